Context: an optimization exercise on an open-source flow, tuned for small area and a short achievable clock period. The choices shown serve that exercise and are no tape-out recipe.
At most, simulation tests tie the RTL to the original design; equivalence was not proved.
The runs stand in the order in which they began. Some may have run side by side, so a run need not build on the results above it, and the first need not be the original design.
The series may have gaps, and a smaller design here may also do less where the tests do not look.
No functional check of the RTL was part of runs 5 to 13, 20, 32 and 33.
No activity file was given, so power comes from the tool's default toggle rates.

### design/flow/config.mk
export PLATFORM = sky130hd
export DESIGN_NAME = dual_issue_decode
export DESIGN_NICKNAME = dual_issue_decode
export VERILOG_FILES = /design/flow/design.v
export SDC_FILE = /design/flow/constraint.sdc
export NUM_CORES = 4
export LEC_CHECK = 0
export CAP_MARGIN = 20
export CORE_MARGIN = 2
export CORE_UTILIZATION = 18
export GPL_ROUTABILITY_DRIVEN = 1
export PLACE_DENSITY = 0.35
export SLEW_MARGIN = 20
### design/flow/constraint.sdc
create_clock -name core_clock -period 9.0 [get_ports {clk}]
set_input_delay 1.8000 -clock core_clock [delete_from_list [all_inputs] [get_ports {clk}]]
set_output_delay 1.8000 -clock core_clock [all_outputs]
set_load 0.01 [all_outputs]
### design/flow/design.v
package spu_isa_pkg;
	localparam int NUM_REGS = 128;
	typedef logic [31:0]	instr_t;
	typedef logic [6:0]		reg_addr_t;
	typedef logic [10:0]	opcode_t;	 
	typedef logic [7:0]		pc_t;
	typedef logic [1:0]		unit_t;
	localparam int RT_LSB     = 0;
	localparam int RA_LSB     = 7;
	localparam int RB_LSB     = 14;
	localparam int RT_RRR_LSB = 21;	 
	localparam int OPW_RRR  = 4;
	localparam int OPW_RI18 = 7;
	localparam int OPW_RI10 = 8;
	localparam int OPW_RI16 = 9;
	localparam int OPW_RR   = 11;	 
	localparam unit_t UNIT_FP   = 2'd0;
	localparam unit_t UNIT_FX2  = 2'd1;	 
	localparam unit_t UNIT_FX1  = 2'd3;	 
	localparam unit_t UNIT_PERM = 2'd0;
	localparam unit_t UNIT_LS   = 2'd1;
	localparam unit_t UNIT_BR   = 2'd2;
	localparam opcode_t OP_MPYA   = 11'b1100_0000000;	 
	localparam opcode_t OP_FMA    = 11'b1110_0000000;	 
	localparam opcode_t OP_ILA    = 11'b0100001_0000;	 
	localparam opcode_t OP_AI     = 11'b00011100_000;	 
	localparam opcode_t OP_A      = 11'b00011000000;
	localparam opcode_t OP_AND    = 11'b00011000001;
	localparam opcode_t OP_SHL    = 11'b00001011011;
	localparam opcode_t OP_MPY    = 11'b01111000100;
	localparam opcode_t OP_NOP    = 11'b01000000001;
	localparam opcode_t OP_LQD    = 11'b00110100_000;	 
	localparam opcode_t OP_STQD   = 11'b00100100_000;	 
	localparam opcode_t OP_BR     = 11'b001100100_00;	 
	localparam opcode_t OP_BRZ    = 11'b001000000_00;	 
	localparam opcode_t OP_LQX    = 11'b00111000100;
	localparam opcode_t OP_ROTQBY = 11'b00111011100;
	localparam opcode_t OP_LNOP   = 11'b00000000001;
endpackage
package spu_pipe_pkg;
	typedef enum logic [1:0] {
		PIPE_NONE = 2'd0,	 
		PIPE_EVEN = 2'd1,
		PIPE_ODD  = 2'd2
	} pipe_t;
	typedef logic [2:0] lat_t;	 
	localparam lat_t LAT_FP   = 3'd6;
	localparam lat_t LAT_FX2  = 3'd3;
	localparam lat_t LAT_FX1  = 3'd1;
	localparam lat_t LAT_PERM = 3'd3;
	localparam lat_t LAT_LS   = 3'd5;
	localparam lat_t LAT_BR   = 3'd1;
	localparam int SB_DEPTH = 6;	 
endpackage
module instr_decoder (
	input  spu_isa_pkg::instr_t		instr,
	output spu_pipe_pkg::pipe_t		pipe,
	output spu_isa_pkg::opcode_t	op,
	output spu_isa_pkg::unit_t		unit,
	output spu_isa_pkg::reg_addr_t	rt,
	output spu_isa_pkg::reg_addr_t	ra,
	output spu_isa_pkg::reg_addr_t	rb,
	output spu_isa_pkg::reg_addr_t	rc,
	output logic					reg_write,
	output logic					ra_used,
	output logic					rb_used,
	output logic					rc_used
);
	spu_isa_pkg::opcode_t	op_field;
	logic [3:0]	use_flags;	 
	function automatic logic prefix_hit(spu_isa_pkg::opcode_t field, spu_isa_pkg::opcode_t code, int width);
		prefix_hit = (((field ^ code) >> (11 - width)) == 11'd0);
	endfunction
	assign op_field = instr[32-1 -: 11];
	assign ra = instr[spu_isa_pkg::RA_LSB +: 7];
	assign rb = instr[spu_isa_pkg::RB_LSB +: 7];
	assign rc = instr[spu_isa_pkg::RT_LSB +: 7];	 
	assign {reg_write, ra_used, rb_used, rc_used} = use_flags;
	always_comb begin
		pipe = spu_pipe_pkg::PIPE_NONE;
		op = '0;
		unit = '0;
		rt = instr[spu_isa_pkg::RT_LSB +: 7];
		use_flags = 4'b0000;
		if (prefix_hit(op_field, spu_isa_pkg::OP_MPYA, spu_isa_pkg::OPW_RRR) || prefix_hit(op_field, spu_isa_pkg::OP_FMA, spu_isa_pkg::OPW_RRR)) begin
			pipe = spu_pipe_pkg::PIPE_EVEN;
			op = prefix_hit(op_field, spu_isa_pkg::OP_MPYA, spu_isa_pkg::OPW_RRR) ? spu_isa_pkg::OP_MPYA : spu_isa_pkg::OP_FMA;
			unit = spu_isa_pkg::UNIT_FP;
			rt = instr[spu_isa_pkg::RT_RRR_LSB +: 7];
			use_flags = 4'b1111;
		end else if (prefix_hit(op_field, spu_isa_pkg::OP_ILA, spu_isa_pkg::OPW_RI18)) begin
			pipe = spu_pipe_pkg::PIPE_EVEN;
			op = spu_isa_pkg::OP_ILA;
			unit = spu_isa_pkg::UNIT_FX1;
			use_flags = 4'b1000;	 
		end else if (prefix_hit(op_field, spu_isa_pkg::OP_AI, spu_isa_pkg::OPW_RI10)) begin
			pipe = spu_pipe_pkg::PIPE_EVEN;
			op = spu_isa_pkg::OP_AI;
			unit = spu_isa_pkg::UNIT_FX1;
			use_flags = 4'b1100;
		end else if (op_field == spu_isa_pkg::OP_A || op_field == spu_isa_pkg::OP_AND) begin
			pipe = spu_pipe_pkg::PIPE_EVEN;
			op = op_field;
			unit = spu_isa_pkg::UNIT_FX1;
			use_flags = 4'b1110;
		end else if (op_field == spu_isa_pkg::OP_SHL) begin
			pipe = spu_pipe_pkg::PIPE_EVEN;
			op = spu_isa_pkg::OP_SHL;
			unit = spu_isa_pkg::UNIT_FX2;
			use_flags = 4'b1110;
		end else if (op_field == spu_isa_pkg::OP_MPY) begin
			pipe = spu_pipe_pkg::PIPE_EVEN;
			op = spu_isa_pkg::OP_MPY;
			unit = spu_isa_pkg::UNIT_FP;
			use_flags = 4'b1110;
		end else if (op_field == spu_isa_pkg::OP_NOP) begin
			pipe = spu_pipe_pkg::PIPE_EVEN;
			op = spu_isa_pkg::OP_NOP;
			unit = spu_isa_pkg::UNIT_FP;
		end else if (prefix_hit(op_field, spu_isa_pkg::OP_LQD, spu_isa_pkg::OPW_RI10)) begin
			pipe = spu_pipe_pkg::PIPE_ODD;
			op = spu_isa_pkg::OP_LQD;
			unit = spu_isa_pkg::UNIT_LS;
			use_flags = 4'b1100;
		end else if (prefix_hit(op_field, spu_isa_pkg::OP_STQD, spu_isa_pkg::OPW_RI10)) begin
			pipe = spu_pipe_pkg::PIPE_ODD;
			op = spu_isa_pkg::OP_STQD;
			unit = spu_isa_pkg::UNIT_LS;
			use_flags = 4'b0101;	 
		end else if (prefix_hit(op_field, spu_isa_pkg::OP_BR, spu_isa_pkg::OPW_RI16)) begin
			pipe = spu_pipe_pkg::PIPE_ODD;
			op = spu_isa_pkg::OP_BR;
			unit = spu_isa_pkg::UNIT_BR;
		end else if (prefix_hit(op_field, spu_isa_pkg::OP_BRZ, spu_isa_pkg::OPW_RI16)) begin
			pipe = spu_pipe_pkg::PIPE_ODD;
			op = spu_isa_pkg::OP_BRZ;
			unit = spu_isa_pkg::UNIT_BR;
			use_flags = 4'b0001;	 
		end else if (op_field == spu_isa_pkg::OP_LQX) begin
			pipe = spu_pipe_pkg::PIPE_ODD;
			op = spu_isa_pkg::OP_LQX;
			unit = spu_isa_pkg::UNIT_LS;
			use_flags = 4'b1110;
		end else if (prefix_hit(op_field, spu_isa_pkg::OP_ROTQBY, spu_isa_pkg::OPW_RR)) begin
			pipe = spu_pipe_pkg::PIPE_ODD;
			op = spu_isa_pkg::OP_ROTQBY;
			unit = spu_isa_pkg::UNIT_PERM;
			use_flags = 4'b1110;
		end else if (op_field == spu_isa_pkg::OP_LNOP) begin
			pipe = spu_pipe_pkg::PIPE_ODD;
			op = spu_isa_pkg::OP_LNOP;
			unit = spu_isa_pkg::UNIT_PERM;
		end
		if (pipe == spu_pipe_pkg::PIPE_NONE) begin
			rt = '0;
		end
	end
endmodule
module hazard_check (
	input  spu_pipe_pkg::pipe_t				pipe_first,
	input  spu_pipe_pkg::pipe_t				pipe_second,
	input  spu_isa_pkg::reg_addr_t			rt_first,
	input  spu_isa_pkg::reg_addr_t			ra_first,
	input  spu_isa_pkg::reg_addr_t			rb_first,
	input  spu_isa_pkg::reg_addr_t			rc_first,
	input  logic							reg_write_first,
	input  logic							ra_used_first,
	input  logic							rb_used_first,
	input  logic							rc_used_first,
	input  spu_isa_pkg::reg_addr_t			rt_second,
	input  spu_isa_pkg::reg_addr_t			ra_second,
	input  spu_isa_pkg::reg_addr_t			rb_second,
	input  spu_isa_pkg::reg_addr_t			rc_second,
	input  logic							reg_write_second,
	input  logic							ra_used_second,
	input  logic							rb_used_second,
	input  logic							rc_used_second,
	input  logic [spu_isa_pkg::NUM_REGS-1:0]	busy,
	output logic							stall_first,
	output logic							stall_second
);
	logic	busy_second;	 
	logic	same_pipe;		 
	logic	same_dest;		 
	logic	raw_pair;		 
	assign stall_first = (ra_used_first && busy[ra_first])
		|| (rb_used_first && busy[rb_first])
		|| (rc_used_first && busy[rc_first]);
	assign busy_second = (ra_used_second && busy[ra_second])
		|| (rb_used_second && busy[rb_second])
		|| (rc_used_second && busy[rc_second]);
	assign same_pipe = (pipe_second != spu_pipe_pkg::PIPE_NONE) && (pipe_second == pipe_first);
	assign same_dest = reg_write_first && reg_write_second && (rt_first == rt_second);
	assign raw_pair = reg_write_first
		&& ((ra_used_second && (ra_second == rt_first))
		|| (rb_used_second && (rb_second == rt_first))
		|| (rc_used_second && (rc_second == rt_first)));
	assign stall_second = stall_first || same_pipe || same_dest || raw_pair || busy_second;
endmodule
module dest_scoreboard (
	input  logic								clk,
	input  logic								reset,
	input  spu_isa_pkg::reg_addr_t				issue_even_rt,
	input  spu_isa_pkg::reg_addr_t				issue_odd_rt,
	input  logic								issue_even_write,
	input  logic								issue_odd_write,
	input  spu_isa_pkg::unit_t					issue_even_unit,
	input  spu_isa_pkg::unit_t					issue_odd_unit,
	output logic [spu_isa_pkg::NUM_REGS-1:0]	busy
);
	spu_isa_pkg::reg_addr_t	st_rt		[2][spu_pipe_pkg::SB_DEPTH];
	logic		st_wr		[2][spu_pipe_pkg::SB_DEPTH];
	spu_pipe_pkg::lat_t		st_lat		[2][spu_pipe_pkg::SB_DEPTH];
	spu_isa_pkg::reg_addr_t	hist_rt		[2][1:spu_pipe_pkg::SB_DEPTH-1];
	logic		hist_wr		[2][1:spu_pipe_pkg::SB_DEPTH-1];
	spu_pipe_pkg::lat_t		hist_lat	[2][1:spu_pipe_pkg::SB_DEPTH-1];
	function automatic spu_pipe_pkg::lat_t unit_latency(logic odd, spu_isa_pkg::unit_t unit);
		if (odd) begin
			case (unit)
				spu_isa_pkg::UNIT_PERM: unit_latency = spu_pipe_pkg::LAT_PERM;
				spu_isa_pkg::UNIT_LS:   unit_latency = spu_pipe_pkg::LAT_LS;
				spu_isa_pkg::UNIT_BR:   unit_latency = spu_pipe_pkg::LAT_BR;
				default:   unit_latency = '0;
			endcase
		end else begin
			case (unit)
				spu_isa_pkg::UNIT_FP:  unit_latency = spu_pipe_pkg::LAT_FP;
				spu_isa_pkg::UNIT_FX2: unit_latency = spu_pipe_pkg::LAT_FX2;
				spu_isa_pkg::UNIT_FX1: unit_latency = spu_pipe_pkg::LAT_FX1;
				default:  unit_latency = '0;	 
			endcase
		end
	endfunction
	always_comb begin
		st_rt[0][0] = issue_even_rt;
		st_wr[0][0] = issue_even_write;
		st_lat[0][0] = unit_latency(1'b0, issue_even_unit);
		st_rt[1][0] = issue_odd_rt;
		st_wr[1][0] = issue_odd_write;
		st_lat[1][0] = unit_latency(1'b1, issue_odd_unit);
		for (int p = 0; p < 2; p++) begin
			for (int k = 1; k < spu_pipe_pkg::SB_DEPTH; k++) begin
				st_rt[p][k] = hist_rt[p][k];
				st_wr[p][k] = hist_wr[p][k];
				st_lat[p][k] = hist_lat[p][k];
			end
		end
	end
	always_ff @(posedge clk) begin
		for (int p = 0; p < 2; p++) begin
			for (int k = 1; k < spu_pipe_pkg::SB_DEPTH; k++) begin
				hist_rt[p][k] <= st_rt[p][k-1];
				hist_lat[p][k] <= st_lat[p][k-1];
				if (reset) begin
					hist_wr[p][k] <= 1'b0;
				end else begin
					hist_wr[p][k] <= st_wr[p][k-1];
				end
			end
		end
	end
	always_comb begin
		busy = '0;
		for (int p = 0; p < 2; p++) begin
			for (int k = 0; k < spu_pipe_pkg::SB_DEPTH; k++) begin
				if (st_wr[p][k] && (k < st_lat[p][k])) begin
					busy[st_rt[p][k]] = 1'b1;	 
				end
			end
		end
	end
endmodule
module issue_control (
	input  logic					clk,
	input  logic					reset,
	input  spu_isa_pkg::instr_t		instr_first,
	input  spu_isa_pkg::instr_t		instr_second,
	input  spu_isa_pkg::pc_t		pc,
	input  logic					branch_taken,
	input  spu_isa_pkg::pc_t		branch_pc,
	input  spu_pipe_pkg::pipe_t		pipe_first,
	input  spu_isa_pkg::opcode_t	op_first,
	input  spu_isa_pkg::unit_t		unit_first,
	input  spu_isa_pkg::reg_addr_t	rt_first,
	input  logic					reg_write_first,
	input  spu_pipe_pkg::pipe_t		pipe_second,
	input  spu_isa_pkg::opcode_t	op_second,
	input  spu_isa_pkg::unit_t		unit_second,
	input  spu_isa_pkg::reg_addr_t	rt_second,
	input  logic					reg_write_second,
	input  logic					stall_first,
	input  logic					stall_second,
	output spu_isa_pkg::instr_t		sel_first,
	output spu_isa_pkg::instr_t		sel_second,
	output spu_isa_pkg::instr_t		even_instr,
	output spu_isa_pkg::opcode_t	even_op,
	output spu_isa_pkg::unit_t		even_unit,
	output spu_isa_pkg::reg_addr_t	even_rt,
	output logic					even_write,
	output spu_isa_pkg::instr_t		odd_instr,
	output spu_isa_pkg::opcode_t	odd_op,
	output spu_isa_pkg::unit_t		odd_unit,
	output spu_isa_pkg::reg_addr_t	odd_rt,
	output logic					odd_write,
	output logic					first_odd,
	output logic					stall,
	output spu_isa_pkg::pc_t		stall_pc
);
	spu_isa_pkg::instr_t	q_first, q_second;	 
	spu_isa_pkg::pc_t	sel_pc;
	logic	go_first, go_second;
	assign sel_first = stall ? q_first : instr_first;
	assign sel_second = stall ? q_second : instr_second;
	assign sel_pc = stall ? stall_pc : pc;	 
	assign go_first = !branch_taken && !stall_first;
	assign go_second = !branch_taken && !stall_second;
	always_ff @(posedge clk) begin
		if (reset) begin
			{even_instr, even_op, even_unit, even_rt, even_write} <= '0;
			{odd_instr, odd_op, odd_unit, odd_rt, odd_write} <= '0;
			first_odd <= 1'b0;
			stall <= 1'b0;
			stall_pc <= '0;
		end else begin
			if (go_first && (pipe_first == spu_pipe_pkg::PIPE_EVEN)) begin
				{even_instr, even_op, even_unit, even_rt, even_write} <=
					{sel_first, op_first, unit_first, rt_first, reg_write_first};
			end else if (go_second && (pipe_second == spu_pipe_pkg::PIPE_EVEN)) begin
				{even_instr, even_op, even_unit, even_rt, even_write} <=
					{sel_second, op_second, unit_second, rt_second, reg_write_second};
			end else begin
				{even_instr, even_op, even_unit, even_rt, even_write} <= '0;
			end
			if (go_first && (pipe_first == spu_pipe_pkg::PIPE_ODD)) begin
				{odd_instr, odd_op, odd_unit, odd_rt, odd_write} <=
					{sel_first, op_first, unit_first, rt_first, reg_write_first};
			end else if (go_second && (pipe_second == spu_pipe_pkg::PIPE_ODD)) begin
				{odd_instr, odd_op, odd_unit, odd_rt, odd_write} <=
					{sel_second, op_second, unit_second, rt_second, reg_write_second};
			end else begin
				{odd_instr, odd_op, odd_unit, odd_rt, odd_write} <= '0;
			end
			first_odd <= go_first && (pipe_first == spu_pipe_pkg::PIPE_ODD);
			if (branch_taken) begin
				stall <= 1'b1;
				stall_pc <= branch_pc + spu_isa_pkg::pc_t'(2);	 
			end else if (stall_first || stall_second) begin
				stall <= 1'b1;
				stall_pc <= sel_pc;
			end else begin
				stall <= 1'b0;
			end
		end
	end
	always_ff @(posedge clk) begin
		if (branch_taken) begin
			q_first <= '0;
			q_second <= '0;
		end else if (stall_first) begin
			q_first <= sel_first;	 
			q_second <= sel_second;
		end else if (stall_second) begin
			q_first <= '0;
			q_second <= sel_second;
		end
	end
endmodule
module dual_issue_decode (
	input  logic					clk,
	input  logic					reset,
	input  spu_isa_pkg::instr_t		instr_first,
	input  spu_isa_pkg::instr_t		instr_second,
	input  spu_isa_pkg::pc_t		pc,
	input  spu_isa_pkg::pc_t		branch_pc,
	input  logic					branch_taken,
	output spu_isa_pkg::instr_t		even_instr,
	output spu_isa_pkg::opcode_t	even_op,
	output spu_isa_pkg::unit_t		even_unit,
	output spu_isa_pkg::reg_addr_t	even_rt,
	output logic					even_write,
	output spu_isa_pkg::instr_t		odd_instr,
	output spu_isa_pkg::opcode_t	odd_op,
	output spu_isa_pkg::unit_t		odd_unit,
	output spu_isa_pkg::reg_addr_t	odd_rt,
	output logic					odd_write,
	output logic					first_odd,
	output logic					stall,
	output spu_isa_pkg::pc_t		stall_pc
);
	spu_isa_pkg::instr_t					sel_first, sel_second;
	spu_pipe_pkg::pipe_t					pipe_first, pipe_second;
	spu_isa_pkg::opcode_t				op_first, op_second;
	spu_isa_pkg::unit_t					unit_first, unit_second;
	spu_isa_pkg::reg_addr_t				rt_first, rt_second;
	spu_isa_pkg::reg_addr_t				ra_first, ra_second;
	spu_isa_pkg::reg_addr_t				rb_first, rb_second;
	spu_isa_pkg::reg_addr_t				rc_first, rc_second;
	logic					reg_write_first, reg_write_second;
	logic					ra_used_first, ra_used_second;
	logic					rb_used_first, rb_used_second;
	logic					rc_used_first, rc_used_second;
	logic					stall_first, stall_second;
	logic [spu_isa_pkg::NUM_REGS-1:0]	busy;	 
	instr_decoder u_dec_first (
		.instr(sel_first), .pipe(pipe_first), .op(op_first), .unit(unit_first),
		.rt(rt_first), .ra(ra_first), .rb(rb_first), .rc(rc_first),
		.reg_write(reg_write_first), .ra_used(ra_used_first),
		.rb_used(rb_used_first), .rc_used(rc_used_first)
	);
	instr_decoder u_dec_second (
		.instr(sel_second), .pipe(pipe_second), .op(op_second), .unit(unit_second),
		.rt(rt_second), .ra(ra_second), .rb(rb_second), .rc(rc_second),
		.reg_write(reg_write_second), .ra_used(ra_used_second),
		.rb_used(rb_used_second), .rc_used(rc_used_second)
	);
	hazard_check u_hazard_check (
		.pipe_first(pipe_first), .pipe_second(pipe_second),
		.rt_first(rt_first), .ra_first(ra_first), .rb_first(rb_first), .rc_first(rc_first),
		.reg_write_first(reg_write_first), .ra_used_first(ra_used_first),
		.rb_used_first(rb_used_first), .rc_used_first(rc_used_first),
		.rt_second(rt_second), .ra_second(ra_second), .rb_second(rb_second),
		.rc_second(rc_second), .reg_write_second(reg_write_second),
		.ra_used_second(ra_used_second), .rb_used_second(rb_used_second),
		.rc_used_second(rc_used_second), .busy(busy),
		.stall_first(stall_first), .stall_second(stall_second)
	);
	dest_scoreboard u_dest_scoreboard (
		.clk(clk), .reset(reset),
		.issue_even_rt(even_rt), .issue_odd_rt(odd_rt),
		.issue_even_write(even_write), .issue_odd_write(odd_write),
		.issue_even_unit(even_unit), .issue_odd_unit(odd_unit),
		.busy(busy)
	);
	issue_control u_issue_control (
		.clk(clk), .reset(reset),
		.instr_first(instr_first), .instr_second(instr_second), .pc(pc),
		.branch_taken(branch_taken), .branch_pc(branch_pc),
		.pipe_first(pipe_first), .op_first(op_first), .unit_first(unit_first),
		.rt_first(rt_first), .reg_write_first(reg_write_first),
		.pipe_second(pipe_second), .op_second(op_second), .unit_second(unit_second),
		.rt_second(rt_second), .reg_write_second(reg_write_second),
		.stall_first(stall_first), .stall_second(stall_second),
		.sel_first(sel_first), .sel_second(sel_second),
		.even_instr(even_instr), .even_op(even_op), .even_unit(even_unit),
		.even_rt(even_rt), .even_write(even_write),
		.odd_instr(odd_instr), .odd_op(odd_op), .odd_unit(odd_unit),
		.odd_rt(odd_rt), .odd_write(odd_write),
		.first_odd(first_odd), .stall(stall), .stall_pc(stall_pc)
	);
endmodule
### design/flow/run.sh
#!/bin/bash
# synth_recipe.tcl (not shown) runs the flow's synth.tcl, then flattens the netlist and writes it again
# the make line also repeats each setting of config.mk as NAME=value (left out here)
make -C /OpenROAD-flow-scripts/flow DESIGN_CONFIG=/design/flow/config.mk WORK_HOME=/design/flow/orfs CLKGATE_MAP_FILE= SYNTH_SCRIPT=/design/flow/synth_recipe.tcl finish
==> impl_metrics.env, run 1 <==
export IMPL_dpl_cell_count=8059
export IMPL_initial_core_util=0.181
export IMPL_htreeDepth=2
export IMPL_cts_sinks=288
export IMPL_worst_path_max_delay_cell="a311oi_1"
export IMPL_die_area_um2=199000
export IMPL_cp_data_required_time_ns=9.60
export IMPL_criticalPathCategory="reg -> reg"
export IMPL_multi_input_area_um2=28500
export IMPL_ys_seq_area_frac=0.164
export IMPL_rows=162
export IMPL_postCtsHoldBufs=0
export IMPL_cp_num_buf_inv=3
export IMPL_yosysWarnings=9
export IMPL_coreArea_um2=195000
export IMPL_finalNetCount=5688
export IMPL_timing_hold_ws_ns=0.329
export IMPL_crit_path_max_fanout=12
export IMPL_clkTransAtPathRegs_ns=0.06
export IMPL_clk_latency_ns=0.69
export IMPL_cts_tree="done"
export IMPL_syn_inst=5134
export IMPL_post_cts_buffers=0
export IMPL_grt_max_degree=67
export IMPL_leakage_nw=14.2
export IMPL_viasPerCell=6.92
export IMPL_cp_slowest_stage_delay_ns=1.03
export IMPL_layoutNonFillerInstCount=8173
export IMPL_synthDistinctLibCells=109
export IMPL_syn_area_um2=35200
export IMPL_ys_async_sr_fraction=0
export IMPL_path_cells="or3_1 > nor2_1 > or3_1 > o32ai_1 > a311oi_1 > nand4_1 > buf_4 > o211ai_1 > o311ai_0 > a21oi_1 > nor4_1 > a311oi_2 > nand4_2 > buf_4 > or3_1 > or2_2 > buf_4 > o22ai_1"
export IMPL_port_buffers=198
export IMPL_finalClockSkew_ns=0.0363
export IMPL_cts_root_buffer="clkbuf_16"
export IMPL_fmax_ghz=0.120
export IMPL_worst_pin_slew_ns=1.33
export IMPL_maxCapViolations=0
export IMPL_hp_class="reg -> reg"
export IMPL_drt_wl_total_mm=431
export IMPL_seq_area_um2=5770
export IMPL_period_share=0.926
export IMPL_gp_congestion=1.14
export IMPL_rsz0062_at_grt="false"
export IMPL_grt_overflow_total=0
export IMPL_grt_use_total=0.416
export IMPL_fillers=21900
export IMPL_hpwl_mm=341
export IMPL_io_pins=199
export IMPL_antenna_left=0
export IMPL_post_cts_resize_count=0
export IMPL_post_route_min_period_ns=8.34
export IMPL_ys_ff_latch=288
export IMPL_cp_end_kind="flop"
export IMPL_synth_edf_count=0
export IMPL_pwr_density_cell_nw_per_um2=134
export IMPL_finalHoldViolations=0
export IMPL_grt_pass1_wl_mm=550
export IMPL_wl_per_cell_um=52.7
export IMPL_die_h_um=446
export IMPL_firstDrtPassIters=10
export IMPL_drc=0
export IMPL_cts_path_max_buffers=3
export IMPL_die_w_um=446
export IMPL_max_slew_margin=0.111
export IMPL_setup_violations=0
export IMPL_cp_arrival_ns=8.93
export IMPL_grt_pass1_vias=51900
export IMPL_drive_gt1_frac=0.178
export IMPL_timing_final_max_slew_violations=0
export IMPL_cts_buffers=40
export IMPL_status="finished clean"
export IMPL_area_growth_pct=29.9
export IMPL_antenna_found_initial=58
export IMPL_synth_avg_cell_area_um2=6.85
export IMPL_setup_tns_final_ns=0
export IMPL_vias=56600
export IMPL_ir_drop_mv=0.113
export IMPL_dominantRegCellSynth="dfxtp_1"
export IMPL_path_delay_family="simple AND/OR/NAND/NOR gates"
export IMPL_start_kind="flop"
export IMPL_first_iter_violations=9781
-- worst register-to-register path, delay by kind of cell, from the launching register on --
family	cells	cell delay (ns)
compound gates	7	3.03
buf+inv	3	0.91
flops	1	0.59
simple gates	8	3.75
-- cell families after synthesis --
| kind of cell | after synthesis | share of synthesized area |
|---|---|---|
| buffers and inverters | 473 | 0.0555 |
| AND/OR/NAND/NOR | 2195 | 0.314 |
| adder cells (fa/ha/maj) | 42 | 0.0149 |
| multiplexers | 167 | 0.0526 |
| XOR/XNOR | 63 | 0.0157 |
| flip-flops | 288 | 0.164 |
| other | 1 | 0.000107 |
| AO/OA/AOI/OAI | 1905 | 0.383 |
-- final timing paths --
path / startpoint / to / slack [ns] / cells past startpoint
worst max-delay path: u_dest_scoreboard.hist_rt[1][2] / u_issue_control.even_op[0] / 0.66 / 18
worst min-delay path: u_dest_scoreboard.hist_lat[2][0] / u_dest_scoreboard.hist_lat[3][0] / 0.33 / 0
worst max register to register: u_dest_scoreboard.hist_rt[1][2] / u_issue_control.even_op[0] / 0.66 / 18
worst min register to register: u_dest_scoreboard.hist_lat[2][0] / u_dest_scoreboard.hist_lat[3][0] / 0.33 / 0
-- routing by layer --
metal | track usage | share of wire
met1 | 0.498 | 0.38
met3 | 0.190 | 0.13
met2 | 0.570 | 0.39
met5 | 0.00952 | 0.0014
met4 | 0.319 | 0.095
-- cells in the mapped netlist (all sizes together) (64+ instances only) --
cell,count,share of area
nor2,624,0.067
mux2i,109,0.031
o22ai,490,0.090
inv,64,0.0068
clkbuf,282,0.030
nor4,193,0.036
nand2,297,0.032
nand3,288,0.041
a21oi,168,0.024
o21ai,316,0.045
a211oi,86,0.019
nor3,367,0.054
nand4,80,0.014
buf,127,0.019
dfxtp,288,0.16
o32ai,255,0.064
o211ai,92,0.020
-- metrics by stage --
stage          power, mW  worst slack [ns]  cell area (µm²)   util
3_3_place_gp        4.38              1.21            44100  0.226
2_1_floorplan       2.92              3.23            35200      -
4_1_cts             6.02              1.33            45500  0.234
6_report            6.12             0.664            45700  0.235
5_1_grt             6.25             0.802            45600  0.234
3_5_place_dp        4.34              1.33            44200  0.227
-- flip-flops by register name, indices dropped and copies added (netlist names), 10 cells and up --
signal and cells:
u_dest_scoreboard.hist_rt 70, u_dest_scoreboard.hist_lat 28, u_issue_control.q_first 32, u_issue_control.odd_op 11, u_issue_control.q_second 32, u_issue_control.even_op 11
u_issue_control.even_instr 32, u_dest_scoreboard.hist_wr 10, u_issue_control.odd_instr 32
-- layout by cell type, fill, tap and decap left out, drive strengths merged, types with 53 or more instances in the layout --
| cell | n |
|---|---|
| o22ai | 490 |
| clkdlybuf4s50 | 196 |
| a22oi | 56 |
| o211ai | 92 |
| clkbuf | 53 |
| inv | 66 |
| a211oi | 86 |
| o32ai | 255 |
| nand2b | 56 |
| a21oi | 168 |
| nand3 | 288 |
| nand2 | 297 |
| nor2 | 624 |
| nand4 | 80 |
| o21ai | 316 |
| nor4 | 193 |
| dfxtp | 288 |
| nor3 | 367 |
| buf | 595 |
| mux2i | 109 |
-- report_power, final --
group | switching (mW) | internal, mW
Combinational | 2.15 | 0.859
Sequential | 0.115 | 1.36
Clock | 0.737 | 0.899
-- final cells by class --
class                   count  share of cell area
diodes                     39             0.00214
clock buffers              52              0.0240
clock inverters            19             0.00435
well taps                2542              0.0696
multi-input cells        4377               0.623
repair buffers            792               0.145
inverters                  64             0.00526
flip-flops and latches    288               0.126
==> run 2: changes to the inputs <==
==> design/flow/design.v (replaced) <==
module dual_issue_decode (
	input  logic			clk,
	input  logic			reset,
	input  logic [31:0]		instr_first,
	input  logic [31:0]		instr_second,
	input  logic [7:0]		pc,
	input  logic [7:0]		branch_pc,
	input  logic			branch_taken,
	output logic [31:0]		even_instr,
	output logic [10:0]		even_op,
	output logic [1:0]		even_unit,
	output logic [6:0]		even_rt,
	output logic			even_write,
	output logic [31:0]		odd_instr,
	output logic [10:0]		odd_op,
	output logic [1:0]		odd_unit,
	output logic [6:0]		odd_rt,
	output logic			odd_write,
	output logic			first_odd,
	output logic			stall,
	output logic [7:0]		stall_pc
);
	logic [31:0] ew, ow;
	assign ew = even_instr;
	assign ow = odd_instr;
	logic e_rrr, e_ila, e_ai, e_nop, e_fx1, e_shl;
	assign e_rrr = ew[31];
	assign e_ila = ~ew[31] & ew[30] & ~ew[29] & ew[25];
	assign e_ai  = ~ew[31] & ew[28] & ew[26];
	assign e_nop = ~ew[31] & ew[30] & ~ew[29] & ~ew[25];
	assign e_fx1 = e_ila | (~ew[31] & ~ew[30] & ew[28]);
	assign e_shl = ~ew[31] & ~ew[30] & ~ew[28] & ew[27];
	assign even_op    = {ew[31:28], ew[27:25] & {3{~e_rrr}}, ew[24] & ~e_rrr & ~e_ila,
		ew[23:21] & {3{~(e_rrr | e_ila | e_ai)}}};
	assign even_unit  = {e_fx1, e_fx1 | e_shl};
	assign even_rt    = e_rrr ? ew[27:21] : ew[6:0];
	assign even_write = (ew[31] | ew[30] | ew[28] | ew[27]) & ~e_nop;
	logic o_ri10, o_ri16;
	assign o_ri10 = ow[29] & ~ow[27] & ow[26];
	assign o_ri16 = ow[29] & ~ow[27] & ~ow[26];
	assign odd_op    = {ow[31:24], ow[23] & ~o_ri10, ow[22:21] & {2{~(o_ri10 | o_ri16)}}};
	assign odd_unit  = {o_ri16, o_ri10 | (ow[27] & ~ow[25])};
	assign odd_rt    = ow[6:0];
	assign odd_write = ow[27] | (ow[28] & ow[26]);
	logic [5:1][6:0]	e_rt;
	logic [5:1]			e_al;	 
	logic [2:1]			e_lg;	 
	logic [4:1][6:0]	o_rt;
	logic [4:1]			o_al;
	logic [2:1]			o_lg;	 
	always_ff @(posedge clk) begin
		e_rt[1] <= even_rt;
		o_rt[1] <= odd_rt;
		for (int k = 2; k <= 5; k++) e_rt[k] <= e_rt[k-1];
		for (int k = 2; k <= 4; k++) o_rt[k] <= o_rt[k-1];
		e_lg[1] <= ~even_unit[0];	 
		e_lg[2] <= e_lg[1];
		o_lg[1] <= odd_unit[0];	 
		o_lg[2] <= o_lg[1];
		if (reset) begin
			for (int k = 1; k <= 5; k++) e_al[k] <= 1'b0;
			for (int k = 1; k <= 4; k++) o_al[k] <= 1'b0;
		end else begin
			e_al[1] <= even_write & ~even_unit[1];	 
			e_al[2] <= e_al[1];
			e_al[3] <= e_al[2] & e_lg[2];
			e_al[4] <= e_al[3];
			e_al[5] <= e_al[4];
			o_al[1] <= odd_write;					 
			o_al[2] <= o_al[1];
			o_al[3] <= o_al[2] & o_lg[2];
			o_al[4] <= o_al[3];
		end
	end
	function automatic logic busy(input logic [6:0] r,
		input logic ew_, input logic [6:0] ert, input logic ow_, input logic [6:0] ort,
		input logic [5:1][6:0] ert_h, input logic [5:1] eal,
		input logic [4:1][6:0] ort_h, input logic [4:1] oal);
		logic b;
		b = (ew_ && r == ert) || (ow_ && r == ort);
		for (int k = 1; k <= 5; k++) b = b || (eal[k] && r == ert_h[k]);
		for (int k = 1; k <= 4; k++) b = b || (oal[k] && r == ort_h[k]);
		busy = b;
	endfunction
	logic [31:0]	q_first, q_second;	 
	logic			qf_v, qs_v;			 
	logic [31:0]	f, s;
	logic			f_v, s_v;
	assign f = stall ? q_first : instr_first;
	assign s = stall ? q_second : instr_second;
	assign f_v = ~stall | qf_v;
	assign s_v = ~stall | qs_v;
	function automatic logic [6:0] dec(input logic [31:0] w);
		logic [10:0] o;
		logic ev, od, wr, ua, ub, uc, rrr;
		o = w[31:21];
		ev = 1'b0; od = 1'b0; wr = 1'b0; ua = 1'b0; ub = 1'b0; uc = 1'b0; rrr = 1'b0;
		if (o[10:7] == 4'b1100 || o[10:7] == 4'b1110) begin
			ev = 1'b1; wr = 1'b1; ua = 1'b1; ub = 1'b1; uc = 1'b1; rrr = 1'b1;
		end else if (o[10:4] == 7'b0100001) begin
			ev = 1'b1; wr = 1'b1;
		end else if (o[10:3] == 8'b00011100) begin
			ev = 1'b1; wr = 1'b1; ua = 1'b1;
		end else if (o == 11'b00011000000 || o == 11'b00011000001 || o == 11'b00001011011
				|| o == 11'b01111000100) begin
			ev = 1'b1; wr = 1'b1; ua = 1'b1; ub = 1'b1;
		end else if (o == 11'b01000000001) begin
			ev = 1'b1;
		end else if (o[10:3] == 8'b00110100) begin
			od = 1'b1; wr = 1'b1; ua = 1'b1;
		end else if (o[10:3] == 8'b00100100) begin
			od = 1'b1; ua = 1'b1; uc = 1'b1;
		end else if (o[10:2] == 9'b001100100) begin
			od = 1'b1;
		end else if (o[10:2] == 9'b001000000) begin
			od = 1'b1; uc = 1'b1;
		end else if (o == 11'b00111000100 || o == 11'b00111011100) begin
			od = 1'b1; wr = 1'b1; ua = 1'b1; ub = 1'b1;
		end else if (o == 11'b00000000001) begin
			od = 1'b1;
		end
		dec = {ev, od, wr, ua, ub, uc, rrr};
	endfunction
	logic [6:0] df, ds;
	logic f_ev, f_od, f_wr, f_ua, f_ub, f_uc;
	logic s_ev, s_od, s_wr, s_ua, s_ub, s_uc;
	assign df = dec(f);
	assign ds = dec(s);
	assign {f_ev, f_od, f_wr, f_ua, f_ub, f_uc} = df[6:1] & {6{f_v}};
	assign {s_ev, s_od, s_wr, s_ua, s_ub, s_uc} = ds[6:1] & {6{s_v}};
	logic [6:0] f_rt, s_rt;
	assign f_rt = df[0] ? f[27:21] : f[6:0];
	assign s_rt = ds[0] ? s[27:21] : s[6:0];
	logic stall_first, stall_second, busy_second, same_pipe, same_dest, raw_pair;
	assign stall_first =
		   (f_ua && busy(f[13:7],  even_write, even_rt, odd_write, odd_rt, e_rt, e_al, o_rt, o_al))
		|| (f_ub && busy(f[20:14], even_write, even_rt, odd_write, odd_rt, e_rt, e_al, o_rt, o_al))
		|| (f_uc && busy(f[6:0],   even_write, even_rt, odd_write, odd_rt, e_rt, e_al, o_rt, o_al));
	assign busy_second =
		   (s_ua && busy(s[13:7],  even_write, even_rt, odd_write, odd_rt, e_rt, e_al, o_rt, o_al))
		|| (s_ub && busy(s[20:14], even_write, even_rt, odd_write, odd_rt, e_rt, e_al, o_rt, o_al))
		|| (s_uc && busy(s[6:0],   even_write, even_rt, odd_write, odd_rt, e_rt, e_al, o_rt, o_al));
	assign same_pipe = (s_ev && f_ev) || (s_od && f_od);
	assign same_dest = f_wr && s_wr && (f_rt == s_rt);
	assign raw_pair = f_wr && ((s_ua && s[13:7] == f_rt) || (s_ub && s[20:14] == f_rt)
		|| (s_uc && s[6:0] == f_rt));
	assign stall_second = stall_first || same_pipe || same_dest || raw_pair || busy_second;
	logic go_first, go_second, f_to_even, f_to_odd, s_to_even, s_to_odd;
	assign go_first = ~branch_taken & ~stall_first;
	assign go_second = ~branch_taken & ~stall_second;
	assign f_to_even = ~reset & go_first & f_ev;
	assign f_to_odd = ~reset & go_first & f_od;
	assign s_to_even = ~reset & go_second & s_ev;	 
	assign s_to_odd = ~reset & go_second & s_od;
	always_ff @(posedge clk) begin
		even_instr <= ({32{f_to_even}} & f) | ({32{s_to_even}} & s);
		odd_instr <= ({32{f_to_odd}} & f) | ({32{s_to_odd}} & s);
		first_odd <= f_to_odd;
		q_first <= f;
		q_second <= s;
		qf_v <= ~branch_taken & stall_first;
		qs_v <= ~branch_taken;
		if (reset) begin
			stall <= 1'b0;
			stall_pc <= '0;
		end else if (branch_taken) begin
			stall <= 1'b1;
			stall_pc <= branch_pc + 8'd2;
		end else if (stall_second) begin
			stall <= 1'b1;
			stall_pc <= stall ? stall_pc : pc;
		end else begin
			stall <= 1'b0;
		end
	end
endmodule
==> run 2 against run 1 <==
Worst hold slack gained 0.018 ns. Largest power group is now the clock network. Global-route usage fell by 26 points. Die area decreased by 57%. Critical endpoint is now odd_instr[25]. Final area shrank 59%. Utilization fell by 0.79 points. Worst setup slack better by 2.5 ns. Highest routed layer unchanged. Power is 50% lower.
==> impl_metrics.env, run 2 <==
export IMPL_grt_use_total=0.160
export IMPL_cp_startpoint="instr_first[2]"
export IMPL_path_cells="clkdlybuf4s50_1 > mux2i_4 > clkinv_2 > xnor2_1 > nand4_1 > nor2_1 > or3_1 > nor3_2 > o32ai_2 > nor3_4 > nand2_2 > o22ai_1"
export IMPL_finalClockSkew_ns=0.0220
export IMPL_min_from="e_lg[1]"
export IMPL_synthDistinctLibCells=90
export IMPL_start_kind="input pin"
export IMPL_ys_seq_area_frac=0.289
export IMPL_post_cts_resize_count=0
export IMPL_largest_reg_flops=35
export IMPL_drc=0
export IMPL_finalWorstSetupSlack_ns=3.18
export IMPL_path_delay_family="simple AND/OR/NAND/NOR gates"
export IMPL_timing_final_max_slew_violations=0
export IMPL_rsz0062_at_grt="false"
export IMPL_cp_data_required_time_ns=9.44
export IMPL_post_route_min_period_ns=5.82
export IMPL_die_h_um=292
export IMPL_postCtsHoldBufs=0
export IMPL_first_iter_violations=918
export IMPL_hpwl_mm=48.4
export IMPL_clkTransAtPathRegs_ns=0.06
export IMPL_grt_pass1_vias=12400
export IMPL_grt_overflow_total=0
export IMPL_status="finished clean"
export IMPL_firstDrtPassIters=5
export IMPL_power_mw=3.07
export IMPL_use_met3=0.0218
export IMPL_fmax_ghz=0.172
export IMPL_antennaDiodeCount=0
export IMPL_io_pins=199
export IMPL_synth_avg_cell_area_um2=9.50
export IMPL_grt_busiest_layer="met2"
export IMPL_yosys_area_top_type="dfxtp_1"
export IMPL_initial_core_util=0.182
export IMPL_final_area_um2=18700
export IMPL_met1_usage=0.207
export IMPL_drt_wl_total_mm=70.1
export IMPL_antenna_found_initial=2
export IMPL_antenna_left=0
export IMPL_regMostFlops="e_rt"
export IMPL_timing_hold_ws_ns=0.347
export IMPL_dominantRegCellSynth="dfxtp_1"
export IMPL_max_slew_margin=0.242
export IMPL_finalHoldViolations=0
export IMPL_cts_path_max_buffers=3
export IMPL_die_w_um=292
export IMPL_final_cell_mix="xnor2_1, dfxtp_1, clkdlybuf4s50_1, xor2_1, nand4_1"
export IMPL_port_buffers=198
export IMPL_synth_edf_count=0
export IMPL_reg2reg_from="stall"
export IMPL_crit_path_max_fanout=31
export IMPL_synth_most_common_cell="xnor2_1"
export IMPL_rows=105
export IMPL_cts_tree="done"
export IMPL_yosys_top_cells_count="xnor2_1, dfxtp_1, xor2_1, nand4_1, inv_1"
export IMPL_worst_path_max_delay_cell="mux2i_4"
export IMPL_criticalPathCategory="in -> reg"
export IMPL_layout_commonest_cell="xnor2_1"
export IMPL_yosysTopAreaCellShare=0.289
export IMPL_post_dp_cell_area_um2=17600
export IMPL_die_area_um2=85500
export IMPL_cts_sinks=216
export IMPL_finalNetCount=1764
export IMPL_ir_drop_mv=0.103
export IMPL_grt_pass1_wl_mm=98.0
export IMPL_gr_usage_met2=0.273
export IMPL_period_share=0.647
export IMPL_hp_class="reg -> reg"
export IMPL_cp_arrival_ns=6.25
export IMPL_setup_tns_final_ns=0
export IMPL_pwr_density_cell_nw_per_um2=164
export IMPL_syn_inst=1576
export IMPL_leakage_nw=6.44
export IMPL_cp_end_kind="flop"
export IMPL_yosysWarnings=1
export IMPL_syn_area_um2=15000
export IMPL_setup_violations=0
export IMPL_drive_gt1_frac=0.134
export IMPL_clk_latency_ns=0.54
export IMPL_cts_buffers=34
export IMPL_cts_root_buffer="clkbuf_16"
export IMPL_synth_area_top_cells="dfxtp_1, xnor2_1, xor2_1, mux2i_4, nand4_1"
export IMPL_wl_per_cell_um=25.3
export IMPL_viasPerCell=4.42
export IMPL_dpl_cell_count=2714
export IMPL_fillers=8924
export IMPL_ys_ff_latch=216
export IMPL_grt_max_degree=106
export IMPL_vias=12300
export IMPL_maxCapViolations=0
export IMPL_gp_congestion=0.850
export IMPL_ys_async_sr_fraction=0
export IMPL_layoutNonFillerInstCount=2773
export IMPL_cp_num_buf_inv=2
export IMPL_cp_slowest_stage_delay_ns=0.70
export IMPL_htreeDepth=2
export IMPL_post_cts_buffers=0
export IMPL_area_growth_pct=24.6
export IMPL_utilization=0.227
export IMPL_dp_slack_ns=2.66
export IMPL_coreArea_um2=82200
export IMPL_worst_pin_slew_ns=1.11
run 2: changes by cell type after synthesis, moves of 243 or more:
cell and delta:
o21ai_0 -257, nor3_1 -342, xnor2_1 +285, nor2_1 -555, o22ai_1 -450, o32ai_1 -254
nand3_1 -274, clkbuf_1 -243, nand2_1 -270
run 2: final cells by class:
| type | count | area [µm²] | area share |
|---|---|---|---|
| multi-input cells | 1115 | 9320 | 0.500 |
| flip-flops and latches | 216 | 4330 | 0.232 |
| repair buffers | 235 | 2270 | 0.122 |
| well taps | 1070 | 1340 | 0.0717 |
| clock buffers | 47 | 1000 | 0.0536 |
| inverters | 78 | 295 | 0.0158 |
| clock inverters | 12 | 105 | 0.00563 |
run 2: cells by family (layout without fill, tap and decap cells):
kind of cell,count (synthesis),after routing,share of synthesized area
xor gates and xnor gates,497,497,0.291
DFF,216,216,0.289
muxes,83,83,0.0907
buffers and inverters,246,372,0.0888
adders and majority gates,1,1,0.000835
other,1,2,0.000250
AOI/OAI and AO/OA,182,182,0.102
and+or+nand+nor,350,350,0.138
run 2: worst paths after layout:
kind	slack [ns]	cells past startpoint	endpoint
setup / recovery	3.18	12	odd_instr[25]
hold / removal	0.35	0	e_lg[2]
setup reg to reg	3.25	12	odd_instr[25]
hold reg to reg	0.35	0	e_lg[2]
run 2: layer usage:
metal / routed length, µm / up-vias / part of all wire
li1: - / 5577 / -
met1: 30500 / 6121 / 0.44
met2: 33700 / 447 / 0.48
met3: 3520 / 119 / 0.050
met4: 2390 / 2 / 0.034
met5: 12 / - / 0.00017
run 2: worst register-to-register path, cell delays in order, from the launching register on:
cell,delay [ns]
dfxtp_4,0.84
buf_12,0.54
mux2i_4,0.98
clkinv_2,0.45
xnor2_1,0.23
nand4_1,0.13
nor2_1,0.08
or3_1,0.42
nor3_2,0.33
o32ai_2,0.21
nor3_4,0.43
nand2_2,0.65
o22ai_1,0.36
run 2: power breakdown:
part / switching (mW) / internal [mW]
Clock: 0.524 / 0.807
Combinational: 0.395 / 0.285
Sequential: 0.0571 / 0.999
Total: 0.976 / 2.09
==> run 3: changes to the inputs <==
--- a/design/flow/config.mk
+++ b/design/flow/config.mk
@@ -9,5 +9,5 @@
 export CORE_MARGIN = 2
-export CORE_UTILIZATION = 18
-export GPL_ROUTABILITY_DRIVEN = 1
-export PLACE_DENSITY = 0.35
+export CORE_UTILIZATION = 45
+export PLACE_DENSITY = 0.6
+export SETUP_SLACK_MARGIN = 5
 export SLEW_MARGIN = 20
==> run 3 against run 2 <==
First-iteration DRC count rose by 110%. Cell count fell by 11%. Worst hold slack got worse by 0.014 ns. Synthesized area unchanged. Clock power fell by 32%. Still clean on timing, DRC and antenna. Die area is 59% lower. Count of clock-buffer cells in the layout decreased by 15. Sequential power about the same. Global-route usage grew 20 points. Utilization grew 48 points. Sequential share of layout area fell by 4.3 points. Critical path type unchanged.
==> impl_metrics.env, run 3 <==
export IMPL_rr_worst_depth=14
export IMPL_cp_num_buf_inv=4
export IMPL_setup_tns_final_ns=0
export IMPL_htreeDepth=1
export IMPL_antenna_found_initial=1
export IMPL_syn_area_um2=15000
export IMPL_clk_latency_ns=0.56
export IMPL_intPower_mw=2.06
export IMPL_largest_reg_flops=35
export IMPL_switching_power_mw=1.00
export IMPL_cp_end_kind="flop"
export IMPL_fillers=2302
export IMPL_synth_most_common_cell="xnor2_1"
export IMPL_yosys_top_cells_count="xnor2_1, dfxtp_1, xor2_1, nand4_1, inv_1"
export IMPL_finalHoldViolations=0
export IMPL_pwr_density_cell_nw_per_um2=133
export IMPL_ir_drop_mv=0.177
export IMPL_grt_max_degree=80
export IMPL_cts_path_max_buffers=3
export IMPL_grt_use_total=0.361
export IMPL_synth_area_top_cells="dfxtp_1, xnor2_1, xor2_1, mux2i_4, nand4_1"
export IMPL_cp_slowest_stage_delay_ns=0.63
export IMPL_die_h_um=186
export IMPL_layout_commonest_cell="xnor2_1"
export IMPL_cp_common_cell="buf_12"
export IMPL_power_frac_seq=0.345
export IMPL_max_slew_margin=0.374
export IMPL_antenna_left=0
export IMPL_fmax_ghz=0.234
export IMPL_dominantRegCellSynth="dfxtp_1"
export IMPL_reg2reg_setup_slack_ns=4.87
export IMPL_drt_wl_total_mm=69.5
export IMPL_die_area_um2=34800
export IMPL_initial_core_util=0.459
export IMPL_cp_arrival_ns=4.74
export IMPL_final_cell_mix="xnor2_1, buf_4, dfxtp_1, xor2_1, clkdlybuf4s50_1"
export IMPL_ys_async_sr_fraction=0
export IMPL_timing_final_max_slew_violations=0
export IMPL_ys_seq_area_frac=0.289
export IMPL_finalNetCount=2095
export IMPL_cp_data_required_time_ns=9.47
export IMPL_grt_pass1_vias=14000
export IMPL_rsz0062_at_grt="true"
export IMPL_hpwl_mm=37.2
export IMPL_synth_avg_cell_area_um2=9.50
export IMPL_vias=15100
export IMPL_dpl_cell_count=2071
export IMPL_hp_class="reg -> reg"
export IMPL_cts_buffers=24
export IMPL_status="finished clean"
export IMPL_grt_overflow_total=0
export IMPL_ys_ff_latch=216
export IMPL_clkTransAtPathRegs_ns=0.06
export IMPL_p_clk_frac=0.296
export IMPL_rows=66
export IMPL_power_mw=3.06
export IMPL_layoutNonFillerInstCount=2467
export IMPL_post_dp_cell_area_um2=16700
export IMPL_yosysWarnings=1
export IMPL_period_share=0.474
export IMPL_first_iter_violations=1932
export IMPL_die_w_um=186
export IMPL_firstDrtPassIters=6
export IMPL_area_growth_pct=53.3
export IMPL_regMostFlops="e_rt"
export IMPL_p_comb_frac=0.359
export IMPL_switching_share=0.327
export IMPL_final_area_um2=23000
export IMPL_yosys_area_top_type="dfxtp_1"
export IMPL_leakage_nw=8.92
export IMPL_crit_path_max_fanout=8
export IMPL_synthDistinctLibCells=90
export IMPL_cts_sinks=216
export IMPL_grt_pass1_wl_mm=94.0
export IMPL_post_route_min_period_ns=4.27
export IMPL_start_kind="input pin"
export IMPL_cts_tree="done"
export IMPL_path_cells="buf_6 > mux2i_4 > buf_12 > buf_16 > xnor2_4 > nor4_2 > nand4_1 > o211ai_1 > or4_4 > a21oi_4 > o211a_4 > nand3_4 > buf_12 > o22ai_2"
export IMPL_drc=0
export IMPL_worstHoldPathCells=0
export IMPL_io_pins=199
export IMPL_wl_per_cell_um=28.2
export IMPL_setup_violations=0
export IMPL_coreArea_um2=32600
export IMPL_drive_gt1_frac=0.360
export IMPL_synth_edf_count=0
export IMPL_finalClockSkew_ns=0.0217
export IMPL_worst_path_max_delay_cell="or4_4"
export IMPL_criticalPathCategory="in -> reg"
export IMPL_viasPerCell=6.12
export IMPL_yosysTopAreaCellShare=0.289
export IMPL_maxCapViolations=0
export IMPL_critical_path_depth=14
export IMPL_gp_congestion=0.979
export IMPL_syn_inst=1576
export IMPL_postCtsHoldBufs=0
export IMPL_path_delay_family="simple AND/OR/NAND/NOR gates"
export IMPL_cts_root_buffer="clkbuf_16"
export IMPL_worst_pin_slew_ns=0.936
export IMPL_port_buffers=198
run 3: cell counts after synthesis:
Identical to the previous run, type by type.
run 3: timing repair:
item | in CTS | in global routing
gates cloned | 21 | 7
pin swaps | 78 | 105
hold endpoints to repair | 0 | 0
setup endpoints to repair | 93 | 76
setup buffers | 239 | 89
resized for setup | 302 | 207
run 3: routing by layer:
layer / vias up / share of wire / GRT usage
met5: - / 0.00016 / 0
met4: 2 / 0.096 / 0.271
met3: 462 / 0.12 / 0.0720
met2: 1230 / 0.43 / 0.557
met1: 7140 / 0.36 / 0.446
li1: 6273 / - / -
run 3: stage by stage:
step	setup WS (ns)	hold slack (ns)	utilization
after floorplan	4.86	0.310	-
after global placement	3.20	0.317	0.511
after detailed placement	3.14	0.315	0.511
after CTS	4.91	0.333	0.652
after global routing	4.70	0.346	0.704
final	4.73	0.333	0.704
run 3: path summary, 6_finish.rpt:
path,end,startpoint
max,odd_instr[14],instr_second[16]
min,e_lg[2],e_lg[1]
max reg2reg,odd_instr[14],stall
min reg2reg,e_lg[2],e_lg[1]
run 3: layout make-up:
type | instances | area, µm² | share of cell area
clock inverters | 7 | 46.3 | 0.00202
repair buffers | 567 | 6120 | 0.267
multi-input cells | 1124 | 11000 | 0.477
inverters | 78 | 303 | 0.0132
clock buffers | 32 | 641 | 0.0279
flip-flops and latches | 216 | 4340 | 0.189
diodes | 1 | 2.50 | 0.000109
well taps | 442 | 553 | 0.0241
run 3: cells by family after synthesis:
logic type | count (synthesis) | share of synthesized area
buffers and inverters | 246 | 0.0888
DFF | 216 | 0.289
adders and majority gates | 1 | 0.000835
muxes | 83 | 0.0907
other | 1 | 0.000250
xor gates and xnor gates | 497 | 0.291
and+or+nand+nor | 350 | 0.138
AOI/OAI and AO/OA | 182 | 0.102
run 3: power by group through the flow:
stage	logic [mW]	clock network (mW)	registers, mW
final	1.10	0.907	1.06
after global routing	1.13	0.951	1.06
after CTS	0.933	0.908	1.05
after detailed placement	0.641	0	1.07
after global placement	0.634	0	1.07
after floorplan	0.471	0	1.05
==> run 4: changes to the inputs <==
--- a/design/flow/config.mk
+++ b/design/flow/config.mk
@@ -11,3 +11,2 @@
 export PLACE_DENSITY = 0.6
-export SETUP_SLACK_MARGIN = 5
 export SLEW_MARGIN = 20
==> run 4 against run 3 <==
Synthesized area is the same. Power shrank 9.5%. Wire length shrank 23%. Clock power grew 18%. Highest routed layer unchanged. Largest cell class unchanged. Critical path type unchanged. Die area is the same. Combinational power shrank 41%.
==> impl_metrics.env, run 4 <==
export IMPL_status="finished clean"
export IMPL_clkTransAtPathRegs_ns=0.06
export IMPL_leakage_nw=6.21
export IMPL_firstDrtPassIters=5
export IMPL_synth_most_common_cell="xnor2_1"
export IMPL_rows=66
export IMPL_criticalPathCategory="in -> reg"
export IMPL_post_cts_buffers=0
export IMPL_syn_area_um2=15000
export IMPL_final_area_um2=17500
export IMPL_synth_area_top_cells="dfxtp_1, xnor2_1, xor2_1, mux2i_4, nand4_1"
export IMPL_pwr_density_cell_nw_per_um2=158
export IMPL_synth_edf_count=0
export IMPL_ys_async_sr_fraction=0
export IMPL_post_dp_cell_area_um2=16600
export IMPL_rsz0062_at_grt="false"
export IMPL_yosys_top_cells_count="xnor2_1, dfxtp_1, xor2_1, nand4_1, inv_1"
export IMPL_post_cts_resize_count=0
export IMPL_cts_tree="done"
export IMPL_reg2reg_setup_slack_ns=3.72
export IMPL_synth_avg_cell_area_um2=9.50
export IMPL_antennaDiodeCount=0
export IMPL_drc=0
export IMPL_grt_pass1_wl_mm=79.2
export IMPL_area_growth_pct=16.9
export IMPL_viasPerCell=5.81
export IMPL_max_slew_margin=0.221
export IMPL_drive_gt1_frac=0.118
export IMPL_grt_overflow_total=0
export IMPL_drt_wl_total_mm=53.8
export IMPL_clk_latency_ns=0.55
export IMPL_yosys_area_top_type="dfxtp_1"
export IMPL_cts_path_max_buffers=3
export IMPL_start_kind="input pin"
export IMPL_rr_worst_depth=11
export IMPL_largest_reg_flops=35
export IMPL_first_iter_violations=1070
export IMPL_ir_drop_mv=0.130
export IMPL_post_route_min_period_ns=5.37
export IMPL_vias=12300
export IMPL_antenna_found_initial=1
export IMPL_maxCapViolations=0
export IMPL_ys_ff_latch=216
export IMPL_path_cells="clkdlybuf4s50_1 > mux2i_4 > xnor2_1 > nor4_1 > nand4_1 > nand4_1 > nor4_1 > o32ai_2 > nor3_4 > nand2_2 > o22ai_1"
export IMPL_reg2reg_from="stall"
export IMPL_gp_congestion=0.950
export IMPL_cts_sinks=216
export IMPL_cp_end_kind="flop"
export IMPL_die_w_um=186
export IMPL_yosysTopAreaCellShare=0.289
export IMPL_die_area_um2=34800
export IMPL_dominantRegCellSynth="dfxtp_1"
export IMPL_path_delay_family="simple AND/OR/NAND/NOR gates"
export IMPL_holdPathEnd="e_lg[2]"
export IMPL_coreArea_um2=32600
export IMPL_setup_tns_final_ns=0
export IMPL_finalHoldViolations=0
export IMPL_cts_root_buffer="clkbuf_16"
export IMPL_initial_core_util=0.459
export IMPL_syn_inst=1576
export IMPL_cts_buffers=26
export IMPL_htreeDepth=1
export IMPL_worstHoldPathCells=0
export IMPL_worst_path_max_delay_cell="mux2i_4"
export IMPL_die_h_um=186
export IMPL_port_buffers=198
export IMPL_r2r_end="odd_instr[22]"
export IMPL_io_pins=199
export IMPL_yosysWarnings=1
export IMPL_fmax_ghz=0.186
export IMPL_layout_commonest_cell="xnor2_1"
export IMPL_timing_final_max_slew_violations=0
export IMPL_period_share=0.597
export IMPL_ys_seq_area_frac=0.289
export IMPL_power_mw=2.77
export IMPL_cp_slowest_stage_delay_ns=0.81
export IMPL_min_from="e_lg[1]"
export IMPL_grt_pass1_vias=11800
export IMPL_finalNetCount=1735
export IMPL_crit_path_max_fanout=31
export IMPL_cp_data_required_time_ns=9.38
export IMPL_final_cell_mix="xnor2_1, dfxtp_1, clkdlybuf4s50_1, xor2_1, nand4_1"
export IMPL_hpwl_mm=36.2
export IMPL_synthDistinctLibCells=90
export IMPL_antenna_left=0
export IMPL_grt_use_total=0.301
export IMPL_finalClockSkew_ns=0.0118
export IMPL_hp_class="reg -> reg"
export IMPL_grt_max_degree=108
export IMPL_worst_pin_slew_ns=1.14
export IMPL_setup_violations=0
export IMPL_cp_arrival_ns=5.76
export IMPL_postCtsHoldBufs=0
export IMPL_cp_num_buf_inv=1
export IMPL_regMostFlops="e_rt"
export IMPL_wl_per_cell_um=25.4
-- run 4: cell counts after synthesis --
Identical to the previous run, type by type.
-- run 4: power by group --
group | switching, mW | leakage (nW) | internal (mW)
clock | 0.455 | 0.417 | 0.618
sequential | 0.0528 | 1.77 | 0.998
combinational | 0.369 | 4.03 | 0.279
-- run 4: per-layer routing --
metal | vias to the layer above | track usage | wire length (µm)
met4 | 2 | 0.143 | 2580
met1 | 5950 | 0.391 | 22200
met2 | 658 | 0.489 | 24500
met5 | - | 0 | 13
li1 | 5511 | - | -
met3 | 150 | 0.0461 | 4490
-- run 4: kinds of logic after synthesis --
group / after synthesis / synth area share
XOR/XNOR: 497 / 0.291
AND/OR/NAND/NOR: 350 / 0.138
flip-flops: 216 / 0.289
multiplexers: 83 / 0.0907
buffers and inverters: 246 / 0.0888
AO/OA/AOI/OAI: 182 / 0.102
adder cells (fa/ha/maj): 1 / 0.000835
other: 1 / 0.000250
-- run 4: worst max-delay path by stage --
| stage | from | end | cells after the start |
|---|---|---|---|
| 6_report | instr_first[18] | odd_instr[22] | 11 |
| 5_1_grt | instr_first[28] | stall_pc[2] | 11 |
| 4_1_cts | instr_first[2] | odd_instr[21] | 12 |
| 3_5_place_dp | instr_first[2] | odd_instr[21] | 12 |
| 3_3_place_gp | instr_first[15] | odd_instr[29] | 11 |
| 2_1_floorplan | instr_first[2] | odd_instr[16] | 12 |
-- run 4: final cells by class --
cell class	count	area, µm²
well taps	442	553
multi-input cells	1115	9320
fillers	3001	15100
flip-flops and latches	216	4330
repair buffers	214	2130
inverters	78	295
clock buffers	31	699
clock inverters	17	170
-- run 4: stage by stage --
| stage | cells | util | setup WS (ns) | hold slack, ns |
|---|---|---|---|---|
| after floorplan | 1577 | - | 4.85 | 0.310 |
| after global placement | 2064 | 0.509 | 3.26 | 0.313 |
| after detailed placement | 2064 | 0.509 | 3.16 | 0.314 |
| after CTS | 2112 | 0.536 | 3.69 | 0.327 |
| after global routing | 2113 | 0.537 | 3.39 | 0.330 |
| final | 2113 | 0.537 | 3.63 | 0.326 |
==> run 5: changes to the inputs <==
--- a/design/flow/design.v
+++ b/design/flow/design.v
@@ -22,5 +22,8 @@
 );
+	logic [31:0] a, b;			 
+	logic av, bv;				 
+	logic fo;					 
 	logic [31:0] ew, ow;
-	assign ew = even_instr;
-	assign ow = odd_instr;
+	assign ew = a;
+	assign ow = b;
 	logic e_rrr, e_ila, e_ai, e_nop, e_fx1, e_shl;
@@ -32,7 +35,12 @@
 	assign e_shl = ~ew[31] & ~ew[30] & ~ew[28] & ew[27];
+	logic [6:0] e_rt0;
+	logic e_wr0;
+	assign e_rt0 = e_rrr ? ew[27:21] : ew[6:0];
+	assign e_wr0 = (ew[31] | ew[30] | ew[28] | ew[27]) & ~e_nop;
+	assign even_instr = ew & {32{av}};
 	assign even_op    = {ew[31:28], ew[27:25] & {3{~e_rrr}}, ew[24] & ~e_rrr & ~e_ila,
-		ew[23:21] & {3{~(e_rrr | e_ila | e_ai)}}};
-	assign even_unit  = {e_fx1, e_fx1 | e_shl};
-	assign even_rt    = e_rrr ? ew[27:21] : ew[6:0];
-	assign even_write = (ew[31] | ew[30] | ew[28] | ew[27]) & ~e_nop;
+		ew[23:21] & {3{~(e_rrr | e_ila | e_ai)}}} & {11{av}};
+	assign even_unit  = {e_fx1, e_fx1 | e_shl} & {2{av}};
+	assign even_rt    = e_rt0 & {7{av}};
+	assign even_write = e_wr0 & av;
 	logic o_ri10, o_ri16;
@@ -40,6 +48,9 @@
 	assign o_ri16 = ow[29] & ~ow[27] & ~ow[26];
-	assign odd_op    = {ow[31:24], ow[23] & ~o_ri10, ow[22:21] & {2{~(o_ri10 | o_ri16)}}};
-	assign odd_unit  = {o_ri16, o_ri10 | (ow[27] & ~ow[25])};
-	assign odd_rt    = ow[6:0];
-	assign odd_write = ow[27] | (ow[28] & ow[26]);
+	logic o_ls;
+	assign o_ls = o_ri10 | (ow[27] & ~ow[25]);
+	assign odd_instr = ow & {32{bv}};
+	assign odd_op    = {ow[31:24], ow[23] & ~o_ri10, ow[22:21] & {2{~(o_ri10 | o_ri16)}}} & {11{bv}};
+	assign odd_unit  = {o_ri16, o_ls} & {2{bv}};
+	assign odd_rt    = ow[6:0] & {7{bv}};
+	assign odd_write = (ow[27] | (ow[28] & ow[26])) & bv;
 	logic [5:1][6:0]	e_rt;
@@ -51,9 +62,9 @@
 	always_ff @(posedge clk) begin
-		e_rt[1] <= even_rt;
-		o_rt[1] <= odd_rt;
+		e_rt[1] <= e_rt0;
+		o_rt[1] <= ow[6:0];
 		for (int k = 2; k <= 5; k++) e_rt[k] <= e_rt[k-1];
 		for (int k = 2; k <= 4; k++) o_rt[k] <= o_rt[k-1];
-		e_lg[1] <= ~even_unit[0];	 
+		e_lg[1] <= ~(e_fx1 | e_shl);	 
 		e_lg[2] <= e_lg[1];
-		o_lg[1] <= odd_unit[0];	 
+		o_lg[1] <= o_ls;	 
 		o_lg[2] <= o_lg[1];
@@ -63,3 +74,3 @@
 		end else begin
-			e_al[1] <= even_write & ~even_unit[1];	 
+			e_al[1] <= even_write & ~e_fx1;	 
 			e_al[2] <= e_al[1];
@@ -84,3 +95,2 @@
 	endfunction
-	logic [31:0]	q_first, q_second;	 
 	logic			qf_v, qs_v;			 
@@ -88,4 +98,4 @@
 	logic			f_v, s_v;
-	assign f = stall ? q_first : instr_first;
-	assign s = stall ? q_second : instr_second;
+	assign f = stall ? (fo ? b : a) : instr_first;
+	assign s = stall ? (fo ? a : b) : instr_second;
 	assign f_v = ~stall | qf_v;
@@ -135,9 +145,9 @@
 	assign stall_first =
-		   (f_ua && busy(f[13:7],  even_write, even_rt, odd_write, odd_rt, e_rt, e_al, o_rt, o_al))
-		|| (f_ub && busy(f[20:14], even_write, even_rt, odd_write, odd_rt, e_rt, e_al, o_rt, o_al))
-		|| (f_uc && busy(f[6:0],   even_write, even_rt, odd_write, odd_rt, e_rt, e_al, o_rt, o_al));
+		   (f_ua && busy(f[13:7],  even_write, e_rt0, odd_write, ow[6:0], e_rt, e_al, o_rt, o_al))
+		|| (f_ub && busy(f[20:14], even_write, e_rt0, odd_write, ow[6:0], e_rt, e_al, o_rt, o_al))
+		|| (f_uc && busy(f[6:0],   even_write, e_rt0, odd_write, ow[6:0], e_rt, e_al, o_rt, o_al));
 	assign busy_second =
-		   (s_ua && busy(s[13:7],  even_write, even_rt, odd_write, odd_rt, e_rt, e_al, o_rt, o_al))
-		|| (s_ub && busy(s[20:14], even_write, even_rt, odd_write, odd_rt, e_rt, e_al, o_rt, o_al))
-		|| (s_uc && busy(s[6:0],   even_write, even_rt, odd_write, odd_rt, e_rt, e_al, o_rt, o_al));
+		   (s_ua && busy(s[13:7],  even_write, e_rt0, odd_write, ow[6:0], e_rt, e_al, o_rt, o_al))
+		|| (s_ub && busy(s[20:14], even_write, e_rt0, odd_write, ow[6:0], e_rt, e_al, o_rt, o_al))
+		|| (s_uc && busy(s[6:0],   even_write, e_rt0, odd_write, ow[6:0], e_rt, e_al, o_rt, o_al));
 	assign same_pipe = (s_ev && f_ev) || (s_od && f_od);
@@ -147,15 +157,12 @@
 	assign stall_second = stall_first || same_pipe || same_dest || raw_pair || busy_second;
-	logic go_first, go_second, f_to_even, f_to_odd, s_to_even, s_to_odd;
+	logic go_first, go_second;
 	assign go_first = ~branch_taken & ~stall_first;
 	assign go_second = ~branch_taken & ~stall_second;
-	assign f_to_even = ~reset & go_first & f_ev;
-	assign f_to_odd = ~reset & go_first & f_od;
-	assign s_to_even = ~reset & go_second & s_ev;	 
-	assign s_to_odd = ~reset & go_second & s_od;
 	always_ff @(posedge clk) begin
-		even_instr <= ({32{f_to_even}} & f) | ({32{s_to_even}} & s);
-		odd_instr <= ({32{f_to_odd}} & f) | ({32{s_to_odd}} & s);
-		first_odd <= f_to_odd;
-		q_first <= f;
-		q_second <= s;
+		a <= f_ev ? f : s;
+		b <= f_od ? f : s;
+		fo <= f_od;
+		av <= ~reset & (f_ev ? go_first : (s_ev & go_second));
+		bv <= ~reset & (f_od ? go_first : (s_od & go_second));
+		first_odd <= ~reset & go_first & f_od;
 		qf_v <= ~branch_taken & stall_first;
==> design/flow/flow/run.sh (new file) <==
#!/bin/bash
# Standard layout, with plain buf_1 cells as the port buffers.
set -euo pipefail
export BUFFER_PORTS_ARGS="-buffer_cell sky130_fd_sc_hd__buf_1"
bash standard.sh > standard_flow.log 2>&1
==> design/flow/standard.sh (new file) <==
#!/bin/bash
# synth_recipe.tcl (not shown) runs the flow's synth.tcl, then flattens the netlist and writes it again
# the make line also repeats each setting of config.mk as NAME=value (left out here)
make -C /OpenROAD-flow-scripts/flow DESIGN_CONFIG=/design/flow/config.mk WORK_HOME=/design/flow/orfs CLKGATE_MAP_FILE= SYNTH_SCRIPT=/design/flow/synth_recipe.tcl "${@:-finish}"
removed: design/flow/run.sh
==> run 5 against run 4 <==
Highest routed layer unchanged. Synthesized cell count increased by 49%. Power up 27%. Worst hold slack improved by 0.012 ns. Critical path depth rose by 1. Sequential cell count is 61 lower. Clock skew increased by 0.0024 ns. Critical endpoint is now stall_pc[0]. First-iteration DRC count grew to 3.0 times the previous value. Combinational power rose to 2.6 times the previous value. Final area increased by 10%. Still clean on timing, DRC and antenna. Synthesized area rose by 19%.
==> impl_metrics.env, run 5 <==
export IMPL_power_frac_seq=0.307
export IMPL_switching_share=0.499
export IMPL_wl_per_cell_um=33.7
export IMPL_ys_seq_area_frac=0.174
export IMPL_die_w_um=203
export IMPL_cts_buffers=17
export IMPL_io_pins=199
export IMPL_top_regs="e_rt x35, a x32, b x32"
export IMPL_cts_path_max_buffers=2
export IMPL_timing_final_max_slew_violations=0
export IMPL_power_mw=3.51
export IMPL_syn_inst=2348
export IMPL_cts_tree="done"
export IMPL_period_share=0.650
export IMPL_htreeDepth=4
export IMPL_rr_worst_depth=12
export IMPL_antenna_left=0
export IMPL_crit_path_max_fanout=41
export IMPL_grt_max_degree=179
export IMPL_yosysTopAreaCellShare=0.174
export IMPL_drc=0
export IMPL_dominantRegCellSynth="dfxtp_1"
export IMPL_status="finished clean"
export IMPL_fmax_ghz=0.171
export IMPL_intPower_mw=1.76
export IMPL_cts_root_buffer="clkbuf_16"
export IMPL_cp_end_kind="flop"
export IMPL_timing_hold_ws_ns=0.337
export IMPL_p_comb_frac=0.478
export IMPL_path_delay_family="compound AO/OA/AOI/OAI gates"
export IMPL_synthDistinctLibCells=90
export IMPL_port_buffers=198
export IMPL_grt_pass1_wl_mm=141
export IMPL_setup_violations=0
export IMPL_path_cells="buf_4 > mux2i_1 > a21o_1 > nor2_1 > nand4b_1 > nor4_1 > nor3_1 > a31oi_1 > nor2_1 > o2111ai_4 > o22ai_4 > mux2_4"
export IMPL_switching_power_mw=1.75
export IMPL_worstHoldPathCells=0
export IMPL_grt_use_total=0.468
export IMPL_firstDrtPassIters=10
export IMPL_wl_met1_mm=34.7
export IMPL_clk_latency_ns=0.48
export IMPL_die_h_um=203
export IMPL_drive_gt1_frac=0.0858
export IMPL_largest_reg_flops=35
export IMPL_initial_core_util=0.453
export IMPL_grt_pass1_vias=19800
export IMPL_cts_sinks=155
export IMPL_rows=73
export IMPL_synth_edf_count=0
export IMPL_rsz0062_at_grt="false"
export IMPL_first_iter_violations=3178
export IMPL_final_cell_mix="xnor2_1, buf_1, xor2_1, dfxtp_1, nand2_1"
export IMPL_finalWorstSetupSlack_ns=3.15
export IMPL_route_met3_wl_mm=14.0
export IMPL_criticalPathCategory="reg -> reg"
export IMPL_synth_avg_cell_area_um2=7.61
export IMPL_cp_common_cell="nor2_1"
export IMPL_maxCapViolations=0
export IMPL_top_layer="met5"
export IMPL_post_route_min_period_ns=5.85
export IMPL_ir_drop_mv=0.135
export IMPL_hp_class="reg -> reg"
export IMPL_viasPerCell=7.09
export IMPL_wl_met2_mm=40.6
export IMPL_leakage_nw=6.60
export IMPL_finalHoldViolations=0
export IMPL_antenna_found_initial=4
export IMPL_critical_path_depth=12
export IMPL_synth_most_common_cell="xnor2_1"
export IMPL_max_slew_margin=0.155
export IMPL_yosys_area_top_type="dfxtp_1"
export IMPL_ys_async_sr_fraction=0
export IMPL_die_area_um2=41300
export IMPL_setup_tns_final_ns=0
export IMPL_yosysWarnings=1
export IMPL_worst_pin_slew_ns=1.27
export IMPL_yosys_top_cells_count="xnor2_1, xor2_1, dfxtp_1, nand2_1, nor2_1"
export IMPL_cp_data_required_time_ns=9.36
export IMPL_clkTransAtPathRegs_ns=0.08
export IMPL_dp_slack_ns=3.50
export IMPL_grt_overflow_total=0
export IMPL_antennaDiodeCount=0
export IMPL_post_dp_cell_area_um2=18700
export IMPL_coreArea_um2=39500
export IMPL_postCtsHoldBufs=0
export IMPL_post_cts_buffers=0
export IMPL_syn_area_um2=17900
export IMPL_worst_path_max_delay_cell="a21o_1"
export IMPL_cp_slowest_stage_delay_ns=0.88
export IMPL_finalNetCount=2472
export IMPL_regMostFlops="e_rt"
export IMPL_final_area_um2=19300
export IMPL_gp_congestion=1.08
export IMPL_start_kind="flop"
export IMPL_pwr_density_cell_nw_per_um2=182
export IMPL_cp_num_buf_inv=1
export IMPL_synth_area_top_cells="dfxtp_1, xnor2_1, xor2_1, mux2i_1, o22ai_1"
export IMPL_layout_commonest_cell="xnor2_1"
export IMPL_vias=20700
export IMPL_ys_ff_latch=155
export IMPL_finalClockSkew_ns=0.0142
export IMPL_post_cts_resize_count=0
export IMPL_cp_arrival_ns=6.21
export IMPL_area_growth_pct=7.84
export IMPL_drt_wl_total_mm=98.5
export IMPL_p_clk_frac=0.215
export IMPL_hpwl_mm=68.4
-- run 5: changes by cell type after synthesis, moves of 70 or more --
cell / previous run / this run
o21ai_0: 12 / 95
and2_1: 7 / 81
nand3_1: 13 / 91
clkbuf_1: 37 / 113
nand2_1: 27 / 118
o22ai_1: 22 / 92
-- run 5: worst paths after layout --
| path | endpoint | startpoint | slack, ns |
|---|---|---|---|
| setup reg to reg | stall_pc[0] | fo | 3.15 |
| hold / removal | o_lg[2] | o_lg[1] | 0.34 |
| hold reg to reg | o_lg[2] | o_lg[1] | 0.34 |
| setup / recovery | stall_pc[0] | fo | 3.15 |
-- run 5: final cells by class --
class,count,area (µm²)
Clock buffer,17,425
Timing Repair Buffer,286,1420
Inverter,66,248
Multi-Input combinational cell,1862,13200
Fill cell,3983,20200
Tap cell,525,657
Clock inverter,15,170
Sequential cell,155,3110
-- run 5: cells by family (layout without fill, tap and decap cells) --
family,count (synthesis),after routing,share of synthesized area
xor gates and xnor gates,445,445,0.218
AOI/OAI and AO/OA,605,605,0.240
DFF,155,155,0.174
muxes,121,121,0.0769
and+or+nand+nor,690,690,0.204
adders and majority gates,1,1,0.000700
buffers and inverters,331,384,0.0871
-- run 5: per-stage QoR --
stage	util	instances
after floorplan	-	2348
final	0.488	2926
after CTS	0.488	2926
after global placement	0.473	2894
after detailed placement	0.473	2894
after global routing	0.488	2926
-- run 5: power groups by stage --
stage,registers [mW],logic (mW),clock network (mW)
6_report,1.08,1.68,0.756
5_1_grt,1.07,1.74,0.789
4_1_cts,1.05,1.59,0.757
3_5_place_dp,1.06,1.58,0
3_3_place_gp,1.06,1.57,0
2_1_floorplan,0.868,1.18,0
-- run 5: metal layers --
metal  vias to the layer above  GRT usage
met3                       658      0.187
met1                      9709      0.549
met5                         -          0
met4                         6      0.346
met2                      1790      0.686
li1                       8579          -
==> run 6: changes to the inputs <==
==> design/flow/run.sh (new file) <==
#!/bin/bash
# synth_recipe.tcl (not shown) runs the flow's synth.tcl, then flattens the netlist and writes it again
# the make line also repeats each setting of config.mk as NAME=value (left out here)
make -C /OpenROAD-flow-scripts/flow DESIGN_CONFIG=/design/flow/config.mk WORK_HOME=/design/flow/orfs CLKGATE_MAP_FILE= SYNTH_SCRIPT=/design/flow/synth_recipe.tcl finish
removed: design/flow/flow/run.sh
removed: design/flow/standard.sh
==> run 6 against run 5 <==
Sequential power hardly changed. Register-to-register slack improved by 0.34 ns. Fmax grew 4.2%. Synthesized area unchanged. Cell count about the same. First-iteration DRC count fell by 6.0%. Worst setup slack improved by 0.24 ns. Largest cell class unchanged.
==> impl_metrics.env, run 6 <==
export IMPL_die_h_um=203
export IMPL_gp_congestion=1.09
export IMPL_cp_num_buf_inv=1
export IMPL_yosysWarnings=1
export IMPL_crit_path_max_fanout=8
export IMPL_use_met3=0.177
export IMPL_synthDistinctLibCells=90
export IMPL_path_delay_family="simple AND/OR/NAND/NOR gates"
export IMPL_timing_final_max_slew_violations=0
export IMPL_io_pins=199
export IMPL_synth_most_common_cell="xnor2_1"
export IMPL_setup_violations=0
export IMPL_gr_usage_met2=0.704
export IMPL_cp_end_kind="flop"
export IMPL_rsz0062_at_grt="false"
export IMPL_cts_sinks=155
export IMPL_fmax_ghz=0.178
export IMPL_wl_met1_mm=35.6
export IMPL_reg2reg_setup_slack_ns=3.49
export IMPL_start_kind="input pin"
export IMPL_die_w_um=203
export IMPL_top_layer="met4"
export IMPL_post_route_min_period_ns=5.61
export IMPL_htreeDepth=4
export IMPL_wl_met2_mm=41.6
export IMPL_synth_area_top_cells="dfxtp_1, xnor2_1, xor2_1, mux2i_1, o22ai_1"
export IMPL_reg2reg_from="fo"
export IMPL_fillers=3975
export IMPL_met1_usage=0.557
export IMPL_r2r_end="stall_pc[1]"
export IMPL_max_slew_margin=0.0657
export IMPL_largest_reg_flops=35
export IMPL_grt_pass1_wl_mm=141
export IMPL_yosysTopAreaCellShare=0.174
export IMPL_grt_use_total=0.469
export IMPL_route_met3_wl_mm=13.2
export IMPL_coreArea_um2=39500
export IMPL_path_cells="clkdlybuf4s50_1 > xor2_1 > nor4_1 > nand4_1 > o211ai_1 > nor4_1 > and4_1 > nand4_1 > a221oi_2 > nand2_1 > o22ai_4 > mux2_4"
export IMPL_setup_tns_final_ns=0
export IMPL_ys_async_sr_fraction=0
export IMPL_grt_max_degree=86
export IMPL_port_buffers=198
export IMPL_grt_pass1_vias=19900
export IMPL_drt_wl_total_mm=98.5
export IMPL_synth_avg_cell_area_um2=7.61
export IMPL_ys_ff_latch=155
export IMPL_cts_root_buffer="clkbuf_16"
export IMPL_maxCapViolations=0
export IMPL_status="finished clean"
export IMPL_grt_busiest_layer="met2"
export IMPL_syn_area_um2=17900
export IMPL_postCtsHoldBufs=0
export IMPL_holdPathEnd="o_lg[2]"
export IMPL_criticalPathCategory="in -> reg"
export IMPL_cp_arrival_ns=5.97
export IMPL_worstHoldPathCells=0
export IMPL_period_share=0.624
export IMPL_initial_core_util=0.453
export IMPL_clkTransAtPathRegs_ns=0.06
export IMPL_yosys_top_cells_count="xnor2_1, xor2_1, dfxtp_1, nand2_1, nor2_1"
export IMPL_leakage_nw=7.06
export IMPL_hpwl_mm=69.1
export IMPL_finalNetCount=2469
export IMPL_pwr_density_cell_nw_per_um2=174
export IMPL_dpl_cell_count=2890
export IMPL_seq_area_um2=3110
export IMPL_drc=0
export IMPL_cts_path_max_buffers=2
export IMPL_cts_buffers=17
export IMPL_dominantRegCellSynth="dfxtp_1"
export IMPL_clk_latency_ns=0.48
export IMPL_drive_gt1_frac=0.0814
export IMPL_cp_data_required_time_ns=9.36
export IMPL_worst_path_max_delay_cell="clkdlybuf4s50_1"
export IMPL_vias=20700
export IMPL_finalClockSkew_ns=0.0132
export IMPL_grt_overflow_total=0
export IMPL_hp_class="reg -> reg"
export IMPL_layoutNonFillerInstCount=2927
export IMPL_die_area_um2=41300
export IMPL_first_iter_violations=2987
export IMPL_firstDrtPassIters=6
export IMPL_worst_pin_slew_ns=1.39
export IMPL_antenna_found_initial=5
export IMPL_finalHoldViolations=0
export IMPL_yosys_area_top_type="dfxtp_1"
export IMPL_synth_edf_count=0
export IMPL_min_from="o_lg[1]"
export IMPL_top_regs="e_rt x35, a x32, b x32"
export IMPL_regMostFlops="e_rt"
export IMPL_cp_slowest_stage_delay_ns=1.00
export IMPL_multi_input_area_um2=13200
export IMPL_rows=73
export IMPL_viasPerCell=7.07
export IMPL_cts_tree="done"
export IMPL_syn_inst=2348
export IMPL_post_cts_resize_count=0
export IMPL_post_cts_buffers=0
export IMPL_antenna_left=0
export IMPL_area_growth_pct=14.6
export IMPL_ir_drop_mv=0.138
export IMPL_wl_per_cell_um=33.7
## run 6: report_power, final
part | switching, mW | internal (mW)
clock network | 0.331 | 0.443
logic | 1.07 | 0.641
registers | 0.304 | 0.781
total | 1.70 | 1.87
## run 6: final cells by class
| class | count | share of cell area |
|---|---|---|
| antenna | 5 | 0.000611 |
| clock buffer | 21 | 0.0220 |
| clock inverter | 10 | 0.00697 |
| inverter | 66 | 0.0121 |
| multi-input combinational | 1862 | 0.646 |
| sequential | 155 | 0.152 |
| tap | 525 | 0.0321 |
| timing repair buffer | 283 | 0.128 |
## run 6: cell families after synthesis
group / Yosys count / share of synthesized area
AO/OA/AOI/OAI: 605 / 0.240
adder cells (fa/ha/maj): 1 / 0.000700
AND/OR/NAND/NOR: 690 / 0.204
flip-flops: 155 / 0.174
multiplexers: 121 / 0.0769
buffers and inverters: 331 / 0.0871
XOR/XNOR: 445 / 0.218
## run 6: worst max path at each step
stage	startpoint	endpoint	slack, ns	cells past startpoint
after floorplan	instr_second[28]	stall_pc[0]	4.45	12
after global placement	instr_first[30]	stall_pc[2]	3.18	12
after detailed placement	instr_first[30]	stall_pc[0]	3.17	12
after CTS	instr_first[30]	stall_pc[1]	3.65	12
after global routing	instr_first[30]	stall_pc[1]	3.31	12
final	instr_first[3]	stall_pc[1]	3.39	12
## run 6: worst register-to-register path, cell delays in order (launching register included)
cell,delay (ns)
dfxtp_4,0.96
mux2i_1,1.13
a21oi_2,0.57
xnor2_1,0.32
nand3_1,0.12
nor4_1,1.16
nor4_1,0.12
a31oi_1,0.24
a221oi_2,0.10
nand2_1,0.18
o22ai_4,0.16
mux2_4,0.34
## run 6: through the flow
| step | instance area [µm²] | setup slack (ns) | util | hold slack, ns | power, mW |
|---|---|---|---|---|---|
| after floorplan | 17900 | 4.45 | - | 0.310 | 2.05 |
| after global placement | 19900 | 3.18 | 0.503 | 0.314 | 2.68 |
| after detailed placement | 19900 | 3.17 | 0.503 | 0.320 | 2.68 |
| after CTS | 20400 | 3.65 | 0.518 | 0.334 | 3.45 |
| after global routing | 20500 | 3.31 | 0.519 | 0.356 | 3.65 |
| final | 20500 | 3.39 | 0.519 | 0.332 | 3.57 |
==> run 7: changes to the inputs <==
==> design/flow/flow/run.sh (new file) <==
#!/bin/bash
# The standard layout, with two changes:
#  - synthesis maps with an area-oriented ABC script (flow/abc_area.script),
#    otherwise the same as synth_recipe.tcl;
#  - the port buffers are plain buf_1 cells.
set -euo pipefail
HERE=$(pwd)
export BUFFER_PORTS_ARGS="-buffer_cell sky130_fd_sc_hd__buf_1"
export MY_ABC_SCRIPT=$HERE/flow/abc_area.script
sed "s#SYNTH_SCRIPT=[^ ]*#SYNTH_SCRIPT=$HERE/flow/synth.tcl#" standard.sh > own_standard.sh
bash own_standard.sh > flow_make.log 2>&1
==> design/flow/flow/abc_area.script (new file) <==
strash
dch
map -a
topo
stime -c
buffer -c
upsize -c
dnsize -c
==> design/flow/flow/synth.tcl (new file) <==
# The standard synthesis (synth_recipe.tcl), with ABC's mapping script replaced
# by the area-oriented one next to this file.
proc synth {args} { yosys synth -nofsm -noshare {*}$args }
proc abc {args} {
  set i [lsearch -exact $args -script]
  if { $i >= 0 && [info exists ::env(MY_ABC_SCRIPT)] } {
    set args [lreplace $args $i [expr {$i + 1}] -script $::env(MY_ABC_SCRIPT)]
  }
  yosys abc {*}$args
}
source $::env(SCRIPTS_DIR)/synth.tcl
# left out here: clear keep_hierarchy, flatten, clean up, hide names made inside functions, write 1_2_yosys.v
==> design/flow/standard.sh (new file) <==
#!/bin/bash
# synth_recipe.tcl (not shown) runs the flow's synth.tcl, then flattens the netlist and writes it again
# the make line also repeats each setting of config.mk as NAME=value (left out here)
make -C /OpenROAD-flow-scripts/flow DESIGN_CONFIG=/design/flow/config.mk WORK_HOME=/design/flow/orfs CLKGATE_MAP_FILE= SYNTH_SCRIPT=/design/flow/synth_recipe.tcl "${@:-finish}"
removed: design/flow/run.sh
==> run 7 against run 6 <==
Via count is 17% lower. Critical endpoint is now stall_pc[0]. Critical path depth grew 4. Sequential share of layout area grew 6.3 points. Largest power group unchanged. Final area shrank 29%. Highest routed layer unchanged. Fmax rose by 8.2%. Wire length is 27% lower. Die area fell by 25%. Sequential cell count unchanged.
==> impl_metrics.env, run 7 <==
export IMPL_finalClockSkew_ns=0.0161
export IMPL_worst_pin_slew_ns=1.16
export IMPL_dominantRegCellSynth="dfxtp_1"
export IMPL_drc=0
export IMPL_final_cell_mix="nand2_1, buf_1, inv_1, nor2_1, o22ai_1"
export IMPL_period_share=0.577
export IMPL_die_w_um=175
export IMPL_initial_core_util=0.459
export IMPL_antenna_found_initial=2
export IMPL_route_met3_wl_mm=11.7
export IMPL_post_cts_buffers=0
export IMPL_antenna_left=0
export IMPL_synth_most_common_cell="nand2_1"
export IMPL_cp_num_buf_inv=4
export IMPL_regMostFlops="e_rt"
export IMPL_vias=17100
export IMPL_postCtsHoldBufs=0
export IMPL_leakage_nw=5.92
export IMPL_timing_final_max_slew_violations=0
export IMPL_top_regs="e_rt x35, a x32, b x32"
export IMPL_clk_latency_ns=0.46
export IMPL_hpwl_mm=50.4
export IMPL_pwr_density_cell_nw_per_um2=196
export IMPL_post_route_min_period_ns=5.19
export IMPL_syn_area_um2=13200
export IMPL_syn_inst=1996
export IMPL_wl_met1_mm=27.8
export IMPL_ir_drop_mv=0.100
export IMPL_drt_wl_total_mm=72.4
export IMPL_criticalPathCategory="reg -> reg"
export IMPL_post_cts_resize_count=0
export IMPL_firstDrtPassIters=9
export IMPL_die_h_um=175
export IMPL_die_area_um2=30800
export IMPL_cts_path_max_buffers=2
export IMPL_synth_edf_count=0
export IMPL_cp_end_kind="flop"
export IMPL_grt_use_total=0.455
export IMPL_wl_per_cell_um=29.1
export IMPL_grt_max_degree=70
export IMPL_start_kind="flop"
export IMPL_synthDistinctLibCells=58
export IMPL_grt_pass1_vias=15200
export IMPL_fillers=3000
export IMPL_cp_slowest_stage_delay_ns=0.80
export IMPL_grt_overflow_total=0
export IMPL_drive_gt1_frac=0.0861
export IMPL_path_cells="buf_4 > inv_2 > buf_4 > nor2_1 > o21ai_2 > inv_1 > o21ai_2 > o221ai_1 > nor4_1 > o2111ai_1 > nand4_1 > nand3_2 > nand3_2 > o21a_4 > o21ai_0 > a31oi_1"
export IMPL_area_growth_pct=9.21
export IMPL_coreArea_um2=28900
export IMPL_cp_data_required_time_ns=9.37
export IMPL_gr_usage_met2=0.612
export IMPL_switching_power_mw=1.33
export IMPL_htreeDepth=4
export IMPL_path_delay_family="compound AO/OA/AOI/OAI gates"
export IMPL_status="finished clean"
export IMPL_cts_sinks=155
export IMPL_cp_arrival_ns=5.56
export IMPL_ys_async_sr_fraction=0
export IMPL_use_met3=0.189
export IMPL_viasPerCell=6.89
export IMPL_p_comb_frac=0.382
export IMPL_synth_avg_cell_area_um2=6.63
export IMPL_hp_class="reg -> reg"
export IMPL_ys_ff_latch=155
export IMPL_maxCapViolations=0
export IMPL_yosys_top_cells_count="nand2_1, inv_1, nor2_1, o22ai_1, dfxtp_1"
export IMPL_yosys_area_top_type="dfxtp_1"
export IMPL_met1_usage=0.595
export IMPL_rsz0062_at_grt="false"
export IMPL_intPower_mw=1.50
export IMPL_rows=62
export IMPL_finalHoldViolations=0
export IMPL_clkTransAtPathRegs_ns=0.07
export IMPL_wl_met2_mm=27.2
export IMPL_layout_commonest_cell="nand2_1"
export IMPL_largest_reg_flops=35
export IMPL_yosysTopAreaCellShare=0.234
export IMPL_port_buffers=198
export IMPL_grt_busiest_layer="met2"
export IMPL_cts_tree="done"
export IMPL_power_frac_seq=0.356
export IMPL_crit_path_max_fanout=52
export IMPL_switching_share=0.470
export IMPL_worst_path_max_delay_cell="o21ai_2"
export IMPL_yosysWarnings=1
export IMPL_fmax_ghz=0.193
export IMPL_synth_area_top_cells="dfxtp_1, nand2_1, o22ai_1, a221oi_1, xor2_1"
export IMPL_p_clk_frac=0.261
export IMPL_top_layer="met4"
export IMPL_utilization=0.501
export IMPL_setup_violations=0
export IMPL_grt_pass1_wl_mm=103
export IMPL_finalNetCount=2172
export IMPL_io_pins=199
export IMPL_max_slew_margin=0.228
export IMPL_ys_seq_area_frac=0.234
export IMPL_first_iter_violations=2769
export IMPL_setup_tns_final_ns=0
export IMPL_gp_congestion=1.12
export IMPL_cts_root_buffer="clkbuf_16"
export IMPL_cts_buffers=17
## run 7: changes by cell type after synthesis, moves of 81 or more
cell      before  now
and2_1        81    0
nand2_1      118  283
inv_1         59  197
xor2_1       190   92
a221oi_1      28  114
xnor2_1      255   10
## run 7: power groups by stage
stage                     Sequential [mW]  Clock [mW]  Combinational (mW)
after detailed placement             1.00           0                1.01
after global routing                 1.01       0.765                1.13
after global placement               1.01           0                1.01
final                                1.01       0.741                1.08
after CTS                           0.989       0.734                1.02
after floorplan                     0.863           0               0.760
## run 7: cell families (layout without fill, tap and decap cells)
logic type	count (synthesis)	count (layout)	share of synthesized area
AOI/OAI and AO/OA	702	702	0.349
and+or+nand+nor	630	630	0.210
buffers and inverters	406	511	0.138
DFF	155	155	0.234
xor gates and xnor gates	102	102	0.0675
adders and majority gates	1	1	0.000945
other	0	1	0
## run 7: path summary, 6_finish.rpt
| kind | startpoint | to | slack (ns) | cells past startpoint |
|---|---|---|---|---|
| worst max-delay path | fo | stall_pc[0] | 3.81 | 16 |
| worst max register to register | fo | stall_pc[0] | 3.81 | 16 |
| worst min-delay path | e_lg[1] | e_lg[2] | 0.34 | 0 |
| worst min register to register | e_lg[1] | e_lg[2] | 0.34 | 0 |
## run 7: per-stage QoR
stage | instance area (µm²) | hold slack [ns] | power [mW] | instances | worst slack, ns
5_1_grt | 14500 | 0.354 | 2.91 | 2485 | 3.62
2_1_floorplan | 13200 | 0.310 | 1.62 | 1996 | 5.03
3_5_place_dp | 13900 | 0.317 | 2.02 | 2453 | 3.85
4_1_cts | 14400 | 0.343 | 2.74 | 2485 | 3.96
6_report | 14500 | 0.341 | 2.84 | 2486 | 3.81
3_3_place_gp | 13900 | 0.319 | 2.02 | 2453 | 3.91
## run 7: area by class of cell
cell class	count	area (µm²)	area share
antenna	1	2.50	0.000173
tap	384	480	0.0332
timing repair buffer	239	1050	0.0727
inverter	240	903	0.0625
multi-input combinational	1435	8340	0.577
clock inverter	14	134	0.00926
clock buffer	18	439	0.0304
sequential	155	3100	0.215
==> run 8: changes to the inputs <==
--- a/design/flow/config.mk
+++ b/design/flow/config.mk
@@ -9,4 +9,5 @@
 export CORE_MARGIN = 2
-export CORE_UTILIZATION = 45
-export PLACE_DENSITY = 0.6
+export CORE_UTILIZATION = 35
+export PLACE_DENSITY = 0.5
+export SETUP_SLACK_MARGIN = 4.7
 export SLEW_MARGIN = 20
==> run 8 against run 7 <==
Still clean on timing, DRC and antenna. Cell count grew 9.8%. Power increased by 4.5%. Clock skew fell by 0.0079 ns. Combinational power increased by 14%. Critical path type is now in -> reg.
==> impl_metrics.env, run 8 <==
export IMPL_path_cells="buf_1 > nand2_1 > o21ai_4 > inv_2 > nand2_1 > a2111oi_0 > o2111ai_1 > nand3_2 > o32ai_1 > nand3_1 > nand2_1 > nand3_2 > o21a_4 > o21ai_0 > a31oi_1"
export IMPL_max_slew_margin=0.297
export IMPL_hpwl_mm=52.2
export IMPL_post_dp_cell_area_um2=14000
export IMPL_p_clk_mw=0.739
export IMPL_finalWorstSetupSlack_ns=4.69
export IMPL_final_area_um2=16000
export IMPL_worst_pin_slew_ns=1.05
export IMPL_area_growth_pct=20.6
export IMPL_vias=17700
export IMPL_cts_root_buffer="clkbuf_16"
export IMPL_largest_reg_flops=35
export IMPL_antenna_found_initial=1
export IMPL_syn_inst=1996
export IMPL_ys_async_sr_fraction=0
export IMPL_finalClockSkew_ns=0.00824
export IMPL_clkTransAtPathRegs_ns=0.07
export IMPL_pg_comb_mw=1.23
export IMPL_rows=71
export IMPL_maxCapViolations=0
export IMPL_reg2reg_setup_slack_ns=4.83
export IMPL_cp_end_kind="flop"
export IMPL_die_area_um2=39400
export IMPL_first_iter_violations=2916
export IMPL_clk_latency_ns=0.46
export IMPL_switching_power_mw=1.36
export IMPL_cts_tree="done"
export IMPL_holdPathEnd="o_lg[2]"
export IMPL_syn_area_um2=13200
export IMPL_ir_drop_mv=0.149
export IMPL_rr_worst_depth=19
export IMPL_coreArea_um2=37500
export IMPL_top_power_group="combinational cells"
export IMPL_power_sequential_mw=0.997
export IMPL_wl_per_cell_um=28.7
export IMPL_top_layer="met5"
export IMPL_dp_slack_ns=3.93
export IMPL_period_share=0.479
export IMPL_cts_path_max_buffers=2
export IMPL_synthDistinctLibCells=58
export IMPL_hp_class="reg -> reg"
export IMPL_finalHoldViolations=0
export IMPL_pwr_density_cell_nw_per_um2=186
export IMPL_worstHoldPathCells=0
export IMPL_fillers=4082
export IMPL_initial_core_util=0.353
export IMPL_wl_met1_mm=30.9
export IMPL_fmax_ghz=0.232
export IMPL_criticalPathCategory="in -> reg"
export IMPL_drc=0
export IMPL_switching_share=0.460
export IMPL_power_mw=2.96
export IMPL_postCtsHoldBufs=0
export IMPL_drive_gt1_frac=0.148
export IMPL_leakage_nw=6.47
export IMPL_p_clk_frac=0.249
export IMPL_ys_ff_latch=155
export IMPL_yosysWarnings=1
export IMPL_synth_most_common_cell="nand2_1"
export IMPL_final_cell_mix="nand2_1, buf_1, nor2_1, inv_1, o22ai_1"
export IMPL_firstDrtPassIters=7
export IMPL_yosys_top_cells_count="nand2_1, inv_1, nor2_1, o22ai_1, dfxtp_1"
export IMPL_r2r_end="stall_pc[2]"
export IMPL_gp_congestion=1.04
export IMPL_p_comb_frac=0.414
export IMPL_top_regs="e_rt x35, a x32, b x32"
export IMPL_post_route_min_period_ns=4.31
export IMPL_synth_area_top_cells="dfxtp_1, nand2_1, o22ai_1, a221oi_1, xor2_1"
export IMPL_status="finished clean"
export IMPL_die_w_um=198
export IMPL_cp_arrival_ns=4.70
export IMPL_grt_use_total=0.380
export IMPL_cts_sinks=155
export IMPL_drt_wl_total_mm=78.4
export IMPL_yosys_area_top_type="dfxtp_1"
export IMPL_grt_pass1_vias=15400
export IMPL_grt_pass1_wl_mm=109
export IMPL_antenna_left=0
export IMPL_cp_common_cell="nand2_1"
export IMPL_setup_violations=0
export IMPL_dominantRegCellSynth="dfxtp_1"
export IMPL_cp_data_required_time_ns=9.38
export IMPL_power_frac_seq=0.336
export IMPL_worst_path_max_delay_cell="a2111oi_0"
export IMPL_synth_edf_count=0
export IMPL_htreeDepth=4
export IMPL_wl_met2_mm=30.3
export IMPL_start_kind="input pin"
export IMPL_crit_path_max_fanout=15
export IMPL_viasPerCell=6.50
export IMPL_timing_final_max_slew_violations=0
export IMPL_synth_avg_cell_area_um2=6.63
export IMPL_ys_seq_area_frac=0.234
export IMPL_grt_overflow_total=0
export IMPL_port_buffers=198
export IMPL_grt_max_degree=66
export IMPL_cts_buffers=17
export IMPL_setup_tns_final_ns=0
export IMPL_yosysTopAreaCellShare=0.234
export IMPL_io_pins=199
export IMPL_cp_slowest_stage_delay_ns=0.60
export IMPL_die_h_um=198
## run 8: cell counts after synthesis
No cell type changed its count.
## run 8: how the worst max path moves through the flow
stage | from | end | cells past startpoint
after floorplan | instr_first[31] | stall_pc[7] | 18
after global placement | instr_first[31] | stall_pc[0] | 17
after detailed placement | instr_first[15] | stall_pc[3] | 16
after CTS | instr_first[18] | stall_pc[2] | 16
after global routing | instr_first[17] | stall_pc[2] | 15
final | instr_first[17] | stall_pc[2] | 15
## run 8: what timing repair did
item / 4_1_cts / 5_1_grt
gates resized for setup: 29 / 70
setup buffers: 33 / 76
hold endpoints to repair: 0 / 0
gates cloned: 2 / 4
setup endpoints to repair: 21 / 37
pin swaps: 5 / 21
## run 8: worst max-delay path: cells and delay by family
kind | cells | cell delay (ns)
buffers and inverters | 2 | 0.45
and+or+nand+nor | 6 | 0.94
AOI/OAI and AO/OA | 7 | 1.48
## run 8: through the flow
step / std cells / hold WS [ns] / utilization
CTS: 2648 / 0.344 / 0.400
finish: 2730 / 0.335 / 0.426
global placement: 2581 / 0.320 / 0.374
detailed placement: 2581 / 0.320 / 0.374
floorplan: 1996 / 0.310 / -
global route: 2729 / 0.348 / 0.426
## run 8: final cells by class
| cell class | count | area (µm²) | share of cell area |
|---|---|---|---|
| multi-input cells | 1438 | 8500 | 0.533 |
| flip-flops and latches | 155 | 3110 | 0.195 |
| repair buffers | 349 | 2100 | 0.132 |
| inverters | 240 | 998 | 0.0626 |
| well taps | 511 | 639 | 0.0401 |
| clock buffers | 19 | 433 | 0.0271 |
| clock inverters | 13 | 145 | 0.00910 |
| repair inverters | 3 | 22.5 | 0.00141 |
| diodes | 2 | 5.00 | 0.000314 |
## run 8: logic make-up after synthesis
kind of cell / count (synthesis) / share of synthesized area
AO/OA/AOI/OAI: 702 / 0.349
AND/OR/NAND/NOR: 630 / 0.210
buffers and inverters: 406 / 0.138
flip-flops: 155 / 0.234
XOR/XNOR: 102 / 0.0675
adder cells (fa/ha/maj): 1 / 0.000945
## run 8: routing by layer
metal / global-route usage / vias to the layer above
met2: 0.523 / 1591
li1: - / 7518
met3: 0.122 / 386
met5: 0.0192 / -
met4: 0.235 / 6
met1: 0.507 / 8237
==> run 9: changes to the inputs <==
--- a/design/flow/config.mk
+++ b/design/flow/config.mk
@@ -11,3 +11,3 @@
 export PLACE_DENSITY = 0.5
-export SETUP_SLACK_MARGIN = 4.7
+export SETUP_SLACK_MARGIN = 4.0
 export SLEW_MARGIN = 20
==> run 9 against run 8 <==
Cell count decreased by 4.3%. Wire length down 3.8%. Worst hold slack worse by 0.0012 ns. Sequential cell count unchanged. Non-clock buffer count is 109 lower. Largest cell class unchanged. Still clean.
==> impl_metrics.env, run 9 <==
export IMPL_finalNetCount=2173
export IMPL_route_met3_wl_mm=10.6
export IMPL_antenna_left=0
export IMPL_cts_buffers=17
export IMPL_layout_commonest_cell="nand2_1"
export IMPL_worstHoldPathCells=0
export IMPL_grt_max_degree=66
export IMPL_yosysWarnings=1
export IMPL_vias=16900
export IMPL_r2r_end="stall_pc[2]"
export IMPL_pwr_density_cell_nw_per_um2=193
export IMPL_wl_per_cell_um=28.9
export IMPL_crit_path_max_fanout=52
export IMPL_min_from="o_lg[1]"
export IMPL_antennaDiodeCount=0
export IMPL_port_buffers=198
export IMPL_firstDrtPassIters=7
export IMPL_grt_pass1_wl_mm=107
export IMPL_antenna_found_initial=1
export IMPL_wl_met2_mm=29.2
export IMPL_timing_hold_ws_ns=0.334
export IMPL_syn_area_um2=13200
export IMPL_post_cts_buffers=0
export IMPL_synth_avg_cell_area_um2=6.63
export IMPL_fillers=4123
export IMPL_io_pins=199
export IMPL_intPower_mw=1.52
export IMPL_synth_area_top_cells="dfxtp_1, nand2_1, o22ai_1, a221oi_1, xor2_1"
export IMPL_cp_data_required_time_ns=9.34
export IMPL_cp_end_kind="flop"
export IMPL_rsz0062_at_grt="false"
export IMPL_met1_usage=0.497
export IMPL_top_regs="e_rt x35, a x32, b x32"
export IMPL_use_met3=0.122
export IMPL_holdPathEnd="o_lg[2]"
export IMPL_p_clk_frac=0.261
export IMPL_p_comb_frac=0.387
export IMPL_timing_final_max_slew_violations=0
export IMPL_cts_root_buffer="clkbuf_16"
export IMPL_cts_sinks=155
export IMPL_top_layer="met5"
export IMPL_wl_met1_mm=30.5
export IMPL_switching_share=0.463
export IMPL_maxCapViolations=0
export IMPL_clk_latency_ns=0.46
export IMPL_rows=71
export IMPL_cp_startpoint="fo"
export IMPL_initial_core_util=0.353
export IMPL_die_area_um2=39400
export IMPL_rr_worst_depth=17
export IMPL_cp_slowest_stage_delay_ns=0.54
export IMPL_finalClockSkew_ns=0.00846
export IMPL_ys_async_sr_fraction=0
export IMPL_fmax_ghz=0.206
export IMPL_yosys_area_top_type="dfxtp_1"
export IMPL_first_iter_violations=2675
export IMPL_synth_edf_count=0
export IMPL_period_share=0.539
export IMPL_criticalPathCategory="reg -> reg"
export IMPL_setup_tns_final_ns=0
export IMPL_grt_use_total=0.372
export IMPL_ys_ff_latch=155
export IMPL_yosysTopAreaCellShare=0.234
export IMPL_hp_class="reg -> reg"
export IMPL_syn_inst=1996
export IMPL_htreeDepth=4
export IMPL_worst_path_max_delay_cell="o21ai_4"
export IMPL_cts_path_max_buffers=2
export IMPL_final_cell_mix="nand2_1, buf_1, inv_1, nor2_1, o22ai_1"
export IMPL_ir_drop_mv=0.147
export IMPL_yosys_top_cells_count="nand2_1, inv_1, nor2_1, o22ai_1, dfxtp_1"
export IMPL_reg2reg_setup_slack_ns=4.15
export IMPL_grt_overflow_total=0
export IMPL_coreArea_um2=37500
export IMPL_grt_pass1_vias=15200
export IMPL_leakage_nw=5.90
export IMPL_largest_reg_flops=35
export IMPL_post_route_min_period_ns=4.85
export IMPL_hpwl_mm=52.2
export IMPL_regMostFlops="e_rt"
export IMPL_drt_wl_total_mm=75.5
export IMPL_seq_area_um2=3110
export IMPL_gp_congestion=1.04
export IMPL_cp_arrival_ns=5.19
export IMPL_status="finished clean"
export IMPL_die_w_um=198
export IMPL_worst_pin_slew_ns=1.12
export IMPL_drc=0
export IMPL_drive_gt1_frac=0.0856
export IMPL_synthDistinctLibCells=58
export IMPL_synth_most_common_cell="nand2_1"
export IMPL_viasPerCell=6.48
export IMPL_crit_end="stall_pc[2]"
export IMPL_setup_violations=0
export IMPL_power_frac_seq=0.352
export IMPL_dominantRegCellSynth="dfxtp_1"
export IMPL_area_growth_pct=10.8
export IMPL_gr_usage_met2=0.511
export IMPL_max_slew_margin=0.253
export IMPL_die_h_um=198
export IMPL_start_kind="flop"
export IMPL_reg2reg_from="fo"
run 9: cell types whose count changed in the layout (fill, tap and decap cells not counted), sizes merged:
cell	previous run	this run
buf	348	240
clkinvlp	23	5
inv	218	232
diode	2	0
nand2	290	288
clkbuf	20	19
clkinv	13	14
o21a	2	1
run 9: logic make-up (layout without fill, tap and decap cells):
| family | count (synthesis) | after routing | share of synthesized area |
|---|---|---|---|
| AO/OA/AOI/OAI | 702 | 702 | 0.349 |
| XOR/XNOR | 102 | 102 | 0.0675 |
| adder cells (fa/ha/maj) | 1 | 1 | 0.000945 |
| buffers and inverters | 406 | 512 | 0.138 |
| flip-flops | 155 | 155 | 0.234 |
| AND/OR/NAND/NOR | 630 | 630 | 0.210 |
run 9: timing repair:
action,4_1_cts,5_1_grt
pin swaps,0,0
hold buffers,0,0
endpoints found under the setup margin,6,11
resized for setup,1,12
run 9: metrics by stage:
| step | std cells | utilization | instance area [µm²] | total power [mW] | setup WS [ns] |
|---|---|---|---|---|---|
| after floorplan | 1996 | - | 13200 | 1.62 | 5.03 |
| after global placement | 2581 | 0.374 | 14000 | 2.03 | 3.96 |
| after detailed placement | 2581 | 0.374 | 14000 | 2.02 | 3.93 |
| after CTS | 2613 | 0.389 | 14600 | 2.76 | 4.06 |
| after global routing | 2613 | 0.391 | 14700 | 2.93 | 4.07 |
| final | 2613 | 0.391 | 14700 | 2.83 | 4.15 |
run 9: final cells by class:
class / count / share of cell area
multi-input combinational: 1435 / 0.570
sequential: 155 / 0.212
timing repair buffer: 240 / 0.0722
inverter: 240 / 0.0625
tap: 511 / 0.0436
clock buffer: 19 / 0.0295
clock inverter: 13 / 0.00990
run 9: power groups by stage:
stage | registers [mW] | logic, mW | clock network, mW
CTS | 0.980 | 1.04 | 0.747
floorplan | 0.863 | 0.760 | 0
global placement | 1.00 | 1.03 | 0
global route | 0.998 | 1.15 | 0.775
detailed placement | 0.992 | 1.03 | 0
finish | 0.997 | 1.10 | 0.739
run 9: worst max-delay path: cells and delay by family (launching register included):
family | cells | cell delay [ns]
compound gates | 8 | 1.95
buf+inv | 4 | 1.47
simple gates | 5 | 0.95
flops | 1 | 0.30
==> run 10: changes to the inputs <==
--- a/design/flow/design.v
+++ b/design/flow/design.v
@@ -24,3 +24,2 @@
 	logic av, bv;				 
-	logic fo;					 
 	logic [31:0] ew, ow;
@@ -95,9 +94,6 @@
 	endfunction
-	logic			qf_v, qs_v;			 
+	logic			sel_in, f_a, f_b, s_a, s_b;
 	logic [31:0]	f, s;
-	logic			f_v, s_v;
-	assign f = stall ? (fo ? b : a) : instr_first;
-	assign s = stall ? (fo ? a : b) : instr_second;
-	assign f_v = ~stall | qf_v;
-	assign s_v = ~stall | qs_v;
+	assign f = ({32{sel_in}} & instr_first) | ({32{f_a}} & a) | ({32{f_b}} & b);
+	assign s = ({32{sel_in}} & instr_second) | ({32{s_a}} & a) | ({32{s_b}} & b);
 	function automatic logic [6:0] dec(input logic [31:0] w);
@@ -138,4 +134,4 @@
 	assign ds = dec(s);
-	assign {f_ev, f_od, f_wr, f_ua, f_ub, f_uc} = df[6:1] & {6{f_v}};
-	assign {s_ev, s_od, s_wr, s_ua, s_ub, s_uc} = ds[6:1] & {6{s_v}};
+	assign {f_ev, f_od, f_wr, f_ua, f_ub, f_uc} = df[6:1];
+	assign {s_ev, s_od, s_wr, s_ua, s_ub, s_uc} = ds[6:1];
 	logic [6:0] f_rt, s_rt;
@@ -163,3 +159,2 @@
 		b <= f_od ? f : s;
-		fo <= f_od;
 		av <= ~reset & (f_ev ? go_first : (s_ev & go_second));
@@ -167,4 +162,7 @@
 		first_odd <= ~reset & go_first & f_od;
-		qf_v <= ~branch_taken & stall_first;
-		qs_v <= ~branch_taken;
+		sel_in <= reset | ~(branch_taken | stall_second);
+		f_a <= ~reset & ~branch_taken & stall_first & ~f_od;
+		f_b <= ~reset & ~branch_taken & stall_first & f_od;
+		s_a <= ~reset & ~branch_taken & stall_second & f_od;
+		s_b <= ~reset & ~branch_taken & stall_second & ~f_od;
 		if (reset) begin
--- a/design/flow/config.mk
+++ b/design/flow/config.mk
@@ -11,3 +11,3 @@
 export PLACE_DENSITY = 0.5
-export SETUP_SLACK_MARGIN = 4.0
+export SETUP_SLACK_MARGIN = 5.0
 export SLEW_MARGIN = 20
==> run 10 against run 9 <==
Still clean. First-iteration DRC count increased by 6.8%. Fmax increased by 17%. Clock power about the same. Final area increased by 15%. Global-route usage increased by 3.3 points. Sequential power decreased by 9.6%. Count of clock-buffer cells in the layout increased by 5. Worst setup slack improved by 0.71 ns. Utilization increased by 7.4 points. Sequential share of layout area decreased by 2.6 points. Non-clock buffer count increased by 156. Critical path type is now in -> reg. Highest routed layer unchanged.
==> impl_metrics.env, run 10 <==
export IMPL_layout_commonest_cell="nand2_1"
export IMPL_synthMuxAreaShare=0
export IMPL_firstDrtPassIters=9
export IMPL_htreeDepth=4
export IMPL_finalHoldViolations=0
export IMPL_die_h_um=195
export IMPL_cts_root_buffer="clkbuf_16"
export IMPL_criticalPathCategory="in -> reg"
export IMPL_cts_buffers=17
export IMPL_cp_end_kind="flop"
export IMPL_syn_area_um2=12800
export IMPL_dp_slack_ns=3.56
export IMPL_syn_inst=1914
export IMPL_min_from="o_lg[1]"
export IMPL_drt_wl_total_mm=80.5
export IMPL_synthAdderAreaFrac=0.000978
export IMPL_regMostFlops="e_rt"
export IMPL_grt_use_total=0.406
export IMPL_yosysWarnings=1
export IMPL_grt_pass1_vias=16100
export IMPL_r2r_end="stall_pc[4]"
export IMPL_finalClockSkew_ns=0.0161
export IMPL_leakage_nw=6.82
export IMPL_ir_drop_mv=0.148
export IMPL_worst_pin_slew_ns=0.764
export IMPL_ys_ff_latch=157
export IMPL_reg2reg_from="sel_in"
export IMPL_clk_latency_ns=0.47
export IMPL_maxCapViolations=0
export IMPL_drive_gt1_frac=0.190
export IMPL_timing_final_max_slew_violations=0
export IMPL_yosys_area_share_simple=0.240
export IMPL_final_cell_mix="nand2_1, buf_1, inv_1, dfxtp_1, buf_4"
export IMPL_status="finished clean"
export IMPL_clkTransAtPathRegs_ns=0.06
export IMPL_synth_avg_cell_area_um2=6.69
export IMPL_grt_pass1_wl_mm=113
export IMPL_cts_tree="done"
export IMPL_synth_xor_area_frac=0.0801
export IMPL_grt_max_degree=64
export IMPL_synth_most_common_cell="nand2_1"
export IMPL_cts_path_max_buffers=2
export IMPL_largest_reg_flops=35
export IMPL_reg2reg_setup_slack_ns=5.18
export IMPL_port_buffers=198
export IMPL_yosys_top_cells_count="nand2_1, inv_1, dfxtp_1, nor2_1, o22ai_1"
export IMPL_dpl_cell_count=2484
export IMPL_multi_input_area_um2=8770
export IMPL_synth_comb_area_leader="compound AO/OA/AOI/OAI gates"
export IMPL_rsz0062_at_grt="true"
export IMPL_setup_violations=0
export IMPL_ys_async_sr_fraction=0
export IMPL_antenna_found_initial=1
export IMPL_yosysTopAreaCellShare=0.246
export IMPL_initial_core_util=0.352
export IMPL_worstHoldPathCells=0
export IMPL_period_share=0.460
export IMPL_cp_arrival_ns=4.49
export IMPL_die_w_um=195
export IMPL_die_area_um2=38100
export IMPL_hpwl_mm=53.2
export IMPL_drc=0
export IMPL_io_pins=199
export IMPL_antenna_left=0
export IMPL_wl_per_cell_um=30.1
export IMPL_dominantRegCellSynth="dfxtp_1"
export IMPL_synthDistinctLibCells=56
export IMPL_area_growth_pct=32.2
export IMPL_finalWorstSetupSlack_ns=4.86
export IMPL_rr_worst_depth=16
export IMPL_viasPerCell=6.55
export IMPL_hp_class="reg -> reg"
export IMPL_layoutNonFillerInstCount=2679
export IMPL_grt_overflow_total=0
export IMPL_crit_path_max_fanout=19
export IMPL_gp_congestion=1.08
export IMPL_setup_tns_final_ns=0
export IMPL_start_kind="input pin"
export IMPL_utilization=0.466
export IMPL_cp_data_required_time_ns=9.35
export IMPL_max_slew_margin=0.490
export IMPL_fmax_ghz=0.241
export IMPL_holdPathEnd="o_lg[2]"
export IMPL_finalNetCount=2282
export IMPL_first_iter_violations=2858
export IMPL_timing_hold_ws_ns=0.328
export IMPL_ys_seq_area_frac=0.246
export IMPL_synth_compound_area_frac=0.308
export IMPL_fillers=3788
export IMPL_post_dp_cell_area_um2=13700
export IMPL_power_mw=2.61
export IMPL_rows=70
export IMPL_top_regs="e_rt x35, a x32, b x32"
export IMPL_synth_area_top_cells="dfxtp_1, nand2_1, a221oi_1, xor2_1, o22ai_1"
export IMPL_postCtsHoldBufs=0
export IMPL_vias=17500
export IMPL_antennaDiodeCount=0
export IMPL_synth_edf_count=0
export IMPL_seq_area_um2=3140
export IMPL_yosys_area_top_type="dfxtp_1"
export IMPL_post_route_min_period_ns=4.14
export IMPL_cts_sinks=157
==> run 10: cell types whose count changed after synthesis, sizes merged, moves of 17 or more <==
cell    previous run  this run
a22oi             12        32
nand3             36        64
nor2             186       155
o21ai            245       129
inv              231       214
nand2            288       326
clkbuf            60        40
==> run 10: layout make-up <==
cell class | count | area share
Inverter | 239 | 0.0627
Clock buffer | 24 | 0.0297
Sequential cell | 157 | 0.186
Multi-Input combinational cell | 1387 | 0.519
Tap cell | 468 | 0.0346
Clock inverter | 8 | 0.00473
Timing Repair Buffer | 396 | 0.164
==> run 10: what timing repair did <==
action	in CTS	in global routing
setup endpoints to repair	24	34
setup buffers	115	45
pin swaps	25	38
endpoints found under the hold margin	0	0
resized for setup	152	108
cloned	1	2
==> run 10: worst max path at each step <==
stage / from / to / slack (ns) / cells after the start
3_3_place_gp: instr_second[9] / stall_pc[6] / 3.50 / 17
5_1_grt: instr_second[25] / stall_pc[5] / 4.84 / 20
6_report: instr_first[9] / stall_pc[5] / 4.86 / 17
4_1_cts: instr_first[31] / stall_pc[4] / 4.96 / 20
3_5_place_dp: instr_first[3] / stall_pc[4] / 3.56 / 15
2_1_floorplan: instr_first[26] / stall_pc[4] / 4.92 / 16
==> run 10: power by group <==
group / internal, mW / leakage [nW] / total [mW] / switching (mW)
clock network: 0.418 / 0.279 / 0.740 / 0.322
registers: 0.766 / 1.31 / 0.901 / 0.135
logic: 0.339 / 5.22 / 0.967 / 0.629
==> run 10: worst max-delay path: stages <==
cell	delay (ns)
buf_1	0.07
nand2_1	0.06
nand2_1	0.10
buf_4	0.32
clkinvlp_4	0.35
o22ai_1	0.27
a2111oi_0	0.09
nand4_1	0.19
nand4_1	0.11
nor3_1	0.17
o221a_2	0.31
nand3_4	0.12
inv_6	0.10
o21ai_4	0.08
buf_4	0.17
o21ai_2	0.13
a21oi_2	0.04
==> run 10: layer usage <==
metal	vias to the layer above	share of wire	track usage
li1	7412	-	-
met1	8223	0.40	0.545
met2	1537	0.39	0.572
met3	372	0.15	0.137
met4	2	0.064	0.210
met5	-	0.00014	0
==> run 11: changes to the inputs <==
--- a/design/flow/config.mk
+++ b/design/flow/config.mk
@@ -11,3 +11,3 @@
 export PLACE_DENSITY = 0.5
-export SETUP_SLACK_MARGIN = 5.0
+export SETUP_SLACK_MARGIN = 4.7
 export SLEW_MARGIN = 20
==> run 11 against run 10 <==
Still clean on timing, DRC and antenna. Critical path depth is 1 lower. Wire length is 2.1% lower. Sequential power about the same. Clock skew increased by 0.0012 ns. Count of clock-buffer cells in the layout decreased by 7. Register-to-register slack got worse by 0.16 ns. First-iteration DRC count increased by 5.8%. Synthesized cell count did not move. Via count shrank 1.0%. Synthesized area unchanged. Clock power increased by 8.6%. Critical path type unchanged. Largest cell class unchanged.
==> impl_metrics.env, run 11 <==
export IMPL_status="finished clean"
export IMPL_seq_area_um2=3150
export IMPL_use_met3=0.162
export IMPL_yosysTopAreaCellShare=0.246
export IMPL_first_iter_violations=3025
export IMPL_yosysWarnings=1
export IMPL_switching_share=0.420
export IMPL_grt_pass1_wl_mm=111
export IMPL_crit_path_max_fanout=6
export IMPL_layoutNonFillerInstCount=2628
export IMPL_worst_path_max_delay_cell="clkinvlp_4"
export IMPL_wl_per_cell_um=30.0
export IMPL_syn_inst=1914
export IMPL_port_buffers=198
export IMPL_syn_area_um2=12800
export IMPL_cts_path_max_buffers=2
export IMPL_die_h_um=195
export IMPL_switching_power_mw=1.09
export IMPL_antenna_left=0
export IMPL_pwr_density_cell_nw_per_um2=164
export IMPL_ir_drop_mv=0.156
export IMPL_grt_busiest_layer="met2"
export IMPL_pg_comb_mw=0.892
export IMPL_leakage_nw=6.38
export IMPL_criticalPathCategory="in -> reg"
export IMPL_final_area_um2=15900
export IMPL_path_cells="buf_1 > nand2_1 > nand3_4 > clkinvlp_4 > o22ai_1 > a21oi_1 > nand4_1 > nand3_1 > o31ai_1 > nand2_1 > nor4_2 > nand3_2 > inv_4 > o21ai_4 > o21ai_1 > a21oi_1"
export IMPL_max_slew_margin=0.452
export IMPL_post_dp_cell_area_um2=13700
export IMPL_cts_tree="done"
export IMPL_cts_root_buffer="clkbuf_16"
export IMPL_cp_arrival_ns=4.65
export IMPL_period_share=0.478
export IMPL_ys_seq_area_frac=0.246
export IMPL_start_kind="input pin"
export IMPL_setup_violations=0
export IMPL_gr_usage_met2=0.540
export IMPL_synth_avg_cell_area_um2=6.69
export IMPL_antenna_found_initial=6
export IMPL_worst_pin_slew_ns=0.822
export IMPL_regMostFlops="e_rt"
export IMPL_ys_ff_latch=157
export IMPL_grt_pass1_vias=15600
export IMPL_maxCapViolations=0
export IMPL_drc=0
export IMPL_intPower_mw=1.51
export IMPL_hp_class="reg -> reg"
export IMPL_hpwl_mm=52.8
export IMPL_postCtsHoldBufs=0
export IMPL_die_w_um=195
export IMPL_die_area_um2=38100
export IMPL_finalClockSkew_ns=0.0173
export IMPL_synth_edf_count=0
export IMPL_finalNetCount=2229
export IMPL_fmax_ghz=0.232
export IMPL_grt_use_total=0.397
export IMPL_yosys_area_top_type="dfxtp_1"
export IMPL_vias=17400
export IMPL_finalHoldViolations=0
export IMPL_largest_reg_flops=35
export IMPL_synth_area_top_cells="dfxtp_1, nand2_1, a221oi_1, xor2_1, o22ai_1"
export IMPL_dpl_cell_count=2486
export IMPL_post_route_min_period_ns=4.30
export IMPL_ys_async_sr_fraction=0
export IMPL_firstDrtPassIters=8
export IMPL_post_cts_resize_count=62
export IMPL_drive_gt1_frac=0.142
export IMPL_timing_final_max_slew_violations=0
export IMPL_htreeDepth=4
export IMPL_coreArea_um2=36300
export IMPL_synth_most_common_cell="nand2_1"
[run 11: cell types whose count changed in the layout (fill, tap and decap cells not counted), moves of 5 or more]
cell	change
o21ai_1	+5
clkbuf_8	-5
buf_6	-8
o22ai_2	-6
o22ai_1	+7
nor2_1	+6
buf_4	-28
inv_1	+5
buf_12	-16
nand3_1	+10
nand3_2	-5
nor2_2	-5
nand3_4	-5
[run 11: critical path, delay by kind of cell]
family          cells  cell delay [ns]
simple gates        7             1.35
buf+inv             3             0.54
compound gates      6             0.94
[run 11: path summary, 6_finish.rpt]
| kind | start | end | slack, ns | depth (start not counted) |
|---|---|---|---|---|
| setup / recovery | instr_second[11] | stall_pc[5] | 4.70 | 16 |
| hold / removal | e_lg[1] | e_lg[2] | 0.34 | 0 |
| setup reg to reg | b[26] | stall_pc[5] | 5.02 | 16 |
| hold reg to reg | e_lg[1] | e_lg[2] | 0.34 | 0 |
[run 11: routing by layer]
layer | wire (µm) | share of wire | vias up
met5 | 24 | 0.00030 | -
met4 | 4720 | 0.060 | 4
met3 | 12300 | 0.16 | 380
met2 | 30400 | 0.39 | 1578
met1 | 31400 | 0.40 | 8094
li1 | - | - | 7308
[run 11: per-stage QoR]
stage	hold WS (ns)	setup slack [ns]	power (mW)	util
2_1_floorplan	0.310	4.85	1.35	-
3_3_place_gp	0.320	3.51	1.67	0.378
3_5_place_dp	0.329	3.50	1.65	0.378
4_1_cts	0.350	4.65	2.48	0.410
5_1_grt	0.347	4.66	2.67	0.437
6_report	0.341	4.70	2.60	0.437
[run 11: cells by family after synthesis]
logic type               count (synthesis)  synth area share
XOR/XNOR                               117            0.0801
adder cells (fa/ha/maj)                  1          0.000977
AND/OR/NAND/NOR                        682             0.240
flip-flops                             157             0.246
AO/OA/AOI/OAI                          586             0.308
buffers and inverters                  371             0.125
[run 11: area by class of cell]
cell class,instances,share of cell area
multi-input combinational,1387,0.527
sequential,157,0.198
timing repair buffer,343,0.133
inverter,239,0.0651
tap,468,0.0369
clock buffer,17,0.0268
clock inverter,15,0.0126
antenna,2,0.000315
==> run 12: changes to the inputs <==
==> design/flow/flow/abc_area.script (replaced) <==
strash
&get -n
&st
&dch
&nf -a
&put
==> run 12 against run 11 <==
Sequential power grew 4.7%. Wire length fell by 27%. Non-clock buffer count shrank 11. Critical path depth fell by 3. Register-to-register slack worse by 0.08 ns. Cell count down 17%. Sequential share of layout area up 0.74 points. Fmax shrank 6.8%. Sequential cell count stayed put. Worst hold slack worse by 0.013 ns. Count of clock-buffer cells in the layout is 4 higher. Clock skew shrank 0.0018 ns.
==> impl_metrics.env, run 12 <==
export IMPL_grt_busiest_layer="met2"
export IMPL_setup_violations=0
export IMPL_top_regs="e_rt x35, a x32, b x32"
export IMPL_postCtsHoldBufs=0
export IMPL_dominantRegCellSynth="dfxtp_1"
export IMPL_die_area_um2=35200
export IMPL_met1_usage=0.439
export IMPL_largest_reg_flops=35
export IMPL_finalClockSkew_ns=0.0155
export IMPL_use_met3=0.0511
export IMPL_yosys_top_cells_count="dfxtp_1, xor2_1, xnor2_1, nand2_1"
export IMPL_regMostFlops="e_rt"
export IMPL_setup_tns_final_ns=0
export IMPL_cts_path_max_buffers=2
export IMPL_grt_pass1_wl_mm=84.1
export IMPL_worstHoldPathCells=0
export IMPL_period_share=0.513
export IMPL_vias=13900
export IMPL_crit_path_max_fanout=6
export IMPL_final_cell_mix="buf_1, dfxtp_1, xor2_1, xnor2_1, buf_4"
export IMPL_cp_data_required_time_ns=9.34
export IMPL_coreArea_um2=33400
export IMPL_synth_edf_count=0
export IMPL_antennaDiodeCount=0
export IMPL_grt_pass1_vias=12600
export IMPL_worst_pin_slew_ns=0.803
export IMPL_gr_usage_met2=0.479
export IMPL_timing_hold_ws_ns=0.327
export IMPL_clkTransAtPathRegs_ns=0.06
export IMPL_max_slew_margin=0.460
export IMPL_hpwl_mm=35.0
export IMPL_timing_final_max_slew_violations=0
export IMPL_io_pins=199
export IMPL_cts_sinks=157
export IMPL_leakage_nw=5.63
export IMPL_synth_most_common_cell="dfxtp_1"
export IMPL_antenna_found_initial=2
export IMPL_cp_end_kind="flop"
export IMPL_criticalPathCategory="in -> reg"
export IMPL_yosysWarnings=1
export IMPL_syn_area_um2=11800
export IMPL_post_route_min_period_ns=4.62
export IMPL_antenna_left=0
export IMPL_ys_ff_latch=157
export IMPL_pwr_density_cell_nw_per_um2=159
export IMPL_synthDistinctLibCells=55
export IMPL_gp_congestion=0.935
export IMPL_cts_buffers=17
export IMPL_grt_use_total=0.311
export IMPL_rr_worst_depth=14
export IMPL_status="finished clean"
export IMPL_grt_overflow_total=0
export IMPL_die_h_um=188
export IMPL_first_iter_violations=1915
export IMPL_ys_async_sr_fraction=0
export IMPL_ir_drop_mv=0.130
export IMPL_synth_avg_cell_area_um2=8.54
export IMPL_htreeDepth=4
export IMPL_yosysTopAreaCellShare=0.266
export IMPL_cts_tree="done"
export IMPL_cts_root_buffer="clkbuf_16"
export IMPL_ys_seq_area_frac=0.266
export IMPL_finalHoldViolations=0
export IMPL_yosys_area_top_type="dfxtp_1"
export IMPL_post_dp_cell_area_um2=13600
export IMPL_wl_per_cell_um=26.4
export IMPL_final_area_um2=15300
export IMPL_initial_core_util=0.354
export IMPL_maxCapViolations=0
export IMPL_rows=67
export IMPL_fmax_ghz=0.217
export IMPL_cp_arrival_ns=4.96
export IMPL_layout_commonest_cell="buf_1"
export IMPL_area_growth_pct=29.6
export IMPL_drive_gt1_frac=0.129
export IMPL_viasPerCell=6.39
export IMPL_port_buffers=198
export IMPL_grt_max_degree=65
export IMPL_synth_area_top_cells="dfxtp_1, xor2_1, xnor2_1, mux2i_1, a222oi_1"
export IMPL_syn_inst=1383
export IMPL_clk_latency_ns=0.44
export IMPL_rsz0062_at_grt="true"
export IMPL_hp_class="reg -> reg"
export IMPL_die_w_um=188
export IMPL_firstDrtPassIters=7
export IMPL_utilization=0.459
export IMPL_start_kind="input pin"
export IMPL_drc=0
export IMPL_finalNetCount=1799
export IMPL_drt_wl_total_mm=57.5
run 12: metrics by stage:
stage          worst slack [ns]  power [mW]  cells
3_3_place_gp               3.52        1.56   2084
5_1_grt                    4.26        2.53   2176
6_report                   4.38        2.43   2176
4_1_cts                    4.51        2.39   2153
2_1_floorplan              3.49        1.32   1383
3_5_place_dp               3.45        1.57   2084
run 12: final timing paths:
check                       from      end  slack, ns
setup / recovery  instr_first[5]       av       4.38
hold / removal           e_lg[1]  e_lg[2]       0.33
setup reg to reg          sel_in       av       4.94
hold reg to reg          e_lg[1]  e_lg[2]       0.33
run 12: cell families after synthesis:
kind of cell | synth area share
AOI/OAI and AO/OA | 0.250
xor gates and xnor gates | 0.184
adders and majority gates | 0.00106
buffers and inverters | 0.0159
DFF | 0.266
muxes | 0.0678
and+or+nand+nor | 0.215
run 12: cell type report:
class	count	area, µm²
multi-input combinational	1195	8880
sequential	157	3150
tap	448	561
clock buffer	21	460
timing repair buffer	332	2050
inverter	12	45.0
clock inverter	11	158
fill	3381	18100
run 12: worst max-delay path, stage by stage:
cell       delay [ns]
buf_1            0.08
a222oi_1         0.39
bufbuf_16        0.37
buf_12           0.14
xnor2_2          0.11
a221oi_2         0.05
a31oi_1          0.29
or4b_4           0.54
o21a_1           0.22
a211oi_4         0.24
nand4_1          0.18
o31a_1           0.36
a211oi_2         0.17
run 12: report_power, final:
part | switching (mW) | total [mW] | internal (mW)
sequential | 0.179 | 0.944 | 0.765
combinational | 0.395 | 0.714 | 0.319
clock | 0.320 | 0.777 | 0.457
total | 0.894 | 2.43 | 1.54
run 12: repair_timing:
action,4_1_cts,5_1_grt
endpoints found under the setup margin,44,42
resized for setup,69,34
pin swaps,30,21
setup buffers,33,21
cloned,4,2
run 12: per-layer routing:
layer | vias to the layer above | wire length [µm] | share of wire
met2 | 872 | 25100 | 0.44
met3 | 128 | 5550 | 0.097
met4 | 4 | 2090 | 0.036
met5 | - | 30 | 0.00052
met1 | 6791 | 24800 | 0.43
li1 | 6106 | - | -
==> run 13: changes to the inputs <==
==> design/flow/flow/abc_area.script (replaced) <==
strash
dch
map -a
==> run 13 against run 12 <==
Synthesized area grew 1.8%. Sequential cell count is the same. Critical endpoint is now stall_pc[4]. Critical path depth grew 4. Power grew 3.5%.
==> impl_metrics.env, run 13 <==
export IMPL_status="finished clean"
export IMPL_yosys_area_top_type="dfxtp_1"
export IMPL_synth_avg_cell_area_um2=6.68
export IMPL_cp_data_required_time_ns=9.35
export IMPL_synth_area_top_cells="dfxtp_1, nand2_1, a221oi_1, xor2_1, o22ai_1"
export IMPL_first_iter_violations=2971
export IMPL_top_regs="e_rt x35, a x32, b x32"
export IMPL_cts_root_buffer="clkbuf_16"
export IMPL_max_slew_margin=0.299
export IMPL_post_route_min_period_ns=4.31
export IMPL_top_layer="met4"
export IMPL_hp_class="reg -> reg"
export IMPL_criticalPathCategory="in -> reg"
export IMPL_syn_inst=1801
export IMPL_worst_pin_slew_ns=1.05
export IMPL_grt_pass1_wl_mm=107
export IMPL_hpwl_mm=51.4
export IMPL_path_cells="buf_1 > nand2_1 > nand3_1 > buf_8 > clkinv_4 > o22ai_1 > a221oi_1 > nand4_1 > nand3_1 > o31ai_1 > nand2_1 > nor4_4 > nand3_2 > inv_4 > o21ai_2 > o21ai_0 > nor2_1"
export IMPL_finalHoldViolations=0
export IMPL_area_growth_pct=25.2
export IMPL_dominantRegCellSynth="dfxtp_1"
export IMPL_post_dp_cell_area_um2=13600
export IMPL_rsz0062_at_grt="true"
export IMPL_crit_path_max_fanout=17
export IMPL_firstDrtPassIters=10
export IMPL_clkTransAtPathRegs_ns=0.07
export IMPL_cts_sinks=157
export IMPL_ys_seq_area_frac=0.261
export IMPL_power_mw=2.52
export IMPL_final_cell_mix="nand2_1, buf_1, clkinv_1, dfxtp_1, o22ai_1"
export IMPL_vias=16900
export IMPL_largest_reg_flops=35
export IMPL_leakage_nw=5.49
export IMPL_htreeDepth=4
export IMPL_timing_hold_ws_ns=0.341
export IMPL_grt_max_degree=64
export IMPL_drc=0
export IMPL_synthDistinctLibCells=35
export IMPL_clk_latency_ns=0.48
export IMPL_pwr_density_cell_nw_per_um2=167
export IMPL_regMostFlops="e_rt"
export IMPL_grt_use_total=0.407
export IMPL_antenna_left=0
export IMPL_synth_most_common_cell="nand2_1"
export IMPL_coreArea_um2=33700
export IMPL_layout_commonest_cell="nand2_1"
export IMPL_finalNetCount=2151
export IMPL_initial_core_util=0.357
export IMPL_fillers=3600
export IMPL_cp_end_kind="flop"
export IMPL_gp_congestion=1.14
export IMPL_setup_violations=0
export IMPL_drt_wl_total_mm=75.4
export IMPL_antenna_found_initial=1
export IMPL_rows=67
export IMPL_yosys_top_cells_count="nand2_1, clkinv_1, dfxtp_1, nor2_1, o22ai_1"
export IMPL_die_area_um2=35900
export IMPL_cts_path_max_buffers=2
export IMPL_synth_edf_count=0
export IMPL_die_h_um=189
export IMPL_drive_gt1_frac=0.105
export IMPL_die_w_um=189
export IMPL_timing_final_max_slew_violations=0
export IMPL_cp_arrival_ns=4.66
export IMPL_cts_tree="done"
export IMPL_wl_per_cell_um=29.8
export IMPL_wl_met1_mm=30.4
export IMPL_final_area_um2=15100
export IMPL_yosysWarnings=1
export IMPL_start_kind="input pin"
export IMPL_path_delay_family="simple AND/OR/NAND/NOR gates"
export IMPL_cts_buffers=17
export IMPL_fmax_ghz=0.232
export IMPL_ir_drop_mv=0.154
export IMPL_viasPerCell=6.69
export IMPL_maxCapViolations=0
export IMPL_yosysTopAreaCellShare=0.261
export IMPL_period_share=0.479
export IMPL_cp_num_buf_inv=4
export IMPL_worst_path_max_delay_cell="o31ai_1"
export IMPL_io_pins=199
export IMPL_wl_met2_mm=29.0
export IMPL_setup_tns_final_ns=0
export IMPL_ys_ff_latch=157
export IMPL_grt_overflow_total=0
export IMPL_cp_slowest_stage_delay_ns=0.34
export IMPL_ys_async_sr_fraction=0
export IMPL_syn_area_um2=12000
export IMPL_port_buffers=198
export IMPL_grt_pass1_vias=15100
export IMPL_finalClockSkew_ns=0.0208
export IMPL_route_met3_wl_mm=11.0
run 13: cell count changes after synthesis, sizes merged, moves of 64 or more:
cell    change
mux2i      -80
o22ai     +120
xnor2     -110
and2       -65
nor2       +75
a221oi    +113
o21ai      +79
clkinv    +227
nand2     +232
a222oi     -64
run 13: final timing paths:
| path | to | slack [ns] | cells after the start | startpoint |
|---|---|---|---|---|
| worst max-delay path | stall_pc[4] | 4.69 | 17 | instr_second[7] |
| worst min-delay path | e_lg[2] | 0.34 | 0 | e_lg[1] |
| worst max register to register | stall_pc[4] | 5.01 | 17 | sel_in |
| worst min register to register | e_lg[2] | 0.34 | 0 | e_lg[1] |
run 13: per-stage QoR:
step	util	instances	setup slack (ns)
finish	0.447	2531	4.69
global route	0.447	2528	4.62
CTS	0.433	2513	4.67
detailed placement	0.405	2473	2.84
global placement	0.404	2473	2.81
floorplan	-	1801	4.47
run 13: logic make-up after synthesis:
kind of cell / count (synthesis) / share of synthesized area
AO/OA/AOI/OAI: 586 / 0.320
XOR/XNOR: 117 / 0.0852
adder cells (fa/ha/maj): 1 / 0.00104
buffers and inverters: 258 / 0.0865
flip-flops: 157 / 0.261
AND/OR/NAND/NOR: 682 / 0.246
run 13: timing repair:
item,CTS,global route
resized for setup,99,87
endpoints found under the setup margin,22,15
setup buffers,7,15
pin swaps,3,18
cloned,1,0
hold buffers,0,0
run 13: report_power, final:
group	internal, mW	total [mW]	switching [mW]
logic	0.259	0.831	0.572
registers	0.766	0.914	0.148
clock network	0.423	0.776	0.353
total	1.45	2.52	1.07
run 13: layout make-up:
type / count / area [µm²] / area share
repair buffers: 265 / 1430 / 0.0948
multi-input cells: 1387 / 8260 / 0.549
flip-flops and latches: 157 / 3150 / 0.209
clock inverters: 13 / 153 / 0.0101
inverters: 239 / 1050 / 0.0697
well taps: 448 / 561 / 0.0372
diodes: 3 / 7.51 / 0.000499
clock buffers: 19 / 443 / 0.0294
run 13: metal layers:
metal,global-route usage,vias up
met4,0.223,0
met2,0.553,1527
li1,-,7215
met1,0.555,7821
met5,0,-
met3,0.146,361
==> run 14: changes to the inputs <==
--- a/design/flow/design.v
+++ b/design/flow/design.v
@@ -23,6 +23,6 @@
 	logic [31:0] a, b;			 
-	logic av, bv;				 
+	logic ea, eb, oa, ob;		 
 	logic [31:0] ew, ow;
-	assign ew = a;
-	assign ow = b;
+	assign ew = ({32{ea}} & a) | ({32{eb}} & b);
+	assign ow = ({32{oa}} & a) | ({32{ob}} & b);
 	logic e_rrr, e_ila, e_ai, e_nop, e_fx1, e_shl;
@@ -38,8 +38,8 @@
 	assign e_wr0 = (ew[31] | ew[30] | ew[28] | ew[27]) & ~e_nop;
-	assign even_instr = ew & {32{av}};
+	assign even_instr = ew;
 	assign even_op    = {ew[31:28], ew[27:25] & {3{~e_rrr}}, ew[24] & ~e_rrr & ~e_ila,
-		ew[23:21] & {3{~(e_rrr | e_ila | e_ai)}}} & {11{av}};
-	assign even_unit  = {e_fx1, e_fx1 | e_shl} & {2{av}};
-	assign even_rt    = e_rt0 & {7{av}};
-	assign even_write = e_wr0 & av;
+		ew[23:21] & {3{~(e_rrr | e_ila | e_ai)}}};
+	assign even_unit  = {e_fx1, e_fx1 | e_shl};
+	assign even_rt    = e_rt0;
+	assign even_write = e_wr0;
 	logic o_ri10, o_ri16;
@@ -49,7 +49,8 @@
 	assign o_ls = o_ri10 | (ow[27] & ~ow[25]);
-	assign odd_instr = ow & {32{bv}};
-	assign odd_op    = {ow[31:24], ow[23] & ~o_ri10, ow[22:21] & {2{~(o_ri10 | o_ri16)}}} & {11{bv}};
-	assign odd_unit  = {o_ri16, o_ls} & {2{bv}};
-	assign odd_rt    = ow[6:0] & {7{bv}};
-	assign odd_write = (ow[27] | (ow[28] & ow[26])) & bv;
+	assign odd_instr = ow;
+	assign odd_op    = {ow[31:24], ow[23] & ~o_ri10, ow[22:21] & {2{~(o_ri10 | o_ri16)}}};
+	assign odd_unit  = {o_ri16, o_ls};
+	assign odd_rt    = ow[6:0];
+	assign odd_write = ow[27] | (ow[28] & ow[26]);
+	assign first_odd = oa;
 	logic [5:1][6:0]	e_rt;
@@ -94,6 +95,6 @@
 	endfunction
-	logic			sel_in, f_a, f_b, s_a, s_b;
+	logic			sel_in, hold_f, hold_s;
 	logic [31:0]	f, s;
-	assign f = ({32{sel_in}} & instr_first) | ({32{f_a}} & a) | ({32{f_b}} & b);
-	assign s = ({32{sel_in}} & instr_second) | ({32{s_a}} & a) | ({32{s_b}} & b);
+	assign f = ({32{sel_in}} & instr_first) | ({32{hold_f}} & a);
+	assign s = ({32{sel_in}} & instr_second) | ({32{hold_s}} & b);
 	function automatic logic [6:0] dec(input logic [31:0] w);
@@ -157,12 +158,11 @@
 	always_ff @(posedge clk) begin
-		a <= f_ev ? f : s;
-		b <= f_od ? f : s;
-		av <= ~reset & (f_ev ? go_first : (s_ev & go_second));
-		bv <= ~reset & (f_od ? go_first : (s_od & go_second));
-		first_odd <= ~reset & go_first & f_od;
+		a <= f;
+		b <= s;
+		ea <= ~reset & go_first & f_ev;
+		eb <= ~reset & go_second & s_ev;
+		oa <= ~reset & go_first & f_od;
+		ob <= ~reset & go_second & s_od;
 		sel_in <= reset | ~(branch_taken | stall_second);
-		f_a <= ~reset & ~branch_taken & stall_first & ~f_od;
-		f_b <= ~reset & ~branch_taken & stall_first & f_od;
-		s_a <= ~reset & ~branch_taken & stall_second & f_od;
-		s_b <= ~reset & ~branch_taken & stall_second & ~f_od;
+		hold_f <= ~reset & ~branch_taken & stall_first;
+		hold_s <= ~reset & ~branch_taken & stall_second;
 		if (reset) begin
==> design/flow/flow/abc_area.script (replaced) <==
strash
dch
map -a
topo
stime -c
buffer -c
upsize -c
dnsize -c
==> run 14 against run 13 <==
Register-to-register slack got worse by 0.17 ns. Via count decreased by 8.0%. Sequential share of layout area about the same. Synthesized cell count decreased by 7.8%. Worst hold slack got worse by 0.013 ns. First-iteration DRC count decreased by 21%. Cell count decreased by 7.3%. Utilization decreased by 1.1 points. Highest routed layer unchanged. Final area decreased by 0.54%. Still clean on timing, DRC and antenna. Sequential cell count decreased by 1. Die area increased by 1.1%.
==> impl_metrics.env, run 14 <==
export IMPL_synth_most_common_cell="inv_1"
export IMPL_top_layer="met4"
export IMPL_coreArea_um2=34400
export IMPL_finalClockSkew_ns=0.0125
export IMPL_hp_class="reg -> reg"
export IMPL_viasPerCell=6.64
export IMPL_criticalPathCategory="reg -> out"
export IMPL_postCtsHoldBufs=0
export IMPL_top_regs="e_rt x35, a x32, b x32"
export IMPL_switching_share=0.371
export IMPL_rows=68
export IMPL_cp_data_required_time_ns=7.20
export IMPL_cp_arrival_ns=2.42
export IMPL_vias=15600
export IMPL_path_cells="inv_1 > buf_12 > o22ai_1 > nand2_1 > nand2_1 > buf_1"
export IMPL_p_comb_frac=0.274
export IMPL_firstDrtPassIters=7
export IMPL_synth_area_top_cells="dfxtp_1, o22ai_1, xor2_1, inv_1, nand2_1"
export IMPL_finalHoldViolations=0
export IMPL_setup_violations=0
export IMPL_ys_async_sr_fraction=0
export IMPL_syn_area_um2=12200
export IMPL_htreeDepth=4
export IMPL_gr_usage_met2=0.609
export IMPL_cp_slowest_stage_delay_ns=0.56
export IMPL_synth_comb_area_leader="compound AO/OA/AOI/OAI gates"
export IMPL_holdPathEnd="e_lg[2]"
export IMPL_seq_area_um2=3130
export IMPL_clkTransAtPathRegs_ns=0.07
export IMPL_grt_overflow_total=0
export IMPL_cp_common_cell="nand2_1"
export IMPL_worstHoldPathCells=0
export IMPL_crit_path_max_fanout=31
export IMPL_period_share=0.469
export IMPL_timing_final_max_slew_violations=0
export IMPL_synthAdderAreaFrac=0.00103
export IMPL_cts_buffers=17
export IMPL_path_delay_family="simple AND/OR/NAND/NOR gates"
export IMPL_final_cell_mix="inv_1, buf_1, o22ai_1, nand2_1, dfxtp_1"
export IMPL_dominantRegCellSynth="dfxtp_1"
export IMPL_io_pins=199
export IMPL_cp_num_buf_inv=3
export IMPL_cts_root_buffer="clkbuf_16"
export IMPL_die_h_um=190
export IMPL_synth_compound_area_frac=0.337
export IMPL_worst_pin_slew_ns=1.07
export IMPL_fmax_ghz=0.237
export IMPL_antenna_left=0
export IMPL_status="finished clean"
export IMPL_gp_congestion=1.02
export IMPL_min_from="e_lg[1]"
export IMPL_reg2reg_from="sel_in"
export IMPL_die_area_um2=36300
export IMPL_grt_use_total=0.405
export IMPL_grt_busiest_layer="met2"
export IMPL_yosysTopAreaCellShare=0.257
export IMPL_critical_path_depth=6
export IMPL_rsz0062_at_grt="false"
export IMPL_syn_inst=1660
export IMPL_p_clk_frac=0.359
export IMPL_max_slew_margin=0.287
export IMPL_post_route_min_period_ns=4.22
export IMPL_use_met3=0.108
export IMPL_wl_met2_mm=32.7
export IMPL_met1_usage=0.515
export IMPL_switching_power_mw=0.768
export IMPL_start_kind="flop"
export IMPL_rr_worst_depth=16
export IMPL_wl_per_cell_um=32.7
export IMPL_ys_ff_latch=156
export IMPL_route_met3_wl_mm=9.28
export IMPL_ys_seq_area_frac=0.257
export IMPL_setup_tns_final_ns=0
export IMPL_drc=0
export IMPL_ir_drop_mv=0.140
export IMPL_r2r_end="stall_pc[7]"
export IMPL_timing_hold_ws_ns=0.328
export IMPL_antenna_found_initial=3
export IMPL_cts_tree="done"
export IMPL_first_iter_violations=2343
export IMPL_cts_sinks=156
export IMPL_pwr_density_cell_nw_per_um2=138
export IMPL_largest_reg_flops=35
export IMPL_yosys_area_share_simple=0.152
export IMPL_multi_input_area_um2=7770
export IMPL_die_w_um=190
export IMPL_reg2reg_setup_slack_ns=4.84
export IMPL_yosys_area_top_type="dfxtp_1"
export IMPL_yosys_top_cells_count="inv_1, o22ai_1, nand2_1, dfxtp_1, xor2_1"
export IMPL_port_buffers=198
export IMPL_synthDistinctLibCells=52
export IMPL_yosysWarnings=1
export IMPL_grt_max_degree=52
export IMPL_grt_pass1_wl_mm=104
export IMPL_synth_edf_count=0
export IMPL_finalNetCount=1958
export IMPL_clk_latency_ns=0.47
export IMPL_worst_path_max_delay_cell="nand2_1"
export IMPL_synthMuxAreaShare=0
export IMPL_maxCapViolations=0
export IMPL_drive_gt1_frac=0.169
export IMPL_area_growth_pct=23.1
==> run 14: cell count changes in the layout (fill, tap and decap cells not counted), sizes merged, moves of 24 or more <==
| cell | before | now |
|---|---|---|
| inv | 24 | 237 |
| clkinv | 219 | 11 |
| nand2 | 326 | 169 |
| a221oi | 127 | 34 |
| a22oi | 32 | 106 |
| nor2 | 155 | 88 |
| o21ai | 130 | 65 |
| buf | 265 | 324 |
| nand3 | 64 | 20 |
| o22ai | 151 | 194 |
| a21oi | 89 | 51 |
| xnor2 | 9 | 42 |
| nand4 | 78 | 46 |
| nor4 | 21 | 45 |
==> run 14: how the worst max path moves through the flow <==
stage               slack [ns]           end
floorplan                 5.02   stall_pc[0]
global route              4.69   stall_pc[3]
CTS                       4.70  even_unit[0]
detailed placement        3.30   stall_pc[3]
finish                    4.78    even_rt[6]
global placement          3.34   stall_pc[3]
==> run 14: per-stage QoR <==
step / instances / setup slack, ns / area [µm²] / total power [mW]
2_1_floorplan: 1660 / 5.02 / 12200 / 1.05
3_3_place_gp: 2224 / 3.34 / 13100 / 1.24
3_5_place_dp: 2224 / 3.30 / 13100 / 1.23
4_1_cts: 2308 / 4.70 / 14300 / 2.01
5_1_grt: 2342 / 4.69 / 15000 / 2.12
6_report: 2345 / 4.78 / 15000 / 2.07
==> run 14: power by group through the flow <==
stage	Sequential (mW)	Clock, mW	Combinational [mW]
after floorplan	0.753	0	0.300
after global placement	0.774	0	0.465
after detailed placement	0.773	0	0.460
after CTS	0.757	0.751	0.501
after global routing	0.761	0.779	0.584
final	0.759	0.742	0.566
==> run 14: what timing repair did <==
| action | 4_1_cts | 5_1_grt |
|---|---|---|
| setup endpoints to repair | 30 | 13 |
| setup buffers | 52 | 32 |
| pin swaps | 20 | 18 |
| resized for setup | 46 | 90 |
| cloned | 0 | 2 |
==> run 14: area by class of cell <==
type	instances	area share
multi-input combinational	1122	0.519
sequential	156	0.209
timing repair buffer	325	0.127
inverter	251	0.0673
tap	455	0.0380
clock buffer	17	0.0284
clock inverter	15	0.0104
timing repair inverter	1	0.000501
antenna	3	0.000501
==> run 15: changes to the inputs <==
==> design/flow/flow/abc_area.script (replaced) <==
strash
dch
map -a
==> run 15 against run 14 <==
Still clean. Utilization increased by 3.8 points. Sequential power shrank 0.8%. Non-clock buffer count grew 15. Critical path type is now in -> reg.
==> impl_metrics.env, run 15 <==
export IMPL_firstDrtPassIters=7
export IMPL_syn_inst=1551
export IMPL_start_kind="input pin"
export IMPL_grt_pass1_wl_mm=101
export IMPL_synthMuxAreaShare=0
export IMPL_layoutNonFillerInstCount=2305
export IMPL_synth_edf_count=0
export IMPL_clk_latency_ns=0.46
export IMPL_synthDistinctLibCells=37
export IMPL_gp_congestion=1.05
export IMPL_cts_tree="done"
export IMPL_regMostFlops="e_rt"
export IMPL_cp_startpoint="instr_second[17]"
export IMPL_top_power_group="registers"
export IMPL_coreArea_um2=31600
export IMPL_layout_commonest_cell="clkinv_1"
export IMPL_yosysTopAreaCellShare=0.277
export IMPL_cts_root_buffer="clkbuf_16"
export IMPL_hpwl_mm=48.9
export IMPL_largest_reg_flops=35
export IMPL_first_iter_violations=2730
export IMPL_antenna_left=0
export IMPL_drive_gt1_frac=0.162
export IMPL_yosysWarnings=1
export IMPL_cts_sinks=156
export IMPL_top_regs="e_rt x35, a x32, b x32"
export IMPL_vias=15600
export IMPL_wl_per_cell_um=31.8
export IMPL_post_route_min_period_ns=4.38
export IMPL_period_share=0.487
export IMPL_rows=65
export IMPL_dpl_cell_count=2194
export IMPL_cp_arrival_ns=4.73
export IMPL_synth_compound_area_frac=0.335
export IMPL_viasPerCell=6.79
export IMPL_cts_buffers=17
export IMPL_area_growth_pct=33.0
export IMPL_crit_end="stall_pc[4]"
export IMPL_worst_pin_slew_ns=0.832
export IMPL_ys_seq_area_frac=0.277
export IMPL_port_buffers=198
export IMPL_clkTransAtPathRegs_ns=0.07
export IMPL_io_pins=199
export IMPL_grt_max_degree=39
export IMPL_final_cell_mix="clkinv_1, buf_1, o22ai_1, nand2_1, dfxtp_1"
export IMPL_post_cts_resize_count=101
export IMPL_finalClockSkew_ns=0.0155
export IMPL_drc=0
export IMPL_cp_data_required_time_ns=9.35
export IMPL_antenna_found_initial=2
export IMPL_synth_xor_area_frac=0.124
export IMPL_cts_path_max_buffers=2
export IMPL_rr_worst_depth=17
export IMPL_timing_final_max_slew_violations=0
export IMPL_die_area_um2=33600
export IMPL_yosys_area_share_simple=0.163
export IMPL_synth_avg_cell_area_um2=7.26
export IMPL_fmax_ghz=0.228
export IMPL_yosys_area_top_type="dfxtp_1"
export IMPL_maxCapViolations=0
export IMPL_leakage_nw=5.19
export IMPL_die_h_um=183
export IMPL_finalHoldViolations=0
export IMPL_ys_async_sr_fraction=0
export IMPL_post_cts_buffers=11
export IMPL_pwr_density_cell_nw_per_um2=138
export IMPL_hp_class="reg -> reg"
export IMPL_synthAdderAreaFrac=0.00111
export IMPL_dominantRegCellSynth="dfxtp_1"
export IMPL_cp_end_kind="flop"
export IMPL_synth_comb_area_leader="compound AO/OA/AOI/OAI gates"
export IMPL_grt_use_total=0.418
export IMPL_p_clk_mw=0.718
export IMPL_reg2reg_setup_slack_ns=4.90
export IMPL_grt_pass1_vias=13800
export IMPL_drt_wl_total_mm=73.4
export IMPL_intPower_mw=1.31
export IMPL_setup_tns_final_ns=0
export IMPL_p_clk_frac=0.347
export IMPL_htreeDepth=4
export IMPL_postCtsHoldBufs=0
export IMPL_die_w_um=183
export IMPL_p_comb_frac=0.289
export IMPL_grt_overflow_total=0
export IMPL_status="finished clean"
export IMPL_switching_share=0.368
export IMPL_finalNetCount=1972
export IMPL_fillers=3329
export IMPL_synth_most_common_cell="clkinv_1"
export IMPL_crit_path_max_fanout=13
export IMPL_switching_power_mw=0.761
export IMPL_reg2reg_from="sel_in"
export IMPL_pg_comb_mw=0.597
export IMPL_r2r_end="stall_pc[4]"
export IMPL_setup_violations=0
export IMPL_ys_ff_latch=156
export IMPL_synth_area_top_cells="dfxtp_1, o22ai_1, xor2_1, clkinv_1, a22oi_1"
export IMPL_multi_input_area_um2=7570
export IMPL_ir_drop_mv=0.127
export IMPL_initial_core_util=0.356
export IMPL_rsz0062_at_grt="true"
export IMPL_criticalPathCategory="in -> reg"
export IMPL_max_slew_margin=0.445
export IMPL_yosys_top_cells_count="clkinv_1, o22ai_1, nand2_1, dfxtp_1, xor2_1"
export IMPL_syn_area_um2=11300
export IMPL_power_frac_seq=0.364
export IMPL_seq_area_um2=3130
export IMPL_power_sequential_mw=0.753
[run 15: worst min-delay path by stage]
stage | startpoint | end | slack, ns | depth (start not counted)
floorplan | e_lg[1] | e_lg[2] | 0.31 | 0
global placement | e_lg[1] | e_lg[2] | 0.31 | 0
detailed placement | e_lg[1] | e_lg[2] | 0.31 | 0
CTS | e_lg[1] | e_lg[2] | 0.33 | 0
global route | e_lg[1] | e_lg[2] | 0.33 | 0
finish | e_lg[1] | e_lg[2] | 0.33 | 0
[run 15: per-layer routing]
metal  share of wire  wire (µm)  vias up  track usage
met3            0.15      11300      308        0.177
met4           0.062       4550        2        0.235
met2            0.39      28300     1398        0.554
met1            0.40      29200     7415        0.561
li1                -          -     6517            -
met5         0.00080         59        -            0
[run 15: critical path: stages]
cell	delay, ns
buf_1	0.07
a22oi_1	0.26
buf_6	0.29
clkinv_2	0.29
o22ai_1	0.26
a2111oi_1	0.07
a21oi_1	0.28
nand4_1	0.21
o21ai_0	0.22
nand2_1	0.11
nor2_1	0.12
nand3_1	0.12
inv_4	0.12
o21ai_4	0.09
buf_4	0.16
o21ai_0	0.18
a31oi_1	0.06
[run 15: layout make-up]
cell class / count / share of cell area
diodes: 2 / 0.000334
clock buffers: 22 / 0.0310
clock inverters: 10 / 0.00602
inverters: 251 / 0.0754
multi-input cells: 1122 / 0.505
flip-flops and latches: 156 / 0.209
well taps: 402 / 0.0336
repair buffers: 340 / 0.140
[run 15: kinds of logic (layout without fill, tap and decap cells)]
group | after synthesis | after routing
fa+ha+maj | 1 | 1
flops | 156 | 156
simple gates | 405 | 405
xor+xnor | 160 | 160
buf+inv | 274 | 623
other cells | 0 | 2
compound gates | 555 | 556
[run 15: metrics by stage]
step | area, µm² | util | total power, mW | hold slack [ns] | setup slack, ns
2_1_floorplan | 11300 | - | 1.02 | 0.310 | 4.46
3_3_place_gp | 12900 | 0.408 | 1.24 | 0.311 | 3.41
3_5_place_dp | 12900 | 0.408 | 1.24 | 0.314 | 3.36
4_1_cts | 13900 | 0.439 | 1.97 | 0.329 | 4.67
5_1_grt | 15000 | 0.473 | 2.11 | 0.330 | 4.61
6_report | 15000 | 0.473 | 2.07 | 0.326 | 4.62
==> run 16: changes to the inputs <==
==> design/flow/flow/abc_area.script (replaced) <==
strash
dch
map -a
topo
stime -c
buffer -c
upsize -c
dnsize -c
--- a/design/flow/config.mk
+++ b/design/flow/config.mk
@@ -10,2 +10,4 @@
 export CORE_UTILIZATION = 35
+export CTS_BUF_LIST = sky130_fd_sc_hd__clkbuf_4 sky130_fd_sc_hd__clkbuf_8
+export CTS_CLUSTER_SIZE = 30
 export PLACE_DENSITY = 0.5
==> run 16 against run 15 <==
Sequential cell count is the same. Sequential power is 0.8% higher. Sequential share of layout area grew 0.58 points. Largest cell class unchanged. Still clean on timing, DRC and antenna. Cell count rose by 1.5%. Count of clock-buffer cells in the layout fell by 5. Utilization decreased by 4.9 points.
==> impl_metrics.env, run 16 <==
export IMPL_yosys_top_cells_count="inv_1, o22ai_1, nand2_1, dfxtp_1, xor2_1"
export IMPL_ys_ff_latch=156
export IMPL_vias=15300
export IMPL_die_area_um2=36300
export IMPL_layout_commonest_cell="inv_1"
export IMPL_yosysTopAreaCellShare=0.257
export IMPL_ys_seq_area_frac=0.257
export IMPL_post_route_min_period_ns=4.34
export IMPL_fmax_ghz=0.230
export IMPL_rows=68
export IMPL_multi_input_area_um2=7640
export IMPL_top_regs="e_rt x35, a x32, b x32"
export IMPL_setup_tns_final_ns=0
export IMPL_largest_reg_flops=35
export IMPL_power_mw=1.87
export IMPL_ys_async_sr_fraction=0
export IMPL_dp_slack_ns=3.30
export IMPL_yosysWarnings=1
export IMPL_port_buffers=198
export IMPL_maxCapViolations=0
export IMPL_cp_slowest_stage_delay_ns=0.60
export IMPL_yosys_area_top_type="dfxtp_1"
export IMPL_synth_area_top_cells="dfxtp_1, o22ai_1, xor2_1, inv_1, nand2_1"
export IMPL_pwr_density_cell_nw_per_um2=128
export IMPL_io_pins=199
export IMPL_drive_gt1_frac=0.158
export IMPL_regMostFlops="e_rt"
export IMPL_max_slew_margin=0.292
export IMPL_status="finished clean"
export IMPL_hp_class="reg -> reg"
export IMPL_path_cells="buf_1 > a22oi_4 > inv_2 > o22ai_1 > a2111oi_1 > a22oi_1 > o2111ai_1 > o32ai_1 > and3_2 > nand3_1 > inv_2 > o21ai_4 > inv_2 > nand2_1 > a31oi_1"
export IMPL_synth_avg_cell_area_um2=7.33
export IMPL_antennaDiodeCount=0
export IMPL_finalNetCount=1955
export IMPL_cp_end_kind="flop"
export IMPL_timing_hold_ws_ns=0.335
export IMPL_initial_core_util=0.354
export IMPL_grt_pass1_vias=14100
export IMPL_cp_arrival_ns=4.73
export IMPL_ir_drop_mv=0.0898
export IMPL_cts_path_max_buffers=2
export IMPL_synth_edf_count=0
export IMPL_finalHoldViolations=0
export IMPL_firstDrtPassIters=7
export IMPL_cp_data_required_time_ns=9.39
export IMPL_syn_inst=1660
export IMPL_gp_congestion=1.02
export IMPL_coreArea_um2=34400
export IMPL_utilization=0.424
export IMPL_finalClockSkew_ns=0.0196
export IMPL_area_growth_pct=19.9
export IMPL_drt_wl_total_mm=75.8
export IMPL_cts_buffers=17
export IMPL_criticalPathCategory="in -> reg"
export IMPL_synthDistinctLibCells=52
export IMPL_antenna_left=0
export IMPL_finalWorstSetupSlack_ns=4.66
export IMPL_cts_root_buffer="clkbuf_8"
export IMPL_synth_most_common_cell="inv_1"
export IMPL_grt_use_total=0.404
export IMPL_wl_per_cell_um=32.4
export IMPL_cts_tree="done"
export IMPL_hpwl_mm=54.8
export IMPL_start_kind="input pin"
export IMPL_final_cell_mix="inv_1, buf_1, o22ai_1, nand2_1, dfxtp_1"
export IMPL_clkTransAtPathRegs_ns=0.09
export IMPL_first_iter_violations=2471
export IMPL_rsz0062_at_grt="true"
export IMPL_fillers=3708
export IMPL_dominantRegCellSynth="dfxtp_1"
export IMPL_grt_overflow_total=0
export IMPL_seq_area_um2=3130
export IMPL_syn_area_um2=12200
export IMPL_cp_common_cell="inv_2"
export IMPL_viasPerCell=6.56
export IMPL_setup_violations=0
export IMPL_cts_sinks=156
export IMPL_worst_pin_slew_ns=1.06
export IMPL_grt_max_degree=52
export IMPL_grt_pass1_wl_mm=104
export IMPL_drc=0
export IMPL_leakage_nw=5.56
export IMPL_htreeDepth=4
export IMPL_period_share=0.482
export IMPL_crit_path_max_fanout=13
export IMPL_worst_path_max_delay_cell="a2111oi_1"
export IMPL_die_w_um=190
export IMPL_clk_latency_ns=0.52
export IMPL_antenna_found_initial=1
export IMPL_die_h_um=190
export IMPL_timing_final_max_slew_violations=0
[run 16: stage by stage]
stage	std cells	area, µm²
after global routing	2339	14600
final	2339	14600
after global placement	2224	13100
after detailed placement	2224	13100
after floorplan	1660	12200
after CTS	2302	14000
[run 16: worst max-delay path, delay by kind of cell]
kind	cells	cell delay (ns)
buf+inv	4	0.75
simple gates	3	0.41
compound gates	8	1.74
[run 16: layer usage]
layer | track usage | vias up | part of all wire
met5 | 0 | - | 0.00015
met4 | 0.248 | 2 | 0.073
met3 | 0.111 | 330 | 0.12
met2 | 0.610 | 1273 | 0.42
met1 | 0.509 | 7305 | 0.38
li1 | - | 6433 | -
[run 16: logic make-up (layout without fill, tap and decap cells)]
group / after synthesis / in the layout / share of synthesized area
simple gates: 405 / 405 / 0.152
xor+xnor: 160 / 160 / 0.115
fa+ha+maj: 1 / 1 / 0.00103
compound gates: 555 / 556 / 0.337
buf+inv: 383 / 606 / 0.138
flops: 156 / 156 / 0.257
[run 16: area by class of cell]
| class | instances | share of cell area |
|---|---|---|
| clock buffer | 17 | 0.0160 |
| clock inverter | 15 | 0.0106 |
| inverter | 251 | 0.0688 |
| multi-input combinational | 1122 | 0.524 |
| sequential | 156 | 0.215 |
| tap | 455 | 0.0390 |
| timing repair buffer | 323 | 0.127 |
[run 16: path summary, 6_finish.rpt]
kind,slack [ns],depth (start not counted),end,startpoint
worst max register to register,5.02,16,stall_pc[7],sel_in
worst min register to register,0.33,0,e_lg[2],e_lg[1]
worst max-delay path,4.66,15,stall_pc[7],instr_first[14]
worst min-delay path,0.33,0,e_lg[2],e_lg[1]
[run 16: repair_timing]
action | CTS | global route
pin swaps | 18 | 15
hold buffers | 0 | 0
setup buffers | 46 | 36
gates resized for setup | 41 | 61
gates cloned | 0 | 1
endpoints found under the setup margin | 30 | 15
[run 16: where the power goes]
group | total (mW) | switching, mW | internal [mW]
combinational | 0.552 | 0.368 | 0.184
clock | 0.555 | 0.327 | 0.228
sequential | 0.759 | 0.0394 | 0.719
total | 1.87 | 0.735 | 1.13
==> run 17: changes to the inputs <==
--- a/design/flow/config.mk
+++ b/design/flow/config.mk
@@ -10,4 +10,3 @@
 export CORE_UTILIZATION = 35
-export CTS_BUF_LIST = sky130_fd_sc_hd__clkbuf_4 sky130_fd_sc_hd__clkbuf_8
-export CTS_CLUSTER_SIZE = 30
+export GPL_TIMING_DRIVEN = 1
 export PLACE_DENSITY = 0.5
==> run 17 against run 16 <==
Still clean on timing, DRC and antenna. Sequential share of layout area shrank 0.56 points. Combinational power up 3%. Via count increased by 1.5%. Sequential power about the same.
==> impl_metrics.env, run 17 <==
export IMPL_syn_area_um2=12200
export IMPL_die_area_um2=36300
export IMPL_worst_path_max_delay_cell="nand2_1"
export IMPL_maxCapViolations=0
export IMPL_p_comb_frac=0.274
export IMPL_antenna_left=0
export IMPL_finalNetCount=1958
export IMPL_path_delay_family="simple AND/OR/NAND/NOR gates"
export IMPL_finalHoldViolations=0
export IMPL_intPower_mw=1.30
export IMPL_first_iter_violations=2343
export IMPL_area_growth_pct=23.1
export IMPL_ys_async_sr_fraction=0
export IMPL_firstDrtPassIters=7
export IMPL_yosysTopAreaCellShare=0.257
export IMPL_worst_pin_slew_ns=1.07
export IMPL_max_slew_margin=0.287
export IMPL_postCtsHoldBufs=0
export IMPL_path_cells="inv_1 > buf_12 > o22ai_1 > nand2_1 > nand2_1 > buf_1"
export IMPL_ys_ff_latch=156
export IMPL_switching_power_mw=0.768
export IMPL_start_kind="flop"
export IMPL_clk_latency_ns=0.47
export IMPL_hp_class="reg -> reg"
export IMPL_r2r_end="stall_pc[7]"
export IMPL_cts_sinks=156
export IMPL_fillers=3662
export IMPL_die_h_um=190
export IMPL_io_pins=199
export IMPL_cts_path_max_buffers=2
export IMPL_yosys_top_cells_count="inv_1, o22ai_1, nand2_1, dfxtp_1, xor2_1"
export IMPL_gr_usage_met2=0.609
export IMPL_setup_violations=0
export IMPL_vias=15600
export IMPL_crit_path_max_fanout=31
export IMPL_leakage_nw=5.72
export IMPL_regMostFlops="e_rt"
export IMPL_switching_share=0.371
export IMPL_use_met3=0.108
export IMPL_htreeDepth=4
export IMPL_largest_reg_flops=35
export IMPL_grt_pass1_vias=14200
export IMPL_grt_overflow_total=0
export IMPL_cp_arrival_ns=2.42
export IMPL_initial_core_util=0.354
export IMPL_top_regs="e_rt x35, a x32, b x32"
export IMPL_synth_area_top_cells="dfxtp_1, o22ai_1, xor2_1, inv_1, nand2_1"
export IMPL_drt_wl_total_mm=76.6
export IMPL_hpwl_mm=54.8
export IMPL_cp_slowest_stage_delay_ns=0.56
export IMPL_grt_max_degree=52
export IMPL_period_share=0.469
export IMPL_grt_use_total=0.405
export IMPL_antenna_found_initial=3
export IMPL_top_layer="met4"
export IMPL_cp_common_cell="nand2_1"
export IMPL_status="finished clean"
export IMPL_ys_seq_area_frac=0.257
export IMPL_final_cell_mix="inv_1, buf_1, o22ai_1, nand2_1, dfxtp_1"
export IMPL_drc=0
export IMPL_post_route_min_period_ns=4.22
export IMPL_power_frac_seq=0.367
export IMPL_cts_root_buffer="clkbuf_16"
export IMPL_cp_startpoint="eb"
export IMPL_fmax_ghz=0.237
export IMPL_pwr_density_cell_nw_per_um2=138
export IMPL_viasPerCell=6.64
export IMPL_port_buffers=198
export IMPL_synth_most_common_cell="inv_1"
export IMPL_power_sequential_mw=0.759
export IMPL_ir_drop_mv=0.140
export IMPL_cp_end_kind="output port"
export IMPL_gp_congestion=1.02
export IMPL_rsz0062_at_grt="false"
export IMPL_timing_hold_ws_ns=0.328
export IMPL_cts_tree="done"
export IMPL_cp_num_buf_inv=3
export IMPL_wl_per_cell_um=32.7
export IMPL_pg_comb_mw=0.566
export IMPL_die_w_um=190
export IMPL_rr_worst_depth=16
export IMPL_reg2reg_setup_slack_ns=4.84
export IMPL_grt_busiest_layer="met2"
export IMPL_wl_met2_mm=32.7
export IMPL_grt_pass1_wl_mm=104
export IMPL_critical_path_depth=6
export IMPL_top_power_group="registers"
export IMPL_reg2reg_from="sel_in"
export IMPL_timing_final_max_slew_violations=0
export IMPL_route_met3_wl_mm=9.28
export IMPL_syn_inst=1660
export IMPL_rows=68
export IMPL_finalClockSkew_ns=0.0125
export IMPL_drive_gt1_frac=0.169
export IMPL_p_clk_mw=0.742
export IMPL_crit_end="even_rt[6]"
export IMPL_synth_avg_cell_area_um2=7.33
export IMPL_cp_data_required_time_ns=7.20
export IMPL_synthDistinctLibCells=52
export IMPL_wl_met1_mm=29.3
export IMPL_setup_tns_final_ns=0
export IMPL_p_clk_frac=0.359
==> run 17: timing repair <==
item / 4_1_cts / 5_1_grt
pin swaps: 20 / 18
setup endpoints to repair: 30 / 13
gates resized for setup: 46 / 90
cloned: 0 / 2
setup buffers: 52 / 32
endpoints found under the hold margin: 0 / 0
==> run 17: cell type report <==
type                    instances  area [µm²]  share of cell area
multi-input cells            1122        7770               0.519
flip-flops and latches        156        3130               0.209
repair buffers                325        1900               0.127
inverters                     251        1010              0.0673
well taps                     455         569              0.0380
clock buffers                  17         425              0.0284
clock inverters                15         155              0.0104
repair inverters                1        7.51            0.000501
diodes                          3        7.51            0.000501
==> run 17: cells by family after synthesis <==
group / after synthesis / share of synthesized area
AO/OA/AOI/OAI: 555 / 0.337
AND/OR/NAND/NOR: 405 / 0.152
buffers and inverters: 383 / 0.138
XOR/XNOR: 160 / 0.115
flip-flops: 156 / 0.257
adder cells (fa/ha/maj): 1 / 0.00103
==> run 17: through the flow <==
step           area [µm²]  power, mW  cells  setup WS, ns   util
5_1_grt             15000       2.12   2342          4.69  0.435
3_5_place_dp        13100       1.23   2224          3.30  0.380
2_1_floorplan       12200       1.05   1660          5.02      -
6_report            15000       2.07   2345          4.78  0.436
3_3_place_gp        13100       1.24   2224          3.34  0.380
4_1_cts             14300       2.01   2308          4.70  0.415
==> run 17: worst register-to-register path, stage by stage, from the launching register on <==
cell	delay, ns
dfxtp_4	0.48
buf_4	0.73
a22oi_2	0.34
buf_4	0.27
a22oi_1	0.20
o221ai_1	0.16
nor4_2	0.50
a31oi_2	0.18
o2111ai_2	0.20
o32ai_1	0.14
and3_4	0.19
nand3_1	0.10
inv_2	0.09
o21ai_4	0.26
inv_2	0.07
nand2_1	0.06
a31oi_1	0.06
==> run 17: worst min-delay path by stage <==
stage | startpoint | to | depth (start not counted)
3_3_place_gp | e_lg[1] | e_lg[2] | 0
2_1_floorplan | e_lg[1] | e_lg[2] | 0
3_5_place_dp | e_lg[1] | e_lg[2] | 0
4_1_cts | e_lg[1] | e_lg[2] | 0
5_1_grt | e_lg[1] | e_lg[2] | 0
6_report | e_lg[1] | e_lg[2] | 0
==> run 18: changes to the inputs <==
--- a/design/flow/config.mk
+++ b/design/flow/config.mk
@@ -7,8 +7,7 @@
 export LEC_CHECK = 0
-export CAP_MARGIN = 20
+export CAP_MARGIN = 0
 export CORE_MARGIN = 2
 export CORE_UTILIZATION = 35
-export GPL_TIMING_DRIVEN = 1
 export PLACE_DENSITY = 0.5
 export SETUP_SLACK_MARGIN = 4.7
-export SLEW_MARGIN = 20
+export SLEW_MARGIN = 0
==> run 18 against run 17 <==
Still clean. Register-to-register slack barely moved. Final area did not move. Cell count did not move. Sequential share of layout area did not move. Worst hold slack did not move. Power did not move. Synthesized cell count did not move. Sequential cell count did not move. Count of clock-buffer cells in the layout did not move. Critical path depth did not move. Wire length did not move. Clock skew did not move. Highest routed layer unchanged.
==> impl_metrics.env, run 18 <==
export IMPL_status="finished clean"
export IMPL_drt_wl_total_mm=76.6
export IMPL_switching_power_mw=0.768
export IMPL_reg2reg_from="sel_in"
export IMPL_maxCapViolations=0
export IMPL_timing_final_max_slew_violations=0
export IMPL_grt_use_total=0.405
export IMPL_yosys_area_top_type="dfxtp_1"
export IMPL_postCtsHoldBufs=0
export IMPL_antenna_left=0
export IMPL_use_met3=0.108
export IMPL_finalClockSkew_ns=0.0125
export IMPL_synthDistinctLibCells=52
export IMPL_multi_input_area_um2=7770
export IMPL_initial_core_util=0.354
export IMPL_power_mw=2.07
export IMPL_viasPerCell=6.64
export IMPL_final_area_um2=15000
export IMPL_cp_common_cell="nand2_1"
export IMPL_cp_end_kind="output port"
export IMPL_cp_arrival_ns=2.42
export IMPL_grt_pass1_wl_mm=104
export IMPL_p_comb_frac=0.274
export IMPL_cp_num_buf_inv=3
export IMPL_ys_ff_latch=156
export IMPL_vias=15600
export IMPL_cts_tree="done"
export IMPL_hp_class="reg -> reg"
export IMPL_period_share=0.469
export IMPL_syn_area_um2=12200
export IMPL_regMostFlops="e_rt"
export IMPL_htreeDepth=4
export IMPL_power_frac_seq=0.367
export IMPL_die_area_um2=36300
export IMPL_cp_data_required_time_ns=7.20
export IMPL_ir_drop_mv=0.140
export IMPL_grt_busiest_layer="met2"
export IMPL_port_buffers=198
export IMPL_met1_usage=0.515
export IMPL_syn_inst=1660
export IMPL_reg2reg_setup_slack_ns=4.84
export IMPL_cp_slowest_stage_delay_ns=0.56
export IMPL_gp_congestion=1.02
export IMPL_cts_buffers=17
export IMPL_finalHoldViolations=0
export IMPL_area_growth_pct=23.1
export IMPL_firstDrtPassIters=7
export IMPL_grt_max_degree=52
export IMPL_max_slew_margin=0.287
export IMPL_io_pins=199
export IMPL_synth_most_common_cell="inv_1"
export IMPL_p_clk_frac=0.359
export IMPL_cts_sinks=156
export IMPL_yosys_top_cells_count="inv_1, o22ai_1, nand2_1, dfxtp_1, xor2_1"
export IMPL_fmax_ghz=0.237
export IMPL_ys_async_sr_fraction=0
export IMPL_antenna_found_initial=3
export IMPL_cts_root_buffer="clkbuf_16"
export IMPL_post_dp_cell_area_um2=13100
export IMPL_post_route_min_period_ns=4.22
export IMPL_finalNetCount=1958
export IMPL_pwr_density_cell_nw_per_um2=138
export IMPL_hpwl_mm=54.8
export IMPL_min_from="e_lg[1]"
export IMPL_worst_pin_slew_ns=1.07
export IMPL_path_cells="inv_1 > buf_12 > o22ai_1 > nand2_1 > nand2_1 > buf_1"
export IMPL_start_kind="flop"
export IMPL_switching_share=0.371
export IMPL_intPower_mw=1.30
export IMPL_clkTransAtPathRegs_ns=0.07
export IMPL_die_w_um=190
export IMPL_die_h_um=190
export IMPL_criticalPathCategory="reg -> out"
export IMPL_worst_path_max_delay_cell="nand2_1"
export IMPL_ys_seq_area_frac=0.257
export IMPL_largest_reg_flops=35
export IMPL_synth_edf_count=0
export IMPL_rsz0062_at_grt="false"
export IMPL_top_regs="e_rt x35, a x32, b x32"
export IMPL_clk_latency_ns=0.47
export IMPL_seq_area_um2=3130
export IMPL_fillers=3662
export IMPL_coreArea_um2=34400
export IMPL_grt_pass1_vias=14200
export IMPL_synth_area_top_cells="dfxtp_1, o22ai_1, xor2_1, inv_1, nand2_1"
export IMPL_gr_usage_met2=0.609
export IMPL_dominantRegCellSynth="dfxtp_1"
export IMPL_setup_tns_final_ns=0
export IMPL_crit_path_max_fanout=31
export IMPL_drive_gt1_frac=0.169
export IMPL_synth_avg_cell_area_um2=7.33
export IMPL_final_cell_mix="inv_1, buf_1, o22ai_1, nand2_1, dfxtp_1"
export IMPL_leakage_nw=5.72
export IMPL_drc=0
export IMPL_cp_startpoint="eb"
export IMPL_wl_per_cell_um=32.7
export IMPL_setup_violations=0
export IMPL_yosysTopAreaCellShare=0.257
export IMPL_first_iter_violations=2343
export IMPL_yosysWarnings=1
export IMPL_path_delay_family="simple AND/OR/NAND/NOR gates"
export IMPL_grt_overflow_total=0
export IMPL_cts_path_max_buffers=2
export IMPL_rows=68
-- run 18: metrics by stage --
| step | setup WS [ns] | cells | hold WS, ns | utilization |
|---|---|---|---|---|
| final | 4.78 | 2345 | 0.328 | 0.436 |
| after CTS | 4.70 | 2308 | 0.331 | 0.415 |
| after global routing | 4.69 | 2342 | 0.334 | 0.435 |
| after global placement | 3.34 | 2224 | 0.314 | 0.380 |
| after floorplan | 5.02 | 1660 | 0.310 | - |
| after detailed placement | 3.30 | 2224 | 0.316 | 0.380 |
-- run 18: cell type report --
class | instances | share of cell area
Timing Repair inverter | 1 | 0.000501
Timing Repair Buffer | 325 | 0.127
Tap cell | 455 | 0.0380
Clock inverter | 15 | 0.0104
Clock buffer | 17 | 0.0284
Sequential cell | 156 | 0.209
Inverter | 251 | 0.0673
Multi-Input combinational cell | 1122 | 0.519
Antenna cell | 3 | 0.000501
-- run 18: layer usage --
layer / part of all wire / up-vias / wire length (µm)
met4: 0.070 / 0 / 5370
li1: - / 6459 / -
met3: 0.12 / 349 / 9280
met1: 0.38 / 7412 / 29300
met2: 0.43 / 1357 / 32700
met5: 0 / - / 0
-- run 18: path summary, 6_finish.rpt --
kind	endpoint	cells past startpoint
min	e_lg[2]	0
min reg2reg	e_lg[2]	0
max reg2reg	stall_pc[7]	16
max	even_rt[6]	6
-- run 18: what timing repair did --
action	4_1_cts	5_1_grt
resized for setup	46	90
gates cloned	0	2
setup buffers	52	32
endpoints found under the setup margin	30	13
pin swaps	20	18
-- run 18: cells by family (layout without fill, tap and decap cells) --
family,Yosys count,after routing,synth area share
flops,156,156,0.257
buf+inv,383,609,0.138
other cells,0,3,0
xor+xnor,160,160,0.115
fa+ha+maj,1,1,0.00103
simple gates,405,405,0.152
compound gates,555,556,0.337
-- run 18: power groups by stage --
stage                     Sequential [mW]  Clock, mW  Combinational, mW
after floorplan                     0.753          0              0.300
after global placement              0.774          0              0.465
after detailed placement            0.773          0              0.460
after CTS                           0.757      0.751              0.501
after global routing                0.761      0.779              0.584
final                               0.759      0.742              0.566
==> run 19: changes to the inputs <==
--- a/design/flow/config.mk
+++ b/design/flow/config.mk
@@ -7,7 +7,9 @@
 export LEC_CHECK = 0
-export CAP_MARGIN = 0
+export CAP_MARGIN = 20
 export CORE_MARGIN = 2
 export CORE_UTILIZATION = 35
+export CTS_BUF_LIST = sky130_fd_sc_hd__clkbuf_8
+export CTS_CLUSTER_SIZE = 20
 export PLACE_DENSITY = 0.5
 export SETUP_SLACK_MARGIN = 4.7
-export SLEW_MARGIN = 0
+export SLEW_MARGIN = 20
==> run 19 against run 18 <==
Still clean. Wire length decreased by 1.0%. Global-route usage decreased by 0.13 points. Worst hold slack better by 0.0073 ns. Sequential share of layout area rose by 0.56 points. Worst setup slack got worse by 0.12 ns. Non-clock buffer count down 2. Final area is 2.6% lower. Sequential cell count is the same. Critical path depth grew 9. Clock power down 25%. Combinational power decreased by 2%. Synthesized area stayed put. Largest power group unchanged.
==> impl_metrics.env, run 19 <==
export IMPL_initial_core_util=0.354
export IMPL_syn_inst=1660
export IMPL_cp_startpoint="instr_first[14]"
export IMPL_ys_async_sr_fraction=0
export IMPL_switching_share=0.394
export IMPL_yosysTopAreaCellShare=0.257
export IMPL_largest_reg_flops=35
export IMPL_htreeDepth=4
export IMPL_grt_max_degree=52
export IMPL_drt_wl_total_mm=75.8
export IMPL_cts_buffers=17
export IMPL_synth_area_top_cells="dfxtp_1, o22ai_1, xor2_1, inv_1, nand2_1"
export IMPL_firstDrtPassIters=7
export IMPL_worst_path_max_delay_cell="a2111oi_1"
export IMPL_die_area_um2=36300
export IMPL_clkTransAtPathRegs_ns=0.09
export IMPL_use_met3=0.111
export IMPL_postCtsHoldBufs=0
export IMPL_route_met3_wl_mm=8.97
export IMPL_cp_common_cell="inv_2"
export IMPL_ir_drop_mv=0.0898
export IMPL_cp_slowest_stage_delay_ns=0.60
export IMPL_synth_edf_count=0
export IMPL_yosys_area_top_type="dfxtp_1"
export IMPL_drc=0
export IMPL_finalHoldViolations=0
export IMPL_status="finished clean"
export IMPL_area_growth_pct=19.9
export IMPL_cts_path_max_buffers=2
export IMPL_clk_latency_ns=0.52
export IMPL_dpl_cell_count=2224
export IMPL_utilization=0.424
export IMPL_setup_violations=0
export IMPL_crit_path_max_fanout=13
export IMPL_leakage_nw=5.56
export IMPL_ys_seq_area_frac=0.257
export IMPL_antenna_found_initial=1
export IMPL_path_cells="buf_1 > a22oi_4 > inv_2 > o22ai_1 > a2111oi_1 > a22oi_1 > o2111ai_1 > o32ai_1 > and3_2 > nand3_1 > inv_2 > o21ai_4 > inv_2 > nand2_1 > a31oi_1"
export IMPL_synth_most_common_cell="inv_1"
export IMPL_regMostFlops="e_rt"
export IMPL_start_kind="input pin"
export IMPL_p_clk_frac=0.297
export IMPL_antenna_left=0
export IMPL_timing_final_max_slew_violations=0
export IMPL_synth_avg_cell_area_um2=7.33
export IMPL_vias=15300
export IMPL_met1_usage=0.509
export IMPL_gr_usage_met2=0.610
export IMPL_worst_pin_slew_ns=1.06
export IMPL_intPower_mw=1.13
export IMPL_cts_sinks=156
export IMPL_timing_hold_ws_ns=0.335
export IMPL_port_buffers=198
export IMPL_first_iter_violations=2471
export IMPL_viasPerCell=6.56
export IMPL_grt_use_total=0.404
export IMPL_switching_power_mw=0.735
export IMPL_rows=68
export IMPL_syn_area_um2=12200
export IMPL_layoutNonFillerInstCount=2339
export IMPL_die_w_um=190
export IMPL_period_share=0.482
export IMPL_wl_met2_mm=32.1
export IMPL_grt_busiest_layer="met2"
export IMPL_grt_overflow_total=0
export IMPL_pwr_density_cell_nw_per_um2=128
export IMPL_p_comb_frac=0.296
export IMPL_cts_tree="done"
export IMPL_wl_per_cell_um=32.4
export IMPL_top_regs="e_rt x35, a x32, b x32"
export IMPL_setup_tns_final_ns=0
export IMPL_hpwl_mm=54.8
export IMPL_post_route_min_period_ns=4.34
export IMPL_cp_arrival_ns=4.73
export IMPL_max_slew_margin=0.292
export IMPL_finalNetCount=1955
export IMPL_coreArea_um2=34400
export IMPL_hp_class="reg -> reg"
export IMPL_final_cell_mix="inv_1, buf_1, o22ai_1, nand2_1, dfxtp_1"
export IMPL_wl_met1_mm=29.2
export IMPL_finalClockSkew_ns=0.0196
export IMPL_top_layer="met5"
export IMPL_drive_gt1_frac=0.158
export IMPL_layout_commonest_cell="inv_1"
export IMPL_final_area_um2=14600
export IMPL_fmax_ghz=0.230
export IMPL_antennaDiodeCount=0
export IMPL_post_dp_cell_area_um2=13100
export IMPL_cp_data_required_time_ns=9.39
export IMPL_grt_pass1_vias=14100
export IMPL_gp_congestion=1.02
export IMPL_dominantRegCellSynth="dfxtp_1"
export IMPL_ys_ff_latch=156
export IMPL_cts_root_buffer="clkbuf_8"
export IMPL_yosysWarnings=1
export IMPL_rsz0062_at_grt="true"
export IMPL_reg2reg_from="sel_in"
export IMPL_maxCapViolations=0
export IMPL_die_h_um=190
export IMPL_yosys_top_cells_count="inv_1, o22ai_1, nand2_1, dfxtp_1, xor2_1"
export IMPL_power_frac_seq=0.407
export IMPL_synthDistinctLibCells=52
[run 19: cell counts after synthesis]
Identical to the previous run, type by type.
[run 19: what timing repair did]
action / 4_1_cts / 5_1_grt
endpoints found under the setup margin: 30 / 15
resized for setup: 41 / 61
setup buffers: 46 / 36
gates cloned: 0 / 1
pin swaps: 18 / 15
[run 19: layout make-up]
| class | instances | area, µm² |
|---|---|---|
| inverters | 251 | 1000 |
| well taps | 455 | 569 |
| flip-flops and latches | 156 | 3130 |
| clock buffers | 17 | 234 |
| clock inverters | 15 | 155 |
| fillers | 3708 | 19800 |
| multi-input cells | 1122 | 7640 |
| repair buffers | 323 | 1850 |
[run 19: worst max-delay path: cells and delay by family]
kind | cells | cell delay, ns
buffers and inverters | 4 | 0.75
AND/OR/NAND/NOR | 3 | 0.41
AO/OA/AOI/OAI | 8 | 1.74
[run 19: path summary, 6_finish.rpt]
| check | end | slack [ns] | cells past startpoint |
|---|---|---|---|
| max | stall_pc[7] | 4.66 | 15 |
| min | e_lg[2] | 0.33 | 0 |
| max reg2reg | stall_pc[7] | 5.02 | 16 |
| min reg2reg | e_lg[2] | 0.33 | 0 |
[run 19: cells by family (layout without fill, tap and decap cells)]
logic type	count (synthesis)	after routing	share of synthesized area
compound gates	555	556	0.337
xor+xnor	160	160	0.115
fa+ha+maj	1	1	0.00103
buf+inv	383	606	0.138
flops	156	156	0.257
simple gates	405	405	0.152
[run 19: metrics by stage]
step | power [mW] | setup WS (ns)
after floorplan | 1.05 | 5.02
after global placement | 1.24 | 3.34
after detailed placement | 1.23 | 3.30
after CTS | 1.82 | 4.70
after global routing | 1.93 | 4.69
final | 1.87 | 4.66
[run 19: power groups by stage]
stage | clock network, mW | registers (mW) | logic (mW)
after floorplan | 0 | 0.753 | 0.300
after global placement | 0 | 0.774 | 0.465
after detailed placement | 0 | 0.773 | 0.460
after CTS | 0.564 | 0.757 | 0.495
after global routing | 0.594 | 0.761 | 0.572
final | 0.555 | 0.759 | 0.552
==> run 20: changes to the inputs <==
--- a/design/flow/design.v
+++ b/design/flow/design.v
@@ -34,2 +34,6 @@
 	assign e_shl = ~ew[31] & ~ew[30] & ~ew[28] & ew[27];
+	logic aw, bw;
+	logic [6:0] a_rt, b_rt;
+	assign a_rt = a[31] ? a[27:21] : a[6:0];
+	assign b_rt = b[31] ? b[27:21] : b[6:0];
 	logic [6:0] e_rt0;
@@ -142,9 +146,9 @@
 	assign stall_first =
-		   (f_ua && busy(f[13:7],  even_write, e_rt0, odd_write, ow[6:0], e_rt, e_al, o_rt, o_al))
-		|| (f_ub && busy(f[20:14], even_write, e_rt0, odd_write, ow[6:0], e_rt, e_al, o_rt, o_al))
-		|| (f_uc && busy(f[6:0],   even_write, e_rt0, odd_write, ow[6:0], e_rt, e_al, o_rt, o_al));
+		   (f_ua && busy(f[13:7],  aw, a_rt, bw, b_rt, e_rt, e_al, o_rt, o_al))
+		|| (f_ub && busy(f[20:14], aw, a_rt, bw, b_rt, e_rt, e_al, o_rt, o_al))
+		|| (f_uc && busy(f[6:0],   aw, a_rt, bw, b_rt, e_rt, e_al, o_rt, o_al));
 	assign busy_second =
-		   (s_ua && busy(s[13:7],  even_write, e_rt0, odd_write, ow[6:0], e_rt, e_al, o_rt, o_al))
-		|| (s_ub && busy(s[20:14], even_write, e_rt0, odd_write, ow[6:0], e_rt, e_al, o_rt, o_al))
-		|| (s_uc && busy(s[6:0],   even_write, e_rt0, odd_write, ow[6:0], e_rt, e_al, o_rt, o_al));
+		   (s_ua && busy(s[13:7],  aw, a_rt, bw, b_rt, e_rt, e_al, o_rt, o_al))
+		|| (s_ub && busy(s[20:14], aw, a_rt, bw, b_rt, e_rt, e_al, o_rt, o_al))
+		|| (s_uc && busy(s[6:0],   aw, a_rt, bw, b_rt, e_rt, e_al, o_rt, o_al));
 	assign same_pipe = (s_ev && f_ev) || (s_od && f_od);
@@ -164,2 +168,4 @@
 		ob <= ~reset & go_second & s_od;
+		aw <= ~reset & go_first & f_wr;
+		bw <= ~reset & go_second & s_wr;
 		sel_in <= reset | ~(branch_taken | stall_second);
--- a/design/flow/config.mk
+++ b/design/flow/config.mk
@@ -10,4 +10,2 @@
 export CORE_UTILIZATION = 35
-export CTS_BUF_LIST = sky130_fd_sc_hd__clkbuf_8
-export CTS_CLUSTER_SIZE = 20
 export PLACE_DENSITY = 0.5
==> run 20 against run 19 <==
Sequential cell count rose by 2. Via count rose by 4.5%. Final area rose by 3.0%. Synthesized area rose by 0.17%. Fmax fell by 2.9%. Sequential power rose by 3.8%. Non-clock buffer count rose by 2. Synthesized cell count rose by 0.90%. Utilization rose by 1.2 points. Combinational power rose by 19%. Largest cell class unchanged.
==> impl_metrics.env, run 20 <==
export IMPL_worst_pin_slew_ns=1.00
export IMPL_finalHoldViolations=0
export IMPL_top_regs="e_rt x35, a x32, b x32"
export IMPL_clkTransAtPathRegs_ns=0.07
export IMPL_rows=68
export IMPL_cp_arrival_ns=4.81
export IMPL_maxCapViolations=0
export IMPL_post_cts_resize_count=69
export IMPL_clk_latency_ns=0.47
export IMPL_period_share=0.496
export IMPL_drive_gt1_frac=0.189
export IMPL_grt_overflow_total=0
export IMPL_grt_max_degree=41
export IMPL_criticalPathCategory="in -> reg"
export IMPL_intPower_mw=1.34
export IMPL_syn_area_um2=12200
export IMPL_power_frac_seq=0.360
export IMPL_dominantRegCellSynth="dfxtp_1"
export IMPL_largest_reg_flops=35
export IMPL_crit_path_max_fanout=12
export IMPL_multi_input_area_um2=7640
export IMPL_antenna_left=0
export IMPL_antenna_found_initial=2
export IMPL_synth_area_top_cells="dfxtp_1, o22ai_1, a221oi_1, xor2_1, inv_1"
export IMPL_worstHoldPathCells=0
export IMPL_finalClockSkew_ns=0.0145
export IMPL_die_area_um2=36300
export IMPL_cp_end_kind="flop"
export IMPL_ys_seq_area_frac=0.260
export IMPL_worst_path_max_delay_cell="nand4_1"
export IMPL_min_from="e_lg[1]"
export IMPL_drc=0
export IMPL_htreeDepth=4
export IMPL_setup_tns_final_ns=0
export IMPL_syn_inst=1675
export IMPL_port_buffers=198
export IMPL_post_cts_buffers=76
export IMPL_grt_pass1_vias=14900
export IMPL_firstDrtPassIters=8
export IMPL_switching_share=0.389
export IMPL_synth_edf_count=0
export IMPL_initial_core_util=0.354
export IMPL_max_slew_margin=0.329
export IMPL_reg2reg_from="sel_in"
export IMPL_coreArea_um2=34500
export IMPL_die_w_um=191
export IMPL_cts_sinks=158
export IMPL_gp_congestion=1.05
export IMPL_layout_commonest_cell="o22ai_1"
export IMPL_final_cell_mix="o22ai_1, buf_1, inv_1, dfxtp_1, nand2_1"
export IMPL_io_pins=199
export IMPL_area_growth_pct=23.3
export IMPL_reg2reg_setup_slack_ns=4.58
export IMPL_cts_buffers=17
export IMPL_timing_final_max_slew_violations=0
export IMPL_grt_pass1_wl_mm=107
export IMPL_cts_root_buffer="clkbuf_16"
export IMPL_postCtsHoldBufs=0
export IMPL_vias=16000
export IMPL_switching_power_mw=0.851
export IMPL_r2r_end="stall_pc[4]"
export IMPL_rsz0062_at_grt="true"
export IMPL_first_iter_violations=2448
export IMPL_p_clk_frac=0.340
export IMPL_hpwl_mm=51.5
export IMPL_path_cells="buf_1 > a22oi_1 > buf_6 > clkinvlp_4 > buf_4 > a21oi_1 > nand4_1 > nand4_1 > o31ai_4 > nand4_2 > a21oi_4 > inv_4 > nor2_1 > a2111oi_1"
export IMPL_p_comb_frac=0.300
export IMPL_viasPerCell=6.82
export IMPL_yosysTopAreaCellShare=0.260
export IMPL_rr_worst_depth=14
export IMPL_power_mw=2.19
export IMPL_regMostFlops="e_rt"
export IMPL_cts_tree="done"
export IMPL_start_kind="input pin"
export IMPL_die_h_um=191
export IMPL_yosys_area_top_type="dfxtp_1"
export IMPL_yosys_top_cells_count="o22ai_1, inv_1, dfxtp_1, nand2_1, a221oi_1"
export IMPL_synthDistinctLibCells=57
export IMPL_seq_area_um2=3180
export IMPL_grt_use_total=0.415
export IMPL_synth_avg_cell_area_um2=7.28
export IMPL_ys_async_sr_fraction=0
export IMPL_finalNetCount=1964
export IMPL_setup_violations=0
export IMPL_leakage_nw=5.61
export IMPL_pwr_density_cell_nw_per_um2=146
export IMPL_cp_data_required_time_ns=9.34
export IMPL_fillers=3584
export IMPL_synth_most_common_cell="o22ai_1"
export IMPL_hp_class="reg -> reg"
export IMPL_cp_common_cell="nand4_1"
export IMPL_status="finished clean"
export IMPL_post_route_min_period_ns=4.47
export IMPL_yosysWarnings=1
export IMPL_cp_slowest_stage_delay_ns=0.43
export IMPL_ys_ff_latch=158
export IMPL_holdPathEnd="e_lg[2]"
export IMPL_wl_per_cell_um=32.7
export IMPL_ir_drop_mv=0.144
export IMPL_drt_wl_total_mm=76.9
export IMPL_fmax_ghz=0.224
export IMPL_cts_path_max_buffers=2
run 20: cell type report:
cell class,instances,share of cell area
antenna,3,0.000500
timing repair inverter,4,0.00133
clock inverter,15,0.00999
clock buffer,17,0.0283
tap,455,0.0379
sequential,158,0.212
timing repair buffer,325,0.131
multi-input combinational,1115,0.509
inverter,259,0.0710
run 20: how the worst max path moves through the flow:
stage	cells past startpoint	slack (ns)	endpoint	from
final	14	4.53	stall_pc[4]	instr_second[17]
after global routing	19	4.50	eb	instr_first[31]
after CTS	10	4.69	even_unit[0]	ea
after detailed placement	16	3.28	stall_pc[3]	instr_first[1]
after global placement	16	3.30	stall_pc[3]	instr_first[1]
after floorplan	17	4.78	stall_pc[1]	instr_first[28]
run 20: power groups by stage:
| stage | registers (mW) | clock network [mW] | logic (mW) |
|---|---|---|---|
| floorplan | 0.770 | 0 | 0.353 |
| global placement | 0.801 | 0 | 0.544 |
| detailed placement | 0.800 | 0 | 0.540 |
| CTS | 0.784 | 0.750 | 0.599 |
| global route | 0.788 | 0.773 | 0.674 |
| finish | 0.788 | 0.743 | 0.656 |
run 20: layer usage:
metal / wire (µm) / track usage
met1: 28100 / 0.508
met2: 31300 / 0.603
met3: 10100 / 0.128
met4: 7400 / 0.323
met5: 7 / 0
run 20: logic make-up after synthesis:
kind of cell / synth area share
AOI/OAI and AO/OA: 0.384
xor gates and xnor gates: 0.0740
adders and majority gates: 0.00103
buffers and inverters: 0.140
DFF: 0.260
muxes: 0.00164
and+or+nand+nor: 0.140
run 20: metrics by stage:
step / hold slack [ns] / area [µm²] / cells / utilization / setup slack [ns]
after floorplan: 0.310 / 12200 / 1675 / - / 4.78
after global placement: 0.315 / 13000 / 2213 / 0.377 / 3.30
after detailed placement: 0.312 / 13000 / 2213 / 0.377 / 3.28
after CTS: 0.327 / 14600 / 2326 / 0.423 / 4.69
after global routing: 0.333 / 15000 / 2348 / 0.436 / 4.50
final: 0.325 / 15000 / 2351 / 0.436 / 4.53
run 20: worst max-delay path: cells and delay by family:
kind            cells  cell delay [ns]
buf+inv             5             1.11
simple gates        4             1.03
compound gates      5             0.85
==> run 21: changes to the inputs <==
--- a/design/flow/design.v
+++ b/design/flow/design.v
@@ -34,6 +34,2 @@
 	assign e_shl = ~ew[31] & ~ew[30] & ~ew[28] & ew[27];
-	logic aw, bw;
-	logic [6:0] a_rt, b_rt;
-	assign a_rt = a[31] ? a[27:21] : a[6:0];
-	assign b_rt = b[31] ? b[27:21] : b[6:0];
 	logic [6:0] e_rt0;
@@ -146,9 +142,9 @@
 	assign stall_first =
-		   (f_ua && busy(f[13:7],  aw, a_rt, bw, b_rt, e_rt, e_al, o_rt, o_al))
-		|| (f_ub && busy(f[20:14], aw, a_rt, bw, b_rt, e_rt, e_al, o_rt, o_al))
-		|| (f_uc && busy(f[6:0],   aw, a_rt, bw, b_rt, e_rt, e_al, o_rt, o_al));
+		   (f_ua && busy(f[13:7],  even_write, e_rt0, odd_write, ow[6:0], e_rt, e_al, o_rt, o_al))
+		|| (f_ub && busy(f[20:14], even_write, e_rt0, odd_write, ow[6:0], e_rt, e_al, o_rt, o_al))
+		|| (f_uc && busy(f[6:0],   even_write, e_rt0, odd_write, ow[6:0], e_rt, e_al, o_rt, o_al));
 	assign busy_second =
-		   (s_ua && busy(s[13:7],  aw, a_rt, bw, b_rt, e_rt, e_al, o_rt, o_al))
-		|| (s_ub && busy(s[20:14], aw, a_rt, bw, b_rt, e_rt, e_al, o_rt, o_al))
-		|| (s_uc && busy(s[6:0],   aw, a_rt, bw, b_rt, e_rt, e_al, o_rt, o_al));
+		   (s_ua && busy(s[13:7],  even_write, e_rt0, odd_write, ow[6:0], e_rt, e_al, o_rt, o_al))
+		|| (s_ub && busy(s[20:14], even_write, e_rt0, odd_write, ow[6:0], e_rt, e_al, o_rt, o_al))
+		|| (s_uc && busy(s[6:0],   even_write, e_rt0, odd_write, ow[6:0], e_rt, e_al, o_rt, o_al));
 	assign same_pipe = (s_ev && f_ev) || (s_od && f_od);
@@ -168,4 +164,2 @@
 		ob <= ~reset & go_second & s_od;
-		aw <= ~reset & go_first & f_wr;
-		bw <= ~reset & go_second & s_wr;
 		sel_in <= reset | ~(branch_taken | stall_second);
--- a/design/flow/config.mk
+++ b/design/flow/config.mk
@@ -11,3 +11,3 @@
 export PLACE_DENSITY = 0.5
-export SETUP_SLACK_MARGIN = 4.7
+export SETUP_SLACK_MARGIN = 5.0
 export SLEW_MARGIN = 20
==> run 21 against run 20 <==
Critical path depth is 2 higher. Largest power group unchanged. Clock skew is 0.0026 ns lower. Die area is 0.17% lower. Wire length is 2.1% higher. Power is 2.5% lower. Still clean. Sequential cell count is 2 lower. Final area is 6.8% higher.
==> impl_metrics.env, run 21 <==
export IMPL_cp_arrival_ns=4.44
export IMPL_synth_avg_cell_area_um2=7.33
export IMPL_reg2reg_from="sel_in"
export IMPL_layout_commonest_cell="buf_1"
export IMPL_drive_gt1_frac=0.232
export IMPL_pwr_density_cell_nw_per_um2=133
export IMPL_first_iter_violations=2245
export IMPL_synth_edf_count=0
export IMPL_ir_drop_mv=0.142
export IMPL_htreeDepth=4
export IMPL_fillers=3590
export IMPL_yosys_top_cells_count="inv_1, o22ai_1, nand2_1, dfxtp_1, xor2_1"
export IMPL_synthDistinctLibCells=52
export IMPL_firstDrtPassIters=6
export IMPL_post_cts_buffers=92
export IMPL_vias=15800
export IMPL_gp_congestion=1.02
export IMPL_post_route_min_period_ns=4.10
export IMPL_period_share=0.455
export IMPL_rr_worst_depth=16
export IMPL_dominantRegCellSynth="dfxtp_1"
export IMPL_post_cts_resize_count=159
export IMPL_cp_end_kind="flop"
export IMPL_setup_tns_final_ns=0
export IMPL_leakage_nw=6.18
export IMPL_synth_comb_area_leader="compound AO/OA/AOI/OAI gates"
export IMPL_postCtsHoldBufs=0
export IMPL_viasPerCell=6.58
export IMPL_drc=0
export IMPL_cp_data_required_time_ns=9.34
export IMPL_cts_root_buffer="clkbuf_16"
export IMPL_ys_seq_area_frac=0.257
export IMPL_grt_pass1_vias=14500
export IMPL_fmax_ghz=0.244
export IMPL_ys_ff_latch=156
export IMPL_clk_latency_ns=0.47
export IMPL_ys_async_sr_fraction=0
export IMPL_coreArea_um2=34400
export IMPL_yosys_area_share_simple=0.152
export IMPL_rows=68
export IMPL_maxCapViolations=0
export IMPL_min_from="e_lg[1]"
export IMPL_synth_most_common_cell="inv_1"
export IMPL_area_growth_pct=31.8
export IMPL_yosysWarnings=1
export IMPL_die_h_um=190
export IMPL_syn_area_um2=12200
export IMPL_hp_class="reg -> reg"
export IMPL_drt_wl_total_mm=78.5
export IMPL_grt_max_degree=52
export IMPL_start_kind="input pin"
export IMPL_io_pins=199
export IMPL_finalHoldViolations=0
export IMPL_die_area_um2=36300
export IMPL_grt_overflow_total=0
export IMPL_criticalPathCategory="in -> reg"
export IMPL_cts_path_max_buffers=2
export IMPL_antenna_left=0
export IMPL_synth_area_top_cells="dfxtp_1, o22ai_1, xor2_1, inv_1, nand2_1"
export IMPL_dp_slack_ns=3.30
export IMPL_yosysTopAreaCellShare=0.257
export IMPL_antennaDiodeCount=0
export IMPL_r2r_end="stall_pc[3]"
export IMPL_worst_pin_slew_ns=0.743
export IMPL_finalClockSkew_ns=0.0119
export IMPL_crit_path_max_fanout=13
export IMPL_reg2reg_setup_slack_ns=5.18
export IMPL_cts_sinks=156
export IMPL_synthMuxAreaShare=0
export IMPL_finalNetCount=2020
export IMPL_hpwl_mm=54.8
export IMPL_synth_xor_area_frac=0.115
export IMPL_regMostFlops="e_rt"
export IMPL_yosys_area_top_type="dfxtp_1"
export IMPL_final_cell_mix="buf_1, inv_1, o22ai_1, nand2_1, dfxtp_1"
export IMPL_cts_buffers=17
export IMPL_rsz0062_at_grt="true"
export IMPL_synth_compound_area_frac=0.337
export IMPL_clkTransAtPathRegs_ns=0.07
export IMPL_cp_startpoint="instr_first[2]"
export IMPL_die_w_um=190
export IMPL_crit_end="stall_pc[3]"
export IMPL_timing_final_max_slew_violations=0
export IMPL_max_slew_margin=0.505
export IMPL_setup_violations=0
export IMPL_antenna_found_initial=2
export IMPL_wl_per_cell_um=32.7
export IMPL_holdPathEnd="e_lg[2]"
export IMPL_initial_core_util=0.354
export IMPL_grt_pass1_wl_mm=107
export IMPL_cts_tree="done"
export IMPL_syn_inst=1660
export IMPL_port_buffers=198
export IMPL_worstHoldPathCells=0
export IMPL_largest_reg_flops=35
export IMPL_grt_use_total=0.414
export IMPL_synthAdderAreaFrac=0.00103
export IMPL_status="finished clean"
export IMPL_finalWorstSetupSlack_ns=4.90
export IMPL_top_regs="e_rt x35, a x32, b x32"
[run 21: cell types whose count changed in the layout (fill, tap and decap cells not counted), sizes merged, moves of 11 or more]
cell     previous run  this run
o221ai             11        22
a22oi              73       106
inv               250       235
a31oi               1        15
o22ai             227       194
nand4              69        46
nor4               19        45
o2111ai            12        26
buf               323       384
nand2             145       169
a221oi            118        34
xnor2              12        42
a21oi              99        51
xor2               91       118
[run 21: worst max-delay path: stages]
cell and delay [ns]:
buf_1 0.15, a22oi_2 0.23, buf_6 0.24, inv_4 0.13, o21ai_4 0.29, xor2_2 0.12, nor4_2 0.35, nand4_1 0.15
nand4_1 0.22, o21ai_1 0.12, nand3_2 0.10, inv_4 0.06, o21ai_4 0.24, inv_2 0.09, nand2_1 0.07, a21oi_1 0.05
[run 21: area by class of cell]
cell class	instances	area, µm²	area share
multi-input combinational	1122	8190	0.510
sequential	156	3130	0.195
timing repair buffer	388	2540	0.158
inverter	251	1040	0.0646
tap	455	569	0.0355
clock buffer	17	425	0.0265
clock inverter	15	155	0.00967
[run 21: report_power, final]
part / total, mW / internal [mW] / switching, mW / leakage [nW]
logic: 0.625 / 0.224 / 0.401 / 4.62
registers: 0.760 / 0.720 / 0.0407 / 1.28
clock network: 0.746 / 0.390 / 0.356 / 0.273
[run 21: logic make-up after synthesis]
logic type                 Yosys count
AOI/OAI and AO/OA                  555
adders and majority gates            1
DFF                                156
buffers and inverters              383
and+or+nand+nor                    405
xor gates and xnor gates           160
[run 21: through the flow]
step	power (mW)	instances	hold WS, ns	utilization	instance area [µm²]
2_1_floorplan	1.05	1660	0.310	-	12200
6_report	2.13	2404	0.328	0.467	16000
4_1_cts	2.06	2350	0.331	0.440	15100
3_5_place_dp	1.23	2224	0.316	0.380	13100
5_1_grt	2.18	2404	0.334	0.467	16000
3_3_place_gp	1.24	2224	0.314	0.380	13100
[run 21: per-layer routing]
| layer | vias to the layer above | wire [µm] | track usage |
|---|---|---|---|
| met5 | - | 0 | 0 |
| met4 | 0 | 5670 | 0.267 |
| met3 | 334 | 9820 | 0.122 |
| met2 | 1345 | 33300 | 0.619 |
| met1 | 7565 | 29700 | 0.517 |
| li1 | 6577 | - | - |
==> run 22: changes to the inputs <==
--- a/design/flow/config.mk
+++ b/design/flow/config.mk
@@ -11,3 +11,3 @@
 export PLACE_DENSITY = 0.5
-export SETUP_SLACK_MARGIN = 5.0
+export SETUP_SLACK_MARGIN = 4.5
 export SLEW_MARGIN = 20
==> run 22 against run 21 <==
Critical path type unchanged. Fmax shrank 8.8%. Clock power shrank 0.8%. Highest routed layer unchanged. Utilization shrank 4.9 points. Still clean on timing, DRC and antenna. Critical endpoint is now stall_pc[7].
==> impl_metrics.env, run 22 <==
export IMPL_dominantRegCellSynth="dfxtp_1"
export IMPL_die_h_um=190
export IMPL_cts_path_max_buffers=2
export IMPL_status="finished clean"
export IMPL_antenna_left=0
export IMPL_multi_input_area_um2=7510
export IMPL_firstDrtPassIters=6
export IMPL_hpwl_mm=54.8
export IMPL_path_cells="buf_1 > a22oi_2 > buf_4 > clkinvlp_4 > a22oi_1 > nand4_1 > o2111ai_1 > o32ai_1 > and3_1 > nand3_1 > inv_2 > o21ai_4 > inv_1 > nand2_1 > a31oi_1"
export IMPL_dpl_cell_count=2224
export IMPL_area_growth_pct=17.9
export IMPL_crit_path_max_fanout=13
export IMPL_max_slew_margin=0.298
export IMPL_r2r_end="stall_pc[7]"
export IMPL_pwr_density_cell_nw_per_um2=141
export IMPL_yosys_top_cells_count="inv_1, o22ai_1, nand2_1, dfxtp_1, xor2_1"
export IMPL_grt_max_degree=52
export IMPL_layoutNonFillerInstCount=2313
export IMPL_io_pins=199
export IMPL_drc=0
export IMPL_criticalPathCategory="in -> reg"
export IMPL_cts_buffers=17
export IMPL_min_from="e_lg[1]"
export IMPL_holdPathEnd="e_lg[2]"
export IMPL_postCtsHoldBufs=0
export IMPL_cts_root_buffer="clkbuf_16"
export IMPL_finalWorstSetupSlack_ns=4.51
export IMPL_syn_area_um2=12200
export IMPL_die_w_um=190
export IMPL_finalClockSkew_ns=0.0115
export IMPL_cp_data_required_time_ns=9.34
export IMPL_port_buffers=198
export IMPL_ys_ff_latch=156
export IMPL_synth_most_common_cell="inv_1"
export IMPL_cts_tree="done"
export IMPL_grt_pass1_vias=14100
export IMPL_cts_sinks=156
export IMPL_seq_area_um2=3130
export IMPL_reg2reg_from="sel_in"
export IMPL_hp_class="reg -> reg"
export IMPL_grt_use_total=0.401
export IMPL_largest_reg_flops=35
export IMPL_wl_per_cell_um=32.6
export IMPL_die_area_um2=36300
export IMPL_period_share=0.499
export IMPL_ir_drop_mv=0.139
export IMPL_viasPerCell=6.61
export IMPL_synth_area_top_cells="dfxtp_1, o22ai_1, xor2_1, inv_1, nand2_1"
export IMPL_clkTransAtPathRegs_ns=0.06
export IMPL_leakage_nw=5.48
export IMPL_worst_pin_slew_ns=1.05
export IMPL_syn_inst=1660
export IMPL_antenna_found_initial=2
export IMPL_initial_core_util=0.354
export IMPL_dp_slack_ns=3.30
export IMPL_start_kind="input pin"
export IMPL_final_cell_mix="inv_1, buf_1, o22ai_1, nand2_1, dfxtp_1"
export IMPL_grt_overflow_total=0
export IMPL_rr_worst_depth=16
export IMPL_worstHoldPathCells=0
export IMPL_setup_violations=0
export IMPL_regMostFlops="e_rt"
export IMPL_reg2reg_setup_slack_ns=4.72
export IMPL_drt_wl_total_mm=75.4
export IMPL_fmax_ghz=0.222
export IMPL_synth_avg_cell_area_um2=7.33
export IMPL_cp_slowest_stage_delay_ns=0.46
export IMPL_worst_path_max_delay_cell="o2111ai_1"
export IMPL_vias=15300
export IMPL_finalHoldViolations=0
export IMPL_rows=68
export IMPL_coreArea_um2=34400
export IMPL_top_regs="e_rt x35, a x32, b x32"
export IMPL_yosysWarnings=1
export IMPL_fillers=3730
export IMPL_post_route_min_period_ns=4.49
export IMPL_yosysTopAreaCellShare=0.257
export IMPL_gp_congestion=1.02
export IMPL_grt_pass1_wl_mm=103
export IMPL_setup_tns_final_ns=0
export IMPL_cp_arrival_ns=4.83
export IMPL_timing_final_max_slew_violations=0
export IMPL_rsz0062_at_grt="true"
export IMPL_finalNetCount=1926
export IMPL_cp_end_kind="flop"
export IMPL_drive_gt1_frac=0.131
export IMPL_yosys_area_top_type="dfxtp_1"
export IMPL_layout_commonest_cell="inv_1"
export IMPL_ys_seq_area_frac=0.257
export IMPL_synth_edf_count=0
export IMPL_first_iter_violations=2500
export IMPL_synthDistinctLibCells=52
export IMPL_clk_latency_ns=0.47
export IMPL_maxCapViolations=0
export IMPL_htreeDepth=4
export IMPL_ys_async_sr_fraction=0
## run 22: worst max path at each step
stage,startpoint,endpoint,slack [ns],cells past startpoint
after CTS,instr_first[3],stall_pc[7],4.51,16
after global routing,instr_second[20],stall_pc[3],4.45,17
after floorplan,instr_first[28],stall_pc[0],5.02,17
after detailed placement,instr_first[6],stall_pc[3],3.30,17
final,instr_first[20],stall_pc[7],4.51,15
after global placement,instr_second[0],stall_pc[3],3.34,18
## run 22: final cells by class
type	instances	area share
multi-input combinational	1122	0.524
sequential	156	0.218
timing repair buffer	294	0.109
inverter	251	0.0690
tap	455	0.0397
clock buffer	17	0.0297
clock inverter	15	0.0108
antenna	3	0.000523
## run 22: cell families (layout without fill, tap and decap cells)
logic type / Yosys count / in the layout / share of synthesized area
compound gates: 555 / 556 / 0.337
xor+xnor: 160 / 160 / 0.115
fa+ha+maj: 1 / 1 / 0.00103
buf+inv: 383 / 577 / 0.138
flops: 156 / 156 / 0.257
other cells: 0 / 3 / 0
simple gates: 405 / 405 / 0.152
## run 22: power breakdown
group	total, mW	switching, mW	leakage (nW)	internal (mW)
combinational	0.527	0.359	3.93	0.168
clock	0.740	0.351	0.273	0.390
sequential	0.759	0.0393	1.28	0.720
## run 22: worst max-delay path, delay by kind of cell
family          cells  cell delay, ns
buf+inv             5            0.95
compound gates      6            1.30
simple gates        4            0.75
## run 22: timing repair
action | CTS | global route
pin swaps | 14 | 7
gates cloned | 0 | 1
setup endpoints to repair | 25 | 10
setup buffers | 33 | 20
gates resized for setup | 24 | 29
## run 22: metal layers
metal	wire [µm]	GRT usage	share of wire	vias to the layer above
met5	0	0	0	-
met4	5490	0.258	0.073	0
met3	8590	0.110	0.11	324
met2	32100	0.602	0.43	1257
met1	29200	0.506	0.39	7330
li1	-	-	-	6389
## run 22: per-stage QoR
step	hold WS, ns	util	power [mW]	instance area [µm²]
floorplan	0.310	-	1.05	12200
global placement	0.314	0.380	1.24	13100
detailed placement	0.316	0.380	1.23	13100
CTS	0.331	0.408	1.99	14000
global route	0.334	0.417	2.09	14300
finish	0.328	0.417	2.03	14300
==> run 23: changes to the inputs <==
--- a/design/flow/flow/run.sh
+++ b/design/flow/flow/run.sh
@@ -8,2 +8,3 @@
 export BUFFER_PORTS_ARGS="-buffer_cell sky130_fd_sc_hd__buf_1"
+export SKIP_GATE_CLONING=1
 export MY_ABC_SCRIPT=$HERE/flow/abc_area.script
--- a/design/flow/config.mk
+++ b/design/flow/config.mk
@@ -11,3 +11,3 @@
 export PLACE_DENSITY = 0.5
-export SETUP_SLACK_MARGIN = 4.5
+export SETUP_SLACK_MARGIN = 4.7
 export SLEW_MARGIN = 20
==> run 23 against run 22 <==
Clock power is essentially flat. Sequential power is essentially flat. Fmax grew 4.7%. Still clean on timing, DRC and antenna. Sequential share of layout area shrank 0.91 points. Largest cell class unchanged. Cell count grew 1.3%. Power grew 2.0%. Die area is the same. Critical endpoint is now stall_pc[0]. Synthesized area is the same. Synthesized cell count is the same. Clock skew shrank 0.00067 ns. Final area grew 4.4%. Combinational power grew 7.6%.
==> impl_metrics.env, run 23 <==
export IMPL_post_dp_cell_area_um2=13100
export IMPL_top_layer="met5"
export IMPL_power_mw=2.07
export IMPL_gr_usage_met2=0.609
export IMPL_wl_met1_mm=29.6
export IMPL_first_iter_violations=2468
export IMPL_reg2reg_from="sel_in"
export IMPL_finalClockSkew_ns=0.0108
export IMPL_rsz0062_at_grt="true"
export IMPL_grt_max_degree=52
export IMPL_finalHoldViolations=0
export IMPL_clkTransAtPathRegs_ns=0.06
export IMPL_reg2reg_setup_slack_ns=4.82
export IMPL_layout_commonest_cell="inv_1"
export IMPL_antenna_left=0
export IMPL_final_area_um2=15000
export IMPL_use_met3=0.108
export IMPL_hp_class="reg -> reg"
export IMPL_synth_area_top_cells="dfxtp_1, o22ai_1, xor2_1, inv_1, nand2_1"
export IMPL_synth_edf_count=0
export IMPL_yosysTopAreaCellShare=0.257
export IMPL_initial_core_util=0.354
export IMPL_leakage_nw=5.72
export IMPL_dpl_cell_count=2224
export IMPL_synth_avg_cell_area_um2=7.33
export IMPL_timing_final_max_slew_violations=0
export IMPL_drc=0
export IMPL_firstDrtPassIters=7
export IMPL_grt_pass1_wl_mm=104
export IMPL_cts_sinks=156
export IMPL_largest_reg_flops=35
export IMPL_cp_data_required_time_ns=9.35
export IMPL_route_met3_wl_mm=9.06
export IMPL_crit_path_max_fanout=7
export IMPL_wl_met2_mm=32.2
export IMPL_clk_latency_ns=0.47
export IMPL_grt_overflow_total=0
export IMPL_min_from="e_lg[1]"
export IMPL_htreeDepth=4
export IMPL_area_growth_pct=23.1
export IMPL_cts_root_buffer="clkbuf_16"
export IMPL_vias=15500
export IMPL_layoutNonFillerInstCount=2344
export IMPL_grt_busiest_layer="met2"
export IMPL_io_pins=199
export IMPL_worst_pin_slew_ns=1.12
export IMPL_hpwl_mm=54.8
export IMPL_regMostFlops="e_rt"
export IMPL_die_w_um=190
export IMPL_cts_buffers=17
export IMPL_worstHoldPathCells=0
export IMPL_synth_most_common_cell="inv_1"
export IMPL_synthDistinctLibCells=52
export IMPL_cp_arrival_ns=4.64
export IMPL_wl_per_cell_um=32.7
export IMPL_r2r_end="stall_pc[0]"
export IMPL_post_route_min_period_ns=4.29
export IMPL_yosysWarnings=1
export IMPL_cts_path_max_buffers=2
export IMPL_syn_area_um2=12200
export IMPL_drive_gt1_frac=0.168
export IMPL_dominantRegCellSynth="dfxtp_1"
export IMPL_criticalPathCategory="in -> reg"
export IMPL_gp_congestion=1.02
export IMPL_max_slew_margin=0.252
export IMPL_port_buffers=198
export IMPL_rows=68
export IMPL_die_h_um=190
export IMPL_cp_end_kind="flop"
export IMPL_yosys_top_cells_count="inv_1, o22ai_1, nand2_1, dfxtp_1, xor2_1"
export IMPL_setup_tns_final_ns=0
export IMPL_timing_hold_ws_ns=0.328
export IMPL_top_regs="e_rt x35, a x32, b x32"
export IMPL_drt_wl_total_mm=76.5
export IMPL_maxCapViolations=0
export IMPL_yosys_area_top_type="dfxtp_1"
export IMPL_finalNetCount=1959
export IMPL_start_kind="input pin"
export IMPL_met1_usage=0.515
export IMPL_postCtsHoldBufs=0
export IMPL_period_share=0.477
export IMPL_die_area_um2=36300
export IMPL_rr_worst_depth=17
export IMPL_ys_async_sr_fraction=0
export IMPL_grt_use_total=0.405
export IMPL_setup_violations=0
export IMPL_fmax_ghz=0.233
export IMPL_status="finished clean"
export IMPL_holdPathEnd="e_lg[2]"
export IMPL_ir_drop_mv=0.139
export IMPL_ys_ff_latch=156
export IMPL_antenna_found_initial=2
export IMPL_cts_tree="done"
export IMPL_ys_seq_area_frac=0.257
export IMPL_syn_inst=1660
export IMPL_viasPerCell=6.62
export IMPL_coreArea_um2=34400
export IMPL_pwr_density_cell_nw_per_um2=138
export IMPL_final_cell_mix="inv_1, buf_1, o22ai_1, nand2_1, dfxtp_1"
export IMPL_grt_pass1_vias=14200
## run 23: cell counts after synthesis
No cell type changed its count.
## run 23: worst max-delay path by stage
stage | start | end | slack [ns] | depth (start not counted)
after CTS | ea | even_unit[0] | 4.70 | 11
final | instr_second[16] | stall_pc[0] | 4.71 | 17
after detailed placement | instr_first[6] | stall_pc[3] | 3.30 | 17
after global placement | instr_second[0] | stall_pc[3] | 3.34 | 18
after global routing | instr_second[16] | stall_pc[7] | 4.67 | 18
after floorplan | instr_first[28] | stall_pc[0] | 5.02 | 17
## run 23: metrics by stage
stage | setup slack (ns) | utilization
2_1_floorplan | 5.02 | -
3_3_place_gp | 3.34 | 0.380
3_5_place_dp | 3.30 | 0.380
4_1_cts | 4.70 | 0.415
5_1_grt | 4.67 | 0.436
6_report | 4.71 | 0.436
## run 23: cell families after synthesis
kind of cell / share of synthesized area
and+or+nand+nor: 0.152
AOI/OAI and AO/OA: 0.337
DFF: 0.257
xor gates and xnor gates: 0.115
adders and majority gates: 0.00103
buffers and inverters: 0.138
## run 23: worst max-delay path, stage by stage
cell and delay [ns]:
buf_1 0.08, a22oi_2 0.21, buf_12 0.16, clkinvlp_4 0.17, a221oi_2 0.34, o2111ai_2 0.21
nor4_4 0.35, a41oi_2 0.09, nand4_1 0.18, o21ai_1 0.10, nand2_1 0.17, nor2_1 0.09
nand3_1 0.09, inv_2 0.08, o21ai_4 0.28, buf_6 0.17, a31oi_1 0.06
## run 23: report_power, final
part           internal, mW  leakage [nW]  switching, mW
clock                 0.390         0.273          0.351
combinational         0.191          4.16          0.376
sequential            0.720          1.28         0.0393
total                  1.30          5.72          0.766
## run 23: final cells by class
type                    instances  area (µm²)
repair buffers                328        1920
clock inverters                15         155
diodes                          1        2.50
multi-input cells            1121        7770
inverters                     251        1010
fillers                      3664       19400
well taps                     455         569
clock buffers                  17         425
flip-flops and latches        156        3130
## run 23: what timing repair did
item / 4_1_cts / 5_1_grt
setup buffers: 52 / 35
pin swaps: 20 / 22
resized for setup: 46 / 87
hold endpoints to repair: 0 / 0
setup endpoints to repair: 30 / 13
==> run 24: changes to the inputs <==
--- a/design/flow/flow/run.sh
+++ b/design/flow/flow/run.sh
@@ -8,3 +8,2 @@
 export BUFFER_PORTS_ARGS="-buffer_cell sky130_fd_sc_hd__buf_1"
-export SKIP_GATE_CLONING=1
 export MY_ABC_SCRIPT=$HERE/flow/abc_area.script
--- a/design/flow/config.mk
+++ b/design/flow/config.mk
@@ -9,4 +9,4 @@
 export CORE_MARGIN = 2
-export CORE_UTILIZATION = 35
-export PLACE_DENSITY = 0.5
+export CORE_UTILIZATION = 45
+export PLACE_DENSITY = 0.62
 export SETUP_SLACK_MARGIN = 4.7
==> run 24 against run 23 <==
Still clean. Cell count decreased by 4.8%. Synthesized area did not move. Die area decreased by 22%. Power is 0.26% higher. Synthesized cell count unchanged. Global-route usage up 7.3 points. Via count grew 1.7%. Count of clock-buffer cells in the layout rose by 1. Register-to-register slack got worse by 0.04 ns. Largest power group unchanged.
==> impl_metrics.env, run 24 <==
export IMPL_status="finished clean"
export IMPL_die_h_um=168
export IMPL_regMostFlops="e_rt"
export IMPL_synth_avg_cell_area_um2=7.33
export IMPL_hp_class="reg -> reg"
export IMPL_ys_async_sr_fraction=0
export IMPL_timing_final_max_slew_violations=0
export IMPL_clkTransAtPathRegs_ns=0.08
export IMPL_area_growth_pct=22.8
export IMPL_max_slew_margin=0.300
export IMPL_synth_most_common_cell="inv_1"
export IMPL_finalNetCount=1959
export IMPL_yosys_top_cells_count="inv_1, o22ai_1, nand2_1, dfxtp_1, xor2_1"
export IMPL_leakage_nw=5.76
export IMPL_largest_reg_flops=35
export IMPL_ys_seq_area_frac=0.257
export IMPL_met1_usage=0.608
export IMPL_viasPerCell=7.07
export IMPL_setup_violations=0
export IMPL_synthDistinctLibCells=52
export IMPL_criticalPathCategory="in -> reg"
export IMPL_port_buffers=198
export IMPL_grt_overflow_total=0
export IMPL_crit_path_max_fanout=12
export IMPL_final_cell_mix="inv_1, buf_1, o22ai_1, nand2_1, dfxtp_1"
export IMPL_cts_buffers=17
export IMPL_top_layer="met5"
export IMPL_cp_end_kind="flop"
export IMPL_rsz0062_at_grt="false"
export IMPL_cts_sinks=156
export IMPL_cts_path_max_buffers=2
export IMPL_dpl_cell_count=2115
export IMPL_top_regs="e_rt x35, a x32, b x32"
export IMPL_post_route_min_period_ns=4.34
export IMPL_rows=60
export IMPL_syn_area_um2=12200
export IMPL_coreArea_um2=26700
export IMPL_antenna_found_initial=3
export IMPL_wl_met2_mm=27.4
export IMPL_layoutNonFillerInstCount=2231
export IMPL_wl_met1_mm=26.1
export IMPL_yosysWarnings=1
export IMPL_setup_tns_final_ns=0
export IMPL_drive_gt1_frac=0.165
export IMPL_layout_commonest_cell="inv_1"
export IMPL_grt_busiest_layer="met2"
export IMPL_route_met3_wl_mm=12.2
export IMPL_yosys_area_top_type="dfxtp_1"
export IMPL_die_w_um=168
export IMPL_grt_use_total=0.479
export IMPL_antenna_left=0
export IMPL_ys_ff_latch=156
export IMPL_synth_area_top_cells="dfxtp_1, o22ai_1, xor2_1, inv_1, nand2_1"
export IMPL_synth_edf_count=0
export IMPL_first_iter_violations=2833
export IMPL_die_area_um2=28400
export IMPL_io_pins=199
export IMPL_start_kind="input pin"
export IMPL_initial_core_util=0.455
export IMPL_power_mw=2.07
export IMPL_cts_tree="done"
export IMPL_yosysTopAreaCellShare=0.257
export IMPL_use_met3=0.223
export IMPL_wl_per_cell_um=32.1
export IMPL_cp_arrival_ns=4.71
export IMPL_syn_inst=1660
export IMPL_htreeDepth=4
export IMPL_gp_congestion=1.12
export IMPL_finalHoldViolations=0
export IMPL_drc=0
export IMPL_maxCapViolations=0
export IMPL_grt_max_degree=36
export IMPL_clk_latency_ns=0.44
export IMPL_firstDrtPassIters=8
export IMPL_ir_drop_mv=0.112
export IMPL_gr_usage_met2=0.649
export IMPL_finalWorstSetupSlack_ns=4.66
export IMPL_cts_root_buffer="clkbuf_16"
export IMPL_fmax_ghz=0.231
export IMPL_dominantRegCellSynth="dfxtp_1"
export IMPL_period_share=0.482
export IMPL_worst_pin_slew_ns=1.05
export IMPL_pwr_density_cell_nw_per_um2=139
export IMPL_grt_pass1_vias=14200
export IMPL_hpwl_mm=47.6
export IMPL_cp_data_required_time_ns=9.37
export IMPL_drt_wl_total_mm=71.6
export IMPL_vias=15800
export IMPL_dp_slack_ns=3.70
export IMPL_finalClockSkew_ns=0.0156
export IMPL_grt_pass1_wl_mm=98.8
==> run 24: path summary, 6_finish.rpt <==
check	start	end	slack, ns	cells after the start
max reg2reg	sel_in	stall_pc[5]	4.78	16
min	o_lg[1]	o_lg[2]	0.33	0
min reg2reg	o_lg[1]	o_lg[2]	0.33	0
max	instr_first[0]	stall_pc[5]	4.66	15
==> run 24: metrics by stage <==
stage / area (µm²) / util / hold slack (ns)
after global placement: 13000 / 0.485 / 0.313
after floorplan: 12200 / - / 0.310
after detailed placement: 13000 / 0.485 / 0.313
final: 14900 / 0.559 / 0.329
after CTS: 13900 / 0.522 / 0.329
after global routing: 14900 / 0.559 / 0.345
==> run 24: logic make-up after synthesis <==
logic type | count (synthesis) | synth area share
AND/OR/NAND/NOR | 405 | 0.152
buffers and inverters | 383 | 0.138
AO/OA/AOI/OAI | 555 | 0.337
flip-flops | 156 | 0.257
XOR/XNOR | 160 | 0.115
adder cells (fa/ha/maj) | 1 | 0.00103
==> run 24: power breakdown <==
group          total (mW)  switching (mW)  internal, mW
Clock               0.718           0.358         0.360
Sequential          0.757          0.0372         0.719
Combinational       0.597           0.399         0.198
==> run 24: timing repair <==
action / in CTS / in global routing
cloned: 0 / 2
setup buffers: 31 / 49
hold buffers: 0 / 0
gates resized for setup: 41 / 131
endpoints found under the setup margin: 27 / 13
pin swaps: 13 / 31
==> run 24: critical path, cell delays in order <==
cell and delay, ns:
buf_1 0.09, a22oi_2 0.19, buf_6 0.28, inv_2 0.24, a2111oi_0 0.65, a32oi_1 0.21, o2111ai_1 0.14, o22ai_1 0.10
and3_2 0.22, nand3_1 0.09, inv_2 0.08, o21ai_4 0.27, buf_6 0.14, o21ai_1 0.05, a31oi_1 0.14
==> run 24: cell type report <==
cell class	instances	area, µm²
well taps	341	427
repair inverters	1	7.51
flip-flops and latches	156	3130
multi-input cells	1121	7770
diodes	3	7.51
clock inverters	13	110
fillers	2616	11800
clock buffers	18	429
inverters	251	1020
repair buffers	327	2040
==> run 25: changes to the inputs <==
--- a/design/flow/config.mk
+++ b/design/flow/config.mk
@@ -9,4 +9,5 @@
 export CORE_MARGIN = 2
-export CORE_UTILIZATION = 45
-export PLACE_DENSITY = 0.62
+export CORE_UTILIZATION = 35
+export CTS_CLUSTER_SIZE = 40
+export PLACE_DENSITY = 0.5
 export SETUP_SLACK_MARGIN = 4.7
==> run 25 against run 24 <==
Largest power group unchanged. Synthesized area unchanged. Worst setup slack better by 0.11 ns. Still clean on timing, DRC and antenna. Utilization down 12 points. Wire length up 7.1%. Critical path depth down 9. Synthesized cell count unchanged. Critical path type is now reg -> out.
==> impl_metrics.env, run 25 <==
export IMPL_status="finished clean"
export IMPL_drive_gt1_frac=0.169
export IMPL_dominantRegCellSynth="dfxtp_1"
export IMPL_ys_async_sr_fraction=0
export IMPL_synth_compound_area_frac=0.337
export IMPL_synth_area_top_cells="dfxtp_1, o22ai_1, xor2_1, inv_1, nand2_1"
export IMPL_synthDistinctLibCells=52
export IMPL_criticalPathCategory="reg -> out"
export IMPL_leakage_nw=5.72
export IMPL_fillers=3662
export IMPL_coreArea_um2=34400
export IMPL_initial_core_util=0.354
export IMPL_timing_hold_ws_ns=0.328
export IMPL_clkTransAtPathRegs_ns=0.07
export IMPL_yosysWarnings=1
export IMPL_finalNetCount=1958
export IMPL_post_dp_cell_area_um2=13100
export IMPL_min_from="e_lg[1]"
export IMPL_hp_class="reg -> reg"
export IMPL_drc=0
export IMPL_synth_most_common_cell="inv_1"
export IMPL_worstHoldPathCells=0
export IMPL_first_iter_violations=2343
export IMPL_die_w_um=190
export IMPL_holdPathEnd="e_lg[2]"
export IMPL_wl_per_cell_um=32.7
export IMPL_area_growth_pct=23.1
export IMPL_path_cells="inv_1 > buf_12 > o22ai_1 > nand2_1 > nand2_1 > buf_1"
export IMPL_worst_pin_slew_ns=1.07
export IMPL_met1_usage=0.515
export IMPL_regMostFlops="e_rt"
export IMPL_final_area_um2=15000
export IMPL_finalHoldViolations=0
export IMPL_dpl_cell_count=2224
export IMPL_htreeDepth=4
export IMPL_grt_busiest_layer="met2"
export IMPL_grt_overflow_total=0
export IMPL_r2r_end="stall_pc[7]"
export IMPL_layoutNonFillerInstCount=2345
export IMPL_fmax_ghz=0.237
export IMPL_path_delay_family="simple AND/OR/NAND/NOR gates"
export IMPL_cp_data_required_time_ns=7.20
export IMPL_die_area_um2=36300
export IMPL_ir_drop_mv=0.140
export IMPL_synthMuxAreaShare=0
export IMPL_top_layer="met4"
export IMPL_reg2reg_from="sel_in"
export IMPL_synth_xor_area_frac=0.115
export IMPL_gp_congestion=1.02
export IMPL_cts_tree="done"
export IMPL_yosys_top_cells_count="inv_1, o22ai_1, nand2_1, dfxtp_1, xor2_1"
export IMPL_reg2reg_setup_slack_ns=4.84
export IMPL_yosys_area_share_simple=0.152
export IMPL_setup_violations=0
export IMPL_critical_path_depth=6
export IMPL_top_regs="e_rt x35, a x32, b x32"
export IMPL_cp_end_kind="output port"
export IMPL_wl_met1_mm=29.3
export IMPL_synthAdderAreaFrac=0.00103
export IMPL_post_route_min_period_ns=4.22
export IMPL_postCtsHoldBufs=0
export IMPL_cp_num_buf_inv=3
export IMPL_rsz0062_at_grt="false"
export IMPL_synth_edf_count=0
export IMPL_syn_inst=1660
export IMPL_cts_buffers=17
export IMPL_vias=15600
export IMPL_rr_worst_depth=16
export IMPL_use_met3=0.108
export IMPL_final_cell_mix="inv_1, buf_1, o22ai_1, nand2_1, dfxtp_1"
export IMPL_ys_seq_area_frac=0.257
export IMPL_ys_ff_latch=156
export IMPL_grt_pass1_wl_mm=104
export IMPL_gr_usage_met2=0.609
export IMPL_cp_common_cell="nand2_1"
export IMPL_crit_path_max_fanout=31
export IMPL_port_buffers=198
export IMPL_synth_comb_area_leader="compound AO/OA/AOI/OAI gates"
export IMPL_worst_path_max_delay_cell="nand2_1"
export IMPL_period_share=0.469
export IMPL_syn_area_um2=12200
export IMPL_synth_avg_cell_area_um2=7.33
export IMPL_largest_reg_flops=35
export IMPL_rows=68
export IMPL_route_met3_wl_mm=9.28
export IMPL_maxCapViolations=0
export IMPL_firstDrtPassIters=7
export IMPL_antenna_found_initial=3
export IMPL_io_pins=199
export IMPL_wl_met2_mm=32.7
export IMPL_hpwl_mm=54.8
export IMPL_cts_path_max_buffers=2
export IMPL_grt_use_total=0.405
export IMPL_grt_pass1_vias=14200
export IMPL_setup_tns_final_ns=0
export IMPL_yosysTopAreaCellShare=0.257
export IMPL_cp_arrival_ns=2.42
export IMPL_yosys_area_top_type="dfxtp_1"
export IMPL_pwr_density_cell_nw_per_um2=138
export IMPL_finalClockSkew_ns=0.0125
export IMPL_antenna_left=0
export IMPL_viasPerCell=6.64
==> run 25: cell types whose count changed in the layout (fill, tap and decap cells not counted), moves of 5 or more <==
cell,previous run,this run
buf_6,17,11
buf_4,88,102
inv_2,17,28
buf_8,6,1
inv_1,204,198
clkinvlp_4,12,18
buf_12,17,12
inv_4,13,3
==> run 25: how the worst max path moves through the flow <==
stage,start,endpoint,slack (ns)
2_1_floorplan,instr_first[28],stall_pc[0],5.02
3_3_place_gp,instr_second[0],stall_pc[3],3.34
3_5_place_dp,instr_first[6],stall_pc[3],3.30
4_1_cts,ea,even_unit[0],4.70
5_1_grt,instr_first[8],stall_pc[3],4.69
6_report,eb,even_rt[6],4.78
==> run 25: through the flow <==
| stage | worst slack [ns] | total power [mW] |
|---|---|---|
| floorplan | 5.02 | 1.05 |
| global placement | 3.34 | 1.24 |
| detailed placement | 3.30 | 1.23 |
| CTS | 4.70 | 2.01 |
| global route | 4.69 | 2.12 |
| finish | 4.78 | 2.07 |
==> run 25: kinds of logic (layout without fill, tap and decap cells) <==
family                     after synthesis  after routing
and+or+nand+nor                        405            405
adders and majority gates                1              1
xor gates and xnor gates               160            160
other                                    0              3
DFF                                    156            156
buffers and inverters                  383            609
AOI/OAI and AO/OA                      555            556
==> run 25: cell type report <==
| class | instances | area, µm² | area share |
|---|---|---|---|
| timing repair buffer | 325 | 1900 | 0.127 |
| multi-input combinational | 1122 | 7770 | 0.519 |
| timing repair inverter | 1 | 7.51 | 0.000501 |
| inverter | 251 | 1010 | 0.0673 |
| sequential | 156 | 3130 | 0.209 |
| tap | 455 | 569 | 0.0380 |
| clock buffer | 17 | 425 | 0.0284 |
| antenna | 3 | 7.51 | 0.000501 |
| clock inverter | 15 | 155 | 0.0104 |
==> run 25: where the power goes <==
group	internal [mW]	switching (mW)	total (mW)
registers	0.720	0.0397	0.759
clock network	0.390	0.352	0.742
logic	0.190	0.376	0.566
total	1.30	0.768	2.07
==> run 25: what timing repair did <==
action | 4_1_cts | 5_1_grt
gates resized for setup | 46 | 90
pin swaps | 20 | 18
gates cloned | 0 | 2
endpoints found under the hold margin | 0 | 0
setup buffers | 52 | 32
endpoints found under the setup margin | 30 | 13
==> run 26: changes to the inputs <==
--- a/design/flow/config.mk
+++ b/design/flow/config.mk
@@ -9,5 +9,4 @@
 export CORE_MARGIN = 2
-export CORE_UTILIZATION = 35
-export CTS_CLUSTER_SIZE = 40
-export PLACE_DENSITY = 0.5
+export CORE_UTILIZATION = 25
+export PLACE_DENSITY = 0.4
 export SETUP_SLACK_MARGIN = 4.7
==> run 26 against run 25 <==
Worst setup slack lost 0.057 ns. Clock skew grew 0.0058 ns. Synthesized area is the same. Wire length grew 3.0%. Die area grew 39%.
==> impl_metrics.env, run 26 <==
export IMPL_drc=0
export IMPL_maxCapViolations=0
export IMPL_top_power_group="registers"
export IMPL_finalNetCount=1947
export IMPL_viasPerCell=6.07
export IMPL_drive_gt1_frac=0.160
export IMPL_ir_drop_mv=0.105
export IMPL_leakage_nw=5.70
export IMPL_hpwl_mm=57.7
export IMPL_setup_tns_final_ns=0
export IMPL_start_kind="input pin"
export IMPL_fmax_ghz=0.234
export IMPL_postCtsHoldBufs=0
export IMPL_p_clk_frac=0.367
export IMPL_finalClockSkew_ns=0.0183
export IMPL_switching_share=0.365
export IMPL_coreArea_um2=47800
export IMPL_seq_area_um2=3130
export IMPL_antenna_found_initial=2
export IMPL_cts_sinks=156
export IMPL_ys_async_sr_fraction=0
export IMPL_synth_area_top_cells="dfxtp_1, o22ai_1, xor2_1, inv_1, nand2_1"
export IMPL_top_regs="e_rt x35, a x32, b x32"
export IMPL_htreeDepth=4
export IMPL_utilization=0.314
export IMPL_gp_congestion=1.01
export IMPL_ys_seq_area_frac=0.257
export IMPL_cp_data_required_time_ns=9.38
export IMPL_cts_path_max_buffers=2
export IMPL_status="finished clean"
export IMPL_met1_usage=0.410
export IMPL_post_route_min_period_ns=4.28
export IMPL_grt_max_degree=35
export IMPL_crit_end="stall_pc[5]"
export IMPL_clk_latency_ns=0.51
export IMPL_criticalPathCategory="in -> reg"
export IMPL_clkTransAtPathRegs_ns=0.07
export IMPL_area_growth_pct=23.4
export IMPL_syn_area_um2=12200
export IMPL_die_h_um=225
export IMPL_wl_met1_mm=33.1
export IMPL_route_met3_wl_mm=7.53
export IMPL_grt_pass1_vias=14500
export IMPL_die_area_um2=50400
export IMPL_grt_pass1_wl_mm=110
export IMPL_antenna_left=0
export IMPL_reg2reg_setup_slack_ns=5.11
export IMPL_reg2reg_from="sel_in"
export IMPL_rr_worst_depth=18
export IMPL_max_slew_margin=0.324
export IMPL_rsz0062_at_grt="true"
export IMPL_firstDrtPassIters=6
export IMPL_io_pins=199
export IMPL_pwr_density_cell_nw_per_um2=138
export IMPL_crit_path_max_fanout=11
export IMPL_largest_reg_flops=35
export IMPL_final_area_um2=15000
export IMPL_timing_hold_ws_ns=0.330
export IMPL_pg_comb_mw=0.544
export IMPL_synth_edf_count=0
export IMPL_layout_commonest_cell="inv_1"
export IMPL_grt_use_total=0.307
export IMPL_worst_pin_slew_ns=1.01
export IMPL_grt_overflow_total=0
export IMPL_p_comb_frac=0.263
export IMPL_power_frac_seq=0.369
export IMPL_cts_buffers=17
export IMPL_vias=15100
export IMPL_post_dp_cell_area_um2=13300
export IMPL_synth_avg_cell_area_um2=7.33
export IMPL_yosys_top_cells_count="inv_1, o22ai_1, nand2_1, dfxtp_1, xor2_1"
export IMPL_rows=80
export IMPL_switching_power_mw=0.754
export IMPL_top_layer="met4"
export IMPL_synth_most_common_cell="inv_1"
export IMPL_fillers=5282
export IMPL_p_clk_mw=0.758
export IMPL_synthDistinctLibCells=52
export IMPL_multi_input_area_um2=7720
export IMPL_period_share=0.476
export IMPL_yosys_area_top_type="dfxtp_1"
export IMPL_cts_root_buffer="clkbuf_16"
export IMPL_post_cts_resize_count=48
export IMPL_die_w_um=225
export IMPL_first_iter_violations=1962
export IMPL_syn_inst=1660
export IMPL_cp_arrival_ns=4.66
export IMPL_yosysWarnings=1
export IMPL_power_sequential_mw=0.763
export IMPL_initial_core_util=0.254
export IMPL_post_cts_buffers=58
export IMPL_finalHoldViolations=0
export IMPL_hp_class="reg -> reg"
export IMPL_dominantRegCellSynth="dfxtp_1"
export IMPL_final_cell_mix="inv_1, buf_1, o22ai_1, nand2_1, dfxtp_1"
export IMPL_cp_startpoint="instr_second[9]"
export IMPL_wl_per_cell_um=31.7
export IMPL_r2r_end="stall_pc[5]"
export IMPL_grt_busiest_layer="met2"
export IMPL_ys_ff_latch=156
export IMPL_timing_final_max_slew_violations=0
export IMPL_intPower_mw=1.31
## run 26: changes by cell type in the layout (fill, tap and decap cells not counted), moves of 3 or more
| cell | previous run | this run |
|---|---|---|
| inv_2 | 28 | 22 |
| nor2_2 | 5 | 2 |
| nor4_4 | 4 | 1 |
| nor2_1 | 83 | 86 |
| clkinvlp_4 | 18 | 13 |
| buf_12 | 12 | 7 |
| a2111oi_0 | 11 | 17 |
| buf_4 | 102 | 97 |
| inv_1 | 198 | 204 |
| a2111oi_1 | 5 | 1 |
## run 26: critical path, cell delays in order
cell and delay [ns]:
buf_1 0.07, a22oi_1 0.22, buf_6 0.22, inv_1 0.07
buf_4 0.22, xor2_1 0.19, a21oi_1 0.38, nand4_1 0.27
nand4_1 0.24, o21ai_1 0.09, nand2_1 0.15, nor2_1 0.08
nand3_2 0.08, inv_4 0.06, buf_4 0.14, o21ai_2 0.23
a31oi_1 0.12
## run 26: how the worst min path moves through the flow
stage,from,to,slack [ns],depth (start not counted)
3_3_place_gp,e_lg[1],e_lg[2],0.31,0
5_1_grt,o_lg[1],o_lg[2],0.34,0
2_1_floorplan,e_lg[1],e_lg[2],0.31,0
6_report,e_lg[1],e_lg[2],0.33,0
3_5_place_dp,e_lg[1],e_lg[2],0.31,0
4_1_cts,e_lg[1],e_lg[2],0.33,0
## run 26: kinds of logic (layout without fill, tap and decap cells)
group,Yosys count,in the layout,share of synthesized area
buffers and inverters,383,598,0.138
XOR/XNOR,160,160,0.115
AND/OR/NAND/NOR,405,405,0.152
AO/OA/AOI/OAI,555,556,0.337
adder cells (fa/ha/maj),1,1,0.00103
flip-flops,156,156,0.257
other,0,1,0
## run 26: area by class of cell
class,instances,share of cell area
clock inverters,15,0.0106
multi-input cells,1122,0.514
clock buffers,17,0.0283
diodes,1,0.000167
inverters,251,0.0692
repair buffers,315,0.118
well taps,615,0.0513
flip-flops and latches,156,0.209
## run 26: through the flow
step / cells / total power, mW / setup WS [ns]
floorplan: 1660 / 1.05 / 5.02
global placement: 2381 / 1.24 / 3.27
detailed placement: 2381 / 1.24 / 3.25
CTS: 2472 / 2.04 / 4.70
global route: 2491 / 2.13 / 4.60
finish: 2492 / 2.06 / 4.72
==> run 27: changes to the inputs <==
--- a/design/flow/config.mk
+++ b/design/flow/config.mk
@@ -11,3 +11,3 @@
 export PLACE_DENSITY = 0.4
-export SETUP_SLACK_MARGIN = 4.7
+export SETUP_SLACK_MARGIN = 4.8
 export SLEW_MARGIN = 20
==> run 27 against run 26 <==
Still clean on timing, DRC and antenna. Sequential power about the same. Fmax increased by 1.9%. First-iteration DRC count decreased by 1.8%. Count of clock-buffer cells in the layout unchanged. Global-route usage increased by 0.25 points. Worst hold slack about the same. Utilization increased by 0.79 points. Non-clock buffer count increased by 31. Worst setup slack improved by 0.081 ns. Via count increased by 1.3%. Sequential share of layout area decreased by 0.50 points. Largest cell class unchanged. Largest power group unchanged.
==> impl_metrics.env, run 27 <==
export IMPL_fillers=5259
export IMPL_maxCapViolations=0
export IMPL_gp_congestion=1.01
export IMPL_synth_comb_area_leader="compound AO/OA/AOI/OAI gates"
export IMPL_synth_xor_area_frac=0.115
export IMPL_die_h_um=225
export IMPL_drc=0
export IMPL_cp_num_buf_inv=2
export IMPL_status="finished clean"
export IMPL_setup_tns_final_ns=0
export IMPL_dominantRegCellSynth="dfxtp_1"
export IMPL_synth_compound_area_frac=0.337
export IMPL_syn_area_um2=12200
export IMPL_yosysWarnings=1
export IMPL_antenna_found_initial=1
export IMPL_grt_max_degree=35
export IMPL_fmax_ghz=0.238
export IMPL_cts_buffers=17
export IMPL_setup_violations=0
export IMPL_final_cell_mix="inv_1, buf_1, o22ai_1, nand2_1, dfxtp_1"
export IMPL_antenna_left=0
export IMPL_yosysTopAreaCellShare=0.257
export IMPL_period_share=0.467
export IMPL_power_sequential_mw=0.763
export IMPL_worstHoldPathCells=0
export IMPL_top_power_group="registers"
export IMPL_intPower_mw=1.32
export IMPL_p_clk_frac=0.365
export IMPL_rows=80
export IMPL_ys_seq_area_frac=0.257
export IMPL_ys_ff_latch=156
export IMPL_utilization=0.322
export IMPL_pg_comb_mw=0.564
export IMPL_finalHoldViolations=0
export IMPL_synth_avg_cell_area_um2=7.33
export IMPL_post_route_min_period_ns=4.20
export IMPL_synth_edf_count=0
export IMPL_switching_share=0.366
export IMPL_syn_inst=1660
export IMPL_p_comb_frac=0.270
export IMPL_cts_root_buffer="clkbuf_16"
export IMPL_viasPerCell=6.07
export IMPL_postCtsHoldBufs=0
export IMPL_hpwl_mm=57.7
export IMPL_coreArea_um2=47800
export IMPL_path_cells="bufinv_16 > o22ai_1 > nand2_1 > nand2_2 > buf_1"
export IMPL_cp_arrival_ns=2.40
export IMPL_cts_sinks=156
export IMPL_multi_input_area_um2=7820
export IMPL_worst_path_max_delay_cell="o22ai_1"
export IMPL_synthAdderAreaFrac=0.00103
export IMPL_clk_latency_ns=0.51
export IMPL_cp_end_kind="output port"
export IMPL_grt_pass1_vias=14500
export IMPL_cp_data_required_time_ns=7.20
export IMPL_min_from="e_lg[1]"
export IMPL_criticalPathCategory="reg -> out"
export IMPL_drive_gt1_frac=0.181
export IMPL_firstDrtPassIters=8
export IMPL_yosys_area_share_simple=0.152
export IMPL_synth_most_common_cell="inv_1"
export IMPL_die_w_um=225
export IMPL_port_buffers=198
export IMPL_holdPathEnd="e_lg[2]"
export IMPL_wl_per_cell_um=31.5
export IMPL_die_area_um2=50400
export IMPL_first_iter_violations=1927
export IMPL_clkTransAtPathRegs_ns=0.07
export IMPL_grt_pass1_wl_mm=111
export IMPL_finalClockSkew_ns=0.0172
export IMPL_hp_class="reg -> reg"
==> run 27: cell types whose count changed in the layout (fill, tap and decap cells not counted), moves of 3 or more <==
cell | previous run | this run
buf_4 | 97 | 123
buf_6 | 11 | 15
nand2_1 | 166 | 163
nand2_2 | 3 | 6
nor4_2 | 9 | 6
o21ai_4 | 3 | 6
==> run 27: per-stage QoR <==
step | instance area, µm² | setup slack [ns] | total power [mW] | hold slack, ns | cells
5_1_grt | 15400 | 4.70 | 2.16 | 0.338 | 2522
6_report | 15400 | 4.80 | 2.09 | 0.330 | 2523
3_5_place_dp | 13300 | 3.25 | 1.24 | 0.314 | 2381
3_3_place_gp | 13200 | 3.27 | 1.24 | 0.314 | 2381
2_1_floorplan | 12200 | 5.02 | 1.05 | 0.310 | 1660
4_1_cts | 14700 | 4.77 | 2.05 | 0.330 | 2484
==> run 27: cells by family (layout without fill, tap and decap cells) <==
family,Yosys count,after routing
AOI/OAI and AO/OA,555,556
xor gates and xnor gates,160,160
adders and majority gates,1,1
buffers and inverters,383,629
DFF,156,156
other,0,1
and+or+nand+nor,405,405
==> run 27: routing by layer <==
layer  GRT usage  part of all wire
met5           0           0.00073
met4       0.161             0.052
met3      0.0622             0.097
met2       0.469              0.43
met1       0.413              0.42
==> run 27: timing repair <==
action	CTS	global route
endpoints found under the hold margin	0	0
endpoints found under the setup margin	32	16
gates cloned	1	0
resized for setup	75	81
setup buffers	70	38
pin swaps	26	29
==> run 27: worst max-delay path by stage <==
stage / cells past startpoint / slack [ns] / to / from
3_3_place_gp: 17 / 3.27 / stall_pc[7] / instr_second[18]
4_1_cts: 6 / 4.77 / odd_write / ob
6_report: 5 / 4.80 / even_rt[3] / eb
2_1_floorplan: 17 / 5.02 / stall_pc[0] / instr_first[28]
3_5_place_dp: 18 / 3.25 / stall_pc[3] / instr_second[0]
5_1_grt: 15 / 4.70 / stall_pc[7] / instr_first[11]
==> run 27: final cells by class <==
cell class | instances | share of cell area
clock buffers | 17 | 0.0276
clock inverters | 15 | 0.0103
well taps | 615 | 0.0500
multi-input cells | 1122 | 0.508
repair buffers | 346 | 0.132
flip-flops and latches | 156 | 0.204
inverters | 251 | 0.0679
diodes | 1 | 0.000163
==> run 28: changes to the inputs <==
==> design/flow/flow/abc_area.script (replaced) <==
strash
dch
amap
topo
stime -c
buffer -c
upsize -c
dnsize -c
--- a/design/flow/config.mk
+++ b/design/flow/config.mk
@@ -11,3 +11,3 @@
 export PLACE_DENSITY = 0.4
-export SETUP_SLACK_MARGIN = 4.8
+export SETUP_SLACK_MARGIN = 4.7
 export SLEW_MARGIN = 20
==> run 28 against run 27 <==
Non-clock buffer count is 106 higher. Clock power is 13% higher. Critical path depth is 16 higher. Final area is 6.1% higher. Combinational power is 38% higher. Sequential cell count stayed put. Count of clock-buffer cells in the layout is 2 higher. Global-route usage is 4.9 points higher. Cell count is 2.0% lower. Via count is 9.1% higher. Critical path type is now in -> reg. Largest power group is now the clock network.
==> impl_metrics.env, run 28 <==
export IMPL_status="finished clean"
export IMPL_maxCapViolations=0
export IMPL_regMostFlops="e_rt"
export IMPL_synth_most_common_cell="o22ai_1"
export IMPL_fillers=4755
export IMPL_worst_path_max_delay_cell="a222oi_1"
export IMPL_utilization=0.367
export IMPL_rsz0062_at_grt="true"
export IMPL_largest_reg_flops=35
export IMPL_leakage_nw=5.84
export IMPL_yosysWarnings=1
export IMPL_cp_arrival_ns=5.57
export IMPL_yosys_area_top_type="dfxtp_1"
export IMPL_layoutNonFillerInstCount=2472
export IMPL_drive_gt1_frac=0.274
export IMPL_intPower_mw=1.51
export IMPL_die_area_um2=46900
export IMPL_grt_pass1_wl_mm=120
export IMPL_pwr_density_cell_nw_per_um2=147
export IMPL_criticalPathCategory="in -> reg"
export IMPL_gp_congestion=1.00
export IMPL_hp_class="reg -> reg"
export IMPL_antenna_found_initial=4
export IMPL_ys_ff_latch=156
export IMPL_syn_inst=1532
export IMPL_post_cts_resize_count=216
export IMPL_grt_max_degree=33
export IMPL_dominantRegCellSynth="dfxtp_1"
export IMPL_rows=77
export IMPL_grt_use_total=0.358
export IMPL_synth_edf_count=0
export IMPL_htreeDepth=4
export IMPL_p_clk_frac=0.357
export IMPL_synth_area_top_cells="dfxtp_1, o22ai_1, inv_1, a221oi_1, a22oi_1"
export IMPL_finalNetCount=1952
export IMPL_die_w_um=217
export IMPL_crit_path_max_fanout=4
export IMPL_p_comb_frac=0.323
export IMPL_initial_core_util=0.255
export IMPL_period_share=0.580
export IMPL_io_pins=199
export IMPL_wl_per_cell_um=35.6
export IMPL_ys_async_sr_fraction=0
export IMPL_wl_met2_mm=35.1
export IMPL_power_frac_seq=0.319
export IMPL_setup_violations=0
export IMPL_finalHoldViolations=0
export IMPL_finalClockSkew_ns=0.0139
export IMPL_cts_root_buffer="clkbuf_16"
export IMPL_first_iter_violations=3493
export IMPL_die_h_um=217
export IMPL_setup_tns_final_ns=0
export IMPL_switching_share=0.372
export IMPL_clk_latency_ns=0.47
export IMPL_final_cell_mix="o22ai_1, buf_1, inv_1, buf_4, dfxtp_1"
export IMPL_path_cells="buf_1 > a22oi_2 > buf_6 > clkinvlp_4 > o22ai_4 > nor4_4 > a222oi_1 > nand4_1 > a2111oi_4 > a31oi_2 > nor2_1 > o21ai_1 > nor2_1 > nor2b_1 > and2_4 > o21ai_4 > inv_2 > o21ai_4 > buf_6 > a22oi_2 > nor2_1"
export IMPL_wl_met1_mm=34.6
export IMPL_dpl_cell_count=2258
export IMPL_top_regs="e_rt x35, a x32, b x32"
export IMPL_fmax_ghz=0.192
export IMPL_drc=0
export IMPL_antennaDiodeCount=0
export IMPL_cts_tree="done"
export IMPL_cp_slowest_stage_delay_ns=0.65
export IMPL_seq_area_um2=3130
export IMPL_antenna_left=0
export IMPL_start_kind="input pin"
export IMPL_cp_data_required_time_ns=9.35
export IMPL_cts_path_max_buffers=2
export IMPL_route_met3_wl_mm=11.8
export IMPL_switching_power_mw=0.895
[run 28: changes by cell type in the layout (fill, tap and decap cells not counted), moves of 17 or more]
cell,change
o22ai_1,+183
nand2_1,-124
xor2_1,-118
buf_4,+59
xnor2_1,-42
buf_6,+40
a21oi_1,-36
nand4_1,-26
a22oi_1,-24
o22ai_2,+24
o2111ai_1,-22
a221oi_1,+20
o21ai_0,-18
clkinvlp_4,+17
[run 28: power groups by stage]
stage	combinational, mW	sequential [mW]	clock, mW
CTS	0.686	0.764	0.860
global placement	0.555	0.779	0
global route	0.786	0.770	0.888
floorplan	0.316	0.758	0
detailed placement	0.548	0.778	0
finish	0.777	0.767	0.859
[run 28: area by class of cell]
cell class              instances  area share
clock buffers                  19      0.0278
clock inverters                12      0.0129
repair buffers                452       0.190
multi-input cells             993       0.464
well taps                     592      0.0454
inverters                     245      0.0662
repair inverters                3     0.00153
flip-flops and latches        156       0.192
[run 28: cells by family (layout without fill, tap and decap cells)]
| family | count (synthesis) | after routing | synth area share |
|---|---|---|---|
| fa+ha+maj | 1 | 1 | 0.00111 |
| buf+inv | 383 | 731 | 0.140 |
| compound gates | 722 | 722 | 0.462 |
| flops | 156 | 156 | 0.276 |
| simple gates | 270 | 270 | 0.121 |
[run 28: critical path, delay by kind of cell]
family                 cells  cell delay [ns]
AND/OR/NAND/NOR            7             0.98
buffers and inverters      5             0.71
AO/OA/AOI/OAI              9             2.06
[run 28: per-layer routing]
| layer | vias up | global-route usage |
|---|---|---|
| li1 | 6754 | - |
| met1 | 8000 | 0.460 |
| met2 | 1542 | 0.510 |
| met3 | 407 | 0.135 |
| met4 | 0 | 0.207 |
| met5 | - | 0 |
[run 28: through the flow]
stage,hold WS [ns],cell area (µm²),power (mW)
floorplan,0.310,11300,1.07
global placement,0.312,12700,1.33
detailed placement,0.317,12700,1.33
CTS,0.332,15500,2.31
global route,0.347,16300,2.44
finish,0.332,16300,2.40
[run 28: final timing paths]
check	startpoint	slack [ns]	end	cells past startpoint
hold / removal	o_lg[1]	0.33	o_lg[2]	0
setup / recovery	instr_second[3]	3.78	stall_pc[5]	21
hold reg to reg	o_lg[1]	0.33	o_lg[2]	0
setup reg to reg	ea	3.93	stall_pc[5]	22
==> run 29: changes to the inputs <==
==> design/flow/flow/abc_area.script (replaced) <==
strash
ifraig
scorr
dc2
strash
dch -f
map -a
topo
stime -c
buffer -c
upsize -c
dnsize -c
==> run 29 against run 28 <==
Still clean. Combinational power down 22%. Largest cell class unchanged. Count of clock-buffer cells in the layout did not move. Wire length down 10%. Final area down 6.0%. Sequential share of layout area grew 1.2 points. Sequential power fell by 0.7%. Critical path depth down 6. Utilization is 4.6 points lower.
==> impl_metrics.env, run 29 <==
export IMPL_yosysWarnings=1
export IMPL_period_share=0.478
export IMPL_seq_area_um2=3130
export IMPL_htreeDepth=4
export IMPL_finalHoldViolations=0
export IMPL_synth_avg_cell_area_um2=7.42
export IMPL_use_met3=0.107
export IMPL_max_slew_margin=0.296
export IMPL_regMostFlops="e_rt"
export IMPL_die_h_um=224
export IMPL_finalNetCount=1938
export IMPL_criticalPathCategory="in -> reg"
export IMPL_die_w_um=224
export IMPL_synth_most_common_cell="inv_1"
export IMPL_antenna_left=0
export IMPL_postCtsHoldBufs=0
export IMPL_area_growth_pct=26.9
export IMPL_worst_pin_slew_ns=1.06
export IMPL_die_area_um2=50100
export IMPL_top_regs="e_rt x35, a x32, b x32"
export IMPL_timing_final_max_slew_violations=0
export IMPL_setup_tns_final_ns=0
export IMPL_wl_per_cell_um=32.0
export IMPL_grt_max_degree=36
export IMPL_final_cell_mix="inv_1, o22ai_1, buf_1, dfxtp_1, nand2_1"
export IMPL_yosys_top_cells_count="inv_1, o22ai_1, dfxtp_1, nand2_1"
export IMPL_viasPerCell=6.27
export IMPL_hp_class="reg -> reg"
export IMPL_finalClockSkew_ns=0.0116
export IMPL_synth_area_top_cells="dfxtp_1, o22ai_1, xor2_1, inv_1, a22oi_1"
export IMPL_start_kind="input pin"
export IMPL_cp_arrival_ns=4.64
export IMPL_rows=80
export IMPL_min_from="e_lg[1]"
export IMPL_cts_tree="done"
export IMPL_grt_overflow_total=0
export IMPL_largest_reg_flops=35
export IMPL_power_mw=2.12
export IMPL_pwr_density_cell_nw_per_um2=139
export IMPL_gp_congestion=1.05
export IMPL_grt_pass1_vias=14500
export IMPL_grt_busiest_layer="met2"
export IMPL_drive_gt1_frac=0.186
export IMPL_cp_data_required_time_ns=9.33
export IMPL_antenna_found_initial=0
export IMPL_leakage_nw=5.79
export IMPL_ir_drop_mv=0.0941
export IMPL_fillers=5166
export IMPL_cts_buffers=17
export IMPL_clk_latency_ns=0.46
export IMPL_rsz0062_at_grt="true"
export IMPL_met1_usage=0.412
export IMPL_hpwl_mm=54.4
export IMPL_ys_async_sr_fraction=0
export IMPL_yosysTopAreaCellShare=0.258
export IMPL_syn_inst=1629
export IMPL_vias=15600
export IMPL_grt_pass1_wl_mm=110
export IMPL_path_cells="buf_1 > a22oi_1 > buf_4 > xnor2_1 > nor4_1 > a22oi_2 > nand4_1 > o32ai_2 > o211a_1 > nand4_4 > nand2_4 > nand2_4 > inv_4 > a22oi_1 > a21oi_1"
export IMPL_reg2reg_from="sel_in"
export IMPL_grt_use_total=0.306
export IMPL_setup_violations=0
export IMPL_first_iter_violations=2174
export IMPL_drt_wl_total_mm=79.3
export IMPL_synth_edf_count=0
export IMPL_multi_input_area_um2=7770
export IMPL_ys_ff_latch=156
export IMPL_post_route_min_period_ns=4.30
export IMPL_coreArea_um2=47700
export IMPL_status="finished clean"
export IMPL_dominantRegCellSynth="dfxtp_1"
export IMPL_timing_hold_ws_ns=0.331
export IMPL_drc=0
export IMPL_antennaDiodeCount=0
export IMPL_initial_core_util=0.253
export IMPL_clkTransAtPathRegs_ns=0.06
export IMPL_worst_path_max_delay_cell="nor4_1"
export IMPL_maxCapViolations=0
export IMPL_layout_commonest_cell="inv_1"
export IMPL_gr_usage_met2=0.434
export IMPL_firstDrtPassIters=8
export IMPL_port_buffers=198
export IMPL_io_pins=199
export IMPL_cp_end_kind="flop"
export IMPL_crit_path_max_fanout=12
export IMPL_cts_path_max_buffers=2
export IMPL_cts_sinks=156
export IMPL_cts_root_buffer="clkbuf_16"
export IMPL_cp_startpoint="instr_first[17]"
export IMPL_ys_seq_area_frac=0.258
export IMPL_fmax_ghz=0.232
export IMPL_yosys_area_top_type="dfxtp_1"
export IMPL_cp_slowest_stage_delay_ns=0.74
export IMPL_synthDistinctLibCells=59
export IMPL_syn_area_um2=12100
run 29: worst paths after layout:
kind / to / slack, ns / cells past startpoint
max: stall_pc[3] / 4.70 / 15
min: e_lg[2] / 0.33 / 0
max reg2reg: stall_pc[3] / 4.88 / 17
min reg2reg: e_lg[2] / 0.33 / 0
run 29: cell type report:
cell class,instances,share of cell area
clock buffer,19,0.0289
clock inverter,12,0.00955
inverter,254,0.0688
multi-input combinational,1088,0.507
sequential,156,0.204
tap,615,0.0502
timing repair buffer,337,0.132
run 29: repair_timing:
item	in CTS	in global routing
pin swaps	25	34
setup buffers	57	38
setup endpoints to repair	31	17
gates cloned	0	0
resized for setup	87	93
run 29: per-stage QoR:
step           cell area, µm²   util  setup slack [ns]  cells
6_report                15300  0.321              4.70   2481
5_1_grt                 15300  0.321              4.65   2481
4_1_cts                 14700  0.308              4.61   2443
3_5_place_dp            13200  0.277              3.18   2355
3_3_place_gp            13200  0.276              3.15   2355
2_1_floorplan           12100      -              4.89   1629
run 29: worst max-delay path: cells and delay by family:
kind            cells  cell delay [ns]
compound gates      6             0.96
xor+xnor            1             0.12
buf+inv             3             0.46
simple gates        5             1.28
run 29: layer usage:
metal / vias to the layer above / wire length, µm
met5: - / 0
met2: 1296 / 32000
li1: 6477 / -
met4: 0 / 4440
met1: 7495 / 32400
met3: 287 / 10400
run 29: logic make-up after synthesis:
| logic type | Yosys count | synth area share |
|---|---|---|
| XOR/XNOR | 117 | 0.0848 |
| buffers and inverters | 385 | 0.140 |
| flip-flops | 156 | 0.258 |
| AO/OA/AOI/OAI | 620 | 0.380 |
| AND/OR/NAND/NOR | 350 | 0.136 |
| adder cells (fa/ha/maj) | 1 | 0.00104 |
run 29: where the power goes:
part / switching, mW / internal (mW)
sequential: 0.0417 / 0.721
combinational: 0.408 / 0.201
clock: 0.315 / 0.439
total: 0.765 / 1.36
==> run 30: changes to the inputs <==
==> design/flow/flow/abc_area.script (replaced) <==
strash
dch
map -a
topo
stime -c
buffer -c
upsize -c
dnsize -c
--- a/design/flow/config.mk
+++ b/design/flow/config.mk
@@ -13 +13,2 @@
 export SLEW_MARGIN = 20
+export TNS_END_PERCENT = 0
==> run 30 against run 29 <==
Still clean on timing, DRC and antenna. Cell count is 0.16% higher. First-iteration DRC count shrank 15%. Utilization decreased by 1.2 points. Worst setup slack got worse by 0.056 ns. Synthesized cell count grew 1.9%. Sequential power about the same. Combinational power decreased by 12%. Global-route usage barely moved. Clock power about the same. Wire length fell by 0.45%. Synthesized area up 0.66%. Critical path type is now reg -> out. Critical endpoint is now even_rt[3]. Largest power group unchanged.
==> impl_metrics.env, run 30 <==
export IMPL_status="finished clean"
export IMPL_period_share=0.484
export IMPL_grt_pass1_vias=14400
export IMPL_cts_buffers=17
export IMPL_hpwl_mm=57.7
export IMPL_wl_per_cell_um=31.8
export IMPL_synth_compound_area_frac=0.337
export IMPL_crit_path_max_fanout=32
export IMPL_synth_xor_area_frac=0.115
export IMPL_layout_commonest_cell="inv_1"
export IMPL_timing_hold_ws_ns=0.330
export IMPL_antenna_found_initial=1
export IMPL_yosys_area_top_type="dfxtp_1"
export IMPL_cp_arrival_ns=2.56
export IMPL_clkTransAtPathRegs_ns=0.07
export IMPL_rows=80
export IMPL_synthMuxAreaShare=0
export IMPL_vias=15200
export IMPL_top_regs="e_rt x35, a x32, b x32"
export IMPL_synthAdderAreaFrac=0.00103
export IMPL_finalWorstSetupSlack_ns=4.64
export IMPL_first_iter_violations=1840
export IMPL_setup_violations=0
export IMPL_regMostFlops="e_rt"
export IMPL_layoutNonFillerInstCount=2485
export IMPL_cts_sinks=156
export IMPL_initial_core_util=0.254
export IMPL_dp_slack_ns=3.25
export IMPL_drive_gt1_frac=0.148
export IMPL_grt_use_total=0.306
export IMPL_ys_async_sr_fraction=0
export IMPL_rsz0062_at_grt="true"
export IMPL_coreArea_um2=47800
export IMPL_reg2reg_from="sel_in"
export IMPL_leakage_nw=5.62
export IMPL_dpl_cell_count=2381
export IMPL_firstDrtPassIters=5
export IMPL_syn_area_um2=12200
export IMPL_ys_seq_area_frac=0.257
export IMPL_maxCapViolations=0
export IMPL_cp_startpoint="ea"
export IMPL_synth_comb_area_leader="compound AO/OA/AOI/OAI gates"
export IMPL_start_kind="flop"
export IMPL_die_area_um2=50400
export IMPL_cp_end_kind="output port"
export IMPL_syn_inst=1660
export IMPL_antennaDiodeCount=0
export IMPL_grt_pass1_wl_mm=109
export IMPL_drt_wl_total_mm=78.9
export IMPL_yosysWarnings=1
export IMPL_fmax_ghz=0.229
export IMPL_io_pins=199
export IMPL_htreeDepth=4
export IMPL_worst_pin_slew_ns=1.02
export IMPL_synthDistinctLibCells=52
export IMPL_yosys_top_cells_count="inv_1, o22ai_1, nand2_1, dfxtp_1, xor2_1"
export IMPL_ys_ff_latch=156
export IMPL_pwr_density_cell_nw_per_um2=139
export IMPL_synth_area_top_cells="dfxtp_1, o22ai_1, xor2_1, inv_1, nand2_1"
export IMPL_ir_drop_mv=0.104
export IMPL_yosysTopAreaCellShare=0.257
export IMPL_grt_max_degree=35
export IMPL_port_buffers=198
export IMPL_post_route_min_period_ns=4.36
export IMPL_postCtsHoldBufs=0
export IMPL_timing_final_max_slew_violations=0
export IMPL_largest_reg_flops=35
export IMPL_synth_most_common_cell="inv_1"
export IMPL_final_cell_mix="inv_1, buf_1, o22ai_1, nand2_1, dfxtp_1"
export IMPL_wl_met2_mm=34.1
export IMPL_criticalPathCategory="reg -> out"
export IMPL_clk_latency_ns=0.50
export IMPL_yosys_area_share_simple=0.152
export IMPL_max_slew_margin=0.319
export IMPL_finalClockSkew_ns=0.0180
export IMPL_grt_overflow_total=0
export IMPL_viasPerCell=6.12
export IMPL_dominantRegCellSynth="dfxtp_1"
export IMPL_drc=0
export IMPL_die_h_um=225
export IMPL_area_growth_pct=21.6
export IMPL_cts_root_buffer="clkbuf_16"
export IMPL_die_w_um=225
export IMPL_synth_edf_count=0
export IMPL_wl_met1_mm=33.1
export IMPL_finalNetCount=1941
export IMPL_cts_path_max_buffers=2
export IMPL_min_from="e_lg[1]"
export IMPL_finalHoldViolations=0
export IMPL_hp_class="reg -> reg"
export IMPL_synth_avg_cell_area_um2=7.33
export IMPL_cts_tree="done"
export IMPL_route_met3_wl_mm=7.54
export IMPL_cp_data_required_time_ns=7.20
export IMPL_gp_congestion=1.01
export IMPL_antenna_left=0
export IMPL_top_layer="met4"
export IMPL_setup_tns_final_ns=0
[run 30: cell types whose count changed after synthesis, sizes merged, moves of 8 or more]
cell,delta
nand2,+52
xnor2,+28
o22ai,-20
a221oi,-18
nor2,-16
a21oi,-15
xor2,+15
o211ai,-8
[run 30: worst paths after layout]
path	end	slack [ns]	cells past startpoint
worst max-delay path	even_rt[3]	4.64	5
worst min-delay path	e_lg[2]	0.33	0
worst max register to register	stall_pc[7]	4.95	19
worst min register to register	e_lg[2]	0.33	0
[run 30: power breakdown]
part | switching, mW | internal (mW)
clock network | 0.347 | 0.411
logic | 0.360 | 0.174
registers | 0.0428 | 0.720
[run 30: layer usage]
metal,global-route usage,up-vias
met5,0,-
met4,0.156,0
met3,0.0571,233
met2,0.468,1160
met1,0.409,7396
li1,-,6424
[run 30: logic make-up after synthesis]
group / after synthesis
compound gates: 555
xor+xnor: 160
fa+ha+maj: 1
buf+inv: 383
flops: 156
simple gates: 405
[run 30: through the flow]
stage               area, µm²  power, mW   util
floorplan               12200       1.05      -
global placement        13200       1.24  0.277
detailed placement      13300       1.24  0.277
CTS                     14400       2.03  0.301
global route            14800       2.12  0.309
finish                  14800       2.05  0.309
[run 30: critical path: stages, from the launching register on]
cell and delay, ns:
dfxtp_1 0.38, inv_6 0.14, o22ai_1 0.60, nand2_1 0.11
nand2_1 0.59, buf_1 0.21
[run 30: cell type report]
class / instances / area [µm²]
Inverter: 251 / 1010
Multi-Input combinational cell: 1122 / 7630
Timing Repair Buffer: 309 / 1670
Clock inverter: 15 / 159
Clock buffer: 17 / 425
Sequential cell: 156 / 3130
Fill cell: 5296 / 33000
Tap cell: 615 / 769
[run 30: what timing repair did]
action,4_1_cts,5_1_grt
resized for setup,32,49
endpoints found under the setup margin,32,21
setup buffers,52,19
gates cloned,0,1
pin swaps,18,10
==> run 31: changes to the inputs <==
--- a/design/flow/config.mk
+++ b/design/flow/config.mk
@@ -13,2 +13,2 @@
 export SLEW_MARGIN = 20
-export TNS_END_PERCENT = 0
+export TNS_END_PERCENT = 10
==> run 31 against run 30 <==
Sequential power hardly changed. Clock skew is essentially flat. Power unchanged. Global-route usage increased by 0.081 points. Wire length is 0.19% lower. Largest cell class unchanged. Largest power group unchanged. Highest routed layer unchanged.
==> impl_metrics.env, run 31 <==
export IMPL_status="finished clean"
export IMPL_yosysWarnings=1
export IMPL_initial_core_util=0.254
export IMPL_dp_slack_ns=3.25
export IMPL_layoutNonFillerInstCount=2481
export IMPL_antennaDiodeCount=0
export IMPL_coreArea_um2=47800
export IMPL_final_cell_mix="inv_1, buf_1, o22ai_1, nand2_1, dfxtp_1"
export IMPL_final_area_um2=14800
export IMPL_first_iter_violations=1930
export IMPL_worst_pin_slew_ns=1.18
export IMPL_layout_commonest_cell="inv_1"
export IMPL_crit_path_max_fanout=32
export IMPL_cp_num_buf_inv=2
export IMPL_syn_area_um2=12200
export IMPL_clkTransAtPathRegs_ns=0.07
export IMPL_reg2reg_from="sel_in"
export IMPL_setup_violations=0
export IMPL_grt_use_total=0.307
export IMPL_grt_pass1_vias=14500
export IMPL_cts_buffers=17
export IMPL_utilization=0.309
export IMPL_pwr_density_cell_nw_per_um2=139
export IMPL_r2r_end="stall_pc[7]"
export IMPL_cts_tree="done"
export IMPL_top_regs="e_rt x35, a x32, b x32"
export IMPL_max_slew_margin=0.214
export IMPL_area_growth_pct=21.4
export IMPL_fmax_ghz=0.230
export IMPL_path_cells="inv_6 > o22ai_1 > nand2_1 > nand2_1 > buf_1"
export IMPL_syn_inst=1660
export IMPL_yosysTopAreaCellShare=0.257
export IMPL_power_mw=2.05
export IMPL_ys_ff_latch=156
export IMPL_postCtsHoldBufs=0
export IMPL_finalHoldViolations=0
export IMPL_finalNetCount=1937
export IMPL_clk_latency_ns=0.51
export IMPL_reg2reg_setup_slack_ns=4.97
export IMPL_synth_edf_count=0
export IMPL_grt_pass1_wl_mm=110
export IMPL_ys_async_sr_fraction=0
export IMPL_hpwl_mm=57.7
export IMPL_antenna_left=0
export IMPL_dominantRegCellSynth="dfxtp_1"
export IMPL_yosys_top_cells_count="inv_1, o22ai_1, nand2_1, dfxtp_1, xor2_1"
export IMPL_gp_congestion=1.01
export IMPL_largest_reg_flops=35
export IMPL_synth_area_top_cells="dfxtp_1, o22ai_1, xor2_1, inv_1, nand2_1"
export IMPL_rr_worst_depth=17
export IMPL_firstDrtPassIters=9
export IMPL_cp_arrival_ns=2.55
export IMPL_timing_final_max_slew_violations=0
export IMPL_path_delay_family="simple AND/OR/NAND/NOR gates"
export IMPL_post_dp_cell_area_um2=13300
export IMPL_finalWorstSetupSlack_ns=4.65
export IMPL_cts_sinks=156
export IMPL_cp_data_required_time_ns=7.20
export IMPL_maxCapViolations=0
export IMPL_drive_gt1_frac=0.146
export IMPL_synth_most_common_cell="inv_1"
export IMPL_die_h_um=225
export IMPL_ir_drop_mv=0.105
export IMPL_criticalPathCategory="reg -> out"
export IMPL_leakage_nw=5.60
export IMPL_cts_path_max_buffers=2
export IMPL_die_w_um=225
export IMPL_grt_max_degree=35
export IMPL_post_route_min_period_ns=4.35
export IMPL_min_from="e_lg[1]"
export IMPL_hp_class="reg -> reg"
export IMPL_wl_per_cell_um=31.8
export IMPL_rows=80
export IMPL_holdPathEnd="e_lg[2]"
export IMPL_timing_hold_ws_ns=0.330
export IMPL_dpl_cell_count=2381
export IMPL_drt_wl_total_mm=78.8
export IMPL_synth_avg_cell_area_um2=7.33
export IMPL_viasPerCell=6.13
export IMPL_finalClockSkew_ns=0.0177
export IMPL_die_area_um2=50400
export IMPL_cp_end_kind="output port"
export IMPL_port_buffers=198
export IMPL_critical_path_depth=5
export IMPL_yosys_area_top_type="dfxtp_1"
export IMPL_period_share=0.483
export IMPL_cp_common_cell="nand2_1"
export IMPL_synthDistinctLibCells=52
export IMPL_io_pins=199
export IMPL_worst_path_max_delay_cell="o22ai_1"
export IMPL_start_kind="flop"
export IMPL_ys_seq_area_frac=0.257
export IMPL_cts_root_buffer="clkbuf_16"
export IMPL_rsz0062_at_grt="true"
export IMPL_drc=0
export IMPL_worstHoldPathCells=0
export IMPL_vias=15200
export IMPL_grt_overflow_total=0
export IMPL_cp_slowest_stage_delay_ns=0.60
export IMPL_regMostFlops="e_rt"
export IMPL_antenna_found_initial=1
export IMPL_htreeDepth=4
export IMPL_setup_tns_final_ns=0
## run 31: cell counts after synthesis
No cell type changed its count.
## run 31: cell type report
cell class              instances  area [µm²]
clock buffers                  17         425
clock inverters                15         159
fillers                      5299       33100
inverters                     251        1010
multi-input cells            1122        7620
flip-flops and latches        156        3130
well taps                     615         769
repair buffers                305        1650
## run 31: metal layers
metal,GRT usage,up-vias,routed length [µm]
met5,0,-,0
met3,0.0592,251,7430
met2,0.467,1120,33800
li1,-,6401,-
met4,0.162,0,4320
met1,0.409,7438,33200
## run 31: timing repair
action                                  in CTS  in global routing
cloned                                       1                  0
gates resized for setup                     42                 38
pin swaps                                   21                  9
setup buffers                               58                  9
endpoints found under the setup margin      32                 16
## run 31: kinds of logic after synthesis
logic type                 count (synthesis)  share of synthesized area
adders and majority gates                  1                    0.00103
DFF                                      156                      0.257
xor gates and xnor gates                 160                      0.115
buffers and inverters                    383                      0.138
and+or+nand+nor                          405                      0.152
AOI/OAI and AO/OA                        555                      0.337
## run 31: worst max path at each step
stage / start / endpoint / slack (ns)
finish: ea / even_rt[3] / 4.65
global placement: instr_second[18] / stall_pc[7] / 3.27
detailed placement: instr_second[0] / stall_pc[3] / 3.25
global route: instr_second[16] / stall_pc[3] / 4.47
floorplan: instr_first[28] / stall_pc[0] / 5.02
CTS: ea / even_unit[0] / 4.61
## run 31: power breakdown
part / internal, mW / leakage (nW) / switching (mW) / total (mW)
clock network: 0.411 / 0.282 / 0.347 / 0.758
registers: 0.720 / 1.28 / 0.0430 / 0.763
logic: 0.173 / 4.04 / 0.361 / 0.534
total: 1.30 / 5.60 / 0.751 / 2.05
==> run 32: changes to the inputs <==
--- a/design/flow/design.v
+++ b/design/flow/design.v
@@ -22,7 +22,10 @@
 );
-	logic [31:0] a, b;			 
-	logic ea, eb, oa, ob;		 
+	logic [31:0] a_n, b_n;		 
+	logic ea_n, eb_n, oa_n, ob_n;	 
+	logic [31:0] a, b;
 	logic [31:0] ew, ow;
-	assign ew = ({32{ea}} & a) | ({32{eb}} & b);
-	assign ow = ({32{oa}} & a) | ({32{ob}} & b);
+	assign a = ~a_n;
+	assign b = ~b_n;
+	assign ew = ~(({32{ea_n}} | a_n) & ({32{eb_n}} | b_n));
+	assign ow = ~(({32{oa_n}} | a_n) & ({32{ob_n}} | b_n));
 	logic e_rrr, e_ila, e_ai, e_nop, e_fx1, e_shl;
@@ -54,3 +57,3 @@
 	assign odd_write = ow[27] | (ow[28] & ow[26]);
-	assign first_odd = oa;
+	assign first_odd = ~oa_n;
 	logic [5:1][6:0]	e_rt;
@@ -158,8 +161,8 @@
 	always_ff @(posedge clk) begin
-		a <= f;
-		b <= s;
-		ea <= ~reset & go_first & f_ev;
-		eb <= ~reset & go_second & s_ev;
-		oa <= ~reset & go_first & f_od;
-		ob <= ~reset & go_second & s_od;
+		a_n <= ~f;
+		b_n <= ~s;
+		ea_n <= ~(~reset & go_first & f_ev);
+		eb_n <= ~(~reset & go_second & s_ev);
+		oa_n <= ~(~reset & go_first & f_od);
+		ob_n <= ~(~reset & go_second & s_od);
 		sel_in <= reset | ~(branch_taken | stall_second);
--- a/design/flow/config.mk
+++ b/design/flow/config.mk
@@ -13,2 +13 @@
 export SLEW_MARGIN = 20
-export TNS_END_PERCENT = 10
==> run 32 against run 31 <==
Register-to-register slack worse by 0.32 ns. Die area is 1.8% lower. Cell count is 1.2% lower. Utilization is 0.12 points higher. Non-clock buffer count is 12 higher. Power is 0.54% lower. Sequential share of layout area is 0.053 points higher. Combinational power is 0.7% higher. Clock skew is 0.0031 ns lower. Sequential cell count stayed put. Count of clock-buffer cells in the layout is 2 higher. Largest power group unchanged.
==> impl_metrics.env, run 32 <==
export IMPL_ir_drop_mv=0.144
export IMPL_final_area_um2=14700
export IMPL_crit_path_max_fanout=13
export IMPL_setup_violations=0
export IMPL_largest_reg_flops=35
export IMPL_ys_async_sr_fraction=0
export IMPL_path_cells="buf_1 > nand2_1 > o21a_1 > buf_6 > clkinvlp_4 > buf_4 > buf_4 > o221ai_1 > nor4_4 > a31oi_1 > o2111ai_1 > o21ai_1 > and3_1 > nand3_2 > inv_2 > nor2_4 > inv_2 > nand2_4 > clkinv_4 > nand2_2 > a31oi_1"
export IMPL_area_growth_pct=23.1
export IMPL_maxCapViolations=0
export IMPL_drt_wl_total_mm=73.7
export IMPL_worst_pin_slew_ns=1.01
export IMPL_clkTransAtPathRegs_ns=0.07
export IMPL_firstDrtPassIters=6
export IMPL_antenna_left=0
export IMPL_grt_max_degree=36
export IMPL_layout_commonest_cell="buf_1"
export IMPL_start_kind="input pin"
export IMPL_synth_edf_count=0
export IMPL_viasPerCell=6.01
export IMPL_ys_seq_area_frac=0.262
export IMPL_post_dp_cell_area_um2=13000
export IMPL_dominantRegCellSynth="dfxtp_1"
export IMPL_cts_path_max_buffers=2
export IMPL_criticalPathCategory="in -> reg"
export IMPL_cts_root_buffer="clkbuf_16"
export IMPL_status="finished clean"
export IMPL_first_iter_violations=1878
export IMPL_wl_per_cell_um=30.1
export IMPL_synth_area_top_cells="dfxtp_1, xor2_1, o22ai_1, nand2_1, inv_1"
export IMPL_final_cell_mix="buf_1, nand2_1, o22ai_1, dfxtp_1, inv_1"
export IMPL_cp_slowest_stage_delay_ns=0.30
export IMPL_hp_class="reg -> reg"
export IMPL_syn_area_um2=11900
export IMPL_power_mw=2.04
export IMPL_synthDistinctLibCells=58
export IMPL_cp_data_required_time_ns=9.40
export IMPL_io_pins=199
export IMPL_port_buffers=198
export IMPL_setup_tns_final_ns=0
export IMPL_leakage_nw=5.30
export IMPL_p_clk_frac=0.358
export IMPL_yosysTopAreaCellShare=0.262
export IMPL_drive_gt1_frac=0.143
export IMPL_cp_arrival_ns=4.91
export IMPL_hpwl_mm=53.7
export IMPL_die_h_um=223
export IMPL_clk_latency_ns=0.48
export IMPL_coreArea_um2=47400
export IMPL_grt_pass1_vias=13700
export IMPL_p_comb_frac=0.263
export IMPL_timing_hold_ws_ns=0.330
export IMPL_die_w_um=223
export IMPL_intPower_mw=1.31
export IMPL_max_slew_margin=0.327
export IMPL_finalHoldViolations=0
export IMPL_syn_inst=1630
export IMPL_grt_overflow_total=0
export IMPL_post_route_min_period_ns=4.51
export IMPL_yosysWarnings=1
export IMPL_synth_most_common_cell="o22ai_1"
export IMPL_switching_power_mw=0.731
export IMPL_synth_avg_cell_area_um2=7.33
export IMPL_htreeDepth=4
export IMPL_cts_tree="done"
export IMPL_rsz0062_at_grt="true"
export IMPL_worst_path_max_delay_cell="o21ai_1"
export IMPL_cts_sinks=156
export IMPL_finalClockSkew_ns=0.0146
export IMPL_initial_core_util=0.252
export IMPL_postCtsHoldBufs=0
export IMPL_switching_share=0.358
export IMPL_power_frac_seq=0.379
export IMPL_top_regs="e_rt x35, a_n x32, b_n x32"
export IMPL_antennaDiodeCount=0
export IMPL_pwr_density_cell_nw_per_um2=139
export IMPL_die_area_um2=49500
export IMPL_timing_final_max_slew_violations=0
export IMPL_ys_ff_latch=156
export IMPL_rows=80
export IMPL_cp_end_kind="flop"
export IMPL_yosys_top_cells_count="o22ai_1, nand2_1, inv_1, dfxtp_1, xor2_1"
export IMPL_cts_buffers=17
export IMPL_period_share=0.501
export IMPL_fmax_ghz=0.222
export IMPL_gp_congestion=0.987
export IMPL_drc=0
export IMPL_grt_pass1_wl_mm=103
export IMPL_antenna_found_initial=0
export IMPL_vias=14700
export IMPL_finalNetCount=1909
export IMPL_grt_use_total=0.288
export IMPL_yosys_area_top_type="dfxtp_1"
export IMPL_regMostFlops="e_rt"
run 32: timing repair:
item | in CTS | in global routing
pin swaps | 8 | 16
endpoints found under the setup margin | 30 | 13
resized for setup | 87 | 36
setup buffers | 41 | 34
gates cloned | 3 | 0
run 32: stage by stage:
step / cells / util / setup WS, ns
6_report: 2451 / 0.310 / 4.49
5_1_grt: 2451 / 0.310 / 4.41
4_1_cts: 2417 / 0.300 / 4.64
3_5_place_dp: 2343 / 0.275 / 3.38
3_3_place_gp: 2343 / 0.275 / 3.26
2_1_floorplan: 1630 / - / 4.86
run 32: cell families after synthesis:
group,Yosys count,share of synthesized area
fa+ha+maj,1,0.00105
flops,156,0.262
compound gates,550,0.328
simple gates,415,0.159
buf+inv,335,0.123
xor+xnor,173,0.127
run 32: layout make-up:
| cell class | instances | area (µm²) |
|---|---|---|
| clock buffers | 19 | 433 |
| clock inverters | 11 | 121 |
| well taps | 615 | 769 |
| inverters | 191 | 803 |
| repair inverters | 2 | 12.5 |
| fillers | 5234 | 32700 |
| flip-flops and latches | 156 | 3120 |
| multi-input cells | 1140 | 7670 |
| repair buffers | 317 | 1760 |
run 32: worst paths after layout:
| kind | from | to | slack (ns) | cells past startpoint |
|---|---|---|---|---|
| worst max-delay path | instr_second[17] | stall_pc[6] | 4.49 | 21 |
| worst min-delay path | e_lg[1] | e_lg[2] | 0.33 | 0 |
| worst max register to register | sel_in | stall_pc[6] | 4.65 | 20 |
| worst min register to register | e_lg[1] | e_lg[2] | 0.33 | 0 |
run 32: layer usage:
layer  routed length (µm)  track usage  up-vias
met2                32400        0.445      977
met1                31400        0.384     7225
met5                    0            0        -
met4                 3420        0.125        0
met3                 6470       0.0611      220
li1                     -            -     6310
run 32: critical path: cells and delay by family:
family / cells / cell delay [ns]
buf+inv: 8 / 1.24
compound gates: 6 / 1.19
simple gates: 7 / 0.67
run 32: power by group through the flow:
stage / clock network [mW] / registers (mW) / logic [mW]
2_1_floorplan: 0 / 0.759 / 0.302
3_3_place_gp: 0 / 0.787 / 0.460
3_5_place_dp: 0 / 0.786 / 0.454
4_1_cts: 0.747 / 0.771 / 0.494
5_1_grt: 0.773 / 0.776 / 0.564
6_report: 0.731 / 0.774 / 0.538
==> run 33: changes to the inputs <==
--- a/design/flow/config.mk
+++ b/design/flow/config.mk
@@ -13 +13,2 @@
 export SLEW_MARGIN = 20
+export TNS_END_PERCENT = 10
==> run 33 against run 32 <==
Count of clock-buffer cells in the layout unchanged. Fmax decreased by 0.32%. Synthesized cell count unchanged. Clock skew decreased by 0.0023 ns. Largest cell class unchanged. Largest power group unchanged.
==> impl_metrics.env, run 33 <==
export IMPL_status="finished clean"
export IMPL_final_cell_mix="buf_1, o22ai_1, nand2_1, dfxtp_1, inv_1"
export IMPL_setup_violations=0
export IMPL_die_w_um=223
export IMPL_finalClockSkew_ns=0.0123
export IMPL_grt_max_degree=36
export IMPL_vias=14700
export IMPL_layout_commonest_cell="buf_1"
export IMPL_cp_data_required_time_ns=9.34
export IMPL_initial_core_util=0.252
export IMPL_yosysWarnings=1
export IMPL_grt_overflow_total=0
export IMPL_synth_area_top_cells="dfxtp_1, xor2_1, o22ai_1, nand2_1, inv_1"
export IMPL_largest_reg_flops=35
export IMPL_die_h_um=223
export IMPL_criticalPathCategory="in -> reg"
export IMPL_crit_path_max_fanout=7
export IMPL_first_iter_violations=1921
export IMPL_cts_tree="done"
export IMPL_max_slew_margin=0.329
export IMPL_firstDrtPassIters=6
export IMPL_dominantRegCellSynth="dfxtp_1"
export IMPL_hpwl_mm=53.7
export IMPL_cts_buffers=17
export IMPL_maxCapViolations=0
export IMPL_multi_input_area_um2=7610
export IMPL_ys_seq_area_frac=0.262
export IMPL_cp_arrival_ns=4.86
export IMPL_top_layer="met4"
export IMPL_synth_most_common_cell="o22ai_1"
export IMPL_antenna_left=0
export IMPL_ys_ff_latch=156
export IMPL_period_share=0.503
export IMPL_route_met3_wl_mm=6.77
export IMPL_grt_pass1_wl_mm=103
export IMPL_start_kind="input pin"
export IMPL_antennaDiodeCount=0
export IMPL_yosys_area_top_type="dfxtp_1"
export IMPL_rsz0062_at_grt="true"
export IMPL_fillers=5249
export IMPL_met1_usage=0.384
export IMPL_gp_congestion=0.987
export IMPL_die_area_um2=49500
export IMPL_wl_per_cell_um=30.0
export IMPL_use_met3=0.0606
export IMPL_synth_avg_cell_area_um2=7.33
export IMPL_setup_tns_final_ns=0
export IMPL_wl_met1_mm=30.9
export IMPL_drive_gt1_frac=0.141
export IMPL_ir_drop_mv=0.143
export IMPL_fmax_ghz=0.221
export IMPL_grt_use_total=0.288
export IMPL_port_buffers=198
export IMPL_drt_wl_total_mm=73.5
export IMPL_viasPerCell=6.01
export IMPL_yosysTopAreaCellShare=0.262
export IMPL_io_pins=199
export IMPL_seq_area_um2=3120
export IMPL_drc=0
export IMPL_synthDistinctLibCells=58
export IMPL_power_mw=2.04
export IMPL_ys_async_sr_fraction=0
export IMPL_htreeDepth=4
export IMPL_grt_busiest_layer="met2"
export IMPL_coreArea_um2=47400
export IMPL_yosys_top_cells_count="o22ai_1, nand2_1, inv_1, dfxtp_1, xor2_1"
export IMPL_leakage_nw=5.26
export IMPL_clkTransAtPathRegs_ns=0.07
export IMPL_cts_root_buffer="clkbuf_16"
export IMPL_gr_usage_met2=0.443
export IMPL_hp_class="reg -> reg"
export IMPL_syn_inst=1630
export IMPL_rows=80
export IMPL_grt_pass1_vias=13700
export IMPL_timing_final_max_slew_violations=0
export IMPL_antenna_found_initial=0
export IMPL_syn_area_um2=11900
export IMPL_finalNetCount=1906
export IMPL_regMostFlops="e_rt"
export IMPL_worst_pin_slew_ns=1.01
export IMPL_post_route_min_period_ns=4.52
export IMPL_top_regs="e_rt x35, a_n x32, b_n x32"
export IMPL_area_growth_pct=22.0
export IMPL_cts_path_max_buffers=2
export IMPL_finalHoldViolations=0
export IMPL_postCtsHoldBufs=0
export IMPL_pwr_density_cell_nw_per_um2=140
export IMPL_clk_latency_ns=0.48
export IMPL_wl_met2_mm=32.3
export IMPL_cts_sinks=156
export IMPL_cp_end_kind="flop"
export IMPL_synth_edf_count=0
-- run 33: cell counts after synthesis --
Identical to the previous run, type by type.
-- run 33: repair_timing --
item | in CTS | in global routing
endpoints found under the setup margin | 30 | 17
setup buffers | 41 | 31
pin swaps | 8 | 12
gates cloned | 3 | 0
gates resized for setup | 82 | 27
-- run 33: where the power goes --
group,total [mW],internal [mW],switching [mW]
clock network,0.732,0.404,0.328
logic,0.531,0.181,0.350
registers,0.773,0.723,0.0505
-- run 33: critical path, stage by stage --
cell and delay [ns]:
buf_1 0.07, nand2_1 0.07, o21a_1 0.18, buf_12 0.14
buf_4 0.11, buf_4 0.17, o22ai_2 0.08, a2111oi_2 0.70
a32oi_1 0.17, nand3_1 0.15, a2111o_1 0.14, a22o_1 0.14
a21oi_1 0.04, and3_1 0.18, nand3_2 0.08, inv_2 0.06
nor2_4 0.19, inv_2 0.06, nand2_4 0.08, clkinv_4 0.09
nand2_2 0.06, a31oi_1 0.08
-- run 33: area by class of cell --
cell class / instances / area share
clock inverters: 11 / 0.00833
well taps: 615 / 0.0528
repair buffers: 314 / 0.117
flip-flops and latches: 156 / 0.214
multi-input cells: 1140 / 0.522
repair inverters: 2 / 0.000859
clock buffers: 19 / 0.0297
inverters: 191 / 0.0550
-- run 33: per-stage QoR --
stage	worst slack [ns]	hold WS [ns]	instances	cell area [µm²]	util
floorplan	4.86	0.310	1630	11900	-
global placement	3.26	0.315	2343	13000	0.275
detailed placement	3.38	0.318	2343	13000	0.275
CTS	4.64	0.335	2417	14200	0.300
global route	4.41	0.346	2448	14600	0.307
finish	4.48	0.330	2448	14600	0.307
-- run 33: worst paths after layout --
kind         cells after the start     endpoint       startpoint  slack, ns
min reg2reg                      0      e_lg[2]          e_lg[1]       0.33
max                             22  stall_pc[6]  instr_second[3]       4.48
min                              0      e_lg[2]          e_lg[1]       0.33
max reg2reg                     21  stall_pc[6]           sel_in       4.67
-- run 33: cell families (layout without fill, tap and decap cells) --
logic type,after synthesis,after routing,share of synthesized area
and+or+nand+nor,415,415,0.159
xor gates and xnor gates,173,173,0.127
adders and majority gates,1,1,0.00105
DFF,156,156,0.262
buffers and inverters,335,537,0.123
AOI/OAI and AO/OA,550,551,0.328
==> run 34: changes to the inputs <==
--- a/design/flow/design.v
+++ b/design/flow/design.v
@@ -158,2 +158,5 @@
 	logic go_first, go_second;
+	logic [7:0] pc_q, pc_x;
+	logic pc_new;
+	assign stall_pc = pc_new ? pc_q : pc_x;
 	assign go_first = ~branch_taken & ~stall_first;
@@ -170,14 +173,6 @@
 		hold_s <= ~reset & ~branch_taken & stall_second;
-		if (reset) begin
-			stall <= 1'b0;
-			stall_pc <= '0;
-		end else if (branch_taken) begin
-			stall <= 1'b1;
-			stall_pc <= branch_pc + 8'd2;
-		end else if (stall_second) begin
-			stall <= 1'b1;
-			stall_pc <= stall ? stall_pc : pc;
-		end else begin
-			stall <= 1'b0;
-		end
+		stall <= ~reset & (branch_taken | stall_second);
+		pc_q <= pc;
+		pc_new <= ~reset & ~branch_taken & ~stall & stall_second;
+		pc_x <= reset ? 8'd0 : branch_taken ? branch_pc + 8'd2 : stall_pc;
 	end
--- a/design/flow/config.mk
+++ b/design/flow/config.mk
@@ -13,2 +13 @@
 export SLEW_MARGIN = 20
-export TNS_END_PERCENT = 10
==> run 34 against run 33 <==
Combinational power hardly changed. Clock power rose by 9.4%. Utilization decreased by 0.51 points. Largest power group unchanged. Largest cell class unchanged. Clock skew is 0.0029 ns higher. Power grew 4.8%. Cell count increased by 0.25%. Still clean on timing, DRC and antenna. Synthesized area is 2.0% higher. Register-to-register slack improved by 0.42 ns.
==> impl_metrics.env, run 34 <==
export IMPL_status="finished clean"
export IMPL_intPower_mw=1.36
export IMPL_die_h_um=225
export IMPL_htreeDepth=4
export IMPL_die_w_um=225
export IMPL_switching_power_mw=0.775
export IMPL_drc=0
export IMPL_postCtsHoldBufs=0
export IMPL_grt_overflow_total=0
export IMPL_post_route_min_period_ns=4.31
export IMPL_synth_edf_count=0
export IMPL_cp_num_buf_inv=3
export IMPL_yosysWarnings=1
export IMPL_coreArea_um2=47900
export IMPL_pwr_density_cell_nw_per_um2=147
export IMPL_synth_most_common_cell="o22ai_1"
export IMPL_ys_ff_latch=165
export IMPL_synth_area_top_cells="dfxtp_1, xor2_1, o22ai_1, nand2_1, inv_1"
export IMPL_antenna_left=0
export IMPL_clk_latency_ns=0.50
export IMPL_switching_share=0.363
export IMPL_power_frac_seq=0.377
export IMPL_path_delay_family="compound AO/OA/AOI/OAI gates"
export IMPL_vias=14600
export IMPL_cts_root_buffer="clkbuf_16"
export IMPL_worst_pin_slew_ns=0.811
export IMPL_cp_end_kind="flop"
export IMPL_dominantRegCellSynth="dfxtp_1"
export IMPL_wl_per_cell_um=29.8
export IMPL_final_cell_mix="buf_1, o22ai_1, nand2_1, inv_1, dfxtp_1"
export IMPL_worst_path_max_delay_cell="buf_4"
export IMPL_period_share=0.479
export IMPL_cp_arrival_ns=4.69
export IMPL_rsz0062_at_grt="true"
export IMPL_io_pins=199
export IMPL_cp_slowest_stage_delay_ns=0.35
export IMPL_hp_class="reg -> reg"
export IMPL_die_area_um2=50500
export IMPL_fillers=5255
export IMPL_rows=80
export IMPL_grt_pass1_wl_mm=102
export IMPL_setup_tns_final_ns=0
export IMPL_power_mw=2.13
export IMPL_synthDistinctLibCells=53
export IMPL_crit_path_max_fanout=18
export IMPL_cp_common_cell="nand2_1"
export IMPL_final_area_um2=14500
export IMPL_cts_path_max_buffers=2
export IMPL_utilization=0.302
export IMPL_fmax_ghz=0.232
export IMPL_p_clk_frac=0.375
export IMPL_syn_area_um2=12200
export IMPL_viasPerCell=5.96
export IMPL_criticalPathCategory="in -> reg"
export IMPL_multi_input_area_um2=7410
export IMPL_cts_tree="done"
export IMPL_yosysTopAreaCellShare=0.271
export IMPL_grt_max_degree=65
export IMPL_syn_inst=1665
export IMPL_grt_use_total=0.283
export IMPL_timing_hold_ws_ns=0.330
export IMPL_post_dp_cell_area_um2=13300
export IMPL_leakage_nw=5.42
export IMPL_yosys_area_top_type="dfxtp_1"
export IMPL_max_slew_margin=0.445
export IMPL_maxCapViolations=0
export IMPL_area_growth_pct=18.9
export IMPL_first_iter_violations=2123
export IMPL_initial_core_util=0.254
export IMPL_seq_area_um2=3300
export IMPL_hpwl_mm=51.4
[run 34: kinds of logic after synthesis]
group	after synthesis	synth area share
AO/OA/AOI/OAI	545	0.316
XOR/XNOR	173	0.124
adder cells (fa/ha/maj)	1	0.00103
buffers and inverters	345	0.126
flip-flops	165	0.271
multiplexers	2	0.00185
AND/OR/NAND/NOR	434	0.159
[run 34: cell type report]
cell class	count	share of cell area
clock buffer	18	0.0303
clock inverter	14	0.0125
inverter	201	0.0577
multi-input combinational	1155	0.512
sequential	165	0.228
tap	615	0.0531
timing repair buffer	286	0.106
[run 34: worst paths after layout]
check                   startpoint       to  slack [ns]  cells past startpoint
setup / recovery  instr_second[16]     eb_n        4.69                     17
hold / removal             e_lg[1]  e_lg[2]        0.33                      0
setup reg to reg            hold_s     eb_n        5.09                     16
hold reg to reg            e_lg[1]  e_lg[2]        0.33                      0
[run 34: metal layers]
| metal | vias up | share of wire | track usage |
|---|---|---|---|
| met2 | 1013 | 0.43 | 0.426 |
| li1 | 6308 | - | - |
| met1 | 7064 | 0.41 | 0.369 |
| met4 | 0 | 0.052 | 0.144 |
| met3 | 233 | 0.11 | 0.0792 |
| met5 | - | 0 | 0 |
[run 34: power groups by stage]
| stage | clock (mW) | sequential (mW) | combinational, mW |
|---|---|---|---|
| after floorplan | 0 | 0.798 | 0.301 |
| after global placement | 0 | 0.820 | 0.483 |
| after detailed placement | 0 | 0.819 | 0.480 |
| after CTS | 0.818 | 0.803 | 0.489 |
| after global routing | 0.842 | 0.808 | 0.551 |
| final | 0.801 | 0.805 | 0.528 |
[run 34: repair_timing]
item,4_1_cts,5_1_grt
resized for setup,24,34
pin swaps,0,4
setup endpoints to repair,8,9
setup buffers,8,25
[run 34: worst reg2reg max path: stages, from the launching register on]
cell and delay [ns]:
dfxtp_1 0.48, inv_2 0.49, o21a_1 0.20, buf_4 0.35, inv_1 0.36, o22ai_1 0.28, nor3_1 0.08, a21oi_1 0.32
nand4_1 0.20, o21ai_0 0.26, nand4_1 0.11, a21oi_1 0.14, nand2_1 0.09, a21oi_2 0.20, nand2_2 0.08, nor2_1 0.12
nand2_1 0.06
==> run 35: changes to the inputs <==
--- a/design/flow/design.v
+++ b/design/flow/design.v
@@ -22,10 +22,7 @@
 );
-	logic [31:0] a_n, b_n;		 
-	logic ea_n, eb_n, oa_n, ob_n;	 
-	logic [31:0] a, b;
+	logic [31:0] a, b;			 
+	logic ea, eb, oa, ob;		 
 	logic [31:0] ew, ow;
-	assign a = ~a_n;
-	assign b = ~b_n;
-	assign ew = ~(({32{ea_n}} | a_n) & ({32{eb_n}} | b_n));
-	assign ow = ~(({32{oa_n}} | a_n) & ({32{ob_n}} | b_n));
+	assign ew = ({32{ea}} & a) | ({32{eb}} & b);
+	assign ow = ({32{oa}} & a) | ({32{ob}} & b);
 	logic e_rrr, e_ila, e_ai, e_nop, e_fx1, e_shl;
@@ -57,3 +54,3 @@
 	assign odd_write = ow[27] | (ow[28] & ow[26]);
-	assign first_odd = ~oa_n;
+	assign first_odd = oa;
 	logic [5:1][6:0]	e_rt;
@@ -164,8 +161,8 @@
 	always_ff @(posedge clk) begin
-		a_n <= ~f;
-		b_n <= ~s;
-		ea_n <= ~(~reset & go_first & f_ev);
-		eb_n <= ~(~reset & go_second & s_ev);
-		oa_n <= ~(~reset & go_first & f_od);
-		ob_n <= ~(~reset & go_second & s_od);
+		a <= f;
+		b <= s;
+		ea <= ~reset & go_first & f_ev;
+		eb <= ~reset & go_second & s_ev;
+		oa <= ~reset & go_first & f_od;
+		ob <= ~reset & go_second & s_od;
 		sel_in <= reset | ~(branch_taken | stall_second);
==> run 35 against run 34 <==
Still clean. Fmax grew 0.72%. Synthesized area up 1.7%. Non-clock buffer count decreased by 1. First-iteration DRC count fell by 8.5%. Wire length is 11% higher. Cell count rose by 2.4%. Sequential share of layout area shrank 0.41 points. Worst setup slack better by 0.031 ns. Clock skew shrank 0.0042 ns. Critical path type unchanged. Critical endpoint is now stall. Highest routed layer is now met5.
==> impl_metrics.env, run 35 <==
export IMPL_power_mw=2.12
export IMPL_rows=81
export IMPL_regMostFlops="e_rt"
export IMPL_layoutNonFillerInstCount=2514
export IMPL_viasPerCell=5.99
export IMPL_clk_latency_ns=0.50
export IMPL_timing_final_max_slew_violations=0
export IMPL_rsz0062_at_grt="true"
export IMPL_post_dp_cell_area_um2=13600
export IMPL_initial_core_util=0.253
export IMPL_coreArea_um2=49000
export IMPL_worst_pin_slew_ns=1.01
export IMPL_utilization=0.301
export IMPL_finalHoldViolations=0
export IMPL_port_buffers=198
export IMPL_grt_max_degree=50
export IMPL_layout_commonest_cell="inv_1"
export IMPL_final_area_um2=14700
export IMPL_cts_root_buffer="clkbuf_16"
export IMPL_cts_sinks=165
export IMPL_post_route_min_period_ns=4.28
export IMPL_first_iter_violations=1943
export IMPL_postCtsHoldBufs=0
export IMPL_yosys_area_top_type="dfxtp_1"
export IMPL_die_h_um=227
export IMPL_grt_overflow_total=0
export IMPL_final_cell_mix="inv_1, buf_1, o22ai_1, dfxtp_1, xor2_1"
export IMPL_firstDrtPassIters=7
export IMPL_hp_class="reg -> reg"
export IMPL_dominantRegCellSynth="dfxtp_1"
export IMPL_antenna_left=0
export IMPL_crit_path_max_fanout=14
export IMPL_cts_path_max_buffers=2
export IMPL_period_share=0.475
export IMPL_antenna_found_initial=3
export IMPL_top_layer="met5"
export IMPL_syn_area_um2=12400
export IMPL_wl_met1_mm=34.6
export IMPL_yosys_top_cells_count="inv_1, o22ai_1, dfxtp_1, xor2_1, nand2_1"
export IMPL_finalWorstSetupSlack_ns=4.72
export IMPL_timing_hold_ws_ns=0.331
export IMPL_synth_area_top_cells="dfxtp_1, xor2_1, o22ai_1, inv_1, a22oi_1"
export IMPL_drc=0
export IMPL_drt_wl_total_mm=81.5
export IMPL_syn_inst=1665
export IMPL_cp_end_kind="flop"
export IMPL_top_regs="e_rt x35, a x32, b x32"
export IMPL_cp_arrival_ns=4.69
export IMPL_dp_slack_ns=3.55
export IMPL_ys_seq_area_frac=0.267
export IMPL_setup_violations=0
export IMPL_grt_pass1_wl_mm=112
export IMPL_ys_async_sr_fraction=0
export IMPL_drive_gt1_frac=0.127
export IMPL_synth_most_common_cell="inv_1"
export IMPL_cts_buffers=17
export IMPL_maxCapViolations=0
export IMPL_fillers=5407
export IMPL_synth_avg_cell_area_um2=7.44
export IMPL_io_pins=199
export IMPL_route_met3_wl_mm=7.58
export IMPL_wl_met2_mm=35.4
export IMPL_wl_per_cell_um=32.4
export IMPL_ys_ff_latch=165
export IMPL_fmax_ghz=0.234
export IMPL_pwr_density_cell_nw_per_um2=144
export IMPL_dpl_cell_count=2438
export IMPL_criticalPathCategory="in -> reg"
export IMPL_grt_pass1_vias=14400
export IMPL_yosysWarnings=1
export IMPL_synthDistinctLibCells=54
export IMPL_synth_edf_count=0
export IMPL_vias=15100
export IMPL_grt_use_total=0.313
export IMPL_hpwl_mm=59.8
export IMPL_clkTransAtPathRegs_ns=0.07
export IMPL_seq_area_um2=3300
export IMPL_status="finished clean"
export IMPL_max_slew_margin=0.326
export IMPL_area_growth_pct=19.0
export IMPL_leakage_nw=5.47
export IMPL_yosysTopAreaCellShare=0.267
export IMPL_die_w_um=227
export IMPL_ir_drop_mv=0.130
export IMPL_finalClockSkew_ns=0.0110
export IMPL_cts_tree="done"
export IMPL_finalNetCount=1921
export IMPL_multi_input_area_um2=7470
export IMPL_gp_congestion=1.02
export IMPL_start_kind="input pin"
export IMPL_htreeDepth=4
export IMPL_setup_tns_final_ns=0
export IMPL_largest_reg_flops=35
export IMPL_cp_data_required_time_ns=9.41
export IMPL_die_area_um2=51400
## run 35: cell types whose count changed after synthesis, sizes merged, moves of 6 or more
cell	change
nand3	-6
buf	-13
o21a	-48
nand4	-9
inv	+65
nand2	-47
o2111ai	+13
o21ai	+6
a22oi	+55
nor3	+13
nor2	-17
## run 35: worst paths after layout
| check | start | end | slack (ns) | depth (start not counted) |
|---|---|---|---|---|
| worst max-delay path | instr_second[5] | stall | 4.72 | 15 |
| worst min-delay path | o_lg[1] | o_lg[2] | 0.33 | 0 |
| worst max register to register | sel_in | eb | 5.03 | 13 |
| worst min register to register | o_lg[1] | o_lg[2] | 0.33 | 0 |
## run 35: metal layers
layer,vias to the layer above,GRT usage
li1,6367,-
met1,7447,0.412
met2,994,0.475
met3,249,0.0803
met4,2,0.150
met5,-,0
## run 35: cells by family after synthesis
group | share of synthesized area
AO/OA/AOI/OAI | 0.335
buffers and inverters | 0.139
AND/OR/NAND/NOR | 0.138
XOR/XNOR | 0.119
flip-flops | 0.267
multiplexers | 0.00182
adder cells (fa/ha/maj) | 0.00101
## run 35: repair_timing
action | 4_1_cts | 5_1_grt
resized for setup | 29 | 37
pin swaps | 5 | 9
setup buffers | 17 | 26
endpoints found under the hold margin | 0 | 0
cloned | 0 | 1
setup endpoints to repair | 23 | 10
## run 35: area by class of cell
| type | instances | area share |
|---|---|---|
| multi-input cells | 1104 | 0.507 |
| clock buffers | 18 | 0.0298 |
| repair buffers | 285 | 0.0995 |
| flip-flops and latches | 165 | 0.224 |
| clock inverters | 13 | 0.0101 |
| diodes | 1 | 0.000170 |
| well taps | 664 | 0.0564 |
| inverters | 264 | 0.0731 |
## run 35: power breakdown
group / internal (mW) / switching (mW) / total (mW)
clock network: 0.416 / 0.359 / 0.775
registers: 0.762 / 0.0412 / 0.803
logic: 0.165 / 0.373 / 0.538
total: 1.34 / 0.772 / 2.12
## run 35: critical path, cell delays in order
cell and delay (ns):
buf_1 0.11, a22oi_2 0.18, buf_4 0.31, inv_2 0.23, o22ai_1 0.20, nor4_1 0.09
nand3_1 0.20, o2111ai_1 0.24, a2111o_1 0.45, a221oi_2 0.23, nand4_1 0.16, a21oi_4 0.25
nand2_2 0.10, nand2_2 0.08, inv_2 0.03
==> run 36: changes to the inputs <==
--- a/design/flow/flow/run.sh
+++ b/design/flow/flow/run.sh
@@ -4,2 +4,3 @@
 #    otherwise the same as synth_recipe.tcl;
+#    and without the slow high-stack cells listed in flow/abc_dont_use.txt;
 #  - the port buffers are plain buf_1 cells.
@@ -9,2 +10,3 @@
 export MY_ABC_SCRIPT=$HERE/flow/abc_area.script
+export MY_ABC_DONT_USE="$(cat $HERE/flow/abc_dont_use.txt)"
 sed "s#SYNTH_SCRIPT=[^ ]*#SYNTH_SCRIPT=$HERE/flow/synth.tcl#" standard.sh > own_standard.sh
==> design/flow/flow/abc_dont_use.txt (new file) <==
sky130_fd_sc_hd__a2111o_1 sky130_fd_sc_hd__a2111o_2 sky130_fd_sc_hd__a2111o_4 sky130_fd_sc_hd__a2111oi_0 sky130_fd_sc_hd__a2111oi_1 sky130_fd_sc_hd__a2111oi_2 sky130_fd_sc_hd__a2111oi_4 sky130_fd_sc_hd__a311o_1 sky130_fd_sc_hd__a311o_2 sky130_fd_sc_hd__a311o_4 sky130_fd_sc_hd__a311oi_1 sky130_fd_sc_hd__a311oi_2 sky130_fd_sc_hd__a311oi_4 sky130_fd_sc_hd__a41o_1 sky130_fd_sc_hd__a41o_2 sky130_fd_sc_hd__a41o_4 sky130_fd_sc_hd__a41oi_1 sky130_fd_sc_hd__a41oi_2 sky130_fd_sc_hd__a41oi_4 sky130_fd_sc_hd__o2111a_1 sky130_fd_sc_hd__o2111a_2 sky130_fd_sc_hd__o2111a_4 sky130_fd_sc_hd__o2111ai_1 sky130_fd_sc_hd__o2111ai_2 sky130_fd_sc_hd__o2111ai_4 sky130_fd_sc_hd__o311a_1 sky130_fd_sc_hd__o311a_2 sky130_fd_sc_hd__o311a_4 sky130_fd_sc_hd__o311ai_0 sky130_fd_sc_hd__o311ai_1 sky130_fd_sc_hd__o311ai_2 sky130_fd_sc_hd__o311ai_4 sky130_fd_sc_hd__o41a_1 sky130_fd_sc_hd__o41a_2 sky130_fd_sc_hd__o41a_4 sky130_fd_sc_hd__o41ai_1 sky130_fd_sc_hd__o41ai_2 sky130_fd_sc_hd__o41ai_4 
--- a/design/flow/flow/synth.tcl
+++ b/design/flow/flow/synth.tcl
@@ -1,3 +1,4 @@
 # The standard synthesis (synth_recipe.tcl), with ABC's mapping script replaced
-# by the area-oriented one next to this file.
+# by the area-oriented one next to this file, and the slow high-stack cells
+# listed in abc_dont_use.txt kept out of the mapping.
 proc synth {args} { yosys synth -nofsm -noshare {*}$args }
@@ -8,2 +9,5 @@
   }
+  if { [info exists ::env(MY_ABC_DONT_USE)] } {
+    foreach c $::env(MY_ABC_DONT_USE) { lappend args -dont_use $c }
+  }
   yosys abc {*}$args
==> run 36 against run 35 <==
Still clean on timing, DRC and antenna. Via count up 1.7%. Wire length rose by 1.9%. Clock power down 5.7%. Synthesized area is 1.8% higher. Worst hold slack worse by 0.0023 ns. Fmax shrank 0.84%. Combinational power is 5.8% higher. First-iteration DRC count is 1.6% higher. Critical path depth stayed put. Sequential power barely moved. Non-clock buffer count fell by 14. Sequential share of layout area is essentially flat. Critical endpoint is now eb. Largest cell class unchanged.
==> impl_metrics.env, run 36 <==
export IMPL_status="finished clean"
export IMPL_path_cells="buf_1 > a22oi_2 > buf_4 > clkinvlp_4 > nor2_1 > o221ai_1 > nor4_1 > a21oi_1 > nand4_1 > o21ai_0 > and3_1 > nand4_1 > a21oi_2 > nand2_1 > nor2_1"
export IMPL_seq_area_um2=3310
export IMPL_multi_input_area_um2=7650
export IMPL_crit_path_max_fanout=13
export IMPL_path_delay_family="simple AND/OR/NAND/NOR gates"
export IMPL_port_buffers=198
export IMPL_max_slew_margin=0.221
export IMPL_clk_latency_ns=0.51
export IMPL_top_regs="e_rt x35, a x32, b x32"
export IMPL_ir_drop_mv=0.0911
export IMPL_cts_buffers=17
export IMPL_grt_pass1_wl_mm=115
export IMPL_period_share=0.479
export IMPL_dominantRegCellSynth="dfxtp_1"
export IMPL_die_h_um=229
export IMPL_final_area_um2=14800
export IMPL_final_cell_mix="o22ai_1, inv_1, buf_1, dfxtp_1, nand2_1"
export IMPL_grt_use_total=0.309
export IMPL_pwr_density_cell_nw_per_um2=142
export IMPL_leakage_nw=5.76
export IMPL_power_frac_seq=0.382
export IMPL_yosys_area_top_type="dfxtp_1"
export IMPL_ys_seq_area_frac=0.262
export IMPL_synth_avg_cell_area_um2=7.27
export IMPL_die_w_um=229
export IMPL_post_dp_cell_area_um2=13800
export IMPL_finalHoldViolations=0
export IMPL_coreArea_um2=50000
export IMPL_cp_end_kind="flop"
export IMPL_post_route_min_period_ns=4.31
export IMPL_cts_sinks=165
export IMPL_setup_tns_final_ns=0
export IMPL_fillers=5561
export IMPL_synthDistinctLibCells=49
export IMPL_hp_class="reg -> reg"
export IMPL_maxCapViolations=0
export IMPL_drc=0
export IMPL_firstDrtPassIters=7
export IMPL_wl_per_cell_um=32.2
export IMPL_drive_gt1_frac=0.129
export IMPL_finalNetCount=1974
export IMPL_largest_reg_flops=35
export IMPL_p_clk_frac=0.347
export IMPL_fmax_ghz=0.232
export IMPL_synth_area_top_cells="dfxtp_1, o22ai_1, xor2_1, inv_1, nand2_1"
export IMPL_switching_power_mw=0.810
export IMPL_worst_path_max_delay_cell="nor4_1"
export IMPL_setup_violations=0
export IMPL_drt_wl_total_mm=83.0
export IMPL_synth_edf_count=0
export IMPL_antenna_left=0
export IMPL_criticalPathCategory="in -> reg"
export IMPL_initial_core_util=0.252
export IMPL_die_area_um2=52300
export IMPL_rows=82
export IMPL_grt_overflow_total=0
export IMPL_grt_pass1_vias=14600
export IMPL_yosysTopAreaCellShare=0.262
export IMPL_cts_root_buffer="clkbuf_16"
export IMPL_worst_pin_slew_ns=1.16
export IMPL_finalClockSkew_ns=0.0113
export IMPL_p_comb_frac=0.270
export IMPL_io_pins=199
export IMPL_cp_arrival_ns=4.71
export IMPL_vias=15300
export IMPL_antennaDiodeCount=0
export IMPL_syn_area_um2=12600
export IMPL_yosysWarnings=1
export IMPL_area_growth_pct=17.3
export IMPL_rsz0062_at_grt="true"
export IMPL_ys_async_sr_fraction=0
export IMPL_layout_commonest_cell="o22ai_1"
export IMPL_syn_inst=1735
export IMPL_ys_ff_latch=165
export IMPL_yosys_top_cells_count="inv_1, o22ai_1, dfxtp_1, nand2_1, xor2_1"
export IMPL_htreeDepth=4
export IMPL_intPower_mw=1.29
export IMPL_viasPerCell=5.95
export IMPL_cp_data_required_time_ns=9.40
export IMPL_timing_final_max_slew_violations=0
export IMPL_cts_tree="done"
export IMPL_cts_path_max_buffers=2
export IMPL_switching_share=0.385
export IMPL_grt_max_degree=47
export IMPL_cp_num_buf_inv=3
export IMPL_start_kind="input pin"
export IMPL_cp_slowest_stage_delay_ns=0.62
export IMPL_clkTransAtPathRegs_ns=0.07
export IMPL_regMostFlops="e_rt"
export IMPL_gp_congestion=0.999
export IMPL_antenna_found_initial=2
export IMPL_hpwl_mm=58.0
export IMPL_first_iter_violations=1974
run 36: cell count changes after synthesis, sizes merged, moves of 13 or more:
cell	before	now
a2111oi	24	0
a221oi	42	17
a22oi	98	111
nor2	88	128
nor4	34	66
o2111ai	31	0
o21ai	62	78
o22ai	208	227
run 36: stage by stage:
stage	std cells	setup slack (ns)	utilization	power, mW	hold WS [ns]
after global routing	2575	4.60	0.296	2.17	0.337
after detailed placement	2512	3.84	0.276	1.34	0.315
after floorplan	1735	5.32	-	1.11	0.310
final	2575	4.69	0.296	2.10	0.329
after global placement	2512	3.93	0.275	1.34	0.310
after CTS	2561	4.69	0.291	2.08	0.331
run 36: cells by family after synthesis:
kind of cell	count (synthesis)	share of synthesized area
AND/OR/NAND/NOR	465	0.173
flip-flops	165	0.262
multiplexers	2	0.00179
buffers and inverters	400	0.139
adder cells (fa/ha/maj)	1	0.000992
AO/OA/AOI/OAI	538	0.309
XOR/XNOR	164	0.114
run 36: what timing repair did:
action	in CTS	in global routing
setup endpoints to repair	24	9
hold buffers	0	0
resized for setup	17	25
pin swaps	8	4
setup buffers	17	14
run 36: final timing paths:
kind | from | endpoint | slack, ns | depth (start not counted)
worst max-delay path | instr_first[1] | eb | 4.69 | 15
worst min-delay path | o_lg[1] | o_lg[2] | 0.33 | 0
worst max register to register | sel_in | eb | 4.83 | 14
worst min register to register | o_lg[1] | o_lg[2] | 0.33 | 0
run 36: layout make-up:
class / instances / share of cell area
timing repair buffer: 271 / 0.0929
inverter: 265 / 0.0717
clock buffer: 18 / 0.0297
clock inverter: 14 / 0.00787
multi-input combinational: 1170 / 0.517
sequential: 165 / 0.224
tap: 672 / 0.0568
run 36: power groups by stage:
stage	Clock, mW	Sequential (mW)	Combinational (mW)
after global placement	0	0.821	0.520
after detailed placement	0	0.820	0.516
final	0.731	0.805	0.569
after floorplan	0	0.795	0.317
after global routing	0.778	0.807	0.586
after CTS	0.749	0.803	0.530
run 36: layer usage:
layer  routed length [µm]  share of wire  GRT usage
met2                34500           0.42      0.449
met4                 5340          0.064      0.192
met5                    0              0          0
met3                 9660           0.12      0.102
met1                33500           0.40      0.394
==> run 37: changes to the inputs <==
--- a/design/flow/flow/run.sh
+++ b/design/flow/flow/run.sh
@@ -4,3 +4,2 @@
 #    otherwise the same as synth_recipe.tcl;
-#    and without the slow high-stack cells listed in flow/abc_dont_use.txt;
 #  - the port buffers are plain buf_1 cells.
@@ -10,3 +9,2 @@
 export MY_ABC_SCRIPT=$HERE/flow/abc_area.script
-export MY_ABC_DONT_USE="$(cat $HERE/flow/abc_dont_use.txt)"
 sed "s#SYNTH_SCRIPT=[^ ]*#SYNTH_SCRIPT=$HERE/flow/synth.tcl#" standard.sh > own_standard.sh
==> design/flow/flow/synth.tcl (replaced) <==
# The standard synthesis (synth_recipe.tcl), with ABC's mapping script replaced
# by the area-oriented one next to this file.
proc synth {args} { yosys synth -nofsm -noshare {*}$args }
proc abc {args} {
  set i [lsearch -exact $args -script]
  if { $i >= 0 && [info exists ::env(MY_ABC_SCRIPT)] } {
    set args [lreplace $args $i [expr {$i + 1}] -script $::env(MY_ABC_SCRIPT)]
  }
  yosys abc {*}$args
}
source $::env(SCRIPTS_DIR)/synth.tcl
# left out here: clear keep_hierarchy, flatten, clean up, hide names made inside functions, write 1_2_yosys.v
--- a/design/flow/config.mk
+++ b/design/flow/config.mk
@@ -9,4 +9,4 @@
 export CORE_MARGIN = 2
-export CORE_UTILIZATION = 25
-export PLACE_DENSITY = 0.4
+export CORE_UTILIZATION = 30
+export PLACE_DENSITY = 0.45
 export SETUP_SLACK_MARGIN = 4.7
removed: design/flow/flow/abc_dont_use.txt
==> run 37 against run 36 <==
Non-clock buffer count is 11 higher. Worst setup slack better by 0.061 ns. Sequential share of layout area is 0.28 points higher. Critical path depth is 2 lower. Combinational power is 6.2% lower. Count of clock-buffer cells in the layout is 1 higher. Die area is 18% lower. Via count is 1.4% lower.
==> impl_metrics.env, run 37 <==
export IMPL_dp_slack_ns=3.69
export IMPL_largest_reg_flops=35
export IMPL_switching_share=0.369
export IMPL_period_share=0.473
export IMPL_ys_seq_area_frac=0.267
export IMPL_synth_avg_cell_area_um2=7.44
export IMPL_fmax_ghz=0.235
export IMPL_rows=74
export IMPL_grt_pass1_vias=14700
export IMPL_io_pins=199
export IMPL_max_slew_margin=0.313
export IMPL_grt_max_degree=38
export IMPL_cp_arrival_ns=4.56
export IMPL_cp_common_cell="a22oi_1"
export IMPL_clk_latency_ns=0.47
export IMPL_switching_power_mw=0.779
export IMPL_top_regs="e_rt x35, a x32, b x32"
export IMPL_grt_overflow_total=0
export IMPL_yosys_area_top_type="dfxtp_1"
export IMPL_setup_violations=0
export IMPL_worst_path_max_delay_cell="a2111oi_0"
export IMPL_leakage_nw=5.49
export IMPL_ys_ff_latch=165
export IMPL_drive_gt1_frac=0.128
export IMPL_layout_commonest_cell="inv_1"
export IMPL_die_area_um2=42900
export IMPL_dpl_cell_count=2305
export IMPL_synth_area_top_cells="dfxtp_1, xor2_1, o22ai_1, inv_1, a22oi_1"
export IMPL_multi_input_area_um2=7480
export IMPL_vias=15100
export IMPL_post_cts_resize_count=33
export IMPL_maxCapViolations=0
export IMPL_worstHoldPathCells=0
export IMPL_die_w_um=207
export IMPL_p_clk_frac=0.366
export IMPL_dominantRegCellSynth="dfxtp_1"
export IMPL_setup_tns_final_ns=0
export IMPL_crit_path_max_fanout=14
export IMPL_yosys_top_cells_count="inv_1, o22ai_1, dfxtp_1, xor2_1, nand2_1"
export IMPL_criticalPathCategory="in -> reg"
export IMPL_gp_congestion=1.04
export IMPL_ir_drop_mv=0.133
export IMPL_cts_tree="done"
export IMPL_finalClockSkew_ns=0.0119
export IMPL_synth_edf_count=0
export IMPL_power_mw=2.11
export IMPL_drt_wl_total_mm=79.3
export IMPL_antenna_left=0
export IMPL_path_cells="buf_1 > a22oi_1 > buf_6 > o22ai_1 > a2111oi_0 > a22oi_1 > o2111ai_2 > o32ai_1 > and3_2 > nand4_1 > a21oi_4 > nand2_2 > nor3_2"
export IMPL_timing_final_max_slew_violations=0
export IMPL_hpwl_mm=57.6
export IMPL_layoutNonFillerInstCount=2379
export IMPL_syn_area_um2=12400
export IMPL_postCtsHoldBufs=0
export IMPL_rr_worst_depth=13
export IMPL_worst_pin_slew_ns=1.03
export IMPL_antenna_found_initial=3
export IMPL_final_area_um2=14600
export IMPL_seq_area_um2=3300
export IMPL_ys_async_sr_fraction=0
export IMPL_synthDistinctLibCells=54
export IMPL_hp_class="reg -> reg"
export IMPL_cp_slowest_stage_delay_ns=0.86
export IMPL_grt_pass1_wl_mm=111
export IMPL_coreArea_um2=40800
export IMPL_drc=0
export IMPL_port_buffers=198
export IMPL_first_iter_violations=1912
export IMPL_viasPerCell=6.35
export IMPL_syn_inst=1665
export IMPL_htreeDepth=4
export IMPL_finalWorstSetupSlack_ns=4.75
export IMPL_fillers=4471
export IMPL_p_comb_frac=0.253
export IMPL_path_delay_family="compound AO/OA/AOI/OAI gates"
export IMPL_yosysTopAreaCellShare=0.267
export IMPL_rsz0062_at_grt="true"
export IMPL_cp_end_kind="flop"
export IMPL_regMostFlops="e_rt"
export IMPL_yosysWarnings=1
export IMPL_post_dp_cell_area_um2=13400
export IMPL_wl_per_cell_um=33.3
export IMPL_clkTransAtPathRegs_ns=0.07
export IMPL_final_cell_mix="inv_1, buf_1, o22ai_1, dfxtp_1, xor2_1"
export IMPL_utilization=0.357
export IMPL_synth_most_common_cell="inv_1"
export IMPL_intPower_mw=1.33
export IMPL_critical_path_depth=13
export IMPL_timing_hold_ws_ns=0.330
export IMPL_finalNetCount=1917
export IMPL_power_frac_seq=0.381
export IMPL_status="finished clean"
export IMPL_cp_data_required_time_ns=9.31
export IMPL_cp_num_buf_inv=2
export IMPL_start_kind="input pin"
export IMPL_cts_buffers=17
export IMPL_post_cts_buffers=21
export IMPL_firstDrtPassIters=7
export IMPL_die_h_um=207
export IMPL_finalHoldViolations=0
export IMPL_grt_use_total=0.355
export IMPL_cts_root_buffer="clkbuf_16"
[run 37: cell count changes after synthesis, sizes merged, moves of 9 or more]
cell,change
nand3,-9
a221oi,+25
a22oi,-13
o22ai,-19
nor2,-40
o211ai,-9
nor4,-32
o2111ai,+31
a2111oi,+24
o21ai,-16
[run 37: final timing paths]
path	startpoint	end	slack [ns]
max	instr_first[18]	eb	4.75
max reg2reg	sel_in	eb	4.94
min reg2reg	e_lg[1]	e_lg[2]	0.33
min	e_lg[1]	e_lg[2]	0.33
[run 37: power by group through the flow]
stage,logic [mW],clock network (mW),registers (mW)
3_3_place_gp,0.483,0,0.821
5_1_grt,0.555,0.813,0.807
2_1_floorplan,0.304,0,0.793
4_1_cts,0.496,0.787,0.803
3_5_place_dp,0.477,0,0.820
6_report,0.534,0.774,0.804
[run 37: final cells by class]
| type | count | share of cell area |
|---|---|---|
| Timing Repair Buffer | 282 | 0.102 |
| Antenna cell | 1 | 0.000172 |
| Sequential cell | 165 | 0.226 |
| Tap cell | 532 | 0.0456 |
| Multi-Input combinational cell | 1103 | 0.513 |
| Clock inverter | 13 | 0.00960 |
| Inverter | 264 | 0.0729 |
| Clock buffer | 19 | 0.0310 |
[run 37: layer usage]
metal,global-route usage,part of all wire,up-vias
met5,0,0.00029,-
met4,0.181,0.059,4
met3,0.101,0.11,307
met2,0.534,0.43,1115
met1,0.462,0.41,7333
li1,-,-,6350
[run 37: worst reg2reg max path: stages, from the launching register on]
cell       delay (ns)
dfxtp_2          0.76
buf_6            0.44
a22oi_1          0.18
buf_4            0.27
inv_2            0.38
o22ai_1          0.13
a2111oi_1        0.75
a21oi_1          0.23
o2111ai_1        0.18
o21ai_1          0.19
nand4_1          0.19
a21oi_4          0.07
nand2_2          0.11
nor3_2           0.04
[run 37: logic make-up after synthesis]
kind of cell | Yosys count | synth area share
and+or+nand+nor | 367 | 0.138
muxes | 2 | 0.00182
adders and majority gates | 1 | 0.00101
buffers and inverters | 397 | 0.139
AOI/OAI and AO/OA | 565 | 0.335
DFF | 165 | 0.267
xor gates and xnor gates | 168 | 0.119
==> run 38: changes to the inputs <==
--- a/design/flow/config.mk
+++ b/design/flow/config.mk
@@ -9,4 +9,4 @@
 export CORE_MARGIN = 2
-export CORE_UTILIZATION = 30
-export PLACE_DENSITY = 0.45
+export CORE_UTILIZATION = 18
+export PLACE_DENSITY = 0.35
 export SETUP_SLACK_MARGIN = 4.7
==> run 38 against run 37 <==
Die area increased by 65%. Cell count increased by 16%. Global-route usage decreased by 12 points. Power decreased by 1.3%. Count of clock-buffer cells in the layout increased by 5. Critical endpoint is now stall. Largest cell class unchanged.
==> impl_metrics.env, run 38 <==
export IMPL_cts_buffers=17
export IMPL_synth_compound_area_frac=0.335
export IMPL_grt_use_total=0.234
export IMPL_cp_num_buf_inv=4
export IMPL_cp_slowest_stage_delay_ns=0.30
export IMPL_reg2reg_from="sel_in"
export IMPL_hp_class="reg -> reg"
export IMPL_yosysWarnings=1
export IMPL_start_kind="input pin"
export IMPL_ir_drop_mv=0.142
export IMPL_yosys_area_share_simple=0.138
export IMPL_cts_sinks=165
export IMPL_yosysTopAreaCellShare=0.267
export IMPL_layout_commonest_cell="inv_1"
export IMPL_holdPathEnd="o_lg[2]"
export IMPL_worst_pin_slew_ns=1.13
export IMPL_synth_most_common_cell="inv_1"
export IMPL_route_met3_wl_mm=5.07
export IMPL_synth_edf_count=0
export IMPL_syn_inst=1665
export IMPL_cp_data_required_time_ns=9.38
export IMPL_fmax_ghz=0.231
export IMPL_rsz0062_at_grt="true"
export IMPL_top_layer="met4"
export IMPL_cts_tree="done"
export IMPL_grt_pass1_wl_mm=117
export IMPL_seq_area_um2=3310
export IMPL_final_cell_mix="inv_1, buf_1, o22ai_1, dfxtp_1, xor2_1"
export IMPL_finalNetCount=1940
export IMPL_cp_arrival_ns=4.71
export IMPL_ys_async_sr_fraction=0
export IMPL_worstHoldPathCells=0
export IMPL_antenna_found_initial=2
export IMPL_criticalPathCategory="in -> reg"
export IMPL_antenna_left=0
export IMPL_htreeDepth=4
export IMPL_dominantRegCellSynth="dfxtp_1"
export IMPL_max_slew_margin=0.246
export IMPL_antennaDiodeCount=0
export IMPL_multi_input_area_um2=7470
export IMPL_cts_root_buffer="clkbuf_16"
export IMPL_crit_path_max_fanout=14
export IMPL_setup_tns_final_ns=0
export IMPL_cp_end_kind="flop"
export IMPL_wl_per_cell_um=31.0
export IMPL_regMostFlops="e_rt"
export IMPL_timing_final_max_slew_violations=0
export IMPL_viasPerCell=5.44
export IMPL_final_area_um2=15100
export IMPL_ys_seq_area_frac=0.267
export IMPL_r2r_end="stall"
export IMPL_min_from="o_lg[1]"
export IMPL_leakage_nw=5.57
export IMPL_initial_core_util=0.181
export IMPL_maxCapViolations=0
export IMPL_finalClockSkew_ns=0.0192
export IMPL_yosys_area_top_type="dfxtp_1"
export IMPL_reg2reg_setup_slack_ns=5.09
export IMPL_synthMuxAreaShare=0.00182
export IMPL_fillers=7661
export IMPL_finalHoldViolations=0
export IMPL_die_w_um=266
export IMPL_largest_reg_flops=35
export IMPL_syn_area_um2=12400
export IMPL_firstDrtPassIters=5
export IMPL_drt_wl_total_mm=85.2
export IMPL_first_iter_violations=1872
export IMPL_pwr_density_cell_nw_per_um2=138
export IMPL_worst_path_max_delay_cell="buf_4"
export IMPL_postCtsHoldBufs=0
export IMPL_grt_pass1_vias=14400
export IMPL_post_dp_cell_area_um2=13900
export IMPL_port_buffers=198
export IMPL_period_share=0.482
export IMPL_rr_worst_depth=16
export IMPL_synth_xor_area_frac=0.119
export IMPL_grt_overflow_total=0
export IMPL_synth_area_top_cells="dfxtp_1, xor2_1, o22ai_1, inv_1, a22oi_1"
export IMPL_clk_latency_ns=0.49
export IMPL_path_delay_family="compound AO/OA/AOI/OAI gates"
export IMPL_area_growth_pct=22.2
export IMPL_clkTransAtPathRegs_ns=0.06
export IMPL_wl_met1_mm=36.5
export IMPL_top_regs="e_rt x35, a x32, b x32"
export IMPL_synthDistinctLibCells=54
export IMPL_synth_comb_area_leader="compound AO/OA/AOI/OAI gates"
export IMPL_yosys_top_cells_count="inv_1, o22ai_1, dfxtp_1, xor2_1, nand2_1"
export IMPL_die_area_um2=71000
export IMPL_gp_congestion=0.990
export IMPL_synthAdderAreaFrac=0.00101
export IMPL_coreArea_um2=68300
export IMPL_hpwl_mm=65.3
export IMPL_cts_path_max_buffers=2
export IMPL_drc=0
export IMPL_ys_ff_latch=165
export IMPL_wl_met2_mm=39.6
export IMPL_drive_gt1_frac=0.134
export IMPL_post_route_min_period_ns=4.34
export IMPL_io_pins=199
export IMPL_vias=14900
export IMPL_path_cells="buf_1 > a22oi_1 > buf_4 > inv_1 > o22ai_1 > nor4_2 > a22oi_1 > o2111ai_1 > o32ai_1 > and3_1 > nand4_1 > a21oi_2 > nand2_2 > nand2_2 > inv_2"
export IMPL_status="finished clean"
export IMPL_setup_violations=0
export IMPL_grt_max_degree=43
export IMPL_synth_avg_cell_area_um2=7.44
export IMPL_die_h_um=266
export IMPL_rows=96
## run 38: routing by layer
layer | vias up | GRT usage
met5 | - | 0
met4 | 0 | 0.105
met3 | 191 | 0.0311
met2 | 827 | 0.383
met1 | 7538 | 0.304
li1 | 6390 | -
## run 38: final cells by class
class,count,area share
repair buffers,305,0.110
well taps,882,0.0729
clock inverters,6,0.00455
clock buffers,24,0.0319
flip-flops and latches,165,0.219
inverters,264,0.0688
multi-input cells,1103,0.493
## run 38: logic make-up after synthesis
kind of cell	count (synthesis)
AO/OA/AOI/OAI	565
XOR/XNOR	168
adder cells (fa/ha/maj)	1
buffers and inverters	397
flip-flops	165
multiplexers	2
AND/OR/NAND/NOR	367
## run 38: worst max-delay path by stage
stage | startpoint | end | slack (ns) | cells after the start
3_5_place_dp | instr_first[6] | stall | 3.30 | 14
6_report | instr_first[18] | stall | 4.66 | 15
4_1_cts | instr_first[11] | stall | 4.66 | 16
3_3_place_gp | instr_first[6] | stall | 3.25 | 14
5_1_grt | instr_first[14] | stall | 4.63 | 15
2_1_floorplan | instr_second[4] | stall | 5.22 | 13
## run 38: what timing repair did
action / CTS / global route
setup buffers: 16 / 37
pin swaps: 12 / 9
resized for setup: 24 / 28
hold endpoints to repair: 0 / 0
setup endpoints to repair: 19 / 12
## run 38: stage by stage
stage          worst slack [ns]  utilization  hold slack (ns)  power, mW  cells
6_report                   4.66        0.221            0.333       2.09   2749
3_5_place_dp               3.30        0.204            0.320       1.30   2666
2_1_floorplan              5.22            -            0.310       1.10   1665
3_3_place_gp               3.25        0.204            0.318       1.30   2666
4_1_cts                    4.66        0.215            0.337       2.06   2712
5_1_grt                    4.63        0.221            0.345       2.15   2749
## run 38: where the power goes
group	switching (mW)	internal, mW
registers	0.0416	0.762
logic	0.361	0.169
clock network	0.349	0.403
total	0.751	1.33
==> run 39: changes to the inputs <==
--- a/design/flow/config.mk
+++ b/design/flow/config.mk
@@ -9,5 +9,6 @@
 export CORE_MARGIN = 2
-export CORE_UTILIZATION = 18
-export PLACE_DENSITY = 0.35
+export CORE_UTILIZATION = 25
+export PLACE_DENSITY = 0.4
 export SETUP_SLACK_MARGIN = 4.7
 export SLEW_MARGIN = 20
+export TNS_END_PERCENT = 10
==> run 39 against run 38 <==
Largest power group unchanged. Combinational power hardly changed. Critical endpoint unchanged. Register-to-register slack worse by 0.12 ns. Die area is 28% lower. Fmax is 0.47% higher. Via count is 0.63% higher. Largest cell class unchanged. Clock skew is 0.0073 ns lower. First-iteration DRC count is 1.7% higher.
==> impl_metrics.env, run 39 <==
export IMPL_status="finished clean"
export IMPL_dominantRegCellSynth="dfxtp_1"
export IMPL_regMostFlops="e_rt"
export IMPL_initial_core_util=0.253
export IMPL_synth_compound_area_frac=0.335
export IMPL_cts_tree="done"
export IMPL_dp_slack_ns=3.55
export IMPL_cts_sinks=165
export IMPL_viasPerCell=6.01
export IMPL_leakage_nw=5.41
export IMPL_setup_tns_final_ns=0
export IMPL_seq_area_um2=3300
export IMPL_reg2reg_from="sel_in"
export IMPL_final_area_um2=14600
export IMPL_synth_edf_count=0
export IMPL_grt_max_degree=50
export IMPL_worst_pin_slew_ns=1.00
export IMPL_cp_end_kind="flop"
export IMPL_gp_congestion=1.02
export IMPL_yosys_top_cells_count="inv_1, o22ai_1, dfxtp_1, xor2_1, nand2_1"
export IMPL_io_pins=199
export IMPL_drt_wl_total_mm=81.4
export IMPL_cts_path_max_buffers=2
export IMPL_drc=0
export IMPL_ir_drop_mv=0.131
export IMPL_synth_area_top_cells="dfxtp_1, xor2_1, o22ai_1, inv_1, a22oi_1"
export IMPL_synthMuxAreaShare=0.00182
export IMPL_die_h_um=227
export IMPL_criticalPathCategory="in -> reg"
export IMPL_hpwl_mm=59.8
export IMPL_grt_busiest_layer="met2"
export IMPL_min_from="o_lg[1]"
export IMPL_grt_overflow_total=0
export IMPL_htreeDepth=4
export IMPL_met1_usage=0.412
export IMPL_die_area_um2=51400
export IMPL_crit_path_max_fanout=15
export IMPL_clkTransAtPathRegs_ns=0.07
export IMPL_synth_comb_area_leader="compound AO/OA/AOI/OAI gates"
export IMPL_grt_use_total=0.313
export IMPL_firstDrtPassIters=6
export IMPL_pwr_density_cell_nw_per_um2=144
export IMPL_finalNetCount=1907
export IMPL_first_iter_violations=1903
export IMPL_cp_data_required_time_ns=9.41
export IMPL_top_regs="e_rt x35, a x32, b x32"
export IMPL_max_slew_margin=0.333
export IMPL_cts_buffers=17
export IMPL_die_w_um=227
export IMPL_maxCapViolations=0
export IMPL_dpl_cell_count=2438
export IMPL_finalClockSkew_ns=0.0119
export IMPL_timing_final_max_slew_violations=0
export IMPL_finalHoldViolations=0
export IMPL_layout_commonest_cell="inv_1"
export IMPL_cp_arrival_ns=4.73
export IMPL_holdPathEnd="o_lg[2]"
export IMPL_rr_worst_depth=15
export IMPL_synth_avg_cell_area_um2=7.44
export IMPL_post_route_min_period_ns=4.32
export IMPL_yosys_area_share_simple=0.138
export IMPL_finalWorstSetupSlack_ns=4.68
export IMPL_coreArea_um2=49000
export IMPL_yosys_area_top_type="dfxtp_1"
export IMPL_ys_ff_latch=165
export IMPL_yosysTopAreaCellShare=0.267
export IMPL_utilization=0.298
export IMPL_hp_class="reg -> reg"
export IMPL_gr_usage_met2=0.475
export IMPL_fmax_ghz=0.232
export IMPL_timing_hold_ws_ns=0.331
export IMPL_start_kind="input pin"
export IMPL_synthDistinctLibCells=54
export IMPL_layoutNonFillerInstCount=2501
export IMPL_use_met3=0.0803
export IMPL_antenna_found_initial=3
export IMPL_setup_violations=0
export IMPL_grt_pass1_vias=14400
export IMPL_r2r_end="stall"
export IMPL_grt_pass1_wl_mm=112
export IMPL_antenna_left=0
export IMPL_wl_per_cell_um=32.5
export IMPL_yosysWarnings=1
export IMPL_multi_input_area_um2=7460
export IMPL_period_share=0.480
export IMPL_synth_xor_area_frac=0.119
export IMPL_largest_reg_flops=35
export IMPL_rsz0062_at_grt="true"
export IMPL_syn_inst=1665
export IMPL_drive_gt1_frac=0.117
export IMPL_clk_latency_ns=0.51
export IMPL_syn_area_um2=12400
export IMPL_rows=81
export IMPL_power_mw=2.11
export IMPL_reg2reg_setup_slack_ns=4.97
export IMPL_cts_root_buffer="clkbuf_16"
export IMPL_final_cell_mix="inv_1, buf_1, o22ai_1, dfxtp_1, xor2_1"
export IMPL_area_growth_pct=17.7
export IMPL_ys_async_sr_fraction=0
export IMPL_fillers=5410
export IMPL_post_dp_cell_area_um2=13600
export IMPL_vias=15000
export IMPL_synth_most_common_cell="inv_1"
export IMPL_synthAdderAreaFrac=0.00101
export IMPL_worstHoldPathCells=0
export IMPL_port_buffers=198
export IMPL_ys_seq_area_frac=0.267
[run 39: cell counts after synthesis]
No cell type changed its count.
[run 39: layer usage]
metal  share of wire  vias to the layer above  routed length, µm
met2            0.44                      973              35500
met4           0.048                        2               3940
li1                -                     6342                  -
met1            0.43                     7475              34700
met3           0.090                      248               7300
met5         0.00014                        -                 11
[run 39: what timing repair did]
action,in CTS,in global routing
hold buffers,0,0
gates resized for setup,29,24
setup buffers,17,12
pin swaps,5,4
gates cloned,0,1
setup endpoints to repair,23,10
[run 39: worst max-delay path by stage]
stage                     startpoint            to  slack (ns)  cells after the start
detailed placement    instr_first[6]         stall        3.55                     14
global route                      eb  even_unit[0]        4.63                     12
global placement    instr_second[16]         stall        3.50                     14
floorplan            instr_second[4]         stall        5.22                     13
finish              instr_second[12]         stall        4.68                     14
CTS                  instr_first[16]         stall        4.70                     15
[run 39: area by class of cell]
type                       count  area share
clock inverter                13      0.0102
inverter                     264      0.0732
clock buffer                  18      0.0301
timing repair buffer         271      0.0913
sequential                   165       0.227
multi-input combinational   1104       0.511
antenna                        2    0.000343
tap                          664      0.0570
[run 39: power by group]
group	switching (mW)	internal (mW)	total (mW)	leakage, nW
logic	0.371	0.159	0.529	3.78
registers	0.0408	0.762	0.803	1.36
clock network	0.359	0.416	0.775	0.279
total	0.770	1.34	2.11	5.41
[run 39: cell families (layout without fill, tap and decap cells)]
kind of cell	after synthesis	after routing
mux	2	2
flops	165	165
xor+xnor	168	168
compound gates	565	565
simple gates	367	368
other cells	0	2
fa+ha+maj	1	1
buf+inv	397	566
[run 39: worst max-delay path, cell delays in order]
cell and delay (ns):
buf_1 0.09, a22oi_2 0.17, buf_4 0.35, clkinv_2 0.31
o2111ai_1 0.54, nor4_1 0.14, a21oi_1 0.19, o2111ai_1 0.13
o21ai_0 0.32, nand4_1 0.19, a21oi_4 0.26, nand2_2 0.10
nand2_2 0.08, inv_2 0.03
==> run 40: changes to the inputs <==
==> design/flow/flow/abc_area.script (replaced) <==
strash
dch
map -a
--- a/design/flow/config.mk
+++ b/design/flow/config.mk
@@ -9,6 +9,5 @@
 export CORE_MARGIN = 2
-export CORE_UTILIZATION = 25
-export PLACE_DENSITY = 0.4
+export CORE_UTILIZATION = 30
+export PLACE_DENSITY = 0.45
 export SETUP_SLACK_MARGIN = 4.7
 export SLEW_MARGIN = 20
-export TNS_END_PERCENT = 10
==> run 40 against run 39 <==
Cell count shrank 6.1%. First-iteration DRC count rose by 3.6%. Non-clock buffer count up 2. Power is 0.63% higher. Register-to-register slack better by 0.19 ns.
==> impl_metrics.env, run 40 <==
export IMPL_crit_end="stall"
export IMPL_ir_drop_mv=0.127
export IMPL_grt_overflow_total=0
export IMPL_r2r_end="sel_in"
export IMPL_p_clk_frac=0.370
export IMPL_synth_edf_count=0
export IMPL_rows=71
export IMPL_drive_gt1_frac=0.103
export IMPL_finalNetCount=1908
export IMPL_ys_ff_latch=165
export IMPL_firstDrtPassIters=8
export IMPL_finalWorstSetupSlack_ns=4.64
export IMPL_route_met3_wl_mm=9.21
export IMPL_synth_area_top_cells="dfxtp_1, o22ai_1, xor2_1, clkinv_1, a22oi_1"
export IMPL_switching_share=0.356
export IMPL_period_share=0.485
export IMPL_yosys_top_cells_count="clkinv_1, o22ai_1, dfxtp_1, nand2_1, xor2_1"
export IMPL_area_growth_pct=24.6
export IMPL_switching_power_mw=0.755
export IMPL_synth_avg_cell_area_um2=7.38
export IMPL_grt_max_degree=32
export IMPL_viasPerCell=6.45
export IMPL_yosysWarnings=1
export IMPL_p_comb_frac=0.251
export IMPL_clkTransAtPathRegs_ns=0.07
export IMPL_antenna_left=0
export IMPL_antennaDiodeCount=0
export IMPL_port_buffers=198
export IMPL_grt_pass1_vias=14300
export IMPL_drt_wl_total_mm=76.5
export IMPL_criticalPathCategory="in -> reg"
export IMPL_grt_busiest_layer="met2"
export IMPL_grt_pass1_wl_mm=106
export IMPL_power_frac_seq=0.378
export IMPL_utilization=0.380
export IMPL_synthDistinctLibCells=33
export IMPL_ys_async_sr_fraction=0
export IMPL_syn_inst=1555
export IMPL_die_area_um2=39800
export IMPL_clk_latency_ns=0.47
export IMPL_top_power_group="registers"
export IMPL_io_pins=199
export IMPL_reg2reg_setup_slack_ns=5.16
export IMPL_coreArea_um2=37700
export IMPL_finalClockSkew_ns=0.0175
export IMPL_setup_tns_final_ns=0
export IMPL_hpwl_mm=53.5
export IMPL_yosysTopAreaCellShare=0.288
export IMPL_worst_pin_slew_ns=0.880
export IMPL_layoutNonFillerInstCount=2348
export IMPL_cts_path_max_buffers=2
export IMPL_post_dp_cell_area_um2=13200
export IMPL_gp_congestion=1.08
export IMPL_pg_comb_mw=0.533
export IMPL_synth_most_common_cell="clkinv_1"
export IMPL_yosys_area_top_type="dfxtp_1"
export IMPL_use_met3=0.114
export IMPL_dpl_cell_count=2304
export IMPL_postCtsHoldBufs=0
export IMPL_cp_data_required_time_ns=9.36
export IMPL_top_layer="met4"
export IMPL_grt_use_total=0.378
export IMPL_cp_end_kind="flop"
export IMPL_start_kind="input pin"
export IMPL_min_from="o_lg[1]"
export IMPL_p_clk_mw=0.785
export IMPL_fmax_ghz=0.229
export IMPL_met1_usage=0.480
export IMPL_maxCapViolations=0
export IMPL_syn_area_um2=11500
export IMPL_layout_commonest_cell="clkinv_1"
export IMPL_rsz0062_at_grt="true"
export IMPL_htreeDepth=4
export IMPL_regMostFlops="e_rt"
export IMPL_cp_arrival_ns=4.72
export IMPL_ys_seq_area_frac=0.288
export IMPL_wl_per_cell_um=32.6
export IMPL_cts_root_buffer="clkbuf_16"
export IMPL_setup_violations=0
export IMPL_die_h_um=200
export IMPL_initial_core_util=0.305
export IMPL_drc=0
export IMPL_cts_buffers=17
export IMPL_cp_startpoint="instr_second[15]"
export IMPL_pwr_density_cell_nw_per_um2=148
export IMPL_finalHoldViolations=0
export IMPL_crit_path_max_fanout=12
export IMPL_max_slew_margin=0.407
export IMPL_post_route_min_period_ns=4.36
export IMPL_wl_met2_mm=31.3
export IMPL_die_w_um=200
export IMPL_gr_usage_met2=0.548
export IMPL_status="finished clean"
export IMPL_antenna_found_initial=1
export IMPL_largest_reg_flops=35
export IMPL_final_area_um2=14300
export IMPL_first_iter_violations=1972
export IMPL_hp_class="reg -> reg"
export IMPL_wl_met1_mm=30.0
export IMPL_intPower_mw=1.37
export IMPL_cts_tree="done"
export IMPL_dominantRegCellSynth="dfxtp_1"
export IMPL_cts_sinks=165
export IMPL_top_regs="e_rt x35, a x32, b x32"
export IMPL_timing_final_max_slew_violations=0
export IMPL_vias=15100
export IMPL_final_cell_mix="clkinv_1, o22ai_1, buf_1, dfxtp_1, nand2_1"
export IMPL_dp_slack_ns=3.05
export IMPL_power_sequential_mw=0.802
export IMPL_reg2reg_from="sel_in"
export IMPL_leakage_nw=4.85
export IMPL_rr_worst_depth=14
run 40: changes by cell type after synthesis, moves of 9 or more:
cell | previous run | this run
a22oi_2 | 23 | 0
buf_2 | 46 | 0
inv_1 | 227 | 0
a22oi_1 | 72 | 98
o22ai_1 | 195 | 208
o22ai_2 | 12 | 0
clkinv_1 | 16 | 264
nand2_1 | 134 | 143
inv_2 | 21 | 0
clkbuf_1 | 38 | 0
run 40: cells by family (layout without fill, tap and decap cells):
logic type,count (synthesis),after routing,share of synthesized area
xor gates and xnor gates,168,168,0.128
and+or+nand+nor,367,367,0.144
AOI/OAI and AO/OA,565,565,0.336
adders and majority gates,1,1,0.00109
muxes,2,2,0.00196
DFF,165,165,0.288
buffers and inverters,287,569,0.101
run 40: area by class of cell:
cell class                 instances  area (µm²)
tap                              511         639
multi-input combinational       1103        7220
clock inverter                     9         116
clock buffer                      23         498
inverter                         264        1120
fill                            4063       23400
timing repair buffer             273        1410
sequential                       165        3300
run 40: timing repair:
| action | CTS | global route |
|---|---|---|
| gates resized for setup | 63 | 58 |
| pin swaps | 3 | 6 |
| setup endpoints to repair | 23 | 17 |
| cloned | 0 | 0 |
| setup buffers | 5 | 7 |
run 40: worst min path at each step:
stage,end,slack [ns],cells after the start
6_report,o_lg[2],0.35,0
5_1_grt,o_lg[2],0.35,0
4_1_cts,o_lg[2],0.35,0
3_5_place_dp,o_lg[2],0.31,0
3_3_place_gp,e_lg[2],0.31,0
2_1_floorplan,e_lg[2],0.31,0
run 40: stage by stage:
stage | hold WS (ns) | power [mW]
after floorplan | 0.310 | 1.07
after global placement | 0.311 | 1.30
after detailed placement | 0.312 | 1.30
after CTS | 0.345 | 2.08
after global routing | 0.352 | 2.17
final | 0.346 | 2.12
run 40: critical path, cell delays in order:
cell	delay [ns]
buf_1	0.08
a22oi_1	0.18
buf_4	0.35
clkinv_4	0.29
o22ai_1	0.22
a2111oi_0	0.09
a32oi_2	0.39
nand4_1	0.43
o21ai_1	0.28
nand4_1	0.13
a21oi_2	0.21
nand2_1	0.10
nand2_1	0.08
clkinv_1	0.05
==> run 41: changes to the inputs <==
--- a/design/flow/design.v
+++ b/design/flow/design.v
@@ -22,7 +22,10 @@
 );
-	logic [31:0] a, b;			 
-	logic ea, eb, oa, ob;		 
+	logic [31:0] a_n, b_n;		 
+	logic ea_n, eb_n, oa_n, ob_n;	 
+	logic [31:0] a, b;
 	logic [31:0] ew, ow;
-	assign ew = ({32{ea}} & a) | ({32{eb}} & b);
-	assign ow = ({32{oa}} & a) | ({32{ob}} & b);
+	assign a = ~a_n;
+	assign b = ~b_n;
+	assign ew = ~(({32{ea_n}} | a_n) & ({32{eb_n}} | b_n));
+	assign ow = ~(({32{oa_n}} | a_n) & ({32{ob_n}} | b_n));
 	logic e_rrr, e_ila, e_ai, e_nop, e_fx1, e_shl;
@@ -54,3 +57,3 @@
 	assign odd_write = ow[27] | (ow[28] & ow[26]);
-	assign first_odd = oa;
+	assign first_odd = ~oa_n;
 	logic [5:1][6:0]	e_rt;
@@ -161,8 +164,8 @@
 	always_ff @(posedge clk) begin
-		a <= f;
-		b <= s;
-		ea <= ~reset & go_first & f_ev;
-		eb <= ~reset & go_second & s_ev;
-		oa <= ~reset & go_first & f_od;
-		ob <= ~reset & go_second & s_od;
+		a_n <= ~f;
+		b_n <= ~s;
+		ea_n <= ~(~reset & go_first & f_ev);
+		eb_n <= ~(~reset & go_second & s_ev);
+		oa_n <= ~(~reset & go_first & f_od);
+		ob_n <= ~(~reset & go_second & s_od);
 		sel_in <= reset | ~(branch_taken | stall_second);
==> design/flow/flow/abc_area.script (replaced) <==
strash
dch
map -a
topo
stime -c
buffer -c
upsize -c
dnsize -c
==> run 41 against run 40 <==
Utilization decreased by 2.1 points. Worst setup slack improved by 0.048 ns. Sequential cell count unchanged. Critical path type unchanged. Largest cell class unchanged.
==> impl_metrics.env, run 41 <==
export IMPL_status="finished clean"
export IMPL_die_h_um=206
export IMPL_grt_busiest_layer="met2"
export IMPL_clk_latency_ns=0.47
export IMPL_cts_root_buffer="clkbuf_16"
export IMPL_met1_usage=0.440
export IMPL_finalHoldViolations=0
export IMPL_p_comb_frac=0.258
export IMPL_post_cts_buffers=9
export IMPL_synth_edf_count=0
export IMPL_crit_path_max_fanout=11
export IMPL_rr_worst_depth=15
export IMPL_drc=0
export IMPL_pwr_density_cell_nw_per_um2=143
export IMPL_drive_gt1_frac=0.106
export IMPL_grt_overflow_total=0
export IMPL_ir_drop_mv=0.150
export IMPL_clkTransAtPathRegs_ns=0.07
export IMPL_hp_class="reg -> reg"
export IMPL_final_cell_mix="buf_1, o22ai_1, nand2_1, inv_1, dfxtp_1"
export IMPL_vias=14700
export IMPL_synth_most_common_cell="o22ai_1"
export IMPL_maxCapViolations=0
export IMPL_start_kind="input pin"
export IMPL_cts_path_max_buffers=2
export IMPL_die_area_um2=42200
export IMPL_top_power_group="registers"
export IMPL_initial_core_util=0.305
export IMPL_rows=73
export IMPL_layout_commonest_cell="buf_1"
export IMPL_syn_inst=1665
export IMPL_regMostFlops="e_rt"
export IMPL_grt_use_total=0.331
export IMPL_p_clk_mw=0.717
export IMPL_setup_violations=0
export IMPL_reg2reg_setup_slack_ns=5.16
export IMPL_gr_usage_met2=0.486
export IMPL_antenna_found_initial=2
export IMPL_cts_sinks=165
export IMPL_worstHoldPathCells=0
export IMPL_use_met3=0.0874
export IMPL_io_pins=199
export IMPL_firstDrtPassIters=8
export IMPL_post_dp_cell_area_um2=13200
export IMPL_switching_share=0.361
export IMPL_top_regs="e_rt x35, a_n x32, b_n x32"
export IMPL_holdPathEnd="e_lg[2]"
export IMPL_fmax_ghz=0.232
export IMPL_die_w_um=206
export IMPL_post_cts_resize_count=34
export IMPL_power_sequential_mw=0.805
export IMPL_min_from="e_lg[1]"
export IMPL_worst_pin_slew_ns=0.908
export IMPL_power_mw=2.05
export IMPL_grt_max_degree=65
export IMPL_criticalPathCategory="in -> reg"
export IMPL_largest_reg_flops=35
export IMPL_fillers=4294
export IMPL_power_frac_seq=0.393
export IMPL_period_share=0.479
export IMPL_area_growth_pct=17.4
export IMPL_first_iter_violations=2174
export IMPL_postCtsHoldBufs=0
export IMPL_reg2reg_from="hold_f"
export IMPL_htreeDepth=4
export IMPL_intPower_mw=1.31
export IMPL_synth_area_top_cells="dfxtp_1, xor2_1, o22ai_1, nand2_1, inv_1"
export IMPL_rsz0062_at_grt="true"
export IMPL_yosys_area_top_type="dfxtp_1"
export IMPL_cp_startpoint="instr_first[10]"
export IMPL_switching_power_mw=0.740
export IMPL_hpwl_mm=50.0
export IMPL_setup_tns_final_ns=0
export IMPL_yosysTopAreaCellShare=0.271
export IMPL_leakage_nw=5.38
export IMPL_cp_end_kind="flop"
export IMPL_post_route_min_period_ns=4.31
export IMPL_wl_per_cell_um=30.4
export IMPL_p_clk_frac=0.350
export IMPL_cp_data_required_time_ns=9.36
export IMPL_max_slew_margin=0.395
export IMPL_cts_buffers=17
export IMPL_finalNetCount=1902
export IMPL_antenna_left=0
export IMPL_drt_wl_total_mm=71.7
export IMPL_synthDistinctLibCells=53
export IMPL_ys_seq_area_frac=0.271
export IMPL_syn_area_um2=12200
export IMPL_yosys_top_cells_count="o22ai_1, nand2_1, inv_1, dfxtp_1, xor2_1"
export IMPL_viasPerCell=6.25
export IMPL_gp_congestion=1.02
export IMPL_ys_ff_latch=165
export IMPL_finalClockSkew_ns=0.0123
export IMPL_ys_async_sr_fraction=0
export IMPL_dominantRegCellSynth="dfxtp_1"
export IMPL_coreArea_um2=39900
export IMPL_r2r_end="ob_n"
export IMPL_final_area_um2=14300
export IMPL_grt_pass1_vias=13800
export IMPL_synth_avg_cell_area_um2=7.32
export IMPL_cp_arrival_ns=4.67
export IMPL_grt_pass1_wl_mm=99.5
export IMPL_pg_comb_mw=0.528
export IMPL_timing_final_max_slew_violations=0
export IMPL_cts_tree="done"
export IMPL_yosysWarnings=1
export IMPL_port_buffers=198
-- run 41: how the worst max path moves through the flow --
stage	end	slack, ns
after floorplan	eb_n	5.23
after global placement	ob_n	3.54
after detailed placement	eb_n	3.61
after CTS	ob_n	4.71
after global routing	ob_n	4.68
final	ob_n	4.69
-- run 41: final cells by class --
cell class | count | area (µm²) | share of cell area
Clock inverter | 10 | 86.3 | 0.00603
Timing Repair Buffer | 278 | 1470 | 0.103
Tap cell | 525 | 657 | 0.0459
Sequential cell | 165 | 3310 | 0.231
Clock buffer | 22 | 474 | 0.0331
Antenna cell | 2 | 5.00 | 0.000350
Inverter | 201 | 833 | 0.0582
Multi-Input combinational cell | 1155 | 7470 | 0.522
-- run 41: worst max-delay path: stages --
cell	delay, ns
buf_1	0.08
nand2_1	0.06
o21a_1	0.13
buf_4	0.31
clkinv_1	0.49
o22ai_1	0.27
a221oi_1	0.08
a41oi_1	0.21
nand4_1	0.22
nor2_1	0.23
o211a_1	0.22
nand2_1	0.08
a21oi_2	0.21
nand2_2	0.08
nor2_1	0.12
nand2_1	0.06
-- run 41: cells by family (layout without fill, tap and decap cells) --
family / after synthesis / count (layout) / share of synthesized area
multiplexers: 2 / 2 / 0.00185
adder cells (fa/ha/maj): 1 / 1 / 0.00103
XOR/XNOR: 173 / 173 / 0.124
other: 0 / 2 / 0
AO/OA/AOI/OAI: 545 / 545 / 0.316
AND/OR/NAND/NOR: 434 / 434 / 0.159
flip-flops: 165 / 165 / 0.271
buffers and inverters: 345 / 511 / 0.126
-- run 41: per-layer routing --
layer	wire length (µm)	share of wire
met1	29300	0.41
met2	29900	0.42
met3	8190	0.11
met4	4300	0.060
met5	16	0.00022
-- run 41: stage by stage --
step | setup WS [ns] | hold slack, ns | utilization | std cells
after CTS | 4.71 | 0.336 | 0.348 | 2332
final | 4.69 | 0.334 | 0.358 | 2358
after global routing | 4.68 | 0.347 | 0.358 | 2356
after global placement | 3.54 | 0.315 | 0.330 | 2291
after floorplan | 5.23 | 0.310 | - | 1665
after detailed placement | 3.61 | 0.319 | 0.330 | 2291
==> run 42: changes to the inputs <==
==> design/flow/flow/abc_area.script (replaced) <==
strash
&get -n
&st
&dch
&nf -a
&put
==> run 42 against run 41 <==
Die area is 0.64% lower. Sequential share of layout area shrank 0.53 points. Power up 0.39%. Cell count decreased by 4.0%. Count of clock-buffer cells in the layout is 2 lower. Worst setup slack better by 0.099 ns. Sequential power is 0.5% higher. Clock skew rose by 0.0072 ns. Utilization is 1.1 points higher. Fmax grew 2.4%. Synthesized cell count decreased by 12%. Largest cell class unchanged.
==> impl_metrics.env, run 42 <==
export IMPL_timing_final_max_slew_violations=0
export IMPL_yosys_area_share_simple=0.239
export IMPL_rows=73
export IMPL_antennaDiodeCount=0
export IMPL_cp_end_kind="output port"
export IMPL_finalClockSkew_ns=0.0195
export IMPL_vias=13500
export IMPL_grt_pass1_wl_mm=87.9
export IMPL_die_w_um=205
export IMPL_yosysTopAreaCellShare=0.273
export IMPL_maxCapViolations=0
export IMPL_synthMuxAreaShare=0.0249
export IMPL_synth_area_top_cells="dfxtp_1, xnor2_1, xor2_1, a21oi_1, o22ai_1"
export IMPL_ys_ff_latch=165
export IMPL_ys_seq_area_frac=0.273
export IMPL_drc=0
export IMPL_worst_pin_slew_ns=0.980
export IMPL_viasPerCell=5.96
export IMPL_finalHoldViolations=0
export IMPL_synthDistinctLibCells=57
export IMPL_post_route_min_period_ns=4.21
export IMPL_hp_class="reg -> reg"
export IMPL_first_iter_violations=1380
export IMPL_leakage_nw=5.46
export IMPL_antenna_found_initial=0
export IMPL_status="finished clean"
export IMPL_yosys_top_cells_count="dfxtp_1, xnor2_1, xor2_1, nand2_1, a21oi_1"
export IMPL_coreArea_um2=39700
export IMPL_fillers=4183
export IMPL_layout_commonest_cell="buf_1"
export IMPL_yosysWarnings=1
export IMPL_post_dp_cell_area_um2=13800
export IMPL_cts_tree="done"
export IMPL_grt_overflow_total=0
export IMPL_setup_violations=0
export IMPL_die_area_um2=42000
export IMPL_period_share=0.468
export IMPL_synth_compound_area_frac=0.213
export IMPL_wl_per_cell_um=27.2
export IMPL_path_cells="buf_6 > o22ai_1 > a21oi_1 > buf_4 > clkinv_1 > buf_1"
export IMPL_cts_sinks=165
export IMPL_setup_tns_final_ns=0
export IMPL_top_regs="e_rt x35, a_n x32, b_n x32"
export IMPL_drive_gt1_frac=0.0806
export IMPL_cp_data_required_time_ns=7.20
export IMPL_ir_drop_mv=0.106
export IMPL_cts_buffers=17
export IMPL_synth_comb_area_leader="simple AND/OR/NAND/NOR gates"
export IMPL_grt_pass1_vias=12600
export IMPL_finalWorstSetupSlack_ns=4.79
export IMPL_synth_avg_cell_area_um2=8.24
export IMPL_final_area_um2=14700
export IMPL_drt_wl_total_mm=61.5
export IMPL_grt_use_total=0.288
export IMPL_postCtsHoldBufs=0
export IMPL_cp_arrival_ns=2.41
export IMPL_die_h_um=205
export IMPL_initial_core_util=0.305
export IMPL_final_cell_mix="buf_1, dfxtp_1, xnor2_1, xor2_1, nand2_1"
export IMPL_synth_xor_area_frac=0.220
export IMPL_rsz0062_at_grt="false"
export IMPL_firstDrtPassIters=7
export IMPL_grt_max_degree=40
export IMPL_criticalPathCategory="reg -> out"
export IMPL_antenna_left=0
export IMPL_syn_inst=1469
export IMPL_gp_congestion=0.938
export IMPL_cts_root_buffer="clkbuf_16"
export IMPL_synthAdderAreaFrac=0.00103
export IMPL_finalNetCount=1809
export IMPL_dp_slack_ns=3.76
export IMPL_dominantRegCellSynth="dfxtp_1"
export IMPL_io_pins=199
export IMPL_regMostFlops="e_rt"
export IMPL_crit_path_max_fanout=33
export IMPL_largest_reg_flops=35
export IMPL_area_growth_pct=21.3
export IMPL_cts_path_max_buffers=2
export IMPL_ys_async_sr_fraction=0
export IMPL_cp_slowest_stage_delay_ns=0.35
export IMPL_max_slew_margin=0.330
export IMPL_hpwl_mm=44.0
export IMPL_syn_area_um2=12100
export IMPL_yosys_area_top_type="dfxtp_1"
export IMPL_fmax_ghz=0.237
export IMPL_synth_edf_count=0
export IMPL_clkTransAtPathRegs_ns=0.07
export IMPL_start_kind="flop"
export IMPL_timing_hold_ws_ns=0.334
export IMPL_clk_latency_ns=0.48
export IMPL_worst_path_max_delay_cell="clkinv_1"
export IMPL_pwr_density_cell_nw_per_um2=140
export IMPL_port_buffers=198
export IMPL_htreeDepth=4
export IMPL_synth_most_common_cell="dfxtp_1"
## run 42: changes by cell type after synthesis, sizes merged, moves of 75 or more
cell,before,now
inv,183,0
xnor2,29,159
o22ai,204,78
nand2,190,103
buf,105,23
nor2,105,30
## run 42: final cells by class
| type | count | area (µm²) | share of cell area |
|---|---|---|---|
| Tap cell | 525 | 657 | 0.0448 |
| Timing Repair Buffer | 260 | 1230 | 0.0836 |
| Sequential cell | 165 | 3320 | 0.226 |
| Clock buffer | 20 | 467 | 0.0318 |
| Inverter | 50 | 198 | 0.0135 |
| Multi-Input combinational cell | 1231 | 8650 | 0.589 |
| Clock inverter | 12 | 163 | 0.0111 |
## run 42: per-stage QoR
step                instances  power, mW  utilization
floorplan                1469       1.08            -
global placement         2220       1.23        0.347
detailed placement       2220       1.24        0.347
CTS                      2252       2.05        0.365
global route             2263       2.13        0.369
finish                   2263       2.06        0.369
## run 42: what timing repair did
item	4_1_cts	5_1_grt
resized for setup	30	34
endpoints found under the hold margin	0	0
endpoints found under the setup margin	28	20
pin swaps	1	4
setup buffers	0	11
## run 42: routing by layer
| metal | track usage | part of all wire | vias up | wire, µm |
|---|---|---|---|---|
| li1 | - | - | 6090 | - |
| met1 | 0.388 | 0.43 | 6569 | 26700 |
| met2 | 0.446 | 0.44 | 710 | 27100 |
| met3 | 0.0624 | 0.089 | 123 | 5510 |
| met4 | 0.117 | 0.036 | 0 | 2210 |
| met5 | 0 | 0 | - | 0 |
## run 42: where the power goes
group / total [mW] / switching, mW / leakage [nW] / internal [mW]
clock: 0.819 / 0.356 / 0.305 / 0.464
combinational: 0.429 / 0.262 / 3.79 / 0.167
sequential: 0.809 / 0.0488 / 1.36 / 0.761
## run 42: final timing paths
path	start	end	cells after the start	slack, ns
hold reg to reg	o_lg[1]	o_lg[2]	0	0.33
setup reg to reg	hold_f	pc_new	11	5.07
setup / recovery	oa_n	odd_write	6	4.79
hold / removal	o_lg[1]	o_lg[2]	0	0.33
## run 42: worst max-delay path, delay by kind of cell, from the launching register on
kind	cells	cell delay (ns)
buf+inv	4	1.14
compound gates	2	0.44
flops	1	0.32
==> run 43: changes to the inputs <==
==> design/flow/flow/abc_area.script (replaced) <==
strash
dch
map -a
==> run 43 against run 42 <==
Fmax down 2.8%. Sequential power barely moved. Synthesized cell count increased by 5.1%. Clock power shrank 8.5%. Die area decreased by 5.6%. Register-to-register slack worse by 0.16 ns. Critical path type unchanged. Largest power group is now registers.
==> impl_metrics.env, run 43 <==
export IMPL_yosysTopAreaCellShare=0.290
export IMPL_seq_area_um2=3300
export IMPL_worst_pin_slew_ns=1.22
export IMPL_antennaDiodeCount=0
export IMPL_multi_input_area_um2=7380
export IMPL_grt_pass1_wl_mm=97.4
export IMPL_ys_ff_latch=165
export IMPL_die_area_um2=39600
export IMPL_htreeDepth=4
export IMPL_port_buffers=198
export IMPL_fillers=4091
export IMPL_gp_congestion=1.11
export IMPL_finalHoldViolations=0
export IMPL_antenna_left=0
export IMPL_regMostFlops="e_rt"
export IMPL_cts_sinks=165
export IMPL_maxCapViolations=0
export IMPL_hp_class="reg -> reg"
export IMPL_ys_async_sr_fraction=0
export IMPL_postCtsHoldBufs=0
export IMPL_clk_latency_ns=0.46
export IMPL_timing_final_max_slew_violations=0
export IMPL_cp_data_required_time_ns=7.20
export IMPL_criticalPathCategory="reg -> out"
export IMPL_clkTransAtPathRegs_ns=0.07
export IMPL_cts_root_buffer="clkbuf_16"
export IMPL_grt_max_degree=37
export IMPL_finalWorstSetupSlack_ns=4.66
export IMPL_antenna_found_initial=0
export IMPL_max_slew_margin=0.178
export IMPL_largest_reg_flops=35
export IMPL_rsz0062_at_grt="true"
export IMPL_utilization=0.377
export IMPL_yosys_top_cells_count="o22ai_1, clkinv_1, nand2_1, dfxtp_1, xor2_1"
export IMPL_grt_overflow_total=0
export IMPL_coreArea_um2=37600
export IMPL_grt_use_total=0.343
export IMPL_hpwl_mm=49.5
export IMPL_area_growth_pct=24.0
export IMPL_cts_buffers=17
export IMPL_synthDistinctLibCells=34
export IMPL_ys_seq_area_frac=0.290
export IMPL_cp_end_kind="output port"
export IMPL_setup_tns_final_ns=0
export IMPL_synth_area_top_cells="dfxtp_1, o22ai_1, xor2_1, clkinv_1, nand2_1"
export IMPL_final_cell_mix="o22ai_1, buf_1, nand2_1, dfxtp_1, clkinv_1"
export IMPL_period_share=0.482
export IMPL_yosysWarnings=1
export IMPL_pwr_density_cell_nw_per_um2=145
export IMPL_top_regs="e_rt x35, a_n x32, b_n x32"
export IMPL_synth_avg_cell_area_um2=7.39
export IMPL_post_route_min_period_ns=4.34
export IMPL_grt_pass1_vias=13600
export IMPL_post_cts_buffers=6
export IMPL_fmax_ghz=0.231
export IMPL_drc=0
export IMPL_setup_violations=0
export IMPL_dp_slack_ns=3.49
export IMPL_finalNetCount=1895
export IMPL_initial_core_util=0.304
export IMPL_cts_tree="done"
export IMPL_synth_edf_count=0
export IMPL_start_kind="flop"
export IMPL_syn_inst=1544
export IMPL_leakage_nw=4.93
export IMPL_vias=14800
export IMPL_rows=71
export IMPL_drive_gt1_frac=0.0998
export IMPL_cts_path_max_buffers=2
export IMPL_ir_drop_mv=0.140
export IMPL_post_cts_resize_count=49
export IMPL_dominantRegCellSynth="dfxtp_1"
export IMPL_die_h_um=199
export IMPL_wl_per_cell_um=29.9
export IMPL_layout_commonest_cell="o22ai_1"
export IMPL_crit_path_max_fanout=32
export IMPL_yosys_area_top_type="dfxtp_1"
export IMPL_status="finished clean"
export IMPL_finalClockSkew_ns=0.0117
export IMPL_synth_most_common_cell="o22ai_1"
export IMPL_viasPerCell=6.36
export IMPL_syn_area_um2=11400
export IMPL_cp_arrival_ns=2.54
export IMPL_io_pins=199
export IMPL_firstDrtPassIters=6
export IMPL_first_iter_violations=2403
export IMPL_die_w_um=199
export IMPL_drt_wl_total_mm=69.8
[run 43: worst paths after layout]
path	from	endpoint	slack, ns	cells after the start
worst max-delay path	ea_n	even_rt[1]	4.66	5
worst min register to register	e_lg[1]	e_lg[2]	0.34	0
worst max register to register	sel_in	sel_in	4.91	15
worst min-delay path	e_lg[1]	e_lg[2]	0.34	0
[run 43: area by class of cell]
class / count / area share
Inverter: 201 / 0.0613
Tap cell: 511 / 0.0452
Sequential cell: 165 / 0.233
Clock buffer: 18 / 0.0303
Clock inverter: 13 / 0.0106
Timing Repair Buffer: 271 / 0.0976
Multi-Input combinational cell: 1155 / 0.522
[run 43: metal layers]
| layer | vias up | track usage | routed length, µm |
|---|---|---|---|
| met4 | 0 | 0.190 | 4410 |
| met5 | - | 0 | 0 |
| met2 | 1216 | 0.506 | 29300 |
| met1 | 7000 | 0.461 | 28400 |
| met3 | 303 | 0.0765 | 7670 |
| li1 | 6315 | - | - |
[run 43: power breakdown]
part | internal (mW) | total (mW) | leakage [nW] | switching (mW)
Clock | 0.410 | 0.749 | 0.271 | 0.338
Sequential | 0.764 | 0.812 | 1.36 | 0.0485
Combinational | 0.157 | 0.492 | 3.30 | 0.335
Total | 1.33 | 2.05 | 4.93 | 0.722
[run 43: logic make-up after synthesis]
kind of cell	synth area share
adder cells (fa/ha/maj)	0.00110
buffers and inverters	0.0813
flip-flops	0.290
XOR/XNOR	0.133
multiplexers	0.00197
AND/OR/NAND/NOR	0.168
AO/OA/AOI/OAI	0.325
[run 43: metrics by stage]
stage	power, mW	area [µm²]	hold WS (ns)	std cells
detailed placement	1.27	13100	0.319	2283
global placement	1.28	13100	0.312	2283
floorplan	1.07	11400	0.310	1544
global route	2.12	14200	0.349	2334
finish	2.05	14200	0.335	2334
CTS	2.03	13800	0.336	2321
[run 43: critical path: stages, from the launching register on]
cell and delay, ns:
dfxtp_1 0.31, buf_6 0.19, o22ai_1 0.44, nand2_1 0.29
nand2_1 0.55, buf_1 0.24
==> run 44: changes to the inputs <==
==> design/flow/flow/abc_area.script (replaced) <==
strash
&get -n
&st
&dch
&nf -a
&put
--- a/design/flow/config.mk
+++ b/design/flow/config.mk
@@ -11,3 +11,3 @@
 export PLACE_DENSITY = 0.45
-export SETUP_SLACK_MARGIN = 4.7
+export SETUP_SLACK_MARGIN = 4.9
 export SLEW_MARGIN = 20
==> run 44 against run 43 <==
Clock power down 2%. Fmax up 7.5%. Largest cell class unchanged. Critical endpoint is now odd_write. Still clean on timing, DRC and antenna. Global-route usage down 5.1 points.
==> impl_metrics.env, run 44 <==
export IMPL_power_mw=1.98
export IMPL_coreArea_um2=39700
export IMPL_setup_tns_final_ns=0
export IMPL_seq_area_um2=3320
export IMPL_yosys_top_cells_count="dfxtp_1, xnor2_1, xor2_1, nand2_1, a21oi_1"
export IMPL_post_cts_buffers=6
export IMPL_rr_worst_depth=10
export IMPL_hpwl_mm=44.0
export IMPL_synth_avg_cell_area_um2=8.24
export IMPL_viasPerCell=5.97
export IMPL_post_dp_cell_area_um2=13800
export IMPL_maxCapViolations=0
export IMPL_worstHoldPathCells=0
export IMPL_cp_slowest_stage_delay_ns=0.51
export IMPL_finalNetCount=1807
export IMPL_finalClockSkew_ns=0.0149
export IMPL_yosysTopAreaCellShare=0.273
export IMPL_power_frac_seq=0.408
export IMPL_initial_core_util=0.305
export IMPL_fillers=4188
export IMPL_synth_area_top_cells="dfxtp_1, xnor2_1, xor2_1, a21oi_1, o22ai_1"
export IMPL_ir_drop_mv=0.0761
export IMPL_cts_path_max_buffers=2
export IMPL_reg2reg_setup_slack_ns=5.14
export IMPL_gp_congestion=0.961
export IMPL_antennaDiodeCount=0
export IMPL_grt_pass1_vias=12800
export IMPL_syn_inst=1469
export IMPL_holdPathEnd="e_lg[2]"
export IMPL_rsz0062_at_grt="true"
export IMPL_port_buffers=198
export IMPL_p_clk_frac=0.371
export IMPL_path_delay_family="buffers and inverters"
export IMPL_io_pins=199
export IMPL_cts_buffers=17
export IMPL_cp_startpoint="ob_n"
export IMPL_syn_area_um2=12100
export IMPL_dominantRegCellSynth="dfxtp_1"
export IMPL_cp_num_buf_inv=4
export IMPL_drt_wl_total_mm=62.1
export IMPL_grt_pass1_wl_mm=89.3
export IMPL_ys_async_sr_fraction=0
export IMPL_cts_sinks=165
export IMPL_htreeDepth=4
export IMPL_switching_power_mw=0.674
export IMPL_fmax_ghz=0.248
export IMPL_cp_arrival_ns=2.23
export IMPL_worst_path_max_delay_cell="dfxtp_4"
export IMPL_r2r_end="pc_new"
export IMPL_final_area_um2=14800
export IMPL_finalHoldViolations=0
export IMPL_drc=0
export IMPL_antenna_left=0
export IMPL_min_from="e_lg[1]"
export IMPL_grt_overflow_total=0
export IMPL_largest_reg_flops=35
export IMPL_power_sequential_mw=0.808
export IMPL_timing_final_max_slew_violations=0
export IMPL_pwr_density_cell_nw_per_um2=134
export IMPL_final_cell_mix="buf_1, xnor2_1, dfxtp_1, xor2_1, a21oi_1"
export IMPL_clk_latency_ns=0.47
export IMPL_area_growth_pct=22.0
export IMPL_firstDrtPassIters=5
export IMPL_cts_tree="done"
export IMPL_synthDistinctLibCells=57
export IMPL_p_clk_mw=0.736
export IMPL_yosysWarnings=1
export IMPL_rows=73
export IMPL_leakage_nw=5.47
export IMPL_die_area_um2=42000
export IMPL_switching_share=0.340
export IMPL_first_iter_violations=1256
export IMPL_top_regs="e_rt x35, a_n x32, b_n x32"
export IMPL_setup_violations=0
export IMPL_intPower_mw=1.31
export IMPL_crit_path_max_fanout=19
export IMPL_grt_use_total=0.292
export IMPL_synth_edf_count=0
export IMPL_top_power_group="registers"
export IMPL_path_cells="buf_6 > o22ai_1 > a21oi_1 > buf_4 > clkinv_2 > buf_1"
export IMPL_period_share=0.448
export IMPL_ys_ff_latch=165
export IMPL_wl_per_cell_um=27.5
export IMPL_regMostFlops="e_rt"
export IMPL_max_slew_margin=0.361
export IMPL_status="finished clean"
export IMPL_vias=13500
export IMPL_yosys_area_top_type="dfxtp_1"
export IMPL_worst_pin_slew_ns=0.959
export IMPL_drive_gt1_frac=0.0974
export IMPL_cts_root_buffer="clkbuf_16"
export IMPL_cp_data_required_time_ns=7.20
export IMPL_hp_class="reg -> reg"
export IMPL_postCtsHoldBufs=0
export IMPL_reg2reg_from="hold_f"
export IMPL_synth_most_common_cell="dfxtp_1"
export IMPL_grt_max_degree=41
export IMPL_antenna_found_initial=1
export IMPL_die_h_um=205
export IMPL_post_route_min_period_ns=4.03
export IMPL_ys_seq_area_frac=0.273
export IMPL_post_cts_resize_count=60
## run 44: changes by cell type in the layout (fill, tap and decap cells not counted), sizes merged, moves of 40 or more
cell     previous run  this run
o22ai             204        78
a2bb2oi             0        41
a21oi              58        98
and3                0        64
nand2b              0        43
o21a               48         2
xnor2              29       159
nand2             190       103
clkinv            176        51
nor2              105        30
## run 44: cells by family after synthesis
kind of cell,after synthesis,synth area share
fa+ha+maj,1,0.00103
mux,29,0.0249
compound gates,375,0.213
simple gates,522,0.239
buf+inv,73,0.0298
flops,165,0.273
xor+xnor,304,0.220
## run 44: metal layers
layer  share of wire  GRT usage  vias to the layer above
li1                -          -                     6073
met1            0.43      0.390                     6623
met2            0.45      0.465                      676
met3           0.083     0.0504                      131
met4           0.034      0.119                        2
met5         0.00019          0                        -
## run 44: cell type report
cell class	instances	area share
clock inverters	13	0.00754
well taps	525	0.0445
clock buffers	19	0.0307
repair buffers	258	0.0836
inverters	50	0.0132
multi-input cells	1231	0.595
flip-flops and latches	165	0.225
## run 44: worst reg2reg max path: cells and delay by family, from the launching register on
kind	cells	cell delay [ns]
flip-flops	1	0.65
AO/OA/AOI/OAI	2	0.64
AND/OR/NAND/NOR	5	1.38
buffers and inverters	1	0.53
XOR/XNOR	1	0.12
multiplexers	1	0.46
## run 44: metrics by stage
| stage | hold slack, ns | util | setup slack (ns) | cells |
|---|---|---|---|---|
| floorplan | 0.310 | - | 4.45 | 1469 |
| global placement | 0.312 | 0.346 | 3.79 | 2218 |
| detailed placement | 0.314 | 0.346 | 3.81 | 2218 |
| CTS | 0.332 | 0.366 | 4.91 | 2256 |
| global route | 0.335 | 0.372 | 4.87 | 2261 |
| finish | 0.331 | 0.372 | 4.97 | 2261 |
## run 44: how the worst max path moves through the flow
stage | endpoint | slack [ns] | cells past startpoint
2_1_floorplan | eb_n | 4.45 | 9
4_1_cts | pc_new | 4.91 | 12
3_3_place_gp | ob_n | 3.79 | 11
5_1_grt | pc_new | 4.87 | 12
3_5_place_dp | eb_n | 3.81 | 11
6_report | odd_write | 4.97 | 6
==> run 45: changes to the inputs <==
--- a/design/flow/config.mk
+++ b/design/flow/config.mk
@@ -9,5 +9,5 @@
 export CORE_MARGIN = 2
-export CORE_UTILIZATION = 30
-export PLACE_DENSITY = 0.45
-export SETUP_SLACK_MARGIN = 4.9
+export CORE_UTILIZATION = 25
+export PLACE_DENSITY = 0.4
+export SETUP_SLACK_MARGIN = 4.7
 export SLEW_MARGIN = 20
==> run 45 against run 44 <==
Utilization fell by 6.5 points. Global-route usage fell by 4.1 points. Still clean on timing, DRC and antenna. Sequential power barely moved. Final area down 0.70%. Sequential cell count is the same.
==> impl_metrics.env, run 45 <==
export IMPL_status="finished clean"
export IMPL_switching_share=0.335
export IMPL_antenna_found_initial=2
export IMPL_period_share=0.471
export IMPL_rsz0062_at_grt="false"
export IMPL_setup_violations=0
export IMPL_clk_latency_ns=0.48
export IMPL_wl_met2_mm=28.9
export IMPL_gp_congestion=0.910
export IMPL_syn_area_um2=12100
export IMPL_power_frac_seq=0.401
export IMPL_cts_buffers=17
export IMPL_met1_usage=0.340
export IMPL_worstHoldPathCells=0
export IMPL_dominantRegCellSynth="dfxtp_1"
export IMPL_final_cell_mix="buf_1, dfxtp_1, xnor2_1, xor2_1"
export IMPL_vias=13500
export IMPL_p_clk_frac=0.387
export IMPL_rows=80
export IMPL_drive_gt1_frac=0.0752
export IMPL_finalClockSkew_ns=0.0255
export IMPL_cp_data_required_time_ns=7.20
export IMPL_setup_tns_final_ns=0
export IMPL_syn_inst=1469
export IMPL_synth_compound_area_frac=0.213
export IMPL_maxCapViolations=0
export IMPL_reg2reg_from="sel_in"
export IMPL_timing_final_max_slew_violations=0
export IMPL_use_met3=0.0411
export IMPL_crit_path_max_fanout=22
export IMPL_pwr_density_cell_nw_per_um2=138
export IMPL_layout_commonest_cell="buf_1"
export IMPL_cp_end_kind="output port"
export IMPL_max_slew_margin=0.298
export IMPL_ir_drop_mv=0.116
export IMPL_synth_avg_cell_area_um2=8.24
export IMPL_drc=0
export IMPL_cts_tree="done"
export IMPL_viasPerCell=5.74
export IMPL_synth_edf_count=0
export IMPL_antennaDiodeCount=0
export IMPL_antenna_left=0
export IMPL_finalHoldViolations=0
export IMPL_route_met3_wl_mm=4.44
export IMPL_area_growth_pct=21.2
export IMPL_cts_path_max_buffers=2
export IMPL_die_w_um=224
export IMPL_initial_core_util=0.253
export IMPL_gr_usage_met2=0.403
export IMPL_synthDistinctLibCells=57
export IMPL_cts_root_buffer="clkbuf_16"
export IMPL_fillers=5156
export IMPL_wl_per_cell_um=27.4
export IMPL_cts_sinks=165
export IMPL_top_regs="e_rt x35, a_n x32, b_n x32"
export IMPL_min_from="e_lg[1]"
export IMPL_coreArea_um2=47700
export IMPL_r2r_end="eb_n"
export IMPL_cp_arrival_ns=2.44
export IMPL_yosys_area_top_type="dfxtp_1"
export IMPL_synthAdderAreaFrac=0.00103
export IMPL_port_buffers=198
export IMPL_power_mw=2.02
export IMPL_first_iter_violations=1232
export IMPL_ys_ff_latch=165
export IMPL_ys_async_sr_fraction=0
export IMPL_p_comb_frac=0.212
export IMPL_yosys_top_cells_count="dfxtp_1, xnor2_1, xor2_1, nand2_1, a21oi_1"
export IMPL_synth_most_common_cell="dfxtp_1"
export IMPL_start_kind="flop"
export IMPL_post_cts_resize_count=33
export IMPL_holdPathEnd="e_lg[2]"
export IMPL_finalNetCount=1799
export IMPL_largest_reg_flops=35
export IMPL_regMostFlops="e_rt"
export IMPL_post_cts_buffers=0
export IMPL_grt_busiest_layer="met2"
export IMPL_grt_pass1_wl_mm=91.8
export IMPL_drt_wl_total_mm=64.3
export IMPL_reg2reg_setup_slack_ns=5.11
export IMPL_firstDrtPassIters=5
export IMPL_die_h_um=224
export IMPL_yosysWarnings=1
export IMPL_post_route_min_period_ns=4.24
export IMPL_clkTransAtPathRegs_ns=0.07
export IMPL_hp_class="reg -> reg"
export IMPL_htreeDepth=4
export IMPL_leakage_nw=5.38
export IMPL_intPower_mw=1.34
export IMPL_grt_max_degree=33
export IMPL_synth_xor_area_frac=0.220
export IMPL_worst_pin_slew_ns=1.03
export IMPL_top_layer="met5"
export IMPL_die_area_um2=50200
export IMPL_yosys_area_share_simple=0.239
export IMPL_grt_pass1_vias=12600
export IMPL_io_pins=199
export IMPL_switching_power_mw=0.677
export IMPL_rr_worst_depth=13
export IMPL_wl_met1_mm=28.8
export IMPL_criticalPathCategory="reg -> out"
export IMPL_postCtsHoldBufs=0
export IMPL_hpwl_mm=45.8
export IMPL_fmax_ghz=0.236
export IMPL_synth_comb_area_leader="simple AND/OR/NAND/NOR gates"
export IMPL_ys_seq_area_frac=0.273
export IMPL_grt_use_total=0.251
export IMPL_synthMuxAreaShare=0.0249
export IMPL_yosysTopAreaCellShare=0.273
export IMPL_synth_area_top_cells="dfxtp_1, xnor2_1, xor2_1, a21oi_1, o22ai_1"
export IMPL_grt_overflow_total=0
## run 45: layout make-up
type / instances / area, µm² / area share
clock buffers: 18 / 429 / 0.0293
clock inverters: 14 / 164 / 0.0112
inverters: 50 / 195 / 0.0133
multi-input cells: 1231 / 8630 / 0.588
flip-flops and latches: 165 / 3320 / 0.226
well taps: 615 / 769 / 0.0525
repair buffers: 250 / 1160 / 0.0791
## run 45: cells by family (layout without fill, tap and decap cells)
family / count (synthesis) / count (layout)
AND/OR/NAND/NOR: 522 / 522
multiplexers: 29 / 29
flip-flops: 165 / 165
XOR/XNOR: 304 / 304
buffers and inverters: 73 / 332
adder cells (fa/ha/maj): 1 / 1
AO/OA/AOI/OAI: 375 / 375
## run 45: metrics by stage
step	worst slack (ns)	instance area, µm²	std cells	hold slack [ns]	utilization
2_1_floorplan	4.45	12100	1469	0.310	-
3_3_place_gp	3.67	13900	2306	0.311	0.291
3_5_place_dp	3.59	13900	2306	0.314	0.291
4_1_cts	4.70	14600	2338	0.332	0.305
5_1_grt	4.70	14700	2343	0.337	0.307
6_report	4.76	14700	2343	0.332	0.307
## run 45: worst max path at each step
stage                      from          end  slack, ns  cells after the start
2_1_floorplan  instr_second[12]         eb_n       4.45                      9
3_3_place_gp     instr_first[3]         eb_n       3.67                     11
3_5_place_dp     instr_first[3]         eb_n       3.59                     11
4_1_cts         instr_first[10]         eb_n       4.70                     11
5_1_grt                    oa_n  odd_unit[0]       4.70                      6
6_report                   oa_n  odd_unit[0]       4.76                      6
## run 45: critical path, cell delays in order, from the launching register on
cell and delay (ns):
dfxtp_4 0.48, buf_6 0.30, o22ai_1 0.26, nor2b_1 0.31, nand2_1 0.15, o21ai_2 0.18, buf_1 0.27
## run 45: power by group through the flow
| stage | combinational [mW] | sequential, mW | clock, mW |
|---|---|---|---|
| after floorplan | 0.276 | 0.804 | 0 |
| after global placement | 0.413 | 0.826 | 0 |
| after detailed placement | 0.416 | 0.826 | 0 |
| after CTS | 0.420 | 0.808 | 0.798 |
| after global routing | 0.462 | 0.813 | 0.824 |
| final | 0.428 | 0.810 | 0.782 |
==> run 46: changes to the inputs <==
==> design/flow/flow/abc_area.script (replaced) <==
strash
dch
map -a
--- a/design/flow/config.mk
+++ b/design/flow/config.mk
@@ -9,5 +9,5 @@
 export CORE_MARGIN = 2
-export CORE_UTILIZATION = 25
-export PLACE_DENSITY = 0.4
-export SETUP_SLACK_MARGIN = 4.7
+export CORE_UTILIZATION = 30
+export PLACE_DENSITY = 0.45
+export SETUP_SLACK_MARGIN = 4.9
 export SLEW_MARGIN = 20
==> run 46 against run 45 <==
Via count is 11% higher. Combinational power is 29% higher. Power is 4.8% higher. Clock power is 3.1% lower. Largest cell class unchanged.
==> impl_metrics.env, run 46 <==
export IMPL_start_kind="input pin"
export IMPL_finalHoldViolations=0
export IMPL_die_area_um2=39600
export IMPL_power_sequential_mw=0.807
export IMPL_criticalPathCategory="in -> reg"
export IMPL_cts_tree="done"
export IMPL_antenna_left=0
export IMPL_synthDistinctLibCells=34
export IMPL_htreeDepth=4
export IMPL_pwr_density_cell_nw_per_um2=144
export IMPL_met1_usage=0.484
export IMPL_switching_power_mw=0.764
export IMPL_grt_pass1_vias=13600
export IMPL_setup_violations=0
export IMPL_synth_comb_area_leader="compound AO/OA/AOI/OAI gates"
export IMPL_crit_path_max_fanout=14
export IMPL_cts_root_buffer="clkbuf_16"
export IMPL_syn_area_um2=11400
export IMPL_layout_commonest_cell="buf_1"
export IMPL_hpwl_mm=48.3
export IMPL_ys_seq_area_frac=0.290
export IMPL_grt_busiest_layer="met2"
export IMPL_yosys_top_cells_count="o22ai_1, clkinv_1, nand2_1, dfxtp_1, xor2_1"
export IMPL_antenna_found_initial=4
export IMPL_drt_wl_total_mm=71.6
export IMPL_synth_xor_area_frac=0.133
export IMPL_top_regs="e_rt x35, a_n x32, b_n x32"
export IMPL_yosysTopAreaCellShare=0.290
export IMPL_grt_pass1_wl_mm=100
export IMPL_post_route_min_period_ns=4.13
export IMPL_initial_core_util=0.304
export IMPL_cp_data_required_time_ns=9.41
export IMPL_syn_inst=1544
export IMPL_synth_edf_count=0
export IMPL_yosysWarnings=1
export IMPL_largest_reg_flops=35
export IMPL_cts_buffers=17
export IMPL_die_h_um=199
export IMPL_leakage_nw=5.24
export IMPL_gp_congestion=1.02
export IMPL_hp_class="reg -> reg"
export IMPL_period_share=0.459
export IMPL_switching_share=0.361
export IMPL_port_buffers=198
export IMPL_synth_most_common_cell="o22ai_1"
export IMPL_synth_area_top_cells="dfxtp_1, o22ai_1, xor2_1, clkinv_1, nand2_1"
export IMPL_timing_final_max_slew_violations=0
export IMPL_firstDrtPassIters=6
export IMPL_yosys_area_top_type="dfxtp_1"
export IMPL_p_comb_frac=0.260
export IMPL_area_growth_pct=29.2
export IMPL_final_cell_mix="buf_1, o22ai_1, nand2_1, dfxtp_1, clkinv_1"
export IMPL_wl_per_cell_um=30.5
export IMPL_grt_use_total=0.355
export IMPL_coreArea_um2=37600
export IMPL_synth_avg_cell_area_um2=7.39
export IMPL_regMostFlops="e_rt"
export IMPL_seq_area_um2=3310
export IMPL_clk_latency_ns=0.47
export IMPL_yosys_area_share_simple=0.168
export IMPL_pg_comb_mw=0.551
export IMPL_vias=15000
export IMPL_cts_sinks=165
export IMPL_drc=0
export IMPL_p_clk_frac=0.358
export IMPL_io_pins=199
export IMPL_finalClockSkew_ns=0.0116
export IMPL_maxCapViolations=0
export IMPL_power_frac_seq=0.381
export IMPL_drive_gt1_frac=0.124
export IMPL_clkTransAtPathRegs_ns=0.07
export IMPL_viasPerCell=6.38
export IMPL_p_clk_mw=0.758
export IMPL_synth_compound_area_frac=0.325
export IMPL_first_iter_violations=1972
export IMPL_finalNetCount=1908
export IMPL_grt_max_degree=65
export IMPL_rows=71
export IMPL_ys_ff_latch=165
export IMPL_cp_end_kind="flop"
export IMPL_route_met3_wl_mm=8.68
export IMPL_rsz0062_at_grt="true"
export IMPL_use_met3=0.102
export IMPL_wl_met2_mm=29.4
export IMPL_cp_arrival_ns=4.53
export IMPL_synthAdderAreaFrac=0.00110
export IMPL_worst_pin_slew_ns=1.06
export IMPL_wl_met1_mm=29.4
export IMPL_post_dp_cell_area_um2=13100
export IMPL_final_area_um2=14700
export IMPL_max_slew_margin=0.295
export IMPL_grt_overflow_total=0
export IMPL_multi_input_area_um2=7650
export IMPL_fillers=4024
export IMPL_die_w_um=199
export IMPL_cts_path_max_buffers=2
export IMPL_ir_drop_mv=0.121
export IMPL_synthMuxAreaShare=0.00197
export IMPL_top_power_group="registers"
export IMPL_dominantRegCellSynth="dfxtp_1"
export IMPL_intPower_mw=1.35
export IMPL_setup_tns_final_ns=0
export IMPL_status="finished clean"
export IMPL_top_layer="met5"
export IMPL_fmax_ghz=0.242
export IMPL_gr_usage_met2=0.504
export IMPL_timing_hold_ws_ns=0.327
export IMPL_ys_async_sr_fraction=0
==> run 46: cell types whose count changed after synthesis, moves of 28 or more <==
cell       delta
a21oi_1      -40
nand2b_1     -43
o21ai_0      +28
o21a_1       +46
nor2_1       +75
xnor2_1     -130
a221oi_1     +36
a2bb2oi_1    -41
and3_1       -64
and2_0       -32
nand2_1      +87
o22ai_1     +126
clkinv_1    +151
==> run 46: what timing repair did <==
action / in CTS / in global routing
pin swaps: 7 / 13
gates cloned: 5 / 0
hold buffers: 0 / 0
setup endpoints to repair: 24 / 17
resized for setup: 122 / 108
setup buffers: 10 / 13
==> run 46: path summary, 6_finish.rpt <==
check        depth (start not counted)  slack (ns)  endpoint           start
max                                 17        4.87      oa_n  instr_first[7]
min                                  0        0.33   e_lg[2]         e_lg[1]
max reg2reg                         16        5.12      oa_n          hold_f
min reg2reg                          0        0.33   e_lg[2]         e_lg[1]
==> run 46: cell type report <==
| type | instances | area share |
|---|---|---|
| multi-input cells | 1158 | 0.519 |
| inverters | 201 | 0.0647 |
| clock buffers | 20 | 0.0303 |
| clock inverters | 12 | 0.00874 |
| well taps | 511 | 0.0434 |
| repair buffers | 281 | 0.109 |
| flip-flops and latches | 165 | 0.225 |
| diodes | 1 | 0.000170 |
==> run 46: per-stage QoR <==
| step | total power, mW | setup slack [ns] | instances | util |
|---|---|---|---|---|
| 6_report | 2.12 | 4.87 | 2349 | 0.392 |
| 5_1_grt | 2.17 | 4.87 | 2348 | 0.392 |
| 4_1_cts | 2.07 | 4.82 | 2335 | 0.378 |
| 3_5_place_dp | 1.29 | 3.56 | 2288 | 0.349 |
| 3_3_place_gp | 1.30 | 3.61 | 2288 | 0.349 |
| 2_1_floorplan | 1.08 | 4.92 | 1544 | - |
==> run 46: critical path, stage by stage <==
cell	delay (ns)
buf_1	0.07
nand2_1	0.06
o21a_1	0.13
buf_4	0.33
clkinvlp_4	0.35
nand2_1	0.12
o21ai_0	0.08
a2111oi_0	0.48
a41oi_1	0.19
nand4_1	0.14
nor2_1	0.06
o211a_1	0.27
buf_4	0.15
buf_4	0.12
nand2_1	0.05
nor2_1	0.05
nand2_1	0.08
==> run 47: changes to the inputs <==
==> design/flow/flow/run.sh (replaced) <==
#!/bin/bash
# The standard layout, with these changes:
#  - synthesis maps with an area-oriented ABC script (flow/abc_area.script),
#    otherwise the same as synth_recipe.tcl;
#  - the port buffers are plain buf_1 cells;
set -euo pipefail
HERE=$(pwd)
export BUFFER_PORTS_ARGS="-buffer_cell sky130_fd_sc_hd__buf_1"
export MY_ABC_SCRIPT=$HERE/flow/abc_area.script
export SETUP_SLACK_MARGIN=5.3
sed "s#SYNTH_SCRIPT=[^ ]*#SYNTH_SCRIPT=$HERE/flow/synth.tcl#" standard.sh > own_standard.sh
bash own_standard.sh > flow_make.log 2>&1
==> design/flow/flow/abc_area.script (replaced) <==
strash
&get -n
&st
&dch
&nf -a
&put
--- a/design/flow/config.mk
+++ b/design/flow/config.mk
@@ -11,3 +11,2 @@
 export PLACE_DENSITY = 0.45
-export SETUP_SLACK_MARGIN = 4.9
 export SLEW_MARGIN = 20
==> run 47 against run 46 <==
Still clean on timing, DRC and antenna. Sequential power rose by 0.6%. Critical path depth fell by 5. First-iteration DRC count is 31% lower. Via count decreased by 6.0%. Power hardly changed. Synthesized cell count decreased by 4.9%. Worst setup slack gained 0.34 ns. Worst hold slack got worse by 0.0074 ns. Count of clock-buffer cells in the layout fell by 1. Utilization rose by 2.7 points. Largest cell class unchanged. Highest routed layer is now met4.
==> impl_metrics.env, run 47 <==
export IMPL_final_area_um2=16700
export IMPL_syn_area_um2=12100
export IMPL_hpwl_mm=43.2
export IMPL_leakage_nw=6.35
export IMPL_drc=0
export IMPL_cp_data_required_time_ns=9.33
export IMPL_antennaDiodeCount=0
export IMPL_first_iter_violations=1367
export IMPL_pwr_density_cell_nw_per_um2=127
export IMPL_cts_tree="done"
export IMPL_rr_worst_depth=12
export IMPL_holdPathEnd="o_lg[2]"
export IMPL_io_pins=199
export IMPL_regMostFlops="e_rt"
export IMPL_rows=73
export IMPL_path_delay_family="simple AND/OR/NAND/NOR gates"
export IMPL_finalHoldViolations=0
export IMPL_final_cell_mix="buf_1, dfxtp_1, xnor2_1, xor2_1, buf_4"
export IMPL_power_mw=2.12
export IMPL_grt_pass1_vias=13300
export IMPL_worst_path_max_delay_cell="nor4_1"
export IMPL_grt_use_total=0.298
export IMPL_ys_ff_latch=165
export IMPL_viasPerCell=5.96
export IMPL_port_buffers=198
export IMPL_cts_buffers=17
export IMPL_cts_sinks=165
export IMPL_synthDistinctLibCells=57
export IMPL_top_regs="e_rt x35, a_n x32, b_n x32"
export IMPL_synth_avg_cell_area_um2=8.24
export IMPL_cp_common_cell="nand2_1"
export IMPL_min_from="o_lg[1]"
export IMPL_layoutNonFillerInstCount=2364
export IMPL_gp_congestion=0.962
export IMPL_criticalPathCategory="in -> reg"
export IMPL_timing_final_max_slew_violations=0
export IMPL_cts_path_max_buffers=2
export IMPL_worstHoldPathCells=0
export IMPL_path_cells="buf_1 > nand2_1 > and2_0 > buf_4 > o2bb2ai_1 > a221oi_1 > and3_1 > nor4_1 > nand2_1 > a22oi_2 > and4_4 > nand3_2"
export IMPL_yosys_top_cells_count="dfxtp_1, xnor2_1, xor2_1, nand2_1, a21oi_1"
export IMPL_timing_hold_ws_ns=0.320
export IMPL_antenna_left=0
export IMPL_wl_per_cell_um=26.7
export IMPL_cp_slowest_stage_delay_ns=0.40
export IMPL_fmax_ghz=0.264
export IMPL_status="finished clean"
export IMPL_firstDrtPassIters=6
export IMPL_htreeDepth=4
export IMPL_coreArea_um2=39700
export IMPL_worst_pin_slew_ns=0.906
export IMPL_utilization=0.419
export IMPL_cp_num_buf_inv=2
export IMPL_clkTransAtPathRegs_ns=0.08
export IMPL_reg2reg_setup_slack_ns=5.45
export IMPL_ys_seq_area_frac=0.273
export IMPL_period_share=0.421
export IMPL_yosysWarnings=1
export IMPL_r2r_end="eb_n"
export IMPL_grt_max_degree=47
export IMPL_drive_gt1_frac=0.208
export IMPL_syn_inst=1469
export IMPL_grt_overflow_total=0
export IMPL_grt_pass1_wl_mm=91.5
export IMPL_setup_tns_final_ns=0
export IMPL_rsz0062_at_grt="true"
export IMPL_die_h_um=205
export IMPL_postCtsHoldBufs=0
export IMPL_synth_edf_count=0
export IMPL_yosysTopAreaCellShare=0.273
export IMPL_dominantRegCellSynth="dfxtp_1"
export IMPL_hp_class="reg -> reg"
export IMPL_ys_async_sr_fraction=0
export IMPL_synth_most_common_cell="dfxtp_1"
export IMPL_crit_path_max_fanout=12
export IMPL_initial_core_util=0.305
export IMPL_antenna_found_initial=0
export IMPL_maxCapViolations=0
export IMPL_finalWorstSetupSlack_ns=5.21
export IMPL_yosys_area_top_type="dfxtp_1"
export IMPL_setup_violations=0
export IMPL_largest_reg_flops=35
export IMPL_die_w_um=205
export IMPL_cp_end_kind="flop"
export IMPL_post_route_min_period_ns=3.79
export IMPL_layout_commonest_cell="buf_1"
export IMPL_max_slew_margin=0.396
export IMPL_post_dp_cell_area_um2=13800
export IMPL_ir_drop_mv=0.107
export IMPL_finalNetCount=1910
export IMPL_area_growth_pct=37.7
export IMPL_cp_arrival_ns=4.12
export IMPL_vias=14100
export IMPL_die_area_um2=42000
export IMPL_clk_latency_ns=0.48
export IMPL_cts_root_buffer="clkbuf_16"
export IMPL_dp_slack_ns=4.04
export IMPL_reg2reg_from="hold_s"
export IMPL_synth_area_top_cells="dfxtp_1, xnor2_1, xor2_1, a21oi_1, o22ai_1"
export IMPL_dpl_cell_count=2214
export IMPL_finalClockSkew_ns=0.0117
export IMPL_drt_wl_total_mm=63.1
export IMPL_start_kind="input pin"
==> run 47: how the worst max path moves through the flow <==
| stage | from | endpoint | slack [ns] | cells after the start |
|---|---|---|---|---|
| finish | instr_second[16] | eb_n | 5.21 | 12 |
| global route | instr_first[28] | pc_new | 5.08 | 12 |
| CTS | eb_n | even_op[0] | 5.18 | 7 |
| detailed placement | instr_first[5] | pc_new | 4.04 | 10 |
| global placement | instr_second[0] | eb_n | 3.98 | 11 |
| floorplan | instr_second[12] | eb_n | 4.45 | 9 |
==> run 47: layer usage <==
layer,routed length [µm],track usage,part of all wire
met5,0,0,0
met4,2920,0.128,0.046
met3,5280,0.0554,0.084
met2,28200,0.470,0.45
met1,26800,0.396,0.42
==> run 47: where the power goes <==
part / internal [mW] / switching (mW)
combinational: 0.232 / 0.296
sequential: 0.760 / 0.0515
clock: 0.427 / 0.351
==> run 47: cell type report <==
cell class                      instances  area (µm²)
Clock inverter                         13         148
Timing Repair Buffer                  359        2450
Clock buffer                           19         453
Multi-Input combinational cell       1233        9410
Fill cell                            4070       23100
Sequential cell                       165        3320
Tap cell                              525         657
Inverter                               50         226
==> run 47: repair_timing <==
action | CTS | global route
gates resized for setup | 245 | 102
setup buffers | 66 | 44
pin swaps | 36 | 30
endpoints found under the setup margin | 108 | 28
gates cloned | 8 | 0
==> run 47: logic make-up after synthesis <==
family / Yosys count / share of synthesized area
simple gates: 522 / 0.239
xor+xnor: 304 / 0.220
mux: 29 / 0.0249
compound gates: 375 / 0.213
buf+inv: 73 / 0.0298
flops: 165 / 0.273
fa+ha+maj: 1 / 0.00103
==> run 48: changes to the inputs <==
--- a/design/flow/flow/run.sh
+++ b/design/flow/flow/run.sh
@@ -9,3 +9,3 @@
 export MY_ABC_SCRIPT=$HERE/flow/abc_area.script
-export SETUP_SLACK_MARGIN=5.3
+export SETUP_SLACK_MARGIN=5.6
 sed "s#SYNTH_SCRIPT=[^ ]*#SYNTH_SCRIPT=$HERE/flow/synth.tcl#" standard.sh > own_standard.sh
==> run 48 against run 47 <==
Fmax decreased by 0.49%. Synthesized cell count did not move. Sequential cell count did not move. Die area is the same. Combinational power grew 13%. Critical path depth stayed put. Largest cell class unchanged. Worst hold slack improved by 0.023 ns. Largest power group unchanged. Count of clock-buffer cells in the layout decreased by 1. Clock power fell by 3.2%. Final area rose by 11%. Synthesized area did not move. Via count rose by 6.1%.
==> impl_metrics.env, run 48 <==
export IMPL_cts_tree="done"
export IMPL_cts_sinks=165
export IMPL_synthAdderAreaFrac=0.00103
export IMPL_dp_slack_ns=3.69
export IMPL_p_clk_frac=0.348
export IMPL_firstDrtPassIters=8
export IMPL_syn_inst=1469
export IMPL_crit_path_max_fanout=5
export IMPL_criticalPathCategory="in -> reg"
export IMPL_final_cell_mix="buf_4, dfxtp_1, xnor2_1, xor2_1, buf_1"
export IMPL_ys_async_sr_fraction=0
export IMPL_reg2reg_setup_slack_ns=5.38
export IMPL_rsz0062_at_grt="true"
export IMPL_gp_congestion=0.968
export IMPL_antenna_left=0
export IMPL_grt_max_degree=74
export IMPL_reg2reg_from="sel_in"
export IMPL_viasPerCell=6.04
export IMPL_cp_end_kind="flop"
export IMPL_grt_overflow_total=0
export IMPL_area_growth_pct=52.2
export IMPL_timing_final_max_slew_violations=0
export IMPL_synth_avg_cell_area_um2=8.24
export IMPL_ir_drop_mv=0.133
export IMPL_htreeDepth=4
export IMPL_fmax_ghz=0.263
export IMPL_ys_ff_latch=165
export IMPL_final_area_um2=18400
export IMPL_synthMuxAreaShare=0.0249
export IMPL_crit_end="eb_n"
export IMPL_start_kind="input pin"
export IMPL_synth_area_top_cells="dfxtp_1, xnor2_1, xor2_1, a21oi_1, o22ai_1"
export IMPL_switching_share=0.333
export IMPL_seq_area_um2=3320
export IMPL_yosysWarnings=1
export IMPL_syn_area_um2=12100
export IMPL_timing_hold_ws_ns=0.342
export IMPL_intPower_mw=1.45
export IMPL_cts_buffers=17
export IMPL_finalWorstSetupSlack_ns=5.19
export IMPL_wl_per_cell_um=28.7
export IMPL_synth_compound_area_frac=0.213
export IMPL_synth_edf_count=0
export IMPL_period_share=0.423
export IMPL_cts_path_max_buffers=2
export IMPL_status="finished clean"
export IMPL_die_w_um=205
export IMPL_setup_tns_final_ns=0
export IMPL_dominantRegCellSynth="dfxtp_1"
export IMPL_largest_reg_flops=35
export IMPL_drt_wl_total_mm=70.9
export IMPL_grt_pass1_wl_mm=98.6
export IMPL_finalNetCount=2018
export IMPL_top_regs="e_rt x35, a_n x32, b_n x32"
export IMPL_die_area_um2=42000
export IMPL_cp_data_required_time_ns=9.31
export IMPL_max_slew_margin=0.266
export IMPL_synth_most_common_cell="dfxtp_1"
export IMPL_setup_violations=0
export IMPL_r2r_end="pc_new"
export IMPL_synthDistinctLibCells=57
export IMPL_hp_class="reg -> reg"
export IMPL_worst_pin_slew_ns=1.10
export IMPL_power_frac_seq=0.379
export IMPL_fillers=3921
export IMPL_regMostFlops="e_rt"
export IMPL_yosys_area_share_simple=0.239
export IMPL_pwr_density_cell_nw_per_um2=118
export IMPL_die_h_um=205
export IMPL_maxCapViolations=0
export IMPL_finalClockSkew_ns=0.0111
export IMPL_grt_use_total=0.328
export IMPL_port_buffers=198
export IMPL_first_iter_violations=1370
export IMPL_initial_core_util=0.305
export IMPL_p_comb_frac=0.274
export IMPL_layout_commonest_cell="buf_4"
export IMPL_rr_worst_depth=11
export IMPL_rows=73
export IMPL_antenna_found_initial=3
export IMPL_grt_pass1_vias=13800
export IMPL_drive_gt1_frac=0.318
export IMPL_yosys_area_top_type="dfxtp_1"
export IMPL_switching_power_mw=0.721
export IMPL_yosys_top_cells_count="dfxtp_1, xnor2_1, xor2_1, nand2_1, a21oi_1"
export IMPL_cp_startpoint="instr_second[6]"
export IMPL_cts_root_buffer="clkbuf_16"
export IMPL_cp_arrival_ns=4.12
export IMPL_leakage_nw=7.31
export IMPL_drc=0
export IMPL_multi_input_area_um2=10000
export IMPL_clk_latency_ns=0.46
export IMPL_vias=14900
export IMPL_ys_seq_area_frac=0.273
export IMPL_io_pins=199
export IMPL_synth_xor_area_frac=0.220
export IMPL_yosysTopAreaCellShare=0.273
export IMPL_synth_comb_area_leader="simple AND/OR/NAND/NOR gates"
export IMPL_post_dp_cell_area_um2=13700
export IMPL_coreArea_um2=39700
export IMPL_clkTransAtPathRegs_ns=0.07
export IMPL_finalHoldViolations=0
-- run 48: how the worst min path moves through the flow --
stage	from	end	slack [ns]	cells past startpoint
2_1_floorplan	e_lg[1]	e_lg[2]	0.31	0
3_3_place_gp	o_lg[1]	o_lg[2]	0.32	0
3_5_place_dp	o_lg[1]	o_lg[2]	0.32	0
4_1_cts	o_lg[1]	o_lg[2]	0.34	0
5_1_grt	e_lg[1]	e_lg[2]	0.35	0
6_report	o_lg[1]	o_lg[2]	0.34	0
-- run 48: metrics by stage --
step / instances / utilization
floorplan: 1469 / -
global placement: 2204 / 0.344
detailed placement: 2204 / 0.344
CTS: 2380 / 0.425
global route: 2472 / 0.463
finish: 2473 / 0.464
-- run 48: layout make-up --
cell class,instances,area share
clock inverter,14,0.00822
antenna,1,0.000136
clock buffer,18,0.0233
sequential,165,0.180
inverter,50,0.0139
tap,525,0.0357
timing repair buffer,461,0.193
multi-input combinational,1239,0.545
-- run 48: logic make-up after synthesis --
| logic type | count (synthesis) |
|---|---|
| adders and majority gates | 1 |
| AOI/OAI and AO/OA | 375 |
| and+or+nand+nor | 522 |
| DFF | 165 |
| muxes | 29 |
| buffers and inverters | 73 |
| xor gates and xnor gates | 304 |
-- run 48: critical path, stage by stage --
cell       delay (ns)
buf_1            0.07
and2_4           0.17
nor2_4           0.18
buf_12           0.17
xor2_2           0.08
o2111ai_2        0.12
o211ai_1         0.30
a2111oi_2        0.36
nand2_1          0.12
a222oi_1         0.35
and4_4           0.33
nand3_2          0.07
-- run 48: power by group through the flow --
stage	clock network, mW	registers (mW)	logic [mW]
after floorplan	0	0.805	0.276
after global placement	0	0.828	0.401
after detailed placement	0	0.827	0.404
after CTS	0.763	0.815	0.514
after global routing	0.798	0.822	0.626
final	0.753	0.820	0.593
-- run 48: metal layers --
layer  up-vias  track usage  share of wire
li1       6521            -              -
met1      7249        0.431           0.41
met2       963        0.490           0.43
met3       216       0.0716           0.10
met4         0        0.193          0.066
met5         -            0              0
-- run 48: timing repair --
item                       CTS  global route
setup endpoints to repair  116            88
pin swaps                   74            74
cloned                       9             2
resized for setup          375           178
setup buffers              135            90
==> run 49: changes to the inputs <==
==> design/flow/flow/run.sh (replaced) <==
#!/bin/bash
# The standard layout, with two changes:
#  - synthesis maps with an area-oriented ABC script (flow/abc_area.script),
#    otherwise the same as synth_recipe.tcl;
#  - the port buffers are plain buf_1 cells.
set -euo pipefail
HERE=$(pwd)
export BUFFER_PORTS_ARGS="-buffer_cell sky130_fd_sc_hd__buf_1"
export MY_ABC_SCRIPT=$HERE/flow/abc_area.script
sed "s#SYNTH_SCRIPT=[^ ]*#SYNTH_SCRIPT=$HERE/flow/synth.tcl#" standard.sh > own_standard.sh
bash own_standard.sh > flow_make.log 2>&1
--- a/design/flow/config.mk
+++ b/design/flow/config.mk
@@ -11,2 +11,3 @@
 export PLACE_DENSITY = 0.45
+export SETUP_SLACK_MARGIN = 5.0
 export SLEW_MARGIN = 20
==> run 49 against run 48 <==
Global-route usage is 3.5 points lower. Still clean. Wire length is 12% lower. Sequential share of layout area is 4.2 points higher. Synthesized area stayed put. Largest cell class unchanged. Largest power group unchanged. Register-to-register slack worse by 0.17 ns. Sequential cell count stayed put.
==> impl_metrics.env, run 49 <==
export IMPL_cts_buffers=17
export IMPL_reg2reg_setup_slack_ns=5.21
export IMPL_ys_ff_latch=165
export IMPL_synth_avg_cell_area_um2=8.24
export IMPL_pwr_density_cell_nw_per_um2=133
export IMPL_use_met3=0.0519
export IMPL_post_route_min_period_ns=3.95
export IMPL_antennaDiodeCount=0
export IMPL_cp_end_kind="output port"
export IMPL_multi_input_area_um2=8880
export IMPL_drc=0
export IMPL_cp_data_required_time_ns=7.20
export IMPL_grt_use_total=0.292
export IMPL_cts_tree="done"
export IMPL_timing_hold_ws_ns=0.331
export IMPL_seq_area_um2=3320
export IMPL_dp_slack_ns=3.81
export IMPL_grt_busiest_layer="met2"
export IMPL_largest_reg_flops=35
export IMPL_vias=13700
export IMPL_grt_pass1_wl_mm=89.4
export IMPL_yosysTopAreaCellShare=0.273
export IMPL_antenna_found_initial=1
export IMPL_start_kind="flop"
export IMPL_rows=73
export IMPL_hpwl_mm=44.0
export IMPL_period_share=0.438
export IMPL_maxCapViolations=0
export IMPL_clk_latency_ns=0.47
export IMPL_finalWorstSetupSlack_ns=5.05
export IMPL_switching_share=0.341
export IMPL_min_from="e_lg[1]"
export IMPL_viasPerCell=6.06
export IMPL_yosysWarnings=1
export IMPL_met1_usage=0.391
export IMPL_hp_class="reg -> reg"
export IMPL_gr_usage_met2=0.466
export IMPL_yosys_top_cells_count="dfxtp_1, xnor2_1, xor2_1, nand2_1, a21oi_1"
export IMPL_cts_path_max_buffers=2
export IMPL_io_pins=199
export IMPL_syn_area_um2=12100
export IMPL_dominantRegCellSynth="dfxtp_1"
export IMPL_power_frac_seq=0.406
export IMPL_clkTransAtPathRegs_ns=0.08
export IMPL_setup_violations=0
export IMPL_grt_pass1_vias=12800
export IMPL_port_buffers=198
export IMPL_dpl_cell_count=2218
export IMPL_layout_commonest_cell="buf_1"
export IMPL_final_cell_mix="buf_1, xnor2_1, dfxtp_1, xor2_1, a21oi_1"
export IMPL_ys_async_sr_fraction=0
export IMPL_firstDrtPassIters=7
export IMPL_holdPathEnd="e_lg[2]"
export IMPL_wl_met2_mm=28.1
export IMPL_drive_gt1_frac=0.105
export IMPL_setup_tns_final_ns=0
export IMPL_worst_pin_slew_ns=0.947
export IMPL_first_iter_violations=1289
export IMPL_synthDistinctLibCells=57
export IMPL_die_h_um=205
export IMPL_r2r_end="pc_new"
export IMPL_synth_area_top_cells="dfxtp_1, xnor2_1, xor2_1, a21oi_1, o22ai_1"
export IMPL_regMostFlops="e_rt"
export IMPL_reg2reg_from="hold_f"
export IMPL_coreArea_um2=39700
export IMPL_wl_per_cell_um=27.5
export IMPL_switching_power_mw=0.679
export IMPL_grt_max_degree=41
export IMPL_top_regs="e_rt x35, a_n x32, b_n x32"
export IMPL_grt_overflow_total=0
export IMPL_drt_wl_total_mm=62.5
export IMPL_fmax_ghz=0.253
export IMPL_crit_path_max_fanout=19
export IMPL_cts_root_buffer="clkbuf_16"
export IMPL_finalHoldViolations=0
export IMPL_cp_arrival_ns=2.15
export IMPL_ir_drop_mv=0.0763
export IMPL_wl_met1_mm=26.7
export IMPL_synth_most_common_cell="dfxtp_1"
export IMPL_p_clk_frac=0.370
export IMPL_leakage_nw=5.55
export IMPL_timing_final_max_slew_violations=0
export IMPL_p_comb_frac=0.224
export IMPL_rr_worst_depth=10
export IMPL_cts_sinks=165
export IMPL_status="finished clean"
export IMPL_gp_congestion=0.961
export IMPL_max_slew_margin=0.368
export IMPL_antenna_left=0
export IMPL_top_layer="met5"
export IMPL_route_met3_wl_mm=5.32
export IMPL_layoutNonFillerInstCount=2268
export IMPL_worstHoldPathCells=0
export IMPL_htreeDepth=4
export IMPL_syn_inst=1469
export IMPL_rsz0062_at_grt="true"
export IMPL_ys_seq_area_frac=0.273
export IMPL_initial_core_util=0.305
export IMPL_die_area_um2=42000
export IMPL_yosys_area_top_type="dfxtp_1"
export IMPL_finalClockSkew_ns=0.0179
export IMPL_fillers=4175
export IMPL_area_growth_pct=23.4
export IMPL_criticalPathCategory="reg -> out"
export IMPL_die_w_um=205
export IMPL_intPower_mw=1.31
export IMPL_synth_edf_count=0
export IMPL_finalNetCount=1814
==> run 49: critical path: stages (launching register included) <==
cell and delay, ns:
dfxtp_4 0.34, buf_6 0.18, o22ai_4 0.30, nor3b_4 0.29, nand2_1 0.12, nand2_2 0.13
a21o_1 0.16, buf_1 0.16
==> run 49: kinds of logic after synthesis <==
group,after synthesis,share of synthesized area
compound gates,375,0.213
buf+inv,73,0.0298
fa+ha+maj,1,0.00103
simple gates,522,0.239
xor+xnor,304,0.220
mux,29,0.0249
flops,165,0.273
==> run 49: stage by stage <==
stage	cell area (µm²)	power, mW	util
final	14900	1.99	0.376
after floorplan	12100	1.08	-
after global placement	13800	1.23	0.346
after detailed placement	13800	1.24	0.346
after CTS	14600	1.98	0.368
after global routing	14900	2.07	0.376
==> run 49: area by class of cell <==
type                            count  area share
Multi-Input combinational cell   1232       0.594
Sequential cell                   165       0.222
Timing Repair Buffer              264      0.0884
Tap cell                          525      0.0440
Clock buffer                       19      0.0303
Inverter                           50      0.0131
Clock inverter                     13     0.00746
==> run 49: worst max-delay path by stage <==
stage                                start      endpoint  slack, ns  cells past startpoint
final                                 eb_n  even_unit[0]       5.05                      7
after global routing        instr_first[8]        pc_new       4.98                     12
after CTS                             eb_n  even_unit[0]       4.99                      7
after global placement     instr_first[10]          ob_n       3.79                     11
after detailed placement   instr_first[10]          eb_n       3.81                     11
after floorplan           instr_second[12]          eb_n       4.45                      9
==> run 49: repair_timing <==
item,4_1_cts,5_1_grt
resized for setup,75,70
pin swaps,4,8
setup buffers,7,10
setup endpoints to repair,59,18
endpoints found under the hold margin,0,0
gates cloned,0,1
hold buffers,0,0
==> run 49: power groups by stage <==
stage | combinational, mW | clock [mW] | sequential, mW
6_report | 0.446 | 0.737 | 0.808
4_1_cts | 0.423 | 0.747 | 0.805
3_5_place_dp | 0.412 | 0 | 0.824
3_3_place_gp | 0.409 | 0 | 0.824
5_1_grt | 0.480 | 0.776 | 0.810
2_1_floorplan | 0.276 | 0 | 0.804
==> run 50: changes to the inputs <==
--- a/design/flow/design.v
+++ b/design/flow/design.v
@@ -22,10 +22,7 @@
 );
-	logic [31:0] a_n, b_n;		 
-	logic ea_n, eb_n, oa_n, ob_n;	 
-	logic [31:0] a, b;
+	logic [31:0] a, b;			 
+	logic ea, eb, oa, ob;		 
 	logic [31:0] ew, ow;
-	assign a = ~a_n;
-	assign b = ~b_n;
-	assign ew = ~(({32{ea_n}} | a_n) & ({32{eb_n}} | b_n));
-	assign ow = ~(({32{oa_n}} | a_n) & ({32{ob_n}} | b_n));
+	assign ew = ({32{ea}} & a) | ({32{eb}} & b);
+	assign ow = ({32{oa}} & a) | ({32{ob}} & b);
 	logic e_rrr, e_ila, e_ai, e_nop, e_fx1, e_shl;
@@ -57,3 +54,3 @@
 	assign odd_write = ow[27] | (ow[28] & ow[26]);
-	assign first_odd = ~oa_n;
+	assign first_odd = oa;
 	logic [5:1][6:0]	e_rt;
@@ -164,8 +161,8 @@
 	always_ff @(posedge clk) begin
-		a_n <= ~f;
-		b_n <= ~s;
-		ea_n <= ~(~reset & go_first & f_ev);
-		eb_n <= ~(~reset & go_second & s_ev);
-		oa_n <= ~(~reset & go_first & f_od);
-		ob_n <= ~(~reset & go_second & s_od);
+		a <= f;
+		b <= s;
+		ea <= ~reset & go_first & f_ev;
+		eb <= ~reset & go_second & s_ev;
+		oa <= ~reset & go_first & f_od;
+		ob <= ~reset & go_second & s_od;
 		sel_in <= reset | ~(branch_taken | stall_second);
==> run 50 against run 49 <==
Combinational power rose by 9.0%. Synthesized cell count fell by 5.8%. Synthesized area fell by 5.3%. Global-route usage fell by 1.9 points. Count of clock-buffer cells in the layout fell by 1. Power rose by 3.6%. Die area fell by 5.2%. Final area fell by 0.69%. Wire length fell by 10%.
==> impl_metrics.env, run 50 <==
export IMPL_met1_usage=0.382
export IMPL_clk_latency_ns=0.46
export IMPL_p_comb_frac=0.236
export IMPL_hp_class="reg -> reg"
export IMPL_antenna_left=0
export IMPL_final_cell_mix="xnor2_1, buf_1, dfxtp_1, nand2_1, xor2_1"
export IMPL_port_buffers=198
export IMPL_cp_data_required_time_ns=7.20
export IMPL_dp_slack_ns=3.85
export IMPL_die_w_um=199
export IMPL_vias=12700
export IMPL_initial_core_util=0.304
export IMPL_crit_path_max_fanout=16
export IMPL_grt_use_total=0.274
export IMPL_setup_violations=0
export IMPL_ys_seq_area_frac=0.288
export IMPL_leakage_nw=4.99
export IMPL_yosysWarnings=1
export IMPL_finalNetCount=1775
export IMPL_post_dp_cell_area_um2=13300
export IMPL_r2r_end="sel_in"
export IMPL_finalWorstSetupSlack_ns=4.99
export IMPL_p_clk_frac=0.374
export IMPL_min_from="e_lg[1]"
export IMPL_cts_buffers=17
export IMPL_cp_startpoint="eb"
export IMPL_seq_area_um2=3310
export IMPL_wl_per_cell_um=25.3
export IMPL_syn_area_um2=11500
export IMPL_path_cells="buf_12 > a22o_4 > or3b_4 > a2bb2o_4 > inv_2 > clkbuf_2"
export IMPL_rows=71
export IMPL_grt_pass1_wl_mm=79.3
export IMPL_post_route_min_period_ns=4.01
export IMPL_setup_tns_final_ns=0
export IMPL_pwr_density_cell_nw_per_um2=139
export IMPL_firstDrtPassIters=6
export IMPL_grt_max_degree=37
export IMPL_dominantRegCellSynth="dfxtp_1"
export IMPL_layout_commonest_cell="xnor2_1"
export IMPL_antenna_found_initial=0
export IMPL_worst_pin_slew_ns=0.756
export IMPL_die_h_um=199
export IMPL_power_frac_seq=0.391
export IMPL_antennaDiodeCount=0
export IMPL_finalHoldViolations=0
export IMPL_timing_final_max_slew_violations=0
export IMPL_multi_input_area_um2=8160
export IMPL_intPower_mw=1.37
export IMPL_rsz0062_at_grt="true"
export IMPL_yosysTopAreaCellShare=0.288
export IMPL_io_pins=199
export IMPL_top_layer="met4"
export IMPL_wl_met2_mm=24.6
export IMPL_drt_wl_total_mm=56.0
export IMPL_finalClockSkew_ns=0.0179
export IMPL_maxCapViolations=0
export IMPL_fmax_ghz=0.249
export IMPL_fillers=3947
export IMPL_start_kind="flop"
export IMPL_synth_avg_cell_area_um2=8.28
export IMPL_reg2reg_from="sel_in"
export IMPL_regMostFlops="e_rt"
export IMPL_first_iter_violations=1525
export IMPL_ir_drop_mv=0.0960
export IMPL_holdPathEnd="e_lg[2]"
export IMPL_grt_overflow_total=0
export IMPL_gr_usage_met2=0.409
export IMPL_htreeDepth=4
export IMPL_cts_path_max_buffers=2
export IMPL_synth_area_top_cells="dfxtp_1, xnor2_1, xor2_1, a22oi_1, a22o_1"
export IMPL_reg2reg_setup_slack_ns=5.33
export IMPL_drive_gt1_frac=0.139
export IMPL_viasPerCell=5.74
export IMPL_hpwl_mm=36.9
export IMPL_wl_met1_mm=24.5
export IMPL_worst_path_max_delay_cell="or3b_4"
export IMPL_postCtsHoldBufs=0
export IMPL_largest_reg_flops=35
export IMPL_yosys_top_cells_count="xnor2_1, dfxtp_1, nand2_1, a22oi_1, xor2_1"
export IMPL_coreArea_um2=37700
export IMPL_area_growth_pct=29.5
export IMPL_gp_congestion=0.911
export IMPL_switching_power_mw=0.690
export IMPL_synth_most_common_cell="xnor2_1"
export IMPL_synthDistinctLibCells=54
export IMPL_status="finished clean"
export IMPL_criticalPathCategory="reg -> out"
export IMPL_cts_tree="done"
export IMPL_drc=0
export IMPL_rr_worst_depth=12
export IMPL_final_area_um2=14800
export IMPL_cp_arrival_ns=2.21
export IMPL_ys_ff_latch=165
export IMPL_die_area_um2=39800
export IMPL_cp_slowest_stage_delay_ns=0.41
export IMPL_route_met3_wl_mm=5.28
export IMPL_syn_inst=1384
export IMPL_grt_busiest_layer="met2"
export IMPL_top_regs="e_rt x35, a x32, b x32"
export IMPL_yosys_area_top_type="dfxtp_1"
export IMPL_worstHoldPathCells=0
export IMPL_grt_pass1_vias=11500
[run 50: power groups by stage]
| stage | combinational [mW] | clock (mW) | sequential (mW) |
|---|---|---|---|
| global placement | 0.427 | 0 | 0.819 |
| detailed placement | 0.430 | 0 | 0.819 |
| finish | 0.486 | 0.771 | 0.805 |
| CTS | 0.449 | 0.784 | 0.803 |
| floorplan | 0.278 | 0 | 0.806 |
| global route | 0.517 | 0.807 | 0.809 |
[run 50: per-stage QoR]
| stage | instances | hold WS, ns | utilization | total power [mW] |
|---|---|---|---|---|
| global placement | 2133 | 0.314 | 0.352 | 1.25 |
| global route | 2214 | 0.340 | 0.394 | 2.13 |
| finish | 2214 | 0.334 | 0.394 | 2.06 |
| CTS | 2182 | 0.338 | 0.377 | 2.04 |
| detailed placement | 2133 | 0.320 | 0.352 | 1.25 |
| floorplan | 1384 | 0.310 | - | 1.08 |
[run 50: layout make-up]
| cell class | count | share of cell area |
|---|---|---|
| multi-input combinational | 1108 | 0.550 |
| clock inverter | 13 | 0.0111 |
| timing repair buffer | 311 | 0.121 |
| sequential | 165 | 0.223 |
| inverter | 88 | 0.0225 |
| clock buffer | 18 | 0.0289 |
| tap | 511 | 0.0431 |
[run 50: what timing repair did]
| action | in CTS | in global routing |
|---|---|---|
| endpoints found under the setup margin | 23 | 31 |
| cloned | 2 | 2 |
| gates resized for setup | 40 | 82 |
| setup buffers | 16 | 30 |
| pin swaps | 4 | 14 |
[run 50: kinds of logic (layout without fill, tap and decap cells)]
logic type	count (synthesis)	after routing	synth area share
xor+xnor	312	312	0.239
fa+ha+maj	1	1	0.00109
flops	165	165	0.288
mux	22	22	0.0203
buf+inv	111	430	0.0439
simple gates	397	397	0.172
compound gates	376	376	0.236
[run 50: worst max path at each step]
stage	end	slack, ns	cells past startpoint
final	even_write	4.99	6
after global routing	sel_in	4.90	13
after CTS	even_write	4.89	7
after detailed placement	sel_in	3.85	11
after global placement	sel_in	3.93	11
after floorplan	sel_in	4.50	11
[run 50: worst max-delay path, delay by kind of cell, from the launching register on]
family / cells / cell delay, ns
buf+inv: 3 / 0.38
compound gates: 2 / 0.57
flops: 1 / 0.37
simple gates: 1 / 0.41
==> run 51: changes to the inputs <==
--- a/design/flow/design.v
+++ b/design/flow/design.v
@@ -22,7 +22,10 @@
 );
-	logic [31:0] a, b;			 
-	logic ea, eb, oa, ob;		 
+	logic [31:0] a_n, b_n;		 
+	logic ea_n, eb_n, oa_n, ob_n;	 
+	logic [31:0] a, b;
 	logic [31:0] ew, ow;
-	assign ew = ({32{ea}} & a) | ({32{eb}} & b);
-	assign ow = ({32{oa}} & a) | ({32{ob}} & b);
+	assign a = ~a_n;
+	assign b = ~b_n;
+	assign ew = ~(({32{ea_n}} | a_n) & ({32{eb_n}} | b_n));
+	assign ow = ~(({32{oa_n}} | a_n) & ({32{ob_n}} | b_n));
 	logic e_rrr, e_ila, e_ai, e_nop, e_fx1, e_shl;
@@ -54,3 +57,3 @@
 	assign odd_write = ow[27] | (ow[28] & ow[26]);
-	assign first_odd = oa;
+	assign first_odd = ~oa_n;
 	logic [5:1][6:0]	e_rt;
@@ -161,8 +164,8 @@
 	always_ff @(posedge clk) begin
-		a <= f;
-		b <= s;
-		ea <= ~reset & go_first & f_ev;
-		eb <= ~reset & go_second & s_ev;
-		oa <= ~reset & go_first & f_od;
-		ob <= ~reset & go_second & s_od;
+		a_n <= ~f;
+		b_n <= ~s;
+		ea_n <= ~(~reset & go_first & f_ev);
+		eb_n <= ~(~reset & go_second & s_ev);
+		oa_n <= ~(~reset & go_first & f_od);
+		ob_n <= ~(~reset & go_second & s_od);
 		sel_in <= reset | ~(branch_taken | stall_second);
==> design/flow/flow/abc_area.script (replaced) <==
strash
&get -n
&st
&dch
&nf -a
&put
&get -n
&st
&dch
&nf -a
&put
==> run 51 against run 50 <==
Still clean on timing, DRC and antenna. Synthesized cell count increased by 4.1%. Cell count increased by 3.7%. Worst setup slack got worse by 0.011 ns. Non-clock buffer count increased by 10. Clock power increased by 2%. Largest cell class unchanged.
==> impl_metrics.env, run 51 <==
export IMPL_die_w_um=203
export IMPL_antenna_left=0
export IMPL_largest_reg_flops=35
export IMPL_cp_common_cell="nor4_4"
export IMPL_grt_busiest_layer="met2"
export IMPL_htreeDepth=4
export IMPL_cts_tree="done"
export IMPL_ir_drop_mv=0.0921
export IMPL_cp_num_buf_inv=2
export IMPL_post_route_min_period_ns=4.02
export IMPL_initial_core_util=0.302
export IMPL_start_kind="input pin"
export IMPL_yosys_top_cells_count="xnor2_1, dfxtp_1, nand2_1, o22ai_1, xor2_1"
export IMPL_area_growth_pct=32.7
export IMPL_seq_area_um2=3320
export IMPL_finalClockSkew_ns=0.0105
export IMPL_grt_use_total=0.322
export IMPL_grt_max_degree=36
export IMPL_top_regs="e_rt x35, a_n x32, b_n x32"
export IMPL_worst_pin_slew_ns=0.992
export IMPL_yosysWarnings=1
export IMPL_finalHoldViolations=0
export IMPL_io_pins=199
export IMPL_synth_area_top_cells="dfxtp_1, xnor2_1, xor2_1, o22ai_1, nand2_1"
export IMPL_port_buffers=198
export IMPL_fmax_ghz=0.249
export IMPL_cts_buffers=17
export IMPL_clk_latency_ns=0.46
export IMPL_first_iter_violations=1463
export IMPL_pwr_density_cell_nw_per_um2=136
export IMPL_cts_path_max_buffers=2
export IMPL_power_mw=2.15
export IMPL_rr_worst_depth=11
export IMPL_vias=14000
export IMPL_antenna_found_initial=0
export IMPL_fillers=4132
export IMPL_crit_path_max_fanout=17
export IMPL_syn_inst=1441
export IMPL_met1_usage=0.417
export IMPL_worstHoldPathCells=0
export IMPL_path_delay_family="simple AND/OR/NAND/NOR gates"
export IMPL_dpl_cell_count=2191
export IMPL_synthDistinctLibCells=65
export IMPL_cp_data_required_time_ns=9.35
export IMPL_timing_final_max_slew_violations=0
export IMPL_dominantRegCellSynth="dfxtp_1"
export IMPL_cp_end_kind="flop"
export IMPL_setup_violations=0
export IMPL_max_slew_margin=0.332
export IMPL_clkTransAtPathRegs_ns=0.07
export IMPL_leakage_nw=5.44
export IMPL_ys_async_sr_fraction=0
export IMPL_drive_gt1_frac=0.159
export IMPL_postCtsHoldBufs=0
export IMPL_synth_most_common_cell="xnor2_1"
export IMPL_synth_edf_count=0
export IMPL_drc=0
export IMPL_viasPerCell=6.09
export IMPL_use_met3=0.0673
export IMPL_ys_seq_area_frac=0.277
export IMPL_wl_per_cell_um=30.3
export IMPL_final_cell_mix="xnor2_1, buf_1, dfxtp_1, buf_4, nand2_1"
export IMPL_setup_tns_final_ns=0
export IMPL_yosys_area_top_type="dfxtp_1"
export IMPL_syn_area_um2=11900
export IMPL_layoutNonFillerInstCount=2296
export IMPL_status="finished clean"
export IMPL_cp_arrival_ns=4.37
export IMPL_synth_avg_cell_area_um2=8.27
export IMPL_regMostFlops="e_rt"
export IMPL_hp_class="reg -> reg"
export IMPL_layout_commonest_cell="xnor2_1"
export IMPL_cts_sinks=165
export IMPL_multi_input_area_um2=8890
export IMPL_path_cells="buf_1 > nand2_2 > and2_0 > buf_4 > o21ai_0 > a221oi_1 > nor4b_1 > nor4_4 > a21oi_1 > a211o_1 > nor4_4 > o21a_1"
export IMPL_rsz0062_at_grt="true"
export IMPL_drt_wl_total_mm=69.5
export IMPL_firstDrtPassIters=5
export IMPL_cts_root_buffer="clkbuf_16"
export IMPL_worst_path_max_delay_cell="nor4b_1"
export IMPL_die_h_um=203
export IMPL_period_share=0.447
export IMPL_critical_path_depth=12
export IMPL_timing_hold_ws_ns=0.331
export IMPL_die_area_um2=41300
export IMPL_coreArea_um2=39500
export IMPL_hpwl_mm=47.8
export IMPL_gr_usage_met2=0.500
export IMPL_grt_pass1_vias=13000
export IMPL_rows=73
export IMPL_grt_overflow_total=0
export IMPL_reg2reg_setup_slack_ns=5.06
export IMPL_dp_slack_ns=3.02
export IMPL_maxCapViolations=0
export IMPL_finalWorstSetupSlack_ns=4.98
export IMPL_finalNetCount=1842
export IMPL_antennaDiodeCount=0
export IMPL_ys_ff_latch=165
export IMPL_yosysTopAreaCellShare=0.277
export IMPL_criticalPathCategory="in -> reg"
export IMPL_cp_slowest_stage_delay_ns=0.63
export IMPL_gp_congestion=1.02
export IMPL_grt_pass1_wl_mm=95.9
==> run 51: stage by stage <==
step / utilization / instance area (µm²)
floorplan: - / 11900
global placement: 0.348 / 13700
detailed placement: 0.348 / 13700
CTS: 0.378 / 14900
global route: 0.401 / 15800
finish: 0.401 / 15800
==> run 51: cell families (layout without fill, tap and decap cells) <==
kind of cell | Yosys count | in the layout | synth area share
and+or+nand+nor | 462 | 462 | 0.207
AOI/OAI and AO/OA | 392 | 392 | 0.234
xor gates and xnor gates | 306 | 306 | 0.225
DFF | 165 | 165 | 0.277
buffers and inverters | 93 | 423 | 0.0365
muxes | 22 | 22 | 0.0193
adders and majority gates | 1 | 1 | 0.00105
==> run 51: worst reg2reg max path, delay by kind of cell (launching register included) <==
kind / cells / cell delay [ns]
compound gates: 3 / 0.86
xor+xnor: 1 / 0.15
buf+inv: 2 / 0.76
flops: 1 / 0.66
simple gates: 5 / 1.36
==> run 51: path summary, 6_finish.rpt <==
| check | from | endpoint |
|---|---|---|
| setup / recovery | instr_second[3] | sel_in |
| hold / removal | e_lg[1] | e_lg[2] |
| setup reg to reg | sel_in | ob_n |
| hold reg to reg | e_lg[1] | e_lg[2] |
==> run 51: repair_timing <==
item                                    in CTS  in global routing
pin swaps                                    5                 31
resized for setup                          111                123
setup buffers                               19                 47
gates cloned                                 2                  5
endpoints found under the setup margin      24                 19
==> run 51: final cells by class <==
type                       instances  share of cell area
timing repair buffer             321               0.127
inverter                          70              0.0221
clock inverter                    11             0.00949
sequential                       165               0.210
clock buffer                      21              0.0285
multi-input combinational       1183               0.562
tap                              525              0.0415
==> run 51: metal layers <==
layer  vias up  wire length (µm)
met2       895             30500
li1       6060                 -
met4         0              4100
met1      6830             28500
met5         -                 0
met3       193              6380
==> run 51: power by group <==
group	switching, mW	total (mW)	internal, mW
logic	0.325	0.545	0.220
registers	0.0565	0.818	0.761
clock network	0.340	0.785	0.445
total	0.722	2.15	1.43
==> run 52: changes to the inputs <==
==> design/flow/flow/abc_area.script (replaced) <==
strash
&get -n
&st
&dch
&nf -a
&put
--- a/design/flow/config.mk
+++ b/design/flow/config.mk
@@ -9,4 +9,4 @@
 export CORE_MARGIN = 2
-export CORE_UTILIZATION = 30
-export PLACE_DENSITY = 0.45
+export CORE_UTILIZATION = 35
+export PLACE_DENSITY = 0.5
 export SETUP_SLACK_MARGIN = 5.0
==> run 52 against run 51 <==
Synthesized area up 1.6%. Power decreased by 6.7%. Final area down 5.9%. Worst hold slack better by 0.0030 ns. Largest power group unchanged. Via count down 2.3%. Still clean on timing, DRC and antenna. Synthesized cell count grew 1.9%. Clock power down 4.5%. Global-route usage is 0.53 points lower.
==> impl_metrics.env, run 52 <==
export IMPL_status="finished clean"
export IMPL_worst_path_max_delay_cell="nor4_1"
export IMPL_cp_num_buf_inv=2
export IMPL_cts_tree="done"
export IMPL_worst_pin_slew_ns=0.868
export IMPL_finalClockSkew_ns=0.0104
export IMPL_antenna_left=0
export IMPL_multi_input_area_um2=8840
export IMPL_switching_share=0.346
export IMPL_cts_sinks=165
export IMPL_pg_comb_mw=0.443
export IMPL_ir_drop_mv=0.139
export IMPL_gp_congestion=0.994
export IMPL_criticalPathCategory="in -> reg"
export IMPL_top_power_group="registers"
export IMPL_setup_violations=0
export IMPL_htreeDepth=4
export IMPL_yosysTopAreaCellShare=0.273
export IMPL_utilization=0.434
export IMPL_wl_per_cell_um=26.6
export IMPL_rr_worst_depth=12
export IMPL_maxCapViolations=0
export IMPL_max_slew_margin=0.420
export IMPL_rows=68
export IMPL_power_mw=2.00
export IMPL_synth_area_top_cells="dfxtp_1, xnor2_1, xor2_1, a21oi_1, o22ai_1"
export IMPL_top_regs="e_rt x35, a_n x32, b_n x32"
export IMPL_firstDrtPassIters=5
export IMPL_drc=0
export IMPL_grt_pass1_wl_mm=84.5
export IMPL_setup_tns_final_ns=0
export IMPL_grt_pass1_vias=12600
export IMPL_finalNetCount=1819
export IMPL_cp_arrival_ns=4.30
export IMPL_clk_latency_ns=0.46
export IMPL_syn_inst=1469
export IMPL_period_share=0.442
export IMPL_final_area_um2=14900
export IMPL_cts_path_max_buffers=2
export IMPL_p_clk_mw=0.750
export IMPL_vias=13700
export IMPL_first_iter_violations=1294
export IMPL_postCtsHoldBufs=0
export IMPL_path_delay_family="simple AND/OR/NAND/NOR gates"
export IMPL_hp_class="reg -> reg"
export IMPL_ys_ff_latch=165
export IMPL_cp_startpoint="instr_first[16]"
export IMPL_die_h_um=190
export IMPL_timing_hold_ws_ns=0.334
export IMPL_hpwl_mm=41.2
export IMPL_dpl_cell_count=2147
export IMPL_layout_commonest_cell="buf_1"
export IMPL_yosys_area_top_type="dfxtp_1"
export IMPL_p_comb_frac=0.221
export IMPL_synth_avg_cell_area_um2=8.24
export IMPL_cp_data_required_time_ns=9.32
export IMPL_regMostFlops="e_rt"
export IMPL_p_clk_frac=0.375
export IMPL_largest_reg_flops=35
export IMPL_path_cells="buf_1 > nand2_1 > nand2_2 > xnor2_1 > o2111ai_1 > nor4_1 > nor4_1 > nand3_1 > a211oi_2 > buf_4 > and4_1 > nand3_1"
export IMPL_final_cell_mix="buf_1, dfxtp_1, xnor2_1, xor2_1, a21oi_1"
export IMPL_die_area_um2=36100
export IMPL_layoutNonFillerInstCount=2203
export IMPL_crit_end="ob_n"
export IMPL_die_w_um=190
export IMPL_grt_max_degree=41
export IMPL_cp_end_kind="flop"
export IMPL_antenna_found_initial=0
export IMPL_coreArea_um2=34300
export IMPL_finalHoldViolations=0
export IMPL_antennaDiodeCount=0
export IMPL_cp_slowest_stage_delay_ns=0.48
export IMPL_area_growth_pct=22.9
export IMPL_finalWorstSetupSlack_ns=5.02
export IMPL_post_dp_cell_area_um2=13700
export IMPL_yosysWarnings=1
export IMPL_synth_edf_count=0
export IMPL_yosys_top_cells_count="dfxtp_1, xnor2_1, xor2_1, nand2_1, a21oi_1"
export IMPL_rsz0062_at_grt="true"
export IMPL_port_buffers=198
export IMPL_r2r_end="ob_n"
export IMPL_leakage_nw=5.57
export IMPL_synthDistinctLibCells=57
export IMPL_critical_path_depth=12
export IMPL_initial_core_util=0.353
export IMPL_cts_buffers=17
export IMPL_viasPerCell=6.20
export IMPL_switching_power_mw=0.694
export IMPL_crit_path_max_fanout=10
export IMPL_seq_area_um2=3320
export IMPL_grt_use_total=0.317
export IMPL_cts_root_buffer="clkbuf_16"
export IMPL_reg2reg_from="sel_in"
export IMPL_post_route_min_period_ns=3.98
export IMPL_syn_area_um2=12100
export IMPL_power_sequential_mw=0.811
export IMPL_power_frac_seq=0.405
export IMPL_clkTransAtPathRegs_ns=0.07
export IMPL_drive_gt1_frac=0.109
export IMPL_ys_seq_area_frac=0.273
export IMPL_dominantRegCellSynth="dfxtp_1"
export IMPL_intPower_mw=1.31
run 52: changes by cell type after synthesis, sizes merged, moves of 12 or more:
| cell | delta |
|---|---|
| a2bb2oi | +12 |
| nand4 | +13 |
| clkinv | -20 |
| o22ai | -16 |
| xor2 | +60 |
| o21ai | -25 |
| nor2 | -14 |
| and3 | +51 |
| a21oi | +57 |
| xnor2 | -62 |
run 52: routing by layer:
layer  track usage  vias up  routed length, µm
met5             0        -                  0
met4         0.165        0               3060
met3        0.0548      158               5190
met2         0.493      778              25800
met1         0.420     6627              24700
li1              -     6097                  -
run 52: area by class of cell:
| cell class | instances | share of cell area |
|---|---|---|
| Multi-Input combinational cell | 1233 | 0.594 |
| Sequential cell | 165 | 0.223 |
| Inverter | 50 | 0.0134 |
| Tap cell | 455 | 0.0383 |
| Clock buffer | 17 | 0.0286 |
| Timing Repair Buffer | 268 | 0.0921 |
| Clock inverter | 15 | 0.0106 |
run 52: worst register-to-register path: cells and delay by family, from the launching register on:
kind                      cells  cell delay (ns)
buffers and inverters         2             0.69
DFF                           1             0.65
AOI/OAI and AO/OA             2             0.40
and+or+nand+nor               7             1.84
xor gates and xnor gates      1             0.12
run 52: worst min path at each step:
stage | from | endpoint | slack (ns)
6_report | o_lg[1] | o_lg[2] | 0.33
5_1_grt | o_lg[1] | o_lg[2] | 0.34
4_1_cts | o_lg[1] | o_lg[2] | 0.33
3_5_place_dp | o_lg[1] | o_lg[2] | 0.32
3_3_place_gp | o_lg[1] | o_lg[2] | 0.32
2_1_floorplan | e_lg[1] | e_lg[2] | 0.31
run 52: cells by family after synthesis:
kind of cell,share of synthesized area
AO/OA/AOI/OAI,0.213
XOR/XNOR,0.220
adder cells (fa/ha/maj),0.00103
buffers and inverters,0.0298
flip-flops,0.273
multiplexers,0.0249
AND/OR/NAND/NOR,0.239
run 52: what timing repair did:
action,in CTS,in global routing
setup endpoints to repair,32,22
cloned,0,2
gates resized for setup,72,65
setup buffers,5,17
pin swaps,3,15
==> run 53: changes to the inputs <==
--- a/design/flow/config.mk
+++ b/design/flow/config.mk
@@ -9,5 +9,6 @@
 export CORE_MARGIN = 2
-export CORE_UTILIZATION = 35
-export PLACE_DENSITY = 0.5
+export CORE_UTILIZATION = 30
+export PLACE_DENSITY = 0.45
 export SETUP_SLACK_MARGIN = 5.0
 export SLEW_MARGIN = 20
+export TNS_END_PERCENT = 10
==> run 53 against run 52 <==
Synthesized area unchanged. Fmax decreased by 0.23%. Sequential share of layout area decreased by 0.40 points. Power decreased by 0.10%. Count of clock-buffer cells in the layout increased by 1. Critical endpoint is now odd_unit[0]. Highest routed layer unchanged.
==> impl_metrics.env, run 53 <==
export IMPL_cp_data_required_time_ns=7.20
export IMPL_ys_seq_area_frac=0.273
export IMPL_ys_ff_latch=165
export IMPL_yosysWarnings=1
export IMPL_rows=73
export IMPL_area_growth_pct=25.0
export IMPL_final_area_um2=15100
export IMPL_status="finished clean"
export IMPL_synth_area_top_cells="dfxtp_1, xnor2_1, xor2_1, a21oi_1, o22ai_1"
export IMPL_max_slew_margin=0.369
export IMPL_clk_latency_ns=0.47
export IMPL_post_dp_cell_area_um2=13700
export IMPL_coreArea_um2=39700
export IMPL_grt_pass1_wl_mm=88.2
export IMPL_grt_use_total=0.287
export IMPL_first_iter_violations=1388
export IMPL_drt_wl_total_mm=61.7
export IMPL_clkTransAtPathRegs_ns=0.07
export IMPL_drive_gt1_frac=0.117
export IMPL_ys_async_sr_fraction=0
export IMPL_htreeDepth=4
export IMPL_ir_drop_mv=0.0756
export IMPL_top_regs="e_rt x35, a_n x32, b_n x32"
export IMPL_grt_overflow_total=0
export IMPL_wl_per_cell_um=27.1
export IMPL_timing_final_max_slew_violations=0
export IMPL_syn_area_um2=12100
export IMPL_pwr_density_cell_nw_per_um2=132
export IMPL_initial_core_util=0.305
export IMPL_cp_end_kind="output port"
export IMPL_finalClockSkew_ns=0.0172
export IMPL_rsz0062_at_grt="true"
export IMPL_synthDistinctLibCells=57
export IMPL_antenna_left=0
export IMPL_fillers=4150
export IMPL_grt_pass1_vias=12800
export IMPL_post_route_min_period_ns=3.99
export IMPL_largest_reg_flops=35
export IMPL_finalHoldViolations=0
export IMPL_start_kind="flop"
export IMPL_postCtsHoldBufs=0
export IMPL_vias=13700
export IMPL_die_w_um=205
export IMPL_viasPerCell=6.00
export IMPL_synth_avg_cell_area_um2=8.24
export IMPL_criticalPathCategory="reg -> out"
export IMPL_finalNetCount=1823
export IMPL_synth_edf_count=0
export IMPL_fmax_ghz=0.251
export IMPL_cts_root_buffer="clkbuf_16"
export IMPL_dominantRegCellSynth="dfxtp_1"
export IMPL_final_cell_mix="buf_1, dfxtp_1, xnor2_1, xor2_1, a21oi_1"
export IMPL_regMostFlops="e_rt"
export IMPL_gp_congestion=0.953
export IMPL_cts_path_max_buffers=2
export IMPL_synth_most_common_cell="dfxtp_1"
export IMPL_power_mw=2.00
export IMPL_cts_tree="done"
export IMPL_period_share=0.443
export IMPL_hp_class="reg -> reg"
export IMPL_setup_tns_final_ns=0
export IMPL_io_pins=199
export IMPL_setup_violations=0
export IMPL_hpwl_mm=42.9
export IMPL_antennaDiodeCount=0
export IMPL_worst_pin_slew_ns=0.945
export IMPL_yosysTopAreaCellShare=0.273
export IMPL_layout_commonest_cell="buf_1"
export IMPL_syn_inst=1469
export IMPL_maxCapViolations=0
export IMPL_cts_sinks=165
export IMPL_timing_hold_ws_ns=0.329
export IMPL_firstDrtPassIters=8
export IMPL_port_buffers=198
export IMPL_yosys_area_top_type="dfxtp_1"
export IMPL_antenna_found_initial=0
export IMPL_cts_buffers=17
export IMPL_cp_arrival_ns=2.19
export IMPL_die_h_um=205
export IMPL_yosys_top_cells_count="dfxtp_1, xnor2_1, xor2_1, nand2_1, a21oi_1"
export IMPL_crit_path_max_fanout=18
export IMPL_leakage_nw=5.64
export IMPL_grt_max_degree=40
export IMPL_drc=0
export IMPL_die_area_um2=42000
## run 53: cell counts after synthesis
Identical to the previous run, type by type.
## run 53: timing repair
item,4_1_cts,5_1_grt
endpoints found under the setup margin,29,22
setup buffers,5,23
gates resized for setup,53,110
pin swaps,2,12
gates cloned,1,1
## run 53: final cells by class
cell class	instances	area (µm²)	share of cell area
Multi-Input combinational cell	1231	8920	0.589
Sequential cell	165	3320	0.219
Timing Repair Buffer	274	1480	0.0975
Tap cell	525	657	0.0434
Clock buffer	18	439	0.0290
Inverter	50	203	0.0134
Clock inverter	14	126	0.00835
## run 53: cell families (layout without fill, tap and decap cells)
group / count (synthesis) / in the layout / synth area share
adders and majority gates: 1 / 1 / 0.00103
xor gates and xnor gates: 304 / 304 / 0.220
and+or+nand+nor: 522 / 522 / 0.239
buffers and inverters: 73 / 356 / 0.0298
DFF: 165 / 165 / 0.273
muxes: 29 / 29 / 0.0249
AOI/OAI and AO/OA: 375 / 375 / 0.213
## run 53: per-stage QoR
stage          instances   util  setup slack, ns
2_1_floorplan       1469      -             4.45
3_3_place_gp        2215  0.346             3.93
3_5_place_dp        2215  0.346             3.81
4_1_cts             2253  0.366             4.82
5_1_grt             2277  0.381             4.95
6_report            2277  0.381             5.01
## run 53: per-layer routing
metal / track usage / routed length (µm) / vias up
met4: 0.139 / 2910 / 0
met3: 0.0527 / 4900 / 166
met1: 0.379 / 26700 / 6666
li1: - / - / 6102
met2: 0.449 / 27200 / 722
met5: 0 / 0 / -
## run 53: power by group
group | internal [mW] | total [mW] | switching, mW
Sequential | 0.761 | 0.811 | 0.0504
Clock | 0.390 | 0.734 | 0.344
Combinational | 0.185 | 0.456 | 0.271
Total | 1.34 | 2.00 | 0.665
## run 53: final timing paths
path / start / to / slack (ns) / cells past startpoint
max: ob_n / odd_unit[0] / 5.01 / 6
min: e_lg[1] / e_lg[2] / 0.33 / 0
max reg2reg: hold_f / pc_new / 5.23 / 11
min reg2reg: e_lg[1] / e_lg[2] / 0.33 / 0
## run 53: worst max-delay path: stages, from the launching register on
cell	delay (ns)
dfxtp_2	0.45
buf_6	0.26
o22ai_2	0.28
nor2b_4	0.22
nand2_1	0.10
o21ai_2	0.18
buf_2	0.24
==> run 54: changes to the inputs <==
--- a/design/flow/config.mk
+++ b/design/flow/config.mk
@@ -9,6 +9,5 @@
 export CORE_MARGIN = 2
-export CORE_UTILIZATION = 30
-export PLACE_DENSITY = 0.45
+export CORE_UTILIZATION = 27
+export PLACE_DENSITY = 0.42
 export SETUP_SLACK_MARGIN = 5.0
 export SLEW_MARGIN = 20
-export TNS_END_PERCENT = 10
==> run 54 against run 53 <==
Combinational power decreased by 2%. Sequential cell count unchanged. Worst setup slack improved by 0.023 ns. Sequential share of layout area grew 0.078 points. Synthesized area unchanged. Clock skew is 0.0027 ns lower. Critical path type is now in -> reg. Largest power group unchanged.
==> impl_metrics.env, run 54 <==
export IMPL_cp_common_cell="nand2_1"
export IMPL_top_power_group="registers"
export IMPL_post_cts_resize_count=80
export IMPL_cp_slowest_stage_delay_ns=0.53
export IMPL_cp_arrival_ns=4.28
export IMPL_yosysWarnings=1
export IMPL_grt_busiest_layer="met2"
export IMPL_power_sequential_mw=0.810
export IMPL_synthDistinctLibCells=57
export IMPL_drt_wl_total_mm=63.4
export IMPL_grt_pass1_wl_mm=90.8
export IMPL_status="finished clean"
export IMPL_setup_violations=0
export IMPL_yosysTopAreaCellShare=0.273
export IMPL_criticalPathCategory="in -> reg"
export IMPL_die_area_um2=46500
export IMPL_seq_area_um2=3320
export IMPL_cts_root_buffer="clkbuf_16"
export IMPL_post_route_min_period_ns=3.97
export IMPL_coreArea_um2=44200
export IMPL_clkTransAtPathRegs_ns=0.06
export IMPL_final_cell_mix="buf_1, dfxtp_1, xnor2_1, xor2_1, a21oi_1"
export IMPL_syn_area_um2=12100
export IMPL_synth_avg_cell_area_um2=8.24
export IMPL_finalClockSkew_ns=0.0145
export IMPL_rsz0062_at_grt="true"
export IMPL_fmax_ghz=0.252
export IMPL_top_regs="e_rt x35, a_n x32, b_n x32"
export IMPL_p_clk_mw=0.739
export IMPL_switching_power_mw=0.666
export IMPL_die_h_um=216
export IMPL_synth_edf_count=0
export IMPL_antennaDiodeCount=0
export IMPL_grt_overflow_total=0
export IMPL_clk_latency_ns=0.47
export IMPL_worst_pin_slew_ns=0.882
export IMPL_vias=13700
export IMPL_r2r_end="eb_n"
export IMPL_ys_async_sr_fraction=0
export IMPL_worst_path_max_delay_cell="nor4_2"
export IMPL_p_comb_frac=0.224
export IMPL_timing_final_max_slew_violations=0
export IMPL_finalNetCount=1815
export IMPL_setup_tns_final_ns=0
export IMPL_min_from="e_lg[1]"
export IMPL_grt_pass1_vias=12700
export IMPL_hp_class="reg -> reg"
export IMPL_switching_share=0.333
export IMPL_intPower_mw=1.33
export IMPL_cts_sinks=165
export IMPL_cp_data_required_time_ns=9.31
export IMPL_post_cts_buffers=6
export IMPL_yosys_top_cells_count="dfxtp_1, xnor2_1, xor2_1, nand2_1, a21oi_1"
export IMPL_io_pins=199
export IMPL_initial_core_util=0.274
export IMPL_largest_reg_flops=35
export IMPL_synth_most_common_cell="dfxtp_1"
export IMPL_grt_max_degree=40
export IMPL_wl_per_cell_um=27.1
export IMPL_reg2reg_from="sel_in"
export IMPL_area_growth_pct=24.8
export IMPL_ys_ff_latch=165
export IMPL_htreeDepth=4
export IMPL_die_w_um=216
export IMPL_ys_seq_area_frac=0.273
export IMPL_antenna_left=0
export IMPL_met1_usage=0.363
export IMPL_path_cells="buf_1 > nand2_1 > and2_2 > xor2_1 > nand4_1 > nor3_1 > nor4_2 > nand2_1 > a222oi_1 > buf_4 > and4_2 > nand3_1"
export IMPL_fillers=4691
export IMPL_crit_path_max_fanout=12
export IMPL_use_met3=0.0436
export IMPL_leakage_nw=5.56
export IMPL_viasPerCell=5.84
export IMPL_cp_end_kind="flop"
export IMPL_synth_area_top_cells="dfxtp_1, xnor2_1, xor2_1, a21oi_1, o22ai_1"
export IMPL_gr_usage_met2=0.416
export IMPL_rr_worst_depth=14
export IMPL_ir_drop_mv=0.116
export IMPL_power_mw=2.00
export IMPL_start_kind="input pin"
export IMPL_firstDrtPassIters=6
export IMPL_yosys_area_top_type="dfxtp_1"
export IMPL_reg2reg_setup_slack_ns=5.17
export IMPL_grt_use_total=0.266
export IMPL_cts_path_max_buffers=2
export IMPL_gp_congestion=0.940
export IMPL_worstHoldPathCells=0
export IMPL_pwr_density_cell_nw_per_um2=132
export IMPL_rows=77
export IMPL_antenna_found_initial=1
export IMPL_dominantRegCellSynth="dfxtp_1"
export IMPL_holdPathEnd="e_lg[2]"
export IMPL_max_slew_margin=0.411
export IMPL_cts_buffers=17
export IMPL_syn_inst=1469
export IMPL_p_clk_frac=0.370
export IMPL_multi_input_area_um2=8860
export IMPL_finalHoldViolations=0
export IMPL_first_iter_violations=1410
export IMPL_power_frac_seq=0.406
export IMPL_regMostFlops="e_rt"
export IMPL_drive_gt1_frac=0.107
[run 54: cell types whose count changed in the layout (fill, tap and decap cells not counted), sizes merged]
cell,delta
or3,+1
buf,-6
clkbuf,-1
clkinv,-1
bufbuf,-1
[run 54: per-stage QoR]
stage	hold slack, ns	util	cells	setup slack [ns]	cell area, µm²
detailed placement	0.314	0.313	2284	3.65	13900
global route	0.339	0.342	2336	4.95	15100
global placement	0.313	0.313	2284	3.69	13900
CTS	0.328	0.333	2322	4.93	14700
finish	0.327	0.342	2336	5.03	15100
floorplan	0.310	-	1469	4.45	12100
[run 54: worst max-delay path: cells and delay by family]
| family | cells | cell delay, ns |
|---|---|---|
| simple gates | 8 | 1.77 |
| compound gates | 1 | 0.31 |
| buf+inv | 2 | 0.27 |
| xor+xnor | 1 | 0.13 |
[run 54: routing by layer]
metal  up-vias  share of wire
li1       6089              -
met1      6707           0.44
met2       716           0.44
met3       141          0.076
met4         0          0.042
met5         -              0
[run 54: area by class of cell]
| type | count | share of cell area |
|---|---|---|
| flip-flops and latches | 165 | 0.220 |
| well taps | 592 | 0.0490 |
| multi-input cells | 1232 | 0.586 |
| inverters | 50 | 0.0136 |
| clock buffers | 19 | 0.0293 |
| clock inverters | 13 | 0.00803 |
| repair buffers | 265 | 0.0937 |
[run 54: logic make-up (layout without fill, tap and decap cells)]
logic type | after synthesis | after routing | synth area share
AOI/OAI and AO/OA | 375 | 375 | 0.213
xor gates and xnor gates | 304 | 304 | 0.220
adders and majority gates | 1 | 1 | 0.00103
buffers and inverters | 73 | 347 | 0.0298
DFF | 165 | 165 | 0.273
muxes | 29 | 29 | 0.0249
and+or+nand+nor | 522 | 523 | 0.239
[run 54: worst max-delay path by stage]
| stage | startpoint | to | slack (ns) | depth (start not counted) |
|---|---|---|---|---|
| 6_report | instr_second[0] | eb_n | 5.03 | 12 |
| 5_1_grt | instr_second[18] | pc_new | 4.95 | 11 |
| 4_1_cts | eb_n | even_unit[0] | 4.93 | 7 |
| 3_5_place_dp | instr_first[10] | eb_n | 3.65 | 11 |
| 3_3_place_gp | instr_first[10] | ob_n | 3.69 | 11 |
| 2_1_floorplan | instr_second[12] | eb_n | 4.45 | 9 |
==> run 55: changes to the inputs <==
--- a/design/flow/config.mk
+++ b/design/flow/config.mk
@@ -9,4 +9,5 @@
 export CORE_MARGIN = 2
-export CORE_UTILIZATION = 27
-export PLACE_DENSITY = 0.42
+export CORE_UTILIZATION = 30
+export CTS_BUF_LIST = sky130_fd_sc_hd__clkbuf_8
+export PLACE_DENSITY = 0.45
 export SETUP_SLACK_MARGIN = 5.0
==> run 55 against run 54 <==
Synthesized area is the same. Clock skew grew 0.0096 ns. Register-to-register slack gained 0.12 ns. Worst hold slack gained 0.013 ns. Wire length shrank 0.75%. Critical path type unchanged. Critical endpoint is now ob_n.
==> impl_metrics.env, run 55 <==
export IMPL_fmax_ghz=0.250
export IMPL_reg2reg_from="hold_f"
export IMPL_clkTransAtPathRegs_ns=0.11
export IMPL_yosys_area_share_simple=0.239
export IMPL_cp_arrival_ns=4.36
export IMPL_cts_sinks=165
export IMPL_ys_ff_latch=165
export IMPL_synth_xor_area_frac=0.220
export IMPL_postCtsHoldBufs=0
export IMPL_io_pins=199
export IMPL_cp_startpoint="instr_first[12]"
export IMPL_setup_violations=0
export IMPL_die_area_um2=42000
export IMPL_layout_commonest_cell="buf_1"
export IMPL_status="finished clean"
export IMPL_coreArea_um2=39700
export IMPL_synth_avg_cell_area_um2=8.24
export IMPL_dpl_cell_count=2218
export IMPL_clk_latency_ns=0.52
export IMPL_yosysTopAreaCellShare=0.273
export IMPL_cp_data_required_time_ns=9.35
export IMPL_pwr_density_cell_nw_per_um2=122
export IMPL_hp_class="reg -> reg"
export IMPL_viasPerCell=6.05
export IMPL_firstDrtPassIters=7
export IMPL_synthMuxAreaShare=0.0249
export IMPL_gp_congestion=0.961
export IMPL_crit_end="ob_n"
export IMPL_ys_async_sr_fraction=0
export IMPL_path_cells="buf_1 > nand2_1 > and2_2 > a21oi_1 > nand4_1 > o31ai_1 > a2111oi_1 > a21oi_1 > a211oi_2 > and4_2 > nand3_1"
export IMPL_grt_use_total=0.294
export IMPL_yosys_top_cells_count="dfxtp_1, xnor2_1, xor2_1, nand2_1, a21oi_1"
export IMPL_worst_path_max_delay_cell="a2111oi_1"
export IMPL_grt_overflow_total=0
export IMPL_finalClockSkew_ns=0.0241
export IMPL_rr_worst_depth=10
export IMPL_syn_inst=1469
export IMPL_antennaDiodeCount=0
export IMPL_final_cell_mix="buf_1, xnor2_1, dfxtp_1, xor2_1, a21oi_1"
export IMPL_r2r_end="pc_new"
export IMPL_worst_pin_slew_ns=0.939
export IMPL_wl_met1_mm=26.6
export IMPL_final_area_um2=14800
export IMPL_rsz0062_at_grt="true"
export IMPL_grt_max_degree=41
export IMPL_wl_met2_mm=28.1
export IMPL_synthDistinctLibCells=57
export IMPL_met1_usage=0.391
export IMPL_cts_path_max_buffers=2
export IMPL_cts_buffers=17
export IMPL_timing_hold_ws_ns=0.340
export IMPL_hpwl_mm=44.0
export IMPL_post_route_min_period_ns=4.00
export IMPL_max_slew_margin=0.374
export IMPL_post_dp_cell_area_um2=13800
export IMPL_antenna_found_initial=1
export IMPL_finalHoldViolations=0
export IMPL_vias=13800
export IMPL_gr_usage_met2=0.462
export IMPL_drt_wl_total_mm=62.9
export IMPL_setup_tns_final_ns=0
export IMPL_min_from="e_lg[1]"
export IMPL_die_h_um=205
export IMPL_drc=0
export IMPL_layoutNonFillerInstCount=2276
export IMPL_top_regs="e_rt x35, a_n x32, b_n x32"
export IMPL_wl_per_cell_um=27.6
export IMPL_die_w_um=205
export IMPL_power_mw=1.81
export IMPL_synth_comb_area_leader="simple AND/OR/NAND/NOR gates"
export IMPL_dominantRegCellSynth="dfxtp_1"
export IMPL_area_growth_pct=22.1
export IMPL_ir_drop_mv=0.0879
export IMPL_top_layer="met5"
export IMPL_cts_root_buffer="clkbuf_8"
export IMPL_cts_tree="done"
export IMPL_maxCapViolations=0
export IMPL_regMostFlops="e_rt"
export IMPL_cp_slowest_stage_delay_ns=0.54
export IMPL_grt_pass1_wl_mm=89.7
export IMPL_largest_reg_flops=35
export IMPL_reg2reg_setup_slack_ns=5.29
export IMPL_synth_edf_count=0
export IMPL_grt_pass1_vias=12900
export IMPL_cp_end_kind="flop"
export IMPL_syn_area_um2=12100
export IMPL_ys_seq_area_frac=0.273
export IMPL_first_iter_violations=1305
export IMPL_synth_most_common_cell="dfxtp_1"
export IMPL_antenna_left=0
export IMPL_drive_gt1_frac=0.111
export IMPL_synth_area_top_cells="dfxtp_1, xnor2_1, xor2_1, a21oi_1, o22ai_1"
export IMPL_htreeDepth=4
export IMPL_route_met3_wl_mm=5.59
export IMPL_leakage_nw=5.48
export IMPL_timing_final_max_slew_violations=0
export IMPL_start_kind="input pin"
export IMPL_yosys_area_top_type="dfxtp_1"
export IMPL_synth_compound_area_frac=0.213
export IMPL_crit_path_max_fanout=10
export IMPL_port_buffers=198
export IMPL_rows=73
[run 55: cell types whose count changed in the layout (fill, tap and decap cells not counted), moves of 3 or more]
cell,delta
a2111oi_1,+3
a2111oi_2,-3
and2_2,-4
and2_4,+4
buf_12,-5
buf_4,+13
clkbuf_16,-18
clkbuf_8,+18
mux2i_2,+5
mux2i_4,-5
[run 55: cell families after synthesis]
group                      after synthesis
AOI/OAI and AO/OA                      375
xor gates and xnor gates               304
adders and majority gates                1
buffers and inverters                   73
DFF                                    165
muxes                                   29
and+or+nand+nor                        522
[run 55: what timing repair did]
action | in CTS | in global routing
gates resized for setup | 66 | 78
setup endpoints to repair | 76 | 20
hold endpoints to repair | 0 | 0
cloned | 1 | 1
pin swaps | 3 | 10
setup buffers | 10 | 14
[run 55: worst max-delay path, delay by kind of cell]
kind	cells	cell delay, ns
AND/OR/NAND/NOR	5	1.18
buffers and inverters	1	0.07
AO/OA/AOI/OAI	5	1.30
[run 55: worst min-delay path by stage]
stage	end	slack, ns	cells past startpoint
after floorplan	e_lg[2]	0.31	0
final	e_lg[2]	0.34	0
after global routing	o_lg[2]	0.34	0
after global placement	e_lg[2]	0.31	0
after detailed placement	e_lg[2]	0.31	0
after CTS	o_lg[2]	0.34	0
[run 55: cell type report]
class | count | area, µm²
Clock inverter | 13 | 111
Timing Repair Buffer | 272 | 1390
Multi-Input combinational cell | 1232 | 8840
Clock buffer | 19 | 262
Fill cell | 4185 | 25000
Sequential cell | 165 | 3320
Tap cell | 525 | 657
Inverter | 50 | 199
[run 55: power by group]
part	internal, mW	switching (mW)	leakage, nW
Combinational	0.177	0.270	3.93
Sequential	0.760	0.0486	1.36
Clock	0.214	0.340	0.190
Total	1.15	0.658	5.48
[run 55: through the flow]
step | worst slack (ns) | utilization
2_1_floorplan | 4.45 | -
3_3_place_gp | 3.79 | 0.346
3_5_place_dp | 3.81 | 0.346
4_1_cts | 5.01 | 0.363
5_1_grt | 4.97 | 0.372
6_report | 5.00 | 0.372
==> run 56: changes to the inputs <==
--- a/design/flow/config.mk
+++ b/design/flow/config.mk
@@ -10,3 +10,3 @@
 export CORE_UTILIZATION = 30
-export CTS_BUF_LIST = sky130_fd_sc_hd__clkbuf_8
+export CTS_BUF_LIST = sky130_fd_sc_hd__clkbuf_4 sky130_fd_sc_hd__clkbuf_8 sky130_fd_sc_hd__clkbuf_16
 export PLACE_DENSITY = 0.45
==> run 56 against run 55 <==
Critical path type is now reg -> out. Sequential cell count stayed put. First-iteration DRC count is 1.2% lower. Sequential power hardly changed. Utilization is 0.39 points higher. Sequential share of layout area is 0.24 points lower. Combinational power hardly changed. Fmax is 1.5% higher. Largest power group unchanged. Still clean on timing, DRC and antenna.
==> impl_metrics.env, run 56 <==
export IMPL_status="finished clean"
export IMPL_yosysTopAreaCellShare=0.273
export IMPL_initial_core_util=0.305
export IMPL_drt_wl_total_mm=62.5
export IMPL_multi_input_area_um2=8880
export IMPL_p_clk_frac=0.370
export IMPL_firstDrtPassIters=7
export IMPL_path_cells="buf_6 > o22ai_4 > nor3b_4 > nand2_1 > nand2_2 > a21o_1 > buf_1"
export IMPL_synth_compound_area_frac=0.213
export IMPL_synthMuxAreaShare=0.0249
export IMPL_clk_latency_ns=0.47
export IMPL_hpwl_mm=44.0
export IMPL_cp_end_kind="output port"
export IMPL_maxCapViolations=0
export IMPL_crit_path_max_fanout=19
export IMPL_criticalPathCategory="reg -> out"
export IMPL_die_h_um=205
export IMPL_top_regs="e_rt x35, a_n x32, b_n x32"
export IMPL_ys_ff_latch=165
export IMPL_die_area_um2=42000
export IMPL_rows=73
export IMPL_switching_share=0.341
export IMPL_synth_comb_area_leader="simple AND/OR/NAND/NOR gates"
export IMPL_leakage_nw=5.55
export IMPL_seq_area_um2=3320
export IMPL_cts_root_buffer="clkbuf_16"
export IMPL_cts_buffers=17
export IMPL_syn_area_um2=12100
export IMPL_cp_data_required_time_ns=7.20
export IMPL_ys_async_sr_fraction=0
export IMPL_die_w_um=205
export IMPL_synth_xor_area_frac=0.220
export IMPL_clkTransAtPathRegs_ns=0.08
export IMPL_ys_seq_area_frac=0.273
export IMPL_grt_overflow_total=0
export IMPL_worst_pin_slew_ns=0.947
export IMPL_viasPerCell=6.06
export IMPL_yosys_area_share_simple=0.239
export IMPL_first_iter_violations=1289
export IMPL_synth_avg_cell_area_um2=8.24
export IMPL_drc=0
export IMPL_cts_tree="done"
export IMPL_hp_class="reg -> reg"
export IMPL_antennaDiodeCount=0
export IMPL_area_growth_pct=23.4
export IMPL_setup_violations=0
export IMPL_grt_max_degree=41
export IMPL_layout_commonest_cell="buf_1"
export IMPL_coreArea_um2=39700
export IMPL_fillers=4175
export IMPL_finalNetCount=1814
export IMPL_synth_area_top_cells="dfxtp_1, xnor2_1, xor2_1, a21oi_1, o22ai_1"
export IMPL_cp_slowest_stage_delay_ns=0.34
export IMPL_htreeDepth=4
export IMPL_antenna_found_initial=1
export IMPL_grt_pass1_wl_mm=89.4
export IMPL_synth_edf_count=0
export IMPL_cts_sinks=165
export IMPL_switching_power_mw=0.679
export IMPL_cts_path_max_buffers=2
export IMPL_io_pins=199
export IMPL_grt_pass1_vias=12800
export IMPL_setup_tns_final_ns=0
export IMPL_yosys_top_cells_count="dfxtp_1, xnor2_1, xor2_1, nand2_1, a21oi_1"
export IMPL_cp_num_buf_inv=2
export IMPL_gp_congestion=0.961
export IMPL_regMostFlops="e_rt"
export IMPL_pwr_density_cell_nw_per_um2=133
export IMPL_rsz0062_at_grt="true"
export IMPL_vias=13700
export IMPL_dominantRegCellSynth="dfxtp_1"
export IMPL_finalHoldViolations=0
export IMPL_fmax_ghz=0.253
export IMPL_wl_per_cell_um=27.5
export IMPL_start_kind="flop"
export IMPL_period_share=0.438
export IMPL_synthAdderAreaFrac=0.00103
export IMPL_power_frac_seq=0.406
export IMPL_intPower_mw=1.31
export IMPL_port_buffers=198
export IMPL_drive_gt1_frac=0.105
export IMPL_ir_drop_mv=0.0763
export IMPL_post_route_min_period_ns=3.95
export IMPL_path_delay_family="simple AND/OR/NAND/NOR gates"
export IMPL_cp_arrival_ns=2.15
export IMPL_antenna_left=0
export IMPL_yosysWarnings=1
export IMPL_max_slew_margin=0.368
export IMPL_timing_hold_ws_ns=0.331
export IMPL_finalClockSkew_ns=0.0179
export IMPL_yosys_area_top_type="dfxtp_1"
export IMPL_grt_use_total=0.292
export IMPL_final_cell_mix="buf_1, xnor2_1, dfxtp_1, xor2_1, a21oi_1"
export IMPL_postCtsHoldBufs=0
export IMPL_worst_path_max_delay_cell="dfxtp_4"
export IMPL_synth_most_common_cell="dfxtp_1"
export IMPL_syn_inst=1469
export IMPL_largest_reg_flops=35
export IMPL_synthDistinctLibCells=57
export IMPL_timing_final_max_slew_violations=0
export IMPL_p_comb_frac=0.224
==> run 56: cell counts after synthesis <==
Identical to the previous run, type by type.
==> run 56: what timing repair did <==
| action | CTS | global route |
|---|---|---|
| gates cloned | 0 | 1 |
| setup endpoints to repair | 59 | 18 |
| setup buffers | 7 | 10 |
| hold endpoints to repair | 0 | 0 |
| gates resized for setup | 75 | 70 |
| pin swaps | 4 | 8 |
==> run 56: cells by family (layout without fill, tap and decap cells) <==
logic type / after synthesis / count (layout)
AOI/OAI and AO/OA: 375 / 376
and+or+nand+nor: 522 / 522
DFF: 165 / 165
xor gates and xnor gates: 304 / 304
adders and majority gates: 1 / 1
buffers and inverters: 73 / 346
muxes: 29 / 29
==> run 56: layout make-up <==
cell class / count / area share
clock buffer: 19 / 0.0303
clock inverter: 13 / 0.00746
timing repair buffer: 264 / 0.0884
sequential: 165 / 0.222
tap: 525 / 0.0440
multi-input combinational: 1232 / 0.594
inverter: 50 / 0.0131
==> run 56: power by group through the flow <==
stage	clock network (mW)	logic, mW	registers, mW
2_1_floorplan	0	0.276	0.804
3_3_place_gp	0	0.409	0.824
3_5_place_dp	0	0.412	0.824
4_1_cts	0.747	0.423	0.805
5_1_grt	0.776	0.480	0.810
6_report	0.737	0.446	0.808
==> run 56: final timing paths <==
path,slack (ns),endpoint,from,cells after the start
setup / recovery,5.05,even_unit[0],eb_n,7
hold / removal,0.33,e_lg[2],e_lg[1],0
setup reg to reg,5.21,pc_new,hold_f,10
hold reg to reg,0.33,e_lg[2],e_lg[1],0
==> run 56: routing by layer <==
metal	vias up	track usage	wire, µm
met5	-	0	12
met1	6731	0.391	26700
met3	171	0.0519	5320
li1	6093	-	-
met2	752	0.466	28100
met4	2	0.113	2410
==> run 56: through the flow <==
stage                util  area (µm²)  total power, mW  cells  worst slack, ns
finish              0.376       14900             1.99   2268             5.05
global route        0.376       14900             2.07   2268             4.98
CTS                 0.368       14600             1.98   2257             4.99
detailed placement  0.346       13800             1.24   2218             3.81
global placement    0.346       13800             1.23   2218             3.79
floorplan               -       12100             1.08   1469             4.45

==> what the ideal ports hide <==
How much do the figures lean on ideal ports? The routed layouts below were timed once more, with nothing changed but the port constraints. Step 1: set_driving_cell puts a clkbuf_16 on clk and a buf_2 on each other input, an assumption about the parent block. Step 2 moves the port delays by t, midway between the first and last clock arrival at a register: inputs arrive t later, outputs are due t later. That takes back most of the time a late clock gives input paths. a / b / c = ideal ports / drivers / drivers and shift; a / b = the first two.
| run | t, ns | setup WS [ns] | pins driven straight from the clock port |
|---|---|---|---|
| run 1 | 0.768 | 0.664 / 0.664 / 0.664 | 1 |
| run 2 | 0.593 | 3.181 / 3.214 / 2.621 | 1 |
| run 3 | 0.599 | 4.735 / 4.755 / 4.157 | 1 |
| run 4 | 0.596 | 3.626 / 3.641 / 3.045 | 1 |
| run 5 | 0.530 | 3.149 / 3.149 / 3.149 | 1 |
| run 6 | 0.530 | 3.386 / 3.422 / 2.892 | 1 |
| run 7 | 0.510 | 3.811 / 3.811 / 3.701 | 1 |
| run 8 | 0.512 | 4.689 / 4.706 / 4.194 | 1 |
| run 9 | 0.509 | 4.146 / 4.146 / 3.768 | 1 |
| run 10 | 0.517 | 4.856 / 4.884 / 4.367 | 1 |
| run 11 | 0.513 | 4.695 / 4.725 / 4.212 | 1 |
| run 12 | 0.480 | 4.383 / 4.413 / 3.933 | 1 |
| run 13 | 0.522 | 4.693 / 4.718 / 4.204 | 1 |
| run 14 | 0.517 | 4.776 / 4.722 / 4.289 | 1 |
| run 15 | 0.511 | 4.618 / 4.652 / 4.141 | 1 |
| run 16 | 0.564 | 4.659 / 4.686 / 4.124 | 1 |
| run 17 | 0.517 | 4.776 / 4.722 / 4.289 | 1 |
| run 18 | 0.517 | 4.776 / 4.722 / 4.289 | 1 |
| run 19 | 0.564 | 4.659 / 4.686 / 4.124 | 1 |
| run 20 | 0.514 | 4.532 / 4.564 / 4.050 | 1 |
| run 21 | 0.522 | 4.902 / 4.926 / 4.404 | 1 |
| run 22 | 0.514 | 4.505 / 4.536 / 4.023 | 1 |
| run 23 | 0.516 | 4.706 / 4.707 / 4.225 | 1 |
| run 24 | 0.488 | 4.664 / 4.689 / 4.201 | 1 |
| run 25 | 0.517 | 4.776 / 4.722 / 4.289 | 1 |
| run 26 | 0.557 | 4.719 / 4.672 / 4.188 | 1 |
| run 27 | 0.557 | 4.801 / 4.742 / 4.277 | 1 |
| run 28 | 0.519 | 3.780 / 3.812 / 3.293 | 1 |
| run 29 | 0.513 | 4.696 / 4.671 / 4.210 | 1 |
| run 30 | 0.553 | 4.640 / 4.582 / 4.124 | 1 |
| run 31 | 0.557 | 4.653 / 4.594 / 4.140 | 1 |
| run 32 | 0.529 | 4.492 / 4.508 / 3.979 | 1 |
| run 33 | 0.530 | 4.477 / 4.480 / 3.949 | 1 |
| run 34 | 0.552 | 4.692 / 4.729 / 4.178 | 1 |
| run 35 | 0.554 | 4.723 / 4.696 / 4.181 | 1 |
| run 36 | 0.568 | 4.687 / 4.722 / 4.154 | 1 |
| run 37 | 0.520 | 4.747 / 4.742 / 4.267 | 1 |
| run 38 | 0.541 | 4.663 / 4.700 / 4.159 | 1 |
| run 39 | 0.557 | 4.683 / 4.694 / 4.157 | 1 |
| run 40 | 0.519 | 4.638 / 4.670 / 4.151 | 1 |
| run 41 | 0.524 | 4.686 / 4.686 / 4.185 | 1 |
| run 42 | 0.525 | 4.785 / 4.729 / 4.368 | 1 |
| run 43 | 0.511 | 4.664 / 4.610 / 4.245 | 1 |
| run 44 | 0.516 | 4.965 / 4.912 / 4.520 | 1 |
| run 45 | 0.532 | 4.764 / 4.704 / 4.411 | 1 |
| run 46 | 0.516 | 4.872 / 4.907 / 4.391 | 1 |
| run 47 | 0.524 | 5.210 / 5.183 / 4.714 | 1 |
| run 48 | 0.517 | 5.192 / 5.153 / 4.713 | 1 |
| run 49 | 0.516 | 5.054 / 5.000 / 4.624 | 1 |
| run 50 | 0.500 | 4.992 / 4.938 / 4.529 | 1 |
| run 51 | 0.512 | 4.980 / 4.970 / 4.489 | 1 |
| run 52 | 0.514 | 5.019 / 4.987 / 4.539 | 1 |
| run 53 | 0.518 | 5.010 / 4.954 / 4.564 | 1 |
| run 54 | 0.514 | 5.033 / 4.992 / 4.547 | 1 |
| run 55 | 0.565 | 4.996 / 5.011 / 4.467 | 1 |
| run 56 | 0.516 | 5.054 / 5.000 / 4.624 | 1 |
After both steps setup and hold are still met in every run listed. For run 4, which loses most, drivers alone change the setup slack by +0.015 ns; drivers and shift together by -0.581 ns.
